What follows belongs to an exercise in optimizing a design on an open flow for small area; a production flow would make more cautious choices.
At most, simulation tests tie the RTL to the original design; equivalence was not proved.
The runs stand in the order in which they began. Some may have run side by side, so a run need not build on the results above it, and the first need not be the original design.
Not every run is shown, and edits may drop behaviour that the tests do not exercise.
The RTL of runs 8 to 11, 15, 16, 18, 19, 21 and 27 was laid out without a check of its function.

[design/flow/run.sh]
#!/bin/bash
# synth_recipe.tcl (not shown) runs the flow's synth.tcl, then flattens the netlist and writes it again
# the make line also repeats each setting of config.mk as NAME=value (left out here)
make -C /OpenROAD-flow-scripts/flow DESIGN_CONFIG=/design/flow/config.mk WORK_HOME=/design/flow/orfs CLKGATE_MAP_FILE= SYNTH_SCRIPT=/design/flow/synth_recipe.tcl finish
[design/flow/config.mk]
export PLATFORM = sky130hd
export DESIGN_NAME = sound_top
export DESIGN_NICKNAME = sound_top
export VERILOG_FILES = /design/flow/design.v
export SDC_FILE = /design/flow/constraint.sdc
export NUM_CORES = 4
export LEC_CHECK = 0
export CAP_MARGIN = 20
export CORE_MARGIN = 2
export CORE_UTILIZATION = 40
export SLEW_MARGIN = 20
[design/flow/constraint.sdc]
create_clock -name core_clock -period 10.0 [get_ports {clock}]
set_input_delay 2.0000 -clock core_clock [delete_from_list [all_inputs] [get_ports {clock}]]
set_output_delay 2.0000 -clock core_clock [all_outputs]
set_load 0.01 [all_outputs]
[design/flow/design.v]
`default_nettype none
package sound_pkg;
	typedef enum logic [3:0] {
		gs_idle           = 4'd0,    
		gs_ongoing        = 4'd2,
		gs_request_mole   = 4'd3,
		gs_mole_countdown = 4'd4,    
		gs_mole_missed    = 4'd5,
		gs_mole_whacked   = 4'd6,
		gs_missed_sound   = 4'd9,    
		gs_whacked_sound  = 4'd10    
	} game_state_e;
	typedef enum logic [2:0] {
		ld_pop_start,
		ld_pop,
		ld_missed_start,
		ld_missed,
		ld_whacked_start,
		ld_whacked,
		ld_done
	} load_state_e;
endpackage
`default_nettype wire
`timescale 1ns/1ps
`default_nettype none
module sample_ram #(
	parameter int LOGSIZE = 8,
	parameter int WIDTH   = 8
) (
	input  wire               clock,
	input  wire               we,
	input  wire [LOGSIZE-1:0] addr,
	input  wire [WIDTH-1:0]   din,
	output logic [WIDTH-1:0]  dout
);
	logic [WIDTH-1:0] mem [0:(1 << LOGSIZE)-1];
	always_ff @(posedge clock) begin
		if (we)
			mem[addr] <= din;
		dout <= mem[addr];   
	end
endmodule
`default_nettype wire
`timescale 1ns/1ps
`default_nettype none
module fir_lowpass (
	input  wire                        clock,
	input  wire                        reset,
	input  wire                        ready,
	input  wire signed [8-1:0] x,
	output logic signed [18-1:0]   y
);
	logic signed [8-1:0] sample [0:31];   
	logic [4:0] offset;                           
	logic [4:0] index;                            
	logic [4:0] tap_slot;
	logic signed [10-1:0] coeff;
	logic signed [18-1:0] sum;
	logic signed [18-1:0] product;
	assign tap_slot = offset - 5'd1 - index;       
	assign product  = coeff * sample[tap_slot];
	always_comb begin
		case (index)
			5'd0, 5'd1, 5'd29, 5'd30: coeff = -10'sd1;
			5'd2, 5'd28:              coeff = -10'sd3;
			5'd3, 5'd27:              coeff = -10'sd5;
			5'd4, 5'd26:              coeff = -10'sd6;
			5'd5, 5'd25:              coeff = -10'sd7;
			5'd6, 5'd24:              coeff = -10'sd5;
			5'd7, 5'd23:              coeff = 10'sd0;
			5'd8, 5'd22:              coeff = 10'sd10;
			5'd9, 5'd21:              coeff = 10'sd26;
			5'd10, 5'd20:             coeff = 10'sd46;
			5'd11, 5'd19:             coeff = 10'sd69;
			5'd12, 5'd18:             coeff = 10'sd91;
			5'd13, 5'd17:             coeff = 10'sd110;
			5'd14, 5'd16:             coeff = 10'sd123;
			5'd15:                    coeff = 10'sd128;   
			default:                  coeff = '0;         
		endcase
	end
	always_ff @(posedge clock) begin
		if (reset) begin
			offset <= '0;
			index  <= 5'(31);   
			sum    <= '0;
			y      <= '0;
			for (int i = 0; i < 32; i++)
				sample[i] <= '0;         
		end else if (ready) begin
			sample[offset] <= x;
			offset <= offset + 5'd1;
			index  <= '0;
			sum    <= '0;
		end else if (index < 5'(31)) begin
			index <= index + 5'd1;
			sum   <= sum + product;
			if (index == 5'(31 - 1))
				y <= sum + product;      
		end
	end
endmodule
`default_nettype wire
`timescale 1ns/1ps
`default_nettype none
module effect_loader (
	input  wire                       clock,
	input  wire                       reset,
	input  wire                       flash_busy,
	input  wire [8-1:0]       flash_data,
	output logic [23-1:0]      ld_addr,
	output logic                      ld_read,
	output logic                      ram_we,
	output logic [8-1:0]   ram_addr_wr,
	output logic [8-1:0]      ram_din,
	output logic [8-1:0]   pop_start,
	output logic [8-1:0]   pop_end,
	output logic [8-1:0]   missed_start,
	output logic [8-1:0]   missed_end,
	output logic [8-1:0]   whacked_start,
	output logic [8-1:0]   whacked_end,
	output logic                      loaded
);
	sound_pkg::load_state_e state;
	logic waiting;                      
	logic [8:0] fill;        
	logic [23-1:0] region_first;
	logic [23-1:0] region_last;
	always_comb begin
		case (state)
			sound_pkg::ld_pop_start, sound_pkg::ld_pop: begin
				region_first = 23'h000200;
				region_last  = 23'h000203;
			end
			sound_pkg::ld_missed_start, sound_pkg::ld_missed: begin
				region_first = 23'h000300;
				region_last  = 23'h000304;
			end
			default: begin
				region_first = 23'h000400;
				region_last  = 23'h000402;
			end
		endcase
	end
	always_ff @(posedge clock) begin
		if (reset) begin
			state   <= sound_pkg::ld_pop_start;
			waiting <= 1'b0;
			fill    <= '0;
			ld_addr <= '0;
			ld_read <= 1'b0;
			ram_we  <= 1'b0;
			loaded  <= 1'b0;
		end else begin
			ram_we <= 1'b0;   
			case (state)
				sound_pkg::ld_pop_start, sound_pkg::ld_missed_start, sound_pkg::ld_whacked_start: begin
					case (state)
						sound_pkg::ld_pop_start:    pop_start     <= fill[8-1:0];
						sound_pkg::ld_missed_start: missed_start  <= fill[8-1:0];
						default:         whacked_start <= fill[8-1:0];
					endcase
					ld_addr <= region_first;
					ld_read <= 1'b1;
					waiting <= 1'b0;
					state   <= sound_pkg::load_state_e'(state + 3'd1);   
				end
				sound_pkg::ld_pop, sound_pkg::ld_missed, sound_pkg::ld_whacked: begin
					if (ld_read && !flash_busy) begin
						ld_read <= 1'b0;   
						waiting <= 1'b1;
					end else if (waiting && !flash_busy) begin
						waiting     <= 1'b0;
						ram_we      <= 1'b1;
						ram_din     <= flash_data;
						ram_addr_wr <= fill[8-1:0];
						fill        <= fill + 1'b1;
						case (state)
							sound_pkg::ld_pop:    pop_end     <= fill[8-1:0];
							sound_pkg::ld_missed: missed_end  <= fill[8-1:0];
							default:   whacked_end <= fill[8-1:0];
						endcase
						if (ld_addr == region_last) begin
							state <= sound_pkg::load_state_e'(state + 3'd1);   
						end else begin
							ld_addr <= ld_addr + 1'b1;
							ld_read <= 1'b1;
						end
					end
				end
				default: loaded <= 1'b1;   
			endcase
		end
	end
endmodule
`default_nettype wire
`timescale 1ns/1ps
`default_nettype none
module sound_player (
	input  wire                        clock,
	input  wire                        reset,
	input  wire                        ready,
	input  wire sound_pkg::game_state_e           game_state,
	input  wire                        loaded,
	input  wire [23-1:0]        ld_addr,
	input  wire                        ld_read,
	input  wire                        flash_busy,
	input  wire [8-1:0]        flash_data,
	input  wire [8-1:0]     pop_start,
	input  wire [8-1:0]     pop_end,
	input  wire [8-1:0]     missed_start,
	input  wire [8-1:0]     missed_end,
	input  wire [8-1:0]     whacked_start,
	input  wire [8-1:0]     whacked_end,
	input  wire [8-1:0]        ram_dout,
	input  wire [8-1:0]     ram_addr_wr,
	output logic [8-1:0]    ram_addr,
	input  wire signed [18-1:0]    fir_y,
	output logic signed [8-1:0] fir_x,
	output logic [23-1:0]       flash_addr,
	output logic                       flash_read,
	output logic [8-1:0]       to_ac97_data
);
	sound_pkg::game_state_e prev_state;            
	logic [23-1:0] music_addr;
	logic music_read;                   
	logic [8-1:0] clip_addr;
	logic [8-1:0] clip_first;
	logic [8-1:0] clip_last;
	logic clip_done;
	logic is_effect;
	logic entering;
	logic leaving_idle;
	logic stall;
	logic [8-1:0] music_byte;
	assign flash_addr = loaded ? music_addr : ld_addr;
	assign flash_read = loaded ? music_read : ld_read;
	assign ram_addr   = loaded ? clip_addr : ram_addr_wr;
	always_comb begin
		is_effect  = 1'b1;
		clip_first = pop_start;
		clip_last  = pop_end;
		case (game_state)
			sound_pkg::gs_mole_countdown: is_effect = 1'b1;   
			sound_pkg::gs_missed_sound: begin
				clip_first = missed_start;
				clip_last  = missed_end;
			end
			sound_pkg::gs_whacked_sound: begin
				clip_first = whacked_start;
				clip_last  = whacked_end;
			end
			default: is_effect = 1'b0;   
		endcase
	end
	assign entering     = loaded && is_effect && (game_state != prev_state);
	assign leaving_idle = loaded && (game_state != sound_pkg::gs_idle) && (prev_state == sound_pkg::gs_idle);
	assign stall        = flash_busy || music_read || leaving_idle;   
	assign music_byte   = fir_y[10 +: 8];
	always_ff @(posedge clock) begin
		if (reset) begin
			prev_state   <= sound_pkg::gs_idle;
			music_addr   <= 23'h000100;
			music_read   <= 1'b0;
			clip_addr    <= '0;
			clip_done    <= 1'b1;
			fir_x        <= '0;
			to_ac97_data <= '0;
		end else if (loaded) begin
			prev_state <= game_state;
			if (music_read && !flash_busy)
				music_read <= 1'b0;   
			if (game_state == sound_pkg::gs_idle) begin
				music_addr <= 23'h000100;   
				music_read <= 1'b0;
				fir_x      <= '0;
				if (ready)
					to_ac97_data <= '0;
			end else begin
				if (!flash_busy)
					fir_x <= flash_data;    
				if (leaving_idle)
					music_read <= 1'b1;     
				if (entering) begin
					clip_addr <= clip_first;
					clip_done <= 1'b0;
				end
				if (ready && !stall) begin
					music_addr <= (music_addr >= 23'h00010f) ? 23'h000100 : music_addr + 1'b1;
					music_read <= 1'b1;
					if (is_effect && !clip_done && !entering) begin
						to_ac97_data <= music_byte + ram_dout;   
						if (clip_addr == clip_last)
							clip_done <= 1'b1;
						else
							clip_addr <= clip_addr + 1'b1;
					end else begin
						to_ac97_data <= music_byte;
					end
				end
			end
		end
	end
endmodule
`default_nettype wire
`timescale 1ns/1ps
`default_nettype none
module sound_top (
	input  wire                  clock,
	input  wire                  reset,
	input  wire                  ready,        
	input  wire sound_pkg::game_state_e     game_state,
	input  wire                  flash_busy,
	input  wire [8-1:0]  flash_data,
	output wire [23-1:0]  flash_addr,
	output wire                  flash_read,
	output wire                  loaded,
	output wire [8-1:0]  to_ac97_data
);
	wire [23-1:0] ld_addr;
	wire ld_read;
	wire ram_we;
	wire [8-1:0] ram_addr_wr;
	wire [8-1:0] ram_addr;     
	wire [8-1:0] ram_din;
	wire [8-1:0] ram_dout;
	wire [8-1:0] pop_start, pop_end;
	wire [8-1:0] missed_start, missed_end;
	wire [8-1:0] whacked_start, whacked_end;
	wire signed [8-1:0] fir_x;
	wire signed [18-1:0] fir_y;
	effect_loader loader (
		.clock(clock), .reset(reset),
		.flash_busy(flash_busy), .flash_data(flash_data),
		.ld_addr(ld_addr), .ld_read(ld_read),
		.ram_we(ram_we), .ram_addr_wr(ram_addr_wr), .ram_din(ram_din),
		.pop_start(pop_start), .pop_end(pop_end),
		.missed_start(missed_start), .missed_end(missed_end),
		.whacked_start(whacked_start), .whacked_end(whacked_end),
		.loaded(loaded)
	);
	sample_ram #(.LOGSIZE(8), .WIDTH(8)) clip_ram (
		.clock(clock), .we(ram_we), .addr(ram_addr), .din(ram_din), .dout(ram_dout)
	);
	fir_lowpass music_fir (
		.clock(clock), .reset(reset), .ready(ready), .x(fir_x), .y(fir_y)
	);
	sound_player player (
		.clock(clock), .reset(reset), .ready(ready),
		.game_state(game_state), .loaded(loaded),
		.ld_addr(ld_addr), .ld_read(ld_read),
		.flash_busy(flash_busy), .flash_data(flash_data),
		.pop_start(pop_start), .pop_end(pop_end),
		.missed_start(missed_start), .missed_end(missed_end),
		.whacked_start(whacked_start), .whacked_end(whacked_end),
		.ram_dout(ram_dout), .ram_addr_wr(ram_addr_wr), .ram_addr(ram_addr),
		.fir_y(fir_y), .fir_x(fir_x),
		.flash_addr(flash_addr), .flash_read(flash_read),
		.to_ac97_data(to_ac97_data)
	);
endmodule
`default_nettype wire
==> results of run 1 <==
## state kept, by name, indices dropped and copies added, names as in the netlist, 9 cells and up
name and count:
clip_ram.mem 2048, music_fir.sample 256, loader.ld_addr 23, player.music_addr 23, music_fir.sum 18, music_fir.coeff 9
## synthesized netlist by cell type, drive strengths merged (73+ instances only)
| cell | number | area (µm²) |
|---|---|---|
| a21oi | 116 | 580.6 |
| a22oi | 73 | 548.0 |
| and2 | 272 | 1702 |
| buf | 163 | 958.4 |
| clkbuf | 198 | 743.2 |
| dfxtp | 144 | 2883 |
| edfxtp | 2368 | 71110 |
| fa | 86 | 1722 |
| ha | 73 | 913.4 |
| inv | 123 | 461.7 |
| mux2i | 134 | 1341 |
| mux4 | 425 | 9572 |
| nand2 | 775 | 2909 |
| nand3 | 250 | 1251 |
| nand4 | 96 | 600.6 |
| nor2 | 498 | 1869 |
## path summary, 6_finish.rpt
kind                           start           endpoint  slack (ns)  cells after the start
setup / recovery  music_fir.index[0]  music_fir.sum[17]        1.86                     22
hold / removal      music_fir.sum[8]   music_fir.sum[8]        0.45                      2
setup reg to reg  music_fir.index[0]  music_fir.sum[17]        1.86                     22
hold reg to reg     music_fir.sum[8]   music_fir.sum[8]        0.45                      2
## through the flow
step	worst slack, ns	hold slack (ns)	instances	instance area, µm²
after global placement	1.623	0.4397	9865	109400
final	1.861	0.4500	10336	117900
after CTS	1.853	0.4544	10332	117900
after detailed placement	1.909	0.4460	9866	109400
after global routing	1.397	0.4709	10333	117900
after floorplan	2.419	0.4315	6544	104800
## final cells by class
cell class | count | area share [%]
Sequential cell | 2512 | 62.76
Timing Repair Buffer | 187 | 1.435
Inverter | 125 | 0.3979
Antenna cell | 4 | 0.008489
Tap cell | 3496 | 3.710
Clock inverter | 116 | 0.8765
Multi-Input combinational cell | 3546 | 24.50
Clock buffer | 350 | 6.308
## layer usage
metal / global-route usage [%] / vias up / wire [µm]
li1: - / 25393 / -
met5: 0 / - / 127
met2: 33.92 / 3165 / 136500
met3: 5.552 / 624 / 31950
met1: 31.56 / 31336 / 122000
met4: 8.731 / 6 / 13040
## worst max-delay path: cells and delay by family (launching register included)
| family | cells | cell delay [ns] |
|---|---|---|
| flip-flops | 1 | 0.41 |
| adder cells (fa/ha/maj) | 8 | 3.90 |
| AO/OA/AOI/OAI | 7 | 1.33 |
| AND/OR/NAND/NOR | 1 | 0.22 |
| buffers and inverters | 2 | 0.59 |
| multiplexers | 4 | 1.59 |
## cell families (layout without fill, tap and decap cells)
group | after synthesis | in the layout
DFF | 2512 | 2512
and+or+nand+nor | 2147 | 2147
muxes | 594 | 594
AOI/OAI and AO/OA | 571 | 571
buffers and inverters | 486 | 778
adders and majority gates | 159 | 159
xor gates and xnor gates | 75 | 75
other | 0 | 4
==> key figures, run 1 <==
Global routing
  • Largest net degree at the start of global routing: 221
  • First-pass GRT wire length: 431.8 mm
  • GRT Resource Usage Total: 22.55%
  • Initial antenna violation count: 14
  • Total gr overflow: 0
  • Vias in the first global route: 58092

Finish
  • Multi-input logic area: 0.02889 mm²
  • Commonest non-fill, non-tap cell in the layout: edfxtp_1
  • Finished Core Util: 45.32%
  • Area Growth Syn to Fin: 12.52%
  • Net count, final: 6824
  • Most frequent cells in the layout: 2368 x edfxtp_1, 764 x nand2_1, 494 x nor2_1
  • Register area: 0.07400 mm²
  • Filler Cell Count: 22455
  • Fraction of layout cells with a size suffix above 1: 15.29%

Hold path
  • Hold Crit Class: reg2reg

Synth
  • Mapped cell area: 0.1048 mm²
  • Post-Syn Area per Cell: 16.01 µm²
  • Main synth FF type: edfxtp_1
  • Mux contribution to synthesized area: 10.79%
  • Cells after synthesis: 6544
  • Yosys warns: 4
  • Register area share after synthesis: 70.61%
  • Distinct cells, synth: 80
  • Adder and majority gate portion of the synthesized area: 2.515%
  • Simple-Gate Fraction of Synth Area: 9.517%
  • Number of synthesized flops with an enable pin: 2368
  • Largest family of logic cells by synthesized area: multiplexers
  • Synth Register Bits: 2512
  • Compound-cell area share of the yosys netlist: 3.870%
  • Post-synth ARST share: 0%
  • XOR/XNOR Fraction of Synth Area: 0.6268%

Route
  • DRC viols: 0
  • Routed vias: 60524
  • Post-DR wirelength/cell: 29.38 µm
  • Initial DRC Count: 8259
  • DR pass1 iterations: 8
  • Final WL: 303.7 mm
  • DR vias/cell: 5.856
  • Remaining antenna violation count: 0

Placed design
  • GP Congestion: 0.9346
  • Port bufs: 48
  • HPWL after DPL: 191.0 mm

Worst setup path
  • CP cell instances: inv_1 > ha_4 > fa_2 > buf_4 > mux4_2 > mux4_2 > mux2_2 > and2_1 > fa_1 > fa_1 > fa_1 > fa_1 > fa_1 > ha_1 > o21ai_0 > o21bai_1 > a31o_2 > a211o_1 > o311ai_0 > mux2i_1 > o21ai_0 > a21oi_1
  • Slowest-stage cell, CP: fa_2
  • Worst stage delay on the critical path: 0.94 ns
  • CP arrival: 8.96 ns
  • Most frequent CP cell: fa_1
  • Critical path capture point type: flop
  • Setup CP Type: reg2reg
  • Crit path launch type: flop
  • CP Max Fanout: 29
  • Critical path data required time: 10.82 ns

Die
  • # rows: 187
  • DIE WIDTH: 515.8 µm
  • Die height: 515.8 µm
  • Core area: 0.2602 mm²
  • Io pins: 49
  • Initial Util: 40.28%
  • Die area: 0.2661 mm²

STA
  • Fin crit share: 81.39%
  • Max transition margin: 13.26%
  • Max Slew Vio Count: 0
  • Worst Skew: 0.05396 ns
  • Final setup fails: 0
  • Slew @ Worst Pin: 1.298 ns
  • Achievable Freq: 122.9 MHz
  • Hold Vio Cnt, Final: 0
  • RSZ-0062 raised after global routing: false
  • Clock period minus worst slack: 8.139 ns
  • Setup TNS: 0 ns

Clocking
  • H-tree Lvls: 5
  • TritonCTS buffer count: 277
  • Post-CTS Setup Bufs: 0
  • Root Driver: clkbuf_16
  • Resized cells post-CTS: 0
  • CTS tree: done
  • Clock latency on the worst-skew pair: 0.93 ns
  • CTS clk-pin slew, worst paths: 0.06 ns
  • CTS Hold Bufs: 0
  • Maximum clock insertion buffer count: 4
  • CTS sink cnt: 2512

Flow run
  • Max cap viols: 0

Outcome
  • Status: complete, no violations
Power of run 1 is not shown: the default activity estimate is doubtful for this run.
==> inputs of run 2 (changes only) <==
==> design/flow/design.v (replaced) <==
`timescale 1ns/1ps
`default_nettype none
module sound_top (
	input  wire        clock,
	input  wire        reset,
	input  wire        ready,        
	input  wire [3:0]  game_state,
	input  wire        flash_busy,
	input  wire [7:0]  flash_data,
	output wire [22:0] flash_addr,
	output wire        flash_read,
	output logic       loaded,
	output logic [7:0] to_ac97_data
);
	localparam logic [3:0] GS_IDLE = 4'd0, GS_POP = 4'd4, GS_MISSED = 4'd9, GS_WHACKED = 4'd10;
	logic [3:0] k;         
	logic       rd;        
	logic       waiting;   
	logic [7:0] clip_mem [0:11];
	logic       ld_last;    
	logic       ld_done;    
	logic       arrive;     
	logic [2:0] ld_region;
	logic [3:0] ld_low;
	assign ld_last = (k == 4'd3) || (k == 4'd8) || (k == 4'd11);
	assign ld_done = (k == 4'd12);
	assign arrive  = !loaded && waiting && !flash_busy;
	always_comb begin
		if (k < 4'd4) begin
			ld_region = 3'd2; ld_low = k;
		end else if (k < 4'd9) begin
			ld_region = 3'd3; ld_low = k - 4'd4;
		end else begin
			ld_region = 3'd4; ld_low = k - 4'd9;
		end
	end
	assign flash_read = rd;
	assign flash_addr = {12'd0, loaded ? 3'd1 : ld_region, 4'd0, loaded ? k : ld_low};
	always_ff @(posedge clock)
		if (!reset && arrive)
			clip_mem[k] <= flash_data;
	logic [3:0] prev_state;
	logic [3:0] clip_addr;
	logic [3:0] clip_ra;       
	logic       clip_done;
	logic [7:0] fir_x;
	logic [3:0] clip_first, clip_last;
	logic       is_effect, entering, leaving_idle, stall, idle, advance;
	logic [7:0] music_byte;
	always_comb begin
		is_effect  = 1'b1;
		clip_first = 4'd0;
		clip_last  = 4'd3;
		case (game_state)
			GS_POP: ;
			GS_MISSED:  begin clip_first = 4'd4; clip_last = 4'd8;  end
			GS_WHACKED: begin clip_first = 4'd9; clip_last = 4'd11; end
			default: is_effect = 1'b0;
		endcase
	end
	assign idle         = (game_state == GS_IDLE);
	assign entering     = is_effect && (game_state != prev_state);
	assign leaving_idle = !idle && (prev_state == GS_IDLE);
	assign stall        = flash_busy || rd || leaving_idle;
	assign advance      = ready && !stall;
	always_ff @(posedge clock) begin
		clip_ra <= clip_addr;
		if (reset) begin
			k            <= 4'd0;
			rd           <= 1'b0;
			waiting      <= 1'b0;
			loaded       <= 1'b0;
			prev_state   <= GS_IDLE;
			clip_addr    <= 4'd0;
			clip_done    <= 1'b1;
			fir_x        <= 8'd0;
			to_ac97_data <= 8'd0;
		end else if (!loaded) begin
			if (!rd && !waiting) begin
				if (ld_done) begin
					loaded <= 1'b1;
					k      <= 4'd0;      
				end else
					rd <= 1'b1;          
			end else if (rd && !flash_busy) begin
				rd      <= 1'b0;
				waiting <= 1'b1;
			end else if (waiting && !flash_busy) begin
				waiting <= 1'b0;
				k       <= k + 4'd1;
				if (!ld_last)
					rd <= 1'b1;
			end
		end else begin
			prev_state <= game_state;
			if (rd && !flash_busy)
				rd <= 1'b0;
			if (idle) begin
				k     <= 4'd0;
				rd    <= 1'b0;
				fir_x <= 8'd0;
				if (ready)
					to_ac97_data <= 8'd0;
			end else begin
				if (!flash_busy)
					fir_x <= flash_data;
				if (leaving_idle)
					rd <= 1'b1;
				if (entering) begin
					clip_addr <= clip_first;
					clip_done <= 1'b0;
				end
				if (advance) begin
					k  <= k + 4'd1;
					rd <= 1'b1;
					if (is_effect && !clip_done && !entering) begin
						to_ac97_data <= music_byte + clip_mem[clip_ra];
						if (clip_addr == clip_last)
							clip_done <= 1'b1;
						else
							clip_addr <= clip_addr + 4'd1;
					end else
						to_ac97_data <= music_byte;
				end
			end
		end
	end
	logic [7:0]  ring [0:30];
	logic [7:0]  xb;           
	logic [7:0]  xsrc, val;
	logic [4:0]  r_age;        
	logic [4:0]  age;
	logic [4:0]  win;          
	logic        clear;        
	logic        act;
	logic signed [9:0]  coeff;
	logic signed [17:0] sum;
	logic signed [17:0] product;
	logic signed [7:0]  val_s;
	assign age  = ready ? ((r_age == 5'd30) ? 5'd0 : r_age + 5'd1) : r_age;
	assign act  = ready || (win != 5'd0);
	assign xsrc = ready ? fir_x : xb;
	assign val  = (age == 5'd0) ? xsrc : (clear ? 8'd0 : ring[30]);
	always_comb begin
		case (age)
			5'd0, 5'd1, 5'd29, 5'd30: coeff = -10'sd1;
			5'd2, 5'd28:              coeff = -10'sd3;
			5'd3, 5'd27:              coeff = -10'sd5;
			5'd4, 5'd26:              coeff = -10'sd6;
			5'd5, 5'd25:              coeff = -10'sd7;
			5'd6, 5'd24:              coeff = -10'sd5;
			5'd7, 5'd23:              coeff = 10'sd0;
			5'd8, 5'd22:              coeff = 10'sd10;
			5'd9, 5'd21:              coeff = 10'sd26;
			5'd10, 5'd20:             coeff = 10'sd46;
			5'd11, 5'd19:             coeff = 10'sd69;
			5'd12, 5'd18:             coeff = 10'sd91;
			5'd13, 5'd17:             coeff = 10'sd110;
			5'd14, 5'd16:             coeff = 10'sd123;
			5'd15:                    coeff = 10'sd128;
			default:                  coeff = 10'sd0;
		endcase
		if (!act)
			coeff = 10'sd0;
	end
	assign val_s      = val;
	assign product    = coeff * val_s;
	assign music_byte = sum[17:10];
	always_ff @(posedge clock) begin
		xb      <= xsrc;
		ring[0] <= val;
		for (int i = 1; i < 31; i++)
			ring[i] <= ring[i-1];
		r_age <= ready ? r_age : ((r_age == 5'd0) ? 5'd30 : r_age - 5'd1);
		if (reset) begin
			win   <= 5'd0;
			clear <= 1'b1;
			sum   <= 18'sd0;
		end else begin
			if (ready)
				win <= 5'd1;
			else if (win != 5'd0)
				win <= (win == 5'd30) ? 5'd0 : win + 5'd1;
			if (win == 5'd30)
				clear <= 1'b0;
			sum <= (ready ? 18'sd0 : sum) + product;
		end
	end
endmodule
`default_nettype wire
==> key figures, run 2 <==
STA
  • Setup TNS: 0 ns (unchanged)
  • Worst Skew: 0.01415 ns (was 0.05396 ns)
  • Max Slew Vio Count: 0 (unchanged)
  • Clock period minus worst slack: 8.784 ns (was 8.139 ns)
  • Hold Vio Cnt, Final: 0 (unchanged)
  • Final setup fails: 0 (unchanged)
  • Slew @ Worst Pin: 0.8006 ns (was 1.298 ns)
  • Achievable Freq: 113.8 MHz (was 122.9 MHz)
  • Max transition margin: 45.87% (was 13.26%)
  • RSZ-0062 raised after global routing: false (unchanged)
  • Fin crit share: 87.84% (was 81.39%)

Finish
  • Antenna cells: 0 (was 4)
  • Most frequent cells in the layout: 316 x dfxtp_1, 112 x inv_1, 101 x edfxtp_1 (was 2368 x edfxtp_1, 764 x nand2_1, 494 x nor2_1)
  • Commonest non-fill, non-tap cell in the layout: dfxtp_1 (was edfxtp_1)
  • Register area: 0.009359 mm² (was 0.07400 mm²)
  • Largest regs: ring x248, clip_mem x96, sum x18 (was clip_ram.mem x2048, music_fir.sample x256)
  • Area Growth Syn to Fin: 13.58% (was 12.52%)
  • Fraction of layout cells with a size suffix above 1: 10.01% (was 15.29%)
  • Multi-input logic area: 0.006462 mm² (was 0.02889 mm²)
  • Net count, final: 1517 (was 6824)
  • Top reg by flops: ring (was clip_ram.mem)
  • Largest register FFs: 248 (was 2048)
  • Filler Cell Count: 3681 (was 22455)

Route
  • Post-DR wirelength/cell: 15.80 µm (was 29.38 µm)
  • Met3 routed WL: 1.352 mm (was 31.95 mm)
  • DR pass1 iterations: 5 (was 8)
  • Routed vias: 9257 (was 60524)
  • DR vias/cell: 4.844 (was 5.856)
  • DRC viols: 0 (unchanged)
  • DRT met1 WL: 14.20 mm (was 122.0 mm)
  • Initial DRC Count: 523 (was 8259)
  • Final WL: 30.20 mm (was 303.7 mm)
  • Remaining antenna violation count: 0 (unchanged)
  • Top Layer Used: met4 (was met5)
  • Met2 wire len: 14.08 mm (was 136.5 mm)

Worst setup path
  • Critical path data required time: 10.45 ns (was 10.82 ns)
  • Setup CP Type: in2reg (was reg2reg)
  • Worst stage delay on the critical path: 0.68 ns (was 0.94 ns)
  • Worst Setup EP: sum[14] (was music_fir.sum[17])
  • Reg-to-reg endpoint: sum[14] (was music_fir.sum[17])
  • Worst reg2reg path depth: 25 (was 22)
  • Worst R2R Start: r_age[0] (was music_fir.index[0])
  • Slowest-stage cell, CP: clkdlybuf4s50_1 (was fa_2)
  • Register-to-register setup slack: 2.30 ns (was 1.86 ns)
  • CP arrival: 9.23 ns (was 8.96 ns)
  • Most frequent CP cell: fa_1 (unchanged)
  • Crit path launch type: input port (was flop)
  • CP Max Fanout: 12 (was 29)
  • Setup crit start: ready (was music_fir.index[0])
  • Critical path capture point type: flop (unchanged)
  • CP cell instances: clkdlybuf4s50_1 > nand3_1 > nand2_1 > ha_1 > inv_1 > nor3_4 > mux2i_1 > inv_2 > and2_1 > fa_1 > inv_1 > fa_1 > inv_1 > fa_1 > fa_1 > fa_1 > ha_1 > o21ai_0 > o21ai_0 > a211oi_1 > o21bai_1 > a21oi_1 > mux2_2 (was inv_1 > ha_4 > fa_2 > buf_4 > mux4_2 > mux4_2 > mux2_2 > and2_1 > fa_1 > fa_1 > fa_1 > fa_1 > fa_1 > ha_1 > o21ai_0 > o21bai_1 > a31o_2 > a211o_1 > o311ai_0 > mux2i_1 > o21ai_0 > a21oi_1)

Clocking
  • Root Driver: clkbuf_16 (unchanged)
  • CTS sink cnt: 417 (was 2512)
  • CTS tree: done (unchanged)
  • Post-CTS Setup Bufs: 0 (unchanged)
  • H-tree Lvls: 2 (was 5)
  • Resized cells post-CTS: 0 (unchanged)
  • TritonCTS buffer count: 42 (was 277)
  • CTS Hold Bufs: 0 (unchanged)
  • Clock latency on the worst-skew pair: 0.56 ns (was 0.93 ns)
  • CTS clk-pin slew, worst paths: 0.06 ns (about the same)
  • Maximum clock insertion buffer count: 3 (was 4)

Die
  • Die height: 207.1 µm (was 515.8 µm)
  • Die area: 0.04288 mm² (was 0.2661 mm²)
  • Core area: 0.04074 mm² (was 0.2602 mm²)
  • DIE WIDTH: 207.1 µm (was 515.8 µm)
  • Initial Util: 40.49% (was 40.28%)
  • # rows: 74 (was 187)
  • Io pins: 49 (unchanged)

Synth
  • Top-count cell post-synth: dfxtp_1 (was edfxtp_1)
  • Area leader, netlist: dfxtp_1 (was edfxtp_1)
  • Post-synth ARST share: 0% (unchanged)
  • Number of synthesized flops with an enable pin: 101 (was 2368)
  • Post-synth top area share: 38.35% (was 67.86%)
  • Mapped cell area: 0.01650 mm² (was 0.1048 mm²)
  • Cells after synthesis: 1298 (was 6544)
  • Yosys warns: 2 (was 4)
  • Register area share after synthesis: 56.73% (was 70.61%)
  • Synth Register Bits: 417 (was 2512)
  • Distinct cells, synth: 77 (was 80)
  • Post-Syn Area per Cell: 12.71 µm² (was 16.01 µm²)
  • Main synth FF type: dfxtp_1 (was edfxtp_1)
  • Synth top area cells: dfxtp_1 38%, edfxtp_1 18%, fa_1 10% (was edfxtp_1 68%, mux4_2 9.1%, nand2_1 2.8%)
  • Synth cell count leaders: 316 x dfxtp_1, 112 x inv_1, 101 x edfxtp_1 (was 2368 x edfxtp_1, 775 x nand2_1, 498 x nor2_1)

Global routing
  • Initial antenna violation count: 0 (was 14)
  • Vias in the first global route: 9298 (was 58092)
  • Total gr overflow: 0 (unchanged)
  • GRT Resource Usage Total: 14.44% (was 22.55%)
  • First-pass GRT wire length: 49.83 mm (was 431.8 mm)
  • Largest net degree at the start of global routing: 48 (was 221)

Flow run
  • Max cap viols: 0 (unchanged)

Placed design
  • HPWL after DPL: 21.01 mm (was 191.0 mm)
  • GP Congestion: 0.8368 (was 0.9346)
  • Port bufs: 32 (was 48)

Hold path
  • Hold Crit Class: reg2reg (unchanged)

Outcome
  • Status: complete, no violations (unchanged)
run 2: cell count changes after synthesis, moves of 57 or more:
cell and delta:
dfxtp_1 +172, a21oi_1 -91, nand3_1 -236, mux4_2 -401, nor2_1 -417, nand4_1 -92
buf_2 -72, edfxtp_1 -2267, and2_1 -248, mux2i_1 -109, nand2_1 -695, a22oi_1 -57
a31oi_1 -62, clkbuf_1 -179
run 2: worst max-delay path, delay by kind of cell:
kind	cells	cell delay (ns)
buffers and inverters	5	0.98
multiplexers	2	0.91
AO/OA/AOI/OAI	5	1.13
AND/OR/NAND/NOR	4	1.22
adder cells (fa/ha/maj)	7	2.96
run 2: cell families (layout without fill, tap and decap cells):
logic type,Yosys count,in the layout,synth area share [%]
xor+xnor,29,29,1.631
compound gates,158,158,6.515
buf+inv,171,237,4.437
fa+ha+maj,152,152,15.35
other cells,1,16,0.02273
mux,67,67,6.105
flops,417,417,56.73
simple gates,303,303,9.208
run 2: how the worst min path moves through the flow:
| stage | cells after the start | start | slack (ns) | endpoint |
|---|---|---|---|---|
| after global placement | 0 | ring[11][3] | 0.31 | ring[12][3] |
| after CTS | 0 | ring[5][6] | 0.32 | ring[6][6] |
| final | 0 | ring[5][6] | 0.32 | ring[6][6] |
| after global routing | 0 | ring[5][6] | 0.32 | ring[6][6] |
| after floorplan | 0 | ring[9][0] | 0.31 | ring[10][0] |
| after detailed placement | 0 | ring[0][6] | 0.31 | ring[1][6] |
run 2: routing by layer:
| layer | track usage [%] | vias up |
|---|---|---|
| li1 | - | 4479 |
| met1 | 20.01 | 4600 |
| met2 | 22.83 | 139 |
| met3 | 3.123 | 39 |
| met4 | 4.212 | 0 |
| met5 | 0 | - |
run 2: area by class of cell:
| class | instances | share of cell area [%] |
|---|---|---|
| sequential | 417 | 49.95 |
| multi-input combinational | 725 | 34.49 |
| clock buffer | 60 | 6.564 |
| tap | 532 | 3.553 |
| inverter | 117 | 2.344 |
| timing repair buffer | 46 | 2.270 |
| clock inverter | 14 | 0.8280 |
run 2: per-stage QoR:
step                worst slack (ns)  utilization (%)  cells  hold WS [ns]  cell area, µm²
global route                  0.7839            45.99   1911        0.3193           18740
CTS                            1.244            45.99   1911        0.3196           18740
finish                         1.216            45.99   1911        0.3181           18740
detailed placement            0.7088            42.59   1837        0.3121           17350
global placement              0.8362            42.59   1837        0.3100           17350
floorplan                      1.578                -   1313        0.3096           16550
Power of run 2 is not shown: the default activity estimate is doubtful for this run.
==> inputs of run 3 (changes only) <==
--- a/design/flow/design.v
+++ b/design/flow/design.v
@@ -46,7 +46,9 @@
 	logic [7:0] fir_x;
 	logic [3:0] clip_first, clip_last;
 	logic       is_effect, entering, leaving_idle, stall, idle, advance;
-	logic [7:0] music_byte;
+	logic [7:0] clip_byte;     
+	logic [7:0] mix;           
+	logic [8:0] mix_c;
 	always_comb begin
 		is_effect  = 1'b1;
 		clip_first = 4'd0;
@@ -113,78 +115,207 @@
 				if (advance) begin
 					k  <= k + 4'd1;
 					rd <= 1'b1;
+					to_ac97_data <= mix;
 					if (is_effect && !clip_done && !entering) begin
-						to_ac97_data <= music_byte + clip_mem[clip_ra];
 						if (clip_addr == clip_last)
 							clip_done <= 1'b1;
 						else
 							clip_addr <= clip_addr + 4'd1;
-					end else
-						to_ac97_data <= music_byte;
+					end
 				end
 			end
 		end
 	end
 	logic [7:0]  ring [0:30];
 	logic [7:0]  xb;           
-	logic [7:0]  xsrc, val;
+	logic [7:0]  val;          
 	logic [4:0]  r_age;        
-	logic [4:0]  age;
 	logic [4:0]  win;          
 	logic        clear;        
 	logic        act;
-	logic signed [9:0]  coeff;
-	logic signed [17:0] sum;
-	logic signed [17:0] product;
-	logic signed [7:0]  val_s;
-	assign age  = ready ? ((r_age == 5'd30) ? 5'd0 : r_age + 5'd1) : r_age;
-	assign act  = ready || (win != 5'd0);
-	assign xsrc = ready ? fir_x : xb;
-	assign val  = (age == 5'd0) ? xsrc : (clear ? 8'd0 : ring[30]);
+	logic [7:0]  m;            
+	logic        n;            
+	logic [2:0]  corr;         
+	logic [7:0]  vx;
+	logic [17:0] sum, acc;     
+	logic        cpend, cmid;  
+	assign act = (win != 5'd0);
+	assign val = (r_age == 5'd0) ? xb : (clear ? 8'd0 : ring[30]);
 	always_comb begin
-		case (age)
-			5'd0, 5'd1, 5'd29, 5'd30: coeff = -10'sd1;
-			5'd2, 5'd28:              coeff = -10'sd3;
-			5'd3, 5'd27:              coeff = -10'sd5;
-			5'd4, 5'd26:              coeff = -10'sd6;
-			5'd5, 5'd25:              coeff = -10'sd7;
-			5'd6, 5'd24:              coeff = -10'sd5;
-			5'd7, 5'd23:              coeff = 10'sd0;
-			5'd8, 5'd22:              coeff = 10'sd10;
-			5'd9, 5'd21:              coeff = 10'sd26;
-			5'd10, 5'd20:             coeff = 10'sd46;
-			5'd11, 5'd19:             coeff = 10'sd69;
-			5'd12, 5'd18:             coeff = 10'sd91;
-			5'd13, 5'd17:             coeff = 10'sd110;
-			5'd14, 5'd16:             coeff = 10'sd123;
-			5'd15:                    coeff = 10'sd128;
-			default:                  coeff = 10'sd0;
+		n = 1'b0;
+		case (r_age)
+			5'd0, 5'd1, 5'd29, 5'd30: begin m = 8'd1; n = 1'b1; end
+			5'd2, 5'd28:              begin m = 8'd3; n = 1'b1; end
+			5'd3, 5'd27:              begin m = 8'd5; n = 1'b1; end
+			5'd4, 5'd26:              begin m = 8'd6; n = 1'b1; end
+			5'd5, 5'd25:              begin m = 8'd7; n = 1'b1; end
+			5'd6, 5'd24:              begin m = 8'd5; n = 1'b1; end
+			5'd7, 5'd23:              m = 8'd0;
+			5'd8, 5'd22:              m = 8'd10;
+			5'd9, 5'd21:              m = 8'd26;
+			5'd10, 5'd20:             m = 8'd46;
+			5'd11, 5'd19:             m = 8'd69;
+			5'd12, 5'd18:             m = 8'd91;
+			5'd13, 5'd17:             m = 8'd110;
+			5'd14, 5'd16:             m = 8'd123;
+			5'd15:                    m = 8'd128;
+			default:                  m = 8'd0;
 		endcase
-		if (!act)
-			coeff = 10'sd0;
-	end
-	assign val_s      = val;
-	assign product    = coeff * val_s;
-	assign music_byte = sum[17:10];
+		if (!act) begin
+			m = 8'd0;
+			n = 1'b0;
+		end
+		corr = n ? m[2:0] : 3'd0;
+	end
+	assign vx = val ^ {8{n}};
+	wire mt_1, mt_2, mt_3, mt_4, mt_5, mt_6, mt_7, mt_8, mt_9, mt_10, mt_11, mt_12, mt_13, mt_14, mt_15, mt_16, mt_17, mt_18, mt_19, mt_20, mt_21, mt_22, mt_23, mt_24, mt_25, mt_26, mt_27, mt_28, mt_29, mt_30, mt_31, mt_32, mt_33, mt_34, mt_35, mt_36, mt_37, mt_38, mt_39, mt_40, mt_41, mt_42, mt_43, mt_44, mt_45, mt_46, mt_47, mt_48, mt_49, mt_50, mt_51, mt_52, mt_53, mt_54, mt_55, mt_56, mt_57, mt_58, mt_59, mt_60, mt_61, mt_62, mt_63, mt_64, mt_65, mt_66, mt_67, mt_68, mt_69, mt_70, mt_71, mt_72, mt_73, mt_74, mt_75, mt_76, mt_77, mt_78, mt_79, mt_80, mt_81, mt_82, mt_83, mt_84, mt_85, mt_86, mt_87, mt_88, mt_89, mt_90, mt_91, mt_92, mt_93, mt_94, mt_95, mt_96, mt_97, mt_98, mt_99, mt_100, mt_101, mt_102, mt_103, mt_104, mt_105, mt_106, mt_107, mt_108, mt_109, mt_110, mt_111, mt_112, mt_113, mt_114, mt_115, mt_116, mt_117, mt_118, mt_119, mt_120, mt_121, mt_122, mt_123, mt_124, mt_125, mt_126, mt_127, mt_128, mt_129, mt_130, mt_131, mt_132, mt_133, mt_134, mt_135, mt_136, mt_137, mt_138, mt_139, mt_140, mt_141, mt_142, mt_143, mt_144, mt_145, mt_146, mt_147, mt_148, mt_149, mt_150, mt_151, mt_152, mt_153, mt_154, mt_155, mt_156, mt_157, mt_158, mt_159, mt_160, mt_161;
+	wire [7:0] pp0 = {~(vx[7] & m[0]), vx[6:0] & {7{m[0]}}};
+	wire [7:0] pp1 = {~(vx[7] & m[1]), vx[6:0] & {7{m[1]}}};
+	wire [7:0] pp2 = {~(vx[7] & m[2]), vx[6:0] & {7{m[2]}}};
+	wire [7:0] pp3 = {~(vx[7] & m[3]), vx[6:0] & {7{m[3]}}};
+	wire [7:0] pp4 = {~(vx[7] & m[4]), vx[6:0] & {7{m[4]}}};
+	wire [7:0] pp5 = {~(vx[7] & m[5]), vx[6:0] & {7{m[5]}}};
+	wire [7:0] pp6 = {~(vx[7] & m[6]), vx[6:0] & {7{m[6]}}};
+	wire [7:0] pp7 = {~(vx[7] & m[7]), vx[6:0] & {7{m[7]}}};
+	ha u_mt_1 (.a(sum[7]), .b(pp0[7]), .s(mt_1), .co(mt_2));
+	ha u_mt_3 (.a(sum[5]), .b(pp0[5]), .s(mt_3), .co(mt_4));
+	fa u_mt_5 (.a(sum[6]), .b(pp0[6]), .c(pp1[5]), .s(mt_5), .co(mt_6));
+	ha u_mt_7 (.a(pp2[4]), .b(pp3[3]), .s(mt_7), .co(mt_8));
+	fa u_mt_9 (.a(mt_1), .b(pp1[6]), .c(pp2[5]), .s(mt_9), .co(mt_10));
+	fa u_mt_11 (.a(pp3[4]), .b(pp4[3]), .c(pp5[2]), .s(mt_11), .co(mt_12));
+	ha u_mt_13 (.a(pp6[1]), .b(pp7[0]), .s(mt_13), .co(mt_14));
+	fa u_mt_15 (.a(mt_2), .b(sum[8]), .c(pp1[7]), .s(mt_15), .co(mt_16));
+	fa u_mt_17 (.a(pp2[6]), .b(pp3[5]), .c(pp4[4]), .s(mt_17), .co(mt_18));
+	fa u_mt_19 (.a(pp5[3]), .b(pp6[2]), .c(pp7[1]), .s(mt_19), .co(mt_20));
+	fa u_mt_21 (.a(sum[9]), .b(pp2[7]), .c(pp3[6]), .s(mt_21), .co(mt_22));
+	fa u_mt_23 (.a(pp4[5]), .b(pp5[4]), .c(pp6[3]), .s(mt_23), .co(mt_24));
+	fa u_mt_25 (.a(sum[10]), .b(pp3[7]), .c(pp4[6]), .s(mt_25), .co(mt_26));
+	ha u_mt_27 (.a(sum[2]), .b(pp0[2]), .s(mt_27), .co(mt_28));
+	fa u_mt_29 (.a(sum[3]), .b(pp0[3]), .c(pp1[2]), .s(mt_29), .co(mt_30));
+	fa u_mt_31 (.a(sum[4]), .b(pp0[4]), .c(pp1[3]), .s(mt_31), .co(mt_32));
+	ha u_mt_33 (.a(pp2[2]), .b(pp3[1]), .s(mt_33), .co(mt_34));
+	fa u_mt_35 (.a(mt_3), .b(pp1[4]), .c(pp2[3]), .s(mt_35), .co(mt_36));
+	fa u_mt_37 (.a(pp3[2]), .b(pp4[1]), .c(pp5[0]), .s(mt_37), .co(mt_38));
+	fa u_mt_39 (.a(mt_4), .b(mt_5), .c(mt_7), .s(mt_39), .co(mt_40));
+	fa u_mt_41 (.a(pp4[2]), .b(pp5[1]), .c(pp6[0]), .s(mt_41), .co(mt_42));
+	fa u_mt_43 (.a(mt_6), .b(mt_8), .c(mt_9), .s(mt_43), .co(mt_44));
+	assign mt_45 = ~(mt_11 ^ mt_13);
+	assign mt_46 = mt_11 | mt_13;
+	fa u_mt_47 (.a(mt_10), .b(mt_12), .c(mt_14), .s(mt_47), .co(mt_48));
+	fa u_mt_49 (.a(mt_15), .b(mt_17), .c(mt_19), .s(mt_49), .co(mt_50));
+	fa u_mt_51 (.a(mt_16), .b(mt_18), .c(mt_20), .s(mt_51), .co(mt_52));
+	fa u_mt_53 (.a(mt_21), .b(mt_23), .c(pp7[2]), .s(mt_53), .co(mt_54));
+	fa u_mt_55 (.a(mt_22), .b(mt_24), .c(mt_25), .s(mt_55), .co(mt_56));
+	fa u_mt_57 (.a(pp5[5]), .b(pp6[4]), .c(pp7[3]), .s(mt_57), .co(mt_58));
+	fa u_mt_59 (.a(mt_26), .b(sum[11]), .c(pp4[7]), .s(mt_59), .co(mt_60));
+	fa u_mt_61 (.a(pp5[6]), .b(pp6[5]), .c(pp7[4]), .s(mt_61), .co(mt_62));
+	fa u_mt_63 (.a(sum[12]), .b(pp5[7]), .c(pp6[6]), .s(mt_63), .co(mt_64));
+	ha u_mt_65 (.a(sum[1]), .b(pp0[1]), .s(mt_65), .co(mt_66));
+	fa u_mt_67 (.a(mt_27), .b(pp1[1]), .c(pp2[0]), .s(mt_67), .co(mt_68));
+	fa u_mt_69 (.a(mt_28), .b(mt_29), .c(pp2[1]), .s(mt_69), .co(mt_70));
+	fa u_mt_71 (.a(mt_30), .b(mt_31), .c(mt_33), .s(mt_71), .co(mt_72));
+	fa u_mt_73 (.a(mt_32), .b(mt_34), .c(mt_35), .s(mt_73), .co(mt_74));
+	fa u_mt_75 (.a(mt_36), .b(mt_38), .c(mt_39), .s(mt_75), .co(mt_76));
+	fa u_mt_77 (.a(mt_40), .b(mt_42), .c(mt_43), .s(mt_77), .co(mt_78));
+	fa u_mt_79 (.a(mt_44), .b(mt_46), .c(mt_47), .s(mt_79), .co(mt_80));
+	fa u_mt_81 (.a(mt_48), .b(mt_50), .c(mt_51), .s(mt_81), .co(mt_82));
+	fa u_mt_83 (.a(mt_52), .b(mt_54), .c(mt_55), .s(mt_83), .co(mt_84));
+	fa u_mt_85 (.a(mt_56), .b(mt_58), .c(mt_59), .s(mt_85), .co(mt_86));
+	fa u_mt_87 (.a(mt_60), .b(mt_62), .c(mt_63), .s(mt_87), .co(mt_88));
+	fa u_mt_89 (.a(mt_64), .b(sum[13]), .c(pp6[7]), .s(mt_89), .co(mt_90));
+	ha u_mt_91 (.a(sum[0]), .b(pp0[0]), .s(mt_91), .co(mt_92));
+	fa u_mt_93 (.a(mt_65), .b(pp1[0]), .c(corr[1]), .s(mt_93), .co(mt_94));
+	fa u_mt_95 (.a(mt_66), .b(mt_67), .c(corr[2]), .s(mt_95), .co(mt_96));
+	fa u_mt_97 (.a(mt_68), .b(mt_69), .c(pp3[0]), .s(mt_97), .co(mt_98));
+	fa u_mt_99 (.a(mt_70), .b(mt_71), .c(pp4[0]), .s(mt_99), .co(mt_100));
+	fa u_mt_101 (.a(mt_72), .b(mt_73), .c(mt_37), .s(mt_101), .co(mt_102));
+	fa u_mt_103 (.a(mt_74), .b(mt_75), .c(mt_41), .s(mt_103), .co(mt_104));
+	fa u_mt_105 (.a(mt_76), .b(mt_77), .c(mt_45), .s(mt_105), .co(mt_106));
+	fa u_mt_107 (.a(mt_78), .b(mt_79), .c(mt_49), .s(mt_107), .co(mt_108));
+	fa u_mt_109 (.a(mt_80), .b(mt_81), .c(mt_53), .s(mt_109), .co(mt_110));
+	fa u_mt_111 (.a(mt_82), .b(mt_83), .c(mt_57), .s(mt_111), .co(mt_112));
+	fa u_mt_113 (.a(mt_84), .b(mt_85), .c(mt_61), .s(mt_113), .co(mt_114));
+	fa u_mt_115 (.a(mt_86), .b(mt_87), .c(pp7[5]), .s(mt_115), .co(mt_116));
+	fa u_mt_117 (.a(mt_88), .b(mt_89), .c(pp7[6]), .s(mt_117), .co(mt_118));
+	fa u_mt_119 (.a(mt_90), .b(sum[14]), .c(pp7[7]), .s(mt_119), .co(mt_120));
+	assign mt_121 = ~sum[15];
+	assign mt_122 = sum[15];
+	assign mt_123 = ~sum[16];
+	assign mt_124 = sum[16];
+	assign mt_125 = ~sum[17];
+	assign mt_126 = sum[17];
+	ha u_mt_127 (.a(mt_91), .b(corr[0]), .s(mt_127), .co(mt_128));
+	fa u_mt_129 (.a(mt_92), .b(mt_93), .c(mt_128), .s(mt_129), .co(mt_130));
+	fa u_mt_131 (.a(mt_94), .b(mt_95), .c(mt_130), .s(mt_131), .co(mt_132));
+	fa u_mt_133 (.a(mt_96), .b(mt_97), .c(mt_132), .s(mt_133), .co(mt_134));
+	fa u_mt_135 (.a(mt_98), .b(mt_99), .c(mt_134), .s(mt_135), .co(mt_136));
+	fa u_mt_137 (.a(mt_100), .b(mt_101), .c(mt_136), .s(mt_137), .co(mt_138));
+	fa u_mt_139 (.a(mt_102), .b(mt_103), .c(mt_138), .s(mt_139), .co(mt_140));
+	fa u_mt_141 (.a(mt_104), .b(mt_105), .c(mt_140), .s(mt_141), .co(mt_142));
+	fa u_mt_143 (.a(mt_106), .b(mt_107), .c(mt_142), .s(mt_143), .co(mt_144));
+	fa u_mt_145 (.a(mt_108), .b(mt_109), .c(mt_144), .s(mt_145), .co(mt_146));
+	assign cmid = mt_146;
+	fa u_mt_147 (.a(mt_110), .b(mt_111), .c(cpend), .s(mt_147), .co(mt_148));
+	fa u_mt_149 (.a(mt_112), .b(mt_113), .c(mt_148), .s(mt_149), .co(mt_150));
+	fa u_mt_151 (.a(mt_114), .b(mt_115), .c(mt_150), .s(mt_151), .co(mt_152));
+	fa u_mt_153 (.a(mt_116), .b(mt_117), .c(mt_152), .s(mt_153), .co(mt_154));
+	fa u_mt_155 (.a(mt_118), .b(mt_119), .c(mt_154), .s(mt_155), .co(mt_156));
+	fa u_mt_157 (.a(mt_120), .b(mt_121), .c(mt_156), .s(mt_157), .co(mt_158));
+	fa u_mt_159 (.a(mt_122), .b(mt_123), .c(mt_158), .s(mt_159), .co(mt_160));
+	assign mt_161 = mt_124 ^ mt_125 ^ mt_160;
+	assign acc = {mt_161, mt_159, mt_157, mt_155, mt_153, mt_151, mt_149, mt_147, mt_145, mt_143, mt_141, mt_139, mt_137, mt_135, mt_133, mt_131, mt_129, mt_127};
 	always_ff @(posedge clock) begin
-		xb      <= xsrc;
+		if (ready)
+			xb <= fir_x;
 		ring[0] <= val;
 		for (int i = 1; i < 31; i++)
 			ring[i] <= ring[i-1];
-		r_age <= ready ? r_age : ((r_age == 5'd0) ? 5'd30 : r_age - 5'd1);
+		if (!ready)
+			r_age <= (r_age == 5'd0) ? 5'd30 : r_age - 5'd1;
 		if (reset) begin
 			win   <= 5'd0;
 			clear <= 1'b1;
-			sum   <= 18'sd0;
+			sum   <= 18'd0;
+			cpend <= 1'b0;
 		end else begin
 			if (ready)
 				win <= 5'd1;
-			else if (win != 5'd0)
-				win <= (win == 5'd30) ? 5'd0 : win + 5'd1;
-			if (win == 5'd30)
+			else if (act)
+				win <= win + 5'd1;     
+			if (win == 5'd31)
 				clear <= 1'b0;
-			sum <= (ready ? 18'sd0 : sum) + product;
+			if (ready) begin
+				sum   <= 18'd0;
+				cpend <= 1'b0;
+			end else begin
+				sum   <= acc;
+				cpend <= cmid;
+			end
 		end
 	end
+	assign clip_byte = (is_effect && !clip_done && !entering) ? clip_mem[clip_ra] : 8'd0;
+	assign mix_c[0] = cpend;
+	for (genvar b = 0; b < 8; b++) begin : g_mix
+		fa u_fa (.a(sum[10+b]), .b(clip_byte[b]), .c(mix_c[b]), .s(mix[b]), .co(mix_c[b+1]));
+	end
+endmodule
+module fa (
+	input  wire a,
+	input  wire b,
+	input  wire c,
+	output wire s,
+	output wire co
+);
+	assign s  = a ^ b ^ c;
+	assign co = (a & b) | (a & c) | (b & c);
+endmodule
+module ha (
+	input  wire a,
+	input  wire b,
+	output wire s,
+	output wire co
+);
+	assign s  = a ^ b;
+	assign co = a & b;
 endmodule
 `default_nettype wire
--- a/design/flow/config.mk
+++ b/design/flow/config.mk
@@ -9,3 +9,4 @@
 export CORE_MARGIN = 2
 export CORE_UTILIZATION = 40
 export SLEW_MARGIN = 20
+export SYNTH_HIERARCHICAL = 1
==> key figures, run 3 <==
Clocking
  • CTS sink cnt: 427 (was 417)
  • Maximum clock insertion buffer count: 3 (unchanged)
  • H-tree Lvls: 2 (unchanged)
  • Resized cells post-CTS: 0 (unchanged)
  • Root Driver: clkbuf_16 (unchanged)
  • TritonCTS buffer count: 42 (unchanged)
  • CTS tree: done (unchanged)
  • CTS clk-pin slew, worst paths: 0.06 ns (about the same)
  • CTS Hold Bufs: 0 (unchanged)
  • Post-CTS Setup Bufs: 0 (unchanged)
  • Clock latency on the worst-skew pair: 0.55 ns (was 0.56 ns)

Synth
  • Largest family of logic cells by synthesized area: adder cells (unchanged)
  • Synth Register Bits: 427 (was 417)
  • Mux contribution to synthesized area: 4.576% (was 6.105%)
  • Yosys warns: 8 (was 2)
  • Number of synthesized flops with an enable pin: 109 (was 101)
  • Top-count cell post-synth: dfxtp_1 (unchanged)
  • Register area share after synthesis: 64.80% (was 56.73%)
  • Mapped cell area: 0.01488 mm² (was 0.01650 mm²)
  • Post-Syn Area per Cell: 14.23 µm² (was 12.71 µm²)
  • Post-synth top area share: 42.80% (was 38.35%)
  • Synth top area cells: dfxtp_1 43%, edfxtp_1 22%, fa_1 10% (was dfxtp_1 38%, edfxtp_1 18%, fa_1 10%)
  • Simple-Gate Fraction of Synth Area: 8.874% (was 9.207%)
  • XOR/XNOR Fraction of Synth Area: 2.120% (was 1.631%)
  • Post-synth ARST share: 0% (unchanged)
  • Compound-cell area share of the yosys netlist: 4.466% (was 6.515%)
  • Synth cell count leaders: 318 x dfxtp_1, 111 x nor2_1, 109 x edfxtp_1 (was 316 x dfxtp_1, 112 x inv_1, 101 x edfxtp_1)
  • Main synth FF type: dfxtp_1 (unchanged)
  • Distinct cells, synth: 65 (was 77)
  • Area leader, netlist: dfxtp_1 (unchanged)
  • Adder and majority gate portion of the synthesized area: 12.78% (was 15.35%)
  • Cells after synthesis: 1045 (was 1298)

Finish
  • Antenna cells: 0 (unchanged)
  • Top reg by flops: ring (unchanged)
  • Net count, final: 1216 (was 1517)
  • Largest regs: ring x248, clip_mem x96, sum x18 (unchanged)
  • Filler Cell Count: 3227 (was 3681)
  • Area Growth Syn to Fin: 14.85% (was 13.58%)
  • Most frequent cells in the layout: 318 x dfxtp_1, 111 x nor2_1, 109 x edfxtp_1 (was 316 x dfxtp_1, 112 x inv_1, 101 x edfxtp_1)
  • Commonest non-fill, non-tap cell in the layout: dfxtp_1 (unchanged)
  • Layout Cells excl Fill: 1595 (was 1911)
  • Largest register FFs: 248 (unchanged)
  • Fraction of layout cells with a size suffix above 1: 11.62% (was 10.01%)

Route
  • Post-DR wirelength/cell: 16.56 µm (was 15.80 µm)
  • Remaining antenna violation count: 0 (unchanged)
  • DRC viols: 0 (unchanged)
  • DR pass1 iterations: 4 (was 5)
  • Final WL: 26.41 mm (was 30.20 mm)
  • Routed vias: 7581 (was 9257)
  • DR vias/cell: 4.753 (was 4.844)
  • Initial DRC Count: 385 (was 523)

Outcome
  • Status: complete, no violations (unchanged)

Global routing
  • Initial antenna violation count: 0 (unchanged)
  • GRT Resource Usage Total: 14.03% (was 14.44%)
  • Largest net degree at the start of global routing: 38 (was 48)
  • Total gr overflow: 0 (unchanged)
  • First-pass GRT wire length: 42.41 mm (was 49.83 mm)
  • Vias in the first global route: 7860 (was 9298)

Flow run
  • Max cap viols: 0 (unchanged)

STA
  • Worst Skew: 0.01530 ns (was 0.01415 ns)
  • Achievable Freq: 124.5 MHz (was 113.8 MHz)
  • Slew @ Worst Pin: 1.058 ns (was 0.8006 ns)
  • Clock period minus worst slack: 8.029 ns (was 8.784 ns)
  • Max Slew Vio Count: 0 (unchanged)
  • Max transition margin: 28.98% (was 45.87%)
  • RSZ-0062 raised after global routing: false (unchanged)
  • Fin crit share: 80.29% (was 87.84%)
  • Final setup fails: 0 (unchanged)
  • Hold Vio Cnt, Final: 0 (unchanged)
  • Setup TNS: 0 ns (unchanged)

Worst setup path
  • Setup CP Type: reg2reg (was in2reg)
  • Worst reg2reg path depth: 21 (was 25)
  • Critical path data required time: 10.39 ns (was 10.45 ns)
  • Crit path launch type: flop (was input port)
  • CP cell instances: inv_1 > ha_1 > or4b_1 > nand2_4 > xnor2_1 > nand3_1 > ha_1 > fa_1 > fa_1 > fa_1 > fa_1 > fa_1 > fa_1 > fa_1 > fa_1 > fa_1 > fa_1 > fa_1 > xnor2_1 > xnor2_1 > nor3_1 (was clkdlybuf4s50_1 > nand3_1 > nand2_1 > ha_1 > inv_1 > nor3_4 > mux2i_1 > inv_2 > and2_1 > fa_1 > inv_1 > fa_1 > inv_1 > fa_1 > fa_1 > fa_1 > ha_1 > o21ai_0 > o21ai_0 > a211oi_1 > o21bai_1 > a21oi_1 > mux2_2)
  • CP Max Fanout: 25 (was 12)
  • CP arrival: 8.42 ns (was 9.23 ns)
  • Most frequent CP cell: fa_1 (unchanged)
  • Worst stage delay on the critical path: 0.70 ns (was 0.68 ns)
  • Slowest-stage cell, CP: or4b_1 (was clkdlybuf4s50_1)
  • Critical path capture point type: flop (unchanged)

Die
  • Initial Util: 40.63% (was 40.49%)
  • Die area: 0.03875 mm² (was 0.04288 mm²)
  • Io pins: 49 (unchanged)
  • DIE WIDTH: 196.8 µm (was 207.1 µm)
  • # rows: 70 (was 74)
  • Die height: 196.8 µm (was 207.1 µm)
  • Core area: 0.03661 mm² (was 0.04074 mm²)

Placed design
  • Placed insts: 1516 (was 1837)
  • GP Congestion: 0.8216 (was 0.8368)
  • Port bufs: 32 (unchanged)
  • HPWL after DPL: 17.43 mm (was 21.01 mm)

Hold path
  • Hold Crit Class: reg2reg (unchanged)
  • Hold Path Depth: 0 (unchanged)
[run 3: cell families (layout without fill, tap and decap cells)]
logic type | count (synthesis) | after routing
compound gates | 100 | 100
xor+xnor | 30 | 30
fa+ha+maj | 107 | 107
buf+inv | 72 | 139
flops | 427 | 427
mux | 38 | 38
other cells | 1 | 16
simple gates | 270 | 270
[run 3: metrics by stage]
stage                     cell area (µm²)  setup slack (ns)  hold WS (ns)  util (%)
after CTS                           17070             1.587        0.3131     46.62
after global placement              15620             1.776        0.3109     42.68
final                               17080             1.971        0.3184     46.66
after global routing                17080             1.621        0.3204     46.66
after detailed placement            15620             1.539        0.3121     42.68
after floorplan                     14930             2.729        0.3096         -
[run 3: final timing paths]
check               from           to  slack, ns
min reg2reg  ring[12][0]  ring[13][0]       0.32
max               win[0]      sum[17]       1.97
min          ring[12][0]  ring[13][0]       0.32
max reg2reg       win[0]      sum[17]       1.97
[run 3: cell type report]
| type | instances | area (µm²) | share of cell area (%) |
|---|---|---|---|
| inverter | 22 | 82.58 | 0.4834 |
| sequential | 427 | 9639 | 56.42 |
| multi-input combinational | 561 | 4957 | 29.02 |
| timing repair buffer | 39 | 376.6 | 2.204 |
| clock inverter | 20 | 230.2 | 1.348 |
| tap | 468 | 585.6 | 3.428 |
| clock buffer | 58 | 1212 | 7.097 |
[run 3: layer usage]
layer	vias to the layer above	global-route usage [%]	wire length, µm
li1	3641	-	-
met1	3765	18.90	12380
met2	133	22.86	12460
met3	42	2.755	985
met4	0	4.595	590
met5	-	0	0
[run 3: worst max-delay path: cells and delay by family, from the launching register on]
family	cells	cell delay, ns
fa+ha+maj	13	5.21
xor+xnor	3	0.97
flops	1	0.38
buf+inv	1	0.06
simple gates	4	1.23
[run 3: Yosys stat by module (local to each module, per instance)]
module	copies in the design	cells	cell area [µm²]	flip-flops and latches
fa	75	1	20.02	0
ha	9	1	12.51	0
sound_top	1	961	13260	427
Power of run 3 is not shown: the default activity estimate is doubtful for this run.
==> inputs of run 4 (changes only) <==
--- a/design/flow/config.mk
+++ b/design/flow/config.mk
@@ -8,5 +8,6 @@
 export CAP_MARGIN = 20
 export CORE_MARGIN = 2
 export CORE_UTILIZATION = 40
+export CTS_BUF_LIST = sky130_fd_sc_hd__clkbuf_8
 export SLEW_MARGIN = 20
 export SYNTH_HIERARCHICAL = 1
==> key figures, run 4 <==
Route
  • Initial DRC Count: 381 (was 385)
  • Routed vias: 7691 (was 7581)
  • DR vias/cell: 4.690 (was 4.753)
  • Post-DR wirelength/cell: 16.38 µm (was 16.56 µm)
  • DRC viols: 0 (unchanged)
  • Remaining antenna violation count: 0 (unchanged)
  • Final WL: 26.86 mm (was 26.41 mm)
  • DR pass1 iterations: 5 (was 4)

STA
  • RSZ-0062 raised after global routing: false (unchanged)
  • Achievable Freq: 123.7 MHz (was 124.5 MHz)
  • Worst Skew: 0.02119 ns (was 0.01530 ns)
  • Max transition margin: 29.43% (was 28.98%)
  • Fin crit share: 80.84% (was 80.29%)
  • Setup TNS: 0 ns (unchanged)
  • Hold Vio Cnt, Final: 0 (unchanged)
  • Max Slew Vio Count: 0 (unchanged)
  • Final setup fails: 0 (unchanged)
  • Slew @ Worst Pin: 1.051 ns (was 1.058 ns)
  • Clock period minus worst slack: 8.084 ns (was 8.029 ns)

Finish
  • Antenna cells: 0 (unchanged)
  • Most frequent cells in the layout: 318 x dfxtp_1, 111 x nor2_1, 109 x edfxtp_1 (unchanged)
  • Top reg by flops: ring (unchanged)
  • Commonest non-fill, non-tap cell in the layout: dfxtp_1 (unchanged)
  • Filler Cell Count: 3239 (was 3227)
  • Fraction of layout cells with a size suffix above 1: 13.57% (was 11.62%)
  • Largest regs: ring x248, clip_mem x96, sum x18 (unchanged)
  • Finished Cell Area: 0.01706 mm² (was 0.01708 mm²)
  • Register area: 0.009639 mm² (unchanged)
  • Area Growth Syn to Fin: 14.69% (was 14.85%)
  • Layout Cells excl Fill: 1640 (was 1595)
  • Net count, final: 1243 (was 1216)
  • Multi-input logic area: 0.004957 mm² (unchanged)
  • Largest register FFs: 248 (unchanged)

Synth
  • Number of synthesized flops with an enable pin: 109 (unchanged)
  • Synth Register Bits: 427 (unchanged)
  • Synth top area cells: dfxtp_1 43%, edfxtp_1 22%, fa_1 10% (unchanged)
  • Yosys warns: 8 (unchanged)
  • Post-synth top area share: 42.80% (unchanged)
  • Distinct cells, synth: 65 (unchanged)
  • Area leader, netlist: dfxtp_1 (unchanged)
  • Cells after synthesis: 1045 (unchanged)
  • Main synth FF type: dfxtp_1 (unchanged)
  • Top-count cell post-synth: dfxtp_1 (unchanged)
  • Post-synth ARST share: 0% (unchanged)
  • Register area share after synthesis: 64.80% (unchanged)
  • Mapped cell area: 0.01488 mm² (unchanged)
  • Post-Syn Area per Cell: 14.23 µm² (unchanged)
  • Synth cell count leaders: 318 x dfxtp_1, 111 x nor2_1, 109 x edfxtp_1 (unchanged)

Worst setup path
  • Setup CP Type: reg2reg (unchanged)
  • Setup crit start: win[0] (unchanged)
  • Most frequent CP cell: fa_1 (unchanged)
  • Register-to-register setup slack: 1.92 ns (was 1.97 ns)
  • CP cell instances: inv_1 > ha_1 > or4b_1 > nand2_4 > xnor2_1 > nand3_1 > ha_1 > fa_1 > fa_1 > fa_1 > fa_1 > fa_1 > fa_1 > fa_1 > fa_1 > fa_1 > fa_1 > fa_1 > xnor2_1 > xnor2_1 > nor3_1 (unchanged)
  • CP Max Fanout: 25 (unchanged)
  • Worst Setup EP: sum[17] (unchanged)
  • Critical path data required time: 10.44 ns (was 10.39 ns)
  • Worst R2R Start: win[0] (unchanged)
  • Critical path capture point type: flop (unchanged)
  • Slowest-stage cell, CP: or4b_1 (unchanged)
  • Worst reg2reg path depth: 21 (unchanged)
  • Reg-to-reg endpoint: sum[17] (unchanged)
  • CP arrival: 8.52 ns (was 8.42 ns)
  • Crit path launch type: flop (unchanged)
  • Worst stage delay on the critical path: 0.71 ns (was 0.70 ns)

Placed design
  • Placed insts: 1516 (unchanged)
  • HPWL after DPL: 17.43 mm (unchanged)
  • GP Congestion: 0.8216 (unchanged)
  • Port bufs: 32 (unchanged)
  • Placed Area: 0.01562 mm² (unchanged)

Die
  • Core area: 0.03661 mm² (unchanged)
  • Die height: 196.8 µm (unchanged)
  • Io pins: 49 (unchanged)
  • DIE WIDTH: 196.8 µm (unchanged)
  • Die area: 0.03875 mm² (unchanged)
  • # rows: 70 (unchanged)
  • Initial Util: 40.63% (unchanged)

Clocking
  • CTS clk-pin slew, worst paths: 0.06 ns (about the same)
  • Maximum clock insertion buffer count: 3 (unchanged)
  • CTS sink cnt: 427 (unchanged)
  • CTS tree: done (unchanged)
  • Root Driver: clkbuf_8 (was clkbuf_16)
  • Clock latency on the worst-skew pair: 0.60 ns (was 0.55 ns)
  • CTS Hold Bufs: 0 (unchanged)
  • TritonCTS buffer count: 69 (was 42)
  • Resized cells post-CTS: 0 (unchanged)
  • H-tree Lvls: 3 (was 2)
  • Post-CTS Setup Bufs: 0 (unchanged)

Global routing
  • Vias in the first global route: 8079 (was 7860)
  • First-pass GRT wire length: 43.06 mm (was 42.41 mm)
  • Largest net degree at the start of global routing: 38 (unchanged)
  • GRT Resource Usage Total: 14.38% (was 14.03%)
  • Total gr overflow: 0 (unchanged)
  • Initial antenna violation count: 0 (unchanged)

Outcome
  • Status: complete, no violations (unchanged)

Hold path
  • Hold Path Depth: 0 (unchanged)
  • Hold Crit Class: reg2reg (unchanged)

Flow run
  • Max cap viols: 0 (unchanged)
[run 4: cell counts after synthesis]
Identical to the previous run, type by type.
[run 4: how the worst min path moves through the flow]
stage                            from     endpoint  slack (ns)
after floorplan            ring[9][0]  ring[10][0]        0.31
after global placement     ring[0][2]   ring[1][2]        0.31
after detailed placement  ring[19][1]  ring[20][1]        0.31
after CTS                 ring[29][6]  ring[30][6]        0.32
after global routing      ring[17][2]  ring[18][2]        0.32
final                     ring[16][5]  ring[17][5]        0.32
[run 4: modules after synthesis (local to each module, per instance)]
module	flip-flops and latches	cells	area, µm²	copies in the design
fa	0	1	20.02	75
ha	0	1	12.51	9
sound_top	427	961	13260	1
[run 4: per-stage QoR]
step                      setup slack [ns]  util, %  hold slack (ns)
after detailed placement             1.539    42.68           0.3121
after CTS                            1.597    46.55           0.3215
after global placement               1.776    42.68           0.3109
final                                1.916    46.60           0.3173
after floorplan                      2.729        -           0.3096
after global routing                 1.588    46.60           0.3236
[run 4: layer usage]
metal	share of wire, %	track usage, %	routed length, µm
met5	0	0	0
met4	2.1	5.486	572
met3	4.3	3.525	1155
met2	47	22.94	12700
met1	46	19.01	12430
[run 4: worst max-delay path: cells and delay by family (launching register included)]
family        cells  cell delay (ns)
simple gates      4             1.25
fa+ha+maj        13             5.23
flops             1             0.39
xor+xnor          3             1.00
buf+inv           1             0.06
[run 4: cell type report]
type / instances / area share (%)
timing repair buffer: 39 / 2.208
clock buffer: 81 / 6.535
clock inverter: 42 / 1.782
inverter: 22 / 0.4840
sequential: 427 / 56.50
multi-input combinational: 561 / 29.06
tap: 468 / 3.432
[run 4: kinds of logic after synthesis]
group,after synthesis,synth area share [%]
DFF,427,64.80
buffers and inverters,72,2.355
AOI/OAI and AO/OA,100,4.466
other,1,0.02521
adders and majority gates,107,12.78
muxes,38,4.576
and+or+nand+nor,270,8.874
xor gates and xnor gates,30,2.120
Power of run 4 is not shown: the default activity estimate is doubtful for this run.
==> inputs of run 5 (changes only) <==
--- a/design/flow/config.mk
+++ b/design/flow/config.mk
@@ -8,6 +8,7 @@
 export CAP_MARGIN = 20
 export CORE_MARGIN = 2
 export CORE_UTILIZATION = 40
-export CTS_BUF_LIST = sky130_fd_sc_hd__clkbuf_8
+export CTS_BUF_LIST = sky130_fd_sc_hd__clkbuf_4
+export CTS_CLUSTER_SIZE = 12
 export SLEW_MARGIN = 20
 export SYNTH_HIERARCHICAL = 1
==> key figures, run 5 <==
Outcome
  • Status: complete, no violations (unchanged)

Clocking
  • H-tree Lvls: 3 (unchanged)
  • CTS clk-pin slew, worst paths: 0.07 ns (was 0.06 ns)
  • Maximum clock insertion buffer count: 3 (unchanged)
  • CTS Hold Bufs: 0 (unchanged)
  • Clock latency on the worst-skew pair: 0.74 ns (was 0.60 ns)
  • Root Driver: clkbuf_4 (was clkbuf_8)
  • TritonCTS buffer count: 102 (was 69)
  • CTS tree: done (unchanged)
  • Post-CTS Setup Bufs: 0 (unchanged)
  • CTS sink cnt: 427 (unchanged)
  • Resized cells post-CTS: 0 (unchanged)

Worst setup path
  • Critical path capture point type: flop (unchanged)
  • Most frequent CP cell: fa_1 (unchanged)
  • CP Max Fanout: 25 (unchanged)
  • Slowest-stage cell, CP: or4b_1 (unchanged)
  • Critical path data required time: 10.55 ns (was 10.44 ns)
  • Worst stage delay on the critical path: 0.70 ns (was 0.71 ns)
  • Crit path launch type: flop (unchanged)
  • CP cell instances: inv_1 > ha_1 > or4b_1 > nand2_4 > xnor2_1 > nand3_1 > ha_1 > fa_1 > fa_1 > fa_1 > fa_1 > fa_1 > fa_1 > fa_1 > fa_1 > fa_1 > fa_1 > fa_1 > xnor2_1 > xnor2_1 > nor3_1 (unchanged)
  • Setup CP Type: reg2reg (unchanged)
  • CP arrival: 8.66 ns (was 8.52 ns)

Route
  • Final WL: 26.96 mm (was 26.86 mm)
  • DRC viols: 0 (unchanged)
  • DR vias/cell: 4.679 (was 4.690)
  • Routed vias: 7977 (was 7691)
  • Remaining antenna violation count: 0 (unchanged)
  • Initial DRC Count: 403 (was 381)
  • Post-DR wirelength/cell: 15.81 µm (was 16.38 µm)
  • DR pass1 iterations: 5 (unchanged)

Finish
  • Commonest non-fill, non-tap cell in the layout: dfxtp_1 (unchanged)
  • Fraction of layout cells with a size suffix above 1: 18.85% (was 13.57%)
  • Largest register FFs: 248 (unchanged)
  • Top reg by flops: ring (unchanged)
  • Filler Cell Count: 3313 (was 3239)
  • Register area: 0.009639 mm² (unchanged)
  • Net count, final: 1276 (was 1243)
  • Area Growth Syn to Fin: 14.27% (was 14.69%)
  • Multi-input logic area: 0.004957 mm² (unchanged)
  • Largest regs: ring x248, clip_mem x96, sum x18 (unchanged)
  • Most frequent cells in the layout: 318 x dfxtp_1, 158 x clkbuf_4, 111 x nor2_1 (was 318 x dfxtp_1, 111 x nor2_1, 109 x edfxtp_1)

Die
  • Initial Util: 40.63% (unchanged)
  • DIE WIDTH: 196.8 µm (unchanged)
  • Die area: 0.03875 mm² (unchanged)
  • Core area: 0.03661 mm² (unchanged)
  • Die height: 196.8 µm (unchanged)
  • # rows: 70 (unchanged)
  • Io pins: 49 (unchanged)

Synth
  • Post-synth ARST share: 0% (unchanged)
  • Mapped cell area: 0.01488 mm² (unchanged)
  • Cells after synthesis: 1045 (unchanged)
  • Distinct cells, synth: 65 (unchanged)
  • Post-Syn Area per Cell: 14.23 µm² (unchanged)
  • Post-synth top area share: 42.80% (unchanged)
  • Number of synthesized flops with an enable pin: 109 (unchanged)
  • Main synth FF type: dfxtp_1 (unchanged)
  • Synth cell count leaders: 318 x dfxtp_1, 111 x nor2_1, 109 x edfxtp_1 (unchanged)
  • Register area share after synthesis: 64.80% (unchanged)
  • Synth top area cells: dfxtp_1 43%, edfxtp_1 22%, fa_1 10% (unchanged)
  • Top-count cell post-synth: dfxtp_1 (unchanged)
  • Yosys warns: 8 (unchanged)
  • Area leader, netlist: dfxtp_1 (unchanged)
  • Synth Register Bits: 427 (unchanged)

STA
  • Clock period minus worst slack: 8.107 ns (was 8.084 ns)
  • Slew @ Worst Pin: 1.048 ns (was 1.051 ns)
  • Final setup fails: 0 (unchanged)
  • Worst Skew: 0.04437 ns (was 0.02119 ns)
  • Achievable Freq: 123.4 MHz (was 123.7 MHz)
  • RSZ-0062 raised after global routing: false (unchanged)
  • Setup TNS: 0 ns (unchanged)
  • Max Slew Vio Count: 0 (unchanged)
  • Max transition margin: 29.60% (was 29.43%)
  • Hold Vio Cnt, Final: 0 (unchanged)
  • Fin crit share: 81.07% (was 80.84%)

Placed design
  • Port bufs: 32 (unchanged)
  • GP Congestion: 0.8216 (unchanged)
  • HPWL after DPL: 17.43 mm (unchanged)

Global routing
  • Initial antenna violation count: 1 (was 0)
  • Largest net degree at the start of global routing: 38 (unchanged)
  • GRT Resource Usage Total: 14.44% (was 14.38%)
  • First-pass GRT wire length: 43.50 mm (was 43.06 mm)
  • Vias in the first global route: 8378 (was 8079)
  • Total gr overflow: 0 (unchanged)

Hold path
  • Hold Crit Class: reg2reg (unchanged)

Flow run
  • Max cap viols: 0 (unchanged)
run 5: routing by layer:
| layer | up-vias | wire (µm) | global-route usage [%] |
|---|---|---|---|
| li1 | 3836 | - | - |
| met2 | 182 | 12770 | 23.22 |
| met4 | 0 | 483 | 5.375 |
| met1 | 3913 | 12500 | 18.71 |
| met3 | 46 | 1204 | 3.970 |
| met5 | - | 0 | 0 |
run 5: cells by family (layout without fill, tap and decap cells):
family          Yosys count  after routing  synth area share (%)
xor+xnor                 30             30                 2.120
fa+ha+maj               107            107                 12.78
other cells               1             17               0.02521
buf+inv                  72            248                 2.355
flops                   427            427                 64.80
mux                      38             38                 4.576
simple gates            270            270                 8.874
compound gates          100            100                 4.466
run 5: final cells by class:
class / instances / area share (%)
sequential: 427 / 56.71
multi-input combinational: 561 / 29.16
clock buffer: 158 / 6.978
tap: 468 / 3.445
timing repair buffer: 39 / 2.216
clock inverter: 29 / 0.9937
inverter: 22 / 0.4858
antenna: 1 / 0.01472
run 5: worst paths after layout:
kind | startpoint | endpoint | slack, ns | cells past startpoint
max | win[0] | sum[17] | 1.89 | 21
max reg2reg | win[0] | sum[17] | 1.89 | 21
min | ring[17][0] | ring[18][0] | 0.31 | 0
min reg2reg | ring[17][0] | ring[18][0] | 0.31 | 0
run 5: metrics by stage:
stage                     utilization, %  area, µm²  std cells  setup slack [ns]  hold WS, ns
final                              46.43      17000       1705             1.893       0.3078
after CTS                          46.38      16980       1703             1.578       0.2993
after detailed placement           42.68      15620       1516             1.539       0.3121
after global routing               46.43      17000       1705             1.555       0.3083
after floorplan                        -      14930       1060             2.729       0.3096
after global placement             42.68      15620       1516             1.776       0.3109
run 5: modules after synthesis, one instance, submodules excluded:
module | area (µm²) | flip-flops and latches | cells inside
fa | 20.02 | 0 | 1
ha | 12.51 | 0 | 1
sound_top | 13260 | 427 | 961
run 5: worst max-delay path: cells and delay by family (launching register included):
kind                       cells  cell delay [ns]
adders and majority gates     13             5.21
xor gates and xnor gates       3             1.00
and+or+nand+nor                4             1.24
buffers and inverters          1             0.06
DFF                            1             0.38
Power of run 5 is not shown: the default activity estimate is doubtful for this run.
==> inputs of run 6 (changes only) <==
--- a/design/flow/config.mk
+++ b/design/flow/config.mk
@@ -8,7 +8,7 @@
 export CAP_MARGIN = 20
 export CORE_MARGIN = 2
 export CORE_UTILIZATION = 40
-export CTS_BUF_LIST = sky130_fd_sc_hd__clkbuf_4
-export CTS_CLUSTER_SIZE = 12
+export CTS_CLUSTER_DIAMETER = 120
+export CTS_CLUSTER_SIZE = 30
 export SLEW_MARGIN = 20
 export SYNTH_HIERARCHICAL = 1
==> key figures, run 6 <==
Placed design
  • GP Congestion: 0.8216 (unchanged)
  • Port bufs: 32 (unchanged)
  • HPWL after DPL: 17.43 mm (unchanged)

Synth
  • Post-synth ARST share: 0% (unchanged)
  • Post-Syn Area per Cell: 14.23 µm² (unchanged)
  • Register area share after synthesis: 64.80% (unchanged)
  • Distinct cells, synth: 65 (unchanged)
  • Mapped cell area: 0.01488 mm² (unchanged)
  • Yosys warns: 8 (unchanged)
  • Number of synthesized flops with an enable pin: 109 (unchanged)
  • Synth top area cells: dfxtp_1 43%, edfxtp_1 22%, fa_1 10% (unchanged)
  • Synth Register Bits: 427 (unchanged)
  • Post-synth top area share: 42.80% (unchanged)
  • Main synth FF type: dfxtp_1 (unchanged)
  • Top-count cell post-synth: dfxtp_1 (unchanged)
  • Cells after synthesis: 1045 (unchanged)
  • Area leader, netlist: dfxtp_1 (unchanged)
  • Synth cell count leaders: 318 x dfxtp_1, 111 x nor2_1, 109 x edfxtp_1 (unchanged)

Clocking
  • CTS sink cnt: 427 (unchanged)
  • Root Driver: clkbuf_16 (was clkbuf_4)
  • Post-CTS Setup Bufs: 0 (unchanged)
  • CTS tree: done (unchanged)
  • CTS clk-pin slew, worst paths: 0.11 ns (was 0.07 ns)
  • Maximum clock insertion buffer count: 3 (unchanged)
  • TritonCTS buffer count: 18 (was 102)
  • Clock latency on the worst-skew pair: 0.53 ns (was 0.74 ns)
  • CTS Hold Bufs: 0 (unchanged)
  • Resized cells post-CTS: 0 (unchanged)
  • H-tree Lvls: 1 (was 3)

Worst setup path
  • Crit path launch type: flop (unchanged)
  • Critical path capture point type: flop (unchanged)
  • Most frequent CP cell: fa_1 (unchanged)
  • Setup CP Type: reg2reg (unchanged)
  • CP Max Fanout: 25 (unchanged)
  • Slowest-stage cell, CP: or4b_1 (unchanged)
  • CP arrival: 8.47 ns (was 8.66 ns)
  • CP cell instances: inv_1 > ha_1 > or4b_1 > nand2_4 > xnor2_1 > nand3_1 > ha_1 > fa_1 > fa_1 > fa_1 > fa_1 > fa_1 > fa_1 > fa_1 > fa_1 > fa_1 > fa_1 > fa_1 > xnor2_1 > xnor2_1 > nor3_1 (unchanged)
  • Worst stage delay on the critical path: 0.70 ns (about the same)
  • Register-to-register setup slack: 1.91 ns (was 1.89 ns)
  • Critical path data required time: 10.37 ns (was 10.55 ns)

Global routing
  • Vias in the first global route: 7595 (was 8378)
  • First-pass GRT wire length: 41.06 mm (was 43.50 mm)
  • Largest net degree at the start of global routing: 38 (unchanged)
  • Initial antenna violation count: 0 (was 1)
  • Total gr overflow: 0 (unchanged)
  • GRT Resource Usage Total: 13.42% (was 14.44%)

Finish
  • Antenna cells: 0 (was 1)
  • Multi-input logic area: 0.004957 mm² (unchanged)
  • Register area: 0.009639 mm² (unchanged)
  • Net count, final: 1192 (was 1276)
  • Most frequent cells in the layout: 318 x dfxtp_1, 111 x nor2_1, 109 x edfxtp_1 (was 318 x dfxtp_1, 158 x clkbuf_4, 111 x nor2_1)
  • Fraction of layout cells with a size suffix above 1: 7.993% (was 18.85%)
  • Largest register FFs: 248 (unchanged)
  • Top reg by flops: ring (unchanged)
  • Largest regs: ring x248, clip_mem x96, sum x18 (unchanged)
  • Commonest non-fill, non-tap cell in the layout: dfxtp_1 (unchanged)
  • Area Growth Syn to Fin: 8.705% (was 14.27%)
  • Filler Cell Count: 3303 (was 3313)

Route
  • DR pass1 iterations: 5 (unchanged)
  • DR vias/cell: 4.778 (was 4.679)
  • DRC viols: 0 (unchanged)
  • Post-DR wirelength/cell: 16.67 µm (was 15.81 µm)
  • Remaining antenna violation count: 0 (unchanged)
  • Routed vias: 7378 (was 7977)
  • Final WL: 25.74 mm (was 26.96 mm)
  • Initial DRC Count: 388 (was 403)

Hold path
  • Hold Crit Class: reg2reg (unchanged)

Flow run
  • Max cap viols: 0 (unchanged)

STA
  • Fin crit share: 80.90% (was 81.07%)
  • RSZ-0062 raised after global routing: false (unchanged)
  • Hold Vio Cnt, Final: 0 (unchanged)
  • Max Slew Vio Count: 0 (unchanged)
  • Max transition margin: 28.32% (was 29.60%)
  • Slew @ Worst Pin: 1.067 ns (was 1.048 ns)
  • Setup TNS: 0 ns (unchanged)
  • Clock period minus worst slack: 8.090 ns (was 8.107 ns)
  • Final setup fails: 0 (unchanged)
  • Worst Skew: 0.01722 ns (was 0.04437 ns)
  • Achievable Freq: 123.6 MHz (was 123.4 MHz)

Die
  • Core area: 0.03661 mm² (unchanged)
  • Io pins: 49 (unchanged)
  • Initial Util: 40.63% (unchanged)
  • DIE WIDTH: 196.8 µm (unchanged)
  • Die height: 196.8 µm (unchanged)
  • Die area: 0.03875 mm² (unchanged)
  • # rows: 70 (unchanged)

Outcome
  • Status: complete, no violations (unchanged)
## run 6: cell counts after synthesis
No cell type changed its count.
## run 6: kinds of logic (layout without fill, tap and decap cells)
family | count (synthesis) | in the layout | share of synthesized area (%)
simple gates | 270 | 270 | 8.874
flops | 427 | 427 | 64.80
fa+ha+maj | 107 | 107 | 12.78
compound gates | 100 | 100 | 4.466
xor+xnor | 30 | 30 | 2.120
mux | 38 | 38 | 4.576
buf+inv | 72 | 88 | 2.355
other cells | 1 | 16 | 0.02521
## run 6: layout make-up
cell class,instances,area share [%]
tap,468,3.621
inverter,22,0.5107
multi-input combinational,561,30.66
timing repair buffer,39,2.329
clock inverter,4,0.2399
clock buffer,23,3.033
sequential,427,59.61
## run 6: per-module statistics from Yosys (local to each module, per instance)
module,cells,times used
sound_top,961,1
fa,1,75
ha,1,9
## run 6: worst max-delay path: cells and delay by family, from the launching register on
family / cells / cell delay [ns]
XOR/XNOR: 3 / 1.00
adder cells (fa/ha/maj): 13 / 5.21
buffers and inverters: 1 / 0.06
flip-flops: 1 / 0.41
AND/OR/NAND/NOR: 4 / 1.24
## run 6: metal layers
| metal | track usage, % | up-vias | part of all wire, % |
|---|---|---|---|
| met4 | 2.311 | 0 | 1.5 |
| met3 | 2.019 | 26 | 3.7 |
| met2 | 22.69 | 128 | 47 |
| met1 | 18.61 | 3665 | 48 |
| li1 | - | 3559 | - |
| met5 | 0 | - | 0 |
## run 6: worst paths after layout
| kind | endpoint | depth (start not counted) | startpoint |
|---|---|---|---|
| setup reg to reg | sum[17] | 21 | win[0] |
| hold reg to reg | ring[20][4] | 0 | ring[19][4] |
| hold / removal | ring[20][4] | 0 | ring[19][4] |
| setup / recovery | sum[17] | 21 | win[0] |
## run 6: per-stage QoR
step | setup slack [ns] | area, µm² | utilization, % | std cells | hold slack (ns)
floorplan | 2.729 | 14930 | - | 1060 | 0.3096
global placement | 1.776 | 15620 | 42.68 | 1516 | 0.3109
detailed placement | 1.539 | 15620 | 42.68 | 1516 | 0.3121
CTS | 1.580 | 16150 | 44.12 | 1543 | 0.3315
global route | 1.558 | 16170 | 44.17 | 1544 | 0.3414
finish | 1.910 | 16170 | 44.17 | 1544 | 0.3267
Power of run 6 is not shown: the default activity estimate is doubtful for this run.
==> inputs of run 7 (changes only) <==
--- a/design/flow/design.v
+++ b/design/flow/design.v
@@ -16,7 +16,10 @@
 	logic [3:0] k;         
 	logic       rd;        
 	logic       waiting;   
-	logic [7:0] clip_mem [0:11];
+	logic [7:0] first_pop, first_missed, first_whacked;
+	logic [7:0] cring [0:8];
+	logic [3:0] cpos;       
+	logic       cshift;     
 	logic       ld_last;    
 	logic       ld_done;    
 	logic       arrive;     
@@ -36,44 +39,63 @@
 	end
 	assign flash_read = rd;
 	assign flash_addr = {12'd0, loaded ? 3'd1 : ld_region, 4'd0, loaded ? k : ld_low};
-	always_ff @(posedge clock)
-		if (!reset && arrive)
-			clip_mem[k] <= flash_data;
-	logic [3:0] prev_state;
-	logic [3:0] clip_addr;
-	logic [3:0] clip_ra;       
+	logic [1:0] prev_eff;      
+	logic       prev_idle;     
+	logic       cfirst;        
+	logic [3:0] cidx;          
+	logic [1:0] rsel;          
 	logic       clip_done;
 	logic [7:0] fir_x;
-	logic [3:0] clip_first, clip_last;
-	logic       is_effect, entering, leaving_idle, stall, idle, advance;
+	logic [1:0] eff;
+	logic [3:0] clip_start, clip_last;
+	logic       is_effect, entering, leaving_idle, stall, idle, advance, playing;
 	logic [7:0] clip_byte;     
 	logic [7:0] mix;           
 	logic [8:0] mix_c;
 	always_comb begin
-		is_effect  = 1'b1;
-		clip_first = 4'd0;
-		clip_last  = 4'd3;
+		eff        = 2'd1;
+		clip_start = 4'd0;
+		clip_last  = 4'd2;
 		case (game_state)
 			GS_POP: ;
-			GS_MISSED:  begin clip_first = 4'd4; clip_last = 4'd8;  end
-			GS_WHACKED: begin clip_first = 4'd9; clip_last = 4'd11; end
-			default: is_effect = 1'b0;
+			GS_MISSED:  begin eff = 2'd2; clip_start = 4'd3; clip_last = 4'd6; end
+			GS_WHACKED: begin eff = 2'd3; clip_start = 4'd7; clip_last = 4'd8; end
+			default: eff = 2'd0;
 		endcase
 	end
+	assign is_effect    = (eff != 2'd0);
 	assign idle         = (game_state == GS_IDLE);
-	assign entering     = is_effect && (game_state != prev_state);
-	assign leaving_idle = !idle && (prev_state == GS_IDLE);
+	assign entering     = is_effect && (eff != prev_eff);
+	assign leaving_idle = !idle && prev_idle;
 	assign stall        = flash_busy || rd || leaving_idle;
 	assign advance      = ready && !stall;
+	assign playing      = is_effect && !clip_done && !entering;
+	assign cshift       = loaded ? (cpos != cidx) : (arrive && k != 4'd0 && k != 4'd4 && k != 4'd9);
 	always_ff @(posedge clock) begin
-		clip_ra <= clip_addr;
+		rsel <= cfirst ? cidx[2:1] : 2'd2;
+		if (cshift) begin
+			cring[0] <= loaded ? cring[8] : flash_data;
+			for (int i = 1; i < 9; i++)
+				cring[i] <= cring[i-1];
+		end
+		if (!reset && arrive) begin
+			if (k == 4'd0) first_pop     <= flash_data;
+			if (k == 4'd4) first_missed  <= flash_data;
+			if (k == 4'd9) first_whacked <= flash_data;
+		end
+		if (reset)
+			cpos <= 4'd0;
+		else if (loaded && cshift)
+			cpos <= (cpos == 4'd8) ? 4'd0 : cpos + 4'd1;
 		if (reset) begin
 			k            <= 4'd0;
 			rd           <= 1'b0;
 			waiting      <= 1'b0;
 			loaded       <= 1'b0;
-			prev_state   <= GS_IDLE;
-			clip_addr    <= 4'd0;
+			prev_eff     <= 2'd0;
+			prev_idle    <= 1'b1;
+			cfirst       <= 1'b1;
+			cidx         <= 4'd0;
 			clip_done    <= 1'b1;
 			fir_x        <= 8'd0;
 			to_ac97_data <= 8'd0;
@@ -94,7 +116,8 @@
 					rd <= 1'b1;
 			end
 		end else begin
-			prev_state <= game_state;
+			prev_eff  <= eff;
+			prev_idle <= idle;
 			if (rd && !flash_busy)
 				rd <= 1'b0;
 			if (idle) begin
@@ -109,18 +132,21 @@
 				if (leaving_idle)
 					rd <= 1'b1;
 				if (entering) begin
-					clip_addr <= clip_first;
+					cfirst    <= 1'b1;
+					cidx      <= clip_start;
 					clip_done <= 1'b0;
 				end
 				if (advance) begin
 					k  <= k + 4'd1;
 					rd <= 1'b1;
 					to_ac97_data <= mix;
-					if (is_effect && !clip_done && !entering) begin
-						if (clip_addr == clip_last)
+					if (playing) begin
+						if (cfirst)
+							cfirst <= 1'b0;
+						else if (cidx == clip_last)
 							clip_done <= 1'b1;
 						else
-							clip_addr <= clip_addr + 4'd1;
+							cidx <= cidx + 4'd1;
 					end
 				end
 			end
@@ -293,7 +319,16 @@
 			end
 		end
 	end
-	assign clip_byte = (is_effect && !clip_done && !entering) ? clip_mem[clip_ra] : 8'd0;
+	always_comb begin
+		case (rsel)
+			2'd0:    clip_byte = first_pop;
+			2'd1:    clip_byte = first_missed;
+			2'd3:    clip_byte = first_whacked;
+			default: clip_byte = cring[8];
+		endcase
+		if (!playing)
+			clip_byte = 8'd0;
+	end
 	assign mix_c[0] = cpend;
 	for (genvar b = 0; b < 8; b++) begin : g_mix
 		fa u_fa (.a(sum[10+b]), .b(clip_byte[b]), .c(mix_c[b]), .s(mix[b]), .co(mix_c[b+1]));
==> key figures, run 7 <==
Clocking
  • Maximum clock insertion buffer count: 3 (unchanged)
  • Post-CTS Setup Bufs: 0 (unchanged)
  • H-tree Lvls: 1 (unchanged)
  • Resized cells post-CTS: 0 (unchanged)
  • CTS tree: done (unchanged)
  • CTS Hold Bufs: 0 (unchanged)
  • Clock latency on the worst-skew pair: 0.52 ns (was 0.53 ns)
  • TritonCTS buffer count: 18 (unchanged)
  • CTS sink cnt: 429 (was 427)
  • Root Driver: clkbuf_16 (unchanged)
  • CTS clk-pin slew, worst paths: 0.12 ns (was 0.11 ns)

Worst setup path
  • Crit path launch type: flop (unchanged)
  • Largest delay share family, worst path: adder cells (unchanged)
  • Setup crit start: win[0] (unchanged)
  • CP arrival: 8.43 ns (was 8.47 ns)
  • WP buf/inv: 1 (unchanged)
  • Worst reg2reg path depth: 21 (unchanged)
  • Register-to-register setup slack: 1.96 ns (was 1.91 ns)
  • Worst stage delay on the critical path: 0.64 ns (was 0.70 ns)
  • Setup CP Type: reg2reg (unchanged)
  • Critical path data required time: 10.38 ns (was 10.37 ns)
  • Worst R2R Start: win[0] (unchanged)
  • Most frequent CP cell: fa_1 (unchanged)
  • Critical path capture point type: flop (unchanged)
  • Slowest-stage cell, CP: xnor2_1 (was or4b_1)
  • Crit path depth: 21 (unchanged)
  • CP Max Fanout: 25 (unchanged)
  • CP cell instances: inv_1 > ha_1 > or4b_1 > nand2_1 > xnor2_1 > nand3_1 > ha_1 > fa_1 > fa_1 > fa_1 > fa_1 > fa_1 > fa_1 > fa_1 > fa_1 > fa_1 > fa_1 > fa_1 > xnor2_1 > xnor2_1 > nor3_1 (was inv_1 > ha_1 > or4b_1 > nand2_4 > xnor2_1 > nand3_1 > ha_1 > fa_1 > fa_1 > fa_1 > fa_1 > fa_1 > fa_1 > fa_1 > fa_1 > fa_1 > fa_1 > fa_1 > xnor2_1 > xnor2_1 > nor3_1)

Global routing
  • GRT Resource Usage Total: 12.29% (was 13.42%)
  • Largest net degree at the start of global routing: 73 (was 38)
  • Initial antenna violation count: 0 (unchanged)
  • Total gr overflow: 0 (unchanged)
  • Vias in the first global route: 7297 (was 7595)
  • First-pass GRT wire length: 38.27 mm (was 41.06 mm)

Finish
  • Finished Core Util: 44.00% (was 44.17%)
  • Largest register FFs: 248 (unchanged)
  • Antenna cells: 0 (unchanged)
  • Multi-input logic area: 0.004733 mm² (was 0.004957 mm²)
  • Largest regs: ring x248, cring x72, sum x18 (was ring x248, clip_mem x96, sum x18)
  • Top reg by flops: ring (unchanged)
  • Filler Cell Count: 3296 (was 3303)
  • Register area: 0.009679 mm² (was 0.009639 mm²)
  • Fraction of layout cells with a size suffix above 1: 5.591% (was 7.993%)
  • Area Growth Syn to Fin: 8.936% (was 8.705%)
  • Most frequent cells in the layout: 320 x dfxtp_1, 111 x nor2_1, 109 x edfxtp_1 (was 318 x dfxtp_1, 111 x nor2_1, 109 x edfxtp_1)
  • Commonest non-fill, non-tap cell in the layout: dfxtp_1 (unchanged)
  • Layout Cells excl Fill: 1577 (was 1544)
  • Net count, final: 1226 (was 1192)

STA
  • Max Slew Vio Count: 0 (unchanged)
  • Achievable Freq: 124.4 MHz (was 123.6 MHz)
  • RSZ-0062 raised after global routing: false (unchanged)
  • Slew @ Worst Pin: 0.9355 ns (was 1.067 ns)
  • Max transition margin: 36.95% (was 28.32%)
  • Hold Slack: 0.3327 ns (was 0.3267 ns)
  • Fin crit share: 80.40% (was 80.90%)
  • Worst Skew: 0.02352 ns (was 0.01722 ns)
  • Setup TNS: 0 ns (unchanged)
  • Final setup fails: 0 (unchanged)
  • Hold Vio Cnt, Final: 0 (unchanged)
  • Clock period minus worst slack: 8.040 ns (was 8.090 ns)

Synth
  • Largest family of logic cells by synthesized area: adder cells (unchanged)
  • Post-synth top area share: 43.53% (was 42.80%)
  • Cells after synthesis: 1074 (was 1045)
  • Area leader, netlist: dfxtp_1 (unchanged)
  • Register area share after synthesis: 65.78% (was 64.80%)
  • Synth Register Bits: 429 (was 427)
  • XOR/XNOR Fraction of Synth Area: 1.428% (was 2.120%)
  • Synth cell count leaders: 320 x dfxtp_1, 111 x nor2_1, 109 x edfxtp_1 (was 318 x dfxtp_1, 111 x nor2_1, 109 x edfxtp_1)
  • Synth top area cells: dfxtp_1 44%, edfxtp_1 22%, fa_1 10% (was dfxtp_1 43%, edfxtp_1 22%, fa_1 10%)
  • Adder and majority gate portion of the synthesized area: 13.01% (was 12.78%)
  • Simple-Gate Fraction of Synth Area: 9.506% (was 8.874%)
  • Mapped cell area: 0.01472 mm² (was 0.01488 mm²)
  • Mux contribution to synthesized area: 2.525% (was 4.576%)
  • Post-synth ARST share: 0% (unchanged)
  • Distinct cells, synth: 68 (was 65)
  • Top-count cell post-synth: dfxtp_1 (unchanged)
  • Main synth FF type: dfxtp_1 (unchanged)
  • Post-Syn Area per Cell: 13.70 µm² (was 14.23 µm²)
  • Compound-cell area share of the yosys netlist: 5.229% (was 4.466%)
  • Yosys warns: 9 (was 8)
  • Number of synthesized flops with an enable pin: 109 (unchanged)

Route
  • DRC viols: 0 (unchanged)
  • Final WL: 23.13 mm (was 25.74 mm)
  • Post-DR wirelength/cell: 14.67 µm (was 16.67 µm)
  • DR vias/cell: 4.668 (was 4.778)
  • Routed vias: 7361 (was 7378)
  • DR pass1 iterations: 5 (unchanged)
  • Initial DRC Count: 516 (was 388)
  • Remaining antenna violation count: 0 (unchanged)

Placed design
  • GP Congestion: 0.8111 (was 0.8216)
  • HPWL after DPL: 15.58 mm (was 17.43 mm)
  • Placed insts: 1550 (was 1516)
  • Port bufs: 32 (unchanged)

Outcome
  • Status: complete, no violations (unchanged)

Die
  • Die area: 0.03834 mm² (was 0.03875 mm²)
  • Core area: 0.03643 mm² (was 0.03661 mm²)
  • DIE WIDTH: 195.8 µm (was 196.8 µm)
  • Io pins: 49 (unchanged)
  • Initial Util: 40.39% (was 40.63%)
  • Die height: 195.8 µm (was 196.8 µm)
  • # rows: 70 (unchanged)

Flow run
  • Max cap viols: 0 (unchanged)

Hold path
  • Worst Hold Launch: ring[13][2] (was ring[19][4])
  • Hold Path Depth: 0 (unchanged)
  • Hold Crit Class: reg2reg (unchanged)
-- run 7: kinds of logic after synthesis --
family / count (synthesis)
XOR/XNOR: 24
AO/OA/AOI/OAI: 119
AND/OR/NAND/NOR: 288
adder cells (fa/ha/maj): 108
multiplexers: 26
other: 1
buffers and inverters: 79
flip-flops: 429
-- run 7: layout make-up --
class / instances / area share (%)
Tap cell: 468 / 3.653
Clock buffer: 26 / 3.130
Clock inverter: 1 / 0.1873
Timing Repair Buffer: 40 / 2.373
Sequential cell: 429 / 60.38
Multi-Input combinational cell: 581 / 29.53
Inverter: 32 / 0.7493
-- run 7: worst paths after layout --
kind,to
setup / recovery,sum[17]
hold / removal,ring[14][2]
setup reg to reg,sum[17]
hold reg to reg,ring[14][2]
-- run 7: modules after synthesis (local to each module, per instance) --
module / flip-flops and latches / cell area [µm²]
ha: 0 / 12.51
sound_top: 429 / 13100
fa: 0 / 20.02
-- run 7: through the flow --
step | cell area, µm² | worst slack, ns
floorplan | 14770 | 2.772
global placement | 15500 | 2.180
detailed placement | 15500 | 1.983
CTS | 16030 | 1.927
global route | 16030 | 1.381
finish | 16030 | 1.960
-- run 7: layer usage --
layer | wire length [µm] | GRT usage (%) | vias to the layer above
li1 | - | - | 3633
met1 | 11670 | 18.08 | 3600
met2 | 10390 | 19.57 | 102
met3 | 605 | 1.478 | 26
met4 | 469 | 2.750 | 0
met5 | 0 | 0 | -
Power of run 7 is not shown: the default activity estimate is doubtful for this run.
==> inputs of run 8 (changes only) <==
--- a/design/flow/design.v
+++ b/design/flow/design.v
@@ -167,32 +167,16 @@
 	logic        cpend, cmid;  
 	assign act = (win != 5'd0);
 	assign val = (r_age == 5'd0) ? xb : (clear ? 8'd0 : ring[30]);
-	always_comb begin
-		n = 1'b0;
-		case (r_age)
-			5'd0, 5'd1, 5'd29, 5'd30: begin m = 8'd1; n = 1'b1; end
-			5'd2, 5'd28:              begin m = 8'd3; n = 1'b1; end
-			5'd3, 5'd27:              begin m = 8'd5; n = 1'b1; end
-			5'd4, 5'd26:              begin m = 8'd6; n = 1'b1; end
-			5'd5, 5'd25:              begin m = 8'd7; n = 1'b1; end
-			5'd6, 5'd24:              begin m = 8'd5; n = 1'b1; end
-			5'd7, 5'd23:              m = 8'd0;
-			5'd8, 5'd22:              m = 8'd10;
-			5'd9, 5'd21:              m = 8'd26;
-			5'd10, 5'd20:             m = 8'd46;
-			5'd11, 5'd19:             m = 8'd69;
-			5'd12, 5'd18:             m = 8'd91;
-			5'd13, 5'd17:             m = 8'd110;
-			5'd14, 5'd16:             m = 8'd123;
-			5'd15:                    m = 8'd128;
-			default:                  m = 8'd0;
-		endcase
-		if (!act) begin
-			m = 8'd0;
-			n = 1'b0;
-		end
-		corr = n ? m[2:0] : 3'd0;
-	end
+	assign m[0] = act & ((r_age == 5'd0) | (r_age == 5'd1) | (r_age == 5'd2) | (r_age == 5'd3) | (r_age == 5'd5) | (r_age == 5'd6) | (r_age == 5'd11) | (r_age == 5'd12) | (r_age == 5'd14) | (r_age == 5'd16) | (r_age == 5'd18) | (r_age == 5'd19) | (r_age == 5'd24) | (r_age == 5'd25) | (r_age == 5'd27) | (r_age == 5'd28) | (r_age == 5'd29) | (r_age == 5'd30));
+	assign m[1] = act & ((r_age == 5'd2) | (r_age == 5'd4) | (r_age == 5'd5) | (r_age == 5'd8) | (r_age == 5'd9) | (r_age == 5'd10) | (r_age == 5'd12) | (r_age == 5'd13) | (r_age == 5'd14) | (r_age == 5'd16) | (r_age == 5'd17) | (r_age == 5'd18) | (r_age == 5'd20) | (r_age == 5'd21) | (r_age == 5'd22) | (r_age == 5'd25) | (r_age == 5'd26) | (r_age == 5'd28));
+	assign m[2] = act & ((r_age == 5'd3) | (r_age == 5'd4) | (r_age == 5'd5) | (r_age == 5'd6) | (r_age == 5'd10) | (r_age == 5'd11) | (r_age == 5'd13) | (r_age == 5'd17) | (r_age == 5'd19) | (r_age == 5'd20) | (r_age == 5'd24) | (r_age == 5'd25) | (r_age == 5'd26) | (r_age == 5'd27));
+	assign m[3] = act & ((r_age == 5'd8) | (r_age == 5'd9) | (r_age == 5'd10) | (r_age == 5'd12) | (r_age == 5'd13) | (r_age == 5'd14) | (r_age == 5'd16) | (r_age == 5'd17) | (r_age == 5'd18) | (r_age == 5'd20) | (r_age == 5'd21) | (r_age == 5'd22));
+	assign m[4] = act & ((r_age == 5'd9) | (r_age == 5'd12) | (r_age == 5'd14) | (r_age == 5'd16) | (r_age == 5'd18) | (r_age == 5'd21));
+	assign m[5] = act & ((r_age == 5'd10) | (r_age == 5'd13) | (r_age == 5'd14) | (r_age == 5'd16) | (r_age == 5'd17) | (r_age == 5'd20));
+	assign m[6] = act & ((r_age == 5'd11) | (r_age == 5'd12) | (r_age == 5'd13) | (r_age == 5'd14) | (r_age == 5'd16) | (r_age == 5'd17) | (r_age == 5'd18) | (r_age == 5'd19));
+	assign m[7] = act & ((r_age == 5'd15));
+	assign n = act & ((r_age == 5'd0) | (r_age == 5'd1) | (r_age == 5'd2) | (r_age == 5'd3) | (r_age == 5'd4) | (r_age == 5'd5) | (r_age == 5'd6) | (r_age == 5'd24) | (r_age == 5'd25) | (r_age == 5'd26) | (r_age == 5'd27) | (r_age == 5'd28) | (r_age == 5'd29) | (r_age == 5'd30));
+	assign corr = n ? m[2:0] : 3'd0;
 	assign vx = val ^ {8{n}};
 	wire mt_1, mt_2, mt_3, mt_4, mt_5, mt_6, mt_7, mt_8, mt_9, mt_10, mt_11, mt_12, mt_13, mt_14, mt_15, mt_16, mt_17, mt_18, mt_19, mt_20, mt_21, mt_22, mt_23, mt_24, mt_25, mt_26, mt_27, mt_28, mt_29, mt_30, mt_31, mt_32, mt_33, mt_34, mt_35, mt_36, mt_37, mt_38, mt_39, mt_40, mt_41, mt_42, mt_43, mt_44, mt_45, mt_46, mt_47, mt_48, mt_49, mt_50, mt_51, mt_52, mt_53, mt_54, mt_55, mt_56, mt_57, mt_58, mt_59, mt_60, mt_61, mt_62, mt_63, mt_64, mt_65, mt_66, mt_67, mt_68, mt_69, mt_70, mt_71, mt_72, mt_73, mt_74, mt_75, mt_76, mt_77, mt_78, mt_79, mt_80, mt_81, mt_82, mt_83, mt_84, mt_85, mt_86, mt_87, mt_88, mt_89, mt_90, mt_91, mt_92, mt_93, mt_94, mt_95, mt_96, mt_97, mt_98, mt_99, mt_100, mt_101, mt_102, mt_103, mt_104, mt_105, mt_106, mt_107, mt_108, mt_109, mt_110, mt_111, mt_112, mt_113, mt_114, mt_115, mt_116, mt_117, mt_118, mt_119, mt_120, mt_121, mt_122, mt_123, mt_124, mt_125, mt_126, mt_127, mt_128, mt_129, mt_130, mt_131, mt_132, mt_133, mt_134, mt_135, mt_136, mt_137, mt_138, mt_139, mt_140, mt_141, mt_142, mt_143, mt_144, mt_145, mt_146, mt_147, mt_148, mt_149, mt_150, mt_151, mt_152, mt_153, mt_154, mt_155, mt_156, mt_157, mt_158, mt_159, mt_160, mt_161;
 	wire [7:0] pp0 = {~(vx[7] & m[0]), vx[6:0] & {7{m[0]}}};
==> design/flow/flow/run.sh (new file) <==
#!/bin/bash
# Own flow: the standard layout (standard.sh, unchanged synthesis), with
# the port buffers made from the smallest buffer cell and ORFS's power
# recovery (gate downsizing on paths with positive slack) after global route.
set -euo pipefail
bash standard.sh \
	BUFFER_PORTS_ARGS="-buffer_cell sky130_fd_sc_hd__buf_1" \
	RECOVER_POWER=100 \
	finish > flow_make.log 2>&1
==> design/flow/standard.sh (new file) <==
#!/bin/bash
# synth_recipe.tcl (not shown) runs the flow's synth.tcl, then flattens the netlist and writes it again
# the make line also repeats each setting of config.mk as NAME=value (left out here)
make -C /OpenROAD-flow-scripts/flow DESIGN_CONFIG=/design/flow/config.mk WORK_HOME=/design/flow/orfs CLKGATE_MAP_FILE= SYNTH_SCRIPT=/design/flow/synth_recipe.tcl "${@:-finish}"
removed: design/flow/run.sh
==> key figures, run 8 <==
Route
  • DR pass1 iterations: 4 (was 5)
  • Initial DRC Count: 341 (was 516)
  • Final WL: 22.05 mm (was 23.13 mm)
  • Remaining antenna violation count: 0 (unchanged)
  • Post-DR wirelength/cell: 14.52 µm (was 14.67 µm)
  • DRC viols: 0 (unchanged)
  • DR vias/cell: 4.631 (was 4.668)
  • Routed vias: 7030 (was 7361)

Worst setup path
  • CP cell instances: inv_1 > ha_1 > nor4b_1 > clkbuf_1 > o21ai_0 > xnor2_1 > nand2b_1 > ha_1 > fa_1 > fa_1 > fa_1 > fa_1 > fa_1 > fa_1 > fa_1 > fa_1 > fa_1 > fa_1 > fa_1 > xnor2_1 > xnor2_1 > nor3_1 (was inv_1 > ha_1 > or4b_1 > nand2_1 > xnor2_1 > nand3_1 > ha_1 > fa_1 > fa_1 > fa_1 > fa_1 > fa_1 > fa_1 > fa_1 > fa_1 > fa_1 > fa_1 > fa_1 > xnor2_1 > xnor2_1 > nor3_1)
  • WP buf/inv: 2 (was 1)
  • Largest delay share family, worst path: adder cells (unchanged)
  • CP Max Fanout: 19 (was 25)
  • Crit path launch type: flop (unchanged)
  • Slowest-stage cell, CP: xnor2_1 (unchanged)
  • Critical path data required time: 10.33 ns (was 10.38 ns)
  • Most frequent CP cell: fa_1 (unchanged)
  • Critical path capture point type: flop (unchanged)
  • Worst stage delay on the critical path: 0.59 ns (was 0.64 ns)
  • Setup CP Type: reg2reg (unchanged)
  • CP arrival: 8.64 ns (was 8.43 ns)

Flow run
  • Max cap viols: 2 (was 0)

STA
  • Fin crit share: 83.09% (was 80.40%)
  • Hold Vio Cnt, Final: 0 (unchanged)
  • Worst setup margin: 1.691 ns (was 1.960 ns)
  • Slew @ Worst Pin: 3.702 ns (was 0.9355 ns)
  • Setup TNS: 0 ns (unchanged)
  • Clock period minus worst slack: 8.309 ns (was 8.040 ns)
  • Final setup fails: 0 (unchanged)
  • RSZ-0062 raised after global routing: false (unchanged)
  • Achievable Freq: 120.3 MHz (was 124.4 MHz)
  • Max Slew Vio Count: 118 (was 0)
  • Worst Skew: 0.02954 ns (was 0.02352 ns)
  • Hold Slack: 0.3281 ns (was 0.3327 ns)
  • Max transition margin: -146.8% (was 36.95%)

Clocking
  • CTS clk-pin slew, worst paths: 0.12 ns (about the same)
  • Clock latency on the worst-skew pair: 0.51 ns (was 0.52 ns)
  • Resized cells post-CTS: 0 (unchanged)
  • TritonCTS buffer count: 17 (was 18)
  • Root Driver: clkbuf_16 (unchanged)
  • Post-CTS Setup Bufs: 0 (unchanged)
  • CTS sink cnt: 420 (was 429)
  • H-tree Lvls: 1 (unchanged)
  • Maximum clock insertion buffer count: 3 (unchanged)
  • CTS Hold Bufs: 0 (unchanged)
  • CTS tree: done (unchanged)

Hold path
  • Hold Crit Class: reg2reg (unchanged)

Outcome
  • Layout check failures: max-capacitance violations, max-slew violations
  • Status: failed layout checks (was complete, no violations)

Synth
  • Largest family of logic cells by synthesized area: adder cells (unchanged)
  • XOR/XNOR Fraction of Synth Area: 1.886% (was 1.428%)
  • Cells after synthesis: 1026 (was 1074)
  • Number of synthesized flops with an enable pin: 109 (unchanged)
  • Post-synth ARST share: 0% (unchanged)
  • Yosys warns: 9 (unchanged)
  • Post-synth top area share: 43.25% (was 43.53%)
  • Compound-cell area share of the yosys netlist: 5.033% (was 5.229%)
  • Synth Register Bits: 420 (was 429)
  • Top-count cell post-synth: dfxtp_1 (unchanged)
  • Main synth FF type: dfxtp_1 (unchanged)
  • Adder and majority gate portion of the synthesized area: 13.04% (was 13.01%)
  • Synth cell count leaders: 311 x dfxtp_1, 109 x edfxtp_1, 99 x nor2_1 (was 320 x dfxtp_1, 111 x nor2_1, 109 x edfxtp_1)
  • Simple-Gate Fraction of Synth Area: 9.526% (was 9.506%)
  • Register area share after synthesis: 65.99% (was 65.78%)
  • Distinct cells, synth: 64 (was 68)
  • Synth top area cells: dfxtp_1 43%, edfxtp_1 23%, fa_1 10% (was dfxtp_1 44%, edfxtp_1 22%, fa_1 10%)
  • Mux contribution to synthesized area: 2.234% (was 2.525%)
  • Area leader, netlist: dfxtp_1 (unchanged)
  • Post-Syn Area per Cell: 14.03 µm² (was 13.70 µm²)
  • Mapped cell area: 0.01440 mm² (was 0.01472 mm²)

Global routing
  • Largest net degree at the start of global routing: 73 (unchanged)
  • GRT Resource Usage Total: 11.79% (was 12.29%)
  • Initial antenna violation count: 0 (unchanged)
  • First-pass GRT wire length: 36.53 mm (was 38.27 mm)
  • Vias in the first global route: 7012 (was 7297)
  • Total gr overflow: 0 (unchanged)

Placed design
  • HPWL after DPL: 15.01 mm (was 15.58 mm)
  • Port bufs: 32 (unchanged)
  • Placed insts: 1495 (was 1550)
  • GP Congestion: 0.8006 (was 0.8111)
  • Dpl ws: 1.900 ns (was 1.983 ns)

Finish
  • Largest register FFs: 248 (unchanged)
  • Largest regs: ring x248, cring x72, sum x18 (unchanged)
  • Register area: 0.009499 mm² (was 0.009679 mm²)
  • Fraction of layout cells with a size suffix above 1: 5.203% (was 5.591%)
  • Layout Cells excl Fill: 1518 (was 1577)
  • Commonest non-fill, non-tap cell in the layout: dfxtp_1 (unchanged)
  • Multi-input logic area: 0.004614 mm² (was 0.004733 mm²)
  • Area Growth Syn to Fin: 6.893% (was 8.936%)
  • Most frequent cells in the layout: 311 x dfxtp_1, 109 x edfxtp_1, 99 x nor2_1 (was 320 x dfxtp_1, 111 x nor2_1, 109 x edfxtp_1)
  • Top reg by flops: ring (unchanged)
  • Filler Cell Count: 3220 (was 3296)
  • Net count, final: 1174 (was 1226)
  • Antenna cells: 0 (unchanged)

Die
  • DIE WIDTH: 193.7 µm (was 195.8 µm)
  • Die height: 193.7 µm (was 195.8 µm)
  • Core area: 0.03548 mm² (was 0.03643 mm²)
  • # rows: 69 (was 70)
  • Die area: 0.03752 mm² (was 0.03834 mm²)
  • Io pins: 49 (unchanged)
  • Initial Util: 40.57% (was 40.39%)
-- run 8: cell types whose count changed after synthesis, moves of 5 or more --
cell / previous run / this run
a21oi_1: 43 / 29
dfxtp_1: 320 / 311
inv_1: 32 / 23
mux2i_1: 9 / 4
nand2_1: 50 / 41
nand2b_1: 15 / 22
nand3_1: 24 / 15
nor2_1: 111 / 99
o21ai_0: 22 / 34
o21ai_1: 9 / 2
xor2_1: 13 / 6
xor2_2: 0 / 7
-- run 8: metal layers --
metal / wire length, µm / track usage, % / up-vias
met5: 0 / 0 / -
met4: 527 / 3.053 / 0
met3: 617 / 1.583 / 28
met2: 10010 / 18.96 / 87
met1: 10890 / 16.89 / 3438
li1: - / - / 3477
-- run 8: worst register-to-register path, cell delays in order, from the launching register on --
cell and delay, ns:
edfxtp_1 0.46, inv_1 0.14, ha_1 0.36, nor4b_1 0.30, clkbuf_1 0.53, o21ai_0 0.29, xnor2_1 0.59, nand2b_1 0.13
ha_1 0.32, fa_1 0.45, fa_1 0.46, fa_1 0.52, fa_1 0.43, fa_1 0.44, fa_1 0.39, fa_1 0.39
fa_1 0.39, fa_1 0.39, fa_1 0.39, fa_1 0.39, xnor2_1 0.17, xnor2_1 0.14, nor3_1 0.06
-- run 8: per-stage QoR --
| step | instance area, µm² | util, % |
|---|---|---|
| 6_report | 15390 | 43.37 |
| 5_1_grt | 15390 | 43.37 |
| 4_1_cts | 15420 | 43.45 |
| 3_5_place_dp | 14970 | 42.18 |
| 3_3_place_gp | 14970 | 42.18 |
| 2_1_floorplan | 14450 | - |
-- run 8: area by class of cell --
type / count / share of cell area, %
inverter: 24 / 0.5855
sequential: 420 / 61.73
tap: 461 / 3.749
timing repair buffer: 39 / 1.033
clock buffer: 23 / 2.911
multi-input combinational: 551 / 29.99
-- run 8: path summary, 6_finish.rpt --
check / start / endpoint / slack, ns / cells after the start
setup reg to reg: r_age[0] / sum[17] / 1.69 / 22
hold / removal: ring[25][2] / ring[26][2] / 0.33 / 0
setup / recovery: r_age[0] / sum[17] / 1.69 / 22
hold reg to reg: ring[25][2] / ring[26][2] / 0.33 / 0
-- run 8: cell families after synthesis --
| kind of cell | Yosys count |
|---|---|
| flip-flops | 420 |
| AND/OR/NAND/NOR | 270 |
| AO/OA/AOI/OAI | 114 |
| adder cells (fa/ha/maj) | 105 |
| buffers and inverters | 70 |
| XOR/XNOR | 25 |
| multiplexers | 21 |
| other | 1 |
-- run 8: Yosys stat by module (local to each module, per instance) --
module / times used / cells inside / cell area, µm²
fa: 75 / 1 / 20.02
sound_top: 1 / 942 / 12780
ha: 9 / 1 / 12.51
Power of run 8 is not shown: the default activity estimate is doubtful for this run.
==> inputs of run 9 (changes only) <==
==> design/flow/flow/run.sh (replaced) <==
#!/bin/bash
# Own flow: the standard layout (standard.sh, unchanged synthesis) with the
# port buffers made from the smallest buffer cell.
set -euo pipefail
bash standard.sh \
	BUFFER_PORTS_ARGS="-buffer_cell sky130_fd_sc_hd__buf_1" \
	finish > flow_make.log 2>&1
==> key figures, run 9 <==
Clocking
  • H-tree Lvls: 1 (unchanged)
  • TritonCTS buffer count: 17 (unchanged)
  • Post-CTS Setup Bufs: 0 (unchanged)
  • CTS sink cnt: 420 (unchanged)
  • Maximum clock insertion buffer count: 3 (unchanged)
  • CTS tree: done (unchanged)
  • CTS clk-pin slew, worst paths: 0.12 ns (about the same)
  • CTS Hold Bufs: 0 (unchanged)
  • Resized cells post-CTS: 0 (unchanged)
  • Clock latency on the worst-skew pair: 0.51 ns (about the same)
  • Root Driver: clkbuf_16 (unchanged)

Global routing
  • Largest net degree at the start of global routing: 73 (unchanged)
  • Vias in the first global route: 7012 (unchanged)
  • First-pass GRT wire length: 36.53 mm (unchanged)
  • Total gr overflow: 0 (unchanged)
  • Initial antenna violation count: 0 (unchanged)
  • GRT Resource Usage Total: 11.79% (unchanged)

Hold path
  • Hold Path End: ring[26][2] (unchanged)
  • Hold Crit Class: reg2reg (unchanged)
  • Hold Path Depth: 0 (unchanged)
  • Worst Hold Launch: ring[25][2] (unchanged)

Placed design
  • GP Congestion: 0.8006 (unchanged)
  • Dpl ws: 1.900 ns (unchanged)
  • Placed Area: 0.01497 mm² (unchanged)
  • Placed insts: 1495 (unchanged)
  • Port bufs: 32 (unchanged)
  • HPWL after DPL: 15.01 mm (unchanged)

STA
  • Max transition margin: 35.49% (was -146.8%)
  • RSZ-0062 raised after global routing: false (unchanged)
  • Setup TNS: 0 ns (unchanged)
  • Slew @ Worst Pin: 0.9602 ns (was 3.702 ns)
  • Final setup fails: 0 (unchanged)
  • Hold Vio Cnt, Final: 0 (unchanged)
  • Worst setup margin: 1.952 ns (was 1.691 ns)
  • Fin crit share: 80.48% (was 83.09%)
  • Achievable Freq: 124.3 MHz (was 120.3 MHz)
  • Max Slew Vio Count: 0 (was 118)
  • Worst Skew: 0.02888 ns (was 0.02954 ns)
  • Clock period minus worst slack: 8.048 ns (was 8.309 ns)

Finish
  • Top reg by flops: ring (unchanged)
  • Multi-input logic area: 0.004628 mm² (was 0.004614 mm²)
  • Area Growth Syn to Fin: 7.092% (was 6.893%)
  • Register area: 0.009499 mm² (unchanged)
  • Largest register FFs: 248 (unchanged)
  • Most frequent cells in the layout: 311 x dfxtp_1, 109 x edfxtp_1, 99 x nor2_1 (unchanged)
  • Commonest non-fill, non-tap cell in the layout: dfxtp_1 (unchanged)
  • Largest regs: ring x248, cring x72, sum x18 (unchanged)
  • Filler Cell Count: 3214 (was 3220)
  • Fraction of layout cells with a size suffix above 1: 5.771% (was 5.203%)
  • Net count, final: 1174 (unchanged)
  • Finished Cell Area: 0.01542 mm² (was 0.01539 mm²)
  • Antenna cells: 0 (unchanged)
  • Layout Cells excl Fill: 1518 (unchanged)

Route
  • Initial DRC Count: 364 (was 341)
  • Routed vias: 7058 (was 7030)
  • Remaining antenna violation count: 0 (unchanged)
  • DR pass1 iterations: 5 (was 4)
  • Post-DR wirelength/cell: 14.51 µm (was 14.52 µm)
  • DR vias/cell: 4.650 (was 4.631)
  • Final WL: 22.02 mm (was 22.05 mm)
  • DRC viols: 0 (unchanged)

Die
  • # rows: 69 (unchanged)
  • Initial Util: 40.57% (unchanged)
  • Io pins: 49 (unchanged)
  • Core area: 0.03548 mm² (unchanged)
  • DIE WIDTH: 193.7 µm (unchanged)
  • Die area: 0.03752 mm² (unchanged)
  • Die height: 193.7 µm (unchanged)

Worst setup path
  • Register-to-register setup slack: 1.95 ns (was 1.69 ns)
  • Worst R2R Start: r_age[0] (unchanged)
  • Crit path launch type: flop (unchanged)
  • Worst reg2reg path depth: 22 (unchanged)
  • Critical path data required time: 10.38 ns (was 10.33 ns)
  • Reg-to-reg endpoint: sum[17] (unchanged)
  • Setup CP Type: reg2reg (unchanged)
  • CP Max Fanout: 11 (was 19)
  • Critical path capture point type: flop (unchanged)
  • CP arrival: 8.43 ns (was 8.64 ns)

Synth
  • Distinct cells, synth: 64 (unchanged)
  • Number of synthesized flops with an enable pin: 109 (unchanged)
  • Synth top area cells: dfxtp_1 43%, edfxtp_1 23%, fa_1 10% (unchanged)
  • Synth cell count leaders: 311 x dfxtp_1, 109 x edfxtp_1, 99 x nor2_1 (unchanged)
  • Post-Syn Area per Cell: 14.03 µm² (unchanged)
  • Register area share after synthesis: 65.99% (unchanged)
  • Mapped cell area: 0.01440 mm² (unchanged)
  • Main synth FF type: dfxtp_1 (unchanged)
  • Cells after synthesis: 1026 (unchanged)
  • Post-synth ARST share: 0% (unchanged)
  • Top-count cell post-synth: dfxtp_1 (unchanged)
  • Area leader, netlist: dfxtp_1 (unchanged)
  • Yosys warns: 9 (unchanged)
  • Post-synth top area share: 43.25% (unchanged)
  • Synth Register Bits: 420 (unchanged)

Outcome
  • Status: complete, no violations (was failed layout checks)

Flow run
  • Max cap viols: 0 (was 2)
## run 9: worst max-delay path by stage
stage,end,cells after the start,start,slack (ns)
2_1_floorplan,sum[17],23,r_age[0],2.41
3_3_place_gp,sum[17],22,r_age[0],2.07
3_5_place_dp,sum[17],22,r_age[0],1.90
4_1_cts,sum[17],22,r_age[0],1.90
5_1_grt,sum[17],22,r_age[0],1.42
6_report,sum[17],22,r_age[0],1.95
## run 9: layer usage
layer	up-vias	track usage (%)	share of wire (%)
met5	-	0	0
met4	0	3.053	2.4
met3	28	1.583	2.9
met2	93	18.96	45
met1	3468	16.89	49
li1	3469	-	-
## run 9: cell families after synthesis
| group | count (synthesis) | synth area share [%] |
|---|---|---|
| AOI/OAI and AO/OA | 114 | 5.033 |
| xor gates and xnor gates | 25 | 1.886 |
| adders and majority gates | 105 | 13.04 |
| buffers and inverters | 70 | 2.269 |
| DFF | 420 | 65.99 |
| muxes | 21 | 2.234 |
| other | 1 | 0.02605 |
| and+or+nand+nor | 270 | 9.526 |
## run 9: worst max-delay path, cell delays in order, from the launching register on
cell,delay [ns]
edfxtp_1,0.43
inv_1,0.10
ha_1,0.33
nor2_1,0.21
a31oi_1,0.19
o31ai_4,0.78
xnor2_1,0.41
nand2b_1,0.12
ha_1,0.32
fa_1,0.45
fa_1,0.46
fa_1,0.52
fa_1,0.43
fa_1,0.44
fa_1,0.39
fa_1,0.39
fa_1,0.39
fa_1,0.39
fa_1,0.39
fa_1,0.39
xnor2_1,0.17
xnor2_1,0.14
nor3_1,0.06
## run 9: layout make-up
type,instances,share of cell area [%]
inverter,24,0.5844
tap,461,3.742
clock buffer,23,2.906
multi-input combinational,551,30.02
timing repair buffer,39,1.128
sequential,420,61.62
## run 9: Yosys stat by module, one instance, submodules excluded
module,flip-flops and latches,cells
fa,0,1
sound_top,420,942
ha,0,1
## run 9: metrics by stage
step                      util, %  hold WS [ns]
after floorplan                 -        0.3096
after global placement      42.18        0.3110
after detailed placement    42.18        0.3121
after CTS                   43.45        0.3337
after global routing        43.45        0.3395
final                       43.45        0.3286
Power of run 9 is not shown: the default activity estimate is doubtful for this run.
==> inputs of run 10 (changes only) <==
==> design/flow/design.v (replaced) <==
`timescale 1ns/1ps
`default_nettype none
module sound_top (
	input  wire        clock,
	input  wire        reset,
	input  wire        ready,        
	input  wire [3:0]  game_state,
	input  wire        flash_busy,
	input  wire [7:0]  flash_data,
	output wire [22:0] flash_addr,
	output wire        flash_read,
	output logic       loaded,
	output logic [7:0] to_ac97_data
);
	localparam logic [3:0] GS_IDLE = 4'd0, GS_POP = 4'd4, GS_MISSED = 4'd9, GS_WHACKED = 4'd10;
	logic [3:0] k;         
	logic       rd;        
	logic       waiting;   
	logic [7:0] first_pop, first_missed, first_whacked;
	logic [7:0] cring [0:8];
	logic [3:0] cpos;       
	logic       cshift;     
	logic       cseek;      
	logic       at_start;   
	logic       ld_last;    
	logic       ld_done;    
	logic       arrive;     
	logic [2:0] ld_region;
	logic [3:0] ld_low;
	assign ld_last = (k == 4'd3) || (k == 4'd8) || (k == 4'd11);
	assign ld_done = (k == 4'd12);
	assign arrive  = !loaded && waiting && !flash_busy;
	always_comb begin
		if (k < 4'd4) begin
			ld_region = 3'd2; ld_low = k;
		end else if (k < 4'd9) begin
			ld_region = 3'd3; ld_low = k - 4'd4;
		end else begin
			ld_region = 3'd4; ld_low = k - 4'd9;
		end
	end
	assign flash_read = rd;
	assign flash_addr = {12'd0, loaded ? 3'd1 : ld_region, 4'd0, loaded ? k : ld_low};
	logic [1:0] prev_eff;      
	logic       prev_idle;     
	logic       cfirst;        
	logic [1:0] ctgt;          
	logic [1:0] rsel;          
	logic       clip_done;
	logic [7:0] fir_x;
	logic [1:0] eff;
	logic [3:0] clip_last;
	logic       is_effect, entering, leaving_idle, stall, idle, advance, playing;
	logic [7:0] clip_byte;     
	logic [7:0] mix;           
	logic [8:0] mix_c;
	always_comb begin
		eff       = 2'd1;
		clip_last = 4'd2;
		case (game_state)
			GS_POP: ;
			GS_MISSED:  begin eff = 2'd2; clip_last = 4'd6; end
			GS_WHACKED: begin eff = 2'd3; clip_last = 4'd8; end
			default: eff = 2'd0;
		endcase
		case (ctgt)
			2'd2:    at_start = (cpos == 4'd3);
			2'd3:    at_start = (cpos == 4'd7);
			default: at_start = (cpos == 4'd0);
		endcase
	end
	assign is_effect    = (eff != 2'd0);
	assign idle         = (game_state == GS_IDLE);
	assign entering     = is_effect && (eff != prev_eff);
	assign leaving_idle = !idle && prev_idle;
	assign stall        = flash_busy || rd || leaving_idle;
	assign advance      = ready && !stall;
	assign playing      = is_effect && !clip_done && !entering;
	assign cshift       = loaded ? ((cseek && !at_start) || (advance && playing && !cfirst && cpos != clip_last))
	                             : (arrive && k != 4'd0 && k != 4'd4 && k != 4'd9);
	always_ff @(posedge clock) begin
		rsel <= cfirst ? ctgt : 2'd0;
		if (cshift) begin
			cring[0] <= loaded ? cring[8] : flash_data;
			for (int i = 1; i < 9; i++)
				cring[i] <= cring[i-1];
		end
		if (!reset && arrive) begin
			if (k == 4'd0) first_pop     <= flash_data;
			if (k == 4'd4) first_missed  <= flash_data;
			if (k == 4'd9) first_whacked <= flash_data;
		end
		if (reset)
			cpos <= 4'd0;
		else if (loaded && cshift)
			cpos <= (cpos == 4'd8) ? 4'd0 : cpos + 4'd1;
		if (reset) begin
			k            <= 4'd0;
			rd           <= 1'b0;
			waiting      <= 1'b0;
			loaded       <= 1'b0;
			prev_eff     <= 2'd0;
			prev_idle    <= 1'b1;
			cfirst       <= 1'b1;
			ctgt         <= 2'd1;
			cseek        <= 1'b0;
			clip_done    <= 1'b1;
			fir_x        <= 8'd0;
			to_ac97_data <= 8'd0;
		end else if (!loaded) begin
			if (!rd && !waiting) begin
				if (ld_done) begin
					loaded <= 1'b1;
					k      <= 4'd0;      
				end else
					rd <= 1'b1;          
			end else if (rd && !flash_busy) begin
				rd      <= 1'b0;
				waiting <= 1'b1;
			end else if (waiting && !flash_busy) begin
				waiting <= 1'b0;
				k       <= k + 4'd1;
				if (!ld_last)
					rd <= 1'b1;
			end
		end else begin
			prev_eff  <= eff;
			prev_idle <= idle;
			if (at_start)
				cseek <= 1'b0;
			if (rd && !flash_busy)
				rd <= 1'b0;
			if (idle) begin
				k     <= 4'd0;
				rd    <= 1'b0;
				fir_x <= 8'd0;
				if (ready)
					to_ac97_data <= 8'd0;
			end else begin
				if (!flash_busy)
					fir_x <= flash_data;
				if (leaving_idle)
					rd <= 1'b1;
				if (entering) begin
					cfirst    <= 1'b1;
					ctgt      <= eff;
					cseek     <= 1'b1;
					clip_done <= 1'b0;
				end
				if (advance) begin
					k  <= k + 4'd1;
					rd <= 1'b1;
					to_ac97_data <= mix;
					if (playing) begin
						if (cfirst)
							cfirst <= 1'b0;
						else if (cpos == clip_last)
							clip_done <= 1'b1;       
					end
				end
			end
		end
	end
	logic [7:0]  ring [0:30];
	logic [7:0]  xb;           
	logic [7:0]  val;          
	logic [4:0]  r_age;        
	logic [4:0]  win;          
	logic        clear;        
	logic        act;
	logic [7:0]  m;            
	logic        n;            
	logic [7:0]  vx;
	logic [17:0] sum, acc;     
	logic        cpend, cmid;  
	assign act = (win != 5'd0);
	assign val = (r_age == 5'd0) ? xb : (clear ? 8'd0 : ring[30]);
	assign m[0] = act & ((r_age == 5'd0) | (r_age == 5'd1) | (r_age == 5'd2) | (r_age == 5'd3) | (r_age == 5'd5) | (r_age == 5'd6) | (r_age == 5'd11) | (r_age == 5'd12) | (r_age == 5'd14) | (r_age == 5'd16) | (r_age == 5'd18) | (r_age == 5'd19) | (r_age == 5'd24) | (r_age == 5'd25) | (r_age == 5'd27) | (r_age == 5'd28) | (r_age == 5'd29) | (r_age == 5'd30));
	assign m[1] = act & ((r_age == 5'd2) | (r_age == 5'd4) | (r_age == 5'd5) | (r_age == 5'd8) | (r_age == 5'd9) | (r_age == 5'd10) | (r_age == 5'd12) | (r_age == 5'd13) | (r_age == 5'd14) | (r_age == 5'd16) | (r_age == 5'd17) | (r_age == 5'd18) | (r_age == 5'd20) | (r_age == 5'd21) | (r_age == 5'd22) | (r_age == 5'd25) | (r_age == 5'd26) | (r_age == 5'd28));
	assign m[2] = act & ((r_age == 5'd3) | (r_age == 5'd4) | (r_age == 5'd5) | (r_age == 5'd6) | (r_age == 5'd10) | (r_age == 5'd11) | (r_age == 5'd13) | (r_age == 5'd17) | (r_age == 5'd19) | (r_age == 5'd20) | (r_age == 5'd24) | (r_age == 5'd25) | (r_age == 5'd26) | (r_age == 5'd27));
	assign m[3] = act & ((r_age == 5'd8) | (r_age == 5'd9) | (r_age == 5'd10) | (r_age == 5'd12) | (r_age == 5'd13) | (r_age == 5'd14) | (r_age == 5'd16) | (r_age == 5'd17) | (r_age == 5'd18) | (r_age == 5'd20) | (r_age == 5'd21) | (r_age == 5'd22));
	assign m[4] = act & ((r_age == 5'd9) | (r_age == 5'd12) | (r_age == 5'd14) | (r_age == 5'd16) | (r_age == 5'd18) | (r_age == 5'd21));
	assign m[5] = act & ((r_age == 5'd10) | (r_age == 5'd13) | (r_age == 5'd14) | (r_age == 5'd16) | (r_age == 5'd17) | (r_age == 5'd20));
	assign m[6] = act & ((r_age == 5'd11) | (r_age == 5'd12) | (r_age == 5'd13) | (r_age == 5'd14) | (r_age == 5'd16) | (r_age == 5'd17) | (r_age == 5'd18) | (r_age == 5'd19));
	assign m[7] = act & ((r_age == 5'd15));
	assign n = act & ((r_age == 5'd0) | (r_age == 5'd1) | (r_age == 5'd2) | (r_age == 5'd3) | (r_age == 5'd4) | (r_age == 5'd5) | (r_age == 5'd6) | (r_age == 5'd24) | (r_age == 5'd25) | (r_age == 5'd26) | (r_age == 5'd27) | (r_age == 5'd28) | (r_age == 5'd29) | (r_age == 5'd30));
	assign vx = val ^ {8{n}};
	wire mt_1, mt_2, mt_3, mt_4, mt_5, mt_6, mt_7, mt_8, mt_9, mt_10, mt_11, mt_12, mt_13, mt_14, mt_15, mt_16, mt_17, mt_18, mt_19, mt_20, mt_21, mt_22, mt_23, mt_24, mt_25, mt_26, mt_27, mt_28, mt_29, mt_30, mt_31, mt_32, mt_33, mt_34, mt_35, mt_36, mt_37, mt_38, mt_39, mt_40, mt_41, mt_42, mt_43, mt_44, mt_45, mt_46, mt_47, mt_48, mt_49, mt_50, mt_51, mt_52, mt_53, mt_54, mt_55, mt_56, mt_57, mt_58, mt_59, mt_60, mt_61, mt_62, mt_63, mt_64, mt_65, mt_66, mt_67, mt_68, mt_69, mt_70, mt_71, mt_72, mt_73, mt_74, mt_75, mt_76, mt_77, mt_78, mt_79, mt_80, mt_81, mt_82, mt_83, mt_84, mt_85, mt_86, mt_87, mt_88, mt_89, mt_90, mt_91, mt_92, mt_93, mt_94, mt_95, mt_96, mt_97, mt_98, mt_99, mt_100, mt_101, mt_102, mt_103, mt_104, mt_105, mt_106, mt_107, mt_108, mt_109, mt_110, mt_111, mt_112, mt_113, mt_114, mt_115, mt_116, mt_117, mt_118, mt_119, mt_120, mt_121, mt_122, mt_123, mt_124, mt_125, mt_126, mt_127, mt_128, mt_129, mt_130, mt_131, mt_132, mt_133, mt_134, mt_135, mt_136, mt_137, mt_138, mt_139, mt_140, mt_141, mt_142, mt_143;
	wire [7:0] pp0 = {~(vx[7] & m[0]), vx[6:0] & {7{m[0]}}};
	wire [7:0] pp1 = {~(vx[7] & m[1]), vx[6:0] & {7{m[1]}}};
	wire [7:0] pp2 = {~(vx[7] & m[2]), vx[6:0] & {7{m[2]}}};
	wire [7:0] pp3 = {~(vx[7] & m[3]), vx[6:0] & {7{m[3]}}};
	wire [7:0] pp4 = {~(vx[7] & m[4]), vx[6:0] & {7{m[4]}}};
	wire [7:0] pp5 = {~(vx[7] & m[5]), vx[6:0] & {7{m[5]}}};
	wire [8:0] pp6;
	assign pp6[0] = vx[0] & m[6];
	assign pp6[1] = (vx[1] & m[6]) | (vx[0] & m[7]);
	assign pp6[2] = (vx[2] & m[6]) | (vx[1] & m[7]);
	assign pp6[3] = (vx[3] & m[6]) | (vx[2] & m[7]);
	assign pp6[4] = (vx[4] & m[6]) | (vx[3] & m[7]);
	assign pp6[5] = (vx[5] & m[6]) | (vx[4] & m[7]);
	assign pp6[6] = (vx[6] & m[6]) | (vx[5] & m[7]);
	assign pp6[7] = (vx[7] & m[6]) | (vx[6] & m[7]);
	assign pp6[8] = ~(vx[7] & (m[6] | m[7]));
	ha u_mt_1 (.a(sum[5]), .b(pp0[5]), .s(mt_1), .co(mt_2));
	fa u_mt_3 (.a(sum[6]), .b(pp0[6]), .c(pp1[5]), .s(mt_3), .co(mt_4));
	ha u_mt_5 (.a(pp2[4]), .b(pp3[3]), .s(mt_5), .co(mt_6));
	fa u_mt_7 (.a(sum[7]), .b(pp0[7]), .c(pp1[6]), .s(mt_7), .co(mt_8));
	fa u_mt_9 (.a(pp2[5]), .b(pp3[4]), .c(pp4[3]), .s(mt_9), .co(mt_10));
	ha u_mt_11 (.a(pp5[2]), .b(pp6[1]), .s(mt_11), .co(mt_12));
	fa u_mt_13 (.a(sum[8]), .b(pp1[7]), .c(pp2[6]), .s(mt_13), .co(mt_14));
	fa u_mt_15 (.a(pp3[5]), .b(pp4[4]), .c(pp5[3]), .s(mt_15), .co(mt_16));
	fa u_mt_17 (.a(sum[9]), .b(pp2[7]), .c(pp3[6]), .s(mt_17), .co(mt_18));
	ha u_mt_19 (.a(sum[3]), .b(pp0[3]), .s(mt_19), .co(mt_20));
	fa u_mt_21 (.a(sum[4]), .b(pp0[4]), .c(pp1[3]), .s(mt_21), .co(mt_22));
	ha u_mt_23 (.a(pp2[2]), .b(pp3[1]), .s(mt_23), .co(mt_24));
	fa u_mt_25 (.a(mt_1), .b(pp1[4]), .c(pp2[3]), .s(mt_25), .co(mt_26));
	fa u_mt_27 (.a(pp3[2]), .b(pp4[1]), .c(pp5[0]), .s(mt_27), .co(mt_28));
	fa u_mt_29 (.a(mt_2), .b(mt_3), .c(mt_5), .s(mt_29), .co(mt_30));
	fa u_mt_31 (.a(pp4[2]), .b(pp5[1]), .c(pp6[0]), .s(mt_31), .co(mt_32));
	fa u_mt_33 (.a(mt_4), .b(mt_6), .c(mt_7), .s(mt_33), .co(mt_34));
	assign mt_35 = ~(mt_9 ^ mt_11);
	assign mt_36 = mt_9 | mt_11;
	fa u_mt_37 (.a(mt_8), .b(mt_10), .c(mt_12), .s(mt_37), .co(mt_38));
	fa u_mt_39 (.a(mt_13), .b(mt_15), .c(pp6[2]), .s(mt_39), .co(mt_40));
	fa u_mt_41 (.a(mt_14), .b(mt_16), .c(mt_17), .s(mt_41), .co(mt_42));
	fa u_mt_43 (.a(pp4[5]), .b(pp5[4]), .c(pp6[3]), .s(mt_43), .co(mt_44));
	fa u_mt_45 (.a(mt_18), .b(sum[10]), .c(pp3[7]), .s(mt_45), .co(mt_46));
	fa u_mt_47 (.a(pp4[6]), .b(pp5[5]), .c(pp6[4]), .s(mt_47), .co(mt_48));
	fa u_mt_49 (.a(sum[11]), .b(pp4[7]), .c(pp5[6]), .s(mt_49), .co(mt_50));
	ha u_mt_51 (.a(sum[2]), .b(pp0[2]), .s(mt_51), .co(mt_52));
	fa u_mt_53 (.a(mt_19), .b(pp1[2]), .c(pp2[1]), .s(mt_53), .co(mt_54));
	fa u_mt_55 (.a(mt_20), .b(mt_21), .c(mt_23), .s(mt_55), .co(mt_56));
	fa u_mt_57 (.a(mt_22), .b(mt_24), .c(mt_25), .s(mt_57), .co(mt_58));
	fa u_mt_59 (.a(mt_26), .b(mt_28), .c(mt_29), .s(mt_59), .co(mt_60));
	fa u_mt_61 (.a(mt_30), .b(mt_32), .c(mt_33), .s(mt_61), .co(mt_62));
	fa u_mt_63 (.a(mt_34), .b(mt_36), .c(mt_37), .s(mt_63), .co(mt_64));
	fa u_mt_65 (.a(mt_38), .b(mt_40), .c(mt_41), .s(mt_65), .co(mt_66));
	fa u_mt_67 (.a(mt_42), .b(mt_44), .c(mt_45), .s(mt_67), .co(mt_68));
	fa u_mt_69 (.a(mt_46), .b(mt_48), .c(mt_49), .s(mt_69), .co(mt_70));
	fa u_mt_71 (.a(mt_50), .b(sum[12]), .c(pp5[7]), .s(mt_71), .co(mt_72));
	ha u_mt_73 (.a(sum[13]), .b(pp6[7]), .s(mt_73), .co(mt_74));
	ha u_mt_75 (.a(sum[1]), .b(pp0[1]), .s(mt_75), .co(mt_76));
	fa u_mt_77 (.a(mt_51), .b(pp1[1]), .c(pp2[0]), .s(mt_77), .co(mt_78));
	fa u_mt_79 (.a(mt_52), .b(mt_53), .c(pp3[0]), .s(mt_79), .co(mt_80));
	fa u_mt_81 (.a(mt_54), .b(mt_55), .c(pp4[0]), .s(mt_81), .co(mt_82));
	fa u_mt_83 (.a(mt_56), .b(mt_57), .c(mt_27), .s(mt_83), .co(mt_84));
	fa u_mt_85 (.a(mt_58), .b(mt_59), .c(mt_31), .s(mt_85), .co(mt_86));
	fa u_mt_87 (.a(mt_60), .b(mt_61), .c(mt_35), .s(mt_87), .co(mt_88));
	fa u_mt_89 (.a(mt_62), .b(mt_63), .c(mt_39), .s(mt_89), .co(mt_90));
	fa u_mt_91 (.a(mt_64), .b(mt_65), .c(mt_43), .s(mt_91), .co(mt_92));
	fa u_mt_93 (.a(mt_66), .b(mt_67), .c(mt_47), .s(mt_93), .co(mt_94));
	fa u_mt_95 (.a(mt_68), .b(mt_69), .c(pp6[5]), .s(mt_95), .co(mt_96));
	fa u_mt_97 (.a(mt_70), .b(mt_71), .c(pp6[6]), .s(mt_97), .co(mt_98));
	assign mt_99 = ~(mt_72 ^ mt_73);
	assign mt_100 = mt_72 | mt_73;
	fa u_mt_101 (.a(mt_74), .b(sum[14]), .c(pp6[8]), .s(mt_101), .co(mt_102));
	assign mt_103 = ~sum[15];
	assign mt_104 = sum[15];
	assign mt_105 = ~sum[16];
	assign mt_106 = sum[16];
	assign mt_107 = ~sum[17];
	assign mt_108 = sum[17];
	ha u_mt_109 (.a(sum[0]), .b(pp0[0]), .s(mt_109), .co(mt_110));
	fa u_mt_111 (.a(mt_75), .b(pp1[0]), .c(mt_110), .s(mt_111), .co(mt_112));
	fa u_mt_113 (.a(mt_76), .b(mt_77), .c(mt_112), .s(mt_113), .co(mt_114));
	fa u_mt_115 (.a(mt_78), .b(mt_79), .c(mt_114), .s(mt_115), .co(mt_116));
	fa u_mt_117 (.a(mt_80), .b(mt_81), .c(mt_116), .s(mt_117), .co(mt_118));
	fa u_mt_119 (.a(mt_82), .b(mt_83), .c(mt_118), .s(mt_119), .co(mt_120));
	fa u_mt_121 (.a(mt_84), .b(mt_85), .c(mt_120), .s(mt_121), .co(mt_122));
	fa u_mt_123 (.a(mt_86), .b(mt_87), .c(mt_122), .s(mt_123), .co(mt_124));
	fa u_mt_125 (.a(mt_88), .b(mt_89), .c(mt_124), .s(mt_125), .co(mt_126));
	fa u_mt_127 (.a(mt_90), .b(mt_91), .c(mt_126), .s(mt_127), .co(mt_128));
	assign cmid = mt_128;
	fa u_mt_129 (.a(mt_92), .b(mt_93), .c(cpend), .s(mt_129), .co(mt_130));
	fa u_mt_131 (.a(mt_94), .b(mt_95), .c(mt_130), .s(mt_131), .co(mt_132));
	fa u_mt_133 (.a(mt_96), .b(mt_97), .c(mt_132), .s(mt_133), .co(mt_134));
	fa u_mt_135 (.a(mt_98), .b(mt_99), .c(mt_134), .s(mt_135), .co(mt_136));
	fa u_mt_137 (.a(mt_100), .b(mt_101), .c(mt_136), .s(mt_137), .co(mt_138));
	fa u_mt_139 (.a(mt_102), .b(mt_103), .c(mt_138), .s(mt_139), .co(mt_140));
	fa u_mt_141 (.a(mt_104), .b(mt_105), .c(mt_140), .s(mt_141), .co(mt_142));
	assign mt_143 = mt_106 ^ mt_107 ^ mt_142;
	assign acc = {mt_143, mt_141, mt_139, mt_137, mt_135, mt_133, mt_131, mt_129, mt_127, mt_125, mt_123, mt_121, mt_119, mt_117, mt_115, mt_113, mt_111, mt_109};
	always_ff @(posedge clock) begin
		if (ready)
			xb <= fir_x;
		ring[0] <= val;
		for (int i = 1; i < 31; i++)
			ring[i] <= ring[i-1];
		if (!ready)
			r_age <= (r_age == 5'd0) ? 5'd30 : r_age - 5'd1;
		if (reset) begin
			win   <= 5'd0;
			clear <= 1'b1;
			sum   <= 18'd0;
			cpend <= 1'b0;
		end else begin
			if (ready)
				win <= 5'd1;
			else if (act)
				win <= win + 5'd1;     
			if (win == 5'd31)
				clear <= 1'b0;
			if (ready) begin
				sum   <= 18'd56;
				cpend <= 1'b0;
			end else begin
				sum   <= acc;
				cpend <= cmid;
			end
		end
	end
	always_comb begin
		case (rsel)
			2'd1:    clip_byte = first_pop;
			2'd2:    clip_byte = first_missed;
			2'd3:    clip_byte = first_whacked;
			default: clip_byte = cring[8];
		endcase
		if (!playing)
			clip_byte = 8'd0;
	end
	assign mix_c[0] = cpend;
	for (genvar b = 0; b < 8; b++) begin : g_mix
		fa u_fa (.a(sum[10+b]), .b(clip_byte[b]), .c(mix_c[b]), .s(mix[b]), .co(mix_c[b+1]));
	end
endmodule
module fa (
	input  wire a,
	input  wire b,
	input  wire c,
	output wire s,
	output wire co
);
	assign s  = a ^ b ^ c;
	assign co = (a & b) | (a & c) | (b & c);
endmodule
module ha (
	input  wire a,
	input  wire b,
	output wire s,
	output wire co
);
	assign s  = a ^ b;
	assign co = a & b;
endmodule
`default_nettype wire
--- a/design/flow/config.mk
+++ b/design/flow/config.mk
@@ -5,6 +5,7 @@
 export SDC_FILE = /design/flow/constraint.sdc
 export NUM_CORES = 4
 export LEC_CHECK = 0
+export ABC_AREA = 1
 export CAP_MARGIN = 20
 export CORE_MARGIN = 2
 export CORE_UTILIZATION = 40
==> key figures, run 10 <==
Die
  • # rows: 69 (unchanged)
  • Initial Util: 40.45% (was 40.57%)
  • Die height: 193.2 µm (was 193.7 µm)
  • Core area: 0.03540 mm² (was 0.03548 mm²)
  • Die area: 0.03733 mm² (was 0.03752 mm²)
  • DIE WIDTH: 193.2 µm (was 193.7 µm)
  • Io pins: 49 (unchanged)

Route
  • DRC viols: 0 (unchanged)
  • Post-DR wirelength/cell: 14.13 µm (was 14.51 µm)
  • Routed vias: 7675 (was 7058)
  • Final WL: 23.56 mm (was 22.02 mm)
  • DR vias/cell: 4.604 (was 4.650)
  • Remaining antenna violation count: 0 (unchanged)
  • DR pass1 iterations: 5 (unchanged)
  • Initial DRC Count: 383 (was 364)

STA
  • Clock period minus worst slack: 7.413 ns (was 8.048 ns)
  • Setup TNS: 0 ns (unchanged)
  • Max Slew Vio Count: 0 (unchanged)
  • Max transition margin: 37.79% (was 35.49%)
  • Slew @ Worst Pin: 0.9261 ns (was 0.9602 ns)
  • RSZ-0062 raised after global routing: false (unchanged)
  • Fin crit share: 74.13% (was 80.48%)
  • Hold Vio Cnt, Final: 0 (unchanged)
  • Worst Skew: 0.03747 ns (was 0.02888 ns)
  • Achievable Freq: 134.9 MHz (was 124.3 MHz)
  • Final setup fails: 0 (unchanged)

Synth
  • Adder and majority gate portion of the synthesized area: 11.71% (was 13.04%)
  • Distinct cells, synth: 49 (was 64)
  • Number of synthesized flops with an enable pin: 109 (unchanged)
  • Mux contribution to synthesized area: 0% (was 2.234%)
  • Synth top area cells: dfxtp_1 43%, edfxtp_1 23%, fa_1 9.1% (was dfxtp_1 43%, edfxtp_1 23%, fa_1 10%)
  • Post-Syn Area per Cell: 12.32 µm² (was 14.03 µm²)
  • Cells after synthesis: 1162 (was 1026)
  • Top-count cell post-synth: dfxtp_1 (unchanged)
  • Synth cell count leaders: 310 x dfxtp_1, 137 x nand2_1, 115 x nor2_1 (was 311 x dfxtp_1, 109 x edfxtp_1, 99 x nor2_1)
  • Post-synth top area share: 43.34% (was 43.25%)
  • Compound-cell area share of the yosys netlist: 4.885% (was 5.033%)
  • Mapped cell area: 0.01432 mm² (was 0.01440 mm²)
  • Yosys warns: 9 (unchanged)
  • Synth Register Bits: 419 (was 420)
  • Post-synth ARST share: 0% (unchanged)
  • Largest family of logic cells by synthesized area: simple AND/OR/NAND/NOR gates (was adder cells)
  • Area leader, netlist: dfxtp_1 (unchanged)
  • Register area share after synthesis: 66.20% (was 65.99%)
  • Main synth FF type: dfxtp_1 (unchanged)
  • Simple-Gate Fraction of Synth Area: 12.37% (was 9.526%)
  • XOR/XNOR Fraction of Synth Area: 0.3058% (was 1.886%)

Finish
  • Area Growth Syn to Fin: 7.235% (was 7.092%)
  • Top reg by flops: ring (unchanged)
  • Net count, final: 1310 (was 1174)
  • Largest register FFs: 248 (unchanged)
  • Most frequent cells in the layout: 310 x dfxtp_1, 137 x nand2_1, 115 x nor2_1 (was 311 x dfxtp_1, 109 x edfxtp_1, 99 x nor2_1)
  • Fraction of layout cells with a size suffix above 1: 6.053% (was 5.771%)
  • Register area: 0.009479 mm² (was 0.009499 mm²)
  • Layout Cells excl Fill: 1667 (was 1518)
  • Multi-input logic area: 0.004257 mm² (was 0.004628 mm²)
  • Antenna cells: 0 (unchanged)
  • Filler Cell Count: 3270 (was 3214)
  • Commonest non-fill, non-tap cell in the layout: dfxtp_1 (unchanged)
  • Largest regs: ring x248, cring x72, sum x18 (unchanged)

Global routing
  • Largest net degree at the start of global routing: 73 (unchanged)
  • Vias in the first global route: 7616 (was 7012)
  • Initial antenna violation count: 1 (was 0)
  • First-pass GRT wire length: 39.42 mm (was 36.53 mm)
  • GRT Resource Usage Total: 12.85% (was 11.79%)
  • Total gr overflow: 0 (unchanged)

Worst setup path
  • Setup crit start: r_age[4] (was r_age[0])
  • Worst R2R Start: r_age[4] (was r_age[0])
  • Worst reg2reg path depth: 21 (was 22)
  • Crit path launch type: flop (unchanged)
  • Critical path data required time: 10.43 ns (was 10.38 ns)
  • Setup CP Type: reg2reg (unchanged)
  • Critical path capture point type: flop (unchanged)
  • CP Max Fanout: 17 (was 11)
  • CP arrival: 7.84 ns (was 8.43 ns)

Clocking
  • Clock latency on the worst-skew pair: 0.54 ns (was 0.51 ns)
  • CTS tree: done (unchanged)
  • CTS clk-pin slew, worst paths: 0.11 ns (was 0.12 ns)
  • Maximum clock insertion buffer count: 3 (unchanged)
  • H-tree Lvls: 1 (unchanged)
  • CTS Hold Bufs: 0 (unchanged)
  • Root Driver: clkbuf_16 (unchanged)
  • Post-CTS Setup Bufs: 0 (unchanged)
  • TritonCTS buffer count: 17 (unchanged)
  • Resized cells post-CTS: 0 (unchanged)
  • CTS sink cnt: 419 (was 420)

Hold path
  • Hold Path Depth: 0 (unchanged)
  • Hold Crit Class: reg2reg (unchanged)
  • Worst Hold Launch: ring[26][2] (was ring[25][2])

Placed design
  • Placed insts: 1641 (was 1495)
  • Port bufs: 32 (unchanged)
  • HPWL after DPL: 16.47 mm (was 15.01 mm)
  • GP Congestion: 0.8392 (was 0.8006)

Outcome
  • Status: complete, no violations (unchanged)

Flow run
  • Max cap viols: 0 (unchanged)
-- run 10: cell families after synthesis --
group                      count (synthesis)
AOI/OAI and AO/OA                        119
xor gates and xnor gates                   5
adders and majority gates                 95
buffers and inverters                    147
DFF                                      419
other                                      1
and+or+nand+nor                          376
-- run 10: modules after synthesis, one instance, submodules excluded --
module	cell area, µm²	cells
ha	12.51	1
sound_top	12900	1088
fa	20.02	1
-- run 10: per-layer routing --
layer | global-route usage [%] | vias to the layer above | share of wire (%) | wire length, µm
li1 | - | 3808 | - | -
met1 | 18.42 | 3707 | 49 | 11430
met2 | 20.56 | 127 | 46 | 10800
met3 | 1.743 | 31 | 3.0 | 712
met4 | 3.562 | 2 | 2.6 | 602
met5 | 0 | - | 0.055 | 13
-- run 10: area by class of cell --
| type | instances | area share [%] |
|---|---|---|
| Clock buffer | 25 | 2.966 |
| Clock inverter | 1 | 0.05704 |
| Inverter | 114 | 2.787 |
| Multi-Input combinational cell | 611 | 27.72 |
| Sequential cell | 419 | 61.73 |
| Tap cell | 461 | 3.757 |
| Timing Repair Buffer | 36 | 0.9778 |
-- run 10: through the flow --
stage / hold slack (ns) / cell area [µm²] / setup WS, ns / util, %
final: 0.3201 / 15350 / 2.587 / 43.38
after global routing: 0.3221 / 15350 / 2.201 / 43.38
after CTS: 0.3184 / 15350 / 2.614 / 43.38
after detailed placement: 0.3121 / 14890 / 2.608 / 42.07
after global placement: 0.3102 / 14890 / 2.629 / 42.07
after floorplan: 0.3096 / 14380 / 3.092 / -
-- run 10: worst max-delay path, cell delays in order (launching register included) --
cell and delay, ns:
edfxtp_1 0.75, inv_1 0.35, o21ai_1 0.42, nand4_4 0.28, nand2_8 0.22, nand2_4 0.08
nand2_4 0.12, nor2_2 0.06, fa_1 0.46, fa_1 0.45, fa_1 0.58, fa_1 0.46
fa_1 0.42, fa_1 0.38, fa_1 0.38, fa_1 0.38, fa_1 0.38, fa_1 0.38
fa_1 0.39, xor2_1 0.16, o21ai_0 0.15, a21oi_1 0.05
-- run 10: path summary, 6_finish.rpt --
| check | to | slack, ns |
|---|---|---|
| hold reg to reg | ring[27][2] | 0.32 |
| hold / removal | ring[27][2] | 0.32 |
| setup / recovery | sum[17] | 2.59 |
| setup reg to reg | sum[17] | 2.59 |
Power of run 10 is not shown: the default activity estimate is doubtful for this run.
==> inputs of run 11 (changes only) <==
--- a/design/flow/config.mk
+++ b/design/flow/config.mk
@@ -5,7 +5,6 @@
 export SDC_FILE = /design/flow/constraint.sdc
 export NUM_CORES = 4
 export LEC_CHECK = 0
-export ABC_AREA = 1
 export CAP_MARGIN = 20
 export CORE_MARGIN = 2
 export CORE_UTILIZATION = 40
==> key figures, run 11 <==
Placed design
  • Placed Area: 0.01499 mm² (was 0.01489 mm²)
  • HPWL after DPL: 16.05 mm (was 16.47 mm)
  • Placed insts: 1513 (was 1641)
  • Port bufs: 32 (unchanged)
  • Dpl ws: 1.975 ns (was 2.608 ns)
  • GP Congestion: 0.8286 (was 0.8392)

Synth
  • Area leader, netlist: dfxtp_1 (unchanged)
  • Synth Register Bits: 419 (unchanged)
  • Post-Syn Area per Cell: 13.76 µm² (was 12.32 µm²)
  • Synth cell count leaders: 310 x dfxtp_1, 109 x edfxtp_1, 65 x fa_1 (was 310 x dfxtp_1, 137 x nand2_1, 115 x nor2_1)
  • Mapped cell area: 0.01447 mm² (was 0.01432 mm²)
  • Cells after synthesis: 1052 (was 1162)
  • Synth top area cells: dfxtp_1 43%, edfxtp_1 23%, fa_1 9.0% (was dfxtp_1 43%, edfxtp_1 23%, fa_1 9.1%)
  • Post-synth ARST share: 0% (unchanged)
  • Post-synth top area share: 42.88% (was 43.34%)
  • Main synth FF type: dfxtp_1 (unchanged)
  • Number of synthesized flops with an enable pin: 109 (unchanged)
  • Top-count cell post-synth: dfxtp_1 (unchanged)
  • Distinct cells, synth: 74 (was 49)
  • Register area share after synthesis: 65.50% (was 66.20%)
  • Yosys warns: 9 (unchanged)

Finish
  • Top reg by flops: ring (unchanged)
  • Most frequent cells in the layout: 310 x dfxtp_1, 109 x edfxtp_1, 65 x fa_1 (was 310 x dfxtp_1, 137 x nand2_1, 115 x nor2_1)
  • Largest register FFs: 248 (unchanged)
  • Net count, final: 1182 (was 1310)
  • Area Growth Syn to Fin: 6.752% (was 7.235%)
  • Commonest non-fill, non-tap cell in the layout: dfxtp_1 (unchanged)
  • Antenna cells: 0 (unchanged)
  • Layout Cells excl Fill: 1537 (was 1667)
  • Fraction of layout cells with a size suffix above 1: 7.528% (was 6.053%)
  • Largest regs: ring x248, cring x72, sum x18 (unchanged)
  • Finished Cell Area: 0.01545 mm² (was 0.01535 mm²)

Worst setup path
  • Crit path launch type: flop (unchanged)
  • Worst R2R Start: r_age[0] (was r_age[4])
  • Reg-to-reg endpoint: sum[17] (unchanged)
  • Critical path data required time: 10.42 ns (was 10.43 ns)
  • Register-to-register setup slack: 2.00 ns (was 2.59 ns)
  • Critical path capture point type: flop (unchanged)
  • CP Max Fanout: 17 (unchanged)
  • Worst reg2reg path depth: 21 (unchanged)
  • CP arrival: 8.42 ns (was 7.84 ns)
  • Setup CP Type: reg2reg (unchanged)

STA
  • Worst setup margin: 1.998 ns (was 2.587 ns)
  • Clock period minus worst slack: 8.002 ns (was 7.413 ns)
  • Setup TNS: 0 ns (unchanged)
  • Max Slew Vio Count: 0 (unchanged)
  • Hold Vio Cnt, Final: 0 (unchanged)
  • Final setup fails: 0 (unchanged)
  • Max transition margin: 35.91% (was 37.79%)
  • RSZ-0062 raised after global routing: false (unchanged)
  • Fin crit share: 80.02% (was 74.13%)
  • Worst Skew: 0.02871 ns (was 0.03747 ns)
  • Achievable Freq: 125.0 MHz (was 134.9 MHz)
  • Slew @ Worst Pin: 0.9510 ns (was 0.9261 ns)

Route
  • Initial DRC Count: 396 (was 383)
  • DR pass1 iterations: 5 (unchanged)
  • Routed vias: 7489 (was 7675)
  • Remaining antenna violation count: 0 (unchanged)
  • Post-DR wirelength/cell: 15.52 µm (was 14.13 µm)
  • DR vias/cell: 4.872 (was 4.604)
  • DRC viols: 0 (unchanged)
  • Final WL: 23.85 mm (was 23.56 mm)

Clocking
  • CTS clk-pin slew, worst paths: 0.11 ns (about the same)
  • Maximum clock insertion buffer count: 3 (unchanged)
  • H-tree Lvls: 1 (unchanged)
  • CTS Hold Bufs: 0 (unchanged)
  • Resized cells post-CTS: 0 (unchanged)
  • CTS tree: done (unchanged)
  • Clock latency on the worst-skew pair: 0.53 ns (was 0.54 ns)
  • TritonCTS buffer count: 17 (unchanged)
  • Post-CTS Setup Bufs: 0 (unchanged)
  • CTS sink cnt: 419 (unchanged)
  • Root Driver: clkbuf_16 (unchanged)

Die
  • Io pins: 49 (unchanged)
  • Die height: 194.2 µm (was 193.2 µm)
  • Core area: 0.03557 mm² (was 0.03540 mm²)
  • Initial Util: 40.69% (was 40.45%)
  • DIE WIDTH: 194.2 µm (was 193.2 µm)
  • # rows: 69 (unchanged)
  • Die area: 0.03772 mm² (was 0.03733 mm²)

Global routing
  • Vias in the first global route: 7292 (was 7616)
  • Total gr overflow: 0 (unchanged)
  • Initial antenna violation count: 0 (was 1)
  • GRT Resource Usage Total: 12.64% (was 12.85%)
  • First-pass GRT wire length: 38.86 mm (was 39.42 mm)
  • Largest net degree at the start of global routing: 73 (unchanged)

Hold path
  • Hold Crit Class: reg2reg (unchanged)
  • Hold Path Depth: 0 (unchanged)
  • Hold Path End: ring[7][0] (was ring[27][2])
  • Worst Hold Launch: ring[6][0] (was ring[26][2])

Outcome
  • Status: complete, no violations (unchanged)

Flow run
  • Max cap viols: 0 (unchanged)
run 11: layer usage:
layer  up-vias  wire length (µm)  global-route usage (%)
li1       3632                 -                       -
met1      3694             11490                   18.21
met2       130             10760                   19.80
met3        33              1033                   2.035
met4         0               567                   3.535
met5         -                 0                       0
run 11: logic make-up (layout without fill, tap and decap cells):
group                    after synthesis  after routing  share of synthesized area, %
other                                  1             16                       0.02591
AND/OR/NAND/NOR                      265            265                         9.977
flip-flops                           419            419                         65.50
multiplexers                          26             26                         2.576
AO/OA/AOI/OAI                        140            140                         6.545
XOR/XNOR                              11             11                        0.6657
buffers and inverters                 95            104                         3.130
adder cells (fa/ha/maj)               95             95                         11.58
run 11: per-module statistics from Yosys, one instance, submodules excluded:
| module | cells inside | flip-flops and latches |
|---|---|---|
| fa | 1 | 0 |
| ha | 1 | 0 |
| sound_top | 978 | 419 |
run 11: worst max-delay path by stage:
| stage | start | end | slack, ns | cells past startpoint |
|---|---|---|---|---|
| 5_1_grt | r_age[0] | sum[17] | 1.46 | 21 |
| 4_1_cts | r_age[0] | sum[17] | 1.95 | 21 |
| 6_report | r_age[0] | sum[17] | 2.00 | 21 |
| 3_5_place_dp | r_age[0] | sum[17] | 1.97 | 21 |
| 2_1_floorplan | r_age[0] | sum[17] | 2.74 | 23 |
| 3_3_place_gp | r_age[0] | sum[17] | 2.25 | 21 |
run 11: critical path, stage by stage, from the launching register on:
cell,delay [ns]
edfxtp_1,0.47
inv_1,0.14
ha_1,0.41
nor4b_4,0.78
nor3b_1,0.11
a21oi_1,0.37
o21ai_0,0.34
nand3b_1,0.23
fa_1,0.45
fa_1,0.42
fa_1,0.57
fa_1,0.44
fa_1,0.42
fa_1,0.38
fa_1,0.39
fa_1,0.39
fa_1,0.38
fa_1,0.40
fa_1,0.39
xnor2_1,0.18
xnor2_1,0.14
nor3_1,0.05
run 11: metrics by stage:
stage / hold WS, ns / util (%)
2_1_floorplan: 0.3096 / -
3_3_place_gp: 0.3115 / 42.15
3_5_place_dp: 0.3121 / 42.15
4_1_cts: 0.3223 / 43.43
5_1_grt: 0.3370 / 43.44
6_report: 0.3298 / 43.44
run 11: area by class of cell:
type / instances / area, µm²
Multi-Input combinational cell: 553 / 4602
Fill cell: 3251 / 20120
Tap cell: 461 / 576.8
Clock inverter: 2 / 12.51
Clock buffer: 22 / 444.2
Inverter: 39 / 146.4
Timing Repair Buffer: 41 / 188.9
Sequential cell: 419 / 9479
Power of run 11 is not shown: the default activity estimate is doubtful for this run.
==> inputs of run 12 (changes only) <==
--- a/design/flow/design.v
+++ b/design/flow/design.v
@@ -174,17 +174,8 @@
 	logic [17:0] sum, acc;     
 	logic        cpend, cmid;  
 	assign act = (win != 5'd0);
-	assign val = (r_age == 5'd0) ? xb : (clear ? 8'd0 : ring[30]);
-	assign m[0] = act & ((r_age == 5'd0) | (r_age == 5'd1) | (r_age == 5'd2) | (r_age == 5'd3) | (r_age == 5'd5) | (r_age == 5'd6) | (r_age == 5'd11) | (r_age == 5'd12) | (r_age == 5'd14) | (r_age == 5'd16) | (r_age == 5'd18) | (r_age == 5'd19) | (r_age == 5'd24) | (r_age == 5'd25) | (r_age == 5'd27) | (r_age == 5'd28) | (r_age == 5'd29) | (r_age == 5'd30));
-	assign m[1] = act & ((r_age == 5'd2) | (r_age == 5'd4) | (r_age == 5'd5) | (r_age == 5'd8) | (r_age == 5'd9) | (r_age == 5'd10) | (r_age == 5'd12) | (r_age == 5'd13) | (r_age == 5'd14) | (r_age == 5'd16) | (r_age == 5'd17) | (r_age == 5'd18) | (r_age == 5'd20) | (r_age == 5'd21) | (r_age == 5'd22) | (r_age == 5'd25) | (r_age == 5'd26) | (r_age == 5'd28));
-	assign m[2] = act & ((r_age == 5'd3) | (r_age == 5'd4) | (r_age == 5'd5) | (r_age == 5'd6) | (r_age == 5'd10) | (r_age == 5'd11) | (r_age == 5'd13) | (r_age == 5'd17) | (r_age == 5'd19) | (r_age == 5'd20) | (r_age == 5'd24) | (r_age == 5'd25) | (r_age == 5'd26) | (r_age == 5'd27));
-	assign m[3] = act & ((r_age == 5'd8) | (r_age == 5'd9) | (r_age == 5'd10) | (r_age == 5'd12) | (r_age == 5'd13) | (r_age == 5'd14) | (r_age == 5'd16) | (r_age == 5'd17) | (r_age == 5'd18) | (r_age == 5'd20) | (r_age == 5'd21) | (r_age == 5'd22));
-	assign m[4] = act & ((r_age == 5'd9) | (r_age == 5'd12) | (r_age == 5'd14) | (r_age == 5'd16) | (r_age == 5'd18) | (r_age == 5'd21));
-	assign m[5] = act & ((r_age == 5'd10) | (r_age == 5'd13) | (r_age == 5'd14) | (r_age == 5'd16) | (r_age == 5'd17) | (r_age == 5'd20));
-	assign m[6] = act & ((r_age == 5'd11) | (r_age == 5'd12) | (r_age == 5'd13) | (r_age == 5'd14) | (r_age == 5'd16) | (r_age == 5'd17) | (r_age == 5'd18) | (r_age == 5'd19));
-	assign m[7] = act & ((r_age == 5'd15));
-	assign n = act & ((r_age == 5'd0) | (r_age == 5'd1) | (r_age == 5'd2) | (r_age == 5'd3) | (r_age == 5'd4) | (r_age == 5'd5) | (r_age == 5'd6) | (r_age == 5'd24) | (r_age == 5'd25) | (r_age == 5'd26) | (r_age == 5'd27) | (r_age == 5'd28) | (r_age == 5'd29) | (r_age == 5'd30));
-	assign vx = val ^ {8{n}};
+	coef_rom u_coef (.r_age(r_age), .act(act), .m(m), .n(n));
+	sample_sel u_sel (.head(ring[30]), .xb(xb), .newest(r_age == 5'd0), .clear(clear), .n(n), .val(val), .vx(vx));
 	wire mt_1, mt_2, mt_3, mt_4, mt_5, mt_6, mt_7, mt_8, mt_9, mt_10, mt_11, mt_12, mt_13, mt_14, mt_15, mt_16, mt_17, mt_18, mt_19, mt_20, mt_21, mt_22, mt_23, mt_24, mt_25, mt_26, mt_27, mt_28, mt_29, mt_30, mt_31, mt_32, mt_33, mt_34, mt_35, mt_36, mt_37, mt_38, mt_39, mt_40, mt_41, mt_42, mt_43, mt_44, mt_45, mt_46, mt_47, mt_48, mt_49, mt_50, mt_51, mt_52, mt_53, mt_54, mt_55, mt_56, mt_57, mt_58, mt_59, mt_60, mt_61, mt_62, mt_63, mt_64, mt_65, mt_66, mt_67, mt_68, mt_69, mt_70, mt_71, mt_72, mt_73, mt_74, mt_75, mt_76, mt_77, mt_78, mt_79, mt_80, mt_81, mt_82, mt_83, mt_84, mt_85, mt_86, mt_87, mt_88, mt_89, mt_90, mt_91, mt_92, mt_93, mt_94, mt_95, mt_96, mt_97, mt_98, mt_99, mt_100, mt_101, mt_102, mt_103, mt_104, mt_105, mt_106, mt_107, mt_108, mt_109, mt_110, mt_111, mt_112, mt_113, mt_114, mt_115, mt_116, mt_117, mt_118, mt_119, mt_120, mt_121, mt_122, mt_123, mt_124, mt_125, mt_126, mt_127, mt_128, mt_129, mt_130, mt_131, mt_132, mt_133, mt_134, mt_135, mt_136, mt_137, mt_138, mt_139, mt_140, mt_141, mt_142, mt_143;
 	wire [7:0] pp0 = {~(vx[7] & m[0]), vx[6:0] & {7{m[0]}}};
 	wire [7:0] pp1 = {~(vx[7] & m[1]), vx[6:0] & {7{m[1]}}};
@@ -325,6 +316,34 @@
 		fa u_fa (.a(sum[10+b]), .b(clip_byte[b]), .c(mix_c[b]), .s(mix[b]), .co(mix_c[b+1]));
 	end
 endmodule
+module sample_sel (
+	input  wire [7:0] head,
+	input  wire [7:0] xb,
+	input  wire       newest,
+	input  wire       clear,
+	input  wire       n,
+	output wire [7:0] val,
+	output wire [7:0] vx
+);
+	assign val = newest ? xb : (clear ? 8'd0 : head);
+	assign vx  = val ^ {8{n}};
+endmodule
+module coef_rom (
+	input  wire [4:0] r_age,
+	input  wire       act,
+	output wire [7:0] m,
+	output wire       n
+);
+	assign m[0] = act & ((r_age == 5'd0) | (r_age == 5'd1) | (r_age == 5'd2) | (r_age == 5'd3) | (r_age == 5'd5) | (r_age == 5'd6) | (r_age == 5'd11) | (r_age == 5'd12) | (r_age == 5'd14) | (r_age == 5'd16) | (r_age == 5'd18) | (r_age == 5'd19) | (r_age == 5'd24) | (r_age == 5'd25) | (r_age == 5'd27) | (r_age == 5'd28) | (r_age == 5'd29) | (r_age == 5'd30));
+	assign m[1] = act & ((r_age == 5'd2) | (r_age == 5'd4) | (r_age == 5'd5) | (r_age == 5'd8) | (r_age == 5'd9) | (r_age == 5'd10) | (r_age == 5'd12) | (r_age == 5'd13) | (r_age == 5'd14) | (r_age == 5'd16) | (r_age == 5'd17) | (r_age == 5'd18) | (r_age == 5'd20) | (r_age == 5'd21) | (r_age == 5'd22) | (r_age == 5'd25) | (r_age == 5'd26) | (r_age == 5'd28));
+	assign m[2] = act & ((r_age == 5'd3) | (r_age == 5'd4) | (r_age == 5'd5) | (r_age == 5'd6) | (r_age == 5'd10) | (r_age == 5'd11) | (r_age == 5'd13) | (r_age == 5'd17) | (r_age == 5'd19) | (r_age == 5'd20) | (r_age == 5'd24) | (r_age == 5'd25) | (r_age == 5'd26) | (r_age == 5'd27));
+	assign m[3] = act & ((r_age == 5'd8) | (r_age == 5'd9) | (r_age == 5'd10) | (r_age == 5'd12) | (r_age == 5'd13) | (r_age == 5'd14) | (r_age == 5'd16) | (r_age == 5'd17) | (r_age == 5'd18) | (r_age == 5'd20) | (r_age == 5'd21) | (r_age == 5'd22));
+	assign m[4] = act & ((r_age == 5'd9) | (r_age == 5'd12) | (r_age == 5'd14) | (r_age == 5'd16) | (r_age == 5'd18) | (r_age == 5'd21));
+	assign m[5] = act & ((r_age == 5'd10) | (r_age == 5'd13) | (r_age == 5'd14) | (r_age == 5'd16) | (r_age == 5'd17) | (r_age == 5'd20));
+	assign m[6] = act & ((r_age == 5'd11) | (r_age == 5'd12) | (r_age == 5'd13) | (r_age == 5'd14) | (r_age == 5'd16) | (r_age == 5'd17) | (r_age == 5'd18) | (r_age == 5'd19));
+	assign m[7] = act & ((r_age == 5'd15));
+	assign n = act & ((r_age == 5'd0) | (r_age == 5'd1) | (r_age == 5'd2) | (r_age == 5'd3) | (r_age == 5'd4) | (r_age == 5'd5) | (r_age == 5'd6) | (r_age == 5'd24) | (r_age == 5'd25) | (r_age == 5'd26) | (r_age == 5'd27) | (r_age == 5'd28) | (r_age == 5'd29) | (r_age == 5'd30));
+endmodule
 module fa (
 	input  wire a,
 	input  wire b,
--- a/design/flow/config.mk
+++ b/design/flow/config.mk
@@ -7,8 +7,9 @@
 export LEC_CHECK = 0
 export CAP_MARGIN = 20
 export CORE_MARGIN = 2
-export CORE_UTILIZATION = 40
+export CORE_UTILIZATION = 60
 export CTS_CLUSTER_DIAMETER = 120
 export CTS_CLUSTER_SIZE = 30
+export PLACE_DENSITY = 0.75
 export SLEW_MARGIN = 20
 export SYNTH_HIERARCHICAL = 1
==> key figures, run 12 <==
Outcome
  • Status: complete, no violations (unchanged)

Global routing
  • Largest net degree at the start of global routing: 73 (unchanged)
  • GRT Resource Usage Total: 17.90% (was 12.64%)
  • Vias in the first global route: 6741 (was 7292)
  • Initial antenna violation count: 0 (unchanged)
  • Total gr overflow: 0 (unchanged)
  • First-pass GRT wire length: 34.91 mm (was 38.86 mm)

Finish
  • Most frequent cells in the layout: 310 x dfxtp_1, 109 x edfxtp_1, 65 x fa_1 (unchanged)
  • Largest regs: ring x248, cring x72, sum x18 (unchanged)
  • Largest register FFs: 248 (unchanged)
  • Filler Cell Count: 1710 (was 3251)
  • Layout Cells excl Fill: 1337 (was 1537)
  • Antenna cells: 0 (unchanged)
  • Top reg by flops: ring (unchanged)
  • Area Growth Syn to Fin: 5.946% (was 6.752%)
  • Commonest non-fill, non-tap cell in the layout: dfxtp_1 (unchanged)
  • Fraction of layout cells with a size suffix above 1: 6.974% (was 7.528%)
  • Net count, final: 1120 (was 1182)
  • Finished Core Util: 64.31% (was 43.44%)

Clocking
  • Maximum clock insertion buffer count: 3 (unchanged)
  • Post-CTS Setup Bufs: 0 (unchanged)
  • Root Driver: clkbuf_16 (unchanged)
  • CTS clk-pin slew, worst paths: 0.12 ns (was 0.11 ns)
  • Clock latency on the worst-skew pair: 0.52 ns (was 0.53 ns)
  • H-tree Lvls: 1 (unchanged)
  • TritonCTS buffer count: 17 (unchanged)
  • Resized cells post-CTS: 0 (unchanged)
  • CTS Hold Bufs: 0 (unchanged)
  • CTS sink cnt: 419 (unchanged)
  • CTS tree: done (unchanged)

Worst setup path
  • Worst reg2reg path depth: 21 (unchanged)
  • Reg-to-reg endpoint: sum[17] (unchanged)
  • CP Max Fanout: 12 (was 17)
  • CP arrival: 8.41 ns (was 8.42 ns)
  • Worst R2R Start: win[0] (was r_age[0])
  • Critical path data required time: 10.40 ns (was 10.42 ns)
  • Crit path launch type: flop (unchanged)
  • Setup CP Type: reg2reg (unchanged)
  • Critical path capture point type: flop (unchanged)
  • Register-to-register setup slack: 1.99 ns (was 2.00 ns)

Synth
  • Area leader, netlist: dfxtp_1 (unchanged)
  • Yosys warns: 11 (was 9)
  • Cells after synthesis: 985 (was 1052)
  • XOR/XNOR Fraction of Synth Area: 1.299% (was 0.6657%)
  • Mapped cell area: 0.01416 mm² (was 0.01447 mm²)
  • Compound-cell area share of the yosys netlist: 5.151% (was 6.544%)
  • Distinct cells, synth: 73 (was 74)
  • Synth top area cells: dfxtp_1 44%, edfxtp_1 23%, fa_1 9.2% (was dfxtp_1 43%, edfxtp_1 23%, fa_1 9.0%)
  • Post-Syn Area per Cell: 14.38 µm² (was 13.76 µm²)
  • Synth Register Bits: 419 (unchanged)
  • Post-synth top area share: 43.82% (was 42.88%)
  • Top-count cell post-synth: dfxtp_1 (unchanged)
  • Adder and majority gate portion of the synthesized area: 11.49% (was 11.58%)
  • Synth cell count leaders: 310 x dfxtp_1, 109 x edfxtp_1, 65 x fa_1 (unchanged)
  • Main synth FF type: dfxtp_1 (unchanged)
  • Simple-Gate Fraction of Synth Area: 9.692% (was 9.977%)
  • Register area share after synthesis: 66.93% (was 65.50%)
  • Post-synth ARST share: 0% (unchanged)
  • Largest family of logic cells by synthesized area: adder cells (unchanged)
  • Number of synthesized flops with an enable pin: 109 (unchanged)
  • Mux contribution to synthesized area: 2.633% (was 2.576%)

STA
  • Achievable Freq: 124.9 MHz (was 125.0 MHz)
  • Max transition margin: 30.04% (was 35.91%)
  • Fin crit share: 80.08% (was 80.02%)
  • Slew @ Worst Pin: 1.041 ns (was 0.9510 ns)
  • RSZ-0062 raised after global routing: false (unchanged)
  • Hold Vio Cnt, Final: 0 (unchanged)
  • Setup TNS: 0 ns (unchanged)
  • Final setup fails: 0 (unchanged)
  • Clock period minus worst slack: 8.008 ns (was 8.002 ns)
  • Max Slew Vio Count: 0 (unchanged)
  • Worst Skew: 0.01873 ns (was 0.02871 ns)

Route
  • DRC viols: 0 (unchanged)
  • DR vias/cell: 5.105 (was 4.872)
  • Routed vias: 6825 (was 7489)
  • Final WL: 21.49 mm (was 23.85 mm)
  • Remaining antenna violation count: 0 (unchanged)
  • DR pass1 iterations: 4 (was 5)
  • Post-DR wirelength/cell: 16.07 µm (was 15.52 µm)
  • Initial DRC Count: 412 (was 396)

Hold path
  • Hold Crit Class: reg2reg (unchanged)
  • Hold Path End: ring[4][3] (was ring[7][0])
  • Worst Hold Launch: ring[3][3] (was ring[6][0])
  • Hold Path Depth: 0 (unchanged)

Die
  • # rows: 56 (was 69)
  • Die area: 0.02485 mm² (was 0.03772 mm²)
  • Core area: 0.02333 mm² (was 0.03557 mm²)
  • Io pins: 49 (unchanged)
  • Die height: 157.6 µm (was 194.2 µm)
  • DIE WIDTH: 157.6 µm (was 194.2 µm)
  • Initial Util: 60.70% (was 40.69%)

Flow run
  • Max cap viols: 0 (unchanged)

Placed design
  • Placed insts: 1313 (was 1513)
  • Port bufs: 32 (unchanged)
  • HPWL after DPL: 14.16 mm (was 16.05 mm)
  • GP Congestion: 0.8211 (was 0.8286)
[run 12: cell count changes in the layout (fill, tap and decap cells not counted), moves of 10 or more]
cell,previous run,this run
and2_1,17,62
nand2b_1,7,19
a21oi_1,39,26
o21a_1,10,0
nor3_1,56,7
[run 12: area by class of cell]
cell class	instances	area [µm²]	share of cell area [%]
clock buffer	23	447.9	2.985
clock inverter	1	3.754	0.02502
inverter	31	116.4	0.7755
multi-input combinational	503	4369	29.12
sequential	419	9479	63.18
tap	319	399.1	2.660
timing repair buffer	41	188.9	1.259
[run 12: per-stage QoR]
step | hold slack (ns) | worst slack, ns | instance area, µm²
floorplan | 0.3096 | 1.927 | 14220
global placement | 0.3103 | 2.203 | 14550
detailed placement | 0.3121 | 1.984 | 14550
CTS | 0.3310 | 2.000 | 15000
global route | 0.3399 | 1.457 | 15000
finish | 0.3266 | 1.992 | 15000
[run 12: layer usage]
| metal | GRT usage, % | vias to the layer above | wire, µm |
|---|---|---|---|
| met5 | 0 | - | 0 |
| met4 | 5.411 | 0 | 514 |
| met3 | 2.573 | 39 | 709 |
| met2 | 28.45 | 98 | 9954 |
| met1 | 25.83 | 3350 | 10310 |
| li1 | - | 3338 | - |
[run 12: worst max-delay path by stage]
stage	from	to	slack, ns	depth (start not counted)
5_1_grt	win[0]	sum[17]	1.46	21
2_1_floorplan	flash_busy	cring[0][0]	1.93	4
6_report	win[0]	sum[17]	1.99	21
3_5_place_dp	r_age[1]	sum[17]	1.98	23
4_1_cts	win[0]	sum[17]	2.00	21
3_3_place_gp	win[0]	sum[17]	2.20	21
[run 12: logic make-up after synthesis]
family                   count (synthesis)
AND/OR/NAND/NOR                        247
flip-flops                             419
multiplexers                            26
XOR/XNOR                                21
adder cells (fa/ha/maj)                 91
other                                    1
buffers and inverters                   78
AO/OA/AOI/OAI                          102
[run 12: worst max-delay path, cell delays in order (launching register included)]
cell and delay, ns:
dfxtp_1 0.41, inv_1 0.06, ha_1 0.18, or4b_2 0.34, inv_1 0.16, nor4_2 0.93, xor2_1 0.60, nand2_1 0.17
fa_1 0.51, fa_1 0.45, fa_1 0.50, fa_1 0.43, fa_1 0.45, fa_1 0.38, fa_1 0.38, fa_1 0.39
fa_1 0.39, fa_1 0.39, fa_1 0.38, xnor2_1 0.18, xnor2_1 0.14, nor3_1 0.06
[run 12: per-module statistics from Yosys, one instance, submodules excluded]
module	times used	cells inside	flip-flops and latches	area, µm²
coef_rom	1	50	0	342.8
fa	65	1	0	20.02
ha	9	1	0	12.51
sample_sel	1	34	0	237.7
sound_top	1	827	419	12170
Power of run 12 is not shown: the default activity estimate is doubtful for this run.
==> inputs of run 13 (changes only) <==
--- a/design/flow/config.mk
+++ b/design/flow/config.mk
@@ -7,9 +7,9 @@
 export LEC_CHECK = 0
 export CAP_MARGIN = 20
 export CORE_MARGIN = 2
-export CORE_UTILIZATION = 60
+export CORE_UTILIZATION = 75
 export CTS_CLUSTER_DIAMETER = 120
 export CTS_CLUSTER_SIZE = 30
-export PLACE_DENSITY = 0.75
+export PLACE_DENSITY = 0.85
 export SLEW_MARGIN = 20
 export SYNTH_HIERARCHICAL = 1
==> key figures, run 13 <==
STA
  • Clock period minus worst slack: 8.121 ns (was 8.008 ns)
  • Fin crit share: 81.21% (was 80.08%)
  • Final setup fails: 0 (unchanged)
  • Max Slew Vio Count: 0 (unchanged)
  • RSZ-0062 raised after global routing: false (unchanged)
  • Worst Skew: 0.01330 ns (was 0.01873 ns)
  • Slew @ Worst Pin: 1.076 ns (was 1.041 ns)
  • Max transition margin: 27.65% (was 30.04%)
  • Achievable Freq: 123.1 MHz (was 124.9 MHz)
  • Setup TNS: 0 ns (unchanged)
  • Hold Vio Cnt, Final: 0 (unchanged)

Synth
  • Area leader, netlist: dfxtp_1 (unchanged)
  • Synth top area cells: dfxtp_1 44%, edfxtp_1 23%, fa_1 9.2% (unchanged)
  • Top-count cell post-synth: dfxtp_1 (unchanged)
  • Post-synth ARST share: 0% (unchanged)
  • Register area share after synthesis: 66.93% (unchanged)
  • Distinct cells, synth: 73 (unchanged)
  • Mapped cell area: 0.01416 mm² (unchanged)
  • Post-synth top area share: 43.82% (unchanged)
  • Synth cell count leaders: 310 x dfxtp_1, 109 x edfxtp_1, 65 x fa_1 (unchanged)
  • Number of synthesized flops with an enable pin: 109 (unchanged)
  • Cells after synthesis: 985 (unchanged)
  • Post-Syn Area per Cell: 14.38 µm² (unchanged)
  • Main synth FF type: dfxtp_1 (unchanged)
  • Yosys warns: 11 (unchanged)
  • Synth Register Bits: 419 (unchanged)

Global routing
  • Largest net degree at the start of global routing: 73 (unchanged)
  • Total gr overflow: 0 (unchanged)
  • First-pass GRT wire length: 37.20 mm (was 34.91 mm)
  • Vias in the first global route: 7137 (was 6741)
  • Initial antenna violation count: 0 (unchanged)
  • GRT Resource Usage Total: 23.72% (was 17.90%)

Hold path
  • Hold Path Depth: 0 (unchanged)
  • Hold Path End: ring[5][3] (was ring[4][3])
  • Hold Crit Class: reg2reg (unchanged)
  • Worst Hold Launch: ring[4][3] (was ring[3][3])

Finish
  • Finished Core Util: 79.95% (was 64.31%)
  • Finished Cell Area: 0.01491 mm² (was 0.01500 mm²)
  • Top reg by flops: ring (unchanged)
  • Net count, final: 1120 (unchanged)
  • Most frequent cells in the layout: 310 x dfxtp_1, 109 x edfxtp_1, 65 x fa_1 (unchanged)
  • Commonest non-fill, non-tap cell in the layout: dfxtp_1 (unchanged)
  • Largest regs: ring x248, cring x72, sum x18 (unchanged)
  • Filler Cell Count: 1055 (was 1710)
  • Area Growth Syn to Fin: 5.247% (was 5.946%)
  • Largest register FFs: 248 (unchanged)
  • Fraction of layout cells with a size suffix above 1: 7.171% (was 6.974%)
  • Antenna cells: 0 (unchanged)

Worst setup path
  • CP arrival: 8.51 ns (was 8.41 ns)
  • Worst R2R Start: win[0] (unchanged)
  • CP Max Fanout: 12 (unchanged)
  • Critical path data required time: 10.39 ns (was 10.40 ns)
  • Crit path launch type: flop (unchanged)
  • Critical path capture point type: flop (unchanged)
  • Setup CP Type: reg2reg (unchanged)
  • Worst reg2reg path depth: 21 (unchanged)
  • Register-to-register setup slack: 1.88 ns (was 1.99 ns)
  • Reg-to-reg endpoint: sum[17] (unchanged)

Clocking
  • CTS tree: done (unchanged)
  • Maximum clock insertion buffer count: 3 (unchanged)
  • H-tree Lvls: 1 (unchanged)
  • Clock latency on the worst-skew pair: 0.52 ns (about the same)
  • TritonCTS buffer count: 17 (unchanged)
  • Post-CTS Setup Bufs: 0 (unchanged)
  • CTS Hold Bufs: 0 (unchanged)
  • Resized cells post-CTS: 0 (unchanged)
  • CTS clk-pin slew, worst paths: 0.11 ns (was 0.12 ns)
  • CTS sink cnt: 419 (unchanged)
  • Root Driver: clkbuf_16 (unchanged)

Route
  • DR pass1 iterations: 5 (was 4)
  • Post-DR wirelength/cell: 18.15 µm (was 16.07 µm)
  • Routed vias: 7118 (was 6825)
  • DRC viols: 0 (unchanged)
  • DR vias/cell: 5.685 (was 5.105)
  • Final WL: 22.72 mm (was 21.49 mm)
  • Initial DRC Count: 547 (was 412)
  • Remaining antenna violation count: 0 (unchanged)

Die
  • Core area: 0.01864 mm² (was 0.02333 mm²)
  • Io pins: 49 (unchanged)
  • # rows: 50 (was 56)
  • Die height: 141.4 µm (was 157.6 µm)
  • DIE WIDTH: 141.4 µm (was 157.6 µm)
  • Initial Util: 75.97% (was 60.70%)
  • Die area: 0.02000 mm² (was 0.02485 mm²)

Outcome
  • Status: complete, no violations (unchanged)

Placed design
  • GP Congestion: 0.8393 (was 0.8211)
  • Placed Area: 0.01445 mm² (was 0.01455 mm²)
  • Port bufs: 32 (unchanged)
  • HPWL after DPL: 15.00 mm (was 14.16 mm)

Flow run
  • Max cap viols: 0 (unchanged)
run 13: kinds of logic after synthesis:
group / after synthesis / share of synthesized area [%]
multiplexers: 26 / 2.633
AND/OR/NAND/NOR: 247 / 9.692
flip-flops: 419 / 66.93
AO/OA/AOI/OAI: 102 / 5.151
XOR/XNOR: 21 / 1.299
adder cells (fa/ha/maj): 91 / 11.49
other: 1 / 0.02648
buffers and inverters: 78 / 2.783
run 13: modules after synthesis, one instance, submodules excluded:
module      cells inside  flip-flops and latches  area, µm²
coef_rom              50                       0      342.8
ha                     1                       0      12.51
sample_sel            34                       0      237.7
fa                     1                       0      20.02
sound_top            827                     419      12170
run 13: through the flow:
stage                     instances  worst slack, ns  hold slack (ns)
after floorplan                1000            1.927           0.3096
after global placement         1228            2.236           0.3102
after detailed placement       1228            1.917           0.3121
after CTS                      1252            1.911           0.3273
after global routing           1252            1.351           0.3348
final                          1252            1.879           0.3249
run 13: final cells by class:
cell class                      count  area [µm²]  area share [%]
Timing Repair Buffer               41       188.9           1.268
Tap cell                          234       292.8           1.964
Multi-Input combinational cell    503        4372           29.33
Inverter                           31       116.4          0.7807
Sequential cell                   419        9479           63.59
Clock buffer                       22       444.2           2.980
Clock inverter                      2       12.51         0.08394
run 13: metal layers:
layer | vias to the layer above | track usage (%) | wire length (µm)
met5 | - | 0 | 0
met2 | 198 | 40.37 | 11300
met1 | 3528 | 32.51 | 9780
met3 | 42 | 3.139 | 1016
met4 | 0 | 7.158 | 629
li1 | 3350 | - | -
run 13: worst max path at each step:
stage / from / end / slack, ns / depth (start not counted)
3_5_place_dp: r_age[1] / sum[17] / 1.92 / 23
5_1_grt: r_age[1] / sum[17] / 1.35 / 23
4_1_cts: r_age[1] / sum[17] / 1.91 / 23
6_report: win[0] / sum[17] / 1.88 / 21
3_3_place_gp: win[0] / sum[17] / 2.24 / 21
2_1_floorplan: flash_busy / cring[0][0] / 1.93 / 4
run 13: worst max-delay path, stage by stage, from the launching register on:
cell and delay, ns:
dfxtp_1 0.41, inv_1 0.07, ha_1 0.19, or4b_2 0.36, inv_1 0.16, nor4_2 0.96
xor2_1 0.55, nand2_1 0.18, fa_1 0.45, fa_1 0.58, fa_1 0.44, fa_1 0.50
fa_1 0.43, fa_1 0.39, fa_1 0.38, fa_1 0.39, fa_1 0.38, fa_1 0.39
fa_1 0.39, xnor2_1 0.20, xnor2_1 0.14, nor3_1 0.07
Power of run 13 is not shown: the default activity estimate is doubtful for this run.
==> inputs of run 14 (changes only) <==
==> design/flow/flow/run.sh (replaced) <==
#!/bin/bash
# Own flow: the standard layout (standard.sh, unchanged synthesis) with the
# port buffers made from the smallest buffer cell, and clock tree synthesis
# without dummy balancing loads.
set -euo pipefail
bash standard.sh \
	BUFFER_PORTS_ARGS="-buffer_cell sky130_fd_sc_hd__buf_1" \
	CTS_ARGS="-sink_clustering_enable -repair_clock_nets -sink_clustering_size 30 -sink_clustering_max_diameter 120 -dont_use_dummy_load" \
	finish > flow_make.log 2>&1
--- a/design/flow/config.mk
+++ b/design/flow/config.mk
@@ -7,9 +7,9 @@
 export LEC_CHECK = 0
 export CAP_MARGIN = 20
 export CORE_MARGIN = 2
-export CORE_UTILIZATION = 75
+export CORE_UTILIZATION = 60
 export CTS_CLUSTER_DIAMETER = 120
 export CTS_CLUSTER_SIZE = 30
-export PLACE_DENSITY = 0.85
+export PLACE_DENSITY = 0.75
 export SLEW_MARGIN = 20
 export SYNTH_HIERARCHICAL = 1
==> key figures, run 14 <==
Route
  • Final WL: 21.28 mm (was 22.72 mm)
  • Top Layer Used: met4 (unchanged)
  • DRT met1 WL: 10.28 mm (was 9.780 mm)
  • Met3 routed WL: 606 µm (was 1.016 mm)
  • DR pass1 iterations: 5 (unchanged)
  • Routed vias: 6830 (was 7118)
  • Met2 wire len: 9.913 mm (was 11.30 mm)
  • Remaining antenna violation count: 0 (unchanged)
  • Post-DR wirelength/cell: 16.00 µm (was 18.15 µm)
  • Initial DRC Count: 403 (was 547)
  • DRC viols: 0 (unchanged)
  • DR vias/cell: 5.135 (was 5.685)

Finish
  • Multi-input logic area: 0.004369 mm² (was 0.004372 mm²)
  • Top reg by flops: ring (unchanged)
  • Commonest non-fill, non-tap cell in the layout: dfxtp_1 (unchanged)
  • Filler Cell Count: 1703 (was 1055)
  • Largest regs: ring x248, cring x72, sum x18 (unchanged)
  • Register area: 0.009479 mm² (unchanged)
  • Net count, final: 1120 (unchanged)
  • Antenna cells: 0 (unchanged)
  • Largest register FFs: 248 (unchanged)
  • Fraction of layout cells with a size suffix above 1: 7.023% (was 7.171%)
  • Area Growth Syn to Fin: 5.760% (was 5.247%)
  • Most frequent cells in the layout: 310 x dfxtp_1, 109 x edfxtp_1, 65 x fa_1 (unchanged)

STA
  • Hold Vio Cnt, Final: 0 (unchanged)
  • Max Slew Vio Count: 0 (unchanged)
  • Setup TNS: 0 ns (unchanged)
  • Fin crit share: 80.15% (was 81.21%)
  • Max transition margin: 30.06% (was 27.65%)
  • Achievable Freq: 124.8 MHz (was 123.1 MHz)
  • RSZ-0062 raised after global routing: false (unchanged)
  • Final setup fails: 0 (unchanged)
  • Worst Skew: 0.02002 ns (was 0.01330 ns)
  • Clock period minus worst slack: 8.015 ns (was 8.121 ns)
  • Slew @ Worst Pin: 1.040 ns (was 1.076 ns)

Flow run
  • Max cap viols: 0 (unchanged)

Die
  • Core area: 0.02333 mm² (was 0.01864 mm²)
  • Initial Util: 60.70% (was 75.97%)
  • Die area: 0.02485 mm² (was 0.02000 mm²)
  • Die height: 157.6 µm (was 141.4 µm)
  • # rows: 56 (was 50)
  • DIE WIDTH: 157.6 µm (was 141.4 µm)
  • Io pins: 49 (unchanged)

Worst setup path
  • Most frequent CP cell: fa_1 (unchanged)
  • CP arrival: 8.41 ns (was 8.51 ns)
  • WP buf/inv: 2 (unchanged)
  • Largest delay share family, worst path: adder cells (unchanged)
  • Critical path data required time: 10.40 ns (was 10.39 ns)
  • CP Max Fanout: 12 (unchanged)
  • Critical path capture point type: flop (unchanged)
  • Crit path launch type: flop (unchanged)
  • CP cell instances: inv_1 > ha_1 > or4b_2 > inv_1 > nor4_2 > xor2_1 > nand2_1 > fa_1 > fa_1 > fa_1 > fa_1 > fa_1 > fa_1 > fa_1 > fa_1 > fa_1 > fa_1 > fa_1 > xnor2_1 > xnor2_1 > nor3_1 (unchanged)
  • Slowest-stage cell, CP: nor4_2 (unchanged)
  • Setup CP Type: reg2reg (unchanged)
  • Worst stage delay on the critical path: 0.93 ns (was 0.96 ns)

Synth
  • Area leader, netlist: dfxtp_1 (unchanged)
  • Post-synth top area share: 43.82% (unchanged)
  • Post-synth ARST share: 0% (unchanged)
  • Top-count cell post-synth: dfxtp_1 (unchanged)
  • Synth top area cells: dfxtp_1 44%, edfxtp_1 23%, fa_1 9.2% (unchanged)
  • Cells after synthesis: 985 (unchanged)
  • Synth cell count leaders: 310 x dfxtp_1, 109 x edfxtp_1, 65 x fa_1 (unchanged)
  • Main synth FF type: dfxtp_1 (unchanged)
  • Compound-cell area share of the yosys netlist: 5.151% (unchanged)
  • Post-Syn Area per Cell: 14.38 µm² (unchanged)
  • Synth Register Bits: 419 (unchanged)
  • Adder and majority gate portion of the synthesized area: 11.49% (unchanged)
  • Simple-Gate Fraction of Synth Area: 9.692% (unchanged)
  • Register area share after synthesis: 66.93% (unchanged)
  • Mux contribution to synthesized area: 2.633% (unchanged)
  • Yosys warns: 11 (unchanged)
  • Mapped cell area: 0.01416 mm² (unchanged)
  • Largest family of logic cells by synthesized area: adder cells (unchanged)
  • XOR/XNOR Fraction of Synth Area: 1.299% (unchanged)
  • Number of synthesized flops with an enable pin: 109 (unchanged)
  • Distinct cells, synth: 73 (unchanged)

Hold path
  • Hold Crit Class: reg2reg (unchanged)

Clocking
  • H-tree Lvls: 1 (unchanged)
  • CTS clk-pin slew, worst paths: 0.11 ns (about the same)
  • Root Driver: clkbuf_16 (unchanged)
  • CTS sink cnt: 419 (unchanged)
  • Resized cells post-CTS: 0 (unchanged)
  • CTS Hold Bufs: 0 (unchanged)
  • CTS tree: done (unchanged)
  • Maximum clock insertion buffer count: 3 (unchanged)
  • TritonCTS buffer count: 17 (unchanged)
  • Post-CTS Setup Bufs: 0 (unchanged)
  • Clock latency on the worst-skew pair: 0.52 ns (about the same)

Global routing
  • GRT Resource Usage Total: 17.68% (was 23.72%)
  • First-pass GRT wire length: 34.69 mm (was 37.20 mm)
  • Largest net degree at the start of global routing: 73 (unchanged)
  • Initial antenna violation count: 0 (unchanged)
  • Total gr overflow: 0 (unchanged)
  • Vias in the first global route: 6734 (was 7137)

Placed design
  • GP Congestion: 0.8211 (was 0.8393)
  • Port bufs: 32 (unchanged)
  • HPWL after DPL: 14.16 mm (was 15.00 mm)

Outcome
  • Status: complete, no violations (unchanged)
==> run 14: cell type report <==
type / count / area share, %
sequential: 419 / 63.29
multi-input combinational: 503 / 29.17
clock buffer: 17 / 2.840
tap: 319 / 2.665
timing repair buffer: 41 / 1.261
inverter: 31 / 0.7769
==> run 14: logic make-up (layout without fill, tap and decap cells) <==
kind of cell	count (synthesis)	count (layout)
flip-flops	419	419
AND/OR/NAND/NOR	247	247
buffers and inverters	78	89
AO/OA/AOI/OAI	102	102
other	1	16
multiplexers	26	26
adder cells (fa/ha/maj)	91	91
XOR/XNOR	21	21
==> run 14: worst register-to-register path, stage by stage (launching register included) <==
cell and delay [ns]:
dfxtp_1 0.41, inv_1 0.06, ha_1 0.18, or4b_2 0.35, inv_1 0.16, nor4_2 0.93, xor2_1 0.60, nand2_1 0.17
fa_1 0.51, fa_1 0.45, fa_1 0.50, fa_1 0.43, fa_1 0.45, fa_1 0.38, fa_1 0.38, fa_1 0.39
fa_1 0.39, fa_1 0.39, fa_1 0.38, xnor2_1 0.18, xnor2_1 0.14, nor3_1 0.06
==> run 14: path summary, 6_finish.rpt <==
path / slack (ns) / cells after the start / end / startpoint
max: 1.99 / 21 / sum[17] / win[0]
min: 0.33 / 0 / ring[4][3] / ring[3][3]
max reg2reg: 1.99 / 21 / sum[17] / win[0]
min reg2reg: 0.33 / 0 / ring[4][3] / ring[3][3]
==> run 14: metal layers <==
layer | vias to the layer above | global-route usage [%]
met5 | - | 0
met4 | 0 | 4.502
met2 | 96 | 28.30
met3 | 37 | 2.518
met1 | 3361 | 25.72
li1 | 3336 | -
==> run 14: per-stage QoR <==
stage	area [µm²]	hold slack (ns)	setup WS (ns)	cells	utilization, %
global placement	14550	0.3103	2.203	1313	62.37
CTS	14980	0.3266	1.994	1330	64.19
finish	14980	0.3313	1.985	1330	64.19
floorplan	14220	0.3096	1.927	1000	-
global route	14980	0.3354	1.463	1330	64.19
detailed placement	14550	0.3121	1.984	1313	62.37
==> run 14: per-module statistics from Yosys (local to each module, per instance) <==
module,flip-flops and latches,cells
fa,0,1
sound_top,419,827
sample_sel,0,34
coef_rom,0,50
ha,0,1
Power of run 14 is not shown: the default activity estimate is doubtful for this run.
==> inputs of run 15 (changes only) <==
--- a/design/flow/design.v
+++ b/design/flow/design.v
@@ -21,6 +21,7 @@
 	logic [3:0] cpos;       
 	logic       cshift;     
 	logic       cseek;      
+	assign cseek = waiting;
 	logic       at_start;   
 	logic       ld_last;    
 	logic       ld_done;    
@@ -103,7 +104,6 @@
 			prev_idle    <= 1'b1;
 			cfirst       <= 1'b1;
 			ctgt         <= 2'd1;
-			cseek        <= 1'b0;
 			clip_done    <= 1'b1;
 			fir_x        <= 8'd0;
 			to_ac97_data <= 8'd0;
@@ -127,7 +127,7 @@
 			prev_eff  <= eff;
 			prev_idle <= idle;
 			if (at_start)
-				cseek <= 1'b0;
+				waiting <= 1'b0;
 			if (rd && !flash_busy)
 				rd <= 1'b0;
 			if (idle) begin
@@ -144,7 +144,7 @@
 				if (entering) begin
 					cfirst    <= 1'b1;
 					ctgt      <= eff;
-					cseek     <= 1'b1;
+					waiting   <= 1'b1;
 					clip_done <= 1'b0;
 				end
 				if (advance) begin
==> design/flow/flow/run.sh (replaced) <==
#!/bin/bash
# Own flow: the standard layout (standard.sh, unchanged synthesis) with the
# port buffers made from the smallest buffer cell.
set -euo pipefail
bash standard.sh \
	BUFFER_PORTS_ARGS="-buffer_cell sky130_fd_sc_hd__buf_1" \
	finish > flow_make.log 2>&1
==> key figures, run 15 <==
Worst setup path
  • Critical path capture point type: flop (unchanged)
  • CP Max Fanout: 17 (was 12)
  • Worst R2R Start: r_age[1] (was win[0])
  • CP arrival: 8.43 ns (was 8.41 ns)
  • Largest delay share family, worst path: adder cells (unchanged)
  • Crit path launch type: flop (unchanged)
  • Crit path depth: 23 (was 21)
  • CP cell instances: inv_1 > ha_1 > nand2b_1 > or3_1 > inv_1 > nand2_1 > o21ai_2 > xor2_1 > nand2_1 > fa_1 > fa_1 > fa_1 > fa_1 > fa_1 > fa_1 > fa_1 > fa_1 > fa_1 > fa_1 > fa_1 > xnor2_1 > xnor2_1 > nor3_1 (was inv_1 > ha_1 > or4b_2 > inv_1 > nor4_2 > xor2_1 > nand2_1 > fa_1 > fa_1 > fa_1 > fa_1 > fa_1 > fa_1 > fa_1 > fa_1 > fa_1 > fa_1 > fa_1 > xnor2_1 > xnor2_1 > nor3_1)
  • WP buf/inv: 2 (unchanged)
  • Setup crit start: r_age[1] (was win[0])
  • Worst stage delay on the critical path: 0.64 ns (was 0.93 ns)
  • Reg-to-reg endpoint: sum[17] (unchanged)
  • Setup CP Type: reg2reg (unchanged)
  • Critical path data required time: 10.41 ns (was 10.40 ns)
  • Worst reg2reg path depth: 23 (was 21)
  • Worst Setup EP: sum[17] (unchanged)
  • Most frequent CP cell: fa_1 (unchanged)
  • Register-to-register setup slack: 1.98 ns (was 1.99 ns)
  • Slowest-stage cell, CP: edfxtp_1 (was nor4_2)

Finish
  • Layout Cells excl Fill: 1349 (was 1330)
  • Commonest non-fill, non-tap cell in the layout: dfxtp_1 (unchanged)
  • Fraction of layout cells with a size suffix above 1: 7.767% (was 7.023%)
  • Antenna cells: 0 (unchanged)
  • Most frequent cells in the layout: 309 x dfxtp_1, 109 x edfxtp_1, 68 x and2_1 (was 310 x dfxtp_1, 109 x edfxtp_1, 65 x fa_1)
  • Largest register FFs: 248 (unchanged)
  • Filler Cell Count: 1691 (was 1703)
  • Register area: 0.009459 mm² (was 0.009479 mm²)
  • Largest regs: ring x248, cring x72, sum x18 (unchanged)
  • Net count, final: 1131 (was 1120)
  • Finished Core Util: 64.43% (was 64.19%)
  • Multi-input logic area: 0.004446 mm² (was 0.004369 mm²)
  • Area Growth Syn to Fin: 5.924% (was 5.760%)
  • Top reg by flops: ring (unchanged)

Synth
  • Post-synth ARST share: 0% (unchanged)
  • Area leader, netlist: dfxtp_1 (unchanged)
  • Register area share after synthesis: 66.45% (was 66.93%)
  • Distinct cells, synth: 77 (was 73)
  • Mapped cell area: 0.01423 mm² (was 0.01416 mm²)
  • Yosys warns: 11 (unchanged)
  • Synth Register Bits: 418 (was 419)
  • Cells after synthesis: 997 (was 985)
  • Number of synthesized flops with an enable pin: 109 (unchanged)
  • Top-count cell post-synth: dfxtp_1 (unchanged)
  • Main synth FF type: dfxtp_1 (unchanged)
  • Synth cell count leaders: 309 x dfxtp_1, 109 x edfxtp_1, 68 x and2_1 (was 310 x dfxtp_1, 109 x edfxtp_1, 65 x fa_1)
  • Post-synth top area share: 43.46% (was 43.82%)
  • Post-Syn Area per Cell: 14.28 µm² (was 14.38 µm²)
  • Synth top area cells: dfxtp_1 43%, edfxtp_1 23%, fa_1 9.1% (was dfxtp_1 44%, edfxtp_1 23%, fa_1 9.2%)

Route
  • Initial DRC Count: 454 (was 403)
  • Final WL: 21.38 mm (was 21.28 mm)
  • DR vias/cell: 5.157 (was 5.135)
  • Post-DR wirelength/cell: 15.85 µm (was 16.00 µm)
  • DR pass1 iterations: 5 (unchanged)
  • Routed vias: 6957 (was 6830)
  • DRC viols: 0 (unchanged)
  • Remaining antenna violation count: 0 (unchanged)

STA
  • Worst Skew: 0.02066 ns (was 0.02002 ns)
  • RSZ-0062 raised after global routing: false (unchanged)
  • Setup TNS: 0 ns (unchanged)
  • Fin crit share: 80.17% (was 80.15%)
  • Max transition margin: 40.56% (was 30.06%)
  • Final setup fails: 0 (unchanged)
  • Hold Vio Cnt, Final: 0 (unchanged)
  • Slew @ Worst Pin: 0.8835 ns (was 1.040 ns)
  • Max Slew Vio Count: 0 (unchanged)
  • Achievable Freq: 124.7 MHz (was 124.8 MHz)
  • Clock period minus worst slack: 8.017 ns (was 8.015 ns)

Clocking
  • Resized cells post-CTS: 0 (unchanged)
  • CTS clk-pin slew, worst paths: 0.12 ns (was 0.11 ns)
  • Clock latency on the worst-skew pair: 0.53 ns (was 0.52 ns)
  • CTS tree: done (unchanged)
  • CTS sink cnt: 418 (was 419)
  • Root Driver: clkbuf_16 (unchanged)
  • Maximum clock insertion buffer count: 3 (unchanged)
  • Post-CTS Setup Bufs: 0 (unchanged)
  • H-tree Lvls: 1 (unchanged)
  • TritonCTS buffer count: 17 (unchanged)
  • CTS Hold Bufs: 0 (unchanged)

Placed design
  • GP Congestion: 0.8255 (was 0.8211)
  • Placed insts: 1323 (was 1313)
  • Port bufs: 32 (unchanged)
  • HPWL after DPL: 14.32 mm (was 14.16 mm)

Die
  • Die height: 158.0 µm (was 157.6 µm)
  • Core area: 0.02340 mm² (was 0.02333 mm²)
  • DIE WIDTH: 158.0 µm (was 157.6 µm)
  • Die area: 0.02497 mm² (was 0.02485 mm²)
  • Initial Util: 60.83% (was 60.70%)
  • # rows: 56 (unchanged)
  • Io pins: 49 (unchanged)

Flow run
  • Max cap viols: 0 (unchanged)

Global routing
  • First-pass GRT wire length: 35.54 mm (was 34.69 mm)
  • Initial antenna violation count: 0 (unchanged)
  • Total gr overflow: 0 (unchanged)
  • Largest net degree at the start of global routing: 73 (unchanged)
  • Vias in the first global route: 6955 (was 6734)
  • GRT Resource Usage Total: 18.06% (was 17.68%)

Outcome
  • Status: complete, no violations (unchanged)

Hold path
  • Worst Hold Launch: ring[6][2] (was ring[3][3])
  • Hold Crit Class: reg2reg (unchanged)
## run 15: cell types whose count changed in the layout (fill, tap and decap cells not counted), sizes merged, moves of 4 or more
cell    delta
nand2b     -4
clkbuf     +7
nor3       +7
nand3      +7
nand4      -8
inv        +4
and2       +6
nor2b      -5
nand2      -5
o21ai      +8
## run 15: final cells by class
class | instances | share of cell area, %
Sequential cell | 418 | 62.73
Inverter | 33 | 0.8215
Multi-Input combinational cell | 513 | 29.48
Clock inverter | 2 | 0.09128
Timing Repair Buffer | 41 | 1.253
Tap cell | 319 | 2.647
Clock buffer | 23 | 2.971
## run 15: metal layers
layer	global-route usage, %	routed length (µm)
met5	0	0
met4	4.419	375
met2	29.59	10100
met3	2.874	825
met1	25.58	10090
## run 15: worst min-delay path by stage
stage | end | slack (ns) | cells after the start
2_1_floorplan | ring[10][0] | 0.31 | 0
3_3_place_gp | ring[26][3] | 0.31 | 0
3_5_place_dp | ring[20][6] | 0.31 | 0
4_1_cts | ring[7][2] | 0.33 | 0
5_1_grt | ring[7][2] | 0.33 | 0
6_report | ring[7][2] | 0.33 | 0
## run 15: Yosys stat by module (local to each module, per instance)
module / area, µm² / flops+latches / cells / times used
coef_rom: 342.8 / 0 / 50 / 1
sound_top: 12240 / 418 / 839 / 1
fa: 20.02 / 0 / 1 / 65
sample_sel: 237.7 / 0 / 34 / 1
ha: 12.51 / 0 / 1 / 9
## run 15: stage by stage
stage / cell area, µm² / hold WS (ns) / worst slack, ns
2_1_floorplan: 14290 / 0.3096 / 2.579
5_1_grt: 15080 / 0.3323 / 1.454
3_3_place_gp: 14610 / 0.3106 / 2.202
4_1_cts: 15070 / 0.3308 / 1.920
3_5_place_dp: 14610 / 0.3121 / 1.937
6_report: 15080 / 0.3322 / 1.983
## run 15: cells by family after synthesis
logic type	count (synthesis)	synth area share (%)
xor+xnor	20	1.231
mux	27	2.707
compound gates	112	5.643
fa+ha+maj	91	11.43
flops	418	66.45
simple gates	247	9.730
buf+inv	81	2.786
other cells	1	0.02634
Power of run 15 is not shown: the default activity estimate is doubtful for this run.
==> inputs of run 16 (changes only) <==
--- a/design/flow/design.v
+++ b/design/flow/design.v
@@ -14,6 +14,7 @@
 );
 	localparam logic [3:0] GS_IDLE = 4'd0, GS_POP = 4'd4, GS_MISSED = 4'd9, GS_WHACKED = 4'd10;
 	logic [3:0] k;         
+	logic [1:0] region;    
 	logic       rd;        
 	logic       waiting;   
 	logic [7:0] first_pop, first_missed, first_whacked;
@@ -21,27 +22,13 @@
 	logic [3:0] cpos;       
 	logic       cshift;     
 	logic       cseek;      
-	assign cseek = waiting;
 	logic       at_start;   
 	logic       ld_last;    
-	logic       ld_done;    
 	logic       arrive;     
-	logic [2:0] ld_region;
-	logic [3:0] ld_low;
-	assign ld_last = (k == 4'd3) || (k == 4'd8) || (k == 4'd11);
-	assign ld_done = (k == 4'd12);
+	assign ld_last = (region == 2'd0) ? (k == 4'd3) : (region == 2'd1) ? (k == 4'd4) : (k == 4'd2);
 	assign arrive  = !loaded && waiting && !flash_busy;
-	always_comb begin
-		if (k < 4'd4) begin
-			ld_region = 3'd2; ld_low = k;
-		end else if (k < 4'd9) begin
-			ld_region = 3'd3; ld_low = k - 4'd4;
-		end else begin
-			ld_region = 3'd4; ld_low = k - 4'd9;
-		end
-	end
 	assign flash_read = rd;
-	assign flash_addr = {12'd0, loaded ? 3'd1 : ld_region, 4'd0, loaded ? k : ld_low};
+	assign flash_addr = {12'd0, region == 2'd2, !region[1], region[0], 4'd0, k};
 	logic [1:0] prev_eff;      
 	logic       prev_idle;     
 	logic       cfirst;        
@@ -78,7 +65,7 @@
 	assign advance      = ready && !stall;
 	assign playing      = is_effect && !clip_done && !entering;
 	assign cshift       = loaded ? ((cseek && !at_start) || (advance && playing && !cfirst && cpos != clip_last))
-	                             : (arrive && k != 4'd0 && k != 4'd4 && k != 4'd9);
+	                             : (arrive && k != 4'd0);
 	always_ff @(posedge clock) begin
 		rsel <= cfirst ? ctgt : 2'd0;
 		if (cshift) begin
@@ -87,9 +74,9 @@
 				cring[i] <= cring[i-1];
 		end
 		if (!reset && arrive) begin
-			if (k == 4'd0) first_pop     <= flash_data;
-			if (k == 4'd4) first_missed  <= flash_data;
-			if (k == 4'd9) first_whacked <= flash_data;
+			if (k == 4'd0 && region == 2'd0) first_pop     <= flash_data;
+			if (k == 4'd0 && region == 2'd1) first_missed  <= flash_data;
+			if (k == 4'd0 && region == 2'd2) first_whacked <= flash_data;
 		end
 		if (reset)
 			cpos <= 4'd0;
@@ -97,6 +84,7 @@
 			cpos <= (cpos == 4'd8) ? 4'd0 : cpos + 4'd1;
 		if (reset) begin
 			k            <= 4'd0;
+			region       <= 2'd0;
 			rd           <= 1'b0;
 			waiting      <= 1'b0;
 			loaded       <= 1'b0;
@@ -104,30 +92,34 @@
 			prev_idle    <= 1'b1;
 			cfirst       <= 1'b1;
 			ctgt         <= 2'd1;
+			cseek        <= 1'b0;
 			clip_done    <= 1'b1;
 			fir_x        <= 8'd0;
 			to_ac97_data <= 8'd0;
 		end else if (!loaded) begin
 			if (!rd && !waiting) begin
-				if (ld_done) begin
-					loaded <= 1'b1;
-					k      <= 4'd0;      
-				end else
+				if (region == 2'd3)
+					loaded <= 1'b1;      
+				else
 					rd <= 1'b1;          
 			end else if (rd && !flash_busy) begin
 				rd      <= 1'b0;
 				waiting <= 1'b1;
 			end else if (waiting && !flash_busy) begin
 				waiting <= 1'b0;
-				k       <= k + 4'd1;
-				if (!ld_last)
+				if (ld_last) begin
+					k      <= 4'd0;
+					region <= region + 2'd1;
+				end else begin
+					k  <= k + 4'd1;
 					rd <= 1'b1;
+				end
 			end
 		end else begin
 			prev_eff  <= eff;
 			prev_idle <= idle;
 			if (at_start)
-				waiting <= 1'b0;
+				cseek <= 1'b0;
 			if (rd && !flash_busy)
 				rd <= 1'b0;
 			if (idle) begin
@@ -144,7 +136,7 @@
 				if (entering) begin
 					cfirst    <= 1'b1;
 					ctgt      <= eff;
-					waiting   <= 1'b1;
+					cseek     <= 1'b1;
 					clip_done <= 1'b0;
 				end
 				if (advance) begin
@@ -168,31 +160,31 @@
 	logic [4:0]  win;          
 	logic        clear;        
 	logic        act;
-	logic [7:0]  m;            
+	logic [7:0]  mn;           
 	logic        n;            
-	logic [7:0]  vx;
+	logic [7:0]  vxn;          
 	logic [17:0] sum, acc;     
 	logic        cpend, cmid;  
 	assign act = (win != 5'd0);
-	coef_rom u_coef (.r_age(r_age), .act(act), .m(m), .n(n));
-	sample_sel u_sel (.head(ring[30]), .xb(xb), .newest(r_age == 5'd0), .clear(clear), .n(n), .val(val), .vx(vx));
+	coef_rom u_coef (.r_age(r_age), .act(act), .mn(mn), .n(n));
+	sample_sel u_sel (.head(ring[30]), .xb(xb), .newest(r_age == 5'd0), .clear(clear), .n(n), .val(val), .vxn(vxn));
 	wire mt_1, mt_2, mt_3, mt_4, mt_5, mt_6, mt_7, mt_8, mt_9, mt_10, mt_11, mt_12, mt_13, mt_14, mt_15, mt_16, mt_17, mt_18, mt_19, mt_20, mt_21, mt_22, mt_23, mt_24, mt_25, mt_26, mt_27, mt_28, mt_29, mt_30, mt_31, mt_32, mt_33, mt_34, mt_35, mt_36, mt_37, mt_38, mt_39, mt_40, mt_41, mt_42, mt_43, mt_44, mt_45, mt_46, mt_47, mt_48, mt_49, mt_50, mt_51, mt_52, mt_53, mt_54, mt_55, mt_56, mt_57, mt_58, mt_59, mt_60, mt_61, mt_62, mt_63, mt_64, mt_65, mt_66, mt_67, mt_68, mt_69, mt_70, mt_71, mt_72, mt_73, mt_74, mt_75, mt_76, mt_77, mt_78, mt_79, mt_80, mt_81, mt_82, mt_83, mt_84, mt_85, mt_86, mt_87, mt_88, mt_89, mt_90, mt_91, mt_92, mt_93, mt_94, mt_95, mt_96, mt_97, mt_98, mt_99, mt_100, mt_101, mt_102, mt_103, mt_104, mt_105, mt_106, mt_107, mt_108, mt_109, mt_110, mt_111, mt_112, mt_113, mt_114, mt_115, mt_116, mt_117, mt_118, mt_119, mt_120, mt_121, mt_122, mt_123, mt_124, mt_125, mt_126, mt_127, mt_128, mt_129, mt_130, mt_131, mt_132, mt_133, mt_134, mt_135, mt_136, mt_137, mt_138, mt_139, mt_140, mt_141, mt_142, mt_143;
-	wire [7:0] pp0 = {~(vx[7] & m[0]), vx[6:0] & {7{m[0]}}};
-	wire [7:0] pp1 = {~(vx[7] & m[1]), vx[6:0] & {7{m[1]}}};
-	wire [7:0] pp2 = {~(vx[7] & m[2]), vx[6:0] & {7{m[2]}}};
-	wire [7:0] pp3 = {~(vx[7] & m[3]), vx[6:0] & {7{m[3]}}};
-	wire [7:0] pp4 = {~(vx[7] & m[4]), vx[6:0] & {7{m[4]}}};
-	wire [7:0] pp5 = {~(vx[7] & m[5]), vx[6:0] & {7{m[5]}}};
+	wire [7:0] pp0 = {vxn[7] | mn[0], ~(vxn[6:0] | {7{mn[0]}})};
+	wire [7:0] pp1 = {vxn[7] | mn[1], ~(vxn[6:0] | {7{mn[1]}})};
+	wire [7:0] pp2 = {vxn[7] | mn[2], ~(vxn[6:0] | {7{mn[2]}})};
+	wire [7:0] pp3 = {vxn[7] | mn[3], ~(vxn[6:0] | {7{mn[3]}})};
+	wire [7:0] pp4 = {vxn[7] | mn[4], ~(vxn[6:0] | {7{mn[4]}})};
+	wire [7:0] pp5 = {vxn[7] | mn[5], ~(vxn[6:0] | {7{mn[5]}})};
 	wire [8:0] pp6;
-	assign pp6[0] = vx[0] & m[6];
-	assign pp6[1] = (vx[1] & m[6]) | (vx[0] & m[7]);
-	assign pp6[2] = (vx[2] & m[6]) | (vx[1] & m[7]);
-	assign pp6[3] = (vx[3] & m[6]) | (vx[2] & m[7]);
-	assign pp6[4] = (vx[4] & m[6]) | (vx[3] & m[7]);
-	assign pp6[5] = (vx[5] & m[6]) | (vx[4] & m[7]);
-	assign pp6[6] = (vx[6] & m[6]) | (vx[5] & m[7]);
-	assign pp6[7] = (vx[7] & m[6]) | (vx[6] & m[7]);
-	assign pp6[8] = ~(vx[7] & (m[6] | m[7]));
+	assign pp6[0] = ~(vxn[0] | mn[6]);
+	assign pp6[1] = ~((vxn[1] | mn[6]) & (vxn[0] | mn[7]));
+	assign pp6[2] = ~((vxn[2] | mn[6]) & (vxn[1] | mn[7]));
+	assign pp6[3] = ~((vxn[3] | mn[6]) & (vxn[2] | mn[7]));
+	assign pp6[4] = ~((vxn[4] | mn[6]) & (vxn[3] | mn[7]));
+	assign pp6[5] = ~((vxn[5] | mn[6]) & (vxn[4] | mn[7]));
+	assign pp6[6] = ~((vxn[6] | mn[6]) & (vxn[5] | mn[7]));
+	assign pp6[7] = ~((vxn[7] | mn[6]) & (vxn[6] | mn[7]));
+	assign pp6[8] = vxn[7] | (mn[6] & mn[7]);
 	ha u_mt_1 (.a(sum[5]), .b(pp0[5]), .s(mt_1), .co(mt_2));
 	fa u_mt_3 (.a(sum[6]), .b(pp0[6]), .c(pp1[5]), .s(mt_3), .co(mt_4));
 	ha u_mt_5 (.a(pp2[4]), .b(pp3[3]), .s(mt_5), .co(mt_6));
@@ -323,25 +315,25 @@
 	input  wire       clear,
 	input  wire       n,
 	output wire [7:0] val,
-	output wire [7:0] vx
+	output wire [7:0] vxn
 );
 	assign val = newest ? xb : (clear ? 8'd0 : head);
-	assign vx  = val ^ {8{n}};
+	assign vxn = ~(val ^ {8{n}});
 endmodule
 module coef_rom (
 	input  wire [4:0] r_age,
 	input  wire       act,
-	output wire [7:0] m,
+	output wire [7:0] mn,
 	output wire       n
 );
-	assign m[0] = act & ((r_age == 5'd0) | (r_age == 5'd1) | (r_age == 5'd2) | (r_age == 5'd3) | (r_age == 5'd5) | (r_age == 5'd6) | (r_age == 5'd11) | (r_age == 5'd12) | (r_age == 5'd14) | (r_age == 5'd16) | (r_age == 5'd18) | (r_age == 5'd19) | (r_age == 5'd24) | (r_age == 5'd25) | (r_age == 5'd27) | (r_age == 5'd28) | (r_age == 5'd29) | (r_age == 5'd30));
-	assign m[1] = act & ((r_age == 5'd2) | (r_age == 5'd4) | (r_age == 5'd5) | (r_age == 5'd8) | (r_age == 5'd9) | (r_age == 5'd10) | (r_age == 5'd12) | (r_age == 5'd13) | (r_age == 5'd14) | (r_age == 5'd16) | (r_age == 5'd17) | (r_age == 5'd18) | (r_age == 5'd20) | (r_age == 5'd21) | (r_age == 5'd22) | (r_age == 5'd25) | (r_age == 5'd26) | (r_age == 5'd28));
-	assign m[2] = act & ((r_age == 5'd3) | (r_age == 5'd4) | (r_age == 5'd5) | (r_age == 5'd6) | (r_age == 5'd10) | (r_age == 5'd11) | (r_age == 5'd13) | (r_age == 5'd17) | (r_age == 5'd19) | (r_age == 5'd20) | (r_age == 5'd24) | (r_age == 5'd25) | (r_age == 5'd26) | (r_age == 5'd27));
-	assign m[3] = act & ((r_age == 5'd8) | (r_age == 5'd9) | (r_age == 5'd10) | (r_age == 5'd12) | (r_age == 5'd13) | (r_age == 5'd14) | (r_age == 5'd16) | (r_age == 5'd17) | (r_age == 5'd18) | (r_age == 5'd20) | (r_age == 5'd21) | (r_age == 5'd22));
-	assign m[4] = act & ((r_age == 5'd9) | (r_age == 5'd12) | (r_age == 5'd14) | (r_age == 5'd16) | (r_age == 5'd18) | (r_age == 5'd21));
-	assign m[5] = act & ((r_age == 5'd10) | (r_age == 5'd13) | (r_age == 5'd14) | (r_age == 5'd16) | (r_age == 5'd17) | (r_age == 5'd20));
-	assign m[6] = act & ((r_age == 5'd11) | (r_age == 5'd12) | (r_age == 5'd13) | (r_age == 5'd14) | (r_age == 5'd16) | (r_age == 5'd17) | (r_age == 5'd18) | (r_age == 5'd19));
-	assign m[7] = act & ((r_age == 5'd15));
+	assign mn[0] = ~(act & ((r_age == 5'd0) | (r_age == 5'd1) | (r_age == 5'd2) | (r_age == 5'd3) | (r_age == 5'd5) | (r_age == 5'd6) | (r_age == 5'd11) | (r_age == 5'd12) | (r_age == 5'd14) | (r_age == 5'd16) | (r_age == 5'd18) | (r_age == 5'd19) | (r_age == 5'd24) | (r_age == 5'd25) | (r_age == 5'd27) | (r_age == 5'd28) | (r_age == 5'd29) | (r_age == 5'd30)));
+	assign mn[1] = ~(act & ((r_age == 5'd2) | (r_age == 5'd4) | (r_age == 5'd5) | (r_age == 5'd8) | (r_age == 5'd9) | (r_age == 5'd10) | (r_age == 5'd12) | (r_age == 5'd13) | (r_age == 5'd14) | (r_age == 5'd16) | (r_age == 5'd17) | (r_age == 5'd18) | (r_age == 5'd20) | (r_age == 5'd21) | (r_age == 5'd22) | (r_age == 5'd25) | (r_age == 5'd26) | (r_age == 5'd28)));
+	assign mn[2] = ~(act & ((r_age == 5'd3) | (r_age == 5'd4) | (r_age == 5'd5) | (r_age == 5'd6) | (r_age == 5'd10) | (r_age == 5'd11) | (r_age == 5'd13) | (r_age == 5'd17) | (r_age == 5'd19) | (r_age == 5'd20) | (r_age == 5'd24) | (r_age == 5'd25) | (r_age == 5'd26) | (r_age == 5'd27)));
+	assign mn[3] = ~(act & ((r_age == 5'd8) | (r_age == 5'd9) | (r_age == 5'd10) | (r_age == 5'd12) | (r_age == 5'd13) | (r_age == 5'd14) | (r_age == 5'd16) | (r_age == 5'd17) | (r_age == 5'd18) | (r_age == 5'd20) | (r_age == 5'd21) | (r_age == 5'd22)));
+	assign mn[4] = ~(act & ((r_age == 5'd9) | (r_age == 5'd12) | (r_age == 5'd14) | (r_age == 5'd16) | (r_age == 5'd18) | (r_age == 5'd21)));
+	assign mn[5] = ~(act & ((r_age == 5'd10) | (r_age == 5'd13) | (r_age == 5'd14) | (r_age == 5'd16) | (r_age == 5'd17) | (r_age == 5'd20)));
+	assign mn[6] = ~(act & ((r_age == 5'd11) | (r_age == 5'd12) | (r_age == 5'd13) | (r_age == 5'd14) | (r_age == 5'd16) | (r_age == 5'd17) | (r_age == 5'd18) | (r_age == 5'd19)));
+	assign mn[7] = ~(act & ((r_age == 5'd15)));
 	assign n = act & ((r_age == 5'd0) | (r_age == 5'd1) | (r_age == 5'd2) | (r_age == 5'd3) | (r_age == 5'd4) | (r_age == 5'd5) | (r_age == 5'd6) | (r_age == 5'd24) | (r_age == 5'd25) | (r_age == 5'd26) | (r_age == 5'd27) | (r_age == 5'd28) | (r_age == 5'd29) | (r_age == 5'd30));
 endmodule
 module fa (
==> design/flow/flow/run.sh (replaced) <==
#!/bin/bash
# Own flow: the standard layout (standard.sh, unchanged synthesis) with the
# port buffers made from the smallest buffer cell, and clock tree synthesis
# without dummy balancing loads.
set -euo pipefail
bash standard.sh \
	BUFFER_PORTS_ARGS="-buffer_cell sky130_fd_sc_hd__buf_1" \
	CTS_ARGS="-sink_clustering_enable -repair_clock_nets -sink_clustering_size 30 -sink_clustering_max_diameter 120 -dont_use_dummy_load" \
	finish > flow_make.log 2>&1
==> key figures, run 16 <==
Outcome
  • Status: complete, no violations (unchanged)

Route
  • Routed vias: 6838 (was 6957)
  • Remaining antenna violation count: 0 (unchanged)
  • Post-DR wirelength/cell: 16.41 µm (was 15.85 µm)
  • DR pass1 iterations: 4 (was 5)
  • DRC viols: 0 (unchanged)
  • Initial DRC Count: 394 (was 454)
  • Final WL: 21.72 mm (was 21.38 mm)
  • DR vias/cell: 5.169 (was 5.157)

Synth
  • Main synth FF type: dfxtp_1 (unchanged)
  • Area leader, netlist: dfxtp_1 (unchanged)
  • Register area share after synthesis: 67.74% (was 66.45%)
  • Post-synth ARST share: 0% (unchanged)
  • Distinct cells, synth: 67 (was 77)
  • Top-count cell post-synth: dfxtp_1 (unchanged)
  • Cells after synthesis: 998 (was 997)
  • Synth cell count leaders: 312 x dfxtp_1, 109 x edfxtp_1, 91 x nor2_1 (was 309 x dfxtp_1, 109 x edfxtp_1, 68 x and2_1)
  • Post-Syn Area per Cell: 14.08 µm² (was 14.28 µm²)
  • Number of synthesized flops with an enable pin: 109 (unchanged)
  • Synth top area cells: dfxtp_1 44%, edfxtp_1 23%, fa_1 9.3% (was dfxtp_1 43%, edfxtp_1 23%, fa_1 9.1%)
  • Yosys warns: 11 (unchanged)
  • Synth Register Bits: 421 (was 418)
  • Mapped cell area: 0.01405 mm² (was 0.01423 mm²)
  • Post-synth top area share: 44.44% (was 43.46%)

Die
  • Core area: 0.02326 mm² (was 0.02340 mm²)
  • # rows: 56 (unchanged)
  • Io pins: 49 (unchanged)
  • Die area: 0.02466 mm² (was 0.02497 mm²)
  • Die height: 157.0 µm (was 158.0 µm)
  • DIE WIDTH: 157.0 µm (was 158.0 µm)
  • Initial Util: 60.41% (was 60.83%)

Worst setup path
  • Register-to-register setup slack: 1.96 ns (was 1.98 ns)
  • CP Max Fanout: 17 (unchanged)
  • Worst reg2reg path depth: 22 (was 23)
  • Critical path data required time: 10.40 ns (was 10.41 ns)
  • CP arrival: 8.44 ns (was 8.43 ns)
  • Critical path capture point type: flop (unchanged)
  • Worst R2R Start: r_age[0] (was r_age[1])
  • Crit path launch type: flop (unchanged)
  • Reg-to-reg endpoint: sum[17] (unchanged)
  • Setup CP Type: reg2reg (unchanged)

Placed design
  • Port bufs: 32 (unchanged)
  • HPWL after DPL: 14.41 mm (was 14.32 mm)
  • GP Congestion: 0.8247 (was 0.8255)

STA
  • Achievable Freq: 124.4 MHz (was 124.7 MHz)
  • Max Slew Vio Count: 0 (unchanged)
  • Setup TNS: 0 ns (unchanged)
  • Final setup fails: 0 (unchanged)
  • Slew @ Worst Pin: 1.012 ns (was 0.8835 ns)
  • RSZ-0062 raised after global routing: false (unchanged)
  • Worst Skew: 0.07431 ns (was 0.02066 ns)
  • Hold Vio Cnt, Final: 0 (unchanged)
  • Max transition margin: 32.56% (was 40.56%)
  • Hold Slack: 0.3301 ns (was 0.3322 ns)
  • Clock period minus worst slack: 8.037 ns (was 8.017 ns)
  • Fin crit share: 80.37% (was 80.17%)

Finish
  • Antenna cells: 0 (unchanged)
  • Area Growth Syn to Fin: 5.235% (was 5.924%)
  • Net count, final: 1111 (was 1131)
  • Largest register FFs: 248 (unchanged)
  • Top reg by flops: ring (unchanged)
  • Fraction of layout cells with a size suffix above 1: 6.773% (was 7.767%)
  • Most frequent cells in the layout: 312 x dfxtp_1, 109 x edfxtp_1, 90 x nor2_1 (was 309 x dfxtp_1, 109 x edfxtp_1, 68 x and2_1)
  • Largest regs: ring x248, cring x72, sum x18 (unchanged)
  • Commonest non-fill, non-tap cell in the layout: dfxtp_1 (unchanged)

Clocking
  • Root Driver: clkbuf_16 (unchanged)
  • CTS sink cnt: 421 (was 418)
  • CTS clk-pin slew, worst paths: 0.11 ns (was 0.12 ns)
  • CTS tree: done (unchanged)
  • CTS Hold Bufs: 0 (unchanged)
  • Post-CTS Setup Bufs: 0 (unchanged)
  • TritonCTS buffer count: 18 (was 17)
  • Clock latency on the worst-skew pair: 0.52 ns (was 0.53 ns)
  • H-tree Lvls: 1 (unchanged)
  • Resized cells post-CTS: 0 (unchanged)
  • Maximum clock insertion buffer count: 3 (unchanged)

Global routing
  • Largest net degree at the start of global routing: 73 (unchanged)
  • Vias in the first global route: 6761 (was 6955)
  • GRT Resource Usage Total: 18.32% (was 18.06%)
  • First-pass GRT wire length: 35.42 mm (was 35.54 mm)
  • Initial antenna violation count: 0 (unchanged)
  • Total gr overflow: 0 (unchanged)

Hold path
  • Hold Path Depth: 0 (unchanged)
  • Worst Hold Launch: ring[6][2] (unchanged)
  • Hold Crit Class: reg2reg (unchanged)
  • Hold Path End: ring[7][2] (unchanged)

Flow run
  • Max cap viols: 0 (unchanged)
-- run 16: cell count changes in the layout (fill, tap and decap cells not counted), moves of 5 or more --
| cell | before | now |
|---|---|---|
| nor2_1 | 41 | 90 |
| and2_1 | 68 | 23 |
| xnor2_1 | 9 | 19 |
| a22o_1 | 8 | 0 |
| nor2b_1 | 8 | 16 |
| o21ai_0 | 22 | 14 |
| clkbuf_1 | 6 | 0 |
| or2_2 | 1 | 7 |
| xor2_1 | 11 | 5 |
| nor3_1 | 13 | 8 |
-- run 16: worst max-delay path: stages (launching register included) --
cell and delay (ns):
edfxtp_1 0.58, inv_1 0.11, ha_1 0.19, nand2b_1 0.08, or3_1 0.37, inv_1 0.53, o21ai_2 0.15, xnor2_1 0.63
nor2_1 0.14, fa_1 0.44, fa_1 0.46, fa_1 0.58, fa_1 0.47, fa_1 0.42, fa_1 0.39, fa_1 0.41
fa_1 0.40, fa_1 0.39, fa_1 0.39, fa_1 0.39, xnor2_1 0.19, xnor2_1 0.14, nor3_1 0.06
-- run 16: through the flow --
stage               utilization, %  instance area (µm²)  setup WS (ns)  std cells
floorplan                        -                14110          2.655       1013
global placement             61.63                14340          2.279       1305
detailed placement           61.63                14340          2.008       1305
CTS                          63.57                14790          1.973       1323
global route                 63.58                14790          1.488       1323
finish                       63.58                14790          1.963       1323
-- run 16: how the worst max path moves through the flow --
stage | start | to | cells past startpoint
6_report | r_age[0] | sum[17] | 22
5_1_grt | r_age[0] | sum[17] | 22
3_3_place_gp | r_age[0] | sum[17] | 22
3_5_place_dp | r_age[0] | sum[17] | 22
2_1_floorplan | win[0] | sum[17] | 24
4_1_cts | r_age[0] | sum[17] | 22
-- run 16: cell families after synthesis --
| kind of cell | after synthesis | synth area share [%] |
|---|---|---|
| AOI/OAI and AO/OA | 99 | 4.933 |
| adders and majority gates | 89 | 11.40 |
| xor gates and xnor gates | 24 | 1.496 |
| DFF | 421 | 67.74 |
| buffers and inverters | 93 | 3.187 |
| and+or+nand+nor | 247 | 8.698 |
| other | 1 | 0.02668 |
| muxes | 24 | 2.528 |
-- run 16: layout make-up --
class,count,area [µm²]
flip-flops and latches,421,9519
inverters,30,112.6
well taps,319,399.1
clock buffers,18,450.4
repair buffers,36,151.4
multi-input cells,499,4156
fillers,1749,8473
-- run 16: modules after synthesis, one instance, submodules excluded --
module / flops+latches / cells
coef_rom: 0 / 53
ha: 0 / 1
fa: 0 / 1
sound_top: 421 / 837
sample_sel: 0 / 34
-- run 16: routing by layer --
metal / GRT usage, % / vias to the layer above / wire length (µm)
li1: - / 3306 / -
met1: 26.50 / 3385 / 10310
met2: 29.37 / 117 / 10070
met3: 2.478 / 30 / 773
met4: 5.325 / 0 / 561
met5: 0 / - / 0
Power of run 16 is not shown: the default activity estimate is doubtful for this run.
==> inputs of run 17 (changes only) <==
--- a/design/flow/design.v
+++ b/design/flow/design.v
@@ -14,7 +14,6 @@
 );
 	localparam logic [3:0] GS_IDLE = 4'd0, GS_POP = 4'd4, GS_MISSED = 4'd9, GS_WHACKED = 4'd10;
 	logic [3:0] k;         
-	logic [1:0] region;    
 	logic       rd;        
 	logic       waiting;   
 	logic [7:0] first_pop, first_missed, first_whacked;
@@ -24,11 +23,24 @@
 	logic       cseek;      
 	logic       at_start;   
 	logic       ld_last;    
+	logic       ld_done;    
 	logic       arrive;     
-	assign ld_last = (region == 2'd0) ? (k == 4'd3) : (region == 2'd1) ? (k == 4'd4) : (k == 4'd2);
+	logic [2:0] ld_region;
+	logic [3:0] ld_low;
+	assign ld_last = (k == 4'd3) || (k == 4'd8) || (k == 4'd11);
+	assign ld_done = (k == 4'd12);
 	assign arrive  = !loaded && waiting && !flash_busy;
+	always_comb begin
+		if (k < 4'd4) begin
+			ld_region = 3'd2; ld_low = k;
+		end else if (k < 4'd9) begin
+			ld_region = 3'd3; ld_low = k - 4'd4;
+		end else begin
+			ld_region = 3'd4; ld_low = k - 4'd9;
+		end
+	end
 	assign flash_read = rd;
-	assign flash_addr = {12'd0, region == 2'd2, !region[1], region[0], 4'd0, k};
+	assign flash_addr = {12'd0, loaded ? 3'd1 : ld_region, 4'd0, loaded ? k : ld_low};
 	logic [1:0] prev_eff;      
 	logic       prev_idle;     
 	logic       cfirst;        
@@ -65,7 +77,7 @@
 	assign advance      = ready && !stall;
 	assign playing      = is_effect && !clip_done && !entering;
 	assign cshift       = loaded ? ((cseek && !at_start) || (advance && playing && !cfirst && cpos != clip_last))
-	                             : (arrive && k != 4'd0);
+	                             : (arrive && k != 4'd0 && k != 4'd4 && k != 4'd9);
 	always_ff @(posedge clock) begin
 		rsel <= cfirst ? ctgt : 2'd0;
 		if (cshift) begin
@@ -74,9 +86,9 @@
 				cring[i] <= cring[i-1];
 		end
 		if (!reset && arrive) begin
-			if (k == 4'd0 && region == 2'd0) first_pop     <= flash_data;
-			if (k == 4'd0 && region == 2'd1) first_missed  <= flash_data;
-			if (k == 4'd0 && region == 2'd2) first_whacked <= flash_data;
+			if (k == 4'd0) first_pop     <= flash_data;
+			if (k == 4'd4) first_missed  <= flash_data;
+			if (k == 4'd9) first_whacked <= flash_data;
 		end
 		if (reset)
 			cpos <= 4'd0;
@@ -84,7 +96,6 @@
 			cpos <= (cpos == 4'd8) ? 4'd0 : cpos + 4'd1;
 		if (reset) begin
 			k            <= 4'd0;
-			region       <= 2'd0;
 			rd           <= 1'b0;
 			waiting      <= 1'b0;
 			loaded       <= 1'b0;
@@ -98,22 +109,19 @@
 			to_ac97_data <= 8'd0;
 		end else if (!loaded) begin
 			if (!rd && !waiting) begin
-				if (region == 2'd3)
-					loaded <= 1'b1;      
-				else
+				if (ld_done) begin
+					loaded <= 1'b1;
+					k      <= 4'd0;      
+				end else
 					rd <= 1'b1;          
 			end else if (rd && !flash_busy) begin
 				rd      <= 1'b0;
 				waiting <= 1'b1;
 			end else if (waiting && !flash_busy) begin
 				waiting <= 1'b0;
-				if (ld_last) begin
-					k      <= 4'd0;
-					region <= region + 2'd1;
-				end else begin
-					k  <= k + 4'd1;
+				k       <= k + 4'd1;
+				if (!ld_last)
 					rd <= 1'b1;
-				end
 			end
 		end else begin
 			prev_eff  <= eff;
==> key figures, run 17 <==
Outcome
  • Status: complete, no violations (unchanged)

Synth
  • Distinct cells, synth: 69 (was 67)
  • Synth Register Bits: 419 (was 421)
  • Number of synthesized flops with an enable pin: 109 (unchanged)
  • Main synth FF type: dfxtp_1 (unchanged)
  • Register area share after synthesis: 67.43% (was 67.74%)
  • Cells after synthesis: 1005 (was 998)
  • Post-synth ARST share: 0% (unchanged)
  • Area leader, netlist: dfxtp_1 (unchanged)
  • Synth top area cells: dfxtp_1 44%, edfxtp_1 23%, fa_1 9.3% (unchanged)
  • Top-count cell post-synth: dfxtp_1 (unchanged)
  • Post-synth top area share: 44.15% (was 44.44%)
  • Synth cell count leaders: 310 x dfxtp_1, 109 x edfxtp_1, 82 x nor2_1 (was 312 x dfxtp_1, 109 x edfxtp_1, 91 x nor2_1)
  • Mapped cell area: 0.01406 mm² (was 0.01405 mm²)
  • Yosys warns: 11 (unchanged)
  • Post-Syn Area per Cell: 13.99 µm² (was 14.08 µm²)

Route
  • DR pass1 iterations: 4 (unchanged)
  • Initial DRC Count: 397 (was 394)
  • Routed vias: 6851 (was 6838)
  • DR vias/cell: 5.132 (was 5.169)
  • DRC viols: 0 (unchanged)
  • Final WL: 21.64 mm (was 21.72 mm)
  • Remaining antenna violation count: 0 (unchanged)
  • Post-DR wirelength/cell: 16.21 µm (was 16.41 µm)

Clocking
  • CTS sink cnt: 419 (was 421)
  • CTS Hold Bufs: 0 (unchanged)
  • TritonCTS buffer count: 17 (was 18)
  • Root Driver: clkbuf_16 (unchanged)
  • Post-CTS Setup Bufs: 0 (unchanged)
  • H-tree Lvls: 1 (unchanged)
  • CTS tree: done (unchanged)
  • Clock latency on the worst-skew pair: 0.51 ns (was 0.52 ns)
  • CTS clk-pin slew, worst paths: 0.11 ns (about the same)
  • Maximum clock insertion buffer count: 3 (unchanged)
  • Resized cells post-CTS: 0 (unchanged)

Die
  • # rows: 56 (unchanged)
  • Die area: 0.02467 mm² (was 0.02466 mm²)
  • DIE WIDTH: 157.1 µm (was 157.0 µm)
  • Die height: 157.1 µm (was 157.0 µm)
  • Io pins: 49 (unchanged)
  • Core area: 0.02326 mm² (unchanged)
  • Initial Util: 60.43% (was 60.41%)

Finish
  • Commonest non-fill, non-tap cell in the layout: dfxtp_1 (unchanged)
  • Area Growth Syn to Fin: 5.269% (was 5.235%)
  • Net count, final: 1125 (was 1111)
  • Antenna cells: 0 (unchanged)
  • Top reg by flops: ring (unchanged)
  • Largest regs: ring x248, cring x72, sum x18 (unchanged)
  • Most frequent cells in the layout: 310 x dfxtp_1, 109 x edfxtp_1, 82 x nor2_1 (was 312 x dfxtp_1, 109 x edfxtp_1, 90 x nor2_1)
  • Largest register FFs: 248 (unchanged)
  • Filler Cell Count: 1753 (was 1749)
  • Fraction of layout cells with a size suffix above 1: 5.906% (was 6.773%)

Placed design
  • Port bufs: 32 (unchanged)
  • HPWL after DPL: 14.53 mm (was 14.41 mm)
  • Dpl ws: 2.023 ns (was 2.008 ns)
  • GP Congestion: 0.8491 (was 0.8247)

STA
  • Max Slew Vio Count: 0 (unchanged)
  • Fin crit share: 80.30% (was 80.37%)
  • Setup TNS: 0 ns (unchanged)
  • Hold Slack: 0.3216 ns (was 0.3301 ns)
  • RSZ-0062 raised after global routing: false (unchanged)
  • Worst setup margin: 1.970 ns (was 1.963 ns)
  • Final setup fails: 0 (unchanged)
  • Hold Vio Cnt, Final: 0 (unchanged)
  • Max transition margin: 35.96% (was 32.56%)
  • Worst Skew: 0.01492 ns (was 0.07431 ns)
  • Slew @ Worst Pin: 0.9571 ns (was 1.012 ns)
  • Achievable Freq: 124.5 MHz (was 124.4 MHz)
  • Clock period minus worst slack: 8.030 ns (was 8.037 ns)

Hold path
  • Hold Crit Class: reg2reg (unchanged)
  • Hold Path Depth: 0 (unchanged)

Worst setup path
  • Setup crit start: r_age[0] (unchanged)
  • Worst R2R Start: r_age[0] (unchanged)
  • Worst reg2reg path depth: 22 (unchanged)
  • Reg-to-reg endpoint: sum[17] (unchanged)
  • Critical path data required time: 10.37 ns (was 10.40 ns)
  • Crit path launch type: flop (unchanged)
  • Register-to-register setup slack: 1.97 ns (was 1.96 ns)
  • Worst Setup EP: sum[17] (unchanged)
  • CP Max Fanout: 17 (unchanged)
  • Setup CP Type: reg2reg (unchanged)
  • CP arrival: 8.40 ns (was 8.44 ns)
  • Critical path capture point type: flop (unchanged)

Global routing
  • GRT Resource Usage Total: 18.20% (was 18.32%)
  • Vias in the first global route: 6757 (was 6761)
  • Total gr overflow: 0 (unchanged)
  • Initial antenna violation count: 0 (unchanged)
  • First-pass GRT wire length: 34.97 mm (was 35.42 mm)
  • Largest net degree at the start of global routing: 73 (unchanged)

Flow run
  • Max cap viols: 0 (unchanged)
-- run 17: changes by cell type in the layout (fill, tap and decap cells not counted), moves of 3 or more --
cell,delta
inv_1,+4
o21ai_0,+3
nor2_1,-8
and3_1,+3
nand2_1,+4
and2_1,-4
nor2b_1,-3
-- run 17: cell type report --
| cell class | instances | area [µm²] | area share (%) |
|---|---|---|---|
| clock buffer | 17 | 425.4 | 2.875 |
| inverter | 34 | 127.6 | 0.8624 |
| multi-input combinational | 508 | 4203 | 28.40 |
| sequential | 419 | 9479 | 64.06 |
| tap | 319 | 399.1 | 2.697 |
| timing repair buffer | 38 | 163.9 | 1.108 |
-- run 17: worst max-delay path, stage by stage, from the launching register on --
cell,delay (ns)
edfxtp_1,0.58
inv_1,0.12
ha_1,0.19
nand2b_1,0.08
or3_1,0.38
inv_1,0.54
o21ai_2,0.15
xnor2_1,0.60
nor2_1,0.16
fa_1,0.47
fa_1,0.43
fa_1,0.58
fa_1,0.45
fa_1,0.41
fa_1,0.39
fa_1,0.38
fa_1,0.39
fa_1,0.41
fa_1,0.40
fa_1,0.39
xnor2_1,0.18
xnor2_1,0.13
nor3_1,0.06
-- run 17: how the worst min path moves through the flow --
| stage | slack, ns | end | start |
|---|---|---|---|
| CTS | 0.32 | ring[11][5] | ring[10][5] |
| floorplan | 0.31 | ring[10][0] | ring[9][0] |
| detailed placement | 0.31 | ring[30][3] | ring[29][3] |
| global placement | 0.31 | ring[1][1] | ring[0][1] |
| finish | 0.32 | ring[11][5] | ring[10][5] |
| global route | 0.33 | ring[11][5] | ring[10][5] |
-- run 17: Yosys stat by module (local to each module, per instance) --
module,area [µm²],flops+latches,cells,copies in the design
sample_sel,237.7,0,34,1
fa,20.02,0,1,65
ha,12.51,0,1,9
sound_top,12070,419,844,1
coef_rom,336.6,0,53,1
-- run 17: metal layers --
layer / global-route usage (%) / vias up / share of wire, %
met1: 26.35 / 3333 / 47
met4: 5.325 / 0 / 2.8
met2: 29.09 / 130 / 46
met5: 0 / - / 0
met3: 2.561 / 34 / 4.0
li1: - / 3354 / -
-- run 17: cells by family after synthesis --
family	after synthesis	share of synthesized area, %
simple gates	241	8.492
buf+inv	93	3.089
compound gates	113	5.456
other cells	1	0.02668
xor+xnor	22	1.371
flops	419	67.43
mux	25	2.563
fa+ha+maj	91	11.57
-- run 17: per-stage QoR --
step	area, µm²	cells	util [%]
6_report	14800	1335	63.61
5_1_grt	14800	1335	63.61
4_1_cts	14790	1334	63.59
3_5_place_dp	14370	1317	61.76
3_3_place_gp	14370	1317	61.76
2_1_floorplan	14110	1020	-
Power of run 17 is not shown: the default activity estimate is doubtful for this run.
==> inputs of run 18 (changes only) <==
==> design/flow/design.v: back to that of run 16 <==
--- a/design/flow/config.mk
+++ b/design/flow/config.mk
@@ -5,6 +5,7 @@
 export SDC_FILE = /design/flow/constraint.sdc
 export NUM_CORES = 4
 export LEC_CHECK = 0
+export ABC_AREA = 1
 export CAP_MARGIN = 20
 export CORE_MARGIN = 2
 export CORE_UTILIZATION = 60
==> key figures, run 18 <==
Synth
  • Synth Register Bits: 421 (was 419)
  • Synth top area cells: dfxtp_1 44%, edfxtp_1 23%, fa_1 9.2% (was dfxtp_1 44%, edfxtp_1 23%, fa_1 9.3%)
  • Register area share after synthesis: 67.24% (was 67.43%)
  • Mapped cell area: 0.01416 mm² (was 0.01406 mm²)
  • Yosys warns: 11 (unchanged)
  • Post-Syn Area per Cell: 12.26 µm² (was 13.99 µm²)
  • Post-synth ARST share: 0% (unchanged)
  • Main synth FF type: dfxtp_1 (unchanged)
  • Distinct cells, synth: 45 (was 69)
  • Number of synthesized flops with an enable pin: 109 (unchanged)
  • Top-count cell post-synth: dfxtp_1 (unchanged)
  • Cells after synthesis: 1155 (was 1005)
  • Post-synth top area share: 44.12% (was 44.15%)
  • Area leader, netlist: dfxtp_1 (unchanged)
  • Synth cell count leaders: 312 x dfxtp_1, 127 x nand2_1, 125 x nor2_1 (was 310 x dfxtp_1, 109 x edfxtp_1, 82 x nor2_1)

Clocking
  • CTS tree: done (unchanged)
  • CTS Hold Bufs: 0 (unchanged)
  • CTS clk-pin slew, worst paths: 0.11 ns (about the same)
  • H-tree Lvls: 1 (unchanged)
  • Root Driver: clkbuf_16 (unchanged)
  • TritonCTS buffer count: 18 (was 17)
  • Resized cells post-CTS: 0 (unchanged)
  • Post-CTS Setup Bufs: 0 (unchanged)
  • Maximum clock insertion buffer count: 3 (unchanged)
  • CTS sink cnt: 421 (was 419)
  • Clock latency on the worst-skew pair: 0.52 ns (was 0.51 ns)

STA
  • Slew @ Worst Pin: 1.143 ns (was 0.9571 ns)
  • Final setup fails: 0 (unchanged)
  • Fin crit share: 78.45% (was 80.30%)
  • Hold Vio Cnt, Final: 0 (unchanged)
  • RSZ-0062 raised after global routing: false (unchanged)
  • Worst Skew: 0.09100 ns (was 0.01492 ns)
  • Setup TNS: 0 ns (unchanged)
  • Max Slew Vio Count: 0 (unchanged)
  • Achievable Freq: 127.5 MHz (was 124.5 MHz)
  • Clock period minus worst slack: 7.845 ns (was 8.030 ns)
  • Max transition margin: 23.17% (was 35.96%)

Finish
  • Top reg by flops: ring (unchanged)
  • Net count, final: 1277 (was 1125)
  • Area Growth Syn to Fin: 5.365% (was 5.269%)
  • Most frequent cells in the layout: 312 x dfxtp_1, 127 x nand2_1, 125 x nor2_1 (was 310 x dfxtp_1, 109 x edfxtp_1, 82 x nor2_1)
  • Largest register FFs: 248 (unchanged)
  • Commonest non-fill, non-tap cell in the layout: dfxtp_1 (unchanged)
  • Largest regs: ring x248, cring x72, sum x18 (unchanged)
  • Fraction of layout cells with a size suffix above 1: 5.214% (was 5.906%)
  • Filler Cell Count: 1759 (was 1753)
  • Antenna cells: 0 (unchanged)

Global routing
  • Initial antenna violation count: 0 (unchanged)
  • Vias in the first global route: 7382 (was 6757)
  • Largest net degree at the start of global routing: 73 (unchanged)
  • GRT Resource Usage Total: 18.41% (was 18.20%)
  • First-pass GRT wire length: 36.21 mm (was 34.97 mm)
  • Total gr overflow: 0 (unchanged)

Die
  • Initial Util: 60.68% (was 60.43%)
  • Die area: 0.02484 mm² (was 0.02467 mm²)
  • # rows: 56 (unchanged)
  • Core area: 0.02333 mm² (was 0.02326 mm²)
  • DIE WIDTH: 157.6 µm (was 157.1 µm)
  • Die height: 157.6 µm (was 157.1 µm)
  • Io pins: 49 (unchanged)

Worst setup path
  • CP Max Fanout: 10 (was 17)
  • Most frequent CP cell: fa_1 (unchanged)
  • Slowest-stage cell, CP: fa_1 (was xnor2_1)
  • Largest delay share family, worst path: adder cells (unchanged)
  • CP arrival: 8.24 ns (was 8.40 ns)
  • WP buf/inv: 4 (was 2)
  • Worst stage delay on the critical path: 0.56 ns (was 0.60 ns)
  • Crit path launch type: flop (unchanged)
  • Critical path capture point type: flop (unchanged)
  • Critical path data required time: 10.40 ns (was 10.37 ns)
  • CP cell instances: inv_1 > ha_1 > and3_1 > inv_1 > inv_1 > a31oi_1 > inv_1 > nand3_1 > nand2_1 > or2_2 > fa_1 > fa_1 > fa_1 > fa_1 > fa_1 > fa_1 > fa_1 > fa_1 > fa_1 > fa_1 > fa_1 > xor2_1 > o21ai_0 > a21oi_1 (was inv_1 > ha_1 > nand2b_1 > or3_1 > inv_1 > o21ai_2 > xnor2_1 > nor2_1 > fa_1 > fa_1 > fa_1 > fa_1 > fa_1 > fa_1 > fa_1 > fa_1 > fa_1 > fa_1 > fa_1 > xnor2_1 > xnor2_1 > nor3_1)
  • Setup CP Type: reg2reg (unchanged)

Route
  • Routed vias: 7551 (was 6851)
  • Final WL: 22.00 mm (was 21.64 mm)
  • DR pass1 iterations: 5 (was 4)
  • Initial DRC Count: 589 (was 397)
  • Remaining antenna violation count: 0 (unchanged)
  • DR vias/cell: 5.071 (was 5.132)
  • DRC viols: 0 (unchanged)
  • Post-DR wirelength/cell: 14.78 µm (was 16.21 µm)

Hold path
  • Hold Crit Class: reg2reg (unchanged)

Placed design
  • GP Congestion: 0.8838 (was 0.8491)
  • HPWL after DPL: 15.07 mm (was 14.53 mm)
  • Port bufs: 32 (unchanged)

Flow run
  • Max cap viols: 0 (unchanged)

Outcome
  • Status: complete, no violations (unchanged)
[run 18: final timing paths]
path               start          end  slack, ns  depth (start not counted)
max               win[0]      sum[17]       2.15                         24
min          ring[22][7]  ring[23][7]       0.30                          0
max reg2reg       win[0]      sum[17]       2.15                         24
min reg2reg  ring[22][7]  ring[23][7]       0.30                          0
[run 18: per-stage QoR]
| step | instance area (µm²) | hold slack [ns] | setup WS [ns] | cells | util (%) |
|---|---|---|---|---|---|
| floorplan | 14210 | 0.3096 | 1.917 | 1170 | - |
| global placement | 14470 | 0.3105 | 2.395 | 1471 | 62.00 |
| detailed placement | 14470 | 0.3121 | 2.244 | 1471 | 62.00 |
| CTS | 14920 | 0.3054 | 2.178 | 1489 | 63.93 |
| global route | 14920 | 0.3082 | 1.669 | 1489 | 63.93 |
| finish | 14920 | 0.3046 | 2.155 | 1489 | 63.93 |
[run 18: metal layers]
metal	up-vias	routed length (µm)	global-route usage (%)
li1	3693	-	-
met1	3657	10380	26.21
met2	165	10230	30.38
met3	36	904	2.217
met4	0	483	4.805
met5	-	0	0
[run 18: cells by family (layout without fill, tap and decap cells)]
group,after synthesis,in the layout,share of synthesized area (%)
DFF,421,421,67.24
xor gates and xnor gates,7,7,0.4331
other,1,16,0.02649
AOI/OAI and AO/OA,114,114,4.631
buffers and inverters,168,168,5.258
adders and majority gates,89,89,11.31
and+or+nand+nor,355,355,11.10
[run 18: Yosys stat by module, one instance, submodules excluded]
| module | cells inside | times used | flip-flops and latches | cell area [µm²] |
|---|---|---|---|---|
| coef_rom | 83 | 1 | 0 | 419.2 |
| fa | 1 | 65 | 0 | 20.02 |
| ha | 1 | 9 | 0 | 12.51 |
| sample_sel | 52 | 1 | 0 | 240.2 |
| sound_top | 946 | 1 | 421 | 12080 |
[run 18: area by class of cell]
type,count,area [µm²],share of cell area [%]
sequential,421,9519,63.81
multi-input combinational,581,3961,26.56
clock buffer,18,450.4,3.020
inverter,113,429.2,2.877
tap,319,399.1,2.676
timing repair buffer,37,157.7,1.057
[run 18: worst reg2reg max path, stage by stage, from the launching register on]
cell and delay, ns:
dfxtp_1 0.39, inv_1 0.07, ha_1 0.18, and3_1 0.21
inv_1 0.24, inv_1 0.10, a31oi_1 0.54, inv_1 0.30
nand3_1 0.16, nand2_1 0.16, or2_2 0.33, fa_1 0.42
fa_1 0.56, fa_1 0.44, fa_1 0.50, fa_1 0.43
fa_1 0.39, fa_1 0.39, fa_1 0.38, fa_1 0.39
fa_1 0.39, fa_1 0.38, xor2_1 0.16, o21ai_0 0.15
a21oi_1 0.05
Power of run 18 is not shown: the default activity estimate is doubtful for this run.
==> inputs of run 19 (changes only) <==
--- a/design/flow/design.v
+++ b/design/flow/design.v
@@ -19,7 +19,9 @@
 	logic       waiting;   
 	logic [7:0] first_pop, first_missed, first_whacked;
 	logic [7:0] cring [0:8];
-	logic [3:0] cpos;       
+	logic [1:0] cpos_c;     
+	logic [1:0] cpos_o;     
+	logic       cpos_end;   
 	logic       cshift;     
 	logic       cseek;      
 	logic       at_start;   
@@ -37,24 +39,22 @@
 	logic       clip_done;
 	logic [7:0] fir_x;
 	logic [1:0] eff;
-	logic [3:0] clip_last;
 	logic       is_effect, entering, leaving_idle, stall, idle, advance, playing;
 	logic [7:0] clip_byte;     
 	logic [7:0] mix;           
 	logic [8:0] mix_c;
 	always_comb begin
-		eff       = 2'd1;
-		clip_last = 4'd2;
 		case (game_state)
-			GS_POP: ;
-			GS_MISSED:  begin eff = 2'd2; clip_last = 4'd6; end
-			GS_WHACKED: begin eff = 2'd3; clip_last = 4'd8; end
-			default: eff = 2'd0;
+			GS_POP:     eff = 2'd1;
+			GS_MISSED:  eff = 2'd2;
+			GS_WHACKED: eff = 2'd3;
+			default:    eff = 2'd0;
 		endcase
-		case (ctgt)
-			2'd2:    at_start = (cpos == 4'd3);
-			2'd3:    at_start = (cpos == 4'd7);
-			default: at_start = (cpos == 4'd0);
+		at_start = (cpos_c == ctgt) && (cpos_o == 2'd0);
+		case (cpos_c)
+			2'd2:    cpos_end = (cpos_o == 2'd3);
+			2'd3:    cpos_end = (cpos_o == 2'd1);
+			default: cpos_end = (cpos_o == 2'd2);
 		endcase
 	end
 	assign is_effect    = (eff != 2'd0);
@@ -64,7 +64,7 @@
 	assign stall        = flash_busy || rd || leaving_idle;
 	assign advance      = ready && !stall;
 	assign playing      = is_effect && !clip_done && !entering;
-	assign cshift       = loaded ? ((cseek && !at_start) || (advance && playing && !cfirst && cpos != clip_last))
+	assign cshift       = loaded ? ((cseek && !at_start) || (advance && playing && !cfirst && !cpos_end))
 	                             : (arrive && k != 4'd0);
 	always_ff @(posedge clock) begin
 		rsel <= cfirst ? ctgt : 2'd0;
@@ -79,9 +79,16 @@
 			if (k == 4'd0 && region == 2'd2) first_whacked <= flash_data;
 		end
 		if (reset)
-			cpos <= 4'd0;
+		begin
+			cpos_c <= 2'd1;
+			cpos_o <= 2'd0;
+		end
 		else if (loaded && cshift)
-			cpos <= (cpos == 4'd8) ? 4'd0 : cpos + 4'd1;
+		begin
+			cpos_o <= cpos_end ? 2'd0 : cpos_o + 2'd1;
+			if (cpos_end)
+				cpos_c <= (cpos_c == 2'd3) ? 2'd1 : cpos_c + 2'd1;
+		end
 		if (reset) begin
 			k            <= 4'd0;
 			region       <= 2'd0;
@@ -146,7 +153,7 @@
 					if (playing) begin
 						if (cfirst)
 							cfirst <= 1'b0;
-						else if (cpos == clip_last)
+						else if (cpos_end)
 							clip_done <= 1'b1;       
 					end
 				end
--- a/design/flow/config.mk
+++ b/design/flow/config.mk
@@ -5,7 +5,6 @@
 export SDC_FILE = /design/flow/constraint.sdc
 export NUM_CORES = 4
 export LEC_CHECK = 0
-export ABC_AREA = 1
 export CAP_MARGIN = 20
 export CORE_MARGIN = 2
 export CORE_UTILIZATION = 60
==> key figures, run 19 <==
Route
  • Post-DR wirelength/cell: 15.94 µm (was 14.78 µm)
  • Final WL: 21.00 mm (was 22.00 mm)
  • Remaining antenna violation count: 0 (unchanged)
  • Routed vias: 6813 (was 7551)
  • DR vias/cell: 5.173 (was 5.071)
  • DRC viols: 0 (unchanged)
  • DR pass1 iterations: 5 (unchanged)
  • Initial DRC Count: 470 (was 589)

Synth
  • Distinct cells, synth: 61 (was 45)
  • Post-synth top area share: 44.72% (was 44.12%)
  • Number of synthesized flops with an enable pin: 109 (unchanged)
  • Post-synth ARST share: 0% (unchanged)
  • Synth top area cells: dfxtp_1 45%, edfxtp_1 23%, fa_1 9.3% (was dfxtp_1 44%, edfxtp_1 23%, fa_1 9.2%)
  • Synth Register Bits: 421 (unchanged)
  • Synth cell count leaders: 312 x dfxtp_1, 109 x edfxtp_1, 87 x nor2_1 (was 312 x dfxtp_1, 127 x nand2_1, 125 x nor2_1)
  • Main synth FF type: dfxtp_1 (unchanged)
  • Top-count cell post-synth: dfxtp_1 (unchanged)
  • Cells after synthesis: 992 (was 1155)
  • Post-Syn Area per Cell: 14.08 µm² (was 12.26 µm²)
  • Yosys warns: 11 (unchanged)
  • Register area share after synthesis: 68.16% (was 67.24%)
  • Mapped cell area: 0.01397 mm² (was 0.01416 mm²)
  • Area leader, netlist: dfxtp_1 (unchanged)

STA
  • Max transition margin: 31.21% (was 23.17%)
  • Worst Skew: 0.1155 ns (was 0.09100 ns)
  • Fin crit share: 78.55% (was 78.45%)
  • Max Slew Vio Count: 0 (unchanged)
  • Hold Vio Cnt, Final: 0 (unchanged)
  • Achievable Freq: 127.3 MHz (was 127.5 MHz)
  • Setup TNS: 0 ns (unchanged)
  • Final setup fails: 0 (unchanged)
  • Clock period minus worst slack: 7.855 ns (was 7.845 ns)
  • Slew @ Worst Pin: 1.028 ns (was 1.143 ns)
  • RSZ-0062 raised after global routing: false (unchanged)

Die
  • Die height: 156.6 µm (was 157.6 µm)
  • # rows: 55 (was 56)
  • Io pins: 49 (unchanged)
  • Initial Util: 61.31% (was 60.68%)
  • DIE WIDTH: 156.6 µm (was 157.6 µm)
  • Die area: 0.02451 mm² (was 0.02484 mm²)
  • Core area: 0.02278 mm² (was 0.02333 mm²)

Flow run
  • Max cap viols: 0 (unchanged)

Clocking
  • Post-CTS Setup Bufs: 0 (unchanged)
  • TritonCTS buffer count: 18 (unchanged)
  • Root Driver: clkbuf_16 (unchanged)
  • Maximum clock insertion buffer count: 3 (unchanged)
  • H-tree Lvls: 1 (unchanged)
  • CTS tree: done (unchanged)
  • CTS Hold Bufs: 0 (unchanged)
  • Clock latency on the worst-skew pair: 0.54 ns (was 0.52 ns)
  • Resized cells post-CTS: 0 (unchanged)
  • CTS clk-pin slew, worst paths: 0.12 ns (was 0.11 ns)
  • CTS sink cnt: 421 (unchanged)

Global routing
  • Largest net degree at the start of global routing: 73 (unchanged)
  • Initial antenna violation count: 0 (unchanged)
  • Vias in the first global route: 6827 (was 7382)
  • GRT Resource Usage Total: 17.90% (was 18.41%)
  • First-pass GRT wire length: 34.37 mm (was 36.21 mm)
  • GR met2 Demand/Resource: 30.19% (was 30.38%)
  • GRT met3 Usage: 2.465% (was 2.217%)
  • Global-route met1 utilization: 24.33% (was 26.21%)
  • Total gr overflow: 0 (unchanged)
  • Global routing's busiest layer: met2 (unchanged)

Finish
  • Filler Cell Count: 1681 (was 1759)
  • Net count, final: 1113 (was 1277)
  • Largest register FFs: 248 (unchanged)
  • Antenna cells: 0 (unchanged)
  • Register area: 0.009519 mm² (unchanged)
  • Multi-input logic area: 0.004064 mm² (was 0.003961 mm²)
  • Top reg by flops: ring (unchanged)
  • Largest regs: ring x248, cring x72, sum x18 (unchanged)
  • Area Growth Syn to Fin: 5.393% (was 5.365%)
  • Commonest non-fill, non-tap cell in the layout: dfxtp_1 (unchanged)
  • Most frequent cells in the layout: 312 x dfxtp_1, 109 x edfxtp_1, 87 x nor2_1 (was 312 x dfxtp_1, 127 x nand2_1, 125 x nor2_1)
  • Fraction of layout cells with a size suffix above 1: 6.375% (was 5.214%)

Worst setup path
  • Crit path launch type: flop (unchanged)
  • Setup CP Type: reg2reg (unchanged)
  • CP Max Fanout: 17 (was 10)
  • Critical path capture point type: flop (unchanged)
  • CP arrival: 8.23 ns (was 8.24 ns)
  • Critical path data required time: 10.38 ns (was 10.40 ns)

Outcome
  • Status: complete, no violations (unchanged)

Placed design
  • GP Congestion: 0.8511 (was 0.8838)
  • HPWL after DPL: 14.30 mm (was 15.07 mm)
  • Port bufs: 32 (unchanged)

Hold path
  • Hold Crit Class: reg2reg (unchanged)
[run 19: final cells by class]
| class | count | share of cell area [%] |
|---|---|---|
| Inverter | 32 | 0.8160 |
| Timing Repair Buffer | 39 | 1.182 |
| Sequential cell | 421 | 64.67 |
| Clock buffer | 18 | 3.060 |
| Multi-Input combinational cell | 494 | 27.61 |
| Tap cell | 313 | 2.661 |
[run 19: final timing paths]
path	slack, ns	to	start	cells past startpoint
worst max register to register	2.15	sum[17]	r_age[0]	22
worst max-delay path	2.15	sum[17]	r_age[0]	22
worst min-delay path	0.30	ring[4][6]	ring[3][6]	0
worst min register to register	0.30	ring[4][6]	ring[3][6]	0
[run 19: modules after synthesis (local to each module, per instance)]
module | cells | cell area [µm²]
coef_rom | 53 | 336.6
fa | 1 | 20.02
ha | 1 | 12.51
sample_sel | 34 | 237.7
sound_top | 831 | 11980
[run 19: layer usage]
metal	wire length, µm	vias up	part of all wire, %
met3	968	35	4.6
met1	9452	3319	45
li1	-	3306	-
met5	0	-	0
met4	569	0	2.7
met2	10010	153	48
[run 19: critical path: stages, from the launching register on]
cell	delay, ns
edfxtp_1	0.58
inv_1	0.11
ha_1	0.19
nand2b_1	0.08
or3_1	0.36
inv_1	0.48
o21ai_2	0.15
xnor2_1	0.56
nor2_1	0.15
fa_1	0.52
fa_1	0.43
fa_1	0.49
fa_1	0.43
fa_1	0.45
fa_1	0.38
fa_1	0.39
fa_1	0.40
fa_1	0.39
fa_1	0.38
fa_1	0.38
xnor2_1	0.18
xnor2_1	0.14
nor3_1	0.06
[run 19: cells by family (layout without fill, tap and decap cells)]
group | Yosys count | in the layout | share of synthesized area, %
flops | 421 | 421 | 68.16
simple gates | 244 | 244 | 8.619
compound gates | 97 | 97 | 4.498
buf+inv | 92 | 89 | 3.162
fa+ha+maj | 91 | 91 | 11.65
xor+xnor | 23 | 23 | 1.442
mux | 23 | 23 | 2.446
other cells | 1 | 16 | 0.02685
[run 19: stage by stage]
| stage | std cells | setup WS [ns] | hold slack (ns) | utilization [%] | area, µm² |
|---|---|---|---|---|---|
| 6_report | 1317 | 2.145 | 0.3006 | 64.62 | 14720 |
| 2_1_floorplan | 1007 | 2.657 | 0.3096 | - | 14020 |
| 3_3_place_gp | 1299 | 2.328 | 0.3112 | 62.64 | 14270 |
| 5_1_grt | 1317 | 1.646 | 0.3136 | 64.62 | 14720 |
| 3_5_place_dp | 1299 | 2.182 | 0.3121 | 62.64 | 14270 |
| 4_1_cts | 1317 | 2.112 | 0.2944 | 64.62 | 14720 |
Power of run 19 is not shown: the default activity estimate is doubtful for this run.
==> inputs of run 20 (changes only) <==
--- a/design/flow/design.v
+++ b/design/flow/design.v
@@ -282,7 +282,7 @@
 		if (reset) begin
 			win   <= 5'd0;
 			clear <= 1'b1;
-			sum   <= 18'd0;
+			sum   <= 18'd56;      
 			cpend <= 1'b0;
 		end else begin
 			if (ready)
==> key figures, run 20 <==
Outcome
  • Status: complete, no violations (unchanged)

STA
  • Setup TNS: 0 ns (unchanged)
  • Worst Skew: 0.07866 ns (was 0.1155 ns)
  • Fin crit share: 79.62% (was 78.55%)
  • Worst setup margin: 2.038 ns (was 2.145 ns)
  • Max Slew Vio Count: 0 (unchanged)
  • Achievable Freq: 125.6 MHz (was 127.3 MHz)
  • Slew @ Worst Pin: 0.9761 ns (was 1.028 ns)
  • RSZ-0062 raised after global routing: false (unchanged)
  • Hold Vio Cnt, Final: 0 (unchanged)
  • Max transition margin: 34.69% (was 31.21%)
  • Clock period minus worst slack: 7.962 ns (was 7.855 ns)
  • Final setup fails: 0 (unchanged)

Clocking
  • Maximum clock insertion buffer count: 3 (unchanged)
  • Post-CTS Setup Bufs: 0 (unchanged)
  • CTS tree: done (unchanged)
  • Clock latency on the worst-skew pair: 0.52 ns (was 0.54 ns)
  • Root Driver: clkbuf_16 (unchanged)
  • CTS sink cnt: 421 (unchanged)
  • CTS clk-pin slew, worst paths: 0.11 ns (was 0.12 ns)
  • H-tree Lvls: 1 (unchanged)
  • Resized cells post-CTS: 0 (unchanged)
  • TritonCTS buffer count: 18 (unchanged)
  • CTS Hold Bufs: 0 (unchanged)

Synth
  • Register area share after synthesis: 68.23% (was 68.16%)
  • Post-synth top area share: 44.77% (was 44.72%)
  • Post-Syn Area per Cell: 14.11 µm² (was 14.08 µm²)
  • Area leader, netlist: dfxtp_1 (unchanged)
  • Post-synth ARST share: 0% (unchanged)
  • Number of synthesized flops with an enable pin: 109 (unchanged)
  • Synth Register Bits: 421 (unchanged)
  • Mapped cell area: 0.01395 mm² (was 0.01397 mm²)
  • Cells after synthesis: 989 (was 992)
  • Distinct cells, synth: 60 (was 61)
  • Main synth FF type: dfxtp_1 (unchanged)
  • Yosys warns: 11 (unchanged)
  • Top-count cell post-synth: dfxtp_1 (unchanged)
  • Synth top area cells: dfxtp_1 45%, edfxtp_1 23%, fa_1 9.3% (unchanged)
  • Synth cell count leaders: 312 x dfxtp_1, 109 x edfxtp_1, 81 x nor2_1 (was 312 x dfxtp_1, 109 x edfxtp_1, 87 x nor2_1)

Global routing
  • Initial antenna violation count: 0 (unchanged)
  • Vias in the first global route: 6487 (was 6827)
  • GRT met3 Usage: 2.825% (was 2.465%)
  • First-pass GRT wire length: 33.47 mm (was 34.37 mm)
  • Global-route met1 utilization: 26.00% (was 24.33%)
  • GRT Resource Usage Total: 17.37% (was 17.90%)
  • GR met2 Demand/Resource: 27.19% (was 30.19%)
  • Global routing's busiest layer: met2 (unchanged)
  • Largest net degree at the start of global routing: 73 (unchanged)
  • Total gr overflow: 0 (unchanged)

Worst setup path
  • Slowest-stage cell, CP: xnor2_1 (was edfxtp_1)
  • Worst reg2reg path depth: 22 (unchanged)
  • Reg-to-reg endpoint: sum[17] (unchanged)
  • Most frequent CP cell: fa_1 (unchanged)
  • Critical path data required time: 10.38 ns (about the same)
  • CP cell instances: inv_1 > ha_1 > nand2b_1 > or3_1 > inv_1 > o21ai_2 > xnor2_1 > nor2_1 > fa_1 > fa_1 > fa_1 > fa_1 > fa_1 > fa_1 > fa_1 > fa_1 > fa_1 > fa_1 > fa_1 > xnor2_1 > xnor2_1 > nor3_1 (unchanged)
  • Critical path capture point type: flop (unchanged)
  • Worst R2R Start: r_age[0] (unchanged)
  • Setup CP Type: reg2reg (unchanged)
  • Register-to-register setup slack: 2.04 ns (was 2.15 ns)
  • Setup crit start: r_age[0] (unchanged)
  • CP Max Fanout: 17 (unchanged)
  • Worst stage delay on the critical path: 0.60 ns (was 0.58 ns)
  • Crit path launch type: flop (unchanged)
  • CP arrival: 8.34 ns (was 8.23 ns)

Route
  • Post-DR wirelength/cell: 15.94 µm (about the same)
  • DR vias/cell: 5.222 (was 5.173)
  • Initial DRC Count: 484 (was 470)
  • Routed vias: 6715 (was 6813)
  • DR pass1 iterations: 5 (unchanged)
  • Final WL: 20.50 mm (was 21.00 mm)
  • DRC viols: 0 (unchanged)
  • Remaining antenna violation count: 0 (unchanged)

Hold path
  • Hold Path End: ring[27][4] (was ring[4][6])
  • Hold Crit Class: reg2reg (unchanged)
  • Hold Path Depth: 0 (unchanged)
  • Worst Hold Launch: ring[26][4] (was ring[3][6])

Die
  • DIE WIDTH: 156.5 µm (was 156.6 µm)
  • Initial Util: 61.43% (was 61.31%)
  • Die area: 0.02449 mm² (was 0.02451 mm²)
  • Core area: 0.02271 mm² (was 0.02278 mm²)
  • Io pins: 49 (unchanged)
  • # rows: 55 (unchanged)
  • Die height: 156.5 µm (was 156.6 µm)

Finish
  • Finished Core Util: 64.63% (was 64.62%)
  • Largest regs: ring x248, cring x72, sum x18 (unchanged)
  • Top reg by flops: ring (unchanged)
  • Filler Cell Count: 1683 (was 1681)
  • Area Growth Syn to Fin: 5.202% (was 5.393%)
  • Fraction of layout cells with a size suffix above 1: 6.294% (was 6.375%)
  • Largest register FFs: 248 (unchanged)
  • Most frequent cells in the layout: 312 x dfxtp_1, 109 x edfxtp_1, 81 x nor2_1 (was 312 x dfxtp_1, 109 x edfxtp_1, 87 x nor2_1)
  • Antenna cells: 0 (unchanged)
  • Net count, final: 1110 (was 1113)
  • Commonest non-fill, non-tap cell in the layout: dfxtp_1 (unchanged)

Placed design
  • Dpl ws: 2.093 ns (was 2.182 ns)
  • GP Congestion: 0.8090 (was 0.8511)
  • Port bufs: 32 (unchanged)
  • HPWL after DPL: 13.80 mm (was 14.30 mm)

Flow run
  • Max cap viols: 0 (unchanged)
## run 20: area by class of cell
class / count / area [µm²] / share of cell area [%]
clock buffer: 18 / 450.4 / 3.069
inverter: 32 / 120.1 / 0.8184
multi-input combinational: 491 / 4056 / 27.64
sequential: 421 / 9519 / 64.86
tap: 285 / 356.6 / 2.430
timing repair buffer: 39 / 173.9 / 1.185
## run 20: cells by family (layout without fill, tap and decap cells)
kind of cell	Yosys count	after routing	share of synthesized area, %
DFF	421	421	68.23
and+or+nand+nor	241	241	8.574
AOI/OAI and AO/OA	97	97	4.502
buffers and inverters	92	89	3.112
adders and majority gates	91	91	11.66
xor gates and xnor gates	23	23	1.444
muxes	23	23	2.448
other	1	16	0.02688
## run 20: Yosys stat by module (local to each module, per instance)
module | copies in the design | area, µm² | flops+latches
ha | 9 | 12.51 | 0
sound_top | 1 | 11960 | 421
coef_rom | 1 | 336.6 | 0
fa | 65 | 20.02 | 0
sample_sel | 1 | 237.7 | 0
## run 20: per-stage QoR
step | hold WS, ns | cells | area (µm²)
5_1_grt | 0.3231 | 1286 | 14680
3_3_place_gp | 0.3105 | 1268 | 14230
4_1_cts | 0.3187 | 1286 | 14680
2_1_floorplan | 0.3096 | 1004 | 14010
6_report | 0.3192 | 1286 | 14680
3_5_place_dp | 0.3121 | 1268 | 14230
## run 20: critical path: cells and delay by family, from the launching register on
kind	cells	cell delay [ns]
fa+ha+maj	12	4.89
xor+xnor	3	0.92
compound gates	1	0.14
buf+inv	2	0.60
simple gates	4	0.66
flops	1	0.58
## run 20: how the worst max path moves through the flow
| stage | end | slack, ns | depth (start not counted) |
|---|---|---|---|
| after global routing | sum[17] | 1.54 | 22 |
| final | sum[17] | 2.04 | 22 |
| after floorplan | sum[17] | 2.65 | 24 |
| after CTS | sum[17] | 2.04 | 22 |
| after detailed placement | sum[17] | 2.09 | 22 |
| after global placement | sum[17] | 2.33 | 22 |
## run 20: layer usage
layer | up-vias | share of wire, %
met5 | - | 0
met4 | 0 | 1.8
met3 | 25 | 4.1
met2 | 120 | 46
met1 | 3283 | 48
li1 | 3287 | -
Power of run 20 is not shown: the default activity estimate is doubtful for this run.
==> inputs of run 21 (changes only) <==
--- a/design/flow/design.v
+++ b/design/flow/design.v
@@ -14,7 +14,7 @@
 );
 	localparam logic [3:0] GS_IDLE = 4'd0, GS_POP = 4'd4, GS_MISSED = 4'd9, GS_WHACKED = 4'd10;
 	logic [3:0] k;         
-	logic [1:0] region;    
+	logic [1:0] ctgt;      
 	logic       rd;        
 	logic       waiting;   
 	logic [7:0] first_pop, first_missed, first_whacked;
@@ -27,14 +27,13 @@
 	logic       at_start;   
 	logic       ld_last;    
 	logic       arrive;     
-	assign ld_last = (region == 2'd0) ? (k == 4'd3) : (region == 2'd1) ? (k == 4'd4) : (k == 4'd2);
+	assign ld_last = (ctgt == 2'd0) ? (k == 4'd3) : (ctgt == 2'd2) ? (k == 4'd4) : (k == 4'd2);
 	assign arrive  = !loaded && waiting && !flash_busy;
 	assign flash_read = rd;
-	assign flash_addr = {12'd0, region == 2'd2, !region[1], region[0], 4'd0, k};
+	assign flash_addr = {12'd0, !loaded && ctgt == 2'd3, !loaded && !ctgt[0], loaded || ctgt == 2'd2, 4'd0, k};
 	logic [1:0] prev_eff;      
 	logic       prev_idle;     
 	logic       cfirst;        
-	logic [1:0] ctgt;          
 	logic [1:0] rsel;          
 	logic       clip_done;
 	logic [7:0] fir_x;
@@ -74,9 +73,9 @@
 				cring[i] <= cring[i-1];
 		end
 		if (!reset && arrive) begin
-			if (k == 4'd0 && region == 2'd0) first_pop     <= flash_data;
-			if (k == 4'd0 && region == 2'd1) first_missed  <= flash_data;
-			if (k == 4'd0 && region == 2'd2) first_whacked <= flash_data;
+			if (k == 4'd0 && ctgt == 2'd0) first_pop     <= flash_data;
+			if (k == 4'd0 && ctgt == 2'd2) first_missed  <= flash_data;
+			if (k == 4'd0 && ctgt == 2'd3) first_whacked <= flash_data;
 		end
 		if (reset)
 		begin
@@ -91,21 +90,20 @@
 		end
 		if (reset) begin
 			k            <= 4'd0;
-			region       <= 2'd0;
 			rd           <= 1'b0;
 			waiting      <= 1'b0;
 			loaded       <= 1'b0;
 			prev_eff     <= 2'd0;
 			prev_idle    <= 1'b1;
 			cfirst       <= 1'b1;
-			ctgt         <= 2'd1;
+			ctgt         <= 2'd0;
 			cseek        <= 1'b0;
 			clip_done    <= 1'b1;
 			fir_x        <= 8'd0;
 			to_ac97_data <= 8'd0;
 		end else if (!loaded) begin
 			if (!rd && !waiting) begin
-				if (region == 2'd3)
+				if (ctgt == 2'd1)
 					loaded <= 1'b1;      
 				else
 					rd <= 1'b1;          
@@ -116,7 +114,7 @@
 				waiting <= 1'b0;
 				if (ld_last) begin
 					k      <= 4'd0;
-					region <= region + 2'd1;
+					ctgt   <= (ctgt == 2'd0) ? 2'd2 : (ctgt == 2'd2) ? 2'd3 : 2'd1;
 				end else begin
 					k  <= k + 4'd1;
 					rd <= 1'b1;
@@ -282,7 +280,7 @@
 		if (reset) begin
 			win   <= 5'd0;
 			clear <= 1'b1;
-			sum   <= 18'd56;      
+			sum   <= 18'd0;
 			cpend <= 1'b0;
 		end else begin
 			if (ready)
==> key figures, run 21 <==
Outcome
  • Status: complete, no violations (unchanged)

STA
  • RSZ-0062 raised after global routing: false (unchanged)
  • Setup TNS: 0 ns (unchanged)
  • Slew @ Worst Pin: 1.060 ns (was 0.9761 ns)
  • Clock period minus worst slack: 7.941 ns (was 7.962 ns)
  • Achievable Freq: 125.9 MHz (was 125.6 MHz)
  • Final setup fails: 0 (unchanged)
  • Worst Skew: 0.03443 ns (was 0.07866 ns)
  • Hold Vio Cnt, Final: 0 (unchanged)
  • Max transition margin: 29.10% (was 34.69%)
  • Fin crit share: 79.41% (was 79.62%)
  • Max Slew Vio Count: 0 (unchanged)

Die
  • Core area: 0.02278 mm² (was 0.02271 mm²)
  • Die area: 0.02458 mm² (was 0.02449 mm²)
  • Initial Util: 61.48% (was 61.43%)
  • DIE WIDTH: 156.8 µm (was 156.5 µm)
  • # rows: 55 (unchanged)
  • Die height: 156.8 µm (was 156.5 µm)
  • Io pins: 49 (unchanged)

Route
  • Initial DRC Count: 420 (was 484)
  • Final WL: 21.83 mm (was 20.50 mm)
  • DR pass1 iterations: 5 (unchanged)
  • DRC viols: 0 (unchanged)
  • DR vias/cell: 5.250 (was 5.222)
  • Routed vias: 6914 (was 6715)
  • Post-DR wirelength/cell: 16.57 µm (was 15.94 µm)
  • Remaining antenna violation count: 0 (unchanged)

Flow run
  • Max cap viols: 0 (unchanged)

Clocking
  • CTS Hold Bufs: 0 (unchanged)
  • CTS tree: done (unchanged)
  • CTS clk-pin slew, worst paths: 0.12 ns (was 0.11 ns)
  • Clock latency on the worst-skew pair: 0.52 ns (about the same)
  • Post-CTS Setup Bufs: 0 (unchanged)
  • Root Driver: clkbuf_16 (unchanged)
  • TritonCTS buffer count: 17 (was 18)
  • H-tree Lvls: 1 (unchanged)
  • Maximum clock insertion buffer count: 3 (unchanged)
  • Resized cells post-CTS: 0 (unchanged)
  • CTS sink cnt: 419 (was 421)

Worst setup path
  • CP Max Fanout: 17 (unchanged)
  • Slowest-stage cell, CP: xnor2_1 (unchanged)
  • CP cell instances: inv_1 > ha_1 > nand2b_1 > or3_1 > inv_1 > o21ai_2 > xnor2_1 > nor2_1 > fa_1 > fa_1 > fa_1 > fa_1 > fa_1 > fa_1 > fa_1 > fa_1 > fa_1 > fa_1 > fa_1 > xnor2_1 > xnor2_1 > nor3_1 (unchanged)
  • Critical path data required time: 10.39 ns (was 10.38 ns)
  • Worst stage delay on the critical path: 0.60 ns (about the same)
  • Most frequent CP cell: fa_1 (unchanged)
  • Critical path capture point type: flop (unchanged)
  • Crit path launch type: flop (unchanged)
  • Setup CP Type: reg2reg (unchanged)
  • CP arrival: 8.33 ns (was 8.34 ns)

Global routing
  • Total gr overflow: 0 (unchanged)
  • GRT Resource Usage Total: 18.55% (was 17.37%)
  • Largest net degree at the start of global routing: 73 (unchanged)
  • Vias in the first global route: 6954 (was 6487)
  • First-pass GRT wire length: 35.76 mm (was 33.47 mm)
  • Initial antenna violation count: 0 (unchanged)

Synth
  • Mapped cell area: 0.01400 mm² (was 0.01395 mm²)
  • Synth Register Bits: 419 (was 421)
  • Post-synth top area share: 44.32% (was 44.77%)
  • Post-synth ARST share: 0% (unchanged)
  • Number of synthesized flops with an enable pin: 109 (unchanged)
  • Post-Syn Area per Cell: 14.06 µm² (was 14.11 µm²)
  • Cells after synthesis: 996 (was 989)
  • Yosys warns: 11 (unchanged)
  • Register area share after synthesis: 67.69% (was 68.23%)
  • Main synth FF type: dfxtp_1 (unchanged)
  • Distinct cells, synth: 71 (was 60)
  • Top-count cell post-synth: dfxtp_1 (unchanged)
  • Synth top area cells: dfxtp_1 44%, edfxtp_1 23%, fa_1 9.3% (was dfxtp_1 45%, edfxtp_1 23%, fa_1 9.3%)
  • Synth cell count leaders: 310 x dfxtp_1, 109 x edfxtp_1, 86 x nor2_1 (was 312 x dfxtp_1, 109 x edfxtp_1, 81 x nor2_1)
  • Area leader, netlist: dfxtp_1 (unchanged)

Finish
  • Top reg by flops: ring (unchanged)
  • Antenna cells: 0 (unchanged)
  • Most frequent cells in the layout: 310 x dfxtp_1, 109 x edfxtp_1, 86 x nor2_1 (was 312 x dfxtp_1, 109 x edfxtp_1, 81 x nor2_1)
  • Largest register FFs: 248 (unchanged)
  • Fraction of layout cells with a size suffix above 1: 7.271% (was 6.294%)
  • Net count, final: 1108 (was 1110)
  • Area Growth Syn to Fin: 5.227% (was 5.202%)
  • Finished Core Util: 64.69% (was 64.63%)
  • Commonest non-fill, non-tap cell in the layout: dfxtp_1 (unchanged)
  • Largest regs: ring x248, cring x72, sum x18 (unchanged)

Placed design
  • HPWL after DPL: 14.45 mm (was 13.80 mm)
  • Port bufs: 32 (unchanged)
  • GP Congestion: 0.8365 (was 0.8090)

Hold path
  • Hold Crit Class: reg2reg (unchanged)
-- run 21: final cells by class --
| type | count | area (µm²) |
|---|---|---|
| flip-flops and latches | 419 | 9479 |
| fillers | 1661 | 8043 |
| multi-input cells | 496 | 4143 |
| clock buffers | 17 | 425.4 |
| well taps | 313 | 391.6 |
| repair buffers | 39 | 172.7 |
| inverters | 33 | 123.9 |
-- run 21: cell families after synthesis --
| logic type | after synthesis | share of synthesized area [%] |
|---|---|---|
| AO/OA/AOI/OAI | 108 | 5.182 |
| XOR/XNOR | 19 | 1.188 |
| adder cells (fa/ha/maj) | 86 | 11.17 |
| buffers and inverters | 96 | 3.252 |
| flip-flops | 419 | 67.69 |
| multiplexers | 25 | 2.627 |
| other | 1 | 0.02678 |
| AND/OR/NAND/NOR | 242 | 8.863 |
-- run 21: worst paths after layout --
kind	cells past startpoint	to	slack (ns)	start
worst min register to register	0	ring[15][4]	0.32	ring[14][4]
worst min-delay path	0	ring[15][4]	0.32	ring[14][4]
worst max register to register	22	sum[17]	2.06	r_age[0]
worst max-delay path	22	sum[17]	2.06	r_age[0]
-- run 21: metrics by stage --
stage | hold WS [ns] | area [µm²] | worst slack [ns] | cells
2_1_floorplan | 0.3096 | 14060 | 2.659 | 1011
3_3_place_gp | 0.3103 | 14300 | 2.311 | 1300
3_5_place_dp | 0.3121 | 14300 | 2.101 | 1300
4_1_cts | 0.3181 | 14730 | 2.069 | 1317
5_1_grt | 0.3255 | 14740 | 1.657 | 1317
6_report | 0.3167 | 14740 | 2.059 | 1317
-- run 21: per-layer routing --
layer,GRT usage [%],vias to the layer above,share of wire (%)
met4,7.252,0,3.6
met5,0,-,0
met1,27.09,3391,47
met3,2.686,41,4.4
met2,28.34,150,45
li1,-,3332,-
-- run 21: critical path, delay by kind of cell (launching register included) --
family          cells  cell delay, ns
fa+ha+maj          12            4.88
xor+xnor            3            0.93
simple gates        4            0.66
buf+inv             2            0.59
flops               1            0.57
compound gates      1            0.16
-- run 21: modules after synthesis (local to each module, per instance) --
module | flops+latches | cells
fa | 0 | 1
sample_sel | 0 | 34
sound_top | 419 | 835
ha | 0 | 1
coef_rom | 0 | 53
Power of run 21 is not shown: the default activity estimate is doubtful for this run.
==> inputs of run 22 (changes only) <==
==> design/flow/design.v: back to that of run 20 <==
--- a/design/flow/config.mk
+++ b/design/flow/config.mk
@@ -7,9 +7,9 @@
 export LEC_CHECK = 0
 export CAP_MARGIN = 20
 export CORE_MARGIN = 2
-export CORE_UTILIZATION = 60
+export CORE_UTILIZATION = 50
 export CTS_CLUSTER_DIAMETER = 120
 export CTS_CLUSTER_SIZE = 30
-export PLACE_DENSITY = 0.75
+export PLACE_DENSITY = 0.65
 export SLEW_MARGIN = 20
 export SYNTH_HIERARCHICAL = 1
==> key figures, run 22 <==
Outcome
  • Status: complete, no violations (unchanged)

STA
  • Clock period minus worst slack: 7.890 ns (was 7.941 ns)
  • Achievable Freq: 126.7 MHz (was 125.9 MHz)
  • Setup TNS: 0 ns (unchanged)
  • Hold Vio Cnt, Final: 0 (unchanged)
  • Final setup fails: 0 (unchanged)
  • Fin crit share: 78.90% (was 79.41%)
  • RSZ-0062 raised after global routing: false (unchanged)
  • Max Slew Vio Count: 0 (unchanged)
  • Worst Skew: 0.07239 ns (was 0.03443 ns)
  • Slew @ Worst Pin: 0.8923 ns (was 1.060 ns)
  • Max transition margin: 40.51% (was 29.10%)
  • Worst setup margin: 2.110 ns (was 2.059 ns)

Synth
  • Post-Syn Area per Cell: 14.11 µm² (was 14.06 µm²)
  • Area leader, netlist: dfxtp_1 (unchanged)
  • Register area share after synthesis: 68.23% (was 67.69%)
  • Number of synthesized flops with an enable pin: 109 (unchanged)
  • Synth cell count leaders: 312 x dfxtp_1, 109 x edfxtp_1, 81 x nor2_1 (was 310 x dfxtp_1, 109 x edfxtp_1, 86 x nor2_1)
  • Post-synth top area share: 44.77% (was 44.32%)
  • Yosys warns: 11 (unchanged)
  • Distinct cells, synth: 60 (was 71)
  • Mapped cell area: 0.01395 mm² (was 0.01400 mm²)
  • Main synth FF type: dfxtp_1 (unchanged)
  • Post-synth ARST share: 0% (unchanged)
  • Cells after synthesis: 989 (was 996)
  • Synth top area cells: dfxtp_1 45%, edfxtp_1 23%, fa_1 9.3% (was dfxtp_1 44%, edfxtp_1 23%, fa_1 9.3%)
  • Top-count cell post-synth: dfxtp_1 (unchanged)
  • Synth Register Bits: 421 (was 419)

Route
  • Final WL: 21.16 mm (was 21.83 mm)
  • Remaining antenna violation count: 0 (unchanged)
  • DR vias/cell: 4.895 (was 5.250)
  • Initial DRC Count: 428 (was 420)
  • Post-DR wirelength/cell: 15.36 µm (was 16.57 µm)
  • DRC viols: 0 (unchanged)
  • Routed vias: 6745 (was 6914)
  • DR pass1 iterations: 4 (was 5)

Worst setup path
  • CP Max Fanout: 17 (unchanged)
  • CP cell instances: inv_1 > ha_1 > nand2b_1 > or3_1 > inv_1 > o21ai_2 > xnor2_1 > nor2_1 > fa_1 > fa_1 > fa_1 > fa_1 > fa_1 > fa_1 > fa_1 > fa_1 > fa_1 > fa_1 > fa_1 > xnor2_1 > xnor2_1 > nor3_1 (unchanged)
  • Setup CP Type: reg2reg (unchanged)
  • CP arrival: 8.29 ns (was 8.33 ns)
  • Slowest-stage cell, CP: xnor2_1 (unchanged)
  • Critical path data required time: 10.40 ns (was 10.39 ns)
  • Worst stage delay on the critical path: 0.60 ns (about the same)
  • Crit path launch type: flop (unchanged)
  • Most frequent CP cell: fa_1 (unchanged)
  • Critical path capture point type: flop (unchanged)

Finish
  • Area Growth Syn to Fin: 6.000% (was 5.227%)
  • Largest regs: ring x248, cring x72, sum x18 (unchanged)
  • Finished Core Util: 53.52% (was 64.69%)
  • Filler Cell Count: 2335 (was 1661)
  • Most frequent cells in the layout: 312 x dfxtp_1, 109 x edfxtp_1, 80 x nor2_1 (was 310 x dfxtp_1, 109 x edfxtp_1, 86 x nor2_1)
  • Fraction of layout cells with a size suffix above 1: 6.300% (was 7.271%)
  • Largest register FFs: 248 (unchanged)
  • Net count, final: 1109 (was 1108)
  • Antenna cells: 0 (unchanged)
  • Top reg by flops: ring (unchanged)
  • Commonest non-fill, non-tap cell in the layout: dfxtp_1 (unchanged)

Clocking
  • CTS tree: done (unchanged)
  • CTS Hold Bufs: 0 (unchanged)
  • TritonCTS buffer count: 18 (was 17)
  • CTS sink cnt: 421 (was 419)
  • Maximum clock insertion buffer count: 3 (unchanged)
  • Post-CTS Setup Bufs: 0 (unchanged)
  • H-tree Lvls: 1 (unchanged)
  • Clock latency on the worst-skew pair: 0.52 ns (about the same)
  • Root Driver: clkbuf_16 (unchanged)
  • Resized cells post-CTS: 0 (unchanged)
  • CTS clk-pin slew, worst paths: 0.11 ns (was 0.12 ns)

Global routing
  • Largest net degree at the start of global routing: 73 (unchanged)
  • Vias in the first global route: 6770 (was 6954)
  • Initial antenna violation count: 0 (unchanged)
  • First-pass GRT wire length: 34.93 mm (was 35.76 mm)
  • Total gr overflow: 0 (unchanged)
  • GRT Resource Usage Total: 15.04% (was 18.55%)

Die
  • Initial Util: 50.49% (was 61.48%)
  • Die area: 0.02925 mm² (was 0.02458 mm²)
  • DIE WIDTH: 171.0 µm (was 156.8 µm)
  • # rows: 61 (was 55)
  • Core area: 0.02763 mm² (was 0.02278 mm²)
  • Io pins: 49 (unchanged)
  • Die height: 171.0 µm (was 156.8 µm)

Placed design
  • HPWL after DPL: 14.10 mm (was 14.45 mm)
  • GP Congestion: 0.7937 (was 0.8365)
  • Port bufs: 32 (unchanged)
  • Dpl ws: 2.105 ns (was 2.101 ns)

Hold path
  • Hold Crit Class: reg2reg (unchanged)

Flow run
  • Max cap viols: 0 (unchanged)
==> run 22: cell count changes in the layout (fill, tap and decap cells not counted), sizes merged, moves of 4 or more <==
cell and change:
nand3 +10, nand2 +4, xnor2 +4, nand4 -7
nor3 -6, nor2 -5, ha +5
==> run 22: worst max-delay path, delay by kind of cell (launching register included) <==
kind / cells / cell delay (ns)
flops: 1 / 0.57
compound gates: 1 / 0.15
simple gates: 4 / 0.67
xor+xnor: 3 / 0.95
buf+inv: 2 / 0.60
fa+ha+maj: 12 / 4.85
==> run 22: routing by layer <==
metal  global-route usage [%]  vias to the layer above  share of wire [%]
li1                         -                     3294                  -
met1                    21.94                     3297                 49
met2                    23.47                      119                 45
met3                    2.359                       35                4.0
met4                    4.237                        0                2.4
met5                        0                        -                  0
==> run 22: area by class of cell <==
type	instances	area [µm²]	area share, %
inverter	32	120.1	0.8123
clock buffer	18	450.4	3.046
sequential	421	9519	64.37
timing repair buffer	38	166.4	1.125
multi-input combinational	491	4059	27.45
tap	378	473.0	3.198
==> run 22: kinds of logic (layout without fill, tap and decap cells) <==
kind of cell | count (synthesis) | count (layout) | share of synthesized area (%)
simple gates | 241 | 241 | 8.574
buf+inv | 92 | 88 | 3.112
other cells | 1 | 16 | 0.02688
compound gates | 97 | 97 | 4.502
fa+ha+maj | 91 | 91 | 11.66
xor+xnor | 23 | 23 | 1.444
mux | 23 | 23 | 2.448
flops | 421 | 421 | 68.23
==> run 22: stage by stage <==
| stage | instance area [µm²] | hold WS [ns] | instances |
|---|---|---|---|
| 2_1_floorplan | 14010 | 0.3096 | 1004 |
| 3_3_place_gp | 14340 | 0.3101 | 1360 |
| 3_5_place_dp | 14340 | 0.3121 | 1360 |
| 4_1_cts | 14790 | 0.3200 | 1378 |
| 5_1_grt | 14790 | 0.3250 | 1378 |
| 6_report | 14790 | 0.3199 | 1378 |
==> run 22: Yosys stat by module, one instance, submodules excluded <==
module | flops+latches | times used | area, µm²
ha | 0 | 9 | 12.51
coef_rom | 0 | 1 | 336.6
sample_sel | 0 | 1 | 237.7
sound_top | 421 | 1 | 11960
fa | 0 | 65 | 20.02
==> run 22: path summary, 6_finish.rpt <==
path,startpoint,end,slack (ns),depth (start not counted)
setup / recovery,r_age[0],sum[17],2.11,22
setup reg to reg,r_age[0],sum[17],2.11,22
hold / removal,ring[6][7],ring[7][7],0.32,0
hold reg to reg,ring[6][7],ring[7][7],0.32,0
Power of run 22 is not shown: the default activity estimate is doubtful for this run.
==> inputs of run 23 (changes only) <==
==> design/flow/flow/run.sh (replaced) <==
#!/bin/bash
# Own flow: the standard layout (standard.sh, unchanged synthesis) with the
# port buffers made from the smallest buffer cell, and clock tree synthesis
# without dummy balancing loads.
set -euo pipefail
bash standard.sh \
	BUFFER_PORTS_ARGS="-buffer_cell sky130_fd_sc_hd__buf_1" \
	CTS_ARGS="-sink_clustering_enable -repair_clock_nets -sink_clustering_size 30 -sink_clustering_max_diameter 120 -dont_use_dummy_load -root_buf sky130_fd_sc_hd__clkbuf_8 -tree_buf sky130_fd_sc_hd__clkbuf_8" \
	finish > flow_make.log 2>&1
--- a/design/flow/config.mk
+++ b/design/flow/config.mk
@@ -7,9 +7,9 @@
 export LEC_CHECK = 0
 export CAP_MARGIN = 20
 export CORE_MARGIN = 2
-export CORE_UTILIZATION = 50
+export CORE_UTILIZATION = 60
 export CTS_CLUSTER_DIAMETER = 120
 export CTS_CLUSTER_SIZE = 30
-export PLACE_DENSITY = 0.65
+export PLACE_DENSITY = 0.75
 export SLEW_MARGIN = 20
 export SYNTH_HIERARCHICAL = 1
==> key figures, run 23 <==
Clocking
  • Resized cells post-CTS: 0 (unchanged)
  • CTS tree: done (unchanged)
  • TritonCTS buffer count: 18 (unchanged)
  • CTS Hold Bufs: 0 (unchanged)
  • Maximum clock insertion buffer count: 3 (unchanged)
  • Root Driver: clkbuf_8 (was clkbuf_16)
  • Clock latency on the worst-skew pair: 0.58 ns (was 0.52 ns)
  • CTS sink cnt: 421 (unchanged)
  • Post-CTS Setup Bufs: 0 (unchanged)
  • CTS clk-pin slew, worst paths: 0.11 ns (about the same)
  • H-tree Lvls: 1 (unchanged)

Global routing
  • Total gr overflow: 0 (unchanged)
  • First-pass GRT wire length: 33.54 mm (was 34.93 mm)
  • Largest net degree at the start of global routing: 73 (unchanged)
  • GRT Resource Usage Total: 17.43% (was 15.04%)
  • Initial antenna violation count: 0 (unchanged)
  • Vias in the first global route: 6476 (was 6770)

Synth
  • Distinct cells, synth: 60 (unchanged)
  • XOR/XNOR Fraction of Synth Area: 1.444% (unchanged)
  • Post-synth ARST share: 0% (unchanged)
  • Synth cell count leaders: 312 x dfxtp_1, 109 x edfxtp_1, 81 x nor2_1 (unchanged)
  • Adder and majority gate portion of the synthesized area: 11.66% (unchanged)
  • Mapped cell area: 0.01395 mm² (unchanged)
  • Number of synthesized flops with an enable pin: 109 (unchanged)
  • Area leader, netlist: dfxtp_1 (unchanged)
  • Top-count cell post-synth: dfxtp_1 (unchanged)
  • Main synth FF type: dfxtp_1 (unchanged)
  • Compound-cell area share of the yosys netlist: 4.502% (unchanged)
  • Simple-Gate Fraction of Synth Area: 8.574% (unchanged)
  • Synth Register Bits: 421 (unchanged)
  • Post-Syn Area per Cell: 14.11 µm² (unchanged)
  • Synth top area cells: dfxtp_1 45%, edfxtp_1 23%, fa_1 9.3% (unchanged)
  • Cells after synthesis: 989 (unchanged)
  • Mux contribution to synthesized area: 2.448% (unchanged)
  • Largest family of logic cells by synthesized area: adder cells (unchanged)
  • Yosys warns: 11 (unchanged)
  • Post-synth top area share: 44.77% (unchanged)
  • Register area share after synthesis: 68.23% (unchanged)

Worst setup path
  • Critical path capture point type: flop (unchanged)
  • CP arrival: 8.40 ns (was 8.29 ns)
  • Crit path launch type: flop (unchanged)
  • Critical path data required time: 10.43 ns (was 10.40 ns)
  • Setup CP Type: reg2reg (unchanged)
  • CP Max Fanout: 17 (unchanged)

Finish
  • Commonest non-fill, non-tap cell in the layout: dfxtp_1 (unchanged)
  • Net count, final: 1110 (was 1109)
  • Top reg by flops: ring (unchanged)
  • Antenna cells: 0 (unchanged)
  • Most frequent cells in the layout: 312 x dfxtp_1, 109 x edfxtp_1, 81 x nor2_1 (was 312 x dfxtp_1, 109 x edfxtp_1, 80 x nor2_1)
  • Area Growth Syn to Fin: 4.960% (was 6.000%)
  • Layout Cells excl Fill: 1286 (was 1378)
  • Largest register FFs: 248 (unchanged)
  • Largest regs: ring x248, cring x72, sum x18 (unchanged)
  • Fraction of layout cells with a size suffix above 1: 6.294% (was 6.300%)
  • Finished Cell Area: 0.01464 mm² (was 0.01479 mm²)

Route
  • Routed vias: 6689 (was 6745)
  • Final WL: 20.53 mm (was 21.16 mm)
  • Remaining antenna violation count: 0 (unchanged)
  • DR pass1 iterations: 5 (was 4)
  • DRC viols: 0 (unchanged)
  • DR vias/cell: 5.201 (was 4.895)
  • Post-DR wirelength/cell: 15.96 µm (was 15.36 µm)
  • Initial DRC Count: 513 (was 428)

Placed design
  • GP Congestion: 0.8090 (was 0.7937)
  • Placed Area: 0.01423 mm² (was 0.01434 mm²)
  • Placed insts: 1268 (was 1360)
  • HPWL after DPL: 13.80 mm (was 14.10 mm)
  • Dpl ws: 2.093 ns (was 2.105 ns)
  • Port bufs: 32 (unchanged)

Outcome
  • Status: complete, no violations (unchanged)

Die
  • Die height: 156.5 µm (was 171.0 µm)
  • Core area: 0.02271 mm² (was 0.02763 mm²)
  • # rows: 55 (was 61)
  • DIE WIDTH: 156.5 µm (was 171.0 µm)
  • Initial Util: 61.43% (was 50.49%)
  • Io pins: 49 (unchanged)
  • Die area: 0.02449 mm² (was 0.02925 mm²)

STA
  • Worst setup margin: 2.038 ns (was 2.110 ns)
  • Max Slew Vio Count: 0 (unchanged)
  • Fin crit share: 79.62% (was 78.90%)
  • Hold Vio Cnt, Final: 0 (unchanged)
  • Max transition margin: 35.02% (was 40.51%)
  • RSZ-0062 raised after global routing: false (unchanged)
  • Slew @ Worst Pin: 0.9711 ns (was 0.8923 ns)
  • Final setup fails: 0 (unchanged)
  • Worst Skew: 0.09158 ns (was 0.07239 ns)
  • Achievable Freq: 125.6 MHz (was 126.7 MHz)
  • Clock period minus worst slack: 7.962 ns (was 7.890 ns)
  • Setup TNS: 0 ns (unchanged)

Hold path
  • Hold Crit Class: reg2reg (unchanged)

Flow run
  • Max cap viols: 0 (unchanged)
[run 23: worst max-delay path: stages, from the launching register on]
cell,delay [ns]
edfxtp_1,0.58
inv_1,0.11
ha_1,0.18
nand2b_1,0.07
or3_1,0.37
inv_1,0.49
o21ai_2,0.14
xnor2_1,0.59
nor2_1,0.16
fa_1,0.48
fa_1,0.44
fa_1,0.57
fa_1,0.45
fa_1,0.43
fa_1,0.40
fa_1,0.39
fa_1,0.39
fa_1,0.38
fa_1,0.39
fa_1,0.39
xnor2_1,0.18
xnor2_1,0.14
nor3_1,0.06
[run 23: cell families after synthesis]
family,count (synthesis)
AO/OA/AOI/OAI,97
XOR/XNOR,23
adder cells (fa/ha/maj),91
buffers and inverters,92
flip-flops,421
multiplexers,23
other,1
AND/OR/NAND/NOR,241
[run 23: metal layers]
| layer | GRT usage, % | wire, µm |
|---|---|---|
| met4 | 3.801 | 368 |
| met1 | 26.37 | 9840 |
| met5 | 0 | 0 |
| met3 | 2.271 | 910 |
| met2 | 27.33 | 9408 |
[run 23: metrics by stage]
stage | utilization, % | hold slack (ns)
global placement | 62.64 | 0.3105
CTS | 64.48 | 0.3041
floorplan | - | 0.3096
finish | 64.48 | 0.3090
detailed placement | 62.64 | 0.3121
global route | 64.48 | 0.3104
[run 23: modules after synthesis (local to each module, per instance)]
| module | area, µm² | copies in the design |
|---|---|---|
| coef_rom | 336.6 | 1 |
| fa | 20.02 | 65 |
| ha | 12.51 | 9 |
| sample_sel | 237.7 | 1 |
| sound_top | 11960 | 1 |
[run 23: area by class of cell]
cell class,count,area [µm²]
repair buffers,39,173.9
well taps,285,356.6
multi-input cells,491,4056
flip-flops and latches,421,9519
fillers,1677,8066
clock buffers,18,416.7
inverters,32,120.1
[run 23: final timing paths]
check	from	endpoint	slack (ns)	cells after the start
worst max-delay path	r_age[0]	sum[17]	2.04	22
worst min-delay path	ring[23][5]	ring[24][5]	0.31	0
worst max register to register	r_age[0]	sum[17]	2.04	22
worst min register to register	ring[23][5]	ring[24][5]	0.31	0
Power of run 23 is not shown: the default activity estimate is doubtful for this run.
==> inputs of run 24 (changes only) <==
--- a/design/flow/flow/run.sh
+++ b/design/flow/flow/run.sh
@@ -6,4 +6,5 @@
 bash standard.sh \
 	BUFFER_PORTS_ARGS="-buffer_cell sky130_fd_sc_hd__buf_1" \
 	CTS_ARGS="-sink_clustering_enable -repair_clock_nets -sink_clustering_size 30 -sink_clustering_max_diameter 120 -dont_use_dummy_load -root_buf sky130_fd_sc_hd__clkbuf_8 -tree_buf sky130_fd_sc_hd__clkbuf_8" \
+	SKIP_REPAIR_TIE_FANOUT=1 \
 	finish > flow_make.log 2>&1
==> key figures, run 24 <==
Route
  • DR vias/cell: 5.188 (was 5.201)
  • Final WL: 20.65 mm (was 20.53 mm)
  • Remaining antenna violation count: 0 (unchanged)
  • Post-DR wirelength/cell: 16.25 µm (was 15.96 µm)
  • DR pass1 iterations: 5 (unchanged)
  • Initial DRC Count: 338 (was 513)
  • DRC viols: 0 (unchanged)
  • Routed vias: 6594 (was 6689)

Finish
  • Net count, final: 1095 (was 1110)
  • Area Growth Syn to Fin: 4.574% (was 4.960%)
  • Antenna cells: 0 (unchanged)
  • Top reg by flops: ring (unchanged)
  • Largest register FFs: 248 (unchanged)
  • Largest regs: ring x248, cring x72, sum x18 (unchanged)
  • Commonest non-fill, non-tap cell in the layout: dfxtp_1 (unchanged)
  • Finished Core Util: 64.24% (was 64.48%)
  • Fraction of layout cells with a size suffix above 1: 6.491% (was 6.294%)
  • Most frequent cells in the layout: 312 x dfxtp_1, 109 x edfxtp_1, 80 x nor2_1 (was 312 x dfxtp_1, 109 x edfxtp_1, 81 x nor2_1)
  • Filler Cell Count: 1671 (was 1677)

Die
  • Core area: 0.02271 mm² (unchanged)
  • # rows: 55 (unchanged)
  • Io pins: 49 (unchanged)
  • Initial Util: 61.43% (unchanged)
  • DIE WIDTH: 156.5 µm (unchanged)
  • Die height: 156.5 µm (unchanged)
  • Die area: 0.02449 mm² (unchanged)

Synth
  • Post-synth top area share: 44.77% (unchanged)
  • Area leader, netlist: dfxtp_1 (unchanged)
  • Top-count cell post-synth: dfxtp_1 (unchanged)
  • Yosys warns: 11 (unchanged)
  • Cells after synthesis: 989 (unchanged)
  • Number of synthesized flops with an enable pin: 109 (unchanged)
  • Main synth FF type: dfxtp_1 (unchanged)
  • Post-Syn Area per Cell: 14.11 µm² (unchanged)
  • Synth Register Bits: 421 (unchanged)
  • Synth cell count leaders: 312 x dfxtp_1, 109 x edfxtp_1, 81 x nor2_1 (unchanged)
  • Mapped cell area: 0.01395 mm² (unchanged)
  • Distinct cells, synth: 60 (unchanged)
  • Post-synth ARST share: 0% (unchanged)
  • Synth top area cells: dfxtp_1 45%, edfxtp_1 23%, fa_1 9.3% (unchanged)
  • Register area share after synthesis: 68.23% (unchanged)

Hold path
  • Worst Hold Launch: ring[21][1] (was ring[23][5])
  • Hold Crit Class: reg2reg (unchanged)

STA
  • Slew @ Worst Pin: 0.8800 ns (was 0.9711 ns)
  • Worst setup margin: 2.215 ns (was 2.038 ns)
  • Clock period minus worst slack: 7.785 ns (was 7.962 ns)
  • Worst Skew: 0.07092 ns (was 0.09158 ns)
  • RSZ-0062 raised after global routing: false (unchanged)
  • Fin crit share: 77.85% (was 79.62%)
  • Setup TNS: 0 ns (unchanged)
  • Hold Vio Cnt, Final: 0 (unchanged)
  • Max Slew Vio Count: 0 (unchanged)
  • Max transition margin: 41.33% (was 35.02%)
  • Final setup fails: 0 (unchanged)
  • Achievable Freq: 128.5 MHz (was 125.6 MHz)

Worst setup path
  • Largest delay share family, worst path: adder cells (unchanged)
  • Slowest-stage cell, CP: edfxtp_1 (was xnor2_1)
  • Crit path launch type: flop (unchanged)
  • Worst stage delay on the critical path: 0.58 ns (was 0.59 ns)
  • Most frequent CP cell: fa_1 (unchanged)
  • Setup CP Type: reg2reg (unchanged)
  • Worst R2R Start: r_age[0] (unchanged)
  • Setup crit start: r_age[0] (unchanged)
  • WP buf/inv: 2 (unchanged)
  • Critical path data required time: 10.47 ns (was 10.43 ns)
  • CP cell instances: inv_1 > ha_1 > nand2b_1 > or3_1 > inv_1 > o21ai_2 > xnor2_1 > nor2_1 > fa_1 > fa_1 > fa_1 > fa_1 > fa_1 > fa_1 > fa_1 > fa_1 > fa_1 > fa_1 > fa_1 > xnor2_1 > xnor2_1 > nor3_1 (unchanged)
  • CP arrival: 8.26 ns (was 8.40 ns)
  • Critical path capture point type: flop (unchanged)
  • CP Max Fanout: 17 (unchanged)

Outcome
  • Status: complete, no violations (unchanged)

Flow run
  • Max cap viols: 0 (unchanged)

Clocking
  • Clock latency on the worst-skew pair: 0.59 ns (was 0.58 ns)
  • CTS tree: done (unchanged)
  • Resized cells post-CTS: 0 (unchanged)
  • Post-CTS Setup Bufs: 0 (unchanged)
  • CTS Hold Bufs: 0 (unchanged)
  • Maximum clock insertion buffer count: 3 (unchanged)
  • CTS clk-pin slew, worst paths: 0.11 ns (about the same)
  • CTS sink cnt: 421 (unchanged)
  • H-tree Lvls: 1 (unchanged)
  • TritonCTS buffer count: 18 (unchanged)
  • Root Driver: clkbuf_8 (unchanged)

Placed design
  • Dpl ws: 2.196 ns (was 2.093 ns)
  • HPWL after DPL: 13.99 mm (was 13.80 mm)
  • GP Congestion: 0.8514 (was 0.8090)
  • Port bufs: 32 (unchanged)

Global routing
  • GRT Resource Usage Total: 17.63% (was 17.43%)
  • Largest net degree at the start of global routing: 73 (unchanged)
  • Total gr overflow: 0 (unchanged)
  • Vias in the first global route: 6632 (was 6476)
  • Initial antenna violation count: 0 (unchanged)
  • First-pass GRT wire length: 34.07 mm (was 33.54 mm)
## run 24: final timing paths
| path | endpoint | slack [ns] | depth (start not counted) |
|---|---|---|---|
| worst min-delay path | ring[22][1] | 0.32 | 0 |
| worst max register to register | sum[17] | 2.22 | 22 |
| worst max-delay path | sum[17] | 2.22 | 22 |
| worst min register to register | ring[22][1] | 0.32 | 0 |
## run 24: logic make-up (layout without fill, tap and decap cells)
group                      Yosys count  count (layout)  share of synthesized area, %
xor gates and xnor gates            23              23                         1.444
and+or+nand+nor                    241             241                         8.574
adders and majority gates           91              91                         11.66
DFF                                421             421                         68.23
muxes                               23              23                         2.448
AOI/OAI and AO/OA                   97              97                         4.502
other                                1               1                       0.02688
buffers and inverters               92              89                         3.112
## run 24: layout make-up
type | count | area [µm²] | area share (%)
clock buffer | 18 | 416.7 | 2.856
inverter | 32 | 120.1 | 0.8233
multi-input combinational | 476 | 4003 | 27.44
sequential | 421 | 9519 | 65.25
tap | 285 | 356.6 | 2.444
timing repair buffer | 39 | 173.9 | 1.192
## run 24: worst reg2reg max path: cells and delay by family (launching register included)
family	cells	cell delay [ns]
AOI/OAI and AO/OA	1	0.15
xor gates and xnor gates	3	0.87
adders and majority gates	12	4.84
buffers and inverters	2	0.60
DFF	1	0.58
and+or+nand+nor	4	0.67
## run 24: routing by layer
layer  up-vias  wire, µm  track usage (%)
li1       3270         -                -
met1      3192      9851            25.32
met2        99      9462            28.21
met3        33       752            2.603
met4         0       583            5.374
met5         -         0                0
## run 24: stage by stage
step	area, µm²	hold WS, ns	instances
final	14590	0.3189	1271
after global routing	14590	0.3147	1271
after CTS	14590	0.3204	1271
after detailed placement	14170	0.3121	1253
after global placement	14170	0.3099	1253
after floorplan	13950	0.3096	989
## run 24: modules after synthesis (local to each module, per instance)
module | copies in the design | cells | flops+latches | cell area (µm²)
sound_top | 1 | 828 | 421 | 11960
coef_rom | 1 | 53 | 0 | 336.6
sample_sel | 1 | 34 | 0 | 237.7
fa | 65 | 1 | 0 | 20.02
ha | 9 | 1 | 0 | 12.51
Power of run 24 is not shown: the default activity estimate is doubtful for this run.
==> inputs of run 25 (changes only) <==
==> design/flow/flow/run.sh (replaced) <==
#!/bin/bash
# Own flow: the standard layout (standard.sh, unchanged synthesis) with
# - the port buffers made from the smallest buffer cell (buf_1),
# - clock tree synthesis with fixed sink clusters, no dummy balancing loads
#   and clkbuf_8 for the root and inner tree buffers.
# make's output goes to flow_make.log; ORFS keeps each step's log under orfs/logs.
set -euo pipefail
bash standard.sh \
	BUFFER_PORTS_ARGS="-buffer_cell sky130_fd_sc_hd__buf_1" \
	CTS_ARGS="-sink_clustering_enable -repair_clock_nets -sink_clustering_size 30 -sink_clustering_max_diameter 120 -dont_use_dummy_load -root_buf sky130_fd_sc_hd__clkbuf_8 -tree_buf sky130_fd_sc_hd__clkbuf_8" \
	finish > flow_make.log 2>&1
==> key figures, run 25 <==
Worst setup path
  • Worst R2R Start: r_age[0] (unchanged)
  • Critical path data required time: 10.43 ns (was 10.47 ns)
  • CP cell instances: inv_1 > ha_1 > nand2b_1 > or3_1 > inv_1 > o21ai_2 > xnor2_1 > nor2_1 > fa_1 > fa_1 > fa_1 > fa_1 > fa_1 > fa_1 > fa_1 > fa_1 > fa_1 > fa_1 > fa_1 > xnor2_1 > xnor2_1 > nor3_1 (unchanged)
  • Most frequent CP cell: fa_1 (unchanged)
  • CP arrival: 8.40 ns (was 8.26 ns)
  • Setup CP Type: reg2reg (unchanged)
  • Register-to-register setup slack: 2.04 ns (was 2.22 ns)
  • Reg-to-reg endpoint: sum[17] (unchanged)
  • Crit path depth: 22 (unchanged)
  • WP buf/inv: 2 (unchanged)
  • Worst stage delay on the critical path: 0.59 ns (was 0.58 ns)
  • Worst reg2reg path depth: 22 (unchanged)
  • Setup crit start: r_age[0] (unchanged)
  • Largest delay share family, worst path: adder cells (unchanged)
  • CP Max Fanout: 17 (unchanged)
  • Critical path capture point type: flop (unchanged)
  • Slowest-stage cell, CP: xnor2_1 (was edfxtp_1)
  • Crit path launch type: flop (unchanged)
  • Worst Setup EP: sum[17] (unchanged)

STA
  • Worst Skew: 0.09158 ns (was 0.07092 ns)
  • Slew @ Worst Pin: 0.9711 ns (was 0.8800 ns)
  • Setup TNS: 0 ns (unchanged)
  • RSZ-0062 raised after global routing: false (unchanged)
  • Hold Slack: 0.3090 ns (was 0.3189 ns)
  • Max Slew Vio Count: 0 (unchanged)
  • Max transition margin: 35.02% (was 41.33%)
  • Clock period minus worst slack: 7.962 ns (was 7.785 ns)
  • Final setup fails: 0 (unchanged)
  • Achievable Freq: 125.6 MHz (was 128.5 MHz)
  • Fin crit share: 79.62% (was 77.85%)
  • Hold Vio Cnt, Final: 0 (unchanged)

Clocking
  • Root Driver: clkbuf_8 (unchanged)
  • CTS sink cnt: 421 (unchanged)
  • Post-CTS Setup Bufs: 0 (unchanged)
  • CTS tree: done (unchanged)
  • Resized cells post-CTS: 0 (unchanged)
  • Maximum clock insertion buffer count: 3 (unchanged)
  • TritonCTS buffer count: 18 (unchanged)
  • CTS clk-pin slew, worst paths: 0.11 ns (about the same)
  • Clock latency on the worst-skew pair: 0.58 ns (was 0.59 ns)
  • H-tree Lvls: 1 (unchanged)
  • CTS Hold Bufs: 0 (unchanged)

Synth
  • XOR/XNOR Fraction of Synth Area: 1.444% (unchanged)
  • Synth top area cells: dfxtp_1 45%, edfxtp_1 23%, fa_1 9.3% (unchanged)
  • Area leader, netlist: dfxtp_1 (unchanged)
  • Compound-cell area share of the yosys netlist: 4.502% (unchanged)
  • Yosys warns: 11 (unchanged)
  • Synth cell count leaders: 312 x dfxtp_1, 109 x edfxtp_1, 81 x nor2_1 (unchanged)
  • Simple-Gate Fraction of Synth Area: 8.574% (unchanged)
  • Post-Syn Area per Cell: 14.11 µm² (unchanged)
  • Cells after synthesis: 989 (unchanged)
  • Top-count cell post-synth: dfxtp_1 (unchanged)
  • Distinct cells, synth: 60 (unchanged)
  • Adder and majority gate portion of the synthesized area: 11.66% (unchanged)
  • Synth Register Bits: 421 (unchanged)
  • Main synth FF type: dfxtp_1 (unchanged)
  • Post-synth ARST share: 0% (unchanged)
  • Mapped cell area: 0.01395 mm² (unchanged)
  • Register area share after synthesis: 68.23% (unchanged)
  • Number of synthesized flops with an enable pin: 109 (unchanged)
  • Post-synth top area share: 44.77% (unchanged)
  • Mux contribution to synthesized area: 2.448% (unchanged)
  • Largest family of logic cells by synthesized area: adder cells (unchanged)

Route
  • DRC viols: 0 (unchanged)
  • DRT met1 WL: 9.840 mm (was 9.851 mm)
  • Remaining antenna violation count: 0 (unchanged)
  • Routed vias: 6689 (was 6594)
  • Top Layer Used: met4 (unchanged)
  • DR vias/cell: 5.201 (was 5.188)
  • DR pass1 iterations: 5 (unchanged)
  • Met3 routed WL: 910 µm (was 752 µm)
  • Initial DRC Count: 513 (was 338)
  • Met2 wire len: 9.408 mm (was 9.462 mm)
  • Final WL: 20.53 mm (was 20.65 mm)
  • Post-DR wirelength/cell: 15.96 µm (was 16.25 µm)

Finish
  • Top reg by flops: ring (unchanged)
  • Commonest non-fill, non-tap cell in the layout: dfxtp_1 (unchanged)
  • Area Growth Syn to Fin: 4.960% (was 4.574%)
  • Fraction of layout cells with a size suffix above 1: 6.294% (was 6.491%)
  • Largest regs: ring x248, cring x72, sum x18 (unchanged)
  • Antenna cells: 0 (unchanged)
  • Net count, final: 1110 (was 1095)
  • Largest register FFs: 248 (unchanged)
  • Most frequent cells in the layout: 312 x dfxtp_1, 109 x edfxtp_1, 81 x nor2_1 (was 312 x dfxtp_1, 109 x edfxtp_1, 80 x nor2_1)

Die
  • Core area: 0.02271 mm² (unchanged)
  • Io pins: 49 (unchanged)
  • Die area: 0.02449 mm² (unchanged)
  • DIE WIDTH: 156.5 µm (unchanged)
  • Initial Util: 61.43% (unchanged)
  • Die height: 156.5 µm (unchanged)
  • # rows: 55 (unchanged)

Outcome
  • Status: complete, no violations (unchanged)

Placed design
  • HPWL after DPL: 13.80 mm (was 13.99 mm)
  • Port bufs: 32 (unchanged)
  • GP Congestion: 0.8090 (was 0.8514)

Global routing
  • Total gr overflow: 0 (unchanged)
  • First-pass GRT wire length: 33.54 mm (was 34.07 mm)
  • Vias in the first global route: 6476 (was 6632)
  • Largest net degree at the start of global routing: 73 (unchanged)
  • GRT Resource Usage Total: 17.43% (was 17.63%)
  • Initial antenna violation count: 0 (unchanged)

Flow run
  • Max cap viols: 0 (unchanged)

Hold path
  • Hold Crit Class: reg2reg (unchanged)
[run 25: stage by stage]
step	setup WS, ns	utilization (%)	instance area, µm²	cells
4_1_cts	2.029	64.48	14640	1286
6_report	2.038	64.48	14640	1286
3_5_place_dp	2.093	62.64	14230	1268
2_1_floorplan	2.654	-	14010	1004
3_3_place_gp	2.330	62.64	14230	1268
5_1_grt	1.543	64.48	14640	1286
[run 25: final cells by class]
class	count	area, µm²
sequential	421	9519
fill	1677	8066
multi-input combinational	491	4056
clock buffer	18	416.7
tap	285	356.6
timing repair buffer	39	173.9
inverter	32	120.1
[run 25: cells by family (layout without fill, tap and decap cells)]
kind of cell / count (synthesis) / in the layout
other cells: 1 / 16
compound gates: 97 / 97
xor+xnor: 23 / 23
buf+inv: 92 / 89
simple gates: 241 / 241
flops: 421 / 421
mux: 23 / 23
fa+ha+maj: 91 / 91
[run 25: per-module statistics from Yosys (local to each module, per instance)]
| module | area, µm² | flip-flops and latches | cells inside | copies in the design |
|---|---|---|---|---|
| coef_rom | 336.6 | 0 | 53 | 1 |
| fa | 20.02 | 0 | 1 | 65 |
| sound_top | 11960 | 421 | 828 | 1 |
| ha | 12.51 | 0 | 1 | 9 |
| sample_sel | 237.7 | 0 | 34 | 1 |
[run 25: worst min path at each step]
| stage | from | to | slack [ns] | depth (start not counted) |
|---|---|---|---|---|
| finish | ring[23][5] | ring[24][5] | 0.31 | 0 |
| global route | ring[23][5] | ring[24][5] | 0.31 | 0 |
| CTS | ring[26][4] | ring[27][4] | 0.30 | 0 |
| detailed placement | ring[8][5] | ring[9][5] | 0.31 | 0 |
| global placement | ring[0][0] | ring[1][0] | 0.31 | 0 |
| floorplan | ring[9][0] | ring[10][0] | 0.31 | 0 |
[run 25: layer usage]
metal / vias to the layer above / global-route usage, %
met1: 3248 / 26.37
met5: - / 0
met3: 24 / 2.271
met4: 0 / 3.801
met2: 124 / 27.33
li1: 3293 / -
Power of run 25 is not shown: the default activity estimate is doubtful for this run.
==> inputs of run 26 (changes only) <==
==> design/flow/flow/run.sh (replaced) <==
#!/bin/bash
# Own flow: the standard layout (standard.sh, unchanged synthesis) with
# - the port buffers made from the smallest buffer cell (buf_1),
# - clock tree synthesis with fixed sink clusters, no dummy balancing loads
#   and clkbuf_8 for the root and inner tree buffers,
# - one tie cell for all the constant outputs (no per-load tie repair).
# make's output goes to flow_make.log; ORFS keeps each step's log under orfs/logs.
set -euo pipefail
bash standard.sh \
	BUFFER_PORTS_ARGS="-buffer_cell sky130_fd_sc_hd__buf_1" \
	CTS_ARGS="-sink_clustering_enable -repair_clock_nets -sink_clustering_size 30 -sink_clustering_max_diameter 120 -dont_use_dummy_load -root_buf sky130_fd_sc_hd__clkbuf_8 -tree_buf sky130_fd_sc_hd__clkbuf_8" \
	SKIP_REPAIR_TIE_FANOUT=1 \
	finish > flow_make.log 2>&1
==> key figures, run 26 <==
Synth
  • Cells after synthesis: 989 (unchanged)
  • Post-synth top area share: 44.77% (unchanged)
  • Synth top area cells: dfxtp_1 45%, edfxtp_1 23%, fa_1 9.3% (unchanged)
  • Yosys warns: 11 (unchanged)
  • Register area share after synthesis: 68.23% (unchanged)
  • Mux contribution to synthesized area: 2.448% (unchanged)
  • Adder and majority gate portion of the synthesized area: 11.66% (unchanged)
  • Compound-cell area share of the yosys netlist: 4.502% (unchanged)
  • Post-synth ARST share: 0% (unchanged)
  • Largest family of logic cells by synthesized area: adder cells (unchanged)
  • Synth cell count leaders: 312 x dfxtp_1, 109 x edfxtp_1, 81 x nor2_1 (unchanged)
  • Number of synthesized flops with an enable pin: 109 (unchanged)
  • XOR/XNOR Fraction of Synth Area: 1.444% (unchanged)
  • Main synth FF type: dfxtp_1 (unchanged)
  • Synth Register Bits: 421 (unchanged)
  • Post-Syn Area per Cell: 14.11 µm² (unchanged)
  • Distinct cells, synth: 60 (unchanged)
  • Top-count cell post-synth: dfxtp_1 (unchanged)
  • Mapped cell area: 0.01395 mm² (unchanged)
  • Simple-Gate Fraction of Synth Area: 8.574% (unchanged)
  • Area leader, netlist: dfxtp_1 (unchanged)

Worst setup path
  • Crit path launch type: flop (unchanged)
  • Worst reg2reg path depth: 22 (unchanged)
  • Reg-to-reg endpoint: sum[17] (unchanged)
  • Worst stage delay on the critical path: 0.58 ns (was 0.59 ns)
  • CP cell instances: inv_1 > ha_1 > nand2b_1 > or3_1 > inv_1 > o21ai_2 > xnor2_1 > nor2_1 > fa_1 > fa_1 > fa_1 > fa_1 > fa_1 > fa_1 > fa_1 > fa_1 > fa_1 > fa_1 > fa_1 > xnor2_1 > xnor2_1 > nor3_1 (unchanged)
  • CP Max Fanout: 17 (unchanged)
  • Most frequent CP cell: fa_1 (unchanged)
  • Critical path data required time: 10.47 ns (was 10.43 ns)
  • Critical path capture point type: flop (unchanged)
  • Worst R2R Start: r_age[0] (unchanged)
  • CP arrival: 8.26 ns (was 8.40 ns)
  • Slowest-stage cell, CP: edfxtp_1 (was xnor2_1)
  • Setup CP Type: reg2reg (unchanged)
  • Register-to-register setup slack: 2.22 ns (was 2.04 ns)

STA
  • Hold Vio Cnt, Final: 0 (unchanged)
  • RSZ-0062 raised after global routing: false (unchanged)
  • Setup TNS: 0 ns (unchanged)
  • Worst Skew: 0.07092 ns (was 0.09158 ns)
  • Final setup fails: 0 (unchanged)
  • Max Slew Vio Count: 0 (unchanged)
  • Slew @ Worst Pin: 0.8800 ns (was 0.9711 ns)
  • Fin crit share: 77.85% (was 79.62%)
  • Clock period minus worst slack: 7.785 ns (was 7.962 ns)
  • Max transition margin: 41.33% (was 35.02%)
  • Achievable Freq: 128.5 MHz (was 125.6 MHz)

Global routing
  • Total gr overflow: 0 (unchanged)
  • Initial antenna violation count: 0 (unchanged)
  • Largest net degree at the start of global routing: 73 (unchanged)
  • Vias in the first global route: 6632 (was 6476)
  • GRT Resource Usage Total: 17.63% (was 17.43%)
  • First-pass GRT wire length: 34.07 mm (was 33.54 mm)

Placed design
  • GP Congestion: 0.8514 (was 0.8090)
  • HPWL after DPL: 13.99 mm (was 13.80 mm)
  • Port bufs: 32 (unchanged)

Route
  • Routed vias: 6594 (was 6689)
  • Met2 wire len: 9.462 mm (was 9.408 mm)
  • Post-DR wirelength/cell: 16.25 µm (was 15.96 µm)
  • Final WL: 20.65 mm (was 20.53 mm)
  • DR vias/cell: 5.188 (was 5.201)
  • DRT met1 WL: 9.851 mm (was 9.840 mm)
  • Met3 routed WL: 752 µm (was 910 µm)
  • Initial DRC Count: 338 (was 513)
  • Remaining antenna violation count: 0 (unchanged)
  • DRC viols: 0 (unchanged)
  • Top Layer Used: met4 (unchanged)
  • DR pass1 iterations: 5 (unchanged)

Die
  • Initial Util: 61.43% (unchanged)
  • Io pins: 49 (unchanged)
  • DIE WIDTH: 156.5 µm (unchanged)
  • Die height: 156.5 µm (unchanged)
  • Core area: 0.02271 mm² (unchanged)
  • # rows: 55 (unchanged)
  • Die area: 0.02449 mm² (unchanged)

Clocking
  • CTS tree: done (unchanged)
  • CTS sink cnt: 421 (unchanged)
  • H-tree Lvls: 1 (unchanged)
  • Resized cells post-CTS: 0 (unchanged)
  • Post-CTS Setup Bufs: 0 (unchanged)
  • Clock latency on the worst-skew pair: 0.59 ns (was 0.58 ns)
  • TritonCTS buffer count: 18 (unchanged)
  • CTS Hold Bufs: 0 (unchanged)
  • Maximum clock insertion buffer count: 3 (unchanged)
  • Root Driver: clkbuf_8 (unchanged)
  • CTS clk-pin slew, worst paths: 0.11 ns (about the same)

Hold path
  • Worst Hold Launch: ring[21][1] (was ring[23][5])
  • Hold Path Depth: 0 (unchanged)
  • Hold Path End: ring[22][1] (was ring[24][5])
  • Hold Crit Class: reg2reg (unchanged)

Finish
  • Net count, final: 1095 (was 1110)
  • Most frequent cells in the layout: 312 x dfxtp_1, 109 x edfxtp_1, 80 x nor2_1 (was 312 x dfxtp_1, 109 x edfxtp_1, 81 x nor2_1)
  • Antenna cells: 0 (unchanged)
  • Commonest non-fill, non-tap cell in the layout: dfxtp_1 (unchanged)
  • Largest regs: ring x248, cring x72, sum x18 (unchanged)
  • Filler Cell Count: 1671 (was 1677)
  • Top reg by flops: ring (unchanged)
  • Area Growth Syn to Fin: 4.574% (was 4.960%)
  • Largest register FFs: 248 (unchanged)
  • Fraction of layout cells with a size suffix above 1: 6.491% (was 6.294%)

Outcome
  • Status: complete, no violations (unchanged)

Flow run
  • Max cap viols: 0 (unchanged)
run 26: cell types whose count changed in the layout (fill, tap and decap cells not counted), sizes merged:
cell,previous run,this run
conb,16,1
run 26: critical path, delay by kind of cell, from the launching register on:
kind,cells,cell delay (ns)
fa+ha+maj,12,4.84
simple gates,4,0.67
xor+xnor,3,0.87
flops,1,0.58
compound gates,1,0.14
buf+inv,2,0.60
run 26: cell type report:
class / instances / area, µm² / area share [%]
Clock buffer: 18 / 416.7 / 2.856
Inverter: 32 / 120.1 / 0.8233
Multi-Input combinational cell: 476 / 4003 / 27.44
Sequential cell: 421 / 9519 / 65.25
Tap cell: 285 / 356.6 / 2.444
Timing Repair Buffer: 39 / 173.9 / 1.192
run 26: cells by family (layout without fill, tap and decap cells):
group                      after synthesis  count (layout)
AOI/OAI and AO/OA                       97              97
adders and majority gates               91              91
buffers and inverters                   92              89
muxes                                   23              23
DFF                                    421             421
and+or+nand+nor                        241             241
xor gates and xnor gates                23              23
other                                    1               1
run 26: how the worst max path moves through the flow:
stage	startpoint	to	slack, ns	cells after the start
after CTS	r_age[0]	sum[17]	2.19	22
after global routing	r_age[0]	sum[17]	1.77	22
after detailed placement	r_age[0]	sum[17]	2.20	22
after global placement	r_age[0]	sum[17]	2.35	22
after floorplan	win[0]	sum[17]	2.65	24
final	r_age[0]	sum[17]	2.22	22
run 26: per-layer routing:
metal / vias up / track usage [%]
met5: - / 0
met4: 0 / 5.374
met3: 33 / 2.603
met2: 99 / 28.21
met1: 3192 / 25.32
li1: 3270 / -
run 26: per-module statistics from Yosys (local to each module, per instance):
| module | flops+latches | cells | copies in the design |
|---|---|---|---|
| sample_sel | 0 | 34 | 1 |
| fa | 0 | 1 | 65 |
| ha | 0 | 1 | 9 |
| sound_top | 421 | 828 | 1 |
| coef_rom | 0 | 53 | 1 |
run 26: per-stage QoR:
step	utilization, %	hold WS, ns	std cells	area, µm²	setup slack (ns)
2_1_floorplan	-	0.3096	989	13950	2.654
3_3_place_gp	62.40	0.3099	1253	14170	2.353
3_5_place_dp	62.40	0.3121	1253	14170	2.196
4_1_cts	64.23	0.3204	1271	14590	2.191
5_1_grt	64.24	0.3147	1271	14590	1.773
6_report	64.24	0.3189	1271	14590	2.215
Power of run 26 is not shown: the default activity estimate is doubtful for this run.
==> inputs of run 27 (changes only) <==
--- a/design/flow/design.v
+++ b/design/flow/design.v
@@ -311,9 +311,11 @@
 			clip_byte = 8'd0;
 	end
 	assign mix_c[0] = cpend;
-	for (genvar b = 0; b < 8; b++) begin : g_mix
+	for (genvar b = 0; b < 7; b++) begin : g_mix
 		fa u_fa (.a(sum[10+b]), .b(clip_byte[b]), .c(mix_c[b]), .s(mix[b]), .co(mix_c[b+1]));
 	end
+	assign mix[7] = sum[17] ^ clip_byte[7] ^ mix_c[7];    
+	assign mix_c[8] = 1'b0;
 endmodule
 module sample_sel (
 	input  wire [7:0] head,
==> key figures, run 27 <==
Outcome
  • Status: complete, no violations (unchanged)

Global routing
  • Total gr overflow: 0 (unchanged)
  • First-pass GRT wire length: 34.49 mm (was 34.07 mm)
  • GRT Resource Usage Total: 17.89% (was 17.63%)
  • Initial antenna violation count: 0 (unchanged)
  • Vias in the first global route: 6612 (was 6632)
  • Largest net degree at the start of global routing: 73 (unchanged)

Route
  • DR vias/cell: 5.275 (was 5.188)
  • Routed vias: 6810 (was 6594)
  • DRC viols: 0 (unchanged)
  • Final WL: 21.24 mm (was 20.65 mm)
  • DR pass1 iterations: 4 (was 5)
  • Post-DR wirelength/cell: 16.46 µm (was 16.25 µm)
  • Remaining antenna violation count: 0 (unchanged)
  • Initial DRC Count: 500 (was 338)

Clocking
  • Clock latency on the worst-skew pair: 0.59 ns (about the same)
  • Root Driver: clkbuf_8 (unchanged)
  • Maximum clock insertion buffer count: 3 (unchanged)
  • Resized cells post-CTS: 0 (unchanged)
  • CTS clk-pin slew, worst paths: 0.11 ns (about the same)
  • CTS Hold Bufs: 0 (unchanged)
  • TritonCTS buffer count: 18 (unchanged)
  • Post-CTS Setup Bufs: 0 (unchanged)
  • H-tree Lvls: 1 (unchanged)
  • CTS tree: done (unchanged)
  • CTS sink cnt: 421 (unchanged)

Synth
  • Post-synth ARST share: 0% (unchanged)
  • Cells after synthesis: 982 (was 989)
  • Main synth FF type: dfxtp_1 (unchanged)
  • Synth cell count leaders: 312 x dfxtp_1, 109 x edfxtp_1, 88 x nor2_1 (was 312 x dfxtp_1, 109 x edfxtp_1, 81 x nor2_1)
  • Register area share after synthesis: 67.84% (was 68.23%)
  • Synth Register Bits: 421 (unchanged)
  • Distinct cells, synth: 68 (was 60)
  • Mapped cell area: 0.01403 mm² (was 0.01395 mm²)
  • Top-count cell post-synth: dfxtp_1 (unchanged)
  • Area leader, netlist: dfxtp_1 (unchanged)
  • Number of synthesized flops with an enable pin: 109 (unchanged)
  • Post-synth top area share: 44.52% (was 44.77%)
  • Yosys warns: 11 (unchanged)
  • Post-Syn Area per Cell: 14.29 µm² (was 14.11 µm²)
  • Synth top area cells: dfxtp_1 45%, edfxtp_1 23%, fa_1 9.1% (was dfxtp_1 45%, edfxtp_1 23%, fa_1 9.3%)

Die
  • Core area: 0.02278 mm² (was 0.02271 mm²)
  • # rows: 55 (unchanged)
  • Io pins: 49 (unchanged)
  • Initial Util: 61.60% (was 61.43%)
  • DIE WIDTH: 156.9 µm (was 156.5 µm)
  • Die height: 156.9 µm (was 156.5 µm)
  • Die area: 0.02462 mm² (was 0.02449 mm²)

Hold path
  • Hold Crit Class: reg2reg (unchanged)
  • Hold Path Depth: 0 (unchanged)
  • Hold Path End: ring[8][6] (was ring[22][1])
  • Worst Hold Launch: ring[7][6] (was ring[21][1])

STA
  • Achievable Freq: 126.3 MHz (was 128.5 MHz)
  • Setup TNS: 0 ns (unchanged)
  • Worst Skew: 0.08525 ns (was 0.07092 ns)
  • Final setup fails: 0 (unchanged)
  • Clock period minus worst slack: 7.918 ns (was 7.785 ns)
  • Fin crit share: 79.18% (was 77.85%)
  • Slew @ Worst Pin: 1.036 ns (was 0.8800 ns)
  • Hold Vio Cnt, Final: 0 (unchanged)
  • Max transition margin: 30.35% (was 41.33%)
  • Max Slew Vio Count: 0 (unchanged)
  • RSZ-0062 raised after global routing: false (unchanged)

Worst setup path
  • Worst reg2reg path depth: 22 (unchanged)
  • Worst R2R Start: r_age[0] (unchanged)
  • Critical path data required time: 10.44 ns (was 10.47 ns)
  • CP arrival: 8.36 ns (was 8.26 ns)
  • Critical path capture point type: flop (unchanged)
  • CP Max Fanout: 17 (unchanged)
  • Reg-to-reg endpoint: sum[17] (unchanged)
  • Register-to-register setup slack: 2.08 ns (was 2.22 ns)
  • Setup CP Type: reg2reg (unchanged)
  • Crit path launch type: flop (unchanged)

Finish
  • Filler Cell Count: 1659 (was 1671)
  • Area Growth Syn to Fin: 4.681% (was 4.574%)
  • Finished Core Util: 64.48% (was 64.24%)
  • Top reg by flops: ring (unchanged)
  • Net count, final: 1086 (was 1095)
  • Commonest non-fill, non-tap cell in the layout: dfxtp_1 (unchanged)
  • Most frequent cells in the layout: 312 x dfxtp_1, 109 x edfxtp_1, 87 x nor2_1 (was 312 x dfxtp_1, 109 x edfxtp_1, 80 x nor2_1)
  • Largest register FFs: 248 (unchanged)
  • Fraction of layout cells with a size suffix above 1: 6.748% (was 6.491%)
  • Antenna cells: 0 (unchanged)
  • Largest regs: ring x248, cring x72, sum x18 (unchanged)

Placed design
  • HPWL after DPL: 14.04 mm (was 13.99 mm)
  • GP Congestion: 0.8831 (was 0.8514)
  • Port bufs: 32 (unchanged)

Flow run
  • Max cap viols: 0 (unchanged)
run 27: cell count changes after synthesis, moves of 7 or more:
cell	delta
nand3_1	-12
a22oi_1	+7
a21oi_1	-11
nor2_1	+7
nand2_1	-13
o21ai_0	-7
run 27: cell type report:
class                      count  area, µm²  share of cell area [%]
timing repair buffer          38      166.4                   1.133
tap                          313      391.6                   2.666
inverter                      34      127.6                  0.8689
clock buffer                  18      416.7                   2.837
sequential                   421       9519                   64.81
multi-input combinational    467       4066                   27.69
run 27: worst max-delay path by stage:
stage	start	end	slack, ns
after floorplan	win[0]	sum[17]	2.65
after global placement	r_age[0]	sum[17]	2.33
after detailed placement	r_age[0]	sum[17]	2.10
after CTS	r_age[0]	sum[17]	2.08
after global routing	r_age[0]	sum[17]	1.67
final	r_age[0]	sum[17]	2.08
run 27: Yosys stat by module, one instance, submodules excluded:
module	flip-flops and latches	cells inside
coef_rom	0	53
fa	0	1
sample_sel	0	34
ha	0	1
sound_top	421	822
run 27: cells by family (layout without fill, tap and decap cells):
group / Yosys count / after routing / share of synthesized area (%)
fa+ha+maj: 90 / 90 / 11.45
other cells: 1 / 1 / 0.02673
flops: 421 / 421 / 67.84
simple gates: 225 / 225 / 8.177
compound gates: 101 / 101 / 5.155
buf+inv: 94 / 90 / 3.210
xor+xnor: 25 / 25 / 1.561
mux: 25 / 25 / 2.577
run 27: per-layer routing:
layer	routed length (µm)	vias to the layer above	global-route usage, %	part of all wire [%]
li1	-	3276	-	-
met1	10120	3346	26.63	48
met2	9663	160	27.61	45
met3	1015	28	2.671	4.8
met4	446	0	5.286	2.1
met5	0	-	0	0
run 27: stage by stage:
| stage | cells | instance area (µm²) | setup WS [ns] | hold slack, ns |
|---|---|---|---|---|
| after floorplan | 982 | 14030 | 2.655 | 0.3096 |
| after global placement | 1273 | 14270 | 2.333 | 0.3103 |
| after detailed placement | 1273 | 14270 | 2.103 | 0.3121 |
| after CTS | 1291 | 14690 | 2.077 | 0.3204 |
| after global routing | 1291 | 14690 | 1.674 | 0.3322 |
| final | 1291 | 14690 | 2.082 | 0.3228 |
run 27: worst max-delay path: stages, from the launching register on:
cell	delay, ns
edfxtp_1	0.58
inv_1	0.11
ha_1	0.18
nand2b_1	0.07
or3_1	0.37
inv_1	0.51
o21ai_2	0.15
xnor2_1	0.59
nor2_1	0.16
fa_1	0.47
fa_1	0.43
fa_1	0.57
fa_1	0.44
fa_1	0.42
fa_1	0.40
fa_1	0.39
fa_1	0.39
fa_1	0.40
fa_1	0.40
fa_1	0.38
xnor2_1	0.18
xnor2_1	0.14
nor3_1	0.06
Power of run 27 is not shown: the default activity estimate is doubtful for this run.
==> inputs of run 28 (changes only) <==
--- a/design/flow/design.v
+++ b/design/flow/design.v
@@ -311,11 +311,9 @@
 			clip_byte = 8'd0;
 	end
 	assign mix_c[0] = cpend;
-	for (genvar b = 0; b < 7; b++) begin : g_mix
+	for (genvar b = 0; b < 8; b++) begin : g_mix
 		fa u_fa (.a(sum[10+b]), .b(clip_byte[b]), .c(mix_c[b]), .s(mix[b]), .co(mix_c[b+1]));
 	end
-	assign mix[7] = sum[17] ^ clip_byte[7] ^ mix_c[7];    
-	assign mix_c[8] = 1'b0;
 endmodule
 module sample_sel (
 	input  wire [7:0] head,
--- a/design/flow/config.mk
+++ b/design/flow/config.mk
@@ -7,9 +7,9 @@
 export LEC_CHECK = 0
 export CAP_MARGIN = 20
 export CORE_MARGIN = 2
-export CORE_UTILIZATION = 60
+export CORE_UTILIZATION = 55
 export CTS_CLUSTER_DIAMETER = 120
 export CTS_CLUSTER_SIZE = 30
-export PLACE_DENSITY = 0.75
+export PLACE_DENSITY = 0.65
 export SLEW_MARGIN = 20
 export SYNTH_HIERARCHICAL = 1
==> key figures, run 28 <==
Outcome
  • Status: complete, no violations (unchanged)

Clocking
  • CTS clk-pin slew, worst paths: 0.11 ns (about the same)
  • Maximum clock insertion buffer count: 3 (unchanged)
  • Root Driver: clkbuf_8 (unchanged)
  • TritonCTS buffer count: 18 (unchanged)
  • Resized cells post-CTS: 0 (unchanged)
  • CTS Hold Bufs: 0 (unchanged)
  • CTS tree: done (unchanged)
  • CTS sink cnt: 421 (unchanged)
  • Clock latency on the worst-skew pair: 0.57 ns (was 0.59 ns)
  • H-tree Lvls: 1 (unchanged)
  • Post-CTS Setup Bufs: 0 (unchanged)

Synth
  • Cells after synthesis: 989 (was 982)
  • Top-count cell post-synth: dfxtp_1 (unchanged)
  • Synth cell count leaders: 312 x dfxtp_1, 109 x edfxtp_1, 81 x nor2_1 (was 312 x dfxtp_1, 109 x edfxtp_1, 88 x nor2_1)
  • Main synth FF type: dfxtp_1 (unchanged)
  • Yosys warns: 11 (unchanged)
  • Simple-Gate Fraction of Synth Area: 8.574% (was 8.177%)
  • Mux contribution to synthesized area: 2.448% (was 2.577%)
  • Compound-cell area share of the yosys netlist: 4.502% (was 5.154%)
  • Distinct cells, synth: 60 (was 68)
  • Number of synthesized flops with an enable pin: 109 (unchanged)
  • Mapped cell area: 0.01395 mm² (was 0.01403 mm²)
  • Largest family of logic cells by synthesized area: adder cells (unchanged)
  • Post-synth top area share: 44.77% (was 44.52%)
  • Synth top area cells: dfxtp_1 45%, edfxtp_1 23%, fa_1 9.3% (was dfxtp_1 45%, edfxtp_1 23%, fa_1 9.1%)
  • XOR/XNOR Fraction of Synth Area: 1.444% (was 1.561%)
  • Post-Syn Area per Cell: 14.11 µm² (was 14.29 µm²)
  • Post-synth ARST share: 0% (unchanged)
  • Register area share after synthesis: 68.23% (was 67.84%)
  • Adder and majority gate portion of the synthesized area: 11.66% (was 11.45%)
  • Synth Register Bits: 421 (unchanged)
  • Area leader, netlist: dfxtp_1 (unchanged)

Route
  • Post-DR wirelength/cell: 15.64 µm (was 16.46 µm)
  • Routed vias: 6666 (was 6810)
  • DRC viols: 0 (unchanged)
  • Initial DRC Count: 398 (was 500)
  • DR pass1 iterations: 5 (was 4)
  • Remaining antenna violation count: 0 (unchanged)
  • Final WL: 20.57 mm (was 21.24 mm)
  • DR vias/cell: 5.069 (was 5.275)

Die
  • Die area: 0.02666 mm² (was 0.02462 mm²)
  • Io pins: 49 (unchanged)
  • # rows: 58 (was 55)
  • DIE WIDTH: 163.3 µm (was 156.9 µm)
  • Initial Util: 55.72% (was 61.60%)
  • Die height: 163.3 µm (was 156.9 µm)
  • Core area: 0.02504 mm² (was 0.02278 mm²)

Finish
  • Commonest non-fill, non-tap cell in the layout: dfxtp_1 (unchanged)
  • Most frequent cells in the layout: 312 x dfxtp_1, 109 x edfxtp_1, 80 x nor2_1 (was 312 x dfxtp_1, 109 x edfxtp_1, 87 x nor2_1)
  • Net count, final: 1094 (was 1086)
  • Finished Cell Area: 0.01464 mm² (was 0.01469 mm²)
  • Antenna cells: 0 (unchanged)
  • Largest regs: ring x248, cring x72, sum x18 (unchanged)
  • Top reg by flops: ring (unchanged)
  • Area Growth Syn to Fin: 4.924% (was 4.681%)
  • Fraction of layout cells with a size suffix above 1: 6.396% (was 6.748%)
  • Largest register FFs: 248 (unchanged)

Worst setup path
  • Crit path launch type: flop (unchanged)
  • CP arrival: 8.29 ns (was 8.36 ns)
  • Register-to-register setup slack: 2.15 ns (was 2.08 ns)
  • Setup CP Type: reg2reg (unchanged)
  • Critical path data required time: 10.45 ns (was 10.44 ns)
  • CP Max Fanout: 17 (unchanged)
  • Critical path capture point type: flop (unchanged)

STA
  • Hold Slack: 0.3134 ns (was 0.3228 ns)
  • Final setup fails: 0 (unchanged)
  • Worst Skew: 0.06655 ns (was 0.08525 ns)
  • Max Slew Vio Count: 0 (unchanged)
  • Fin crit share: 78.46% (was 79.18%)
  • Slew @ Worst Pin: 0.9888 ns (was 1.036 ns)
  • Clock period minus worst slack: 7.846 ns (was 7.918 ns)
  • RSZ-0062 raised after global routing: false (unchanged)
  • Max transition margin: 34.08% (was 30.35%)
  • Setup TNS: 0 ns (unchanged)
  • Achievable Freq: 127.5 MHz (was 126.3 MHz)
  • Hold Vio Cnt, Final: 0 (unchanged)

Global routing
  • GRT Resource Usage Total: 16.21% (was 17.89%)
  • First-pass GRT wire length: 34.25 mm (was 34.49 mm)
  • Vias in the first global route: 6589 (was 6612)
  • Largest net degree at the start of global routing: 73 (unchanged)
  • Initial antenna violation count: 0 (unchanged)
  • Total gr overflow: 0 (unchanged)

Placed design
  • HPWL after DPL: 13.81 mm (was 14.04 mm)
  • GP Congestion: 0.7872 (was 0.8831)
  • Placed Area: 0.01422 mm² (was 0.01427 mm²)
  • Port bufs: 32 (unchanged)

Flow run
  • Max cap viols: 0 (unchanged)

Hold path
  • Hold Crit Class: reg2reg (unchanged)
==> run 28: cell types whose count changed after synthesis, sizes merged, moves of 3 or more <==
cell	previous run	this run
nand2	32	45
a21oi	18	30
nand3	5	17
a22oi	15	8
nor2	88	81
o21ai	20	25
buf	31	27
clkbuf	29	33
and3	11	14
nor2b	9	6
==> run 28: kinds of logic (layout without fill, tap and decap cells) <==
kind of cell,after synthesis,after routing
and+or+nand+nor,241,241
AOI/OAI and AO/OA,97,97
xor gates and xnor gates,23,23
other,1,1
DFF,421,421
adders and majority gates,91,91
buffers and inverters,92,88
muxes,23,23
==> run 28: final cells by class <==
type                            count  area (µm²)
Clock buffer                       18       416.7
Fill cell                        1997       10400
Inverter                           32       120.1
Multi-Input combinational cell    476        4003
Sequential cell                   421        9519
Tap cell                          330       412.9
Timing Repair Buffer               38       166.4
==> run 28: metrics by stage <==
| step | worst slack [ns] | utilization [%] | cells |
|---|---|---|---|
| final | 2.154 | 58.47 | 1315 |
| after global routing | 1.632 | 58.47 | 1315 |
| after CTS | 2.116 | 58.46 | 1315 |
| after detailed placement | 2.159 | 56.79 | 1297 |
| after global placement | 2.335 | 56.79 | 1297 |
| after floorplan | 2.654 | - | 989 |
==> run 28: worst max-delay path, cell delays in order (launching register included) <==
cell and delay (ns):
edfxtp_1 0.57, inv_1 0.11, ha_1 0.18, nand2b_1 0.07
or3_1 0.37, inv_1 0.49, o21ai_2 0.15, xnor2_1 0.57
nor2_1 0.16, fa_1 0.47, fa_1 0.43, fa_1 0.57
fa_1 0.44, fa_1 0.41, fa_1 0.38, fa_1 0.38
fa_1 0.39, fa_1 0.39, fa_1 0.39, fa_1 0.38
xnor2_1 0.18, xnor2_1 0.14, nor3_1 0.06
==> run 28: routing by layer <==
| layer | wire (µm) | up-vias | part of all wire (%) | global-route usage [%] |
|---|---|---|---|---|
| met5 | 0 | - | 0 | 0 |
| met4 | 483 | 0 | 2.3 | 4.183 |
| met3 | 714 | 35 | 3.5 | 2.285 |
| met2 | 9399 | 103 | 46 | 25.51 |
| met1 | 9973 | 3260 | 48 | 23.91 |
| li1 | - | 3268 | - | - |
==> run 28: modules after synthesis (local to each module, per instance) <==
module,flops+latches,area (µm²)
ha,0,12.51
sample_sel,0,237.7
sound_top,421,11960
coef_rom,0,336.6
fa,0,20.02
==> run 28: worst paths after layout <==
kind | start | to | cells after the start
min reg2reg | ring[16][1] | ring[17][1] | 0
max | r_age[0] | sum[17] | 22
min | ring[16][1] | ring[17][1] | 0
max reg2reg | r_age[0] | sum[17] | 22
Power of run 28 is not shown: the default activity estimate is doubtful for this run.
==> inputs of run 29 (changes only) <==
--- a/design/flow/flow/run.sh
+++ b/design/flow/flow/run.sh
@@ -8,6 +8,6 @@
 set -euo pipefail
 bash standard.sh \
 	BUFFER_PORTS_ARGS="-buffer_cell sky130_fd_sc_hd__buf_1" \
-	CTS_ARGS="-sink_clustering_enable -repair_clock_nets -sink_clustering_size 30 -sink_clustering_max_diameter 120 -dont_use_dummy_load -root_buf sky130_fd_sc_hd__clkbuf_8 -tree_buf sky130_fd_sc_hd__clkbuf_8" \
+	CTS_ARGS="-sink_clustering_enable -repair_clock_nets -sink_clustering_size 30 -sink_clustering_max_diameter 120 -dont_use_dummy_load -root_buf sky130_fd_sc_hd__clkbuf_4 -tree_buf sky130_fd_sc_hd__clkbuf_4" \
 	SKIP_REPAIR_TIE_FANOUT=1 \
 	finish > flow_make.log 2>&1
--- a/design/flow/config.mk
+++ b/design/flow/config.mk
@@ -7,9 +7,9 @@
 export LEC_CHECK = 0
 export CAP_MARGIN = 20
 export CORE_MARGIN = 2
-export CORE_UTILIZATION = 55
+export CORE_UTILIZATION = 60
 export CTS_CLUSTER_DIAMETER = 120
 export CTS_CLUSTER_SIZE = 30
-export PLACE_DENSITY = 0.65
+export PLACE_DENSITY = 0.75
 export SLEW_MARGIN = 20
 export SYNTH_HIERARCHICAL = 1
==> key figures, run 29 <==
Die
  • Die area: 0.02449 mm² (was 0.02666 mm²)
  • Die height: 156.5 µm (was 163.3 µm)
  • Initial Util: 61.43% (was 55.72%)
  • Core area: 0.02271 mm² (was 0.02504 mm²)
  • # rows: 55 (was 58)
  • Io pins: 49 (unchanged)
  • DIE WIDTH: 156.5 µm (was 163.3 µm)

Global routing
  • GRT Resource Usage Total: 17.59% (was 16.21%)
  • Total gr overflow: 0 (unchanged)
  • Vias in the first global route: 6635 (was 6589)
  • Initial antenna violation count: 1 (was 0)
  • First-pass GRT wire length: 34.00 mm (was 34.25 mm)
  • Largest net degree at the start of global routing: 73 (unchanged)

Synth
  • Main synth FF type: dfxtp_1 (unchanged)
  • Cells after synthesis: 989 (unchanged)
  • Mapped cell area: 0.01395 mm² (unchanged)
  • Synth cell count leaders: 312 x dfxtp_1, 109 x edfxtp_1, 81 x nor2_1 (unchanged)
  • Post-Syn Area per Cell: 14.11 µm² (unchanged)
  • Top-count cell post-synth: dfxtp_1 (unchanged)
  • Register area share after synthesis: 68.23% (unchanged)
  • Distinct cells, synth: 60 (unchanged)
  • Area leader, netlist: dfxtp_1 (unchanged)
  • Number of synthesized flops with an enable pin: 109 (unchanged)
  • Yosys warns: 11 (unchanged)
  • Post-synth top area share: 44.77% (unchanged)
  • Synth Register Bits: 421 (unchanged)
  • Post-synth ARST share: 0% (unchanged)
  • Synth top area cells: dfxtp_1 45%, edfxtp_1 23%, fa_1 9.3% (unchanged)

STA
  • RSZ-0062 raised after global routing: false (unchanged)
  • Fin crit share: 77.93% (was 78.46%)
  • Hold Vio Cnt, Final: 0 (unchanged)
  • Worst Skew: 0.07288 ns (was 0.06655 ns)
  • Max transition margin: 41.02% (was 34.08%)
  • Achievable Freq: 128.3 MHz (was 127.5 MHz)
  • Max Slew Vio Count: 0 (unchanged)
  • Setup TNS: 0 ns (unchanged)
  • Clock period minus worst slack: 7.793 ns (was 7.846 ns)
  • Final setup fails: 0 (unchanged)
  • Slew @ Worst Pin: 0.8847 ns (was 0.9888 ns)

Hold path
  • Hold Crit Class: reg2reg (unchanged)

Clocking
  • H-tree Lvls: 1 (unchanged)
  • CTS tree: done (unchanged)
  • CTS sink cnt: 421 (unchanged)
  • TritonCTS buffer count: 18 (unchanged)
  • Post-CTS Setup Bufs: 0 (unchanged)
  • Root Driver: clkbuf_4 (was clkbuf_8)
  • CTS clk-pin slew, worst paths: 0.11 ns (about the same)
  • CTS Hold Bufs: 0 (unchanged)
  • Clock latency on the worst-skew pair: 0.75 ns (was 0.57 ns)
  • Maximum clock insertion buffer count: 3 (unchanged)
  • Resized cells post-CTS: 0 (unchanged)

Route
  • Routed vias: 6597 (was 6666)
  • Post-DR wirelength/cell: 16.28 µm (was 15.64 µm)
  • DRC viols: 0 (unchanged)
  • Final WL: 20.71 mm (was 20.57 mm)
  • Remaining antenna violation count: 0 (unchanged)
  • DR vias/cell: 5.186 (was 5.069)
  • Initial DRC Count: 373 (was 398)
  • DR pass1 iterations: 5 (unchanged)

Finish
  • Area Growth Syn to Fin: 4.457% (was 4.924%)
  • Top reg by flops: ring (unchanged)
  • Layout Cells excl Fill: 1272 (was 1315)
  • Largest regs: ring x248, cring x72, sum x18 (unchanged)
  • Filler Cell Count: 1671 (was 1997)
  • Commonest non-fill, non-tap cell in the layout: dfxtp_1 (unchanged)
  • Fraction of layout cells with a size suffix above 1: 6.491% (was 6.396%)
  • Net count, final: 1095 (was 1094)
  • Most frequent cells in the layout: 312 x dfxtp_1, 109 x edfxtp_1, 80 x nor2_1 (unchanged)
  • Largest register FFs: 248 (unchanged)

Worst setup path
  • Critical path capture point type: flop (unchanged)
  • Critical path data required time: 10.63 ns (was 10.45 ns)
  • Crit path launch type: flop (unchanged)
  • Worst stage delay on the critical path: 0.58 ns (was 0.57 ns)
  • CP cell instances: inv_1 > ha_1 > nand2b_1 > or3_1 > inv_1 > o21ai_2 > xnor2_1 > nor2_1 > fa_1 > fa_1 > fa_1 > fa_1 > fa_1 > fa_1 > fa_1 > fa_1 > fa_1 > fa_1 > fa_1 > xnor2_1 > xnor2_1 > nor3_1 (unchanged)
  • Most frequent CP cell: fa_1 (unchanged)
  • CP Max Fanout: 17 (unchanged)
  • Setup CP Type: reg2reg (unchanged)
  • WP buf/inv: 2 (unchanged)
  • Largest delay share family, worst path: adder cells (unchanged)
  • CP arrival: 8.43 ns (was 8.29 ns)
  • Slowest-stage cell, CP: edfxtp_1 (unchanged)

Flow run
  • Max cap viols: 0 (unchanged)

Placed design
  • HPWL after DPL: 13.99 mm (was 13.81 mm)
  • GP Congestion: 0.8514 (was 0.7872)
  • Port bufs: 32 (unchanged)
  • Placed insts: 1253 (was 1297)

Outcome
  • Status: complete, no violations (unchanged)
## run 29: cell counts after synthesis
No cell type changed its count.
## run 29: area by class of cell
cell class                      instances  area, µm²  area share [%]
Sequential cell                       421       9519           65.32
Multi-Input combinational cell        476       4003           27.47
Clock buffer                           18      397.9           2.730
Tap cell                              285      356.6           2.447
Timing Repair Buffer                   39      173.9           1.193
Inverter                               32      120.1          0.8242
Antenna cell                            1      2.502         0.01717
## run 29: worst register-to-register path, cell delays in order, from the launching register on
cell and delay, ns:
edfxtp_1 0.58, inv_1 0.12, ha_1 0.19, nand2b_1 0.08, or3_1 0.37, inv_1 0.49, o21ai_2 0.16, xnor2_1 0.57
nor2_1 0.14, fa_1 0.44, fa_1 0.57, fa_1 0.43, fa_1 0.49, fa_1 0.42, fa_1 0.39, fa_1 0.38
fa_1 0.39, fa_1 0.39, fa_1 0.39, fa_1 0.39, xnor2_1 0.17, xnor2_1 0.14, nor3_1 0.06
## run 29: routing by layer
layer	global-route usage, %	up-vias	share of wire, %
li1	-	3273	-
met1	25.30	3209	48
met2	28.21	86	46
met3	2.437	29	3.2
met4	5.374	0	3.1
met5	0	-	0
## run 29: per-module statistics from Yosys, one instance, submodules excluded
| module | cells inside | area, µm² | copies in the design | flops+latches |
|---|---|---|---|---|
| fa | 1 | 20.02 | 65 | 0 |
| sample_sel | 34 | 237.7 | 1 | 0 |
| sound_top | 828 | 11960 | 1 | 421 |
| ha | 1 | 12.51 | 9 | 0 |
| coef_rom | 53 | 336.6 | 1 | 0 |
## run 29: kinds of logic after synthesis
family,after synthesis,synth area share [%]
muxes,23,2.448
DFF,421,68.23
and+or+nand+nor,241,8.574
buffers and inverters,92,3.112
adders and majority gates,91,11.66
other,1,0.02688
xor gates and xnor gates,23,1.444
AOI/OAI and AO/OA,97,4.502
## run 29: stage by stage
| stage | hold WS [ns] | utilization, % | area, µm² | setup WS (ns) |
|---|---|---|---|---|
| after floorplan | 0.3096 | - | 13950 | 2.654 |
| after global placement | 0.3099 | 62.40 | 14170 | 2.353 |
| after detailed placement | 0.3121 | 62.40 | 14170 | 2.196 |
| after CTS | 0.3105 | 64.15 | 14570 | 2.201 |
| after global routing | 0.3085 | 64.17 | 14570 | 1.759 |
| final | 0.3033 | 64.17 | 14570 | 2.207 |
## run 29: path summary, 6_finish.rpt
kind	slack [ns]	to	cells past startpoint	start
min reg2reg	0.30	ring[22][1]	0	ring[21][1]
max reg2reg	2.21	sum[17]	22	r_age[0]
min	0.30	ring[22][1]	0	ring[21][1]
max	2.21	sum[17]	22	r_age[0]
Power of run 29 is not shown: the default activity estimate is doubtful for this run.
==> inputs of run 30 (changes only) <==
--- a/design/flow/flow/run.sh
+++ b/design/flow/flow/run.sh
@@ -2,7 +2,7 @@
 # Own flow: the standard layout (standard.sh, unchanged synthesis) with
 # - the port buffers made from the smallest buffer cell (buf_1),
 # - clock tree synthesis with fixed sink clusters, no dummy balancing loads
-#   and clkbuf_8 for the root and inner tree buffers,
+#   and clkbuf_4 for the root and inner tree buffers,
 # - one tie cell for all the constant outputs (no per-load tie repair).
 # make's output goes to flow_make.log; ORFS keeps each step's log under orfs/logs.
 set -euo pipefail
==> key figures, run 30 <==
Die
  • Initial Util: 61.43% (unchanged)
  • Io pins: 49 (unchanged)
  • Die height: 156.5 µm (unchanged)
  • # rows: 55 (unchanged)
  • Core area: 0.02271 mm² (unchanged)
  • DIE WIDTH: 156.5 µm (unchanged)
  • Die area: 0.02449 mm² (unchanged)

STA
  • Achievable Freq: 128.3 MHz (unchanged)
  • Setup TNS: 0 ns (unchanged)
  • Final setup fails: 0 (unchanged)
  • Fin crit share: 77.93% (unchanged)
  • Worst Skew: 0.07288 ns (unchanged)
  • Max Slew Vio Count: 0 (unchanged)
  • Clock period minus worst slack: 7.793 ns (unchanged)
  • Hold Slack: 0.3033 ns (unchanged)
  • RSZ-0062 raised after global routing: false (unchanged)
  • Hold Vio Cnt, Final: 0 (unchanged)
  • Max transition margin: 41.02% (unchanged)
  • Slew @ Worst Pin: 0.8847 ns (unchanged)

Synth
  • Distinct cells, synth: 60 (unchanged)
  • Mapped cell area: 0.01395 mm² (unchanged)
  • Number of synthesized flops with an enable pin: 109 (unchanged)
  • Yosys warns: 11 (unchanged)
  • Top-count cell post-synth: dfxtp_1 (unchanged)
  • Synth top area cells: dfxtp_1 45%, edfxtp_1 23%, fa_1 9.3% (unchanged)
  • Post-Syn Area per Cell: 14.11 µm² (unchanged)
  • Main synth FF type: dfxtp_1 (unchanged)
  • Post-synth ARST share: 0% (unchanged)
  • Synth cell count leaders: 312 x dfxtp_1, 109 x edfxtp_1, 81 x nor2_1 (unchanged)
  • Area leader, netlist: dfxtp_1 (unchanged)
  • Register area share after synthesis: 68.23% (unchanged)
  • Cells after synthesis: 989 (unchanged)
  • Synth Register Bits: 421 (unchanged)
  • Post-synth top area share: 44.77% (unchanged)

Hold path
  • Hold Path Depth: 0 (unchanged)
  • Worst Hold Launch: ring[21][1] (unchanged)
  • Hold Path End: ring[22][1] (unchanged)
  • Hold Crit Class: reg2reg (unchanged)

Finish
  • Net count, final: 1095 (unchanged)
  • Most frequent cells in the layout: 312 x dfxtp_1, 109 x edfxtp_1, 80 x nor2_1 (unchanged)
  • Area Growth Syn to Fin: 4.457% (unchanged)
  • Commonest non-fill, non-tap cell in the layout: dfxtp_1 (unchanged)
  • Largest regs: ring x248, cring x72, sum x18 (unchanged)
  • Largest register FFs: 248 (unchanged)
  • Top reg by flops: ring (unchanged)
  • Fraction of layout cells with a size suffix above 1: 6.491% (unchanged)

Clocking
  • H-tree Lvls: 1 (unchanged)
  • Maximum clock insertion buffer count: 3 (unchanged)
  • CTS clk-pin slew, worst paths: 0.11 ns (about the same)
  • Root Driver: clkbuf_4 (unchanged)
  • CTS tree: done (unchanged)
  • CTS sink cnt: 421 (unchanged)
  • Resized cells post-CTS: 0 (unchanged)
  • CTS Hold Bufs: 0 (unchanged)
  • TritonCTS buffer count: 18 (unchanged)
  • Post-CTS Setup Bufs: 0 (unchanged)
  • Clock latency on the worst-skew pair: 0.75 ns (about the same)

Route
  • Remaining antenna violation count: 0 (unchanged)
  • DRC viols: 0 (unchanged)
  • Final WL: 20.71 mm (unchanged)
  • Initial DRC Count: 373 (unchanged)
  • Post-DR wirelength/cell: 16.28 µm (unchanged)
  • DR vias/cell: 5.186 (unchanged)
  • Routed vias: 6597 (unchanged)
  • DR pass1 iterations: 5 (unchanged)

Worst setup path
  • Reg-to-reg endpoint: sum[17] (unchanged)
  • CP Max Fanout: 17 (unchanged)
  • Worst stage delay on the critical path: 0.58 ns (about the same)
  • Crit path launch type: flop (unchanged)
  • Critical path data required time: 10.63 ns (about the same)
  • Largest delay share family, worst path: adder cells (unchanged)
  • Setup CP Type: reg2reg (unchanged)
  • Worst reg2reg path depth: 22 (unchanged)
  • Slowest-stage cell, CP: edfxtp_1 (unchanged)
  • CP cell instances: inv_1 > ha_1 > nand2b_1 > or3_1 > inv_1 > o21ai_2 > xnor2_1 > nor2_1 > fa_1 > fa_1 > fa_1 > fa_1 > fa_1 > fa_1 > fa_1 > fa_1 > fa_1 > fa_1 > fa_1 > xnor2_1 > xnor2_1 > nor3_1 (unchanged)
  • Critical path capture point type: flop (unchanged)
  • WP buf/inv: 2 (unchanged)
  • Register-to-register setup slack: 2.21 ns (about the same)
  • CP arrival: 8.43 ns (about the same)
  • Most frequent CP cell: fa_1 (unchanged)
  • Worst R2R Start: r_age[0] (unchanged)

Outcome
  • Status: complete, no violations (unchanged)

Global routing
  • First-pass GRT wire length: 34.00 mm (unchanged)
  • Initial antenna violation count: 1 (unchanged)
  • GRT Resource Usage Total: 17.59% (unchanged)
  • Total gr overflow: 0 (unchanged)
  • Vias in the first global route: 6635 (unchanged)
  • Largest net degree at the start of global routing: 73 (unchanged)

Placed design
  • Port bufs: 32 (unchanged)
  • HPWL after DPL: 13.99 mm (unchanged)
  • GP Congestion: 0.8514 (unchanged)

Flow run
  • Max cap viols: 0 (unchanged)
==> run 30: cell type report <==
cell class | count | area (µm²)
clock buffers | 18 | 397.9
repair buffers | 39 | 173.9
fillers | 1671 | 8137
multi-input cells | 476 | 4003
diodes | 1 | 2.502
flip-flops and latches | 421 | 9519
inverters | 32 | 120.1
well taps | 285 | 356.6
==> run 30: Yosys stat by module (local to each module, per instance) <==
module | cells inside | flops+latches
coef_rom | 53 | 0
fa | 1 | 0
sample_sel | 34 | 0
ha | 1 | 0
sound_top | 828 | 421
==> run 30: worst register-to-register path, stage by stage (launching register included) <==
cell	delay, ns
edfxtp_1	0.58
inv_1	0.12
ha_1	0.19
nand2b_1	0.08
or3_1	0.37
inv_1	0.49
o21ai_2	0.16
xnor2_1	0.57
nor2_1	0.14
fa_1	0.44
fa_1	0.57
fa_1	0.43
fa_1	0.49
fa_1	0.42
fa_1	0.39
fa_1	0.38
fa_1	0.39
fa_1	0.39
fa_1	0.39
fa_1	0.39
xnor2_1	0.17
xnor2_1	0.14
nor3_1	0.06
==> run 30: metrics by stage <==
step                instance area [µm²]  instances  setup WS, ns  util (%)
finish                            14570       1272         2.207     64.17
global route                      14570       1272         1.759     64.17
CTS                               14570       1271         2.201     64.15
detailed placement                14170       1253         2.196     62.40
global placement                  14170       1253         2.353     62.40
floorplan                         13950        989         2.654         -
==> run 30: kinds of logic after synthesis <==
logic type	count (synthesis)	share of synthesized area, %
flops	421	68.23
xor+xnor	23	1.444
simple gates	241	8.574
mux	23	2.448
compound gates	97	4.502
fa+ha+maj	91	11.66
buf+inv	92	3.112
other cells	1	0.02688
==> run 30: worst max-delay path by stage <==
stage               startpoint      end  slack [ns]  cells past startpoint
finish                r_age[0]  sum[17]        2.21                     22
global route          r_age[0]  sum[17]        1.76                     22
CTS                   r_age[0]  sum[17]        2.20                     22
floorplan               win[0]  sum[17]        2.65                     24
detailed placement    r_age[0]  sum[17]        2.20                     22
global placement      r_age[0]  sum[17]        2.35                     22
==> run 30: metal layers <==
| metal | vias up | global-route usage (%) | wire length, µm | share of wire [%] |
|---|---|---|---|---|
| met5 | - | 0 | 0 | 0 |
| met4 | 0 | 5.374 | 635 | 3.1 |
| met3 | 29 | 2.437 | 673 | 3.2 |
| met2 | 86 | 28.21 | 9472 | 46 |
| met1 | 3209 | 25.30 | 9930 | 48 |
| li1 | 3273 | - | - | - |
Power of run 30 is not shown: the default activity estimate is doubtful for this run.
==> inputs of run 31 (changes only) <==
--- a/design/flow/config.mk
+++ b/design/flow/config.mk
@@ -7,9 +7,9 @@
 export LEC_CHECK = 0
 export CAP_MARGIN = 20
 export CORE_MARGIN = 2
-export CORE_UTILIZATION = 60
+export CORE_UTILIZATION = 55
 export CTS_CLUSTER_DIAMETER = 120
 export CTS_CLUSTER_SIZE = 30
-export PLACE_DENSITY = 0.75
+export PLACE_DENSITY = 0.65
 export SLEW_MARGIN = 20
 export SYNTH_HIERARCHICAL = 1
==> key figures, run 31 <==
Finish
  • Largest regs: ring x248, cring x72, sum x18 (unchanged)
  • Largest register FFs: 248 (unchanged)
  • Commonest non-fill, non-tap cell in the layout: dfxtp_1 (unchanged)
  • Filler Cell Count: 2000 (was 1671)
  • Top reg by flops: ring (unchanged)
  • Net count, final: 1094 (was 1095)
  • Fraction of layout cells with a size suffix above 1: 6.396% (was 6.491%)
  • Multi-input logic area: 0.004003 mm² (unchanged)
  • Register area: 0.009519 mm² (unchanged)
  • Area Growth Syn to Fin: 4.807% (was 4.457%)
  • Most frequent cells in the layout: 312 x dfxtp_1, 109 x edfxtp_1, 80 x nor2_1 (unchanged)
  • Layout Cells excl Fill: 1316 (was 1272)

Placed design
  • GP Congestion: 0.7872 (was 0.8514)
  • HPWL after DPL: 13.81 mm (was 13.99 mm)
  • Port bufs: 32 (unchanged)
  • Placed insts: 1297 (was 1253)
  • Dpl ws: 2.159 ns (was 2.196 ns)

Route
  • DR pass1 iterations: 5 (unchanged)
  • DR vias/cell: 5.036 (was 5.186)
  • DRC viols: 0 (unchanged)
  • Remaining antenna violation count: 0 (unchanged)
  • Post-DR wirelength/cell: 15.68 µm (was 16.28 µm)
  • Final WL: 20.63 mm (was 20.71 mm)
  • Initial DRC Count: 374 (was 373)
  • Routed vias: 6628 (was 6597)

Clocking
  • Resized cells post-CTS: 0 (unchanged)
  • H-tree Lvls: 1 (unchanged)
  • TritonCTS buffer count: 18 (unchanged)
  • CTS clk-pin slew, worst paths: 0.11 ns (about the same)
  • CTS Hold Bufs: 0 (unchanged)
  • Maximum clock insertion buffer count: 3 (unchanged)
  • CTS sink cnt: 421 (unchanged)
  • Clock latency on the worst-skew pair: 0.71 ns (was 0.75 ns)
  • Root Driver: clkbuf_4 (unchanged)
  • CTS tree: done (unchanged)
  • Post-CTS Setup Bufs: 0 (unchanged)

STA
  • Worst setup margin: 2.127 ns (was 2.207 ns)
  • Slew @ Worst Pin: 0.9530 ns (was 0.8847 ns)
  • Hold Slack: 0.3003 ns (was 0.3033 ns)
  • Fin crit share: 78.73% (was 77.93%)
  • Max transition margin: 36.47% (was 41.02%)
  • Max Slew Vio Count: 0 (unchanged)
  • Worst Skew: 0.06792 ns (was 0.07288 ns)
  • Final setup fails: 0 (unchanged)
  • Setup TNS: 0 ns (unchanged)
  • Hold Vio Cnt, Final: 0 (unchanged)
  • RSZ-0062 raised after global routing: false (unchanged)
  • Clock period minus worst slack: 7.873 ns (was 7.793 ns)
  • Achievable Freq: 127.0 MHz (was 128.3 MHz)

Worst setup path
  • CP arrival: 8.47 ns (was 8.43 ns)
  • Largest delay share family, worst path: adder cells (unchanged)
  • Critical path capture point type: flop (unchanged)
  • Crit path launch type: flop (unchanged)
  • CP Max Fanout: 17 (unchanged)
  • Worst Setup EP: sum[17] (unchanged)
  • Slowest-stage cell, CP: edfxtp_1 (unchanged)
  • Worst reg2reg path depth: 22 (unchanged)
  • Most frequent CP cell: fa_1 (unchanged)
  • CP cell instances: inv_1 > ha_1 > nand2b_1 > or3_1 > inv_1 > o21ai_2 > xnor2_1 > nor2_1 > fa_1 > fa_1 > fa_1 > fa_1 > fa_1 > fa_1 > fa_1 > fa_1 > fa_1 > fa_1 > fa_1 > xnor2_1 > xnor2_1 > nor3_1 (unchanged)
  • Worst stage delay on the critical path: 0.57 ns (was 0.58 ns)
  • Reg-to-reg endpoint: sum[17] (unchanged)
  • Crit path depth: 22 (unchanged)
  • Critical path data required time: 10.59 ns (was 10.63 ns)
  • Worst R2R Start: r_age[0] (unchanged)
  • Setup crit start: r_age[0] (unchanged)
  • Setup CP Type: reg2reg (unchanged)
  • WP buf/inv: 2 (unchanged)
  • Register-to-register setup slack: 2.13 ns (was 2.21 ns)

Synth
  • Area leader, netlist: dfxtp_1 (unchanged)
  • Yosys warns: 11 (unchanged)
  • Post-synth ARST share: 0% (unchanged)
  • Main synth FF type: dfxtp_1 (unchanged)
  • Mapped cell area: 0.01395 mm² (unchanged)
  • Cells after synthesis: 989 (unchanged)
  • Synth Register Bits: 421 (unchanged)
  • Synth top area cells: dfxtp_1 45%, edfxtp_1 23%, fa_1 9.3% (unchanged)
  • Register area share after synthesis: 68.23% (unchanged)
  • Number of synthesized flops with an enable pin: 109 (unchanged)
  • Post-synth top area share: 44.77% (unchanged)
  • Distinct cells, synth: 60 (unchanged)
  • Post-Syn Area per Cell: 14.11 µm² (unchanged)
  • Top-count cell post-synth: dfxtp_1 (unchanged)
  • Synth cell count leaders: 312 x dfxtp_1, 109 x edfxtp_1, 81 x nor2_1 (unchanged)

Global routing
  • GRT Resource Usage Total: 16.18% (was 17.59%)
  • Initial antenna violation count: 1 (unchanged)
  • First-pass GRT wire length: 34.22 mm (was 34.00 mm)
  • Vias in the first global route: 6583 (was 6635)
  • Largest net degree at the start of global routing: 73 (unchanged)
  • Total gr overflow: 0 (unchanged)

Die
  • DIE WIDTH: 163.3 µm (was 156.5 µm)
  • Io pins: 49 (unchanged)
  • Die area: 0.02666 mm² (was 0.02449 mm²)
  • Core area: 0.02504 mm² (was 0.02271 mm²)
  • Initial Util: 55.72% (was 61.43%)
  • # rows: 58 (was 55)
  • Die height: 163.3 µm (was 156.5 µm)

Flow run
  • Max cap viols: 0 (unchanged)

Outcome
  • Status: complete, no violations (unchanged)

Hold path
  • Hold Crit Class: reg2reg (unchanged)
==> run 31: cell count changes in the layout (fill, tap and decap cells not counted), sizes merged <==
cell | previous run | this run
buf | 38 | 37
==> run 31: stage by stage <==
stage | utilization [%] | area, µm²
after CTS | 58.38 | 14620
final | 58.40 | 14620
after floorplan | - | 13950
after global placement | 56.79 | 14220
after global routing | 58.40 | 14620
after detailed placement | 56.79 | 14220
==> run 31: per-layer routing <==
metal,GRT usage [%],vias up,wire [µm]
met5,0,-,0
met4,4.183,0,507
met3,2.285,32,645
met2,25.45,80,9330
met1,23.89,3244,10150
li1,-,3272,-
==> run 31: cell type report <==
type / instances / area share [%]
multi-input combinational: 476 / 27.37
antenna: 1 / 0.01711
inverter: 32 / 0.8215
timing repair buffer: 38 / 1.138
clock buffer: 18 / 2.721
tap: 330 / 2.824
sequential: 421 / 65.10
==> run 31: cells by family after synthesis <==
logic type                 Yosys count  share of synthesized area [%]
adders and majority gates           91                          11.66
muxes                               23                          2.448
buffers and inverters               92                          3.112
and+or+nand+nor                    241                          8.574
xor gates and xnor gates            23                          1.444
other                                1                        0.02688
DFF                                421                          68.23
AOI/OAI and AO/OA                   97                          4.502
==> run 31: worst min-delay path by stage <==
stage             endpoint         from  slack [ns]  cells past startpoint
6_report       ring[28][5]  ring[27][5]        0.30                      0
5_1_grt        ring[28][5]  ring[27][5]        0.31                      0
4_1_cts        ring[28][5]  ring[27][5]        0.29                      0
3_5_place_dp   ring[27][0]  ring[26][0]        0.31                      0
3_3_place_gp   ring[20][3]  ring[19][3]        0.31                      0
2_1_floorplan  ring[10][0]   ring[9][0]        0.31                      0
==> run 31: modules after synthesis, one instance, submodules excluded <==
module | area [µm²] | flip-flops and latches | copies in the design
ha | 12.51 | 0 | 9
coef_rom | 336.6 | 0 | 1
sound_top | 11960 | 421 | 1
sample_sel | 237.7 | 0 | 1
fa | 20.02 | 0 | 65
Power of run 31 is not shown: the default activity estimate is doubtful for this run.

## static timing again, ports no longer ideal
How much do the figures lean on ideal ports? The routed layouts below were timed once more, with nothing changed but the port constraints. Step 1, drivers: a clkbuf_16 drives clock and a buf_2 each remaining input, both assumed. Step 2 moves the port delays by t, midway between the first and last clock arrival at a register: inputs arrive t later, outputs are due t later. That takes back most of the time a late clock gives input paths. a / b / c = ideal ports / drivers / drivers and shift; a / b = the first two.
| run | t, ns | slack for setup (ns) | clock arrival spread, ns | cell pins on the clock port's net |
|---|---|---|---|---|
| run 1 | 0.994 | 1.861 / 1.861 / 1.861 | 0.064 / 0.064 | 1 |
| run 2 | 0.605 | 1.216 / 1.223 / 0.617 | 0.017 / 0.017 | 1 |
| run 3 | 0.598 | 1.971 / 1.971 / 1.971 | 0.017 / 0.016 | 1 |
| run 4 | 0.634 | 1.916 / 1.917 / 1.917 | 0.026 / 0.026 | 1 |
| run 5 | 0.768 | 1.893 / 1.893 / 1.893 | 0.053 / 0.053 | 1 |
| run 6 | 0.569 | 1.910 / 1.910 / 1.910 | 0.023 / 0.023 | 1 |
| run 7 | 0.558 | 1.960 / 1.960 / 1.960 | 0.024 / 0.024 | 1 |
| run 8 | 0.549 | 1.691 / 1.691 / 1.691 | 0.037 / 0.037 | 1 |
| run 9 | 0.551 | 1.952 / 1.952 / 1.952 | 0.036 / 0.036 | 1 |
| run 10 | 0.569 | 2.587 / 2.587 / 2.587 | 0.043 / 0.044 | 1 |
| run 11 | 0.570 | 1.998 / 1.998 / 1.998 | 0.031 / 0.031 | 1 |
| run 12 | 0.562 | 1.992 / 1.992 / 1.992 | 0.022 / 0.023 | 1 |
| run 13 | 0.559 | 1.879 / 1.879 / 1.879 | 0.017 / 0.017 | 1 |
| run 14 | 0.551 | 1.985 / 1.985 / 1.985 | 0.023 / 0.023 | 1 |
| run 15 | 0.564 | 1.983 / 1.983 / 1.983 | 0.022 / 0.021 | 1 |
| run 16 | 0.527 | 1.963 / 1.963 / 1.963 | 0.076 / 0.076 | 1 |
| run 17 | 0.548 | 1.970 / 1.970 / 1.970 | 0.020 / 0.020 | 1 |
| run 18 | 0.520 | 2.155 / 2.155 / 2.155 | 0.093 / 0.093 | 1 |
| run 19 | 0.525 | 2.145 / 2.145 / 2.145 | 0.115 / 0.115 | 1 |
| run 20 | 0.525 | 2.038 / 2.038 / 2.038 | 0.086 / 0.086 | 1 |
| run 21 | 0.554 | 2.059 / 2.059 / 2.059 | 0.040 / 0.040 | 1 |
| run 22 | 0.536 | 2.110 / 2.110 / 2.110 | 0.072 / 0.073 | 1 |
| run 23 | 0.579 | 2.038 / 2.038 / 2.038 | 0.099 / 0.099 | 1 |
| run 24 | 0.597 | 2.215 / 2.215 / 2.215 | 0.072 / 0.071 | 1 |
| run 25 | 0.579 | 2.038 / 2.038 / 2.038 | 0.099 / 0.099 | 1 |
| run 26 | 0.597 | 2.215 / 2.215 / 2.215 | 0.072 / 0.071 | 1 |
| run 27 | 0.588 | 2.082 / 2.082 / 2.082 | 0.086 / 0.086 | 1 |
| run 28 | 0.590 | 2.154 / 2.154 / 2.154 | 0.096 / 0.096 | 1 |
| run 29 | 0.756 | 2.207 / 2.207 / 2.207 | 0.074 / 0.074 | 1 |
| run 30 | 0.756 | 2.207 / 2.207 / 2.207 | 0.074 / 0.074 | 1 |
| run 31 | 0.740 | 2.127 / 2.127 / 2.127 | 0.114 / 0.114 | 1 |
The setup slack of run 2, which loses most, moves by +0.007 ns with the drivers and by -0.599 ns with both steps.
